Source: an optimization exercise on an open RTL-to-GDS flow (aim: small area, a short achievable clock period and few clock cycles per item). Production flows keep margins and buffers that such runs may drop.
Where RTL was checked, it was by simulation tests only, not by an equivalence proof against the original.
The runs stand in the order in which they began. Some may have run side by side, so a run need not build on the results above it, and the first need not be the original design.
The series may have gaps, and a smaller design here may also do less where the tests do not look.
The RTL of runs 1 to 5, 15, 18, 20, 32, 35 and 36 was laid out without a check of its function.

## design/flow/config.mk

```make
export PLATFORM = sky130hd
export DESIGN_NAME = aes_core
export DESIGN_NICKNAME = aes_core
export VERILOG_FILES = /design/flow/design.v
export SDC_FILE = /design/flow/constraint.sdc
export NUM_CORES = 8
export LEC_CHECK = 0
export CAP_MARGIN = 20
export CORE_MARGIN = 2
export CORE_UTILIZATION = 40
export SLEW_MARGIN = 20
```

## design/flow/constraint.sdc

```tcl
create_clock -name core_clock -period 7.0 [get_ports {clk}]
set_input_delay 1.4000 -clock core_clock [delete_from_list [all_inputs] [get_ports {clk}]]
set_output_delay 1.4000 -clock core_clock [all_outputs]
set_load 0.01 [all_outputs]
```

## design/flow/design.v

```verilog
package aes_pkg;
    localparam int block_width = 128;
    localparam int word_width  = 32;
    localparam int byte_width  = 8;
    localparam int round_width = 4;
    localparam logic [round_width-1:0] num_rounds = 4'd10;
    localparam logic [byte_width-1:0] rcon_init = 8'h01;
    typedef union packed {
        logic [0:block_width/byte_width-1][byte_width-1:0] bytes;
        logic [0:block_width/word_width-1][word_width-1:0] words;
    } aes_state_t;
    localparam logic [256*byte_width-1:0] sbox_table = {
        128'h637c777bf26b6fc53001672bfed7ab76,
        128'hca82c97dfa5947f0add4a2af9ca472c0,
        128'hb7fd9326363ff7cc34a5e5f171d83115,
        128'h04c723c31896059a071280e2eb27b275,
        128'h09832c1a1b6e5aa0523bd6b329e32f84,
        128'h53d100ed20fcb15b6acbbe394a4c58cf,
        128'hd0efaafb434d338545f9027f503c9fa8,
        128'h51a3408f929d38f5bcb6da2110fff3d2,
        128'hcd0c13ec5f974417c4a77e3d645d1973,
        128'h60814fdc222a908846eeb814de5e0bdb,
        128'he0323a0a4906245cc2d3ac629195e479,
        128'he7c8376d8dd54ea96c56f4ea657aae08,
        128'hba78252e1ca6b4c6e8dd741f4bbd8b8a,
        128'h703eb5664803f60e613557b986c11d9e,
        128'he1f8981169d98e949b1e87e9ce5528df,
        128'h8ca1890dbfe6426841992d0fb054bb16
    };
    function automatic logic [byte_width-1:0] sbox(input logic [byte_width-1:0] b);
        sbox = sbox_table[(8'd255 - b)*byte_width +: byte_width];
    endfunction
    function automatic logic [byte_width-1:0] xtime(input logic [byte_width-1:0] b);
        xtime = {b[byte_width-2:0], 1'b0} ^ (8'h1b & {byte_width{b[byte_width-1]}});
    endfunction
endpackage
`timescale 1ns/100ps
module aes_ctrl (
    input  logic clk,
    input  logic rst,
    input  logic start,
    input  logic last_round,
    output logic load,
    output logic step,
    output logic valid
);
    logic running;
    assign load = start && !running;
    assign step = running;
    always_ff @(posedge clk or posedge rst) begin
        if (rst) begin
            running <= 1'b0;
            valid   <= 1'b0;
        end else begin
            valid <= running && last_round;
            if (load) begin
                running <= 1'b1;
            end else if (running && last_round) begin
                running <= 1'b0;
            end
        end
    end
endmodule
`timescale 1ns/100ps
module aes_round_counter (
    input  logic                           clk,
    input  logic                           rst,
    input  logic                           load,
    input  logic                           step,
    output logic                           last_round,
    output logic [aes_pkg::byte_width-1:0] rcon
);
    logic [aes_pkg::round_width-1:0] count;
    always_ff @(posedge clk or posedge rst) begin
        if (rst) begin
            count <= '0;
            rcon  <= '0;
        end else if (load) begin
            count <= {{(aes_pkg::round_width-1){1'b0}}, 1'b1};
            rcon  <= aes_pkg::rcon_init;
        end else if (step) begin
            count <= count + 1'b1;
            rcon  <= aes_pkg::xtime(rcon);
        end
    end
    assign last_round = (count == aes_pkg::num_rounds);
endmodule
`timescale 1ns/100ps
module aes_key_schedule (
    input  logic                            clk,
    input  logic                            rst,
    input  logic                            load,
    input  logic                            step,
    input  logic [aes_pkg::block_width-1:0] key,
    input  logic [aes_pkg::byte_width-1:0]  rcon,
    output aes_pkg::aes_state_t             round_key
);
    localparam int word_bytes = aes_pkg::word_width / aes_pkg::byte_width;
    aes_pkg::aes_state_t prev_key;
    logic [aes_pkg::word_width-1:0] rot_word;
    logic [aes_pkg::word_width-1:0] sub_word;
    logic [aes_pkg::word_width-1:0] temp_word;
    assign rot_word = {prev_key.words[3][aes_pkg::word_width-aes_pkg::byte_width-1:0],
                       prev_key.words[3][aes_pkg::word_width-1 -: aes_pkg::byte_width]};
    always_comb begin
        for (int i = 0; i < word_bytes; i++) begin
            sub_word[aes_pkg::byte_width*i +: aes_pkg::byte_width] =
                aes_pkg::sbox(rot_word[aes_pkg::byte_width*i +: aes_pkg::byte_width]);
        end
    end
    assign temp_word = sub_word ^ {rcon, {(aes_pkg::word_width-aes_pkg::byte_width){1'b0}}};
    always_comb begin
        round_key.words[0] = prev_key.words[0] ^ temp_word;
        round_key.words[1] = prev_key.words[1] ^ round_key.words[0];
        round_key.words[2] = prev_key.words[2] ^ round_key.words[1];
        round_key.words[3] = prev_key.words[3] ^ round_key.words[2];
    end
    always_ff @(posedge clk or posedge rst) begin
        if (rst) begin
            prev_key <= '0;
        end else if (load) begin
            prev_key <= key;
        end else if (step) begin
            prev_key <= round_key;
        end
    end
endmodule
`timescale 1ns/100ps
module aes_round (
    input  logic                            clk,
    input  logic                            rst,
    input  logic                            load,
    input  logic                            step,
    input  logic                            last_round,
    input  logic [aes_pkg::block_width-1:0] plaintext,
    input  logic [aes_pkg::block_width-1:0] key,
    input  aes_pkg::aes_state_t             round_key,
    output aes_pkg::aes_state_t             state
);
    localparam int num_bytes = aes_pkg::block_width / aes_pkg::byte_width;
    localparam int num_cols  = aes_pkg::block_width / aes_pkg::word_width;
    aes_pkg::aes_state_t cur_state;
    aes_pkg::aes_state_t sub_state;
    aes_pkg::aes_state_t shift_state;
    aes_pkg::aes_state_t mix_state;
    aes_pkg::aes_state_t round_out;
    function automatic logic [aes_pkg::word_width-1:0] mix_column(
        input logic [aes_pkg::word_width-1:0] col
    );
        logic [aes_pkg::byte_width-1:0] a0, a1, a2, a3;
        logic [aes_pkg::byte_width-1:0] d0, d1, d2, d3;
        {a0, a1, a2, a3} = col;
        d0 = aes_pkg::xtime(a0);
        d1 = aes_pkg::xtime(a1);
        d2 = aes_pkg::xtime(a2);
        d3 = aes_pkg::xtime(a3);
        mix_column = {d0 ^ d1 ^ a1 ^ a2 ^ a3,
                a0 ^ d1 ^ d2 ^ a2 ^ a3,
                a0 ^ a1 ^ d2 ^ d3 ^ a3,
                d0 ^ a0 ^ a1 ^ a2 ^ d3};
    endfunction
    always_comb begin
        for (int i = 0; i < num_bytes; i++) begin
            sub_state.bytes[i] = aes_pkg::sbox(cur_state.bytes[i]);
        end
    end
    always_comb begin
        for (int c = 0; c < num_cols; c++) begin
            for (int r = 0; r < num_cols; r++) begin
                shift_state.bytes[num_cols*c + r] =
                    sub_state.bytes[num_cols*((c + r) % num_cols) + r];
            end
        end
    end
    always_comb begin
        for (int c = 0; c < num_cols; c++) begin
            mix_state.words[c] = mix_column(shift_state.words[c]);
        end
    end
    assign round_out = (last_round ? shift_state : mix_state) ^ round_key;
    always_ff @(posedge clk or posedge rst) begin
        if (rst) begin
            cur_state <= '0;
        end else if (load) begin
            cur_state <= plaintext ^ key;
        end else if (step) begin
            cur_state <= round_out;
        end
    end
    always_ff @(posedge clk or posedge rst) begin
        if (rst) begin
            state <= '0;
        end else if (step && last_round) begin
            state <= round_out;
        end
    end
endmodule
`timescale 1ns/100ps
module aes_core (
    input  logic                            clk,
    input  logic                            rst,
    input  logic                            start,
    input  logic [aes_pkg::block_width-1:0] plaintext,
    input  logic [aes_pkg::block_width-1:0] key,
    output logic [aes_pkg::block_width-1:0] ciphertext,
    output logic                            valid
);
    logic                           load;
    logic                           step;
    logic                           last_round;
    logic [aes_pkg::byte_width-1:0] rcon;
    aes_pkg::aes_state_t            round_key;
    aes_ctrl i_aes_ctrl (
        .clk        (clk),
        .rst        (rst),
        .start      (start),
        .last_round (last_round),
        .load       (load),
        .step       (step),
        .valid      (valid)
    );
    aes_round_counter i_aes_round_counter (
        .clk        (clk),
        .rst        (rst),
        .load       (load),
        .step       (step),
        .last_round (last_round),
        .rcon       (rcon)
    );
    aes_key_schedule i_aes_key_schedule (
        .clk       (clk),
        .rst       (rst),
        .load      (load),
        .step      (step),
        .key       (key),
        .rcon      (rcon),
        .round_key (round_key)
    );
    aes_round i_aes_round (
        .clk        (clk),
        .rst        (rst),
        .load       (load),
        .step       (step),
        .last_round (last_round),
        .plaintext  (plaintext),
        .key        (key),
        .round_key  (round_key),
        .state      (ciphertext)
    );
endmodule
```

## design/flow/run.sh

```bash
#!/bin/bash
# synth_recipe.tcl (not shown) runs the flow's synth.tcl, then flattens the netlist and writes it again
# the make line also repeats each setting of config.mk as NAME=value (left out here)
make -C /OpenROAD-flow-scripts/flow DESIGN_CONFIG=/design/flow/config.mk WORK_HOME=/design/flow/orfs CLKGATE_MAP_FILE= SYNTH_SCRIPT=/design/flow/synth_recipe.tcl finish
```

==> key figures, run 1 <==
Logic synthesis
  – Syn Std Cell Area: 95,600 um2
  – Synth area leader: dfrtp_1
  – Largest cells by area after synthesis: dfrtp_1 (10%), o21ai_0 (6.3%), mux4_2 (6.2%), xnor2_1 (5.7%), a21oi_1 (5.7%)
  – Mux cell area share after synthesis: 0.0865
  – Async SR Flop Fraction: 1.00
  – Synthesized flop and latch total: 398
  – Simple-Gate Fraction of Synth Area: 0.234
  – Synthesized Nets: 14,100
  – Combinational family with the most area after synthesis: compound AO/OA/AOI/OAI gates
  – Ys flop type: dfrtp_1
  – Post-synthesis sequential area ratio: 0.104
  – Post-synthesis compound-gate area fraction: 0.358
  – Ys Warns: 4
  – Synthesized area per cell: 7.08 um2
  – Area share of xor/xnor cells in the synthesized design: 0.0977
  – Post-synthesis adder-cell area fraction: 0.0396
  – Gate Count Post-Synth: 13,500
  – Post-synth EDFFs: 0
  – Synth unique cells: 123
  – Share of Yosys cell area claimed by the top area cell type: 0.104

Clock tree
  – Num CTS Buffers: 66
  – CTS Sinks: 398
  – Count of cells resized by post-cts repair: 0
  – Worst-path clk slew: 0.05 ns
  – Clock buffer depth: 3
  – Post-CTS Hold Fix Bufs: 0
  – Root Buffer: clkbuf_16
  – CTS H-Tree Depth: 3
  – Setup bufs post-CTS: 0
  – CTS tree: done
  – Worst-Skew Late Latency: 0.74 ns

Critical path
  – Data required time of the critical path: 7.54 ns
  – Worst path cell trace: clkinv_1, ha_1, nor2_1, a211oi_1, o21bai_1, o311ai_0, a2111oi_0, a31oi_1, buf_4, xnor3_2, xnor2_1, xnor2_1, buf_4, xnor2_1, o21ai_0
  – Startpoint Class: register
  – Top cell by count, worst path: xnor2_1
  – WS Path Type: register to register
  – CP Data Arrival Time: 6.50 ns
  – Critical Path Slowest Stage Cell: xnor2_1
  – CP max stage delay: 0.82 ns
  – Crit. End Element: register
  – CP max FO: 14

Timing
  – Final Hold Fails: 0
  – Fin Clk Skew: 0.0824 ns
  – Slew Viols, Final: 0
  – Final setup violation count: 0
  – Unrepaired setup endpoints after global routing: no
  – Max Freq: 168 MHz
  – Setup_tns: 0 ns
  – Final Cycle Share: 0.852
  – Slew headroom: 0.157
  – Final Critical Period: 5.96 ns
  – Worst-margin pin slew: 1.27 ns

Detailed routing
  – Antenna Nets Post-Route: 0
  – Vias: 118,000
  – Drt via density: 7.32
  – WL final: 583,000 um
  – Drt drc: 0
  – DR pass1 iterations: 19
  – Wire per inst: 36.1 um
  – DR iter-0 viols: 22,500

Placement
  – Input/output buffers: 387
  – RD Place Congestion: 1.08
  – DP HPWL: 429,000 um

Floorplan
  – I/O pin count: 388
  – Die height: 493 um
  – # rows: 179
  – Core Area: 238,000 um2
  – Chip width: 493 um
  – Starting Density: 0.402
  – Die area: 243,000 um2

Global route
  – Total Routing Usage GR: 0.455
  – Vias in the first global route: 107,000
  – First-pass GRT wire length: 823,000 um
  – Antenna violations before repair: 17
  – Largest net degree at the start of global routing: 125
  – Total gr overflow: 0

Cells and area
  – Layout Nets: 13,500
  – Layout overhead on the synthesized area: 8.24%
  – Share of cells above drive strength 1: 0.102

Min path
  – HP Class: register to register

Job
  – MaxCap Viol Count: 0

Outcome
  – Status: no timing/DRC/antenna violations
registers in the layout, summed over array words and instances (netlist names):
register / count
i_aes_ctrl.running: 1
i_aes_round_counter.count: 4
i_aes_key_schedule.prev_key: 128
i_aes_ctrl.valid: 1
i_aes_round.state: 128
i_aes_round_counter.rcon: 8
i_aes_round.cur_state: 128
placed cells by master, fill, tap and decap left out, types with 188 or more instances in the layout:
| cell type | n |
|---|---|
| a211oi_1 | 251 |
| a21oi_1 | 1084 |
| a311oi_1 | 188 |
| a31oi_1 | 253 |
| buf_4 | 474 |
| clkdlybuf4s50_1 | 386 |
| dfrtp_1 | 337 |
| ha_1 | 302 |
| inv_1 | 216 |
| mux4_2 | 262 |
| nand2_1 | 1084 |
| nand2b_1 | 427 |
| nand3_1 | 384 |
| nor2_1 | 1049 |
| nor2b_1 | 411 |
| nor3_1 | 401 |
| o211ai_1 | 326 |
| o21ai_0 | 1199 |
| o311ai_0 | 200 |
| xnor2_1 | 612 |
| xor2_1 | 208 |
layout make-up:
class                   count  area (um2)
diodes                      7        17.5
clock buffers              88        1870
clock inverters            34         455
fillers                 25000      134000
inverters                 266        1010
multi-input cells       11300       78200
flip-flops and latches    398       10100
well taps                3167        3960
repair buffers            883        7850
metrics by stage:
step	instance area (um2)	std cells	util	worst slack (ns)	hold WS (ns)
global placement	101000	16000	0.425	1.22	0.459
finish	103000	16100	0.435	1.04	0.473
floorplan	95600	13500	-	0.242	0.487
global route	103000	16100	0.435	1.09	0.491
CTS	103000	16100	0.435	1.28	0.479
detailed placement	101000	16000	0.425	1.31	0.457
kinds of logic after synthesis:
family          after synthesis
buf+inv                    1813
compound gates             5045
mux                         491
fa+ha+maj                   303
simple gates               4523
xor+xnor                    933
flops                       398
synth_stat cells, drive strengths merged (64+ instances only):
cell type / n
a211o: 124
o311ai: 206
a221oi: 111
nand2b: 427
or3: 102
a311oi: 194
nor3b: 76
a311o: 64
o32ai: 67
ha: 302
a31oi: 255
or2: 118
xnor2: 646
o31ai: 142
o311a: 65
mux4: 262
o21ai: 1216
o221ai: 103
nor2: 1051
o211ai: 326
a21o: 95
xor2: 222
nand2: 1087
a21oi: 1088
inv: 227
buf: 688
nor3: 402
dfrtp: 398
mux2i: 168
o22ai: 71
nor2b: 411
and2: 137
clkbuf: 859
and3: 97
nand3: 384
a211oi: 257
worst max-delay path, delay by kind of cell (launching register included):
kind / cells / cell delay (ns)
compound gates: 6 / 1.47
fa+ha+maj: 1 / 0.61
xor+xnor: 4 / 1.76
flops: 1 / 0.37
simple gates: 1 / 0.67
buf+inv: 3 / 0.84
metal layers:
metal / global-route usage / wire length [um] / up-vias
li1: - / - / 49500
met1: 0.588 / 218000 / 56700
met2: 0.657 / 239000 / 9880
met3: 0.108 / 71400 / 2111
met4: 0.334 / 54500 / 20
met5: 0 / 128 / -
worst paths after layout:
check | start | end | slack (ns) | cells past startpoint
max reg2reg | i_aes_key_schedule.prev_key[8]$_DFFE_PP0P_ | i_aes_round.state[20]$_DFFE_PP0P_ | 1.04 | 15
min reg2reg | i_aes_round.state[26]$_DFFE_PP0P_ | i_aes_round.state[26]$_DFFE_PP0P_ | 0.47 | 2
min in group asynchronous | rst | i_aes_round.cur_state[16]$_DFFE_PP0P_ | 1.23 | 2
min | i_aes_round.state[26]$_DFFE_PP0P_ | i_aes_round.state[26]$_DFFE_PP0P_ | 0.47 | 2
max in group asynchronous | rst | i_aes_round.cur_state[99]$_DFFE_PP0P_ | 4.25 | 3
max | i_aes_key_schedule.prev_key[8]$_DFFE_PP0P_ | i_aes_round.state[20]$_DFFE_PP0P_ | 1.04 | 15
Power of run 1 is not shown: default switching activity piles up to over one toggle a cycle in this logic, so the estimate is an artifact.
==> run 2: changes to the inputs <==
--- a/design/flow/design.v
+++ b/design/flow/design.v
@@ -9,31 +9,159 @@
         logic [0:block_width/byte_width-1][byte_width-1:0] bytes;
         logic [0:block_width/word_width-1][word_width-1:0] words;
     } aes_state_t;
-    localparam logic [256*byte_width-1:0] sbox_table = {
-        128'h637c777bf26b6fc53001672bfed7ab76,
-        128'hca82c97dfa5947f0add4a2af9ca472c0,
-        128'hb7fd9326363ff7cc34a5e5f171d83115,
-        128'h04c723c31896059a071280e2eb27b275,
-        128'h09832c1a1b6e5aa0523bd6b329e32f84,
-        128'h53d100ed20fcb15b6acbbe394a4c58cf,
-        128'hd0efaafb434d338545f9027f503c9fa8,
-        128'h51a3408f929d38f5bcb6da2110fff3d2,
-        128'hcd0c13ec5f974417c4a77e3d645d1973,
-        128'h60814fdc222a908846eeb814de5e0bdb,
-        128'he0323a0a4906245cc2d3ac629195e479,
-        128'he7c8376d8dd54ea96c56f4ea657aae08,
-        128'hba78252e1ca6b4c6e8dd741f4bbd8b8a,
-        128'h703eb5664803f60e613557b986c11d9e,
-        128'he1f8981169d98e949b1e87e9ce5528df,
-        128'h8ca1890dbfe6426841992d0fb054bb16
-    };
-    function automatic logic [byte_width-1:0] sbox(input logic [byte_width-1:0] b);
-        sbox = sbox_table[(8'd255 - b)*byte_width +: byte_width];
-    endfunction
     function automatic logic [byte_width-1:0] xtime(input logic [byte_width-1:0] b);
         xtime = {b[byte_width-2:0], 1'b0} ^ (8'h1b & {byte_width{b[byte_width-1]}});
     endfunction
 endpackage
+module aes_sbox (
+    input  logic [7:0] a,
+    output logic [7:0] y
+);
+    logic U0, U1, U2, U3, U4, U5, U6, U7;
+    logic T1, T2, T3, T4, T5, T6, T7, T8, T9, T10, T11, T12;
+    logic T13, T14, T15, T16, T17, T18, T19, T20, T21, T22, T23, T24;
+    logic T25, T26, T27;
+    logic M1, M2, M3, M4, M5, M6, M7, M8, M9, M10, M11, M12;
+    logic M13, M14, M15, M16, M17, M18, M19, M20, M21, M22, M23, M24;
+    logic M25, M26, M27, M28, M29, M30, M31, M32, M33, M34, M35, M36;
+    logic M37, M38, M39, M40, M41, M42, M43, M44, M45, M46, M47, M48;
+    logic M49, M50, M51, M52, M53, M54, M55, M56, M57, M58, M59, M60;
+    logic M61, M62, M63;
+    logic L0, L1, L2, L3, L4, L5, L6, L7, L8, L9, L10, L11;
+    logic L12, L13, L14, L15, L16, L17, L18, L19, L20, L21, L22, L23;
+    logic L24, L25, L26, L27, L28, L29;
+    logic S0, S1, S2, S3, S4, S5, S6, S7;
+    assign {U0, U1, U2, U3, U4, U5, U6, U7} = a;
+    assign T1 = U0 ^ U3;
+    assign T2 = U0 ^ U5;
+    assign T3 = U0 ^ U6;
+    assign T4 = U3 ^ U5;
+    assign T5 = U4 ^ U6;
+    assign T6 = T1 ^ T5;
+    assign T7 = U1 ^ U2;
+    assign T8 = U7 ^ T6;
+    assign T9 = U7 ^ T7;
+    assign T10 = T6 ^ T7;
+    assign T11 = U1 ^ U5;
+    assign T12 = U2 ^ U5;
+    assign T13 = T3 ^ T4;
+    assign T14 = T6 ^ T11;
+    assign T15 = T5 ^ T11;
+    assign T16 = T5 ^ T12;
+    assign T17 = T9 ^ T16;
+    assign T18 = U3 ^ U7;
+    assign T19 = T7 ^ T18;
+    assign T20 = T1 ^ T19;
+    assign T21 = U6 ^ U7;
+    assign T22 = T7 ^ T21;
+    assign T23 = T2 ^ T22;
+    assign T24 = T2 ^ T10;
+    assign T25 = T20 ^ T17;
+    assign T26 = T3 ^ T16;
+    assign T27 = T1 ^ T12;
+    assign M1 = T13 & T6;
+    assign M2 = T23 & T8;
+    assign M3 = T14 ^ M1;
+    assign M4 = T19 & U7;
+    assign M5 = M4 ^ M1;
+    assign M6 = T3 & T16;
+    assign M7 = T22 & T9;
+    assign M8 = T26 ^ M6;
+    assign M9 = T20 & T17;
+    assign M10 = M9 ^ M6;
+    assign M11 = T1 & T15;
+    assign M12 = T4 & T27;
+    assign M13 = M12 ^ M11;
+    assign M14 = T2 & T10;
+    assign M15 = M14 ^ M11;
+    assign M16 = M3 ^ M2;
+    assign M17 = M5 ^ T24;
+    assign M18 = M8 ^ M7;
+    assign M19 = M10 ^ M15;
+    assign M20 = M16 ^ M13;
+    assign M21 = M17 ^ M15;
+    assign M22 = M18 ^ M13;
+    assign M23 = M19 ^ T25;
+    assign M24 = M22 ^ M23;
+    assign M25 = M22 & M20;
+    assign M26 = M21 ^ M25;
+    assign M27 = M20 ^ M21;
+    assign M28 = M23 ^ M25;
+    assign M29 = M28 & M27;
+    assign M30 = M26 & M24;
+    assign M31 = M20 & M23;
+    assign M32 = M27 & M31;
+    assign M33 = M27 ^ M25;
+    assign M34 = M21 & M22;
+    assign M35 = M24 & M34;
+    assign M36 = M24 ^ M25;
+    assign M37 = M21 ^ M29;
+    assign M38 = M32 ^ M33;
+    assign M39 = M23 ^ M30;
+    assign M40 = M35 ^ M36;
+    assign M41 = M38 ^ M40;
+    assign M42 = M37 ^ M39;
+    assign M43 = M37 ^ M38;
+    assign M44 = M39 ^ M40;
+    assign M45 = M42 ^ M41;
+    assign M46 = M44 & T6;
+    assign M47 = M40 & T8;
+    assign M48 = M39 & U7;
+    assign M49 = M43 & T16;
+    assign M50 = M38 & T9;
+    assign M51 = M37 & T17;
+    assign M52 = M42 & T15;
+    assign M53 = M45 & T27;
+    assign M54 = M41 & T10;
+    assign M55 = M44 & T13;
+    assign M56 = M40 & T23;
+    assign M57 = M39 & T19;
+    assign M58 = M43 & T3;
+    assign M59 = M38 & T22;
+    assign M60 = M37 & T20;
+    assign M61 = M42 & T1;
+    assign M62 = M45 & T4;
+    assign M63 = M41 & T2;
+    assign L0 = M61 ^ M62;
+    assign L1 = M50 ^ M56;
+    assign L2 = M46 ^ M48;
+    assign L3 = M47 ^ M55;
+    assign L4 = M54 ^ M58;
+    assign L5 = M49 ^ M61;
+    assign L6 = M62 ^ L5;
+    assign L7 = M46 ^ L3;
+    assign L8 = M51 ^ M59;
+    assign L9 = M52 ^ M53;
+    assign L10 = M53 ^ L4;
+    assign L11 = M60 ^ L2;
+    assign L12 = M48 ^ M51;
+    assign L13 = M50 ^ L0;
+    assign L14 = M52 ^ M61;
+    assign L15 = M55 ^ L1;
+    assign L16 = M56 ^ L0;
+    assign L17 = M57 ^ L1;
+    assign L18 = M58 ^ L8;
+    assign L19 = M63 ^ L4;
+    assign L20 = L0 ^ L1;
+    assign L21 = L1 ^ L7;
+    assign L22 = L3 ^ L12;
+    assign L23 = L18 ^ L2;
+    assign L24 = L15 ^ L9;
+    assign L25 = L6 ^ L10;
+    assign L26 = L7 ^ L9;
+    assign L27 = L8 ^ L10;
+    assign L28 = L11 ^ L14;
+    assign L29 = L11 ^ L17;
+    assign S0 = L6 ^ L24;
+    assign S1 = ~(L16 ^ L26);
+    assign S2 = ~(L19 ^ L28);
+    assign S3 = L6 ^ L21;
+    assign S4 = L20 ^ L22;
+    assign S5 = L25 ^ L29;
+    assign S6 = ~(L13 ^ L27);
+    assign S7 = ~(L6 ^ L23);
+    assign y = {S0, S1, S2, S3, S4, S5, S6, S7};
+endmodule
 `timescale 1ns/100ps
 module aes_ctrl (
     input  logic clk,
@@ -102,11 +230,11 @@
     logic [aes_pkg::word_width-1:0] temp_word;
     assign rot_word = {prev_key.words[3][aes_pkg::word_width-aes_pkg::byte_width-1:0],
                        prev_key.words[3][aes_pkg::word_width-1 -: aes_pkg::byte_width]};
-    always_comb begin
-        for (int i = 0; i < word_bytes; i++) begin
-            sub_word[aes_pkg::byte_width*i +: aes_pkg::byte_width] =
-                aes_pkg::sbox(rot_word[aes_pkg::byte_width*i +: aes_pkg::byte_width]);
-        end
+    for (genvar i = 0; i < word_bytes; i++) begin : g_sbox
+        aes_sbox i_sbox (
+            .a (rot_word[aes_pkg::byte_width*i +: aes_pkg::byte_width]),
+            .y (sub_word[aes_pkg::byte_width*i +: aes_pkg::byte_width])
+        );
     end
     assign temp_word = sub_word ^ {rcon, {(aes_pkg::word_width-aes_pkg::byte_width){1'b0}}};
     always_comb begin
@@ -115,12 +243,10 @@
         round_key.words[2] = prev_key.words[2] ^ round_key.words[1];
         round_key.words[3] = prev_key.words[3] ^ round_key.words[2];
     end
-    always_ff @(posedge clk or posedge rst) begin
-        if (rst) begin
-            prev_key <= '0;
-        end else if (load) begin
+    always_ff @(posedge clk) begin
+        if (load) begin
             prev_key <= key;
-        end else if (step) begin
+        end else begin
             prev_key <= round_key;
         end
     end
@@ -159,10 +285,11 @@
                 a0 ^ a1 ^ d2 ^ d3 ^ a3,
                 d0 ^ a0 ^ a1 ^ a2 ^ d3};
     endfunction
-    always_comb begin
-        for (int i = 0; i < num_bytes; i++) begin
-            sub_state.bytes[i] = aes_pkg::sbox(cur_state.bytes[i]);
-        end
+    for (genvar i = 0; i < num_bytes; i++) begin : g_sbox
+        aes_sbox i_sbox (
+            .a (cur_state.bytes[i]),
+            .y (sub_state.bytes[i])
+        );
     end
     always_comb begin
         for (int c = 0; c < num_cols; c++) begin
@@ -178,12 +305,10 @@
         end
     end
     assign round_out = (last_round ? shift_state : mix_state) ^ round_key;
-    always_ff @(posedge clk or posedge rst) begin
-        if (rst) begin
-            cur_state <= '0;
-        end else if (load) begin
+    always_ff @(posedge clk) begin
+        if (load) begin
             cur_state <= plaintext ^ key;
-        end else if (step) begin
+        end else begin
             cur_state <= round_out;
         end
     end
--- a/design/flow/config.mk
+++ b/design/flow/config.mk
@@ -5,6 +5,7 @@
 export SDC_FILE = /design/flow/constraint.sdc
 export NUM_CORES = 8
 export LEC_CHECK = 0
+export ABC_AREA = 1
 export CAP_MARGIN = 20
 export CORE_MARGIN = 2
 export CORE_UTILIZATION = 40
==> run 2 against run 1 <==
Effect of this change:
- count of clock-buffer cells in the layout is 19 lower
- core utilization is 1.8 points higher
- synthesized area is 36% lower
- final area is 33% lower
- routed wire length is 50% lower
- maximum frequency is 7.9% lower
- die area is 36% lower
==> key figures, run 2 <==
Global route
  – Antenna violations before repair: 17
  – First-pass GRT wire length: 425,000 um
  – Largest net degree at the start of global routing: 102
  – Total gr overflow: 0
  – Vias in the first global route: 66,700
  – Total Routing Usage GR: 0.360

Timing
  – Slew headroom: 0.229
  – Slack of the critical path: 0.530 ns
  – Slew Viols, Final: 0
  – Final Hold Fails: 0
  – Final Critical Period: 6.47 ns
  – Fin Clk Skew: 0.0543 ns
  – Max Freq: 155 MHz
  – Final setup violation count: 0
  – Worst-margin pin slew: 1.14 ns
  – Setup_tns: 0 ns
  – Final Cycle Share: 0.924
  – Unrepaired setup endpoints after global routing: no

Critical path
  – FF-to-FF End: i_aes_key_schedule.prev_key[29]$_DFF_P_
  – WS Path Type: register to register
  – CP Launch Point: i_aes_key_schedule.prev_key[18]$_DFF_P_
  – Worst reg2reg path depth: 32
  – CP max stage delay: 0.90 ns
  – Startpoint Class: register
  – RR Startpoint: i_aes_key_schedule.prev_key[18]$_DFF_P_
  – CP Data Arrival Time: 6.96 ns
  – Reg-to-reg slack, setup: 0.53 ns
  – Crit. End Element: register
  – Data required time of the critical path: 7.49 ns
  – Critical Path Slowest Stage Cell: o21ai_0
  – Top cell by count, worst path: nand2_1
  – CP max FO: 7

Floorplan
  – I/O pin count: 388
  – Chip width: 395 um
  – Core Area: 152,000 um2
  – Starting Density: 0.403
  – Die area: 156,000 um2
  – Die height: 395 um
  – # rows: 143

Clock tree
  – CTS Sinks: 398
  – Count of cells resized by post-cts repair: 0
  – Num CTS Buffers: 56
  – Clock buffer depth: 3
  – CTS tree: done
  – Post-CTS Hold Fix Bufs: 0
  – Worst-Skew Late Latency: 0.71 ns
  – Root Buffer: clkbuf_16
  – Setup bufs post-CTS: 0
  – Worst-path clk slew: 0.06 ns
  – CTS H-Tree Depth: 2

Logic synthesis
  – Ys flop type: dfxtp_1
  – Syn Std Cell Area: 61,200 um2
  – Gate Count Post-Synth: 11,700
  – Async SR Flop Fraction: 0.357
  – Largest cells by area after synthesis: nand2_1 (37%), nand3_1 (16%), dfxtp_1 (8.4%), xor2_1 (6.9%), inv_1 (6.8%)
  – Synth unique cells: 53
  – Post-synth top cells: nand2_1 (5,993), nand3_1 (1,935), inv_1 (1,105), xor2_1 (483), xnor2_1 (292)
  – Synth area leader: nand2_1
  – Synthesized flop and latch total: 398
  – Ys Warns: 4
  – Post-synth EDFFs: 0
  – Synthesized Nets: 12,000
  – Post-synthesis sequential area ratio: 0.142
  – Synthesized area per cell: 5.24 um2
  – Share of Yosys cell area claimed by the top area cell type: 0.368
  – Top-count cell post-synth: nand2_1

Outcome
  – Status: no timing/DRC/antenna violations

Detailed routing
  – Vias: 75,000
  – WL final: 293,000 um
  – Drt via density: 5.35
  – Antenna Nets Post-Route: 0
  – Wire per inst: 20.9 um
  – Drt drc: 0
  – DR pass1 iterations: 8
  – DR iter-0 viols: 7,820

Cells and area
  – Util after Layout: 0.454
  – FILL cells: 16,700
  – Largest regs: i_aes_key_schedule.prev_key: 128 flops, i_aes_round.cur_state: 128 flops, i_aes_round.state: 128 flops
  – Most frequent cells in the layout: nand2_1 (5,993), nand3_1 (1,934), inv_1 (1,103), xor2_1 (483), clkdlybuf4s50_1 (387)
  – Layout overhead on the synthesized area: 12.6%
  – Leading cell type in the layout, fill and taps excluded: nand2_1
  – Layout Nets: 12,200
  – Share of cells above drive strength 1: 0.0534

Placement
  – Input/output buffers: 387
  – Place WS: 0.781 ns
  – RD Place Congestion: 1.10
  – DP HPWL: 249,000 um

Job
  – MaxCap Viol Count: 0

Min path
  – HP Class: register to register
  – Hold path cells: 2
  – Min-Delay Endpoint: i_aes_round.state[29]$_DFFE_PP0P_
  – Hold wc startpoint: i_aes_round.state[29]$_DFFE_PP0P_
run 2: cell count changes after synthesis, moves of 420 or more:
cell	delta
clkbuf_1	-766
inv_1	+885
nor2_1	-775
nand2_1	+4906
a21oi_1	-1061
o21ai_0	-1043
buf_2	-420
nand3_1	+1551
nand2b_1	-425
run 2: routing by layer:
layer	vias up	global-route usage	wire [um]	part of all wire
met3	516	0.0664	25300	0.086
li1	37000	-	-	-
met2	2986	0.557	125000	0.43
met5	-	0	91	0.00031
met1	34500	0.485	127000	0.43
met4	14	0.164	15700	0.054
run 2: critical path: cells and delay by family, from the launching register on:
kind	cells	cell delay, ns
simple gates	20	2.61
xor+xnor	5	1.51
compound gates	2	1.01
buf+inv	4	0.53
flops	1	0.30
fa+ha+maj	1	0.29
run 2: worst max-delay path by stage:
stage,depth (start not counted),endpoint,slack [ns]
6_report,32,i_aes_key_schedule.prev_key[29]$_DFF_P_,0.53
2_1_floorplan,1,i_aes_ctrl.running$_DFFE_PP0P_,1.79
4_1_cts,34,i_aes_round.cur_state[30]$_DFF_P_,0.75
5_1_grt,34,i_aes_round.cur_state[30]$_DFF_P_,0.13
3_5_place_dp,31,i_aes_key_schedule.prev_key[24]$_DFF_P_,0.78
3_3_place_gp,32,i_aes_key_schedule.prev_key[29]$_DFF_P_,0.79
run 2: logic make-up after synthesis:
family / Yosys count / share of synthesized area
xor+xnor: 858 / 0.135
fa+ha+maj: 42 / 0.00859
buf+inv: 1407 / 0.0913
simple gates: 8740 / 0.604
compound gates: 225 / 0.0196
flops: 398 / 0.142
run 2: per-stage QoR:
| step | hold WS, ns | area, um2 | instances |
|---|---|---|---|
| after CTS | 0.482 | 68900 | 14000 |
| after floorplan | 0.459 | 61200 | 11700 |
| final | 0.479 | 68900 | 14000 |
| after detailed placement | 0.465 | 66900 | 13900 |
| after global placement | 0.463 | 66900 | 13900 |
| after global routing | 0.501 | 68900 | 14000 |
run 2: layout make-up:
| cell class | instances | area (um2) | area share |
|---|---|---|---|
| sequential | 398 | 8680 | 0.126 |
| inverter | 1201 | 4530 | 0.0657 |
| clock inverter | 37 | 482 | 0.00699 |
| tap | 2030 | 2540 | 0.0369 |
| clock buffer | 69 | 1520 | 0.0221 |
| timing repair buffer | 420 | 4160 | 0.0604 |
| antenna | 5 | 12.5 | 0.000182 |
| multi-input combinational | 9865 | 47000 | 0.682 |
Power of run 2 is left out for the same reason.
==> run 3: changes to the inputs <==
--- a/design/flow/config.mk
+++ b/design/flow/config.mk
@@ -5,7 +5,6 @@
 export SDC_FILE = /design/flow/constraint.sdc
 export NUM_CORES = 8
 export LEC_CHECK = 0
-export ABC_AREA = 1
 export CAP_MARGIN = 20
 export CORE_MARGIN = 2
 export CORE_UTILIZATION = 40
==> run 3 against run 2 <==
Effect of this change:
- still clean
- synthesized cell count decreased by 32%
- cell count decreased by 24%
- routed wire length decreased by 1.5%
==> key figures, run 3 <==
Placement
  – RD Place Congestion: 1.00
  – DP HPWL: 233,000 um
  – Place WS: -0.0310 ns
  – Input/output buffers: 387

Cells and area
  – Layout Nets: 8,916
  – Share of cells above drive strength 1: 0.135
  – Most frequent cells in the layout: xnor2_1 (1,234), nand2_1 (818), buf_4 (781), xor2_1 (653), nor2_1 (635)
  – FILL cells: 15,400
  – Largest regs: i_aes_key_schedule.prev_key: 128 flops, i_aes_round.cur_state: 128 flops, i_aes_round.state: 128 flops
  – Register cell area after layout: 8680 um2
  – Area of the multi-input gates: 51,900 um2
  – Layout overhead on the synthesized area: 19.4%
  – Leading cell type in the layout, fill and taps excluded: xnor2_1

Floorplan
  – Chip width: 401 um
  – Starting Density: 0.403
  – Die area: 161,000 um2
  – Die height: 401 um
  – I/O pin count: 388
  – Core Area: 156,000 um2
  – # rows: 145

Logic synthesis
  – Ys Warns: 4
  – Syn Std Cell Area: 63,000 um2
  – Synthesized flop and latch total: 398
  – Top-count cell post-synth: xnor2_1
  – Share of Yosys cell area claimed by the top area cell type: 0.173
  – Synth area leader: xnor2_1
  – Post-synth top cells: xnor2_1 (1,243), nand2_1 (820), xor2_1 (656), nor2_1 (638), o21ai_0 (559)
  – Ys flop type: dfxtp_1
  – Synthesized Nets: 8,213
  – Largest cells by area after synthesis: xnor2_1 (17%), xor2_1 (9.1%), xnor3_1 (9.1%), dfxtp_1 (8.1%), dfrtp_1 (5.6%)
  – Synthesized area per cell: 7.97 um2
  – Synth unique cells: 120
  – Post-synthesis sequential area ratio: 0.138
  – Post-synth EDFFs: 0
  – Gate Count Post-Synth: 7,912
  – Async SR Flop Fraction: 0.357

Critical path
  – CP Capture Point: i_aes_round.cur_state[82]$_DFF_P_
  – CP Launch Point: i_aes_round.cur_state[51]$_DFF_P_
  – FF-to-FF End: i_aes_round.cur_state[82]$_DFF_P_
  – Critical Path Slowest Stage Cell: nor3_1
  – Cell family with most CP delay: XOR/XNOR gates
  – Worst path cell trace: xnor2_2, xnor2_1, xor2_1, ha_1, xnor3_1, xnor3_1, nor3_1, a311oi_1, a311oi_1, nor4_4, xnor2_1, xnor3_1, xor2_1, xnor3_1, xnor3_1, o21ai_0, xor2_1, a21oi_1
  – Reg-to-reg slack, setup: 0.21 ns
  – Crit. End Element: register
  – Crit path buf inv count: 0
  – Startpoint Class: register
  – CP max FO: 8
  – Top cell by count, worst path: xnor3_1
  – RR Startpoint: i_aes_round.cur_state[51]$_DFF_P_
  – WP depth: 18
  – CP max stage delay: 0.81 ns
  – CP Data Arrival Time: 7.32 ns
  – WS Path Type: register to register
  – Worst reg2reg path depth: 18
  – Data required time of the critical path: 7.52 ns

Clock tree
  – Num CTS Buffers: 54
  – Setup bufs post-CTS: 0
  – Clock buffer depth: 3
  – Worst-Skew Late Latency: 0.69 ns
  – Post-CTS Hold Fix Bufs: 0
  – CTS tree: done
  – Root Buffer: clkbuf_16
  – CTS Sinks: 398
  – CTS H-Tree Depth: 2
  – Worst-path clk slew: 0.06 ns

Timing
  – Slew headroom: 0.236
  – Max Freq: 147 MHz
  – Fin Clk Skew: 0.0362 ns
  – Final setup violation count: 0
  – Slack of the critical path: 0.207 ns
  – Final Critical Period: 6.79 ns
  – Slew Viols, Final: 0
  – Worst-margin pin slew: 1.14 ns
  – Unrepaired setup endpoints after global routing: no
  – Final Cycle Share: 0.970
  – Final Hold Fails: 0

Detailed routing
  – Wire per inst: 27.0 um
  – Vias: 64,500
  – Antenna Nets Post-Route: 0
  – Drt via density: 6.02
  – DR iter-0 viols: 7,352
  – DR pass1 iterations: 7
  – Drt drc: 0
  – WL final: 289,000 um

Global route
  – Total gr overflow: 0
  – First-pass GRT wire length: 417,000 um
  – Vias in the first global route: 60,100
  – Largest net degree at the start of global routing: 88
  – Total Routing Usage GR: 0.344
  – Antenna violations before repair: 10

Job
  – MaxCap Viol Count: 0

Min path
  – HP Class: register to register

Outcome
  – Status: no timing/DRC/antenna violations
run 3: cell count changes in the layout (fill, tap and decap cells not counted), moves of 170 or more:
cell     before   now
xnor2_1     291  1234
nor3_1        8   182
inv_1      1103    79
xor2_1      483   653
nor2_1      274   635
nand2_2     221     2
nand2_1    5993   818
xnor3_1       0   250
a21oi_1      23   523
o21ai_0     156   557
nand3_1    1934   196
buf_4        30   781
run 3: how the worst min path moves through the flow:
stage / slack, ns / endpoint / cells after the start / from
after floorplan: 0.47 / i_aes_round_counter.count[3]$_DFFE_PP0P_ / 1 / i_aes_round_counter.count[3]$_DFFE_PP0P_
after global placement: 0.46 / i_aes_round.state[111]$_DFFE_PP0P_ / 2 / i_aes_round.state[111]$_DFFE_PP0P_
after detailed placement: 0.47 / i_aes_round.state[17]$_DFFE_PP0P_ / 2 / i_aes_round.state[17]$_DFFE_PP0P_
after CTS: 0.48 / i_aes_round.state[34]$_DFFE_PP0P_ / 2 / i_aes_round.state[34]$_DFFE_PP0P_
after global routing: 0.50 / i_aes_round.state[34]$_DFFE_PP0P_ / 2 / i_aes_round.state[34]$_DFFE_PP0P_
final: 0.48 / i_aes_round.state[4]$_DFFE_PP0P_ / 2 / i_aes_round.state[4]$_DFFE_PP0P_
run 3: repair_timing:
action / CTS / global route
cloned: 0 / 0
resized for setup: 3 / 24
setup endpoints to repair: 2 / 15
run 3: area by class of cell:
cell class                 instances  share of cell area
timing repair buffer            1179               0.132
tap                             2058              0.0342
multi-input combinational       6901               0.689
inverter                          81             0.00411
antenna                            2           0.0000665
clock buffer                      69              0.0196
sequential                       398               0.115
clock inverter                    31             0.00490
run 3: stage by stage:
step	instances	TNS [ns]	area, um2	utilization	hold WS, ns
after global routing	10700	0	75300	0.481	0.503
after floorplan	7912	0	63000	-	0.466
final	10700	0	75300	0.481	0.483
after detailed placement	10600	-0.0326	73300	0.469	0.468
after global placement	10600	-0.228	73300	0.469	0.464
after CTS	10700	0	75200	0.481	0.484
run 3: cells by family (layout without fill, tap and decap cells):
family / count (synthesis) / in the layout / synth area share
other: 0 / 2 / 0
XOR/XNOR: 2321 / 2321 / 0.406
flip-flops: 398 / 398 / 0.138
buffers and inverters: 613 / 1360 / 0.0418
AO/OA/AOI/OAI: 2079 / 2079 / 0.212
adder cells (fa/ha/maj): 63 / 63 / 0.0117
AND/OR/NAND/NOR: 2282 / 2282 / 0.165
multiplexers: 156 / 156 / 0.0257
run 3: worst reg2reg max path, delay by kind of cell (launching register included):
family	cells	cell delay, ns
AO/OA/AOI/OAI	4	1.17
flip-flops	1	0.55
XOR/XNOR	11	3.67
adder cells (fa/ha/maj)	1	0.29
AND/OR/NAND/NOR	2	0.95
run 3: routing by layer:
metal  vias up  share of wire  track usage
met3       536          0.099       0.0729
met5         -        0.00013            0
li1      29400              -            -
met4         6          0.048        0.140
met1     31300           0.42        0.466
met2      3318           0.44        0.530
Power of run 3 is left out for the same reason.
==> run 4: changes to the inputs <==
--- a/design/flow/design.v
+++ b/design/flow/design.v
@@ -216,38 +216,36 @@
 `timescale 1ns/100ps
 module aes_key_schedule (
     input  logic                            clk,
-    input  logic                            rst,
     input  logic                            load,
-    input  logic                            step,
     input  logic [aes_pkg::block_width-1:0] key,
     input  logic [aes_pkg::byte_width-1:0]  rcon,
-    output aes_pkg::aes_state_t             round_key
+    output aes_pkg::aes_state_t             round_key,
+    output aes_pkg::aes_state_t             next_key
 );
     localparam int word_bytes = aes_pkg::word_width / aes_pkg::byte_width;
-    aes_pkg::aes_state_t prev_key;
     logic [aes_pkg::word_width-1:0] rot_word;
     logic [aes_pkg::word_width-1:0] sub_word;
-    logic [aes_pkg::word_width-1:0] temp_word;
-    assign rot_word = {prev_key.words[3][aes_pkg::word_width-aes_pkg::byte_width-1:0],
-                       prev_key.words[3][aes_pkg::word_width-1 -: aes_pkg::byte_width]};
+    logic [aes_pkg::word_width-1:0] w0_rcon;
+    assign rot_word = {round_key.words[3][aes_pkg::word_width-aes_pkg::byte_width-1:0],
+                       round_key.words[3][aes_pkg::word_width-1 -: aes_pkg::byte_width]};
     for (genvar i = 0; i < word_bytes; i++) begin : g_sbox
         aes_sbox i_sbox (
             .a (rot_word[aes_pkg::byte_width*i +: aes_pkg::byte_width]),
             .y (sub_word[aes_pkg::byte_width*i +: aes_pkg::byte_width])
         );
     end
-    assign temp_word = sub_word ^ {rcon, {(aes_pkg::word_width-aes_pkg::byte_width){1'b0}}};
+    assign w0_rcon = round_key.words[0] ^ {rcon, {(aes_pkg::word_width-aes_pkg::byte_width){1'b0}}};
     always_comb begin
-        round_key.words[0] = prev_key.words[0] ^ temp_word;
-        round_key.words[1] = prev_key.words[1] ^ round_key.words[0];
-        round_key.words[2] = prev_key.words[2] ^ round_key.words[1];
-        round_key.words[3] = prev_key.words[3] ^ round_key.words[2];
+        next_key.words[0] = w0_rcon ^ sub_word;
+        next_key.words[1] = round_key.words[1] ^ next_key.words[0];
+        next_key.words[2] = round_key.words[2] ^ next_key.words[1];
+        next_key.words[3] = round_key.words[3] ^ next_key.words[2];
     end
     always_ff @(posedge clk) begin
         if (load) begin
-            prev_key <= key;
+            round_key <= key;
         end else begin
-            prev_key <= round_key;
+            round_key <= next_key;
         end
     end
 endmodule
@@ -259,35 +257,37 @@
     input  logic                            step,
     input  logic                            last_round,
     input  logic [aes_pkg::block_width-1:0] plaintext,
-    input  logic [aes_pkg::block_width-1:0] key,
     input  aes_pkg::aes_state_t             round_key,
+    input  aes_pkg::aes_state_t             next_key,
     output aes_pkg::aes_state_t             state
 );
     localparam int num_bytes = aes_pkg::block_width / aes_pkg::byte_width;
     localparam int num_cols  = aes_pkg::block_width / aes_pkg::word_width;
     aes_pkg::aes_state_t cur_state;
+    aes_pkg::aes_state_t add_state;
     aes_pkg::aes_state_t sub_state;
     aes_pkg::aes_state_t shift_state;
     aes_pkg::aes_state_t mix_state;
-    aes_pkg::aes_state_t round_out;
     function automatic logic [aes_pkg::word_width-1:0] mix_column(
         input logic [aes_pkg::word_width-1:0] col
     );
         logic [aes_pkg::byte_width-1:0] a0, a1, a2, a3;
-        logic [aes_pkg::byte_width-1:0] d0, d1, d2, d3;
+        logic [aes_pkg::byte_width-1:0] s0, s1, s2, s3, t;
         {a0, a1, a2, a3} = col;
-        d0 = aes_pkg::xtime(a0);
-        d1 = aes_pkg::xtime(a1);
-        d2 = aes_pkg::xtime(a2);
-        d3 = aes_pkg::xtime(a3);
-        mix_column = {d0 ^ d1 ^ a1 ^ a2 ^ a3,
-                a0 ^ d1 ^ d2 ^ a2 ^ a3,
-                a0 ^ a1 ^ d2 ^ d3 ^ a3,
-                d0 ^ a0 ^ a1 ^ a2 ^ d3};
+        s0 = a0 ^ a1;
+        s1 = a1 ^ a2;
+        s2 = a2 ^ a3;
+        s3 = a3 ^ a0;
+        t  = s0 ^ s2;
+        mix_column = {a0 ^ t ^ aes_pkg::xtime(s0),
+                      a1 ^ t ^ aes_pkg::xtime(s1),
+                      a2 ^ t ^ aes_pkg::xtime(s2),
+                      a3 ^ t ^ aes_pkg::xtime(s3)};
     endfunction
+    assign add_state = cur_state ^ round_key;
     for (genvar i = 0; i < num_bytes; i++) begin : g_sbox
         aes_sbox i_sbox (
-            .a (cur_state.bytes[i]),
+            .a (add_state.bytes[i]),
             .y (sub_state.bytes[i])
         );
     end
@@ -304,19 +304,18 @@
             mix_state.words[c] = mix_column(shift_state.words[c]);
         end
     end
-    assign round_out = (last_round ? shift_state : mix_state) ^ round_key;
     always_ff @(posedge clk) begin
         if (load) begin
-            cur_state <= plaintext ^ key;
+            cur_state <= plaintext;
         end else begin
-            cur_state <= round_out;
+            cur_state <= mix_state;
         end
     end
     always_ff @(posedge clk or posedge rst) begin
         if (rst) begin
             state <= '0;
         end else if (step && last_round) begin
-            state <= round_out;
+            state <= shift_state ^ next_key;
         end
     end
 endmodule
@@ -335,6 +334,7 @@
     logic                           last_round;
     logic [aes_pkg::byte_width-1:0] rcon;
     aes_pkg::aes_state_t            round_key;
+    aes_pkg::aes_state_t            next_key;
     aes_ctrl i_aes_ctrl (
         .clk        (clk),
         .rst        (rst),
@@ -354,12 +354,11 @@
     );
     aes_key_schedule i_aes_key_schedule (
         .clk       (clk),
-        .rst       (rst),
         .load      (load),
-        .step      (step),
         .key       (key),
         .rcon      (rcon),
-        .round_key (round_key)
+        .round_key (round_key),
+        .next_key  (next_key)
     );
     aes_round i_aes_round (
         .clk        (clk),
@@ -368,8 +367,8 @@
         .step       (step),
         .last_round (last_round),
         .plaintext  (plaintext),
-        .key        (key),
         .round_key  (round_key),
+        .next_key   (next_key),
         .state      (ciphertext)
     );
 endmodule
==> design/flow/flow/run.sh (new file) <==
#!/bin/bash
# Standard ORFS layout, with one change: synthesis maps the logic
# with an area-oriented ABC script (flow/abc_area.script), which
# suits this XOR-heavy design far better than the stock scripts.
# Registers, their names and the rest of the flow are unchanged.
set -euo pipefail
WORK=$(pwd)
rm -rf "$WORK/scripts_mod"
cp -r "$FLOW_HOME/scripts" "$WORK/scripts_mod"
cp "$WORK/flow/abc_area.script" "$WORK/scripts_mod/abc_area.script"
bash "$WORK/standard.sh" SCRIPTS_DIR="$WORK/scripts_mod" ABC_AREA=1 finish > "$WORK/make_finish.log" 2>&1
==> design/flow/flow/abc_area.script (new file) <==
strash
dc2
dch
amap
topo
stime -c
buffer -c
upsize -c
dnsize -c
==> design/flow/standard.sh (new file) <==
#!/bin/bash
# synth_recipe.tcl (not shown) runs the flow's synth.tcl, then flattens the netlist and writes it again
# the make line also repeats each setting of config.mk as NAME=value (left out here)
make -C /OpenROAD-flow-scripts/flow DESIGN_CONFIG=/design/flow/config.mk WORK_HOME=/design/flow/orfs CLKGATE_MAP_FILE= SYNTH_SCRIPT=/design/flow/synth_recipe.tcl "${@:-finish}"
--- a/design/flow/config.mk
+++ b/design/flow/config.mk
@@ -5,7 +5,9 @@
 export SDC_FILE = /design/flow/constraint.sdc
 export NUM_CORES = 8
 export LEC_CHECK = 0
+export ABC_AREA = 1
 export CAP_MARGIN = 20
 export CORE_MARGIN = 2
-export CORE_UTILIZATION = 40
+export CORE_UTILIZATION = 55
+export SETUP_SLACK_MARGIN = 2.0
 export SLEW_MARGIN = 20
removed: design/flow/run.sh
==> run 4 against run 3 <==
Effect of this change:
- the run now fails in global routing
- synthesized cell count fell by 16%
- synthesized area fell by 36%
==> key figures, run 4 <==
Outcome
  – Status: did not finish
  – Exit stage: global routing
  – Tool error: [ERROR DPL-0038] Utilization greater than 100%, impossible to legalize

Clock tree
  – Clock buffer depth: 3
  – CTS Sinks: 398
  – Root Buffer: clkbuf_16
  – Num CTS Buffers: 48
  – CTS H-Tree Depth: 2
  – Post-CTS Hold Fix Bufs: 0

Logic synthesis
  – Synth unique cells: 62
  – Synthesized area per cell: 6.07 um2
  – Area share of xor/xnor cells in the synthesized design: 0.00894
  – Top-count cell post-synth: nor2_1
  – Post-synthesis adder-cell area fraction: 0.0131
  – Post-synthesis compound-gate area fraction: 0.445
  – Gate Count Post-Synth: 6,618
  – Simple-Gate Fraction of Synth Area: 0.209
  – Largest cells by area after synthesis: nor2_1 (15%), dfxtp_1 (13%), o22ai_1 (12%), a21oi_1 (12%), dfrtp_1 (8.8%)
  – Post-synthesis sequential area ratio: 0.216
  – Post-synth EDFFs: 0
  – Mux cell area share after synthesis: 0
  – Async SR Flop Fraction: 0.357
  – Syn Std Cell Area: 40,200 um2
  – Ys flop type: dfxtp_1
  – Synthesized flop and latch total: 398
  – Ys Warns: 4
  – Synthesized Nets: 6,919
  – Post-synth top cells: nor2_1 (1,611), a21oi_1 (974), inv_1 (827), o22ai_1 (800), nand2_1 (449)
  – Share of Yosys cell area claimed by the top area cell type: 0.151
  – Synth area leader: nor2_1
  – Combinational family with the most area after synthesis: compound AO/OA/AOI/OAI gates

Global route
  – Largest net degree at the start of global routing: 175

Floorplan
  – Die height: 274 um
  – Chip width: 274 um
  – # rows: 99
  – Starting Density: 0.553
  – I/O pin count: 388

Timing
  – Type of pin the worst path ends at: register input
  – Post-GRT worst EP: i_aes_key_schedule.round_key[22]$_DFF_P_/D

Placement
  – RD Place Congestion: 1.16
  – Input/output buffers: 387
  – DP HPWL: 149,000 um
  – Place WS: -0.0210 ns
-- run 4: how the worst max path moves through the flow --
stage	startpoint	end	slack (ns)	depth (start not counted)
floorplan	i_aes_key_schedule.round_key[86]$_DFF_P_	i_aes_round.cur_state[123]$_DFF_P_	1.49	39
global placement	i_aes_key_schedule.round_key[22]$_DFF_P_	i_aes_round.state[30]$_DFFE_PP0P_	0.02	39
detailed placement	i_aes_key_schedule.round_key[17]$_DFF_P_	i_aes_round.state[30]$_DFFE_PP0P_	-0.02	36
CTS	i_aes_key_schedule.round_key[4]$_DFF_P_	i_aes_round.state[10]$_DFFE_PP0P_	1.11	39
-- run 4: cell families after synthesis --
logic type | Yosys count
AO/OA/AOI/OAI | 2838
XOR/XNOR | 41
adder cells (fa/ha/maj) | 42
buffers and inverters | 1135
flip-flops | 398
AND/OR/NAND/NOR | 2164
-- run 4: what timing repair did --
action,4_1_cts
hold endpoints to repair,0
setup buffers,382
pin swaps,168
gates resized for setup,647
cloned,0
endpoints found under the setup margin,378
-- run 4: per-stage QoR --
| stage | utilization | cells | cell area, um2 |
|---|---|---|---|
| 3_5_place_dp | 0.692 | 8010 | 50300 |
| 3_3_place_gp | 0.692 | 8010 | 50300 |
| 2_1_floorplan | - | 6618 | 44500 |
| 4_1_cts | 0.796 | 8482 | 57800 |
==> run 5: changes to the inputs <==
--- a/design/flow/config.mk
+++ b/design/flow/config.mk
@@ -8,6 +8,5 @@
 export ABC_AREA = 1
 export CAP_MARGIN = 20
 export CORE_MARGIN = 2
-export CORE_UTILIZATION = 55
-export SETUP_SLACK_MARGIN = 2.0
+export CORE_UTILIZATION = 40
 export SLEW_MARGIN = 20
==> run 5 against run 4 <==
Effect of this change:
- synthesized cell count unchanged
- synthesized area unchanged
- now clean on timing, DRC and antenna
==> key figures, run 5 <==
Critical path
  – Crit. End Element: register
  – CP max FO: 5
  – Data required time of the critical path: 7.54 ns
  – CP max stage delay: 0.51 ns
  – CP Data Arrival Time: 7.16 ns
  – Top cell by count, worst path: nor2_1
  – WS Path Type: register to register
  – Critical Path Slowest Stage Cell: a21oi_1
  – Startpoint Class: register

Clock tree
  – Root Buffer: clkbuf_16
  – Worst-Skew Late Latency: 0.66 ns
  – Num CTS Buffers: 52
  – Post-CTS Hold Fix Bufs: 0
  – Worst-path clk slew: 0.07 ns
  – CTS H-Tree Depth: 2
  – Clock buffer depth: 3
  – CTS Sinks: 398
  – CTS tree: done

Job
  – MaxCap Viol Count: 0

Logic synthesis
  – Synthesized Nets: 6,919
  – Top-count cell post-synth: nor2_1
  – Synth area leader: nor2_1
  – Simple-Gate Fraction of Synth Area: 0.209
  – Gate Count Post-Synth: 6,618
  – Area share of xor/xnor cells in the synthesized design: 0.00894
  – Post-synth top cells: nor2_1 (1,611), a21oi_1 (974), inv_1 (827), o22ai_1 (800), nand2_1 (449)
  – Mux cell area share after synthesis: 0
  – Largest cells by area after synthesis: nor2_1 (15%), dfxtp_1 (13%), o22ai_1 (12%), a21oi_1 (12%), dfrtp_1 (8.8%)
  – Post-synthesis adder-cell area fraction: 0.0131
  – Synthesized flop and latch total: 398
  – Combinational family with the most area after synthesis: compound AO/OA/AOI/OAI gates
  – Post-synthesis compound-gate area fraction: 0.445
  – Syn Std Cell Area: 40,200 um2
  – Async SR Flop Fraction: 0.357
  – Post-synthesis sequential area ratio: 0.216
  – Post-synth EDFFs: 0
  – Synth unique cells: 62
  – Share of Yosys cell area claimed by the top area cell type: 0.151
  – Synthesized area per cell: 6.07 um2
  – Ys flop type: dfxtp_1
  – Ys Warns: 4

Global route
  – Total Routing Usage GR: 0.356
  – Total gr overflow: 0
  – Antenna violations before repair: 5
  – First-pass GRT wire length: 275,000 um
  – Largest net degree at the start of global routing: 170
  – Vias in the first global route: 43,600

Floorplan
  – Chip width: 321 um
  – Die area: 103,000 um2
  – Core Area: 99,900 um2
  – I/O pin count: 388
  – Die height: 321 um
  – # rows: 116
  – Starting Density: 0.402

Timing
  – Fin Clk Skew: 0.0203 ns
  – Final setup violation count: 0
  – Slew Viols, Final: 0
  – Slew headroom: 0.280
  – Final Hold Fails: 0
  – Final Critical Period: 6.63 ns
  – Max Freq: 151 MHz
  – Setup_tns: 0 ns
  – Unrepaired setup endpoints after global routing: yes
  – Worst-margin pin slew: 1.08 ns
  – Final Cycle Share: 0.946

Cells and area
  – Layout Nets: 7,817
  – Largest regs: i_aes_key_schedule.round_key: 128 flops, i_aes_round.cur_state: 128 flops, i_aes_round.state: 128 flops
  – # diodes: 0
  – Area of the multi-input gates: 28,600 um2
  – Leading cell type in the layout, fill and taps excluded: nor2_1
  – Register cell area after layout: 8700 um2
  – FILL cells: 10,200
  – Share of cells above drive strength 1: 0.193
  – Cell Count, Final, Fillers Out: 8,858
  – Most frequent cells in the layout: nor2_1 (1,603), a21oi_1 (882), inv_1 (816), o22ai_1 (705), buf_4 (540)
  – Layout overhead on the synthesized area: 31.3%

Detailed routing
  – Drt drc: 0
  – DR iter-0 viols: 4,647
  – Antenna Nets Post-Route: 0
  – Vias: 49,400
  – DR pass1 iterations: 5
  – WL final: 193,000 um
  – Drt via density: 5.57
  – Wire per inst: 21.8 um

Placement
  – Input/output buffers: 387
  – RD Place Congestion: 1.02
  – Placed Cells: 8,733
  – DP HPWL: 161,000 um

Min path
  – HP Class: register to register

Outcome
  – Status: no timing/DRC/antenna violations
==> run 5: cell counts after synthesis <==
No cell type changed its count.
==> run 5: final timing paths <==
| kind | from | to | slack (ns) | cells past startpoint |
|---|---|---|---|---|
| hold / removal | i_aes_round_counter.count[3]$_DFFE_PP0P_ | i_aes_round_counter.count[3]$_DFFE_PP0P_ | 0.47 | 1 |
| min in group asynchronous | rst | i_aes_round.state[89]$_DFFE_PP0P_ | 1.21 | 2 |
| setup / recovery | i_aes_round.cur_state[47]$_DFF_P_ | i_aes_round.cur_state[117]$_DFF_P_ | 0.37 | 33 |
| hold reg to reg | i_aes_round_counter.count[3]$_DFFE_PP0P_ | i_aes_round_counter.count[3]$_DFFE_PP0P_ | 0.47 | 1 |
| max in group asynchronous | rst | i_aes_round.state[38]$_DFFE_PP0P_ | 4.70 | 3 |
| setup reg to reg | i_aes_round.cur_state[47]$_DFF_P_ | i_aes_round.cur_state[117]$_DFF_P_ | 0.37 | 33 |
==> run 5: cell type report <==
type,count,share of cell area
repair buffers,933,0.153
multi-input cells,5085,0.543
flip-flops and latches,398,0.165
clock inverters,24,0.00465
well taps,1298,0.0308
inverters,1046,0.0747
clock buffers,74,0.0295
==> run 5: cells by family after synthesis <==
kind of cell / Yosys count
compound gates: 2838
xor+xnor: 41
fa+ha+maj: 42
flops: 398
buf+inv: 1135
simple gates: 2164
==> run 5: metal layers <==
| metal | share of wire | global-route usage | vias to the layer above |
|---|---|---|---|
| li1 | - | - | 25000 |
| met1 | 0.44 | 0.495 | 22100 |
| met4 | 0.041 | 0.122 | 0 |
| met5 | 0 | 0 | - |
| met3 | 0.085 | 0.0596 | 309 |
| met2 | 0.43 | 0.556 | 1910 |
==> run 5: stage by stage <==
step | util | hold WS (ns) | setup WS (ns) | cell area (um2)
3_5_place_dp | 0.493 | 0.462 | -0.225 | 49300
3_3_place_gp | 0.493 | 0.463 | -0.292 | 49300
6_report | 0.528 | 0.470 | 0.375 | 52800
5_1_grt | 0.528 | 0.492 | -0.167 | 52800
4_1_cts | 0.512 | 0.470 | 0.0321 | 51100
2_1_floorplan | - | 0.441 | 1.30 | 40200
==> run 5: critical path, delay by kind of cell, from the launching register on <==
kind | cells | cell delay [ns]
flops | 1 | 0.48
fa+ha+maj | 1 | 0.29
xor+xnor | 1 | 0.18
simple gates | 7 | 0.65
compound gates | 16 | 3.98
buf+inv | 8 | 0.93
==> run 5: what timing repair did <==
action / in CTS / in global routing
gates resized for setup: 3 / 322
endpoints found under the setup margin: 5 / 217
setup buffers: 0 / 27
pin swaps: 0 / 5
gates cloned: 0 / 0
Power of run 5 is left out for the same reason.
==> run 6: changes to the inputs <==
--- a/design/flow/design.v
+++ b/design/flow/design.v
@@ -20,17 +20,23 @@
     logic U0, U1, U2, U3, U4, U5, U6, U7;
     logic T1, T2, T3, T4, T5, T6, T7, T8, T9, T10, T11, T12;
     logic T13, T14, T15, T16, T17, T18, T19, T20, T21, T22, T23, T24;
-    logic T25, T26, T27;
-    logic M1, M2, M3, M4, M5, M6, M7, M8, M9, M10, M11, M12;
-    logic M13, M14, M15, M16, M17, M18, M19, M20, M21, M22, M23, M24;
-    logic M25, M26, M27, M28, M29, M30, M31, M32, M33, M34, M35, M36;
-    logic M37, M38, M39, M40, M41, M42, M43, M44, M45, M46, M47, M48;
-    logic M49, M50, M51, M52, M53, M54, M55, M56, M57, M58, M59, M60;
-    logic M61, M62, M63;
-    logic L0, L1, L2, L3, L4, L5, L6, L7, L8, L9, L10, L11;
-    logic L12, L13, L14, L15, L16, L17, L18, L19, L20, L21, L22, L23;
-    logic L24, L25, L26, L27, L28, L29;
+    logic T25, T26, T27, M1, M2, M3, M4, M5, M6, M7, M8, M9;
+    logic M10, M11, M12, M13, M14, M15, M16, M17, M18, M19, M20, M21;
+    logic M22, M23, M37, M38, M39, M40, M41, M42, M43, M44, M45, M46;
+    logic M47, M48, M49, M50, M51, M52, M53, M54, M55, M56, M57, M58;
+    logic M59, M60, M61, M62, M63, L0, L1, L2, L3, L4, L5, L6;
+    logic L7, L8, L9, L10, L11, L12, L13, L14, L15, L16, L17, L18;
+    logic L19, L20, L21, L22, L23, L24, L25, L26, L27, L28, L29;
     logic S0, S1, S2, S3, S4, S5, S6, S7;
+    localparam logic [15:0] inv_tt_37 = 16'hf650;
+    localparam logic [15:0] inv_tt_38 = 16'hc9f0;
+    localparam logic [15:0] inv_tt_39 = 16'h8eca;
+    localparam logic [15:0] inv_tt_40 = 16'hea26;
+    localparam logic [15:0] inv_tt_41 = 16'h23d6;
+    localparam logic [15:0] inv_tt_42 = 16'h789a;
+    localparam logic [15:0] inv_tt_43 = 16'h3fa0;
+    localparam logic [15:0] inv_tt_44 = 16'h64ec;
+    localparam logic [15:0] inv_tt_45 = 16'h5b4c;
     assign {U0, U1, U2, U3, U4, U5, U6, U7} = a;
     assign T1 = U0 ^ U3;
     assign T2 = U0 ^ U5;
@@ -82,28 +88,15 @@
     assign M21 = M17 ^ M15;
     assign M22 = M18 ^ M13;
     assign M23 = M19 ^ T25;
-    assign M24 = M22 ^ M23;
-    assign M25 = M22 & M20;
-    assign M26 = M21 ^ M25;
-    assign M27 = M20 ^ M21;
-    assign M28 = M23 ^ M25;
-    assign M29 = M28 & M27;
-    assign M30 = M26 & M24;
-    assign M31 = M20 & M23;
-    assign M32 = M27 & M31;
-    assign M33 = M27 ^ M25;
-    assign M34 = M21 & M22;
-    assign M35 = M24 & M34;
-    assign M36 = M24 ^ M25;
-    assign M37 = M21 ^ M29;
-    assign M38 = M32 ^ M33;
-    assign M39 = M23 ^ M30;
-    assign M40 = M35 ^ M36;
-    assign M41 = M38 ^ M40;
-    assign M42 = M37 ^ M39;
-    assign M43 = M37 ^ M38;
-    assign M44 = M39 ^ M40;
-    assign M45 = M42 ^ M41;
+    assign M37 = inv_tt_37[{M20, M21, M22, M23}];
+    assign M38 = inv_tt_38[{M20, M21, M22, M23}];
+    assign M39 = inv_tt_39[{M20, M21, M22, M23}];
+    assign M40 = inv_tt_40[{M20, M21, M22, M23}];
+    assign M41 = inv_tt_41[{M20, M21, M22, M23}];
+    assign M42 = inv_tt_42[{M20, M21, M22, M23}];
+    assign M43 = inv_tt_43[{M20, M21, M22, M23}];
+    assign M44 = inv_tt_44[{M20, M21, M22, M23}];
+    assign M45 = inv_tt_45[{M20, M21, M22, M23}];
     assign M46 = M44 & T6;
     assign M47 = M40 & T8;
     assign M48 = M39 & U7;
@@ -235,11 +228,14 @@
         );
     end
     assign w0_rcon = round_key.words[0] ^ {rcon, {(aes_pkg::word_width-aes_pkg::byte_width){1'b0}}};
+    logic [aes_pkg::word_width-1:0] w01, w23;
+    assign w01 = w0_rcon ^ round_key.words[1];
+    assign w23 = round_key.words[2] ^ round_key.words[3];
     always_comb begin
         next_key.words[0] = w0_rcon ^ sub_word;
-        next_key.words[1] = round_key.words[1] ^ next_key.words[0];
+        next_key.words[1] = w01 ^ sub_word;
         next_key.words[2] = round_key.words[2] ^ next_key.words[1];
-        next_key.words[3] = round_key.words[3] ^ next_key.words[2];
+        next_key.words[3] = w23 ^ next_key.words[1];
     end
     always_ff @(posedge clk) begin
         if (load) begin
@@ -272,17 +268,16 @@
         input logic [aes_pkg::word_width-1:0] col
     );
         logic [aes_pkg::byte_width-1:0] a0, a1, a2, a3;
-        logic [aes_pkg::byte_width-1:0] s0, s1, s2, s3, t;
+        logic [aes_pkg::byte_width-1:0] s0, s1, s2, s3;
         {a0, a1, a2, a3} = col;
         s0 = a0 ^ a1;
         s1 = a1 ^ a2;
         s2 = a2 ^ a3;
         s3 = a3 ^ a0;
-        t  = s0 ^ s2;
-        mix_column = {a0 ^ t ^ aes_pkg::xtime(s0),
-                      a1 ^ t ^ aes_pkg::xtime(s1),
-                      a2 ^ t ^ aes_pkg::xtime(s2),
-                      a3 ^ t ^ aes_pkg::xtime(s3)};
+        mix_column = {aes_pkg::xtime(s0) ^ (s2 ^ a1),
+                      aes_pkg::xtime(s1) ^ (s3 ^ a2),
+                      aes_pkg::xtime(s2) ^ (s0 ^ a3),
+                      aes_pkg::xtime(s3) ^ (s1 ^ a0)};
     endfunction
     assign add_state = cur_state ^ round_key;
     for (genvar i = 0; i < num_bytes; i++) begin : g_sbox
==> design/flow/flow/run.sh (replaced) <==
#!/bin/bash
# Standard ORFS layout with these changes:
#  - synthesis maps the logic with an area-oriented ABC script
#    (flow/abc_area.script), which suits this XOR-heavy design far
#    better than the stock scripts;
#  - synthesis skips the half/full-adder extraction, which would
#    freeze XOR/AND pairs of the S-boxes into slow adder cells;
#  - every port still gets its own buffer, but the smallest one.
# The registers and their names are those of the standard synthesis.
set -euo pipefail
WORK=$(pwd)
rm -rf "$WORK/scripts_mod"
cp -r "$FLOW_HOME/scripts" "$WORK/scripts_mod"
cp "$WORK/flow/abc_area.script" "$WORK/scripts_mod/abc_area.script"
bash "$WORK/standard.sh" SCRIPTS_DIR="$WORK/scripts_mod" ABC_AREA=1 ADDER_MAP_FILE= \
    BUFFER_PORTS_ARGS="-buffer_cell sky130_fd_sc_hd__buf_1" \
    finish > "$WORK/make_finish.log" 2>&1
--- a/design/flow/config.mk
+++ b/design/flow/config.mk
@@ -8,5 +8,6 @@
 export ABC_AREA = 1
 export CAP_MARGIN = 20
 export CORE_MARGIN = 2
-export CORE_UTILIZATION = 40
+export CORE_UTILIZATION = 55
+export SETUP_SLACK_MARGIN = 0.2
 export SLEW_MARGIN = 20
==> run 6 against run 5 <==
Effect of this change:
- still clean on timing, DRC and antenna
- clock skew up 0.022 ns
- register-to-register slack better by 0.05 ns
- synthesized cell count down 0.57%
- worst setup slack better by 0.046 ns
- synthesized area down 1.1%
- via count up 3.2%
- global-route usage up 10 points
- maximum frequency up 0.71%
- first-iteration DRC count up 51%
- core utilization up 12 points
- die area down 28%
- critical path type unchanged
- largest cell class unchanged
==> key figures, run 6 <==
Outcome
  – Status: no timing/DRC/antenna violations

Clock tree
  – CTS tree: done
  – Root Buffer: clkbuf_16
  – Worst-Skew Late Latency: 0.63 ns
  – Worst-path clk slew: 0.06 ns
  – CTS Sinks: 398
  – Clock buffer depth: 3
  – Post-CTS Hold Fix Bufs: 0
  – Num CTS Buffers: 47
  – CTS H-Tree Depth: 2

Timing
  – Worst-margin pin slew: 1.09 ns
  – Setup_tns: 0 ns
  – Final Hold Fails: 0
  – Final Cycle Share: 0.940
  – Slew Viols, Final: 0
  – Fin Clk Skew: 0.0420 ns
  – Slew headroom: 0.267
  – Final Critical Period: 6.58 ns
  – Unrepaired setup endpoints after global routing: yes
  – Max Freq: 152 MHz
  – Final setup violation count: 0

Logic synthesis
  – Gate Count Post-Synth: 6,580
  – Post-synth top cells: nor2_1 (1,647), a21oi_1 (931), inv_1 (846), o22ai_1 (820), nand2_1 (436)
  – Share of Yosys cell area claimed by the top area cell type: 0.156
  – Syn Std Cell Area: 39,700 um2
  – Synth unique cells: 60
  – Synthesized Nets: 6,839
  – Ys flop type: dfxtp_1
  – Largest cells by area after synthesis: nor2_1 (16%), o22ai_1 (13%), dfxtp_1 (13%), a21oi_1 (12%), dfrtp_1 (8.9%)
  – Synthesized flop and latch total: 398
  – Synthesized area per cell: 6.04 um2
  – Async SR Flop Fraction: 0.357
  – Post-synthesis sequential area ratio: 0.219
  – Synth area leader: nor2_1
  – Top-count cell post-synth: nor2_1
  – Post-synth EDFFs: 0
  – Ys Warns: 4

Critical path
  – Crit. End Element: register
  – CP Data Arrival Time: 7.06 ns
  – RR Startpoint: i_aes_key_schedule.round_key[4]$_DFF_P_
  – Critical Path Slowest Stage Cell: dfxtp_1
  – Reg-to-reg slack, setup: 0.42 ns
  – CP max stage delay: 0.57 ns
  – CP max FO: 7
  – Top cell by count, worst path: nor2_1
  – Startpoint Class: register
  – Worst reg2reg path depth: 30
  – Data required time of the critical path: 7.48 ns
  – FF-to-FF End: i_aes_round.state[11]$_DFFE_PP0P_
  – WS Path Type: register to register

Cells and area
  – FILL cells: 6,670
  – Cell Count, Final, Fillers Out: 8,108
  – Most frequent cells in the layout: nor2_1 (1,640), a21oi_1 (873), inv_1 (841), o22ai_1 (758), nand2_1 (435)
  – Design area: 46,100 um2
  – Share of cells above drive strength 1: 0.130
  – Layout Nets: 7,375
  – Layout overhead on the synthesized area: 16.2%
  – Largest regs: i_aes_key_schedule.round_key: 128 flops, i_aes_round.cur_state: 128 flops, i_aes_round.state: 128 flops
  – Leading cell type in the layout, fill and taps excluded: nor2_1

Floorplan
  – I/O pin count: 388
  – Die area: 74,400 um2
  – Chip width: 273 um
  – Starting Density: 0.556
  – Die height: 273 um
  – Core Area: 71,500 um2
  – # rows: 98

Detailed routing
  – Drt drc: 0
  – Vias: 50,900
  – DR pass1 iterations: 11
  – WL final: 181,000 um
  – DR iter-0 viols: 7,017
  – Antenna Nets Post-Route: 0
  – Wire per inst: 22.4 um
  – Drt via density: 6.28

Placement
  – RD Place Congestion: 1.11
  – Input/output buffers: 387
  – Placement-stage cell area: 43,400 um2
  – DP HPWL: 147,000 um
  – Placed Cells: 8,007

Global route
  – Total Routing Usage GR: 0.458
  – First-pass GRT wire length: 260,000 um
  – Antenna violations before repair: 8
  – Total gr overflow: 0
  – Largest net degree at the start of global routing: 179
  – Vias in the first global route: 43,400

Min path
  – HP Class: register to register
  – Min-Delay Endpoint: i_aes_round.state[55]$_DFFE_PP0P_
  – Hold wc startpoint: i_aes_round.state[55]$_DFFE_PP0P_
  – Hold path cells: 2

Job
  – MaxCap Viol Count: 0
## run 6: cell types whose count changed after synthesis, moves of 19 or more
cell / delta
a21oi_1: -43
inv_1: +19
ha_1: -42
o22ai_1: +20
a21oi_2: -64
nor2_1: +36
o21ai_1: -27
a22oi_1: +26
## run 6: stage by stage
| step | setup slack, ns | utilization | hold slack [ns] |
|---|---|---|---|
| CTS | 0.264 | 0.630 | 0.487 |
| finish | 0.421 | 0.645 | 0.481 |
| global placement | -0.242 | 0.607 | 0.463 |
| global route | 0.0147 | 0.645 | 0.509 |
| detailed placement | -0.0644 | 0.607 | 0.473 |
| floorplan | 1.79 | - | 0.457 |
## run 6: how the worst max path moves through the flow
stage	start	end	slack, ns	cells after the start
finish	i_aes_key_schedule.round_key[4]$_DFF_P_	i_aes_round.state[11]$_DFFE_PP0P_	0.42	30
global route	i_aes_key_schedule.round_key[6]$_DFF_P_	i_aes_round.state[12]$_DFFE_PP0P_	0.01	35
CTS	i_aes_key_schedule.round_key[14]$_DFF_P_	i_aes_round.state[20]$_DFFE_PP0P_	0.26	33
detailed placement	i_aes_key_schedule.round_key[5]$_DFF_P_	i_aes_round.state[11]$_DFFE_PP0P_	-0.06	34
global placement	i_aes_key_schedule.round_key[5]$_DFF_P_	i_aes_round.state[11]$_DFFE_PP0P_	-0.24	34
floorplan	rst	i_aes_ctrl.running$_DFFE_PP0P_	1.79	1
## run 6: cells by family after synthesis
family / share of synthesized area
flip-flops: 0.219
XOR/XNOR: 0.0108
buffers and inverters: 0.109
AO/OA/AOI/OAI: 0.450
AND/OR/NAND/NOR: 0.212
## run 6: cell type report
type                    count  area, um2  area share
multi-input cells        5043      27700       0.601
flip-flops and latches    398       8690       0.188
inverters                1049       3950      0.0857
repair buffers            577       2930      0.0635
clock buffers              64       1330      0.0289
well taps                 950       1190      0.0258
clock inverters            22        289     0.00627
diodes                      5       12.5    0.000271
## run 6: critical path, delay by kind of cell, from the launching register on
kind                   cells  cell delay (ns)
buffers and inverters      7             1.29
DFF                        1             0.57
AOI/OAI and AO/OA         14             3.64
and+or+nand+nor            9             0.95
## run 6: repair_timing
item	CTS	global route
pin swaps	0	1
setup endpoints to repair	4	175
resized for setup	3	209
setup buffers	0	10
## run 6: per-layer routing
layer,track usage,wire [um],share of wire
met1,0.590,68500,0.38
met3,0.103,23100,0.13
met4,0.297,15100,0.083
met5,0,160,0.00088
met2,0.689,74500,0.41
Testbench counts for the RTL of run 6, summed over its fixed seeds: cycles 10,560, blocks 960.
Power of run 6 is left out for the same reason.
==> run 7: changes to the inputs <==
--- a/design/flow/config.mk
+++ b/design/flow/config.mk
@@ -8,6 +8,6 @@
 export ABC_AREA = 1
 export CAP_MARGIN = 20
 export CORE_MARGIN = 2
-export CORE_UTILIZATION = 55
+export CORE_UTILIZATION = 45
 export SETUP_SLACK_MARGIN = 0.2
 export SLEW_MARGIN = 20
==> run 7 against run 6 <==
Effect of this change:
- global-route usage fell by 6.0 points
- final area rose by 1.4%
- highest routed layer unchanged
- first-iteration DRC count fell by 18%
- routed wire length rose by 4.8%
- critical path depth rose by 5
- core utilization fell by 11 points
- via count fell by 3.6%
- maximum frequency rose by 0.73%
- worst hold slack got worse by 0.0015 ns
==> key figures, run 7 <==
Logic synthesis
  – Post-synthesis sequential area ratio: 0.219
  – Share of Yosys cell area claimed by the top area cell type: 0.156
  – Synthesized Nets: 6,839
  – Synthesized flop and latch total: 398
  – Synth unique cells: 60
  – Async SR Flop Fraction: 0.357
  – Post-synth top cells: nor2_1 (1,647), a21oi_1 (931), inv_1 (846), o22ai_1 (820), nand2_1 (436)
  – Synth area leader: nor2_1
  – Top-count cell post-synth: nor2_1
  – Largest cells by area after synthesis: nor2_1 (16%), o22ai_1 (13%), dfxtp_1 (13%), a21oi_1 (12%), dfrtp_1 (8.9%)
  – Gate Count Post-Synth: 6,580
  – Synthesized area per cell: 6.04 um2
  – Ys flop type: dfxtp_1
  – Post-synth EDFFs: 0
  – Syn Std Cell Area: 39,700 um2
  – Ys Warns: 4

Critical path
  – CP Launch Point: i_aes_key_schedule.round_key[5]$_DFF_P_
  – CP max FO: 6
  – Top cell by count, worst path: nor2_1
  – WS Path Type: register to register
  – CP Capture Point: i_aes_round.state[10]$_DFFE_PP0P_
  – Critical Path Slowest Stage Cell: dfxtp_2
  – FF-to-FF End: i_aes_round.state[10]$_DFFE_PP0P_
  – Crit. End Element: register
  – Startpoint Class: register
  – Worst reg2reg path depth: 35
  – CP max stage delay: 0.49 ns
  – Reg-to-reg slack, setup: 0.47 ns
  – Data required time of the critical path: 7.51 ns
  – CP Data Arrival Time: 7.04 ns
  – RR Startpoint: i_aes_key_schedule.round_key[5]$_DFF_P_

Detailed routing
  – Vias: 49,100
  – Top sig layer: met5
  – WL met2: 80,700 um
  – Drt drc: 0
  – DR pass1 iterations: 7
  – Drt via density: 5.87
  – DR iter-0 viols: 5,777
  – Met3 wire len: 18,200 um
  – Antenna Nets Post-Route: 0
  – WL met1: 79,400 um
  – Wire per inst: 22.7 um
  – WL final: 190,000 um

Clock tree
  – Worst-Skew Late Latency: 0.63 ns
  – CTS H-Tree Depth: 2
  – Num CTS Buffers: 50
  – CTS tree: done
  – Clock buffer depth: 3
  – CTS Sinks: 398
  – Worst-path clk slew: 0.06 ns
  – Root Buffer: clkbuf_16

Placement
  – Input/output buffers: 387
  – DP HPWL: 158,000 um
  – Placed Cells: 8,249
  – Place WS: -0.324 ns
  – RD Place Congestion: 1.07

Cells and area
  – Layout overhead on the synthesized area: 17.8%
  – Cell Count, Final, Fillers Out: 8,356
  – Largest regs: i_aes_key_schedule.round_key: 128 flops, i_aes_round.cur_state: 128 flops, i_aes_round.state: 128 flops
  – Most frequent cells in the layout: nor2_1 (1,641), a21oi_1 (874), inv_1 (843), o22ai_1 (775), nand2_1 (435)
  – Share of cells above drive strength 1: 0.134
  – Leading cell type in the layout, fill and taps excluded: nor2_1
  – Layout Nets: 7,416

Timing
  – Worst-margin pin slew: 1.09 ns
  – Slack of the critical path: 0.469 ns
  – Final Cycle Share: 0.933
  – Fin Clk Skew: 0.0268 ns
  – Final Critical Period: 6.53 ns
  – Unrepaired setup endpoints after global routing: yes
  – Slew Viols, Final: 0
  – Slew headroom: 0.271
  – Final Hold Fails: 0
  – Final setup violation count: 0
  – Max Freq: 153 MHz

Global route
  – Largest net degree at the start of global routing: 159
  – Total Routing Usage GR: 0.398
  – First-pass GRT wire length: 270,000 um
  – Total gr overflow: 0
  – Vias in the first global route: 42,400
  – Antenna violations before repair: 8

Floorplan
  – I/O pin count: 388
  – Die height: 301 um
  – Core Area: 87,200 um2
  – Starting Density: 0.456
  – Die area: 90,600 um2
  – # rows: 108
  – Chip width: 301 um

Outcome
  – Status: no timing/DRC/antenna violations

Min path
  – HP Class: register to register

Job
  – MaxCap Viol Count: 0
[run 7: repair_timing]
action / in CTS / in global routing
cloned: 0 / 0
setup buffers: 0 / 11
setup endpoints to repair: 10 / 188
resized for setup: 8 / 189
pin swaps: 0 / 4
hold buffers: 0 / 0
[run 7: kinds of logic after synthesis]
logic type,after synthesis,synth area share
AOI/OAI and AO/OA,2812,0.450
xor gates and xnor gates,49,0.0108
buffers and inverters,1139,0.109
DFF,398,0.219
and+or+nand+nor,2182,0.212
[run 7: final cells by class]
type	count	area [um2]
clock inverters	25	283
diodes	3	7.51
fillers	9095	40400
repair buffers	615	3230
clock buffers	68	1520
multi-input cells	5043	27700
inverters	1049	3950
flip-flops and latches	398	8690
well taps	1155	1450
[run 7: worst max-delay path, delay by kind of cell (launching register included)]
| family | cells | cell delay [ns] |
|---|---|---|
| buffers and inverters | 9 | 1.19 |
| DFF | 1 | 0.49 |
| AOI/OAI and AO/OA | 17 | 3.74 |
| and+or+nand+nor | 9 | 0.97 |
[run 7: per-layer routing]
metal / up-vias / global-route usage
li1: 24300 / -
met1: 21900 / 0.537
met2: 2450 / 0.607
met3: 439 / 0.0697
met4: 4 / 0.210
met5: - / 0
[run 7: through the flow]
step                      hold WS [ns]   util  instance area [um2]  setup TNS (ns)
after floorplan                  0.457      -                39700               0
after global placement           0.466  0.504                43900          -0.841
after detailed placement         0.471  0.504                43900          -0.829
after CTS                        0.484  0.525                45800               0
after global routing             0.509  0.537                46800         -0.0188
final                            0.480  0.537                46800               0
[run 7: worst min-delay path by stage]
stage	slack (ns)	depth (start not counted)	endpoint	from
2_1_floorplan	0.46	1	i_aes_round_counter.count[3]$_DFFE_PP0P_	i_aes_round_counter.count[3]$_DFFE_PP0P_
6_report	0.48	2	i_aes_round.state[91]$_DFFE_PP0P_	i_aes_round.state[91]$_DFFE_PP0P_
3_5_place_dp	0.47	2	i_aes_round.state[91]$_DFFE_PP0P_	i_aes_round.state[91]$_DFFE_PP0P_
4_1_cts	0.48	2	i_aes_round.state[91]$_DFFE_PP0P_	i_aes_round.state[91]$_DFFE_PP0P_
3_3_place_gp	0.47	2	i_aes_round.state[73]$_DFFE_PP0P_	i_aes_round.state[73]$_DFFE_PP0P_
5_1_grt	0.51	2	i_aes_round.state[91]$_DFFE_PP0P_	i_aes_round.state[91]$_DFFE_PP0P_
Power of run 7 is left out for the same reason.
==> run 8: changes to the inputs <==
--- a/design/flow/flow/run.sh
+++ b/design/flow/flow/run.sh
@@ -1,8 +1,8 @@
 #!/bin/bash
 # Standard ORFS layout with these changes:
-#  - synthesis maps the logic with an area-oriented ABC script
-#    (flow/abc_area.script), which suits this XOR-heavy design far
-#    better than the stock scripts;
+#  - synthesis maps the logic with its own ABC script
+#    (flow/abc_area.script), (delay-oriented mapping with area recovery), which suits this
+#    XOR-heavy design far better than the stock scripts;
 #  - synthesis skips the half/full-adder extraction, which would
 #    freeze XOR/AND pairs of the S-boxes into slow adder cells;
 #  - every port still gets its own buffer, but the smallest one.
==> design/flow/flow/abc_area.script (replaced) <==
strash
dc2
&get -n
&dch
&nf -p -R 10
&put
topo
stime -c
buffer -c
upsize -c
dnsize -c
--- a/design/flow/config.mk
+++ b/design/flow/config.mk
@@ -8,6 +8,6 @@
 export ABC_AREA = 1
 export CAP_MARGIN = 20
 export CORE_MARGIN = 2
-export CORE_UTILIZATION = 45
-export SETUP_SLACK_MARGIN = 0.2
+export CORE_UTILIZATION = 60
+export SETUP_SLACK_MARGIN = 1.5
 export SLEW_MARGIN = 20
==> run 8 against run 7 <==
Effect of this change:
- still clean
- sequential cell count unchanged
- count of clock-buffer cells in the layout shrank 11
- die area shrank 19%
- synthesized cell count is 29% lower
- first-iteration DRC count down 35%
- register-to-register slack better by 1.1 ns
- via count down 26%
- cell count decreased by 26%
- non-clock buffer count increased by 1
- largest cell class unchanged
==> key figures, run 8 <==
Global route
  – Vias in the first global route: 34,100
  – Largest net degree at the start of global routing: 130
  – Total gr overflow: 0
  – Antenna violations before repair: 4
  – First-pass GRT wire length: 213,000 um
  – Total Routing Usage GR: 0.389

Timing
  – Final Cycle Share: 0.776
  – Slack of the critical path: 1.57 ns
  – Slew headroom: 0.442
  – Final Hold Fails: 0
  – Unrepaired setup endpoints after global routing: yes
  – Final Critical Period: 5.43 ns
  – Setup_tns: 0 ns
  – Max Freq: 184 MHz
  – Slew Viols, Final: 0
  – Worst-margin pin slew: 0.837 ns
  – Final setup violation count: 0
  – Fin Clk Skew: 0.0228 ns

Clock tree
  – Worst-path clk slew: 0.07 ns
  – Post-CTS Hold Fix Bufs: 0
  – CTS Sinks: 398
  – Clock buffer depth: 3
  – CTS tree: done
  – Worst-Skew Late Latency: 0.62 ns
  – Root Buffer: clkbuf_16
  – CTS H-Tree Depth: 2
  – Num CTS Buffers: 47

Detailed routing
  – Drt drc: 0
  – Antenna Nets Post-Route: 0
  – Met3 wire len: 13,800 um
  – Vias: 36,200
  – WL final: 151,000 um
  – DR iter-0 viols: 3,756
  – Drt via density: 5.82
  – WL met2: 67,500 um
  – Top sig layer: met5
  – WL met1: 59,800 um
  – Wire per inst: 24.3 um
  – DR pass1 iterations: 6

Floorplan
  – Chip width: 270 um
  – Die height: 270 um
  – I/O pin count: 388
  – Starting Density: 0.606
  – Core Area: 70,100 um2
  – Die area: 73,100 um2
  – # rows: 97

Placement
  – Place WS: 0.597 ns
  – DP HPWL: 119,000 um
  – RD Place Congestion: 1.05
  – Input/output buffers: 387

Critical path
  – Cell family with most CP delay: XOR/XNOR gates
  – WS Path Type: register to register
  – Crit. End Element: register
  – CP max stage delay: 0.54 ns
  – CP max FO: 8
  – Data required time of the critical path: 7.45 ns
  – CP Data Arrival Time: 5.88 ns
  – Crit path buf inv count: 0
  – Startpoint Class: register
  – Critical Path Slowest Stage Cell: dfxtp_1
  – Worst path cell trace: xor2_4, xnor2_4, xnor3_1, and4_4, o211a_1, or4_1, nand3_1, o21ai_0, o21ai_1, xor2_1, xor2_1, xnor2_1, xnor2_2, xnor2_1, xnor2_1, xnor2_1, a21oi_1
  – Top cell by count, worst path: xnor2_1

Logic synthesis
  – Ys flop type: dfxtp_1
  – Syn Std Cell Area: 42,500 um2
  – Synthesized Nets: 4,963
  – Largest cells by area after synthesis: xnor2_1 (26%), xor2_1 (14%), dfxtp_1 (12%), dfrtp_1 (8.4%), xnor3_1 (5.3%)
  – Synth unique cells: 95
  – Async SR Flop Fraction: 0.357
  – Post-synth top cells: xnor2_1 (1,272), xor2_1 (661), nor2_1 (563), a21oi_1 (371), dfxtp_1 (256)
  – Synthesized flop and latch total: 398
  – Top-count cell post-synth: xnor2_1
  – Synthesized area per cell: 9.04 um2
  – Ys Warns: 4
  – Synth area leader: xnor2_1
  – Post-synth EDFFs: 0
  – Share of Yosys cell area claimed by the top area cell type: 0.262
  – Post-synthesis sequential area ratio: 0.204
  – Gate Count Post-Synth: 4,704

Cells and area
  – Layout Nets: 5,499
  – Most frequent cells in the layout: xnor2_1 (1,067), nor2_1 (559), xor2_1 (556), buf_1 (387), a21oi_1 (369)
  – Leading cell type in the layout, fill and taps excluded: xnor2_1
  – Share of cells above drive strength 1: 0.198
  – # diodes: 0
  – Layout overhead on the synthesized area: 22.2%
  – Largest regs: i_aes_key_schedule.round_key: 128 flops, i_aes_round.cur_state: 128 flops, i_aes_round.state: 128 flops

Outcome
  – Status: no timing/DRC/antenna violations

Job
  – MaxCap Viol Count: 0

Min path
  – HP Class: register to register
[run 8: cell count changes after synthesis, sizes merged, moves of 225 or more]
cell	delta
o21ai	-348
a21oi	-656
xor2	+684
o22ai	-896
nor2	-1109
xnor2	+1387
o22a	-225
inv	-1039
[run 8: layer usage]
metal	track usage	up-vias
met4	0.212	4
met5	0	-
li1	-	16500
met2	0.609	1806
met3	0.0679	399
met1	0.510	17400
[run 8: layout make-up]
type                    instances  area [um2]
repair buffers                616        3300
clock buffers                  57        1260
fillers                      5297       18200
clock inverters                31         424
well taps                     940        1180
flip-flops and latches        398        8730
multi-input cells            4168       37100
inverters                       9        43.8
[run 8: worst reg2reg max path, cell delays in order, from the launching register on]
cell and delay [ns]:
dfxtp_1 0.54, xor2_4 0.41, xnor2_4 0.24, xnor3_1 0.35
and4_4 0.24, o211a_1 0.25, or4_1 0.53, nand3_1 0.18
o21ai_0 0.12, o21ai_1 0.34, xor2_1 0.31, xor2_1 0.32
xnor2_1 0.15, xnor2_2 0.48, xnor2_1 0.29, xnor2_1 0.27
xnor2_1 0.15, a21oi_1 0.10
[run 8: path summary, 6_finish.rpt]
path                                                     startpoint                                  endpoint  slack (ns)  cells after the start
hold / removal                    i_aes_round.state[93]$_DFFE_PP0P_         i_aes_round.state[93]$_DFFE_PP0P_        0.48                      2
min in group asynchronous                                       rst  i_aes_round_counter.count[3]$_DFFE_PP0P_        0.91                      2
setup reg to reg           i_aes_key_schedule.round_key[79]$_DFF_P_         i_aes_round.cur_state[15]$_DFF_P_        1.57                     17
setup / recovery           i_aes_key_schedule.round_key[79]$_DFF_P_         i_aes_round.cur_state[15]$_DFF_P_        1.57                     17
max in group asynchronous                                       rst        i_aes_round.state[126]$_DFFE_PP0P_        4.81                      3
hold reg to reg                   i_aes_round.state[93]$_DFFE_PP0P_         i_aes_round.state[93]$_DFFE_PP0P_        0.48                      2
[run 8: through the flow]
step / util / hold WS, ns / cell area, um2 / instances
after floorplan: - / 0.457 / 42500 / 4704
after global placement: 0.647 / 0.466 / 45400 / 5996
after detailed placement: 0.647 / 0.472 / 45400 / 5996
after CTS: 0.689 / 0.486 / 48300 / 6096
after global routing: 0.741 / 0.502 / 52000 / 6219
final: 0.741 / 0.481 / 52000 / 6219
[run 8: cells by family after synthesis]
kind of cell | synth area share
AO/OA/AOI/OAI | 0.107
XOR/XNOR | 0.536
buffers and inverters | 0.0140
flip-flops | 0.204
multiplexers | 0.0218
AND/OR/NAND/NOR | 0.117
[run 8: timing repair]
item | CTS | global route
gates resized for setup | 154 | 374
setup endpoints to repair | 205 | 216
setup buffers | 12 | 123
pin swaps | 9 | 80
Power of run 8 is left out for the same reason.
==> run 9: changes to the inputs <==
--- a/design/flow/config.mk
+++ b/design/flow/config.mk
@@ -8,6 +8,6 @@
 export ABC_AREA = 1
 export CAP_MARGIN = 20
 export CORE_MARGIN = 2
-export CORE_UTILIZATION = 60
+export CORE_UTILIZATION = 45
 export SETUP_SLACK_MARGIN = 1.5
 export SLEW_MARGIN = 20
==> run 9 against run 8 <==
Effect of this change:
- worst setup slack gained 0.016 ns
- non-clock buffer count fell by 1
- die area is 33% higher
- global-route usage fell by 7.9 points
- count of clock-buffer cells in the layout rose by 4
- sequential share of layout area is 0.18 points lower
- synthesized cell count stayed put
- final area is 1.0% higher
- maximum frequency up 0.29%
- critical path depth is the same
==> key figures, run 9 <==
Timing
  – Final Cycle Share: 0.774
  – Max Freq: 185 MHz
  – Fin Clk Skew: 0.0308 ns
  – Unrepaired setup endpoints after global routing: yes
  – Final Critical Period: 5.41 ns
  – Slew headroom: 0.338
  – Setup_tns: 0 ns
  – Slew Viols, Final: 0
  – Final setup violation count: 0
  – Worst-margin pin slew: 0.993 ns
  – Final Hold Fails: 0

Floorplan
  – Die height: 311 um
  – Die area: 97,000 um2
  – I/O pin count: 388
  – Starting Density: 0.455
  – Core Area: 93,500 um2
  – Chip width: 311 um
  – # rows: 112

Critical path
  – Startpoint Class: register
  – RR Startpoint: i_aes_key_schedule.round_key[33]$_DFF_P_
  – CP Launch Point: i_aes_key_schedule.round_key[33]$_DFF_P_
  – WS Path Type: register to register
  – CP max FO: 9
  – Reg-to-reg slack, setup: 1.59 ns
  – FF-to-FF End: i_aes_round.cur_state[5]$_DFF_P_
  – CP Data Arrival Time: 5.85 ns
  – Crit. End Element: register
  – Worst reg2reg path depth: 17
  – Data required time of the critical path: 7.44 ns
  – CP Capture Point: i_aes_round.cur_state[5]$_DFF_P_

Min path
  – HP Class: register to register

Cells and area
  – Share of cells above drive strength 1: 0.198
  – Largest regs: i_aes_key_schedule.round_key: 128 flops, i_aes_round.cur_state: 128 flops, i_aes_round.state: 128 flops
  – Most frequent cells in the layout: xnor2_1 (1,089), nor2_1 (556), xor2_1 (539), buf_1 (387), a21oi_1 (369)
  – FILL cells: 8,396
  – Leading cell type in the layout, fill and taps excluded: xnor2_1
  – Layout Nets: 5,500
  – Cell Count, Final, Fillers Out: 6,538
  – Layout overhead on the synthesized area: 23.4%

Logic synthesis
  – Async SR Flop Fraction: 0.357
  – Ys Warns: 4
  – Share of Yosys cell area claimed by the top area cell type: 0.262
  – Syn Std Cell Area: 42,500 um2
  – Synthesized area per cell: 9.04 um2
  – Post-synthesis sequential area ratio: 0.204
  – Largest cells by area after synthesis: xnor2_1 (26%), xor2_1 (14%), dfxtp_1 (12%), dfrtp_1 (8.4%), xnor3_1 (5.3%)
  – Synth area leader: xnor2_1
  – Post-synth EDFFs: 0
  – Synth unique cells: 95
  – Synthesized flop and latch total: 398
  – Synthesized Nets: 4,963
  – Post-synth top cells: xnor2_1 (1,272), xor2_1 (661), nor2_1 (563), a21oi_1 (371), dfxtp_1 (256)
  – Top-count cell post-synth: xnor2_1
  – Gate Count Post-Synth: 4,704
  – Ys flop type: dfxtp_1

Outcome
  – Status: no timing/DRC/antenna violations

Placement
  – DP HPWL: 128,000 um
  – RD Place Congestion: 0.993
  – Input/output buffers: 387
  – Placed Cells: 6,334

Detailed routing
  – DR iter-0 viols: 3,361
  – Drt drc: 0
  – Drt via density: 5.40
  – WL final: 158,000 um
  – Antenna Nets Post-Route: 0
  – DR pass1 iterations: 5
  – Wire per inst: 24.1 um
  – Vias: 35,300

Global route
  – Antenna violations before repair: 8
  – Largest net degree at the start of global routing: 169
  – Total Routing Usage GR: 0.310
  – First-pass GRT wire length: 223,000 um
  – Total gr overflow: 0
  – Vias in the first global route: 33,700

Job
  – MaxCap Viol Count: 0

Clock tree
  – CTS tree: done
  – Worst-path clk slew: 0.06 ns
  – CTS Sinks: 398
  – Root Buffer: clkbuf_16
  – Worst-Skew Late Latency: 0.64 ns
  – Num CTS Buffers: 49
  – CTS H-Tree Depth: 2
  – Clock buffer depth: 3
[run 9: cell families (layout without fill, tap and decap cells)]
family	after synthesis	in the layout	synth area share
AO/OA/AOI/OAI	743	743	0.107
XOR/XNOR	2232	2232	0.536
buffers and inverters	138	715	0.0140
flip-flops	398	398	0.204
multiplexers	83	83	0.0218
other	0	3	0
AND/OR/NAND/NOR	1110	1110	0.117
[run 9: stage by stage]
| step | cell area, um2 | setup WS (ns) | hold WS, ns | util |
|---|---|---|---|---|
| after floorplan | 42500 | 1.79 | 0.457 | - |
| after global placement | 45900 | 0.618 | 0.462 | 0.491 |
| after detailed placement | 45900 | 0.471 | 0.468 | 0.491 |
| after CTS | 49300 | 1.47 | 0.482 | 0.528 |
| after global routing | 52500 | 1.35 | 0.515 | 0.562 |
| final | 52500 | 1.59 | 0.478 | 0.562 |
[run 9: cell type report]
cell class / count / area (um2) / area share
clock inverters: 30 / 387 / 0.00736
clock buffers: 61 / 1360 / 0.0259
well taps: 1254 / 1570 / 0.0299
repair buffers: 615 / 3270 / 0.0622
inverters: 9 / 46.3 / 0.000882
multi-input cells: 4168 / 37100 / 0.707
diodes: 3 / 7.51 / 0.000143
flip-flops and latches: 398 / 8730 / 0.166
[run 9: worst min-delay path by stage]
stage	start	endpoint	slack, ns	depth (start not counted)
after floorplan	i_aes_round_counter.count[3]$_DFFE_PP0P_	i_aes_round_counter.count[3]$_DFFE_PP0P_	0.46	1
after global placement	i_aes_round.state[24]$_DFFE_PP0P_	i_aes_round.state[24]$_DFFE_PP0P_	0.46	2
after detailed placement	i_aes_round.state[24]$_DFFE_PP0P_	i_aes_round.state[24]$_DFFE_PP0P_	0.47	2
after CTS	i_aes_round.state[24]$_DFFE_PP0P_	i_aes_round.state[24]$_DFFE_PP0P_	0.48	2
after global routing	i_aes_round.state[3]$_DFFE_PP0P_	i_aes_round.state[3]$_DFFE_PP0P_	0.51	2
final	i_aes_round.state[72]$_DFFE_PP0P_	i_aes_round.state[72]$_DFFE_PP0P_	0.48	2
[run 9: timing repair]
action | in CTS | in global routing
hold buffers | 0 | 0
setup endpoints to repair | 212 | 212
setup buffers | 15 | 94
pin swaps | 14 | 61
resized for setup | 201 | 337
[run 9: worst max-delay path, cell delays in order (launching register included)]
cell and delay (ns):
dfxtp_1 0.43, xnor2_2 0.53, xnor2_4 0.21, xor2_1 0.24, nor2_1 0.29, xnor3_1 0.53
xor2_4 0.22, nor2_2 0.28, nand2_1 0.15, a31o_2 0.34, xnor2_1 0.28, xor2_1 0.29
xnor2_1 0.15, xnor2_2 0.44, xnor2_1 0.15, xnor2_1 0.16, xnor2_1 0.34, a21oi_1 0.18
[run 9: metal layers]
layer | vias to the layer above | global-route usage | routed length (um)
li1 | 16500 | - | -
met1 | 17100 | 0.425 | 67200
met2 | 1413 | 0.490 | 71100
met3 | 283 | 0.0451 | 11900
met4 | 6 | 0.125 | 7660
met5 | - | 0 | 43
Power of run 9 is left out for the same reason.
==> run 10: changes to the inputs <==
--- a/design/flow/config.mk
+++ b/design/flow/config.mk
@@ -9,5 +9,5 @@
 export CAP_MARGIN = 20
 export CORE_MARGIN = 2
 export CORE_UTILIZATION = 45
-export SETUP_SLACK_MARGIN = 1.5
+export SETUP_SLACK_MARGIN = 1.75
 export SLEW_MARGIN = 20
==> run 10 against run 9 <==
Effect of this change:
- first-iteration DRC count increased by 1.1%
- routed wire length increased by 2.8%
- synthesized area unchanged
- via count is 3.2% higher
- register-to-register slack gained 0.20 ns
- die area stayed put
- cell count up 2.8%
- synthesized cell count unchanged
- non-clock buffer count increased by 184
==> key figures, run 10 <==
Outcome
  – Status: no timing/DRC/antenna violations

Logic synthesis
  – Post-synth EDFFs: 0
  – Syn Std Cell Area: 42,500 um2
  – Ys flop type: dfxtp_1
  – Async SR Flop Fraction: 0.357
  – Gate Count Post-Synth: 4,704
  – Synth unique cells: 95
  – Synth area leader: xnor2_1
  – Largest cells by area after synthesis: xnor2_1 (26%), xor2_1 (14%), dfxtp_1 (12%), dfrtp_1 (8.4%), xnor3_1 (5.3%)
  – Synthesized flop and latch total: 398
  – Top-count cell post-synth: xnor2_1
  – Post-synth top cells: xnor2_1 (1,272), xor2_1 (661), nor2_1 (563), a21oi_1 (371), dfxtp_1 (256)
  – Share of Yosys cell area claimed by the top area cell type: 0.262
  – Synthesized area per cell: 9.04 um2
  – Synthesized Nets: 4,963
  – Post-synthesis sequential area ratio: 0.204
  – Ys Warns: 4

Floorplan
  – Die area: 97,000 um2
  – Starting Density: 0.455
  – I/O pin count: 388
  – Core Area: 93,500 um2
  – Die height: 311 um
  – Chip width: 311 um
  – # rows: 112

Timing
  – Final Cycle Share: 0.745
  – Slew Viols, Final: 0
  – Fin Clk Skew: 0.0319 ns
  – Setup_tns: 0 ns
  – Final Critical Period: 5.21 ns
  – Worst-margin pin slew: 0.996 ns
  – Slew headroom: 0.336
  – Max Freq: 192 MHz
  – Final Hold Fails: 0
  – Final setup violation count: 0
  – Unrepaired setup endpoints after global routing: yes

Cells and area
  – Leading cell type in the layout, fill and taps excluded: xnor2_1
  – Layout overhead on the synthesized area: 32.8%
  – FILL cells: 7,901
  – Util after Layout: 0.604
  – Largest regs: i_aes_key_schedule.round_key: 128 flops, i_aes_round.cur_state: 128 flops, i_aes_round.state: 128 flops
  – Share of cells above drive strength 1: 0.273
  – Most frequent cells in the layout: xnor2_1 (1,002), nor2_1 (543), xor2_1 (483), buf_4 (392), buf_1 (387)
  – Layout Nets: 5,687
  – Area of the multi-input gates: 39,500 um2
  – Register cell area after layout: 8810 um2

Global route
  – First-pass GRT wire length: 227,000 um
  – Antenna violations before repair: 6
  – Largest net degree at the start of global routing: 169
  – Total Routing Usage GR: 0.315
  – Total gr overflow: 0
  – Vias in the first global route: 34,400

Critical path
  – Worst reg2reg path depth: 17
  – Crit. End Element: register
  – CP max FO: 7
  – RR Startpoint: i_aes_key_schedule.round_key[15]$_DFF_P_
  – FF-to-FF End: i_aes_round.cur_state[78]$_DFF_P_
  – Reg-to-reg slack, setup: 1.79 ns
  – Startpoint Class: register
  – Data required time of the critical path: 7.52 ns
  – CP Launch Point: i_aes_key_schedule.round_key[15]$_DFF_P_
  – WS Path Type: register to register
  – CP Capture Point: i_aes_round.cur_state[78]$_DFF_P_
  – CP Data Arrival Time: 5.74 ns

Placement
  – RD Place Congestion: 0.993
  – Input/output buffers: 387
  – DP HPWL: 128,000 um

Clock tree
  – Clock buffer depth: 3
  – Worst-Skew Late Latency: 0.64 ns
  – Root Buffer: clkbuf_16
  – Post-CTS Hold Fix Bufs: 0
  – CTS Sinks: 398
  – CTS H-Tree Depth: 2
  – Worst-path clk slew: 0.06 ns
  – CTS tree: done
  – Num CTS Buffers: 49

Detailed routing
  – Antenna Nets Post-Route: 0
  – DR pass1 iterations: 8
  – Drt drc: 0
  – Drt via density: 5.42
  – Vias: 36,400
  – WL final: 162,000 um
  – Wire per inst: 24.1 um
  – DR iter-0 viols: 3,398

Job
  – MaxCap Viol Count: 0

Min path
  – HP Class: register to register
  – Hold wc startpoint: i_aes_round.state[72]$_DFFE_PP0P_
run 10: cell counts after synthesis:
Identical to the previous run, type by type.
run 10: area by class of cell:
type	count	share of cell area
Antenna cell	1	0.0000443
Timing Repair Buffer	799	0.0846
Inverter	9	0.000820
Tap cell	1254	0.0278
Multi-Input combinational cell	4171	0.700
Clock inverter	30	0.00685
Clock buffer	61	0.0241
Sequential cell	398	0.156
run 10: per-layer routing:
layer / wire, um / GRT usage / vias up
met5: 43 / 0 / -
li1: - / - / 16800
met4: 9020 / 0.134 / 6
met3: 12400 / 0.0445 / 307
met2: 72700 / 0.495 / 1581
met1: 68000 / 0.431 / 17700
run 10: worst min-delay path by stage:
| stage | end | slack, ns | depth (start not counted) |
|---|---|---|---|
| after floorplan | i_aes_round_counter.count[3]$_DFFE_PP0P_ | 0.46 | 1 |
| after global placement | i_aes_round.state[24]$_DFFE_PP0P_ | 0.46 | 2 |
| after detailed placement | i_aes_round.state[24]$_DFFE_PP0P_ | 0.47 | 2 |
| after CTS | i_aes_round.state[24]$_DFFE_PP0P_ | 0.48 | 2 |
| after global routing | i_aes_round.state[3]$_DFFE_PP0P_ | 0.51 | 2 |
| final | i_aes_round.state[72]$_DFFE_PP0P_ | 0.48 | 2 |
run 10: logic make-up after synthesis:
| logic type | after synthesis | share of synthesized area |
|---|---|---|
| xor gates and xnor gates | 2232 | 0.536 |
| and+or+nand+nor | 1110 | 0.117 |
| AOI/OAI and AO/OA | 743 | 0.107 |
| DFF | 398 | 0.204 |
| buffers and inverters | 138 | 0.0140 |
| muxes | 83 | 0.0218 |
run 10: timing repair:
item / in CTS / in global routing
gates resized for setup: 414 / 506
setup buffers: 70 / 223
pin swaps: 65 / 170
cloned: 0 / 3
setup endpoints to repair: 286 / 235
run 10: metrics by stage:
step	instances	worst slack [ns]	hold WS, ns	instance area (um2)
after floorplan	4704	1.79	0.457	42500
after global placement	6334	0.618	0.462	45900
after detailed placement	6334	0.471	0.468	45900
after CTS	6495	1.55	0.482	51300
after global routing	6722	1.61	0.515	56500
final	6723	1.79	0.480	56500
run 10: critical path: stages (launching register included):
cell and delay, ns:
dfxtp_2 0.52, xor2_4 0.35, buf_4 0.19, xor2_2 0.25
xnor2_1 0.19, or3_1 0.36, and4_1 0.26, or3_1 0.45
a31oi_1 0.19, a2bb2oi_1 0.22, nor2_1 0.11, xnor2_1 0.33
xnor2_1 0.20, xnor2_1 0.52, xor2_1 0.36, xnor2_1 0.16
xnor2_1 0.16, mux2_2 0.30
Power of run 10 is left out for the same reason.
==> run 11: changes to the inputs <==
--- a/design/flow/flow/run.sh
+++ b/design/flow/flow/run.sh
@@ -1,12 +1,15 @@
 #!/bin/bash
 # Standard ORFS layout with these changes:
 #  - synthesis maps the logic with its own ABC script
-#    (flow/abc_area.script), (delay-oriented mapping with area recovery), which suits this
-#    XOR-heavy design far better than the stock scripts;
+#    (flow/abc_area.script: delay-oriented mapping with some area
+#    recovery), which suits this XOR-heavy design far better than
+#    the stock scripts;
 #  - synthesis skips the half/full-adder extraction, which would
 #    freeze XOR/AND pairs of the S-boxes into slow adder cells;
 #  - every port still gets its own buffer, but the smallest one.
 # The registers and their names are those of the standard synthesis.
+# make's output goes to make_finish.log; each ORFS step writes its
+# own full log under orfs/logs/.
 set -euo pipefail
 WORK=$(pwd)
 rm -rf "$WORK/scripts_mod"
==> design/flow/flow/abc_area.script (replaced) <==
strash
dc2
&get -n
&dch
&nf -p -R 50
&put
topo
stime -c
buffer -c
upsize -c
dnsize -c
--- a/design/flow/config.mk
+++ b/design/flow/config.mk
@@ -9,5 +9,5 @@
 export CAP_MARGIN = 20
 export CORE_MARGIN = 2
 export CORE_UTILIZATION = 45
-export SETUP_SLACK_MARGIN = 1.75
+export SETUP_SLACK_MARGIN = 1.5
 export SLEW_MARGIN = 20
==> run 11 against run 10 <==
Effect of this change:
- cell count is 2.8% lower
- register-to-register slack worse by 0.13 ns
- core utilization down 4.9 points
- global-route usage barely moved
- worst hold slack better by 0.0012 ns
- final area down 13%
==> key figures, run 11 <==
Cells and area
  – Layout overhead on the synthesized area: 22.0%
  – Share of cells above drive strength 1: 0.168
  – # diodes: 0
  – FILL cells: 8,252
  – Layout Nets: 5,592
  – Largest regs: i_aes_key_schedule.round_key: 128 flops, i_aes_round.cur_state: 128 flops, i_aes_round.state: 128 flops
  – Register cell area after layout: 8710 um2
  – Leading cell type in the layout, fill and taps excluded: xnor2_1
  – Area of the multi-input gates: 34,100 um2
  – Most frequent cells in the layout: xnor2_1 (1,178), nor2_1 (826), xor2_1 (565), a21oi_1 (393), buf_1 (387)

Timing
  – Fin Clk Skew: 0.0221 ns
  – Worst-margin pin slew: 0.997 ns
  – Slew Viols, Final: 0
  – Slew headroom: 0.335
  – Final setup violation count: 0
  – Max Freq: 187 MHz
  – Final Hold Fails: 0
  – Final Critical Period: 5.35 ns
  – Unrepaired setup endpoints after global routing: yes
  – Setup_tns: 0 ns
  – Final Cycle Share: 0.764

Floorplan
  – Die height: 304 um
  – Starting Density: 0.455
  – I/O pin count: 388
  – Core Area: 88,600 um2
  – Chip width: 304 um
  – # rows: 109
  – Die area: 92,100 um2

Clock tree
  – Post-CTS Hold Fix Bufs: 0
  – Worst-Skew Late Latency: 0.62 ns
  – Clock buffer depth: 3
  – CTS H-Tree Depth: 2
  – Root Buffer: clkbuf_16
  – Worst-path clk slew: 0.06 ns
  – Num CTS Buffers: 49
  – CTS tree: done
  – CTS Sinks: 398

Critical path
  – Reg-to-reg slack, setup: 1.65 ns
  – WS Path Type: register to register
  – CP max FO: 7
  – Top cell by count, worst path: xnor2_1
  – Startpoint Class: register
  – Critical Path Slowest Stage Cell: xnor2_1
  – Crit. End Element: register
  – Worst path cell trace: xor2_2, xnor2_1, xnor2_1, nor2b_2, xnor2_2, xnor2_1, xnor2_2, nand2_2, and2_1, xnor2_1, nand2_1, xnor2_4, xnor2_2, xnor2_2, xnor2_4, xor2_2, xnor2_1, xnor2_1, a21oi_1
  – Data required time of the critical path: 7.47 ns
  – CP Data Arrival Time: 5.82 ns
  – CP max stage delay: 0.44 ns

Detailed routing
  – DR iter-0 viols: 3,093
  – Top sig layer: met5
  – Vias: 34,000
  – WL final: 150,000 um
  – Drt drc: 0
  – Drt via density: 5.20
  – Met3 wire len: 11,300 um
  – WL met2: 66,600 um
  – Wire per inst: 23.0 um
  – WL met1: 66,600 um
  – Antenna Nets Post-Route: 0
  – DR pass1 iterations: 5

Logic synthesis
  – Ys Warns: 4
  – Synthesized area per cell: 8.43 um2
  – Syn Std Cell Area: 40,400 um2
  – Gate Count Post-Synth: 4,789
  – Synthesized Nets: 5,048
  – Largest cells by area after synthesis: xnor2_1 (30%), xor2_1 (14%), dfxtp_1 (13%), dfrtp_1 (8.8%), nor2_1 (7.7%)
  – Ys flop type: dfxtp_1
  – Async SR Flop Fraction: 0.357
  – Post-synth top cells: xnor2_1 (1,370), nor2_1 (829), xor2_1 (653), a21oi_1 (397), nand2_1 (302)
  – Synthesized flop and latch total: 398
  – Post-synth EDFFs: 0
  – Synth area leader: xnor2_1
  – Post-synthesis sequential area ratio: 0.215
  – Synth unique cells: 68
  – Share of Yosys cell area claimed by the top area cell type: 0.297
  – Top-count cell post-synth: xnor2_1

Global route
  – Total Routing Usage GR: 0.315
  – Antenna violations before repair: 4
  – First-pass GRT wire length: 213,000 um
  – Largest net degree at the start of global routing: 158
  – Vias in the first global route: 32,200
  – Total gr overflow: 0

Placement
  – RD Place Congestion: 1.01
  – DP HPWL: 123,000 um
  – Input/output buffers: 387

Job
  – MaxCap Viol Count: 0

Outcome
  – Status: no timing/DRC/antenna violations

Min path
  – HP Class: register to register
## run 11: cell count changes in the layout (fill, tap and decap cells not counted), moves of 51 or more
cell / delta
nor2_1: +283
buf_4: -181
xnor2_1: +176
xor2_1: +82
mux2_2: -76
nand2_1: +65
xnor2_4: -60
xor2_4: -59
xnor3_2: -56
dfxtp_1: +51
## run 11: final cells by class
class / count / share of cell area
Inverter: 30 / 0.00254
Clock buffer: 63 / 0.0276
Timing Repair Buffer: 607 / 0.0653
Clock inverter: 28 / 0.00643
Tap cell: 1165 / 0.0296
Sequential cell: 398 / 0.177
Multi-Input combinational cell: 4247 / 0.692
## run 11: logic make-up after synthesis
family                 after synthesis  share of synthesized area
XOR/XNOR                          2255                      0.542
AND/OR/NAND/NOR                   1437                      0.153
AO/OA/AOI/OAI                      551                     0.0744
flip-flops                         398                      0.215
buffers and inverters              144                     0.0145
multiplexers                         4                    0.00105
## run 11: worst paths after layout
kind / startpoint / endpoint / cells after the start
max: i_aes_key_schedule.round_key[89]$_DFF_P_ / i_aes_round.cur_state[91]$_DFF_P_ / 19
min: i_aes_round.state[95]$_DFFE_PP0P_ / i_aes_round.state[95]$_DFFE_PP0P_ / 2
max reg2reg: i_aes_key_schedule.round_key[89]$_DFF_P_ / i_aes_round.cur_state[91]$_DFF_P_ / 19
min reg2reg: i_aes_round.state[95]$_DFFE_PP0P_ / i_aes_round.state[95]$_DFFE_PP0P_ / 2
max in group asynchronous: rst / i_aes_round.state[71]$_DFFE_PP0P_ / 3
min in group asynchronous: rst / i_aes_round.state[115]$_DFFE_PP0P_ / 2
## run 11: critical path, delay by kind of cell, from the launching register on
family	cells	cell delay, ns
simple gates	4	0.92
compound gates	1	0.12
xor+xnor	14	3.79
flops	1	0.37
## run 11: layer usage
layer | up-vias | track usage
met5 | - | 0
met4 | 6 | 0.110
met3 | 245 | 0.0390
met2 | 1325 | 0.488
met1 | 16300 | 0.450
li1 | 16100 | -
## run 11: per-stage QoR
| step | worst slack [ns] | instance area (um2) | hold slack, ns | std cells | util |
|---|---|---|---|---|---|
| floorplan | 1.79 | 40400 | 0.457 | 4789 | - |
| global placement | 0.447 | 43500 | 0.463 | 6312 | 0.491 |
| detailed placement | 0.508 | 43500 | 0.470 | 6312 | 0.491 |
| CTS | 1.34 | 46200 | 0.482 | 6420 | 0.521 |
| global route | 1.40 | 49300 | 0.520 | 6538 | 0.556 |
| finish | 1.65 | 49300 | 0.481 | 6538 | 0.556 |
## run 11: repair_timing
item,4_1_cts,5_1_grt
setup buffers,17,117
setup endpoints to repair,173,226
pin swaps,10,65
resized for setup,115,271
Power of run 11 is left out for the same reason.
==> run 12: changes to the inputs <==
--- a/design/flow/config.mk
+++ b/design/flow/config.mk
@@ -9,5 +9,5 @@
 export CAP_MARGIN = 20
 export CORE_MARGIN = 2
 export CORE_UTILIZATION = 45
-export SETUP_SLACK_MARGIN = 1.5
+export SETUP_SLACK_MARGIN = 1.25
 export SLEW_MARGIN = 20
==> run 12 against run 11 <==
Effect of this change:
- via count down 1.2%
- global-route usage shrank 0.10 points
- synthesized area unchanged
==> key figures, run 12 <==
Critical path
  – Top cell by count, worst path: xnor2_4
  – Startpoint Class: register
  – Reg-to-reg slack, setup: 1.50 ns
  – FF-to-FF End: i_aes_round.cur_state[119]$_DFF_P_
  – CP max stage delay: 0.54 ns
  – Critical Path Slowest Stage Cell: dfxtp_2
  – CP Launch Point: i_aes_key_schedule.round_key[1]$_DFF_P_
  – Worst reg2reg path depth: 20
  – WS Path Type: register to register
  – CP max FO: 6
  – Crit. End Element: register
  – Data required time of the critical path: 7.48 ns
  – CP Capture Point: i_aes_round.cur_state[119]$_DFF_P_
  – Worst path cell trace: xor2_4, xnor2_2, xnor2_1, nand2b_1, a21boi_1, nor2_1, a21oi_1, xor2_2, nand2b_1, nand2_1, xor2_1, nand2_1, xnor2_4, xor2_2, xnor2_2, xnor2_4, buf_12, xnor2_4, xnor2_1, a21oi_1
  – CP Data Arrival Time: 5.98 ns
  – RR Startpoint: i_aes_key_schedule.round_key[1]$_DFF_P_

Detailed routing
  – Antenna Nets Post-Route: 0
  – Drt drc: 0
  – Drt via density: 5.20
  – Met3 wire len: 11,100 um
  – Wire per inst: 23.0 um
  – Vias: 33,600
  – WL met1: 66,500 um
  – WL final: 149,000 um
  – WL met2: 65,600 um
  – DR pass1 iterations: 6
  – DR iter-0 viols: 3,077
  – Top sig layer: met5

Placement
  – RD Place Congestion: 1.01
  – DP HPWL: 123,000 um
  – Input/output buffers: 387
  – Place WS: 0.508 ns

Cells and area
  – Leading cell type in the layout, fill and taps excluded: xnor2_1
  – Layout overhead on the synthesized area: 16.4%
  – Largest regs: i_aes_key_schedule.round_key: 128 flops, i_aes_round.cur_state: 128 flops, i_aes_round.state: 128 flops
  – Layout Nets: 5,504
  – Share of cells above drive strength 1: 0.125
  – Most frequent cells in the layout: xnor2_1 (1,260), nor2_1 (828), xor2_1 (611), a21oi_1 (395), buf_1 (387)

Logic synthesis
  – Synthesized area per cell: 8.43 um2
  – Async SR Flop Fraction: 0.357
  – Post-synthesis sequential area ratio: 0.215
  – Synthesized flop and latch total: 398
  – Gate Count Post-Synth: 4,789
  – Top-count cell post-synth: xnor2_1
  – Ys flop type: dfxtp_1
  – Syn Std Cell Area: 40,400 um2
  – Share of Yosys cell area claimed by the top area cell type: 0.297
  – Synth unique cells: 68
  – Synthesized Nets: 5,048
  – Post-synth top cells: xnor2_1 (1,370), nor2_1 (829), xor2_1 (653), a21oi_1 (397), nand2_1 (302)
  – Ys Warns: 4
  – Synth area leader: xnor2_1
  – Post-synth EDFFs: 0
  – Largest cells by area after synthesis: xnor2_1 (30%), xor2_1 (14%), dfxtp_1 (13%), dfrtp_1 (8.8%), nor2_1 (7.7%)

Timing
  – Setup_tns: 0 ns
  – Final Cycle Share: 0.786
  – Final Critical Period: 5.50 ns
  – Unrepaired setup endpoints after global routing: yes
  – Max Freq: 182 MHz
  – Final setup violation count: 0
  – Worst-margin pin slew: 0.994 ns
  – Slack of the critical path: 1.50 ns
  – Slew headroom: 0.337
  – Fin Clk Skew: 0.0202 ns
  – Final Hold Fails: 0
  – Slew Viols, Final: 0

Clock tree
  – CTS tree: done
  – Worst-Skew Late Latency: 0.62 ns
  – Root Buffer: clkbuf_16
  – Clock buffer depth: 3
  – CTS H-Tree Depth: 2
  – Worst-path clk slew: 0.07 ns
  – Num CTS Buffers: 49
  – CTS Sinks: 398

Outcome
  – Status: no timing/DRC/antenna violations

Floorplan
  – Die height: 304 um
  – Core Area: 88,600 um2
  – # rows: 109
  – I/O pin count: 388
  – Starting Density: 0.455
  – Die area: 92,100 um2
  – Chip width: 304 um

Global route
  – Total gr overflow: 0
  – Vias in the first global route: 32,000
  – Largest net degree at the start of global routing: 158
  – Total Routing Usage GR: 0.314
  – First-pass GRT wire length: 212,000 um
  – Antenna violations before repair: 3

Job
  – MaxCap Viol Count: 0

Min path
  – Hold wc startpoint: i_aes_round.state[119]$_DFFE_PP0P_
  – HP Class: register to register
## run 12: worst min-delay path by stage
| stage | to | slack (ns) | depth (start not counted) |
|---|---|---|---|
| 5_1_grt | i_aes_round.state[48]$_DFFE_PP0P_ | 0.52 | 2 |
| 2_1_floorplan | i_aes_round_counter.count[3]$_DFFE_PP0P_ | 0.46 | 1 |
| 3_5_place_dp | i_aes_round.state[119]$_DFFE_PP0P_ | 0.47 | 2 |
| 4_1_cts | i_aes_round.state[119]$_DFFE_PP0P_ | 0.48 | 2 |
| 6_report | i_aes_round.state[119]$_DFFE_PP0P_ | 0.48 | 2 |
| 3_3_place_gp | i_aes_round.state[99]$_DFFE_PP0P_ | 0.46 | 2 |
## run 12: final cells by class
cell class	instances	area, um2
diodes	1	2.50
clock buffers	63	1360
clock inverters	28	317
fillers	8505	41600
inverters	30	125
multi-input cells	4247	32600
flip-flops and latches	398	8690
well taps	1165	1460
repair buffers	519	2490
## run 12: through the flow
stage	std cells	utilization	cell area [um2]	hold WS, ns
after CTS	6406	0.513	45400	0.482
after global placement	6312	0.491	43500	0.463
final	6451	0.530	47000	0.479
after global routing	6450	0.530	47000	0.520
after floorplan	4789	-	40400	0.457
after detailed placement	6312	0.491	43500	0.470
## run 12: metal layers
metal / vias up / GRT usage
met4: 4 / 0.101
met2: 1262 / 0.489
met1: 16100 / 0.446
li1: 16000 / -
met5: - / 0
met3: 215 / 0.0435
## run 12: critical path: cells and delay by family (launching register included)
kind / cells / cell delay, ns
AO/OA/AOI/OAI: 3 / 0.84
XOR/XNOR: 11 / 2.99
flip-flops: 1 / 0.54
AND/OR/NAND/NOR: 5 / 0.78
buffers and inverters: 1 / 0.16
## run 12: cell families (layout without fill, tap and decap cells)
kind of cell | count (synthesis) | count (layout) | synth area share
simple gates | 1437 | 1437 | 0.153
buf+inv | 144 | 640 | 0.0145
compound gates | 551 | 551 | 0.0744
xor+xnor | 2255 | 2255 | 0.542
mux | 4 | 4 | 0.00105
other cells | 0 | 1 | 0
flops | 398 | 398 | 0.215
## run 12: what timing repair did
action                     CTS  global route
hold buffers                 0             0
pin swaps                    2            19
setup buffers                3            43
resized for setup           31           157
setup endpoints to repair   54           207
Power of run 12 is left out for the same reason.
==> run 13: changes to the inputs <==
--- a/design/flow/config.mk
+++ b/design/flow/config.mk
@@ -9,5 +9,5 @@
 export CAP_MARGIN = 20
 export CORE_MARGIN = 2
 export CORE_UTILIZATION = 45
-export SETUP_SLACK_MARGIN = 1.25
+export SETUP_SLACK_MARGIN = 1.0
 export SLEW_MARGIN = 20
==> run 13 against run 12 <==
Effect of this change:
- non-clock buffer count decreased by 41
- worst setup slack got worse by 0.25 ns
- core utilization decreased by 1.3 points
- largest cell class unchanged
- highest routed layer unchanged
==> key figures, run 13 <==
Critical path
  – Startpoint Class: register
  – CP max stage delay: 0.80 ns
  – CP Data Arrival Time: 6.21 ns
  – Crit. End Element: register
  – Critical Path Slowest Stage Cell: xnor2_1
  – CP max FO: 10
  – Reg-to-reg slack, setup: 1.25 ns
  – Worst path cell trace: xnor2_1, xnor2_2, xnor2_1, nor2_1, xor2_1, xnor2_1, xnor2_2, nor2b_1, nor2_2, xnor2_1, nor2_2, nor2_1, nor2_1, xor2_1, xnor2_1, xnor2_1, xnor2_1, xnor2_1, xnor2_1, a21oi_1
  – FF-to-FF End: i_aes_round.cur_state[13]$_DFF_P_
  – CP Launch Point: i_aes_key_schedule.round_key[36]$_DFF_P_
  – RR Startpoint: i_aes_key_schedule.round_key[36]$_DFF_P_
  – WS Path Type: register to register
  – CP Capture Point: i_aes_round.cur_state[13]$_DFF_P_
  – Data required time of the critical path: 7.46 ns
  – Worst reg2reg path depth: 20
  – Top cell by count, worst path: xnor2_1

Timing
  – Final Critical Period: 5.75 ns
  – Final Cycle Share: 0.821
  – Slew Viols, Final: 0
  – Slew headroom: 0.321
  – Fin Clk Skew: 0.0207 ns
  – Hold_ws: 0.480 ns
  – Final setup violation count: 0
  – Final Hold Fails: 0
  – Worst-margin pin slew: 1.01 ns
  – Slack of the critical path: 1.25 ns
  – Unrepaired setup endpoints after global routing: yes
  – Setup_tns: 0 ns
  – Max Freq: 174 MHz

Global route
  – Largest net degree at the start of global routing: 158
  – Total gr overflow: 0
  – Antenna violations before repair: 3
  – First-pass GRT wire length: 212,000 um
  – Vias in the first global route: 32,000
  – Total Routing Usage GR: 0.314

Clock tree
  – Clock buffer depth: 3
  – Root Buffer: clkbuf_16
  – Worst-path clk slew: 0.06 ns
  – CTS H-Tree Depth: 2
  – CTS tree: done
  – Num CTS Buffers: 49
  – Worst-Skew Late Latency: 0.62 ns
  – Post-CTS Hold Fix Bufs: 0
  – CTS Sinks: 398

Detailed routing
  – Wire per inst: 23.0 um
  – Drt via density: 5.18
  – DR iter-0 viols: 3,019
  – DR pass1 iterations: 6
  – Drt drc: 0
  – Met3 wire len: 10,700 um
  – WL final: 148,000 um
  – Top sig layer: met5
  – WL met2: 64,800 um
  – Vias: 33,200
  – Antenna Nets Post-Route: 0
  – WL met1: 66,700 um

Logic synthesis
  – Post-synthesis sequential area ratio: 0.215
  – Post-synth top cells: xnor2_1 (1,370), nor2_1 (829), xor2_1 (653), a21oi_1 (397), nand2_1 (302)
  – Ys flop type: dfxtp_1
  – Ys Warns: 4
  – Async SR Flop Fraction: 0.357
  – Post-synth EDFFs: 0
  – Synthesized flop and latch total: 398
  – Gate Count Post-Synth: 4,789
  – Synth area leader: xnor2_1
  – Synthesized area per cell: 8.43 um2
  – Synth unique cells: 68
  – Largest cells by area after synthesis: xnor2_1 (30%), xor2_1 (14%), dfxtp_1 (13%), dfrtp_1 (8.8%), nor2_1 (7.7%)
  – Top-count cell post-synth: xnor2_1
  – Syn Std Cell Area: 40,400 um2
  – Synthesized Nets: 5,048
  – Share of Yosys cell area claimed by the top area cell type: 0.297

Floorplan
  – Die height: 304 um
  – # rows: 109
  – Starting Density: 0.455
  – I/O pin count: 388
  – Die area: 92,100 um2
  – Chip width: 304 um
  – Core Area: 88,600 um2

Placement
  – RD Place Congestion: 1.01
  – DP HPWL: 123,000 um
  – Input/output buffers: 387
  – Place WS: 0.508 ns

Cells and area
  – Largest regs: i_aes_key_schedule.round_key: 128 flops, i_aes_round.cur_state: 128 flops, i_aes_round.state: 128 flops
  – Leading cell type in the layout, fill and taps excluded: xnor2_1
  – Share of cells above drive strength 1: 0.101
  – Layout overhead on the synthesized area: 13.5%
  – Util after Layout: 0.517
  – Layout Nets: 5,463
  – Most frequent cells in the layout: xnor2_1 (1,316), nor2_1 (829), xor2_1 (638), a21oi_1 (396), buf_1 (387)

Min path
  – HP Class: register to register

Outcome
  – Status: no timing/DRC/antenna violations

Job
  – MaxCap Viol Count: 0
==> run 13: cell counts after synthesis <==
No cell type changed its count.
==> run 13: worst min-delay path by stage <==
stage / from / to / slack, ns / cells after the start
5_1_grt: i_aes_round.state[48]$_DFFE_PP0P_ / i_aes_round.state[48]$_DFFE_PP0P_ / 0.52 / 2
2_1_floorplan: i_aes_round_counter.count[3]$_DFFE_PP0P_ / i_aes_round_counter.count[3]$_DFFE_PP0P_ / 0.46 / 1
3_3_place_gp: i_aes_round.state[99]$_DFFE_PP0P_ / i_aes_round.state[99]$_DFFE_PP0P_ / 0.46 / 2
3_5_place_dp: i_aes_round.state[119]$_DFFE_PP0P_ / i_aes_round.state[119]$_DFFE_PP0P_ / 0.47 / 2
6_report: i_aes_round.state[119]$_DFFE_PP0P_ / i_aes_round.state[119]$_DFFE_PP0P_ / 0.48 / 2
4_1_cts: i_aes_round.state[119]$_DFFE_PP0P_ / i_aes_round.state[119]$_DFFE_PP0P_ / 0.48 / 2
==> run 13: per-layer routing <==
layer  vias up  track usage
met4         4        0.102
met3       221       0.0420
met2      1247        0.488
li1      15900            -
met5         -            0
met1     15800        0.447
==> run 13: metrics by stage <==
stage / cells / instance area [um2]
4_1_cts: 6403 / 45300
6_report: 6410 / 45800
5_1_grt: 6409 / 45800
3_3_place_gp: 6312 / 43500
2_1_floorplan: 4789 / 40400
3_5_place_dp: 6312 / 43500
==> run 13: critical path: cells and delay by family, from the launching register on <==
family	cells	cell delay (ns)
xor+xnor	13	4.30
simple gates	6	0.74
flops	1	0.37
compound gates	1	0.16
==> run 13: cells by family (layout without fill, tap and decap cells) <==
group | after synthesis | count (layout) | synth area share
AO/OA/AOI/OAI | 551 | 551 | 0.0744
flip-flops | 398 | 398 | 0.215
buffers and inverters | 144 | 599 | 0.0145
other | 0 | 1 | 0
XOR/XNOR | 2255 | 2255 | 0.542
multiplexers | 4 | 4 | 0.00105
AND/OR/NAND/NOR | 1437 | 1437 | 0.153
==> run 13: layout make-up <==
cell class                 instances  area (um2)
clock buffer                      63        1360
sequential                       398        8680
fill                            8630       42800
inverter                          30         125
timing repair buffer             478        2170
clock inverter                    28         317
tap                             1165        1460
antenna                            1        2.50
multi-input combinational       4247       31700
==> run 13: what timing repair did <==
item / CTS / global route
gates resized for setup: 14 / 65
setup endpoints to repair: 23 / 120
pin swaps: 0 / 3
cloned: 0 / 0
setup buffers: 0 / 5
Power of run 13 is left out for the same reason.
==> run 14: changes to the inputs <==
--- a/design/flow/config.mk
+++ b/design/flow/config.mk
@@ -8,6 +8,6 @@
 export ABC_AREA = 1
 export CAP_MARGIN = 20
 export CORE_MARGIN = 2
-export CORE_UTILIZATION = 45
-export SETUP_SLACK_MARGIN = 1.0
+export CORE_UTILIZATION = 35
+export SETUP_SLACK_MARGIN = 1.25
 export SLEW_MARGIN = 20
==> run 14 against run 13 <==
Effect of this change:
- count of clock-buffer cells in the layout decreased by 9
- sequential share of layout area shrank 0.60 points
- register-to-register slack improved by 0.13 ns
- synthesized cell count unchanged
- maximum frequency up 2.3%
- first-iteration DRC count down 7.0%
- clock skew grew 0.020 ns
==> key figures, run 14 <==
Outcome
  – Status: no timing/DRC/antenna violations

Global route
  – First-pass GRT wire length: 219,000 um
  – Antenna violations before repair: 5
  – Total gr overflow: 0
  – Vias in the first global route: 32,100
  – Total Routing Usage GR: 0.254
  – Largest net degree at the start of global routing: 144

Timing
  – Final setup violation count: 0
  – Fin Clk Skew: 0.0407 ns
  – Slew headroom: 0.276
  – Final Critical Period: 5.62 ns
  – Max Freq: 178 MHz
  – Final Cycle Share: 0.803
  – Setup_tns: 0 ns
  – Slew Viols, Final: 0
  – Worst-margin pin slew: 1.09 ns
  – Slack of the critical path: 1.38 ns
  – Unrepaired setup endpoints after global routing: yes
  – Final Hold Fails: 0

Floorplan
  – Starting Density: 0.353
  – Chip width: 344 um
  – Die area: 118,000 um2
  – Core Area: 114,000 um2
  – # rows: 124
  – I/O pin count: 388
  – Die height: 344 um

Logic synthesis
  – Async SR Flop Fraction: 0.357
  – Synth unique cells: 68
  – Synth area leader: xnor2_1
  – Synthesized Nets: 5,048
  – Largest cells by area after synthesis: xnor2_1 (30%), xor2_1 (14%), dfxtp_1 (13%), dfrtp_1 (8.8%), nor2_1 (7.7%)
  – Post-synth EDFFs: 0
  – Top-count cell post-synth: xnor2_1
  – Synthesized area per cell: 8.43 um2
  – Post-synthesis sequential area ratio: 0.215
  – Ys Warns: 4
  – Post-synth top cells: xnor2_1 (1,370), nor2_1 (829), xor2_1 (653), a21oi_1 (397), nand2_1 (302)
  – Gate Count Post-Synth: 4,789
  – Synthesized flop and latch total: 398
  – Ys flop type: dfxtp_1
  – Share of Yosys cell area claimed by the top area cell type: 0.297
  – Syn Std Cell Area: 40,400 um2

Clock tree
  – CTS tree: done
  – CTS H-Tree Depth: 2
  – Worst-Skew Late Latency: 0.68 ns
  – Worst-path clk slew: 0.06 ns
  – Clock buffer depth: 3
  – Root Buffer: clkbuf_16
  – CTS Sinks: 398
  – Num CTS Buffers: 48

Min path
  – Hold path cells: 2
  – Min-Delay Endpoint: i_aes_round.state[95]$_DFFE_PP0P_
  – HP Class: register to register
  – Hold wc startpoint: i_aes_round.state[95]$_DFFE_PP0P_

Critical path
  – Data required time of the critical path: 7.50 ns
  – CP Data Arrival Time: 6.12 ns
  – Worst path cell trace: xor2_1, xor2_1, nor2_1, xor2_1, xnor2_1, xnor2_2, buf_4, nor2b_1, nor2b_1, xnor2_1, nor2_1, xnor2_2, xnor2_2, xnor2_1, xnor2_1, xnor2_2, xnor2_2, xnor2_2, xor2_1, xor2_1, a21oi_1
  – Critical Path Slowest Stage Cell: dfxtp_1
  – Top cell by count, worst path: xnor2_2
  – RR Startpoint: i_aes_key_schedule.round_key[2]$_DFF_P_
  – CP max FO: 6
  – Reg-to-reg slack, setup: 1.38 ns
  – CP max stage delay: 0.55 ns
  – FF-to-FF End: i_aes_round.state[10]$_DFFE_PP0P_
  – Crit. End Element: register
  – Worst reg2reg path depth: 21
  – Startpoint Class: register
  – WS Path Type: register to register

Job
  – MaxCap Viol Count: 0

Detailed routing
  – Drt drc: 0
  – WL met1: 69,500 um
  – Drt via density: 4.91
  – WL met2: 66,300 um
  – Top sig layer: met5
  – Vias: 33,300
  – Met3 wire len: 11,600 um
  – Antenna Nets Post-Route: 0
  – Wire per inst: 22.9 um
  – WL final: 155,000 um
  – DR pass1 iterations: 7
  – DR iter-0 viols: 2,807

Cells and area
  – Most frequent cells in the layout: xnor2_1 (1,241), nor2_1 (828), xor2_1 (608), a21oi_1 (397), buf_1 (387)
  – Largest regs: i_aes_key_schedule.round_key: 128 flops, i_aes_round.cur_state: 128 flops, i_aes_round.state: 128 flops
  – FILL cells: 11,500
  – Leading cell type in the layout, fill and taps excluded: xnor2_1
  – Share of cells above drive strength 1: 0.126
  – Layout overhead on the synthesized area: 17.4%
  – Layout Nets: 5,477

Placement
  – Input/output buffers: 387
  – Place WS: 0.540 ns
  – RD Place Congestion: 1.01
  – DP HPWL: 129,000 um
## run 14: cell counts after synthesis
No cell type changed its count.
## run 14: worst max-delay path by stage
stage                                                 start  slack [ns]  cells after the start                           endpoint
CTS                 i_aes_key_schedule.round_key[1]$_DFF_P_        1.12                     20  i_aes_round.state[10]$_DFFE_PP0P_
floorplan                                               rst        1.79                      1     i_aes_ctrl.running$_DFFE_PP0P_
detailed placement  i_aes_key_schedule.round_key[1]$_DFF_P_        0.54                     20  i_aes_round.state[10]$_DFFE_PP0P_
global route        i_aes_key_schedule.round_key[2]$_DFF_P_        1.07                     21  i_aes_round.state[10]$_DFFE_PP0P_
finish              i_aes_key_schedule.round_key[2]$_DFF_P_        1.38                     21  i_aes_round.state[10]$_DFFE_PP0P_
global placement    i_aes_key_schedule.round_key[1]$_DFF_P_        0.54                     20  i_aes_round.state[10]$_DFFE_PP0P_
## run 14: routing by layer
layer | vias up | track usage
li1 | 15900 | -
met1 | 15900 | 0.358
met2 | 1237 | 0.384
met3 | 240 | 0.0357
met4 | 4 | 0.112
met5 | - | 0
## run 14: metrics by stage
step	hold slack [ns]	instance area [um2]	std cells	utilization
finish	0.478	47400	6773	0.414
global route	0.505	47400	6770	0.414
CTS	0.482	45700	6736	0.400
detailed placement	0.468	43800	6646	0.383
global placement	0.464	43800	6646	0.383
floorplan	0.457	40400	4789	-
## run 14: cells by family (layout without fill, tap and decap cells)
kind of cell           Yosys count  in the layout  share of synthesized area
AND/OR/NAND/NOR               1437           1437                      0.153
XOR/XNOR                      2255           2255                      0.542
buffers and inverters          144            613                     0.0145
AO/OA/AOI/OAI                  551            551                     0.0744
other                            0              3                          0
flip-flops                     398            398                      0.215
multiplexers                     4              4                    0.00105
## run 14: final cells by class
cell class                 instances  area (um2)  share of cell area
antenna                            3        7.51            0.000158
clock buffer                      54        1280              0.0271
clock inverter                    36         327             0.00689
inverter                          30         125             0.00264
multi-input combinational       4247       32800               0.691
sequential                       398        8690               0.183
tap                             1512        1890              0.0399
timing repair buffer             493        2300              0.0485
## run 14: critical path: cells and delay by family, from the launching register on
kind / cells / cell delay [ns]
xor+xnor: 15 / 3.98
simple gates: 4 / 0.65
compound gates: 1 / 0.09
buf+inv: 1 / 0.18
flops: 1 / 0.55
## run 14: timing repair
| item | CTS | global route |
|---|---|---|
| hold buffers | 0 | 0 |
| endpoints found under the setup margin | 56 | 204 |
| pin swaps | 0 | 17 |
| setup buffers | 0 | 34 |
| hold endpoints to repair | 0 | 0 |
| gates resized for setup | 32 | 181 |
Power of run 14 is left out for the same reason.
==> run 15: changes to the inputs <==
--- a/design/flow/design.v
+++ b/design/flow/design.v
@@ -191,20 +191,17 @@
     output logic                           last_round,
     output logic [aes_pkg::byte_width-1:0] rcon
 );
-    logic [aes_pkg::round_width-1:0] count;
+    localparam logic [aes_pkg::byte_width-1:0] rcon_last = 8'h36;
     always_ff @(posedge clk or posedge rst) begin
         if (rst) begin
-            count <= '0;
-            rcon  <= '0;
+            rcon <= '0;
         end else if (load) begin
-            count <= {{(aes_pkg::round_width-1){1'b0}}, 1'b1};
-            rcon  <= aes_pkg::rcon_init;
-        end else if (step) begin
-            count <= count + 1'b1;
-            rcon  <= aes_pkg::xtime(rcon);
+            rcon <= aes_pkg::rcon_init;
+        end else begin
+            rcon <= aes_pkg::xtime(rcon);
         end
     end
-    assign last_round = (count == aes_pkg::num_rounds);
+    assign last_round = (rcon == rcon_last);
 endmodule
 `timescale 1ns/100ps
 module aes_key_schedule (
--- a/design/flow/config.mk
+++ b/design/flow/config.mk
@@ -8,6 +8,6 @@
 export ABC_AREA = 1
 export CAP_MARGIN = 20
 export CORE_MARGIN = 2
-export CORE_UTILIZATION = 35
+export CORE_UTILIZATION = 45
 export SETUP_SLACK_MARGIN = 1.25
 export SLEW_MARGIN = 20
==> run 15 against run 14 <==
Effect of this change:
- final area rose by 0.53%
- worst setup slack improved by 0.050 ns
- clock skew fell by 0.0098 ns
- routed wire length fell by 5.8%
- non-clock buffer count rose by 29
- count of clock-buffer cells in the layout rose by 11
- sequential cell count fell by 4
- critical path depth fell by 2
- first-iteration DRC count rose by 8.0%
- sequential share of layout area fell by 0.29 points
==> key figures, run 15 <==
Cells and area
  – Register cell area after layout: 8590 um2
  – Share of cells above drive strength 1: 0.140
  – Layout Nets: 5,504
  – Largest regs: i_aes_key_schedule.round_key: 128 flops, i_aes_round.cur_state: 128 flops, i_aes_round.state: 128 flops
  – FILL cells: 8,513
  – Leading cell type in the layout, fill and taps excluded: xnor2_1
  – Layout overhead on the synthesized area: 17.5%
  – Area of the multi-input gates: 33,100 um2
  – Most frequent cells in the layout: xnor2_1 (1,224), nor2_1 (883), xor2_1 (606), a21oi_1 (392), buf_1 (387)

Clock tree
  – CTS H-Tree Depth: 2
  – Root Buffer: clkbuf_16
  – Num CTS Buffers: 50
  – Worst-Skew Late Latency: 0.65 ns
  – Post-CTS Hold Fix Bufs: 0
  – CTS Sinks: 394
  – CTS tree: done
  – Clock buffer depth: 3
  – Worst-path clk slew: 0.06 ns

Floorplan
  – I/O pin count: 388
  – Die area: 92,500 um2
  – Chip width: 304 um
  – Die height: 304 um
  – Core Area: 89,600 um2
  – # rows: 110
  – Starting Density: 0.453

Detailed routing
  – WL final: 146,000 um
  – Drt drc: 0
  – DR pass1 iterations: 6
  – Wire per inst: 22.6 um
  – Antenna Nets Post-Route: 0
  – DR iter-0 viols: 3,031
  – Vias: 33,400
  – Drt via density: 5.16

Timing
  – Fin Clk Skew: 0.0309 ns
  – Final Cycle Share: 0.796
  – Final Hold Fails: 0
  – Max Freq: 180 MHz
  – Slew Viols, Final: 0
  – Hold_ws: 0.522 ns
  – Final Critical Period: 5.57 ns
  – Worst-margin pin slew: 1.11 ns
  – Slew headroom: 0.258
  – Setup_tns: 0 ns
  – Unrepaired setup endpoints after global routing: yes
  – Final setup violation count: 0

Placement
  – Input/output buffers: 387
  – RD Place Congestion: 0.988
  – DP HPWL: 120,000 um

Logic synthesis
  – Synthesized area per cell: 8.47 um2
  – Async SR Flop Fraction: 0.350
  – Syn Std Cell Area: 40,500 um2
  – Ys Warns: 4
  – Share of Yosys cell area claimed by the top area cell type: 0.292
  – Post-synthesis sequential area ratio: 0.212
  – Post-synth EDFFs: 0
  – Gate Count Post-Synth: 4,786
  – Largest cells by area after synthesis: xnor2_1 (29%), xor2_1 (14%), dfxtp_1 (13%), dfrtp_1 (8.5%), nor2_1 (8.2%)
  – Top-count cell post-synth: xnor2_1
  – Post-synth top cells: xnor2_1 (1,351), nor2_1 (883), xor2_1 (657), a21oi_1 (393), nand2_1 (283)
  – Synth unique cells: 71
  – Synthesized Nets: 5,045
  – Synthesized flop and latch total: 394
  – Ys flop type: dfxtp_1
  – Synth area leader: xnor2_1

Global route
  – Total Routing Usage GR: 0.305
  – Largest net degree at the start of global routing: 208
  – Total gr overflow: 0
  – Vias in the first global route: 32,300
  – Antenna violations before repair: 3
  – First-pass GRT wire length: 211,000 um

Critical path
  – Startpoint Class: register
  – Crit. End Element: register
  – Worst path cell trace: xor2_1, xor2_1, xnor2_1, and2b_2, xor2_1, xnor2_1, xnor2_2, and2_1, nor2_1, xor2_1, nand2_1, xor2_2, xor2_2, xnor2_1, xnor2_2, xnor2_2, xnor2_1, xor2_1, a21oi_1
  – CP Data Arrival Time: 6.08 ns
  – Crit path buf inv count: 0
  – Critical Path Slowest Stage Cell: xor2_1
  – Top cell by count, worst path: xor2_1
  – WP depth: 19
  – Worst reg2reg path depth: 19
  – Cell family with most CP delay: XOR/XNOR gates
  – CP max stage delay: 0.49 ns
  – WS Path Type: register to register
  – Data required time of the critical path: 7.51 ns
  – CP max FO: 9

Min path
  – Hold path cells: 2
  – HP Class: register to register

Job
  – MaxCap Viol Count: 0

Outcome
  – Status: no timing/DRC/antenna violations
## run 15: changes by cell type after synthesis, moves of 6 or more
cell      delta
nor2_1      +54
xor2_2      +10
nand2b_1    -18
xnor2_1     -19
nand2_1     -19
xnor2_2     +10
a22o_1       -8
nor2b_1     -13
a31oi_1      -6
o21ai_1      -6
## run 15: kinds of logic (layout without fill, tap and decap cells)
| group | Yosys count | count (layout) | synth area share |
|---|---|---|---|
| other cells | 0 | 1 | 0 |
| compound gates | 537 | 537 | 0.0713 |
| flops | 394 | 394 | 0.212 |
| mux | 11 | 11 | 0.00293 |
| simple gates | 1440 | 1440 | 0.151 |
| xor+xnor | 2264 | 2264 | 0.547 |
| buf+inv | 140 | 641 | 0.0155 |
## run 15: area by class of cell
type	count	share of cell area
antenna	1	0.0000525
clock buffer	65	0.0298
clock inverter	29	0.00943
inverter	25	0.00208
multi-input combinational	4252	0.695
sequential	394	0.180
tap	1176	0.0309
timing repair buffer	522	0.0526
## run 15: stage by stage
stage	area, um2	util	worst slack [ns]	cells
6_report	47600	0.532	1.43	6464
5_1_grt	47600	0.532	1.20	6463
4_1_cts	46000	0.513	1.03	6411
3_5_place_dp	43600	0.487	0.290	6313
3_3_place_gp	43600	0.487	0.169	6313
2_1_floorplan	40500	-	1.90	4786
## run 15: final timing paths
check | from | end | slack, ns
worst max-delay path | i_aes_key_schedule.round_key[78]$_DFF_P_ | i_aes_round.cur_state[20]$_DFF_P_ | 1.43
worst min-delay path | i_aes_round.state[111]$_DFFE_PP0P_ | i_aes_round.state[111]$_DFFE_PP0P_ | 0.52
worst max register to register | i_aes_key_schedule.round_key[78]$_DFF_P_ | i_aes_round.cur_state[20]$_DFF_P_ | 1.43
worst min register to register | i_aes_round.state[111]$_DFFE_PP0P_ | i_aes_round.state[111]$_DFFE_PP0P_ | 0.52
max in group asynchronous | rst | i_aes_round.state[77]$_DFFE_PP0P_ | 4.60
min in group asynchronous | rst | i_aes_round.state[12]$_DFFE_PP0P_ | 0.91
## run 15: what timing repair did
action,in CTS,in global routing
setup buffers,4,52
pin swaps,3,28
endpoints found under the setup margin,98,205
gates resized for setup,63,164
gates cloned,0,0
## run 15: layer usage
layer | up-vias | part of all wire | GRT usage
met5 | - | 0.00016 | 0
met4 | 4 | 0.049 | 0.135
met3 | 252 | 0.070 | 0.0468
met2 | 1244 | 0.45 | 0.485
met1 | 16000 | 0.43 | 0.410
li1 | 15900 | - | -
## run 15: worst reg2reg max path: cells and delay by family, from the launching register on
| kind | cells | cell delay, ns |
|---|---|---|
| compound gates | 1 | 0.29 |
| flops | 1 | 0.35 |
| simple gates | 4 | 0.75 |
| xor+xnor | 14 | 4.04 |
Power of run 15 is left out for the same reason.
==> run 16: changes to the inputs <==
--- a/design/flow/design.v
+++ b/design/flow/design.v
@@ -191,17 +191,20 @@
     output logic                           last_round,
     output logic [aes_pkg::byte_width-1:0] rcon
 );
-    localparam logic [aes_pkg::byte_width-1:0] rcon_last = 8'h36;
+    logic [aes_pkg::round_width-1:0] count;
     always_ff @(posedge clk or posedge rst) begin
         if (rst) begin
-            rcon <= '0;
+            count <= '0;
+            rcon  <= '0;
         end else if (load) begin
-            rcon <= aes_pkg::rcon_init;
-        end else begin
-            rcon <= aes_pkg::xtime(rcon);
+            count <= {{(aes_pkg::round_width-1){1'b0}}, 1'b1};
+            rcon  <= aes_pkg::rcon_init;
+        end else if (step) begin
+            count <= count + 1'b1;
+            rcon  <= aes_pkg::xtime(rcon);
         end
     end
-    assign last_round = (rcon == rcon_last);
+    assign last_round = (count == aes_pkg::num_rounds);
 endmodule
 `timescale 1ns/100ps
 module aes_key_schedule (
--- a/design/flow/config.mk
+++ b/design/flow/config.mk
@@ -8,6 +8,6 @@
 export ABC_AREA = 1
 export CAP_MARGIN = 20
 export CORE_MARGIN = 2
-export CORE_UTILIZATION = 45
+export CORE_UTILIZATION = 55
 export SETUP_SLACK_MARGIN = 1.25
 export SLEW_MARGIN = 20
==> run 16 against run 15 <==
Effect of this change:
- still clean on timing, DRC and antenna
- register-to-register slack lost 0.07 ns
- die area decreased by 18%
- via count up 0.49%
- non-clock buffer count fell by 8
- sequential cell count increased by 4
- routed wire length shrank 3.0%
- first-iteration DRC count decreased by 8.3%
- global-route usage grew 5.9 points
- synthesized cell count barely moved
- highest routed layer unchanged
==> key figures, run 16 <==
Logic synthesis
  – Async SR Flop Fraction: 0.357
  – Ys flop type: dfxtp_1
  – Syn Std Cell Area: 40,400 um2
  – Ys Warns: 4
  – Synth unique cells: 68
  – Gate Count Post-Synth: 4,789
  – Share of Yosys cell area claimed by the top area cell type: 0.297
  – Top-count cell post-synth: xnor2_1
  – Post-synth EDFFs: 0
  – Synthesized Nets: 5,048
  – Post-synthesis sequential area ratio: 0.215
  – Synth area leader: xnor2_1
  – Synthesized area per cell: 8.43 um2
  – Post-synth top cells: xnor2_1 (1,370), nor2_1 (829), xor2_1 (653), a21oi_1 (397), nand2_1 (302)
  – Largest cells by area after synthesis: xnor2_1 (30%), xor2_1 (14%), dfxtp_1 (13%), dfrtp_1 (8.8%), nor2_1 (7.7%)
  – Synthesized flop and latch total: 398

Placement
  – RD Place Congestion: 0.999
  – Input/output buffers: 387
  – DP HPWL: 117,000 um
  – Placement-stage cell area: 43,200 um2

Timing
  – Max Freq: 177 MHz
  – Slew Viols, Final: 0
  – Final Critical Period: 5.64 ns
  – Final Hold Fails: 0
  – Slew headroom: 0.350
  – Final setup violation count: 0
  – Setup_tns: 0 ns
  – Fin Clk Skew: 0.0250 ns
  – Final Cycle Share: 0.806
  – Worst-margin pin slew: 0.975 ns
  – Unrepaired setup endpoints after global routing: yes

Global route
  – Total Routing Usage GR: 0.364
  – Total gr overflow: 0
  – Antenna violations before repair: 5
  – Met3 Use GR: 0.0528
  – Largest net degree at the start of global routing: 161
  – Busiest grt layer: met2
  – Met1 usage: 0.513
  – Vias in the first global route: 31,700
  – First-pass GRT wire length: 204,000 um
  – GR Util met2: 0.566

Floorplan
  – Die height: 275 um
  – Starting Density: 0.554
  – Die area: 75,600 um2
  – Chip width: 275 um
  – Core Area: 72,800 um2
  – I/O pin count: 388
  – # rows: 99

Clock tree
  – Worst-Skew Late Latency: 0.61 ns
  – CTS Sinks: 398
  – Worst-path clk slew: 0.06 ns
  – Root Buffer: clkbuf_16
  – CTS H-Tree Depth: 2
  – Num CTS Buffers: 50
  – Post-CTS Hold Fix Bufs: 0
  – CTS tree: done
  – Clock buffer depth: 3

Critical path
  – Reg-to-reg slack, setup: 1.36 ns
  – Data required time of the critical path: 7.42 ns
  – RR Startpoint: i_aes_round.cur_state[1]$_DFF_P_
  – CP Launch Point: i_aes_round.cur_state[1]$_DFF_P_
  – Crit. End Element: register
  – FF-to-FF End: i_aes_round.cur_state[116]$_DFF_P_
  – CP Data Arrival Time: 6.06 ns
  – CP Capture Point: i_aes_round.cur_state[116]$_DFF_P_
  – Startpoint Class: register
  – CP max FO: 8
  – Worst reg2reg path depth: 19
  – WS Path Type: register to register

Detailed routing
  – WL final: 142,000 um
  – Vias: 33,500
  – DR pass1 iterations: 5
  – Wire per inst: 22.7 um
  – Drt via density: 5.37
  – DR iter-0 viols: 2,780
  – Antenna Nets Post-Route: 0
  – Drt drc: 0

Job
  – MaxCap Viol Count: 0

Min path
  – HP Class: register to register

Cells and area
  – Share of cells above drive strength 1: 0.131
  – FILL cells: 6,525
  – Design area: 47,000 um2
  – Largest regs: i_aes_key_schedule.round_key: 128 flops, i_aes_round.cur_state: 128 flops, i_aes_round.state: 128 flops
  – Most frequent cells in the layout: xnor2_1 (1,229), nor2_1 (829), xor2_1 (614), a21oi_1 (394), buf_1 (387)
  – Register cell area after layout: 8700 um2
  – Area of the multi-input gates: 32,800 um2
  – Leading cell type in the layout, fill and taps excluded: xnor2_1
  – Layout overhead on the synthesized area: 16.4%
  – Layout Nets: 5,500

Outcome
  – Status: no timing/DRC/antenna violations
## run 16: worst min path at each step
stage	startpoint	end	slack, ns	cells after the start
2_1_floorplan	i_aes_round_counter.count[3]$_DFFE_PP0P_	i_aes_round_counter.count[3]$_DFFE_PP0P_	0.46	1
3_3_place_gp	i_aes_round.state[99]$_DFFE_PP0P_	i_aes_round.state[99]$_DFFE_PP0P_	0.47	2
3_5_place_dp	i_aes_round.state[102]$_DFFE_PP0P_	i_aes_round.state[102]$_DFFE_PP0P_	0.48	2
4_1_cts	i_aes_round.state[102]$_DFFE_PP0P_	i_aes_round.state[102]$_DFFE_PP0P_	0.49	2
5_1_grt	i_aes_round.state[107]$_DFFE_PP0P_	i_aes_round.state[107]$_DFFE_PP0P_	0.50	2
6_report	i_aes_round.state[102]$_DFFE_PP0P_	i_aes_round.state[102]$_DFFE_PP0P_	0.49	2
## run 16: metrics by stage
step           instances  worst slack (ns)  hold WS, ns  utilization
5_1_grt             6242              1.21        0.505        0.645
2_1_floorplan       4789              1.79        0.457            -
3_3_place_gp        6101             0.590        0.468        0.593
3_5_place_dp        6101             0.802        0.480        0.593
6_report            6243              1.36        0.485        0.645
4_1_cts             6195              1.12        0.492        0.621
## run 16: area by class of cell
cell class / count / share of cell area
Tap cell: 959 / 0.0255
Clock inverter: 24 / 0.00495
Multi-Input combinational cell: 4247 / 0.699
Inverter: 30 / 0.00266
Antenna cell: 1 / 0.0000532
Timing Repair Buffer: 514 / 0.0517
Clock buffer: 70 / 0.0313
Sequential cell: 398 / 0.185
## run 16: repair_timing
action / in CTS / in global routing
setup buffers: 0 / 47
cloned: 0 / 0
setup endpoints to repair: 68 / 212
endpoints found under the hold margin: 0 / 0
pin swaps: 0 / 24
resized for setup: 40 / 189
## run 16: worst max-delay path, stage by stage, from the launching register on
cell and delay, ns:
dfxtp_1 0.54, xor2_4 0.38, xnor2_2 0.19, xor2_1 0.20
and2b_1 0.36, xor2_1 0.28, xnor2_1 0.15, xnor2_2 0.39
inv_2 0.08, nand2b_1 0.17, nand2_1 0.09, xor2_1 0.29
nand2_1 0.17, xnor2_2 0.36, xor2_2 0.21, xnor2_1 0.45
xor2_1 0.42, xnor2_1 0.15, xnor2_1 0.33, a21oi_1 0.21
## run 16: cells by family after synthesis
logic type / after synthesis / share of synthesized area
and+or+nand+nor: 1437 / 0.153
DFF: 398 / 0.215
muxes: 4 / 0.00105
xor gates and xnor gates: 2255 / 0.542
AOI/OAI and AO/OA: 551 / 0.0744
buffers and inverters: 144 / 0.0145
## run 16: routing by layer
layer | routed length, um | up-vias | part of all wire
met5 | 57 | - | 0.00040
met1 | 62400 | 16000 | 0.44
met3 | 10500 | 249 | 0.074
met2 | 63200 | 1293 | 0.45
li1 | - | 16000 | -
met4 | 5720 | 8 | 0.040
Testbench counts for the RTL of run 16, summed over its fixed seeds: cycles 10,560, blocks 960.
Power of run 16 is left out for the same reason.
==> run 17: changes to the inputs <==
==> design/flow/flow/abc_area.script (replaced) <==
strash
dc2
&get -n
&dch
&nf -p -R 20
&put
topo
stime -c
buffer -c
upsize -c
dnsize -c
--- a/design/flow/config.mk
+++ b/design/flow/config.mk
@@ -8,6 +8,6 @@
 export ABC_AREA = 1
 export CAP_MARGIN = 20
 export CORE_MARGIN = 2
-export CORE_UTILIZATION = 55
+export CORE_UTILIZATION = 45
 export SETUP_SLACK_MARGIN = 1.25
 export SLEW_MARGIN = 20
==> run 17 against run 16 <==
Effect of this change:
- core utilization fell by 11 points
- via count fell by 2.1%
- non-clock buffer count rose by 26
- still clean on timing, DRC and antenna
- synthesized area fell by 0.25%
- first-iteration DRC count fell by 1.7%
==> key figures, run 17 <==
Logic synthesis
  – Async SR Flop Fraction: 0.357
  – Gate Count Post-Synth: 4,646
  – Post-synth EDFFs: 0
  – Syn Std Cell Area: 40,300 um2
  – Synth unique cells: 72
  – Synthesized flop and latch total: 398
  – Synthesized Nets: 4,905
  – Synth area leader: xnor2_1
  – Post-synth top cells: xnor2_1 (1,406), nor2_1 (662), xor2_1 (649), a21oi_1 (362), nand2_1 (278)
  – Ys flop type: dfxtp_1
  – Largest cells by area after synthesis: xnor2_1 (31%), xor2_1 (14%), dfxtp_1 (13%), dfrtp_1 (8.8%), nor2_1 (6.2%)
  – Top-count cell post-synth: xnor2_1
  – Post-synthesis sequential area ratio: 0.215
  – Synthesized area per cell: 8.67 um2
  – Share of Yosys cell area claimed by the top area cell type: 0.306
  – Ys Warns: 4

Placement
  – Placement-stage cell area: 43,400 um2
  – DP HPWL: 119,000 um
  – RD Place Congestion: 0.994
  – Place WS: 0.537 ns
  – Input/output buffers: 387

Cells and area
  – Design area: 47,400 um2
  – FILL cells: 8,314
  – Largest regs: i_aes_key_schedule.round_key: 128 flops, i_aes_round.cur_state: 128 flops, i_aes_round.state: 128 flops
  – Most frequent cells in the layout: xnor2_1 (1,268), nor2_1 (661), xor2_1 (594), buf_1 (387), a21oi_1 (362)
  – Layout Nets: 5,383
  – Leading cell type in the layout, fill and taps excluded: xnor2_1
  – Layout overhead on the synthesized area: 17.7%
  – Share of cells above drive strength 1: 0.136

Critical path
  – WS Path Type: register to register
  – Worst reg2reg path depth: 20
  – Startpoint Class: register
  – Data required time of the critical path: 7.45 ns
  – FF-to-FF End: i_aes_round.state[19]$_DFFE_PP0P_
  – Crit. End Element: register
  – CP max FO: 8
  – CP Data Arrival Time: 6.04 ns
  – Reg-to-reg slack, setup: 1.41 ns
  – RR Startpoint: i_aes_key_schedule.round_key[12]$_DFF_P_

Global route
  – Met3 Use GR: 0.0403
  – GR Util met2: 0.478
  – Antenna violations before repair: 6
  – Met1 usage: 0.406
  – Total gr overflow: 0
  – Total Routing Usage GR: 0.305
  – Largest net degree at the start of global routing: 147
  – First-pass GRT wire length: 206,000 um
  – Busiest grt layer: met2
  – Vias in the first global route: 31,500

Timing
  – Slew Viols, Final: 0
  – Max Freq: 179 MHz
  – Setup_tns: 0 ns
  – Final Cycle Share: 0.798
  – Fin Clk Skew: 0.0361 ns
  – Unrepaired setup endpoints after global routing: yes
  – Slew headroom: 0.306
  – Final setup violation count: 0
  – Final Critical Period: 5.59 ns
  – Slack of the critical path: 1.41 ns
  – Hold_ws: 0.480 ns
  – Final Hold Fails: 0
  – Worst-margin pin slew: 1.04 ns

Job
  – MaxCap Viol Count: 0

Clock tree
  – Worst-path clk slew: 0.06 ns
  – Root Buffer: clkbuf_16
  – CTS H-Tree Depth: 2
  – CTS tree: done
  – Post-CTS Hold Fix Bufs: 0
  – Num CTS Buffers: 47
  – Worst-Skew Late Latency: 0.63 ns
  – Clock buffer depth: 3
  – CTS Sinks: 398

Min path
  – HP Class: register to register
  – Hold wc startpoint: i_aes_round.state[72]$_DFFE_PP0P_
  – Hold path cells: 2
  – Min-Delay Endpoint: i_aes_round.state[72]$_DFFE_PP0P_

Detailed routing
  – DR pass1 iterations: 22
  – Wire per inst: 22.8 um
  – Antenna Nets Post-Route: 0
  – WL final: 144,000 um
  – Vias: 32,800
  – Drt via density: 5.19
  – DR iter-0 viols: 2,734
  – Drt drc: 0

Outcome
  – Status: no timing/DRC/antenna violations

Floorplan
  – Die area: 91,900 um2
  – Die height: 303 um
  – Starting Density: 0.455
  – Chip width: 303 um
  – Core Area: 88,500 um2
  – I/O pin count: 388
  – # rows: 109
run 17: worst max-delay path by stage:
stage,from,end,slack [ns]
6_report,i_aes_key_schedule.round_key[12]$_DFF_P_,i_aes_round.state[19]$_DFFE_PP0P_,1.41
5_1_grt,i_aes_key_schedule.round_key[6]$_DFF_P_,i_aes_round.state[15]$_DFFE_PP0P_,1.10
4_1_cts,i_aes_key_schedule.round_key[17]$_DFF_P_,i_aes_round.state[27]$_DFFE_PP0P_,1.10
3_5_place_dp,i_aes_key_schedule.round_key[17]$_DFF_P_,i_aes_round.state[27]$_DFFE_PP0P_,0.54
3_3_place_gp,i_aes_key_schedule.round_key[29]$_DFF_P_,i_aes_round.state[6]$_DFFE_PP0P_,0.45
2_1_floorplan,rst,i_aes_ctrl.running$_DFFE_PP0P_,1.79
run 17: what timing repair did:
action	CTS	global route
setup endpoints to repair	86	223
gates resized for setup	52	183
cloned	0	1
setup buffers	4	61
pin swaps	4	32
run 17: cell families after synthesis:
group                  count (synthesis)  synth area share
AO/OA/AOI/OAI                        533            0.0740
XOR/XNOR                            2257             0.541
buffers and inverters                141            0.0144
AND/OR/NAND/NOR                     1245             0.135
flip-flops                           398             0.215
multiplexers                          72            0.0200
run 17: area by class of cell:
class	instances	area, um2	share of cell area
multi-input combinational	4108	32800	0.692
antenna	3	7.51	0.000158
clock buffer	58	1270	0.0268
sequential	398	8690	0.183
tap	1165	1460	0.0308
clock inverter	30	420	0.00887
inverter	29	121	0.00256
timing repair buffer	540	2640	0.0557
run 17: stage by stage:
stage / cells / utilization
after floorplan: 4646 / -
after global placement: 6174 / 0.491
after detailed placement: 6174 / 0.491
after CTS: 6266 / 0.515
after global routing: 6331 / 0.536
final: 6331 / 0.536
run 17: metal layers:
metal,share of wire,routed length [um]
met5,0.00018,26
met4,0.065,9320
met3,0.071,10300
met2,0.45,64500
met1,0.42,60100
run 17: critical path, cell delays in order (launching register included):
cell,delay (ns)
dfxtp_1,0.54
xor2_1,0.35
xnor2_2,0.16
xnor2_1,0.31
nand2_1,0.15
xor2_2,0.25
xnor2_2,0.36
xor2_1,0.22
nand2_1,0.10
o22ai_1,0.23
nand2b_1,0.18
xnor2_2,0.36
xor2_1,0.21
xnor2_1,0.16
xnor2_1,0.14
buf_4,0.22
xor2_2,0.18
xnor2_1,0.61
xor2_1,0.36
xor2_1,0.22
a21oi_1,0.10
Power of run 17 is left out for the same reason.
==> run 18: changes to the inputs <==
--- a/design/flow/design.v
+++ b/design/flow/design.v
@@ -20,23 +20,17 @@
     logic U0, U1, U2, U3, U4, U5, U6, U7;
     logic T1, T2, T3, T4, T5, T6, T7, T8, T9, T10, T11, T12;
     logic T13, T14, T15, T16, T17, T18, T19, T20, T21, T22, T23, T24;
-    logic T25, T26, T27, M1, M2, M3, M4, M5, M6, M7, M8, M9;
-    logic M10, M11, M12, M13, M14, M15, M16, M17, M18, M19, M20, M21;
-    logic M22, M23, M37, M38, M39, M40, M41, M42, M43, M44, M45, M46;
-    logic M47, M48, M49, M50, M51, M52, M53, M54, M55, M56, M57, M58;
-    logic M59, M60, M61, M62, M63, L0, L1, L2, L3, L4, L5, L6;
-    logic L7, L8, L9, L10, L11, L12, L13, L14, L15, L16, L17, L18;
-    logic L19, L20, L21, L22, L23, L24, L25, L26, L27, L28, L29;
+    logic T25, T26, T27;
+    logic M1, M2, M3, M4, M5, M6, M7, M8, M9, M10, M11, M12;
+    logic M13, M14, M15, M16, M17, M18, M19, M20, M21, M22, M23, M24;
+    logic M25, M26, M27, M28, M29, M30, M31, M32, M33, M34, M35, M36;
+    logic M37, M38, M39, M40, M41, M42, M43, M44, M45, M46, M47, M48;
+    logic M49, M50, M51, M52, M53, M54, M55, M56, M57, M58, M59, M60;
+    logic M61, M62, M63;
+    logic L0, L1, L2, L3, L4, L5, L6, L7, L8, L9, L10, L11;
+    logic L12, L13, L14, L15, L16, L17, L18, L19, L20, L21, L22, L23;
+    logic L24, L25, L26, L27, L28, L29;
     logic S0, S1, S2, S3, S4, S5, S6, S7;
-    localparam logic [15:0] inv_tt_37 = 16'hf650;
-    localparam logic [15:0] inv_tt_38 = 16'hc9f0;
-    localparam logic [15:0] inv_tt_39 = 16'h8eca;
-    localparam logic [15:0] inv_tt_40 = 16'hea26;
-    localparam logic [15:0] inv_tt_41 = 16'h23d6;
-    localparam logic [15:0] inv_tt_42 = 16'h789a;
-    localparam logic [15:0] inv_tt_43 = 16'h3fa0;
-    localparam logic [15:0] inv_tt_44 = 16'h64ec;
-    localparam logic [15:0] inv_tt_45 = 16'h5b4c;
     assign {U0, U1, U2, U3, U4, U5, U6, U7} = a;
     assign T1 = U0 ^ U3;
     assign T2 = U0 ^ U5;
@@ -88,15 +82,28 @@
     assign M21 = M17 ^ M15;
     assign M22 = M18 ^ M13;
     assign M23 = M19 ^ T25;
-    assign M37 = inv_tt_37[{M20, M21, M22, M23}];
-    assign M38 = inv_tt_38[{M20, M21, M22, M23}];
-    assign M39 = inv_tt_39[{M20, M21, M22, M23}];
-    assign M40 = inv_tt_40[{M20, M21, M22, M23}];
-    assign M41 = inv_tt_41[{M20, M21, M22, M23}];
-    assign M42 = inv_tt_42[{M20, M21, M22, M23}];
-    assign M43 = inv_tt_43[{M20, M21, M22, M23}];
-    assign M44 = inv_tt_44[{M20, M21, M22, M23}];
-    assign M45 = inv_tt_45[{M20, M21, M22, M23}];
+    assign M24 = M22 ^ M23;
+    assign M25 = M22 & M20;
+    assign M26 = M21 ^ M25;
+    assign M27 = M20 ^ M21;
+    assign M28 = M23 ^ M25;
+    assign M29 = M28 & M27;
+    assign M30 = M26 & M24;
+    assign M31 = M20 & M23;
+    assign M32 = M27 & M31;
+    assign M33 = M27 ^ M25;
+    assign M34 = M21 & M22;
+    assign M35 = M24 & M34;
+    assign M36 = M24 ^ M25;
+    assign M37 = M21 ^ M29;
+    assign M38 = M32 ^ M33;
+    assign M39 = M23 ^ M30;
+    assign M40 = M35 ^ M36;
+    assign M41 = M38 ^ M40;
+    assign M42 = M37 ^ M39;
+    assign M43 = M37 ^ M38;
+    assign M44 = M39 ^ M40;
+    assign M45 = M42 ^ M41;
     assign M46 = M44 & T6;
     assign M47 = M40 & T8;
     assign M48 = M39 & U7;
==> design/flow/flow/abc_area.script (replaced) <==
strash
dc2
&get -n
&dch
&nf -p -R 50
&put
topo
stime -c
buffer -c
upsize -c
dnsize -c
==> run 18 against run 17 <==
Effect of this change:
- global-route usage fell by 0.18 points
- count of clock-buffer cells in the layout is 12 higher
- register-to-register slack worse by 0.11 ns
- core utilization up 3.0 points
- sequential share of layout area down 0.55 points
- first-iteration DRC count fell by 9.0%
- maximum frequency fell by 2.0%
- final area grew 3.4%
- die area fell by 2.4%
- non-clock buffer count rose by 61
- via count decreased by 0.46%
- routed wire length down 1.8%
==> key figures, run 18 <==
Outcome
  – Status: no timing/DRC/antenna violations

Job
  – MaxCap Viol Count: 0

Detailed routing
  – DR iter-0 viols: 2,489
  – Vias: 32,700
  – Antenna Nets Post-Route: 0
  – DR pass1 iterations: 5
  – Wire per inst: 22.1 um
  – Drt via density: 5.10
  – WL final: 142,000 um
  – Drt drc: 0

Critical path
  – CP max stage delay: 0.51 ns
  – CP Data Arrival Time: 6.20 ns
  – Top cell by count, worst path: xnor2_1
  – Crit. End Element: register
  – CP max FO: 6
  – Crit path buf inv count: 1
  – Worst path cell trace: xor2_4, xor2_4, xor2_2, xnor2_1, nor2_1, xnor2_1, xnor2_1, xnor2_1, nor2_1, nor2_1, xor2_2, xnor2_2, xnor2_2, nor2_2, xnor2_4, xor2_4, xor2_1, xnor2_2, buf_4, xnor2_2, xnor2_1, xnor2_1, a21oi_1
  – Startpoint Class: register
  – WS Path Type: register to register
  – Cell family with most CP delay: XOR/XNOR gates
  – Critical Path Slowest Stage Cell: dfxtp_1
  – Data required time of the critical path: 7.50 ns

Clock tree
  – Root Buffer: clkbuf_16
  – CTS Sinks: 398
  – Clock buffer depth: 3
  – CTS H-Tree Depth: 2
  – Num CTS Buffers: 49
  – CTS tree: done
  – Worst-path clk slew: 0.07 ns
  – Worst-Skew Late Latency: 0.61 ns

Floorplan
  – Starting Density: 0.454
  – Die height: 299 um
  – Core Area: 86,600 um2
  – I/O pin count: 388
  – # rows: 108
  – Chip width: 299 um
  – Die area: 89,700 um2

Logic synthesis
  – Synth unique cells: 60
  – Synthesized area per cell: 8.41 um2
  – Largest cells by area after synthesis: xnor2_1 (32%), xor2_1 (15%), dfxtp_1 (13%), dfrtp_1 (9.0%), nor2_1 (8.0%)
  – Post-synth top cells: xnor2_1 (1,435), nor2_1 (833), xor2_1 (672), a21oi_1 (350), nand2_1 (299)
  – Ys flop type: dfxtp_1
  – Syn Std Cell Area: 39,300 um2
  – Gate Count Post-Synth: 4,674
  – Synth area leader: xnor2_1
  – Top-count cell post-synth: xnor2_1
  – Post-synth EDFFs: 0
  – Synthesized Nets: 4,933
  – Synthesized flop and latch total: 398
  – Async SR Flop Fraction: 0.357
  – Share of Yosys cell area claimed by the top area cell type: 0.320
  – Ys Warns: 4
  – Post-synthesis sequential area ratio: 0.221

Timing
  – Setup_tns: 0 ns
  – Worst-margin pin slew: 0.872 ns
  – Slew Viols, Final: 0
  – Unrepaired setup endpoints after global routing: yes
  – Final Critical Period: 5.70 ns
  – Slew headroom: 0.419
  – Final Hold Fails: 0
  – Final Cycle Share: 0.815
  – Fin Clk Skew: 0.0248 ns
  – Final setup violation count: 0
  – Max Freq: 175 MHz

Cells and area
  – Most frequent cells in the layout: xnor2_1 (1,246), nor2_1 (828), xor2_1 (556), buf_1 (387), a21oi_1 (344)
  – Layout Nets: 5,477
  – Largest regs: i_aes_key_schedule.round_key: 128 flops, i_aes_round.cur_state: 128 flops, i_aes_round.state: 128 flops
  – FILL cells: 7,874
  – Layout overhead on the synthesized area: 24.7%
  – Design area: 49,000 um2
  – Leading cell type in the layout, fill and taps excluded: xnor2_1
  – Share of cells above drive strength 1: 0.163

Min path
  – HP Class: register to register

Global route
  – Total Routing Usage GR: 0.303
  – Antenna violations before repair: 0
  – Largest net degree at the start of global routing: 162
  – Vias in the first global route: 31,600
  – Total gr overflow: 0
  – First-pass GRT wire length: 203,000 um

Placement
  – Input/output buffers: 387
  – RD Place Congestion: 1.00
  – Placement-stage cell area: 42,500 um2
  – DP HPWL: 116,000 um
run 18: kinds of logic after synthesis:
logic type / count (synthesis) / synth area share
flip-flops: 398 / 0.221
buffers and inverters: 137 / 0.0143
AND/OR/NAND/NOR: 1335 / 0.141
multiplexers: 10 / 0.00261
XOR/XNOR: 2292 / 0.554
AO/OA/AOI/OAI: 502 / 0.0680
run 18: what timing repair did:
action                     in CTS  in global routing
setup buffers                  19                 95
gates resized for setup       121                355
hold buffers                    0                  0
pin swaps                      12                 62
setup endpoints to repair     169                241
run 18: layer usage:
layer  wire, um  global-route usage  vias to the layer above
met3       8570              0.0319                      227
met4       6630               0.123                        0
met5          0                   0                        -
met1      61800               0.418                    15800
met2      64700               0.484                     1073
li1           -                   -                    15600
run 18: path summary, 6_finish.rpt:
path	start	to	slack [ns]	cells after the start
setup / recovery	i_aes_key_schedule.round_key[103]$_DFF_P_	i_aes_round.cur_state[82]$_DFF_P_	1.30	23
hold / removal	i_aes_round.state[93]$_DFFE_PP0P_	i_aes_round.state[93]$_DFFE_PP0P_	0.49	2
setup reg to reg	i_aes_key_schedule.round_key[103]$_DFF_P_	i_aes_round.cur_state[82]$_DFF_P_	1.30	23
hold reg to reg	i_aes_round.state[93]$_DFFE_PP0P_	i_aes_round.state[93]$_DFFE_PP0P_	0.49	2
max in group asynchronous	rst	i_aes_round.state[94]$_DFFE_PP0P_	4.80	3
min in group asynchronous	rst	i_aes_round.state[17]$_DFFE_PP0P_	0.91	2
run 18: cell type report:
type,count,area [um2],area share
antenna,1,2.50,0.0000511
clock buffer,70,1470,0.0300
clock inverter,21,260,0.00531
inverter,29,119,0.00243
multi-input combinational,4139,33800,0.690
sequential,398,8710,0.178
tap,1155,1450,0.0295
timing repair buffer,601,3200,0.0652
run 18: stage by stage:
step	worst slack, ns	instances	hold WS (ns)	utilization
after detailed placement	0.552	6208	0.472	0.491
after global placement	0.553	6208	0.462	0.491
after global routing	1.03	6413	0.496	0.566
final	1.30	6414	0.486	0.566
after CTS	1.20	6318	0.487	0.524
after floorplan	1.79	4674	0.457	-
run 18: tightest hold or removal path, stage by stage (launching register included):
cell and delay (ns):
dfrtp_1 0.34, nand2_1 0.05, o21ai_0 0.06
Power of run 18 is left out for the same reason.
==> run 19: changes to the inputs <==
==> design/flow/design.v: back to that of run 6 <==
--- a/design/flow/config.mk
+++ b/design/flow/config.mk
@@ -9,5 +9,6 @@
 export CAP_MARGIN = 20
 export CORE_MARGIN = 2
 export CORE_UTILIZATION = 45
+export CTS_CLUSTER_SIZE = 30
 export SETUP_SLACK_MARGIN = 1.25
 export SLEW_MARGIN = 20
==> run 19 against run 18 <==
Effect of this change:
- still clean
- routed wire length rose by 4.9%
- critical path depth fell by 3
- maximum frequency rose by 3.7%
- via count rose by 2.7%
- register-to-register slack improved by 0.20 ns
- worst setup slack improved by 0.20 ns
- cell count rose by 0.58%
- highest routed layer is now met5
==> key figures, run 19 <==
Global route
  – First-pass GRT wire length: 212,000 um
  – Met1 usage: 0.446
  – Total gr overflow: 0
  – Busiest grt layer: met2
  – GR Util met2: 0.489
  – Largest net degree at the start of global routing: 158
  – Vias in the first global route: 32,000
  – Met3 Use GR: 0.0435
  – Antenna violations before repair: 3
  – Total Routing Usage GR: 0.314

Min path
  – Hold wc startpoint: i_aes_round.state[119]$_DFFE_PP0P_
  – HP Class: register to register
  – Min-Delay Endpoint: i_aes_round.state[119]$_DFFE_PP0P_
  – Hold path cells: 2

Floorplan
  – Core Area: 88,600 um2
  – Chip width: 304 um
  – # rows: 109
  – Die area: 92,100 um2
  – I/O pin count: 388
  – Die height: 304 um
  – Starting Density: 0.455

Timing
  – Hold_ws: 0.479 ns
  – Max Freq: 182 MHz
  – Unrepaired setup endpoints after global routing: yes
  – Fin Clk Skew: 0.0202 ns
  – Final Cycle Share: 0.786
  – Slew headroom: 0.337
  – Worst-margin pin slew: 0.994 ns
  – Final Hold Fails: 0
  – Final Critical Period: 5.50 ns
  – Setup_tns: 0 ns
  – Slew Viols, Final: 0
  – Final setup violation count: 0

Clock tree
  – CTS H-Tree Depth: 2
  – Worst-Skew Late Latency: 0.62 ns
  – CTS Sinks: 398
  – CTS tree: done
  – Num CTS Buffers: 49
  – Root Buffer: clkbuf_16
  – Worst-path clk slew: 0.07 ns
  – Clock buffer depth: 3
  – Post-CTS Hold Fix Bufs: 0

Logic synthesis
  – Largest cells by area after synthesis: xnor2_1 (30%), xor2_1 (14%), dfxtp_1 (13%), dfrtp_1 (8.8%), nor2_1 (7.7%)
  – Mux cell area share after synthesis: 0.00105
  – Post-synth top cells: xnor2_1 (1,370), nor2_1 (829), xor2_1 (653), a21oi_1 (397), nand2_1 (302)
  – Ys flop type: dfxtp_1
  – Post-synthesis sequential area ratio: 0.215
  – Async SR Flop Fraction: 0.357
  – Synthesized flop and latch total: 398
  – Combinational family with the most area after synthesis: XOR/XNOR gates
  – Synthesized area per cell: 8.43 um2
  – Synthesized Nets: 5,048
  – Ys Warns: 4
  – Syn Std Cell Area: 40,400 um2
  – Post-synth EDFFs: 0
  – Share of Yosys cell area claimed by the top area cell type: 0.297
  – Top-count cell post-synth: xnor2_1
  – Synth area leader: xnor2_1
  – Simple-Gate Fraction of Synth Area: 0.153
  – Area share of xor/xnor cells in the synthesized design: 0.542
  – Post-synthesis compound-gate area fraction: 0.0744
  – Synth unique cells: 68
  – Post-synthesis adder-cell area fraction: 0
  – Gate Count Post-Synth: 4,789

Detailed routing
  – Vias: 33,600
  – WL final: 149,000 um
  – Antenna Nets Post-Route: 0
  – DR iter-0 viols: 3,077
  – DR pass1 iterations: 6
  – Drt drc: 0
  – Drt via density: 5.20
  – Wire per inst: 23.0 um

Critical path
  – CP Data Arrival Time: 5.98 ns
  – CP Launch Point: i_aes_key_schedule.round_key[1]$_DFF_P_
  – Worst reg2reg path depth: 20
  – Critical Path Slowest Stage Cell: dfxtp_2
  – Reg-to-reg slack, setup: 1.50 ns
  – Data required time of the critical path: 7.48 ns
  – WS Path Type: register to register
  – Startpoint Class: register
  – CP max stage delay: 0.54 ns
  – FF-to-FF End: i_aes_round.cur_state[119]$_DFF_P_
  – CP max FO: 6
  – RR Startpoint: i_aes_key_schedule.round_key[1]$_DFF_P_
  – Worst path cell trace: xor2_4, xnor2_2, xnor2_1, nand2b_1, a21boi_1, nor2_1, a21oi_1, xor2_2, nand2b_1, nand2_1, xor2_1, nand2_1, xnor2_4, xor2_2, xnor2_2, xnor2_4, buf_12, xnor2_4, xnor2_1, a21oi_1
  – Top cell by count, worst path: xnor2_4
  – Crit. End Element: register

Cells and area
  – Layout overhead on the synthesized area: 16.4%
  – Leading cell type in the layout, fill and taps excluded: xnor2_1
  – Util after Layout: 0.530
  – Share of cells above drive strength 1: 0.125
  – Most frequent cells in the layout: xnor2_1 (1,260), nor2_1 (828), xor2_1 (611), a21oi_1 (395), buf_1 (387)
  – Cell Count, Final, Fillers Out: 6,451
  – Largest regs: i_aes_key_schedule.round_key: 128 flops, i_aes_round.cur_state: 128 flops, i_aes_round.state: 128 flops
  – FILL cells: 8,505
  – Register cell area after layout: 8690 um2
  – Layout Nets: 5,504
  – Area of the multi-input gates: 32,600 um2

Placement
  – Input/output buffers: 387
  – DP HPWL: 123,000 um
  – Placed Cells: 6,312
  – RD Place Congestion: 1.01

Job
  – MaxCap Viol Count: 0

Outcome
  – Status: no timing/DRC/antenna violations
[run 19: per-stage QoR]
step	area, um2	setup WS [ns]
2_1_floorplan	40400	1.79
3_3_place_gp	43500	0.447
4_1_cts	45400	1.21
5_1_grt	47000	1.15
3_5_place_dp	43500	0.508
6_report	47000	1.50
[run 19: timing repair]
| item | 4_1_cts | 5_1_grt |
|---|---|---|
| setup buffers | 3 | 43 |
| gates resized for setup | 31 | 157 |
| endpoints found under the setup margin | 54 | 207 |
| pin swaps | 2 | 19 |
[run 19: how the worst max path moves through the flow]
stage / to / cells after the start
final: i_aes_round.cur_state[119]$_DFF_P_ / 20
after CTS: i_aes_round.state[10]$_DFFE_PP0P_ / 21
after floorplan: i_aes_ctrl.running$_DFFE_PP0P_ / 1
after global routing: i_aes_round.state[6]$_DFFE_PP0P_ / 20
after detailed placement: i_aes_round.state[10]$_DFFE_PP0P_ / 20
after global placement: i_aes_round.state[31]$_DFFE_PP0P_ / 19
[run 19: layout make-up]
cell class | instances | share of cell area
Antenna cell | 1 | 0.0000532
Clock buffer | 63 | 0.0289
Clock inverter | 28 | 0.00673
Inverter | 30 | 0.00266
Multi-Input combinational cell | 4247 | 0.693
Sequential cell | 398 | 0.185
Tap cell | 1165 | 0.0310
Timing Repair Buffer | 519 | 0.0531
[run 19: cells by family after synthesis]
logic type,count (synthesis)
flip-flops,398
AO/OA/AOI/OAI,551
multiplexers,4
XOR/XNOR,2255
AND/OR/NAND/NOR,1437
buffers and inverters,144
[run 19: worst max-delay path: cells and delay by family, from the launching register on]
kind                      cells  cell delay [ns]
DFF                           1             0.54
and+or+nand+nor               5             0.78
xor gates and xnor gates     11             2.99
AOI/OAI and AO/OA             3             0.84
buffers and inverters         1             0.16
[run 19: metal layers]
metal  part of all wire  routed length [um]
met1               0.45               66500
met2               0.44               65600
met3              0.074               11100
met4              0.037                5460
met5            0.00017                  26
Testbench counts for the RTL of run 19, summed over its fixed seeds: cycles 10,560, blocks 960.
Power of run 19 is left out for the same reason.
==> run 20: changes to the inputs <==
--- a/design/flow/design.v
+++ b/design/flow/design.v
@@ -228,14 +228,15 @@
         );
     end
     assign w0_rcon = round_key.words[0] ^ {rcon, {(aes_pkg::word_width-aes_pkg::byte_width){1'b0}}};
-    logic [aes_pkg::word_width-1:0] w01, w23;
-    assign w01 = w0_rcon ^ round_key.words[1];
-    assign w23 = round_key.words[2] ^ round_key.words[3];
+    logic [aes_pkg::word_width-1:0] w01, w012, w0123;
+    assign w01   = w0_rcon ^ round_key.words[1];
+    assign w012  = w01 ^ round_key.words[2];
+    assign w0123 = w012 ^ round_key.words[3];
     always_comb begin
         next_key.words[0] = w0_rcon ^ sub_word;
         next_key.words[1] = w01 ^ sub_word;
-        next_key.words[2] = round_key.words[2] ^ next_key.words[1];
-        next_key.words[3] = w23 ^ next_key.words[1];
+        next_key.words[2] = w012 ^ sub_word;
+        next_key.words[3] = w0123 ^ sub_word;
     end
     always_ff @(posedge clk) begin
         if (load) begin
--- a/design/flow/config.mk
+++ b/design/flow/config.mk
@@ -9,6 +9,5 @@
 export CAP_MARGIN = 20
 export CORE_MARGIN = 2
 export CORE_UTILIZATION = 45
-export CTS_CLUSTER_SIZE = 30
 export SETUP_SLACK_MARGIN = 1.25
 export SLEW_MARGIN = 20
==> run 20 against run 19 <==
Effect of this change:
- clock skew increased by 0.041 ns
- maximum frequency decreased by 1.9%
- sequential cell count unchanged
- final area about the same
- die area decreased by 0.78%
- highest routed layer unchanged
- critical endpoint is now i_aes_round.state[10]$_DFFE_PP0P_
- still clean on timing, DRC and antenna
==> key figures, run 20 <==
Cells and area
  – Most frequent cells in the layout: xnor2_1 (1,235), nor2_1 (727), xor2_1 (646), a21oi_1 (391), buf_1 (387)
  – Share of cells above drive strength 1: 0.134
  – Layout overhead on the synthesized area: 17.3%
  – Util after Layout: 0.533
  – Layout Nets: 5,411
  – FILL cells: 8,337
  – Leading cell type in the layout, fill and taps excluded: xnor2_1
  – Largest regs: i_aes_key_schedule.round_key: 128 flops, i_aes_round.cur_state: 128 flops, i_aes_round.state: 128 flops

Global route
  – Antenna violations before repair: 3
  – First-pass GRT wire length: 204,000 um
  – Largest net degree at the start of global routing: 189
  – Vias in the first global route: 31,400
  – Total gr overflow: 0
  – Total Routing Usage GR: 0.302

Detailed routing
  – DR pass1 iterations: 8
  – Wire per inst: 22.4 um
  – Drt drc: 0
  – Antenna Nets Post-Route: 0
  – DR iter-0 viols: 2,725
  – WL final: 142,000 um
  – Drt via density: 5.16
  – Vias: 32,800

Timing
  – Final Hold Fails: 0
  – Unrepaired setup endpoints after global routing: yes
  – Max Freq: 178 MHz
  – Fin Clk Skew: 0.0607 ns
  – Final Critical Period: 5.61 ns
  – Setup_tns: 0 ns
  – Final setup violation count: 0
  – Final Cycle Share: 0.801
  – Worst-margin pin slew: 1.03 ns
  – Slew Viols, Final: 0
  – Slew headroom: 0.309

Placement
  – Input/output buffers: 387
  – DP HPWL: 118,000 um
  – RD Place Congestion: 0.996

Critical path
  – Worst path cell trace: xor2_1, xor2_1, nor2_1, xnor2_1, xnor2_1, xnor2_2, o21ai_1, xnor2_1, nor2_1, xnor2_2, xnor2_2, xnor2_2, xnor2_1, xnor2_2, xor2_2, xor2_2, xor2_2, xor2_1, o21ai_1
  – Data required time of the critical path: 7.48 ns
  – CP max stage delay: 0.55 ns
  – CP Data Arrival Time: 6.09 ns
  – CP max FO: 8
  – Crit. End Element: register
  – WS Path Type: register to register
  – Cell family with most CP delay: XOR/XNOR gates
  – Critical Path Slowest Stage Cell: dfxtp_1
  – Crit path buf inv count: 0
  – Top cell by count, worst path: xnor2_2
  – Startpoint Class: register

Logic synthesis
  – Post-synthesis sequential area ratio: 0.217
  – Ys flop type: dfxtp_1
  – Post-synth top cells: xnor2_1 (1,382), nor2_1 (728), xor2_1 (691), a21oi_1 (393), nand2_1 (324)
  – Largest cells by area after synthesis: xnor2_1 (30%), xor2_1 (15%), dfxtp_1 (13%), dfrtp_1 (8.9%), nor2_1 (6.8%)
  – Ys Warns: 4
  – Gate Count Post-Synth: 4,709
  – Syn Std Cell Area: 40,100 um2
  – Synthesized flop and latch total: 398
  – Synth unique cells: 68
  – Top-count cell post-synth: xnor2_1
  – Share of Yosys cell area claimed by the top area cell type: 0.302
  – Synthesized area per cell: 8.51 um2
  – Synth area leader: xnor2_1
  – Async SR Flop Fraction: 0.357
  – Post-synth EDFFs: 0
  – Synthesized Nets: 4,968

Floorplan
  – I/O pin count: 388
  – Die height: 302 um
  – Chip width: 302 um
  – # rows: 109
  – Die area: 91,400 um2
  – Starting Density: 0.454
  – Core Area: 88,200 um2

Job
  – MaxCap Viol Count: 0

Min path
  – HP Class: register to register

Outcome
  – Status: no timing/DRC/antenna violations

Clock tree
  – Worst-path clk slew: 0.06 ns
  – CTS tree: done
  – Root Buffer: clkbuf_16
  – Worst-Skew Late Latency: 0.65 ns
  – Clock buffer depth: 3
  – CTS H-Tree Depth: 2
  – Post-CTS Hold Fix Bufs: 0
  – Num CTS Buffers: 49
  – CTS Sinks: 398
## run 20: changes by cell type after synthesis, moves of 10 or more
cell      change
nor2_2       -10
nor2_1      -101
mux2_2       +38
nand2b_1     -16
xnor2_2      -33
xor2_1       +38
nor2b_1      -22
xnor2_1      +12
o21ai_0      +22
nand2_1      +22
## run 20: metrics by stage
step	setup WS [ns]	hold slack, ns	cells	cell area [um2]
floorplan	1.79	0.457	4709	40100
global placement	0.265	0.464	6240	43200
detailed placement	0.550	0.474	6240	43200
CTS	1.09	0.486	6336	45300
global route	1.11	0.511	6358	47000
finish	1.39	0.480	6359	47000
## run 20: path summary, 6_finish.rpt
check	from	end	slack [ns]	depth (start not counted)
worst min register to register	i_aes_round.state[115]$_DFFE_PP0P_	i_aes_round.state[115]$_DFFE_PP0P_	0.48	2
worst max-delay path	i_aes_key_schedule.round_key[6]$_DFF_P_	i_aes_round.state[10]$_DFFE_PP0P_	1.39	19
worst min-delay path	i_aes_round.state[115]$_DFFE_PP0P_	i_aes_round.state[115]$_DFFE_PP0P_	0.48	2
min in group asynchronous	rst	i_aes_round.state[124]$_DFFE_PP0P_	0.79	2
max in group asynchronous	rst	i_aes_round.state[83]$_DFFE_PP0P_	4.97	3
worst max register to register	i_aes_key_schedule.round_key[6]$_DFF_P_	i_aes_round.state[10]$_DFFE_PP0P_	1.39	19
## run 20: cell families (layout without fill, tap and decap cells)
kind of cell,count (synthesis),after routing,share of synthesized area
and+or+nand+nor,1302,1302,0.138
xor gates and xnor gates,2272,2272,0.543
AOI/OAI and AO/OA,558,558,0.0754
muxes,41,41,0.0115
other,0,1,0
DFF,398,398,0.217
buffers and inverters,138,622,0.0151
## run 20: layout make-up
type                            instances  area, um2  share of cell area
Tap cell                             1165       1460              0.0310
Multi-Input combinational cell       4173      32600               0.694
Clock buffer                           65       1400              0.0297
Timing Repair Buffer                  503       2370              0.0505
Clock inverter                         27        358             0.00761
Sequential cell                       398       8700               0.185
Inverter                               27        111             0.00237
Antenna cell                            1       2.50           0.0000532
## run 20: timing repair
item | 4_1_cts | 5_1_grt
setup buffers | 4 | 22
setup endpoints to repair | 65 | 222
hold endpoints to repair | 0 | 0
pin swaps | 4 | 16
gates resized for setup | 41 | 198
## run 20: routing by layer
layer,vias up,share of wire,global-route usage
met4,4,0.044,0.119
met3,237,0.067,0.0382
met1,15600,0.44,0.413
met5,-,0.00017,0
li1,15700,-,-
met2,1228,0.45,0.483
## run 20: worst min-delay path, cell delays in order, from the launching register on
cell	delay, ns
dfrtp_1	0.34
nand2_1	0.05
o21ai_0	0.06
Power of run 20 is left out for the same reason.
==> run 21: changes to the inputs <==
--- a/design/flow/design.v
+++ b/design/flow/design.v
@@ -228,15 +228,14 @@
         );
     end
     assign w0_rcon = round_key.words[0] ^ {rcon, {(aes_pkg::word_width-aes_pkg::byte_width){1'b0}}};
-    logic [aes_pkg::word_width-1:0] w01, w012, w0123;
-    assign w01   = w0_rcon ^ round_key.words[1];
-    assign w012  = w01 ^ round_key.words[2];
-    assign w0123 = w012 ^ round_key.words[3];
+    logic [aes_pkg::word_width-1:0] w01, w23;
+    assign w01 = w0_rcon ^ round_key.words[1];
+    assign w23 = round_key.words[2] ^ round_key.words[3];
     always_comb begin
         next_key.words[0] = w0_rcon ^ sub_word;
         next_key.words[1] = w01 ^ sub_word;
-        next_key.words[2] = w012 ^ sub_word;
-        next_key.words[3] = w0123 ^ sub_word;
+        next_key.words[2] = round_key.words[2] ^ next_key.words[1];
+        next_key.words[3] = w23 ^ next_key.words[1];
     end
     always_ff @(posedge clk) begin
         if (load) begin
==> design/flow/flow/abc_area.script (replaced) <==
strash
dc2
&get -n
&dch
&nf -p -R 50 -F 8 -A 4
&put
topo
stime -c
buffer -c
upsize -c
dnsize -c
==> run 21 against run 20 <==
Effect of this change:
- global-route usage increased by 0.70 points
- synthesized area increased by 0.61%
- still clean
- routed wire length increased by 2.1%
- largest cell class unchanged
- cell count decreased by 0.33%
- sequential share of layout area decreased by 0.17 points
- register-to-register slack improved by 0.06 ns
- non-clock buffer count increased by 15
- first-iteration DRC count decreased by 1.2%
- core utilization increased by 0.28 points
==> key figures, run 21 <==
Logic synthesis
  – Ys flop type: dfxtp_1
  – Top-count cell post-synth: xnor2_1
  – Largest cells by area after synthesis: xnor2_1 (31%), xor2_1 (13%), dfxtp_1 (13%), dfrtp_1 (8.8%), nor2_1 (6.4%)
  – Synthesized area per cell: 8.63 um2
  – Share of Yosys cell area claimed by the top area cell type: 0.306
  – Syn Std Cell Area: 40,300 um2
  – Synth unique cells: 72
  – Post-synthesis sequential area ratio: 0.215
  – Ys Warns: 4
  – Post-synth top cells: xnor2_1 (1,406), nor2_1 (686), xor2_1 (614), a21oi_1 (396), nand2_1 (285)
  – Synthesized Nets: 4,927
  – Synthesized flop and latch total: 398
  – Post-synth EDFFs: 0
  – Synth area leader: xnor2_1
  – Gate Count Post-Synth: 4,668
  – Async SR Flop Fraction: 0.357

Cells and area
  – Leading cell type in the layout, fill and taps excluded: xnor2_1
  – FILL cells: 8,380
  – Design area: 47,400 um2
  – Layout overhead on the synthesized area: 17.6%
  – Layout Nets: 5,390
  – Most frequent cells in the layout: xnor2_1 (1,270), nor2_1 (685), xor2_1 (561), a21oi_1 (395), buf_1 (387)
  – Share of cells above drive strength 1: 0.146
  – Largest regs: i_aes_key_schedule.round_key: 128 flops, i_aes_round.cur_state: 128 flops, i_aes_round.state: 128 flops

Global route
  – Antenna violations before repair: 2
  – Vias in the first global route: 31,900
  – Largest net degree at the start of global routing: 205
  – First-pass GRT wire length: 209,000 um
  – Total gr overflow: 0
  – Total Routing Usage GR: 0.309

Placement
  – Input/output buffers: 387
  – DP HPWL: 119,000 um
  – Placement-stage cell area: 43,500 um2
  – RD Place Congestion: 0.993

Floorplan
  – Chip width: 303 um
  – Starting Density: 0.455
  – # rows: 109
  – Die area: 92,000 um2
  – Core Area: 88,500 um2
  – Die height: 303 um
  – I/O pin count: 388

Detailed routing
  – Drt drc: 0
  – WL final: 145,000 um
  – DR iter-0 viols: 2,692
  – Drt via density: 5.17
  – Vias: 32,800
  – Wire per inst: 22.9 um
  – Antenna Nets Post-Route: 0
  – DR pass1 iterations: 6

Timing
  – Fin Clk Skew: 0.0400 ns
  – Final setup violation count: 0
  – Worst-margin pin slew: 1.29 ns
  – Slew headroom: 0.140
  – Final Cycle Share: 0.793
  – Unrepaired setup endpoints after global routing: yes
  – Max Freq: 180 MHz
  – Final Hold Fails: 0
  – Final Critical Period: 5.55 ns
  – Slew Viols, Final: 0
  – Setup_tns: 0 ns

Min path
  – HP Class: register to register

Clock tree
  – Worst-Skew Late Latency: 0.65 ns
  – CTS H-Tree Depth: 2
  – CTS Sinks: 398
  – CTS tree: done
  – Num CTS Buffers: 50
  – Root Buffer: clkbuf_16
  – Clock buffer depth: 3
  – Worst-path clk slew: 0.06 ns

Critical path
  – Data required time of the critical path: 7.44 ns
  – CP Data Arrival Time: 5.99 ns
  – WS Path Type: register to register
  – Startpoint Class: register
  – Crit. End Element: register
  – CP max FO: 6

Outcome
  – Status: no timing/DRC/antenna violations

Job
  – MaxCap Viol Count: 0
run 21: per-stage QoR:
stage / std cells / util / worst slack (ns) / hold slack [ns]
2_1_floorplan: 4668 / - / 1.79 / 0.457
3_3_place_gp: 6197 / 0.491 / 0.124 / 0.478
3_5_place_dp: 6197 / 0.491 / 0.342 / 0.479
4_1_cts: 6295 / 0.518 / 1.23 / 0.494
5_1_grt: 6337 / 0.535 / 1.17 / 0.512
6_report: 6338 / 0.535 / 1.45 / 0.491
run 21: cell type report:
cell class	instances	area, um2	area share
Timing Repair Buffer	518	2490	0.0525
Clock buffer	61	1350	0.0285
Multi-Input combinational cell	4127	32800	0.692
Tap cell	1165	1460	0.0308
Antenna cell	1	2.50	0.0000528
Sequential cell	398	8690	0.183
Inverter	36	145	0.00306
Clock inverter	32	463	0.00977
run 21: final timing paths:
| check | start | end | slack (ns) | cells past startpoint |
|---|---|---|---|---|
| hold / removal | i_aes_round.state[99]$_DFFE_PP0P_ | i_aes_round.state[99]$_DFFE_PP0P_ | 0.49 | 2 |
| setup reg to reg | i_aes_key_schedule.round_key[41]$_DFF_P_ | i_aes_round.cur_state[115]$_DFF_P_ | 1.45 | 19 |
| hold reg to reg | i_aes_round.state[99]$_DFFE_PP0P_ | i_aes_round.state[99]$_DFFE_PP0P_ | 0.49 | 2 |
| setup / recovery | i_aes_key_schedule.round_key[41]$_DFF_P_ | i_aes_round.cur_state[115]$_DFF_P_ | 1.45 | 19 |
| max in group asynchronous | rst | i_aes_round.state[16]$_DFFE_PP0P_ | 5.09 | 3 |
| min in group asynchronous | rst | i_aes_round.state[115]$_DFFE_PP0P_ | 0.79 | 2 |
run 21: what timing repair did:
| item | in CTS | in global routing |
|---|---|---|
| resized for setup | 71 | 160 |
| endpoints found under the setup margin | 105 | 217 |
| hold buffers | 0 | 0 |
| pin swaps | 3 | 31 |
| setup buffers | 5 | 42 |
run 21: cells by family after synthesis:
kind of cell,Yosys count,synth area share
DFF,398,0.215
buffers and inverters,143,0.0148
AOI/OAI and AO/OA,544,0.0739
xor gates and xnor gates,2246,0.541
and+or+nand+nor,1275,0.138
muxes,62,0.0172
run 21: worst max-delay path, cell delays in order (launching register included):
cell and delay, ns:
dfxtp_1 0.41, xor2_2 0.38, xnor2_1 0.26, xnor2_1 0.50, nor2_1 0.11, xor2_1 0.17
xnor2_1 0.15, xnor2_1 0.42, inv_1 0.19, nand2_1 0.13, nand3_1 0.13, a31oi_1 0.27
nor2_1 0.09, xnor2_1 0.27, xor2_1 0.35, xor2_1 0.14, xnor2_1 0.55, xnor2_1 0.30
xnor2_1 0.35, a21oi_1 0.18
run 21: routing by layer:
layer,track usage,wire (um),vias to the layer above,share of wire
met5,0,15,-,0.00010
met4,0.136,7670,2,0.053
met3,0.0400,9520,270,0.065
met2,0.495,65300,1224,0.45
met1,0.416,62900,15600,0.43
li1,-,-,15700,-
Testbench counts for the RTL of run 21, summed over its fixed seeds: cycles 10,560, blocks 960.
Power of run 21 is left out for the same reason.
==> run 22: changes to the inputs <==
--- a/design/flow/design.v
+++ b/design/flow/design.v
@@ -161,22 +161,18 @@
     input  logic rst,
     input  logic start,
     input  logic last_round,
-    output logic load,
-    output logic step,
+    output logic running,
     output logic valid
 );
-    logic running;
-    assign load = start && !running;
-    assign step = running;
     always_ff @(posedge clk or posedge rst) begin
         if (rst) begin
             running <= 1'b0;
             valid   <= 1'b0;
         end else begin
             valid <= running && last_round;
-            if (load) begin
-                running <= 1'b1;
-            end else if (running && last_round) begin
+            if (!running) begin
+                running <= start;
+            end else if (last_round) begin
                 running <= 1'b0;
             end
         end
@@ -186,84 +182,78 @@
 module aes_round_counter (
     input  logic                           clk,
     input  logic                           rst,
-    input  logic                           load,
-    input  logic                           step,
+    input  logic                           running,
     output logic                           last_round,
     output logic [aes_pkg::byte_width-1:0] rcon
 );
-    logic [aes_pkg::round_width-1:0] count;
+    localparam logic [aes_pkg::byte_width-1:0] rcon_last = 8'h36;
+    logic [aes_pkg::byte_width-1:0] rcon_q;
     always_ff @(posedge clk or posedge rst) begin
         if (rst) begin
-            count <= '0;
-            rcon  <= '0;
-        end else if (load) begin
-            count <= {{(aes_pkg::round_width-1){1'b0}}, 1'b1};
-            rcon  <= aes_pkg::rcon_init;
-        end else if (step) begin
-            count <= count + 1'b1;
-            rcon  <= aes_pkg::xtime(rcon);
+            rcon_q <= '0;
+        end else begin
+            rcon_q <= aes_pkg::xtime(rcon);
         end
     end
-    assign last_round = (count == aes_pkg::num_rounds);
+    assign rcon       = running ? rcon_q : aes_pkg::rcon_init;
+    assign last_round = (rcon_q == rcon_last);
 endmodule
 `timescale 1ns/100ps
 module aes_key_schedule (
     input  logic                            clk,
-    input  logic                            load,
+    input  logic                            running,
     input  logic [aes_pkg::block_width-1:0] key,
     input  logic [aes_pkg::byte_width-1:0]  rcon,
-    output aes_pkg::aes_state_t             round_key,
-    output aes_pkg::aes_state_t             next_key
+    output aes_pkg::aes_state_t             round_key
 );
     localparam int word_bytes = aes_pkg::word_width / aes_pkg::byte_width;
+    aes_pkg::aes_state_t prev_key;
+    aes_pkg::aes_state_t next_key;
     logic [aes_pkg::word_width-1:0] rot_word;
     logic [aes_pkg::word_width-1:0] sub_word;
     logic [aes_pkg::word_width-1:0] w0_rcon;
-    assign rot_word = {round_key.words[3][aes_pkg::word_width-aes_pkg::byte_width-1:0],
-                       round_key.words[3][aes_pkg::word_width-1 -: aes_pkg::byte_width]};
+    assign prev_key = running ? round_key : key;
+    assign rot_word = {prev_key.words[3][aes_pkg::word_width-aes_pkg::byte_width-1:0],
+                       prev_key.words[3][aes_pkg::word_width-1 -: aes_pkg::byte_width]};
     for (genvar i = 0; i < word_bytes; i++) begin : g_sbox
         aes_sbox i_sbox (
             .a (rot_word[aes_pkg::byte_width*i +: aes_pkg::byte_width]),
             .y (sub_word[aes_pkg::byte_width*i +: aes_pkg::byte_width])
         );
     end
-    assign w0_rcon = round_key.words[0] ^ {rcon, {(aes_pkg::word_width-aes_pkg::byte_width){1'b0}}};
+    assign w0_rcon = prev_key.words[0] ^ {rcon, {(aes_pkg::word_width-aes_pkg::byte_width){1'b0}}};
     logic [aes_pkg::word_width-1:0] w01, w23;
-    assign w01 = w0_rcon ^ round_key.words[1];
-    assign w23 = round_key.words[2] ^ round_key.words[3];
+    assign w01 = w0_rcon ^ prev_key.words[1];
+    assign w23 = prev_key.words[2] ^ prev_key.words[3];
     always_comb begin
         next_key.words[0] = w0_rcon ^ sub_word;
         next_key.words[1] = w01 ^ sub_word;
-        next_key.words[2] = round_key.words[2] ^ next_key.words[1];
+        next_key.words[2] = prev_key.words[2] ^ next_key.words[1];
         next_key.words[3] = w23 ^ next_key.words[1];
     end
     always_ff @(posedge clk) begin
-        if (load) begin
-            round_key <= key;
-        end else begin
-            round_key <= next_key;
-        end
+        round_key <= next_key;
     end
 endmodule
 `timescale 1ns/100ps
 module aes_round (
     input  logic                            clk,
     input  logic                            rst,
-    input  logic                            load,
-    input  logic                            step,
-    input  logic                            last_round,
+    input  logic                            running,
+    input  logic                            valid,
     input  logic [aes_pkg::block_width-1:0] plaintext,
+    input  logic [aes_pkg::block_width-1:0] key,
     input  aes_pkg::aes_state_t             round_key,
-    input  aes_pkg::aes_state_t             next_key,
-    output aes_pkg::aes_state_t             state
+    output logic [aes_pkg::block_width-1:0] ciphertext
 );
     localparam int num_bytes = aes_pkg::block_width / aes_pkg::byte_width;
     localparam int num_cols  = aes_pkg::block_width / aes_pkg::word_width;
     aes_pkg::aes_state_t cur_state;
+    aes_pkg::aes_state_t mix_state;
     aes_pkg::aes_state_t add_state;
     aes_pkg::aes_state_t sub_state;
     aes_pkg::aes_state_t shift_state;
-    aes_pkg::aes_state_t mix_state;
+    logic [aes_pkg::block_width-1:0] result;
     function automatic logic [aes_pkg::word_width-1:0] mix_column(
         input logic [aes_pkg::word_width-1:0] col
     );
@@ -279,7 +269,12 @@
                       aes_pkg::xtime(s2) ^ (s0 ^ a3),
                       aes_pkg::xtime(s3) ^ (s1 ^ a0)};
     endfunction
-    assign add_state = cur_state ^ round_key;
+    always_comb begin
+        for (int c = 0; c < num_cols; c++) begin
+            mix_state.words[c] = mix_column(cur_state.words[c]);
+        end
+    end
+    assign add_state = running ? (mix_state ^ round_key) : (plaintext ^ key);
     for (genvar i = 0; i < num_bytes; i++) begin : g_sbox
         aes_sbox i_sbox (
             .a (add_state.bytes[i]),
@@ -294,23 +289,15 @@
             end
         end
     end
-    always_comb begin
-        for (int c = 0; c < num_cols; c++) begin
-            mix_state.words[c] = mix_column(shift_state.words[c]);
-        end
-    end
     always_ff @(posedge clk) begin
-        if (load) begin
-            cur_state <= plaintext;
-        end else begin
-            cur_state <= mix_state;
-        end
+        cur_state <= shift_state;
     end
+    assign ciphertext = valid ? (cur_state ^ round_key) : result;
     always_ff @(posedge clk or posedge rst) begin
         if (rst) begin
-            state <= '0;
-        end else if (step && last_round) begin
-            state <= shift_state ^ next_key;
+            result <= '0;
+        end else begin
+            result <= ciphertext;
         end
     end
 endmodule
@@ -324,46 +311,40 @@
     output logic [aes_pkg::block_width-1:0] ciphertext,
     output logic                            valid
 );
-    logic                           load;
-    logic                           step;
+    logic                           running;
     logic                           last_round;
     logic [aes_pkg::byte_width-1:0] rcon;
     aes_pkg::aes_state_t            round_key;
-    aes_pkg::aes_state_t            next_key;
     aes_ctrl i_aes_ctrl (
         .clk        (clk),
         .rst        (rst),
         .start      (start),
         .last_round (last_round),
-        .load       (load),
-        .step       (step),
+        .running    (running),
         .valid      (valid)
     );
     aes_round_counter i_aes_round_counter (
         .clk        (clk),
         .rst        (rst),
-        .load       (load),
-        .step       (step),
+        .running    (running),
         .last_round (last_round),
         .rcon       (rcon)
     );
     aes_key_schedule i_aes_key_schedule (
         .clk       (clk),
-        .load      (load),
+        .running   (running),
         .key       (key),
         .rcon      (rcon),
-        .round_key (round_key),
-        .next_key  (next_key)
+        .round_key (round_key)
     );
     aes_round i_aes_round (
         .clk        (clk),
         .rst        (rst),
-        .load       (load),
-        .step       (step),
-        .last_round (last_round),
+        .running    (running),
+        .valid      (valid),
         .plaintext  (plaintext),
+        .key        (key),
         .round_key  (round_key),
-        .next_key   (next_key),
-        .state      (ciphertext)
+        .ciphertext (ciphertext)
     );
 endmodule
==> design/flow/flow/abc_area.script (replaced) <==
strash
dc2
&get -n
&dch
&nf -p -R 50
&put
topo
stime -c
buffer -c
upsize -c
dnsize -c
--- a/design/flow/config.mk
+++ b/design/flow/config.mk
@@ -9,5 +9,5 @@
 export CAP_MARGIN = 20
 export CORE_MARGIN = 2
 export CORE_UTILIZATION = 45
-export SETUP_SLACK_MARGIN = 1.25
+export SETUP_SLACK_MARGIN = 1.6
 export SLEW_MARGIN = 20
==> run 22 against run 21 <==
Effect of this change:
- largest cell class unchanged
- cell count is 2.7% higher
- sequential cell count is 4 lower
- synthesized cell count is 1.6% higher
- maximum frequency is 3.7% higher
- sequential share of layout area is 1.1 points lower
- routed wire length is 1.1% higher
- clock skew is 0.011 ns lower
- first-iteration DRC count is 11% higher
- critical path depth is 1 lower
- critical path type is now input port to register
- register-to-register slack better by 0.26 ns
==> key figures, run 22 <==
Clock tree
  – Num CTS Buffers: 53
  – Post-CTS Hold Fix Bufs: 0
  – Worst-path clk slew: 0.06 ns
  – Root Buffer: clkbuf_16
  – Clock buffer depth: 3
  – CTS Sinks: 394
  – CTS tree: done
  – CTS H-Tree Depth: 2
  – Worst-Skew Late Latency: 0.64 ns

Timing
  – Fin Clk Skew: 0.0286 ns
  – Hold_ws: 0.511 ns
  – Worst-margin pin slew: 0.950 ns
  – Unrepaired setup endpoints after global routing: yes
  – Slew headroom: 0.366
  – Setup_tns: 0 ns
  – Max Freq: 187 MHz
  – Final Cycle Share: 0.765
  – Final Critical Period: 5.36 ns
  – Slew Viols, Final: 0
  – Final Hold Fails: 0
  – Final setup violation count: 0

Logic synthesis
  – Synth area leader: xnor2_1
  – Ys flop type: dfxtp_1
  – Synthesized flop and latch total: 394
  – Synthesized area per cell: 8.59 um2
  – Async SR Flop Fraction: 0.350
  – Post-synth EDFFs: 0
  – Largest cells by area after synthesis: xnor2_1 (34%), xor2_1 (13%), dfxtp_1 (13%), dfrtp_1 (8.5%), nor2_1 (5.6%)
  – Top-count cell post-synth: xnor2_1
  – Post-synth top cells: xnor2_1 (1,603), xor2_1 (622), nor2_1 (603), nand2_1 (345), a21oi_1 (287)
  – Gate Count Post-Synth: 4,742
  – Post-synthesis sequential area ratio: 0.211
  – Synth unique cells: 73
  – Synthesized Nets: 5,001
  – Ys Warns: 4
  – Syn Std Cell Area: 40,700 um2
  – Share of Yosys cell area claimed by the top area cell type: 0.345

Critical path
  – Crit. End Element: register
  – Worst reg2reg path depth: 24
  – CP max stage delay: 0.51 ns
  – Startpoint Class: input port
  – Data required time of the critical path: 7.49 ns
  – Top cell by count, worst path: xnor2_1
  – CP Data Arrival Time: 5.85 ns
  – WS Path Type: input port to register
  – RR Startpoint: i_aes_ctrl.running$_DFF_PP0_
  – Worst path cell trace: buf_1, xnor2_1, nor2_1, a21oi_2, xnor2_1, xnor2_1, nand2b_1, xor2_1, xnor2_1, xnor2_2, nor2b_1, nand2b_1, xnor2_1, nand2_1, xnor2_4, xor2_1, xnor2_1, xnor2_1
  – FF-to-FF End: i_aes_key_schedule.round_key[25]$_DFF_P_
  – Critical Path Slowest Stage Cell: xnor2_1
  – Cell family with most CP delay: XOR/XNOR gates
  – CP max FO: 4
  – Crit path buf inv count: 1
  – Reg-to-reg slack, setup: 1.71 ns

Detailed routing
  – Drt via density: 5.14
  – Drt drc: 0
  – WL final: 147,000 um
  – Vias: 33,400
  – DR iter-0 viols: 2,984
  – Wire per inst: 22.6 um
  – DR pass1 iterations: 5
  – Antenna Nets Post-Route: 0

Global route
  – Total Routing Usage GR: 0.303
  – Vias in the first global route: 32,500
  – First-pass GRT wire length: 210,000 um
  – Total gr overflow: 0
  – Antenna violations before repair: 5
  – Largest net degree at the start of global routing: 173

Cells and area
  – Design area: 50,000 um2
  – Layout Nets: 5,546
  – Leading cell type in the layout, fill and taps excluded: xnor2_1
  – Most frequent cells in the layout: xnor2_1 (1,418), nor2_1 (597), xor2_1 (549), buf_1 (386), nand2_1 (336)
  – # diodes: 0
  – Share of cells above drive strength 1: 0.166
  – Layout overhead on the synthesized area: 22.7%
  – Util after Layout: 0.556
  – Largest regs: i_aes_key_schedule.round_key: 128 flops, i_aes_round.cur_state: 128 flops, i_aes_round.result: 128 flops

Placement
  – DP HPWL: 121,000 um
  – Placement-stage cell area: 43,600 um2
  – RD Place Congestion: 1.02
  – Input/output buffers: 387

Floorplan
  – Starting Density: 0.453
  – Die height: 305 um
  – Chip width: 305 um
  – # rows: 110
  – Core Area: 89,900 um2
  – I/O pin count: 388
  – Die area: 93,000 um2

Min path
  – Hold wc startpoint: i_aes_round_counter.rcon_q[3]$_DFF_PP0_
  – HP Class: register to register
  – Min-Delay Endpoint: i_aes_round_counter.rcon_q[4]$_DFF_PP0_
  – Hold path cells: 1

Outcome
  – Status: no timing/DRC/antenna violations

Job
  – MaxCap Viol Count: 0
run 22: cell count changes in the layout (fill, tap and decap cells not counted), moves of 56 or more:
cell / delta
xnor2_1: +148
a21oi_1: -133
nor2_1: -88
mux2i_1: +84
buf_4: +68
mux2_2: -56
run 22: layer usage:
metal / routed length, um / global-route usage / part of all wire / vias to the layer above
met5: 13 / 0 / 0.000088 / -
met4: 6960 / 0.127 / 0.047 / 2
met1: 64200 / 0.410 / 0.44 / 16000
li1: - / - / - / 16000
met3: 8430 / 0.0332 / 0.057 / 250
met2: 67500 / 0.489 / 0.46 / 1159
run 22: final cells by class:
class / count / area (um2)
inverter: 23 / 91.3
tap: 1176 / 1470
clock buffer: 71 / 1580
sequential: 394 / 8610
fill: 8267 / 39900
timing repair buffer: 618 / 3610
clock inverter: 29 / 235
multi-input combinational: 4197 / 34400
run 22: per-stage QoR:
step / instances / worst slack (ns)
floorplan: 4742 / 1.71
global placement: 6251 / 0.109
detailed placement: 6251 / 0.295
CTS: 6380 / 1.55
global route: 6508 / 1.51
finish: 6508 / 1.64
run 22: cell families (layout without fill, tap and decap cells):
logic type | after synthesis | count (layout) | synth area share
buffers and inverters | 152 | 741 | 0.0196
AND/OR/NAND/NOR | 1240 | 1240 | 0.133
XOR/XNOR | 2363 | 2364 | 0.536
multiplexers | 119 | 119 | 0.0350
AO/OA/AOI/OAI | 474 | 474 | 0.0659
flip-flops | 394 | 394 | 0.211
run 22: repair_timing:
action                                  in CTS  in global routing
gates resized for setup                    138                303
pin swaps                                   21                 78
setup buffers                               29                125
endpoints found under the hold margin        0                  0
cloned                                       0                  3
endpoints found under the setup margin     207                185
run 22: how the worst max path moves through the flow:
stage / depth (start not counted) / slack, ns / to / startpoint
after floorplan: 19 / 1.71 / i_aes_key_schedule.round_key[10]$_DFF_P_ / key[7]
after global placement: 19 / 0.11 / i_aes_key_schedule.round_key[22]$_DFF_P_ / key[13]
after detailed placement: 19 / 0.29 / i_aes_key_schedule.round_key[22]$_DFF_P_ / key[13]
after CTS: 21 / 1.55 / i_aes_key_schedule.round_key[3]$_DFF_P_ / key[29]
after global routing: 21 / 1.51 / i_aes_round.cur_state[34]$_DFF_P_ / i_aes_ctrl.running$_DFF_PP0_
final: 18 / 1.64 / i_aes_round.cur_state[9]$_DFF_P_ / key[74]
run 22: worst reg2reg max path, delay by kind of cell (launching register included):
family          cells  cell delay (ns)
compound gates      2             0.31
xor+xnor           13             2.95
buf+inv             6             1.02
flops               1             0.48
mux                 1             0.18
simple gates        2             0.29
Testbench counts for the RTL of run 22, summed over its fixed seeds: cycles 9,600, blocks 960.
Power of run 22 is left out for the same reason.
==> run 23: changes to the inputs <==
--- a/design/flow/config.mk
+++ b/design/flow/config.mk
@@ -9,5 +9,5 @@
 export CAP_MARGIN = 20
 export CORE_MARGIN = 2
 export CORE_UTILIZATION = 45
-export SETUP_SLACK_MARGIN = 1.6
+export SETUP_SLACK_MARGIN = 1.25
 export SLEW_MARGIN = 20
==> run 23 against run 22 <==
Effect of this change:
- sequential cell count is the same
- via count shrank 1.7%
- worst hold slack gained 0.00067 ns
- critical path type unchanged
- critical endpoint is now i_aes_key_schedule.round_key[18]$_DFF_P_
==> key figures, run 23 <==
Outcome
  – Status: no timing/DRC/antenna violations

Critical path
  – Worst path cell trace: buf_1, mux2i_4, xor2_4, xor2_2, xor2_2, nand2_1, xor2_1, xnor2_1, xnor2_2, nor2_1, o32ai_1, or2_1, xor2_2, xnor2_2, xor2_1, xnor2_1, xnor2_1, xnor2_2, xnor2_2, xnor2_1
  – Crit path buf inv count: 1
  – CP max stage delay: 0.39 ns
  – WS Path Type: input port to register
  – Crit. End Element: register
  – Data required time of the critical path: 7.56 ns
  – Cell family with most CP delay: XOR/XNOR gates
  – CP Data Arrival Time: 6.15 ns
  – CP max FO: 8
  – Startpoint Class: input port
  – Critical Path Slowest Stage Cell: xor2_2

Logic synthesis
  – Post-synth top cells: xnor2_1 (1,603), xor2_1 (622), nor2_1 (603), nand2_1 (345), a21oi_1 (287)
  – Gate Count Post-Synth: 4,742
  – Share of Yosys cell area claimed by the top area cell type: 0.345
  – Synthesized area per cell: 8.59 um2
  – Async SR Flop Fraction: 0.350
  – Synth unique cells: 73
  – Top-count cell post-synth: xnor2_1
  – Synthesized Nets: 5,001
  – Largest cells by area after synthesis: xnor2_1 (34%), xor2_1 (13%), dfxtp_1 (13%), dfrtp_1 (8.5%), nor2_1 (5.6%)
  – Syn Std Cell Area: 40,700 um2
  – Synthesized flop and latch total: 394
  – Synth area leader: xnor2_1
  – Post-synth EDFFs: 0
  – Ys flop type: dfxtp_1
  – Post-synthesis sequential area ratio: 0.211
  – Ys Warns: 4

Floorplan
  – Starting Density: 0.453
  – Chip width: 305 um
  – Die area: 93,000 um2
  – Die height: 305 um
  – I/O pin count: 388
  – # rows: 110
  – Core Area: 89,900 um2

Clock tree
  – Worst-Skew Late Latency: 0.64 ns
  – CTS tree: done
  – CTS H-Tree Depth: 2
  – Num CTS Buffers: 53
  – CTS Sinks: 394
  – Root Buffer: clkbuf_16
  – Worst-path clk slew: 0.06 ns
  – Post-CTS Hold Fix Bufs: 0
  – Clock buffer depth: 3

Timing
  – Final setup violation count: 0
  – Final Cycle Share: 0.798
  – Final Critical Period: 5.59 ns
  – Worst-margin pin slew: 0.983 ns
  – Slew Viols, Final: 0
  – Fin Clk Skew: 0.0293 ns
  – Final Hold Fails: 0
  – Max Freq: 179 MHz
  – Unrepaired setup endpoints after global routing: yes
  – Slew headroom: 0.345
  – Setup_tns: 0 ns

Global route
  – First-pass GRT wire length: 209,000 um
  – Total gr overflow: 0
  – Antenna violations before repair: 3
  – Vias in the first global route: 32,300
  – Total Routing Usage GR: 0.301
  – Largest net degree at the start of global routing: 173

Cells and area
  – # diodes: 0
  – FILL cells: 8,575
  – Layout overhead on the synthesized area: 15.2%
  – Leading cell type in the layout, fill and taps excluded: xnor2_1
  – Largest regs: i_aes_key_schedule.round_key: 128 flops, i_aes_round.cur_state: 128 flops, i_aes_round.result: 128 flops
  – Share of cells above drive strength 1: 0.106
  – Most frequent cells in the layout: xnor2_1 (1,522), nor2_1 (601), xor2_1 (596), buf_1 (387), nand2_1 (345)
  – Layout Nets: 5,431

Detailed routing
  – Drt drc: 0
  – DR iter-0 viols: 2,902
  – WL final: 145,000 um
  – DR pass1 iterations: 5
  – Antenna Nets Post-Route: 0
  – Drt via density: 5.15
  – Wire per inst: 22.6 um
  – Vias: 32,900

Min path
  – HP Class: register to register

Placement
  – Input/output buffers: 387
  – RD Place Congestion: 1.02
  – DP HPWL: 121,000 um

Job
  – MaxCap Viol Count: 0
run 23: cell counts after synthesis:
No cell type changed its count.
run 23: repair_timing:
action,in CTS,in global routing
gates cloned,0,0
hold endpoints to repair,0,0
pin swaps,0,20
gates resized for setup,23,129
endpoints found under the setup margin,129,140
setup buffers,7,35
run 23: logic make-up (layout without fill, tap and decap cells):
kind of cell / after synthesis / after routing / share of synthesized area
xor+xnor: 2363 / 2363 / 0.536
simple gates: 1240 / 1240 / 0.133
compound gates: 474 / 474 / 0.0659
flops: 394 / 394 / 0.211
buf+inv: 152 / 627 / 0.0196
mux: 119 / 119 / 0.0350
run 23: final timing paths:
check	start	endpoint	slack, ns	cells after the start
min	i_aes_round_counter.rcon_q[3]$_DFF_PP0_	i_aes_round_counter.rcon_q[4]$_DFF_PP0_	0.51	1
min reg2reg	i_aes_round_counter.rcon_q[3]$_DFF_PP0_	i_aes_round_counter.rcon_q[4]$_DFF_PP0_	0.51	1
min in group asynchronous	rst	i_aes_round.result[95]$_DFF_PP0_	0.88	2
max	key[9]	i_aes_key_schedule.round_key[18]$_DFF_P_	1.41	20
max reg2reg	i_aes_ctrl.running$_DFF_PP0_	i_aes_key_schedule.round_key[18]$_DFF_P_	1.44	21
max in group asynchronous	rst	i_aes_round.result[19]$_DFF_PP0_	5.20	3
run 23: cell type report:
type | count | area (um2) | area share
inverter | 23 | 91.3 | 0.00195
clock buffer | 71 | 1580 | 0.0337
timing repair buffer | 504 | 2480 | 0.0529
multi-input combinational | 4196 | 32500 | 0.692
clock inverter | 29 | 235 | 0.00501
tap | 1176 | 1470 | 0.0314
sequential | 394 | 8590 | 0.183
run 23: per-stage QoR:
step	std cells	setup WS [ns]	hold slack, ns	instance area [um2]	utilization
final	6393	1.41	0.512	46900	0.522
after global routing	6393	1.19	0.544	46900	0.522
after CTS	6358	1.25	0.511	45700	0.508
after detailed placement	6251	0.295	0.494	43600	0.485
after global placement	6251	0.109	0.499	43600	0.485
after floorplan	4742	1.71	0.466	40700	-
run 23: layer usage:
| layer | share of wire | GRT usage |
|---|---|---|
| met1 | 0.44 | 0.408 |
| met2 | 0.46 | 0.487 |
| met3 | 0.060 | 0.0356 |
| met4 | 0.043 | 0.121 |
| met5 | 0.000062 | 0 |
Power of run 23 is left out for the same reason.
==> run 24: changes to the inputs <==
--- a/design/flow/design.v
+++ b/design/flow/design.v
@@ -222,14 +222,15 @@
         );
     end
     assign w0_rcon = prev_key.words[0] ^ {rcon, {(aes_pkg::word_width-aes_pkg::byte_width){1'b0}}};
-    logic [aes_pkg::word_width-1:0] w01, w23;
-    assign w01 = w0_rcon ^ prev_key.words[1];
-    assign w23 = prev_key.words[2] ^ prev_key.words[3];
+    logic [aes_pkg::word_width-1:0] w01, w012, w0123;
+    assign w01   = w0_rcon ^ prev_key.words[1];
+    assign w012  = w01 ^ prev_key.words[2];
+    assign w0123 = w012 ^ prev_key.words[3];
     always_comb begin
         next_key.words[0] = w0_rcon ^ sub_word;
         next_key.words[1] = w01 ^ sub_word;
-        next_key.words[2] = prev_key.words[2] ^ next_key.words[1];
-        next_key.words[3] = w23 ^ next_key.words[1];
+        next_key.words[2] = w012 ^ sub_word;
+        next_key.words[3] = w0123 ^ sub_word;
     end
     always_ff @(posedge clk) begin
         round_key <= next_key;
@@ -249,32 +250,35 @@
     localparam int num_bytes = aes_pkg::block_width / aes_pkg::byte_width;
     localparam int num_cols  = aes_pkg::block_width / aes_pkg::word_width;
     aes_pkg::aes_state_t cur_state;
-    aes_pkg::aes_state_t mix_state;
+    aes_pkg::aes_state_t mix_state;     
     aes_pkg::aes_state_t add_state;
     aes_pkg::aes_state_t sub_state;
     aes_pkg::aes_state_t shift_state;
     logic [aes_pkg::block_width-1:0] result;
-    function automatic logic [aes_pkg::word_width-1:0] mix_column(
-        input logic [aes_pkg::word_width-1:0] col
+    function automatic logic [aes_pkg::word_width-1:0] mix_add_column(
+        input logic [aes_pkg::word_width-1:0] col,
+        input logic [aes_pkg::word_width-1:0] key_col
     );
         logic [aes_pkg::byte_width-1:0] a0, a1, a2, a3;
+        logic [aes_pkg::byte_width-1:0] k0, k1, k2, k3;
         logic [aes_pkg::byte_width-1:0] s0, s1, s2, s3;
         {a0, a1, a2, a3} = col;
+        {k0, k1, k2, k3} = key_col;
         s0 = a0 ^ a1;
         s1 = a1 ^ a2;
         s2 = a2 ^ a3;
         s3 = a3 ^ a0;
-        mix_column = {aes_pkg::xtime(s0) ^ (s2 ^ a1),
-                      aes_pkg::xtime(s1) ^ (s3 ^ a2),
-                      aes_pkg::xtime(s2) ^ (s0 ^ a3),
-                      aes_pkg::xtime(s3) ^ (s1 ^ a0)};
+        mix_add_column = {aes_pkg::xtime(s0) ^ (s2 ^ (a1 ^ k0)),
+                          aes_pkg::xtime(s1) ^ (s3 ^ (a2 ^ k1)),
+                          aes_pkg::xtime(s2) ^ (s0 ^ (a3 ^ k2)),
+                          aes_pkg::xtime(s3) ^ (s1 ^ (a0 ^ k3))};
     endfunction
     always_comb begin
         for (int c = 0; c < num_cols; c++) begin
-            mix_state.words[c] = mix_column(cur_state.words[c]);
+            mix_state.words[c] = mix_add_column(cur_state.words[c], round_key.words[c]);
         end
     end
-    assign add_state = running ? (mix_state ^ round_key) : (plaintext ^ key);
+    assign add_state = running ? mix_state : (plaintext ^ key);
     for (genvar i = 0; i < num_bytes; i++) begin : g_sbox
         aes_sbox i_sbox (
             .a (add_state.bytes[i]),
==> run 24 against run 23 <==
Effect of this change:
- highest routed layer is now met4
- non-clock buffer count rose by 16
- synthesized area decreased by 1.2%
- via count down 0.35%
- final area down 0.74%
- die area decreased by 1.2%
==> key figures, run 24 <==
Cells and area
  – Largest regs: i_aes_key_schedule.round_key: 128 flops, i_aes_round.cur_state: 128 flops, i_aes_round.result: 128 flops
  – Layout overhead on the synthesized area: 15.8%
  – Register cell area after layout: 8590 um2
  – Share of cells above drive strength 1: 0.0996
  – Area of the multi-input gates: 32,200 um2
  – Cell Count, Final, Fillers Out: 6,386
  – # diodes: 0
  – Most frequent cells in the layout: xnor2_1 (1,576), nor2_1 (652), xor2_1 (584), buf_1 (386), a21oi_1 (299)
  – Layout Nets: 5,439
  – Leading cell type in the layout, fill and taps excluded: xnor2_1
  – FILL cells: 8,513

Clock tree
  – Worst-Skew Late Latency: 0.62 ns
  – Worst-path clk slew: 0.06 ns
  – CTS H-Tree Depth: 2
  – CTS tree: done
  – Num CTS Buffers: 51
  – Root Buffer: clkbuf_16
  – Clock buffer depth: 3
  – Post-CTS Hold Fix Bufs: 0
  – CTS Sinks: 394

Logic synthesis
  – Synth area leader: xnor2_1
  – Ys Warns: 4
  – Post-synth EDFFs: 0
  – Synth unique cells: 77
  – Synthesized area per cell: 8.52 um2
  – Top-count cell post-synth: xnor2_1
  – Gate Count Post-Synth: 4,724
  – Largest cells by area after synthesis: xnor2_1 (36%), xor2_1 (13%), dfxtp_1 (13%), dfrtp_1 (8.6%), nor2_1 (6.1%)
  – Synthesized Nets: 4,983
  – Ys flop type: dfxtp_1
  – Share of Yosys cell area claimed by the top area cell type: 0.360
  – Synthesized flop and latch total: 394
  – Syn Std Cell Area: 40,200 um2
  – Async SR Flop Fraction: 0.350
  – Post-synthesis sequential area ratio: 0.213
  – Post-synth top cells: xnor2_1 (1,656), nor2_1 (656), xor2_1 (618), a21oi_1 (306), nand2_1 (279)

Critical path
  – CP max FO: 8
  – Data required time of the critical path: 7.48 ns
  – Critical Path Slowest Stage Cell: xnor2_1
  – Top cell by count, worst path: xnor2_1
  – CP Data Arrival Time: 6.13 ns
  – Worst path cell trace: buf_1, mux2i_4, xor2_4, xnor2_2, buf_4, xor2_1, nor2_1, a21oi_1, nor2_1, xnor2_1, xnor2_2, nand2b_1, nand2b_1, and3b_1, nor2b_4, xor2_2, xnor2_1, xnor2_1, xnor2_1, buf_4, xnor2_1, xnor2_1, buf_4, xnor2_1
  – CP max stage delay: 0.41 ns
  – Startpoint Class: input port
  – Crit. End Element: register
  – WS Path Type: input port to register

Floorplan
  – I/O pin count: 388
  – # rows: 109
  – Chip width: 303 um
  – Die area: 91,800 um2
  – Starting Density: 0.455
  – Core Area: 88,500 um2
  – Die height: 303 um

Timing
  – Fin Clk Skew: 0.0326 ns
  – Final Critical Period: 5.64 ns
  – Worst-margin pin slew: 0.940 ns
  – Slew headroom: 0.373
  – Final Hold Fails: 0
  – Final setup violation count: 0
  – Max Freq: 177 MHz
  – Slew Viols, Final: 0
  – Unrepaired setup endpoints after global routing: yes
  – Final Cycle Share: 0.806

Detailed routing
  – Vias: 32,800
  – Drt via density: 5.13
  – DR iter-0 viols: 2,557
  – Antenna Nets Post-Route: 0
  – DR pass1 iterations: 28
  – WL final: 143,000 um
  – Drt drc: 0
  – Wire per inst: 22.4 um

Global route
  – Total gr overflow: 0
  – First-pass GRT wire length: 207,000 um
  – Total Routing Usage GR: 0.304
  – Largest net degree at the start of global routing: 150
  – Antenna violations before repair: 1
  – Vias in the first global route: 32,000

Placement
  – Input/output buffers: 387
  – RD Place Congestion: 1.04
  – DP HPWL: 120,000 um
  – Placed Cells: 6,254

Min path
  – HP Class: register to register

Outcome
  – Status: no timing/DRC/antenna violations

Job
  – MaxCap Viol Count: 0
[run 24: per-stage QoR]
stage               TNS (ns)  worst slack, ns  hold WS, ns   util  cell area (um2)
CTS                        0             1.26        0.507  0.512            45300
floorplan                  0             1.62        0.466      -            40200
global placement     -0.0715          -0.0442        0.495  0.490            43300
global route               0             1.03        0.542  0.526            46600
finish                     0             1.36        0.504  0.526            46600
detailed placement         0            0.156        0.498  0.490            43300
[run 24: final timing paths]
| path | from | to | slack (ns) | cells past startpoint |
|---|---|---|---|---|
| max | key[13] | i_aes_key_schedule.round_key[20]$_DFF_P_ | 1.36 | 24 |
| min | i_aes_round_counter.rcon_q[3]$_DFF_PP0_ | i_aes_round_counter.rcon_q[4]$_DFF_PP0_ | 0.50 | 1 |
| max reg2reg | i_aes_ctrl.running$_DFF_PP0_ | i_aes_key_schedule.round_key[20]$_DFF_P_ | 1.41 | 24 |
| min reg2reg | i_aes_round_counter.rcon_q[3]$_DFF_PP0_ | i_aes_round_counter.rcon_q[4]$_DFF_PP0_ | 0.50 | 1 |
| max in group asynchronous | rst | i_aes_ctrl.running$_DFF_PP0_ | 4.88 | 3 |
| min in group asynchronous | rst | i_aes_round.result[93]$_DFF_PP0_ | 0.78 | 2 |
[run 24: area by class of cell]
cell class	count	area share
Tap cell	1165	0.0313
Sequential cell	394	0.184
Inverter	22	0.00188
Clock buffer	71	0.0319
Clock inverter	23	0.00473
Timing Repair Buffer	520	0.0549
Multi-Input combinational cell	4191	0.691
[run 24: logic make-up after synthesis]
| logic type | count (synthesis) | synth area share |
|---|---|---|
| xor+xnor | 2369 | 0.536 |
| flops | 394 | 0.213 |
| compound gates | 496 | 0.0698 |
| buf+inv | 140 | 0.0169 |
| simple gates | 1201 | 0.129 |
| mux | 124 | 0.0355 |
[run 24: timing repair]
item	4_1_cts	5_1_grt
setup buffers	9	28
pin swaps	3	19
resized for setup	27	139
cloned	0	1
setup endpoints to repair	95	121
endpoints found under the hold margin	0	0
[run 24: layer usage]
metal | vias up | track usage | wire length (um)
li1 | 15900 | - | -
met1 | 15500 | 0.407 | 61400
met2 | 1148 | 0.490 | 65200
met3 | 236 | 0.0405 | 9580
met4 | 0 | 0.129 | 7150
met5 | - | 0 | 0
[run 24: critical path, delay by kind of cell]
| kind | cells | cell delay [ns] |
|---|---|---|
| AOI/OAI and AO/OA | 1 | 0.15 |
| xor gates and xnor gates | 12 | 2.53 |
| buffers and inverters | 4 | 0.77 |
| muxes | 1 | 0.32 |
| and+or+nand+nor | 6 | 0.95 |
Testbench counts for the RTL of run 24, summed over its fixed seeds: cycles 9,600, blocks 960.
Power of run 24 is left out for the same reason.
==> run 25: changes to the inputs <==
--- a/design/flow/config.mk
+++ b/design/flow/config.mk
@@ -9,5 +9,5 @@
 export CAP_MARGIN = 20
 export CORE_MARGIN = 2
 export CORE_UTILIZATION = 45
-export SETUP_SLACK_MARGIN = 1.25
+export SETUP_SLACK_MARGIN = 1.0
 export SLEW_MARGIN = 20
==> run 25 against run 24 <==
Effect of this change:
- final area decreased by 2.2%
- core utilization decreased by 1.1 points
- sequential share of layout area increased by 0.41 points
- synthesized area unchanged
- clock skew decreased by 0.0024 ns
- still clean
- register-to-register slack got worse by 0.15 ns
- maximum frequency decreased by 2.7%
- global-route usage decreased by 0.050 points
- via count decreased by 0.14%
- cell count decreased by 0.30%
- critical endpoint is now i_aes_key_schedule.round_key[18]$_DFF_P_
- routed wire length decreased by 0.57%
- largest cell class unchanged
==> key figures, run 25 <==
Logic synthesis
  – Ys flop type: dfxtp_1
  – Top-count cell post-synth: xnor2_1
  – Synthesized flop and latch total: 394
  – Post-synthesis sequential area ratio: 0.213
  – Synthesized area per cell: 8.52 um2
  – Largest cells by area after synthesis: xnor2_1 (36%), xor2_1 (13%), dfxtp_1 (13%), dfrtp_1 (8.6%), nor2_1 (6.1%)
  – Gate Count Post-Synth: 4,724
  – Synthesized Nets: 4,983
  – Synth unique cells: 77
  – Ys Warns: 4
  – Async SR Flop Fraction: 0.350
  – Post-synth top cells: xnor2_1 (1,656), nor2_1 (656), xor2_1 (618), a21oi_1 (306), nand2_1 (279)
  – Syn Std Cell Area: 40,200 um2
  – Post-synth EDFFs: 0
  – Synth area leader: xnor2_1
  – Share of Yosys cell area claimed by the top area cell type: 0.360

Detailed routing
  – Drt via density: 5.14
  – WL final: 143,000 um
  – DR pass1 iterations: 27
  – Vias: 32,700
  – DR iter-0 viols: 2,554
  – Antenna Nets Post-Route: 0
  – Wire per inst: 22.4 um
  – Drt drc: 0

Cells and area
  – Largest regs: i_aes_key_schedule.round_key: 128 flops, i_aes_round.cur_state: 128 flops, i_aes_round.result: 128 flops
  – Leading cell type in the layout, fill and taps excluded: xnor2_1
  – Layout Nets: 5,419
  – FILL cells: 8,616
  – Most frequent cells in the layout: xnor2_1 (1,626), nor2_1 (656), xor2_1 (608), buf_1 (387), a21oi_1 (304)
  – Share of cells above drive strength 1: 0.0788
  – Util after Layout: 0.515
  – Layout overhead on the synthesized area: 13.2%

Floorplan
  – Core Area: 88,500 um2
  – Chip width: 303 um
  – Die height: 303 um
  – # rows: 109
  – Die area: 91,800 um2
  – Starting Density: 0.455
  – I/O pin count: 388

Clock tree
  – CTS H-Tree Depth: 2
  – Clock buffer depth: 3
  – Worst-Skew Late Latency: 0.62 ns
  – Worst-path clk slew: 0.06 ns
  – Num CTS Buffers: 51
  – Root Buffer: clkbuf_16
  – Post-CTS Hold Fix Bufs: 0
  – CTS tree: done
  – CTS Sinks: 394

Timing
  – Max Freq: 172 MHz
  – Setup_tns: 0 ns
  – Slew Viols, Final: 0
  – Final setup violation count: 0
  – Final Critical Period: 5.80 ns
  – Final Hold Fails: 0
  – Final Cycle Share: 0.828
  – Fin Clk Skew: 0.0301 ns
  – Worst-margin pin slew: 0.930 ns
  – Slew headroom: 0.380
  – Unrepaired setup endpoints after global routing: yes
  – Hold_ws: 0.507 ns

Critical path
  – FF-to-FF End: i_aes_key_schedule.round_key[14]$_DFF_P_
  – Cell family with most CP delay: XOR/XNOR gates
  – CP max stage delay: 0.42 ns
  – CP Capture Point: i_aes_key_schedule.round_key[18]$_DFF_P_
  – CP Launch Point: key[13]
  – Worst reg2reg path depth: 21
  – Reg-to-reg slack, setup: 1.26 ns
  – Crit path buf inv count: 2
  – Startpoint Class: input port
  – WS Path Type: input port to register
  – CP Data Arrival Time: 6.33 ns
  – Worst path cell trace: buf_1, mux2i_2, xor2_2, xnor2_2, buf_4, xor2_1, nor2_1, a21oi_1, nor2_1, xnor2_1, xnor2_2, nand2b_1, nand2b_1, and3b_1, nor2b_2, xor2_1, xnor2_1, xnor2_1, xnor2_1, xnor2_2, xnor2_2, xnor2_2, xnor2_1
  – Crit. End Element: register
  – CP max FO: 8
  – RR Startpoint: i_aes_ctrl.running$_DFF_PP0_
  – Data required time of the critical path: 7.53 ns
  – Critical Path Slowest Stage Cell: xnor2_2
  – WP depth: 23

Placement
  – RD Place Congestion: 1.04
  – DP HPWL: 120,000 um
  – Input/output buffers: 387

Global route
  – First-pass GRT wire length: 206,000 um
  – Antenna violations before repair: 0
  – Largest net degree at the start of global routing: 150
  – Vias in the first global route: 32,000
  – Total gr overflow: 0
  – Total Routing Usage GR: 0.303

Job
  – MaxCap Viol Count: 0

Outcome
  – Status: no timing/DRC/antenna violations

Min path
  – Hold path cells: 1
  – HP Class: register to register
-- run 25: area by class of cell --
class	count	area [um2]	area share
multi-input combinational	4190	31300	0.688
sequential	394	8590	0.188
timing repair buffer	501	2390	0.0524
clock buffer	71	1490	0.0326
tap	1165	1460	0.0320
clock inverter	23	220	0.00483
inverter	22	87.6	0.00192
antenna	1	2.50	0.0000549
-- run 25: cell families (layout without fill, tap and decap cells) --
group	count (synthesis)	count (layout)	synth area share
multiplexers	124	124	0.0355
buffers and inverters	140	617	0.0169
AND/OR/NAND/NOR	1201	1201	0.129
AO/OA/AOI/OAI	496	496	0.0698
XOR/XNOR	2369	2369	0.536
flip-flops	394	394	0.213
other	0	1	0
-- run 25: metal layers --
metal	routed length (um)	vias up	GRT usage
met5	0	-	0
met2	64500	1174	0.491
met4	7080	0	0.126
li1	-	15800	-
met1	61300	15500	0.405
met3	9670	227	0.0415
-- run 25: worst min-delay path by stage --
stage | endpoint | slack, ns | startpoint
2_1_floorplan | i_aes_round_counter.rcon_q[4]$_DFF_PP0_ | 0.47 | i_aes_round_counter.rcon_q[3]$_DFF_PP0_
3_3_place_gp | i_aes_round_counter.rcon_q[4]$_DFF_PP0_ | 0.50 | i_aes_round_counter.rcon_q[3]$_DFF_PP0_
3_5_place_dp | i_aes_round_counter.rcon_q[4]$_DFF_PP0_ | 0.50 | i_aes_round_counter.rcon_q[3]$_DFF_PP0_
4_1_cts | i_aes_round_counter.rcon_q[4]$_DFF_PP0_ | 0.51 | i_aes_round_counter.rcon_q[3]$_DFF_PP0_
5_1_grt | i_aes_round.result[4]$_DFF_PP0_ | 0.54 | i_aes_round.result[4]$_DFF_PP0_
6_report | i_aes_round_counter.rcon_q[4]$_DFF_PP0_ | 0.51 | i_aes_round_counter.rcon_q[3]$_DFF_PP0_
-- run 25: timing repair --
| item | 4_1_cts | 5_1_grt |
|---|---|---|
| endpoints found under the setup margin | 36 | 88 |
| setup buffers | 1 | 17 |
| hold endpoints to repair | 0 | 0 |
| gates cloned | 0 | 0 |
| pin swaps | 0 | 3 |
| resized for setup | 12 | 40 |
-- run 25: per-stage QoR --
stage	std cells	cell area, um2	setup WS, ns
6_report	6367	45600	1.20
4_1_cts	6349	45100	0.939
3_5_place_dp	6254	43300	0.156
2_1_floorplan	4724	40200	1.62
5_1_grt	6366	45600	0.989
3_3_place_gp	6254	43300	-0.0442
Power of run 25 is left out for the same reason.
==> run 26: changes to the inputs <==
--- a/design/flow/config.mk
+++ b/design/flow/config.mk
@@ -9,5 +9,5 @@
 export CAP_MARGIN = 20
 export CORE_MARGIN = 2
 export CORE_UTILIZATION = 45
-export SETUP_SLACK_MARGIN = 1.0
+export SETUP_SLACK_MARGIN = 1.4
 export SLEW_MARGIN = 20
==> run 26 against run 25 <==
Effect of this change:
- via count increased by 0.56%
- critical path depth decreased by 5
- synthesized cell count unchanged
- critical path type unchanged
==> key figures, run 26 <==
Outcome
  – Status: no timing/DRC/antenna violations

Global route
  – First-pass GRT wire length: 207,000 um
  – Total gr overflow: 0
  – Total Routing Usage GR: 0.304
  – Vias in the first global route: 32,100
  – Largest net degree at the start of global routing: 150
  – Antenna violations before repair: 1

Timing
  – Worst-margin pin slew: 0.934 ns
  – Slew headroom: 0.377
  – Final Critical Period: 5.48 ns
  – Setup_tns: 0 ns
  – Final Hold Fails: 0
  – Final setup violation count: 0
  – Unrepaired setup endpoints after global routing: yes
  – Slew Viols, Final: 0
  – Fin Clk Skew: 0.0289 ns
  – Final Cycle Share: 0.782
  – Max Freq: 183 MHz

Placement
  – Placement-stage cell area: 43,300 um2
  – Input/output buffers: 387
  – RD Place Congestion: 1.04
  – DP HPWL: 120,000 um
  – Placed Cells: 6,254

Cells and area
  – Leading cell type in the layout, fill and taps excluded: xnor2_1
  – Share of cells above drive strength 1: 0.121
  – # diodes: 0
  – Largest regs: i_aes_key_schedule.round_key: 128 flops, i_aes_round.cur_state: 128 flops, i_aes_round.result: 128 flops
  – Layout overhead on the synthesized area: 18.2%
  – FILL cells: 8,390
  – Cell Count, Final, Fillers Out: 6,417
  – Register cell area after layout: 8590 um2
  – Layout Nets: 5,470
  – Design area: 47,600 um2
  – Most frequent cells in the layout: xnor2_1 (1,545), nor2_1 (650), xor2_1 (556), buf_1 (386), a21oi_1 (286)
  – Util after Layout: 0.537
  – Area of the multi-input gates: 32,900 um2

Logic synthesis
  – Synthesized flop and latch total: 394
  – Ys Warns: 4
  – Synthesized area per cell: 8.52 um2
  – Post-synthesis sequential area ratio: 0.213
  – Share of Yosys cell area claimed by the top area cell type: 0.360
  – Syn Std Cell Area: 40,200 um2
  – Top-count cell post-synth: xnor2_1
  – Post-synth EDFFs: 0
  – Post-synth top cells: xnor2_1 (1,656), nor2_1 (656), xor2_1 (618), a21oi_1 (306), nand2_1 (279)
  – Largest cells by area after synthesis: xnor2_1 (36%), xor2_1 (13%), dfxtp_1 (13%), dfrtp_1 (8.6%), nor2_1 (6.1%)
  – Gate Count Post-Synth: 4,724
  – Synth area leader: xnor2_1
  – Synthesized Nets: 4,983
  – Ys flop type: dfxtp_1
  – Synth unique cells: 77
  – Async SR Flop Fraction: 0.350

Detailed routing
  – DR pass1 iterations: 27
  – Wire per inst: 22.5 um
  – Drt via density: 5.13
  – Vias: 32,900
  – Antenna Nets Post-Route: 0
  – Drt drc: 0
  – DR iter-0 viols: 2,635
  – WL final: 144,000 um

Critical path
  – Worst path cell trace: buf_1, xor2_1, nor2_1, a21oi_1, buf_4, xnor2_2, xnor2_2, xor2_1, nand2_1, a21oi_1, xnor2_1, nor2_1, o31ai_1, nor2_1, xor2_2, xor2_1, xnor2_1, xor2_1
  – Crit path buf inv count: 2
  – Data required time of the critical path: 7.48 ns
  – CP max stage delay: 0.43 ns
  – WS Path Type: input port to register
  – WP depth: 18
  – Startpoint Class: input port
  – Crit. End Element: register
  – CP max FO: 10
  – Top cell by count, worst path: xor2_1
  – Worst reg2reg path depth: 16
  – CP Data Arrival Time: 5.96 ns
  – Cell family with most CP delay: XOR/XNOR gates
  – Critical Path Slowest Stage Cell: xnor2_1

Floorplan
  – Core Area: 88,500 um2
  – Die height: 303 um
  – Chip width: 303 um
  – I/O pin count: 388
  – # rows: 109
  – Starting Density: 0.455
  – Die area: 91,800 um2

Clock tree
  – Num CTS Buffers: 51
  – CTS H-Tree Depth: 2
  – CTS tree: done
  – Clock buffer depth: 3
  – Worst-path clk slew: 0.06 ns
  – Worst-Skew Late Latency: 0.62 ns
  – CTS Sinks: 394
  – Root Buffer: clkbuf_16

Job
  – MaxCap Viol Count: 0

Min path
  – Hold path cells: 1
  – HP Class: register to register
==> run 26: cell counts after synthesis <==
Identical to the previous run, type by type.
==> run 26: final timing paths <==
kind                                                    startpoint                                 endpoint  slack, ns
max                                                        key[15]        i_aes_round.cur_state[79]$_DFF_P_       1.52
min                        i_aes_round_counter.rcon_q[3]$_DFF_PP0_  i_aes_round_counter.rcon_q[4]$_DFF_PP0_       0.51
max reg2reg                      i_aes_round.cur_state[12]$_DFF_P_        i_aes_round.cur_state[79]$_DFF_P_       1.56
min reg2reg                i_aes_round_counter.rcon_q[3]$_DFF_PP0_  i_aes_round_counter.rcon_q[4]$_DFF_PP0_       0.51
max in group asynchronous                                      rst             i_aes_ctrl.running$_DFF_PP0_       4.89
min in group asynchronous                                      rst         i_aes_round.result[93]$_DFF_PP0_       0.78
==> run 26: through the flow <==
step	setup slack, ns	hold WS [ns]
detailed placement	0.156	0.498
global route	1.30	0.542
CTS	1.40	0.507
finish	1.52	0.506
floorplan	1.62	0.466
global placement	-0.0442	0.495
==> run 26: kinds of logic (layout without fill, tap and decap cells) <==
kind of cell / Yosys count / in the layout / synth area share
and+or+nand+nor: 1201 / 1201 / 0.129
xor gates and xnor gates: 2369 / 2370 / 0.536
muxes: 124 / 124 / 0.0355
buffers and inverters: 140 / 667 / 0.0169
AOI/OAI and AO/OA: 496 / 496 / 0.0698
DFF: 394 / 394 / 0.213
==> run 26: cell type report <==
cell class | instances | area share
multi-input cells | 4191 | 0.692
flip-flops and latches | 394 | 0.181
repair buffers | 551 | 0.0595
clock buffers | 71 | 0.0312
well taps | 1165 | 0.0306
clock inverters | 23 | 0.00463
inverters | 22 | 0.00184
==> run 26: layer usage <==
layer / global-route usage / vias up / routed length, um
li1: - / 15900 / -
met3: 0.0378 / 241 / 8960
met5: 0 / - / 0
met1: 0.409 / 15600 / 62400
met4: 0.128 / 0 / 7160
met2: 0.491 / 1137 / 65700
==> run 26: repair_timing <==
item / CTS / global route
endpoints found under the setup margin: 156 / 165
pin swaps: 6 / 31
hold buffers: 0 / 0
cloned: 0 / 1
gates resized for setup: 57 / 215
setup buffers: 14 / 54
Power of run 26 is left out for the same reason.
==> run 27: changes to the inputs <==
--- a/design/flow/design.v
+++ b/design/flow/design.v
@@ -204,10 +204,10 @@
     input  logic                            running,
     input  logic [aes_pkg::block_width-1:0] key,
     input  logic [aes_pkg::byte_width-1:0]  rcon,
-    output aes_pkg::aes_state_t             round_key
+    output aes_pkg::aes_state_t             round_key,
+    output aes_pkg::aes_state_t             prev_key
 );
     localparam int word_bytes = aes_pkg::word_width / aes_pkg::byte_width;
-    aes_pkg::aes_state_t prev_key;
     aes_pkg::aes_state_t next_key;
     logic [aes_pkg::word_width-1:0] rot_word;
     logic [aes_pkg::word_width-1:0] sub_word;
@@ -243,42 +243,39 @@
     input  logic                            running,
     input  logic                            valid,
     input  logic [aes_pkg::block_width-1:0] plaintext,
-    input  logic [aes_pkg::block_width-1:0] key,
     input  aes_pkg::aes_state_t             round_key,
+    input  aes_pkg::aes_state_t             round_in_key,
     output logic [aes_pkg::block_width-1:0] ciphertext
 );
     localparam int num_bytes = aes_pkg::block_width / aes_pkg::byte_width;
     localparam int num_cols  = aes_pkg::block_width / aes_pkg::word_width;
     aes_pkg::aes_state_t cur_state;
-    aes_pkg::aes_state_t mix_state;     
+    aes_pkg::aes_state_t mix_state;
     aes_pkg::aes_state_t add_state;
     aes_pkg::aes_state_t sub_state;
     aes_pkg::aes_state_t shift_state;
     logic [aes_pkg::block_width-1:0] result;
-    function automatic logic [aes_pkg::word_width-1:0] mix_add_column(
-        input logic [aes_pkg::word_width-1:0] col,
-        input logic [aes_pkg::word_width-1:0] key_col
+    function automatic logic [aes_pkg::word_width-1:0] mix_column(
+        input logic [aes_pkg::word_width-1:0] col
     );
         logic [aes_pkg::byte_width-1:0] a0, a1, a2, a3;
-        logic [aes_pkg::byte_width-1:0] k0, k1, k2, k3;
         logic [aes_pkg::byte_width-1:0] s0, s1, s2, s3;
         {a0, a1, a2, a3} = col;
-        {k0, k1, k2, k3} = key_col;
         s0 = a0 ^ a1;
         s1 = a1 ^ a2;
         s2 = a2 ^ a3;
         s3 = a3 ^ a0;
-        mix_add_column = {aes_pkg::xtime(s0) ^ (s2 ^ (a1 ^ k0)),
-                          aes_pkg::xtime(s1) ^ (s3 ^ (a2 ^ k1)),
-                          aes_pkg::xtime(s2) ^ (s0 ^ (a3 ^ k2)),
-                          aes_pkg::xtime(s3) ^ (s1 ^ (a0 ^ k3))};
+        mix_column = {aes_pkg::xtime(s0) ^ (s2 ^ a1),
+                      aes_pkg::xtime(s1) ^ (s3 ^ a2),
+                      aes_pkg::xtime(s2) ^ (s0 ^ a3),
+                      aes_pkg::xtime(s3) ^ (s1 ^ a0)};
     endfunction
     always_comb begin
         for (int c = 0; c < num_cols; c++) begin
-            mix_state.words[c] = mix_add_column(cur_state.words[c], round_key.words[c]);
+            mix_state.words[c] = mix_column(cur_state.words[c]);
         end
     end
-    assign add_state = running ? mix_state : (plaintext ^ key);
+    assign add_state = (running ? mix_state : plaintext) ^ round_in_key;
     for (genvar i = 0; i < num_bytes; i++) begin : g_sbox
         aes_sbox i_sbox (
             .a (add_state.bytes[i]),
@@ -319,6 +316,7 @@
     logic                           last_round;
     logic [aes_pkg::byte_width-1:0] rcon;
     aes_pkg::aes_state_t            round_key;
+    aes_pkg::aes_state_t            round_in_key;
     aes_ctrl i_aes_ctrl (
         .clk        (clk),
         .rst        (rst),
@@ -339,16 +337,17 @@
         .running   (running),
         .key       (key),
         .rcon      (rcon),
-        .round_key (round_key)
+        .round_key (round_key),
+        .prev_key  (round_in_key)
     );
     aes_round i_aes_round (
         .clk        (clk),
         .rst        (rst),
         .running    (running),
         .valid      (valid),
-        .plaintext  (plaintext),
-        .key        (key),
-        .round_key  (round_key),
+        .plaintext    (plaintext),
+        .round_key    (round_key),
+        .round_in_key (round_in_key),
         .ciphertext (ciphertext)
     );
 endmodule
--- a/design/flow/config.mk
+++ b/design/flow/config.mk
@@ -9,5 +9,5 @@
 export CAP_MARGIN = 20
 export CORE_MARGIN = 2
 export CORE_UTILIZATION = 45
-export SETUP_SLACK_MARGIN = 1.4
+export SETUP_SLACK_MARGIN = 1.6
 export SLEW_MARGIN = 20
==> run 27 against run 26 <==
Effect of this change:
- worst setup slack improved by 0.19 ns
- non-clock buffer count rose by 88
- sequential cell count unchanged
- global-route usage rose by 0.21 points
- count of clock-buffer cells in the layout is 8 lower
==> key figures, run 27 <==
Outcome
  – Status: no timing/DRC/antenna violations

Timing
  – Unrepaired setup endpoints after global routing: yes
  – Final Critical Period: 5.28 ns
  – Max Freq: 189 MHz
  – Slew headroom: 0.424
  – Final Hold Fails: 0
  – Slew Viols, Final: 0
  – Final setup violation count: 0
  – Setup_tns: 0 ns
  – Worst-margin pin slew: 0.864 ns
  – Slack of the critical path: 1.72 ns
  – Final Cycle Share: 0.755
  – Fin Clk Skew: 0.0299 ns

Critical path
  – CP Launch Point: i_aes_ctrl.running$_DFF_PP0_
  – CP max stage delay: 0.51 ns
  – Startpoint Class: register
  – Worst reg2reg path depth: 22
  – Critical Path Slowest Stage Cell: dfrtp_4
  – Cell family with most CP delay: XOR/XNOR gates
  – Data required time of the critical path: 7.54 ns
  – Worst path cell trace: buf_12, buf_4, mux2i_4, xor2_2, xnor2_2, buf_4, xor2_1, xor2_1, nor2_1, xnor2_2, nand2b_1, nand2_1, xor2_1, nand2_1, xor2_4, xnor2_2, xnor2_1, xnor2_1, xnor2_2, xnor2_2, xnor2_2, xnor2_1
  – CP Data Arrival Time: 5.82 ns
  – RR Startpoint: i_aes_ctrl.running$_DFF_PP0_
  – Crit. End Element: register
  – WS Path Type: register to register
  – CP max FO: 7
  – Top cell by count, worst path: xnor2_2
  – Crit path buf inv count: 3
  – WP depth: 22

Logic synthesis
  – Top-count cell post-synth: xnor2_1
  – Synthesized Nets: 4,825
  – Synth area leader: xnor2_1
  – Post-synth EDFFs: 0
  – Async SR Flop Fraction: 0.350
  – Largest cells by area after synthesis: xnor2_1 (32%), xor2_1 (13%), dfxtp_1 (13%), dfrtp_1 (8.6%), nor2_1 (5.5%)
  – Syn Std Cell Area: 39,900 um2
  – Gate Count Post-Synth: 4,566
  – Synth unique cells: 81
  – Synthesized flop and latch total: 394
  – Post-synth top cells: xnor2_1 (1,439), xor2_1 (592), nor2_1 (584), a21oi_1 (318), nand2_1 (310)
  – Synthesized area per cell: 8.74 um2
  – Ys flop type: dfxtp_1
  – Share of Yosys cell area claimed by the top area cell type: 0.316
  – Post-synthesis sequential area ratio: 0.215
  – Ys Warns: 4

Placement
  – DP HPWL: 120,000 um
  – Input/output buffers: 387
  – Place WS: 0.349 ns
  – RD Place Congestion: 0.992

Floorplan
  – Core Area: 88,100 um2
  – Die area: 91,100 um2
  – Chip width: 302 um
  – Starting Density: 0.453
  – Die height: 302 um
  – I/O pin count: 388
  – # rows: 109

Clock tree
  – CTS H-Tree Depth: 2
  – CTS tree: done
  – Num CTS Buffers: 52
  – Worst-path clk slew: 0.06 ns
  – Root Buffer: clkbuf_16
  – CTS Sinks: 394
  – Clock buffer depth: 3
  – Post-CTS Hold Fix Bufs: 0
  – Worst-Skew Late Latency: 0.66 ns

Detailed routing
  – DR pass1 iterations: 6
  – Antenna Nets Post-Route: 0
  – WL final: 145,000 um
  – Vias: 32,700
  – Drt via density: 5.14
  – Drt drc: 0
  – DR iter-0 viols: 2,800
  – Wire per inst: 22.9 um

Global route
  – Largest net degree at the start of global routing: 155
  – First-pass GRT wire length: 205,000 um
  – Total gr overflow: 0
  – Antenna violations before repair: 1
  – Total Routing Usage GR: 0.306
  – Vias in the first global route: 31,400

Cells and area
  – Register cell area after layout: 8620 um2
  – Most frequent cells in the layout: xnor2_1 (1,291), nor2_1 (580), xor2_1 (499), buf_1 (387), a21oi_1 (311)
  – Layout overhead on the synthesized area: 22.2%
  – FILL cells: 8,210
  – Area of the multi-input gates: 33,300 um2
  – Leading cell type in the layout, fill and taps excluded: xnor2_1
  – Largest regs: i_aes_key_schedule.round_key: 128 flops, i_aes_round.cur_state: 128 flops, i_aes_round.result: 128 flops
  – Share of cells above drive strength 1: 0.179
  – Layout Nets: 5,402

Min path
  – HP Class: register to register
  – Hold path cells: 1
  – Hold wc startpoint: i_aes_round_counter.rcon_q[2]$_DFF_PP0_

Job
  – MaxCap Viol Count: 0
run 27: cell types whose count changed after synthesis, moves of 18 or more:
cell and delta:
nand2_1 +31, xnor2_1 -217, xor2_1 -26, xor2_2 +22, clkbuf_1 -18, xnor2_2 +72
nor2_1 -72
run 27: area by class of cell:
| class | instances | area share |
|---|---|---|
| Multi-Input combinational cell | 4032 | 0.682 |
| Sequential cell | 394 | 0.177 |
| Timing Repair Buffer | 639 | 0.0723 |
| Tap cell | 1165 | 0.0299 |
| Clock buffer | 63 | 0.0292 |
| Clock inverter | 33 | 0.00787 |
| Inverter | 24 | 0.00195 |
| Antenna cell | 1 | 0.0000513 |
run 27: routing by layer:
layer | up-vias | track usage | part of all wire
met5 | - | 0 | 0.00011
met4 | 2 | 0.101 | 0.037
met3 | 216 | 0.0392 | 0.064
met2 | 1176 | 0.504 | 0.47
met1 | 15700 | 0.415 | 0.43
li1 | 15600 | - | -
run 27: cell families after synthesis:
group,synth area share
muxes,0.0405
xor gates and xnor gates,0.526
DFF,0.215
and+or+nand+nor,0.132
buffers and inverters,0.0197
AOI/OAI and AO/OA,0.0665
run 27: through the flow:
stage	std cells	instance area (um2)	hold WS, ns	util
6_report	6351	48800	0.473	0.554
5_1_grt	6350	48800	0.493	0.554
4_1_cts	6211	45800	0.470	0.519
3_5_place_dp	6092	42900	0.460	0.487
3_3_place_gp	6092	42900	0.466	0.487
2_1_floorplan	4566	39900	0.413	-
run 27: path summary, 6_finish.rpt:
path | end | slack, ns
setup reg to reg | i_aes_key_schedule.round_key[18]$_DFF_P_ | 1.72
setup / recovery | i_aes_key_schedule.round_key[18]$_DFF_P_ | 1.72
hold reg to reg | i_aes_round_counter.rcon_q[3]$_DFF_PP0_ | 0.47
min in group asynchronous | i_aes_round_counter.rcon_q[1]$_DFF_PP0_ | 0.75
hold / removal | i_aes_round_counter.rcon_q[3]$_DFF_PP0_ | 0.47
max in group asynchronous | i_aes_round.result[71]$_DFF_PP0_ | 5.04
run 27: what timing repair did:
item / CTS / global route
endpoints found under the hold margin: 0 / 0
cloned: 0 / 2
pin swaps: 6 / 87
resized for setup: 120 / 278
setup endpoints to repair: 218 / 186
setup buffers: 23 / 137
Testbench counts for the RTL of run 27, summed over its fixed seeds: cycles 9,600, blocks 960.
Power of run 27 is left out for the same reason.
==> run 28: changes to the inputs <==
--- a/design/flow/config.mk
+++ b/design/flow/config.mk
@@ -9,5 +9,5 @@
 export CAP_MARGIN = 20
 export CORE_MARGIN = 2
 export CORE_UTILIZATION = 45
-export SETUP_SLACK_MARGIN = 1.6
+export SETUP_SLACK_MARGIN = 1.4
 export SLEW_MARGIN = 20
==> run 28 against run 27 <==
Effect of this change:
- synthesized cell count unchanged
- routed wire length down 1.5%
- worst hold slack about the same
- sequential cell count stayed put
- critical path type unchanged
- global-route usage decreased by 0.14 points
- count of clock-buffer cells in the layout unchanged
- core utilization shrank 2.2 points
==> key figures, run 28 <==
Outcome
  – Status: no timing/DRC/antenna violations

Logic synthesis
  – Ys Warns: 4
  – Synthesized flop and latch total: 394
  – Post-synthesis sequential area ratio: 0.215
  – Synth unique cells: 81
  – Gate Count Post-Synth: 4,566
  – Largest cells by area after synthesis: xnor2_1 (32%), xor2_1 (13%), dfxtp_1 (13%), dfrtp_1 (8.6%), nor2_1 (5.5%)
  – Post-synth EDFFs: 0
  – Post-synth top cells: xnor2_1 (1,439), xor2_1 (592), nor2_1 (584), a21oi_1 (318), nand2_1 (310)
  – Synthesized Nets: 4,825
  – Syn Std Cell Area: 39,900 um2
  – Top-count cell post-synth: xnor2_1
  – Synth area leader: xnor2_1
  – Async SR Flop Fraction: 0.350
  – Ys flop type: dfxtp_1
  – Synthesized area per cell: 8.74 um2
  – Share of Yosys cell area claimed by the top area cell type: 0.316

Placement
  – DP HPWL: 120,000 um
  – Input/output buffers: 387
  – RD Place Congestion: 0.992

Global route
  – Vias in the first global route: 31,200
  – Total Routing Usage GR: 0.305
  – Largest net degree at the start of global routing: 155
  – Antenna violations before repair: 3
  – Total gr overflow: 0
  – First-pass GRT wire length: 204,000 um

Cells and area
  – Leading cell type in the layout, fill and taps excluded: xnor2_1
  – Layout Nets: 5,300
  – Largest regs: i_aes_key_schedule.round_key: 128 flops, i_aes_round.cur_state: 128 flops, i_aes_round.result: 128 flops
  – Layout overhead on the synthesized area: 17.5%
  – Share of cells above drive strength 1: 0.140
  – Most frequent cells in the layout: xnor2_1 (1,334), nor2_1 (582), xor2_1 (536), buf_1 (387), a21oi_1 (317)
  – FILL cells: 8,418
  – # diodes: 0

Clock tree
  – Root Buffer: clkbuf_16
  – CTS Sinks: 394
  – CTS tree: done
  – Post-CTS Hold Fix Bufs: 0
  – Clock buffer depth: 3
  – Worst-path clk slew: 0.06 ns
  – Worst-Skew Late Latency: 0.66 ns
  – Num CTS Buffers: 52
  – CTS H-Tree Depth: 2

Timing
  – Slew headroom: 0.324
  – Slew Viols, Final: 0
  – Final Hold Fails: 0
  – Setup_tns: 0 ns
  – Max Freq: 184 MHz
  – Fin Clk Skew: 0.0355 ns
  – Final Critical Period: 5.42 ns
  – Final Cycle Share: 0.775
  – Final setup violation count: 0
  – Unrepaired setup endpoints after global routing: yes
  – Worst-margin pin slew: 0.985 ns

Critical path
  – CP max FO: 10
  – Startpoint Class: register
  – CP Data Arrival Time: 5.96 ns
  – Data required time of the critical path: 7.54 ns
  – Crit. End Element: register
  – WS Path Type: register to register

Floorplan
  – Die area: 91,100 um2
  – Core Area: 88,100 um2
  – I/O pin count: 388
  – Starting Density: 0.453
  – Chip width: 302 um
  – # rows: 109
  – Die height: 302 um

Detailed routing
  – Antenna Nets Post-Route: 0
  – Vias: 32,100
  – DR pass1 iterations: 5
  – Wire per inst: 22.9 um
  – DR iter-0 viols: 2,938
  – WL final: 143,000 um
  – Drt drc: 0
  – Drt via density: 5.15

Min path
  – HP Class: register to register

Job
  – MaxCap Viol Count: 0
-- run 28: cell types whose count changed in the layout (fill, tap and decap cells not counted), moves of 9 or more --
cell	previous run	this run
buf_4	235	136
xnor2_1	1291	1334
xor2_1	499	536
xnor2_2	255	225
xor2_2	121	99
dfxtp_1	231	250
dfxtp_2	25	6
xor2_4	29	14
xnor2_4	28	15
mux2i_1	74	83
-- run 28: critical path: stages (launching register included) --
cell,delay [ns]
dfxtp_1,0.63
xor2_2,0.37
xnor2_1,0.18
a21oi_1,0.40
xor2_2,0.31
xor2_1,0.43
xor2_1,0.19
buf_4,0.17
nor2b_1,0.17
xnor2_1,0.18
xnor2_2,0.15
xnor2_4,0.31
nor2_1,0.15
nor2_1,0.13
xor2_1,0.25
nand2b_1,0.18
xnor2_4,0.29
xor2_1,0.30
xnor2_1,0.21
xor2_1,0.33
-- run 28: timing repair --
item | CTS | global route
endpoints found under the setup margin | 169 | 165
gates cloned | 0 | 1
setup buffers | 6 | 53
pin swaps | 0 | 27
gates resized for setup | 46 | 191
-- run 28: layout make-up --
| type | count | area, um2 | area share |
|---|---|---|---|
| clock buffers | 63 | 1430 | 0.0304 |
| clock inverters | 33 | 384 | 0.00819 |
| inverters | 24 | 95.1 | 0.00203 |
| multi-input cells | 4032 | 32200 | 0.687 |
| flip-flops and latches | 394 | 8590 | 0.183 |
| well taps | 1165 | 1460 | 0.0311 |
| repair buffers | 537 | 2720 | 0.0580 |
-- run 28: layer usage --
layer	vias to the layer above	routed length, um	global-route usage
met1	15400	61700	0.408
met5	-	27	0
met2	1170	66200	0.502
li1	15400	-	-
met3	230	9930	0.0478
met4	4	5420	0.0977
-- run 28: final timing paths --
path                                                         startpoint                                 endpoint  slack [ns]  cells after the start
worst max register to register        i_aes_round.cur_state[95]$_DFF_P_        i_aes_round.cur_state[12]$_DFF_P_        1.58                     19
worst min register to register  i_aes_round_counter.rcon_q[2]$_DFF_PP0_  i_aes_round_counter.rcon_q[3]$_DFF_PP0_        0.47                      1
worst max-delay path                  i_aes_round.cur_state[95]$_DFF_P_        i_aes_round.cur_state[12]$_DFF_P_        1.58                     19
min in group asynchronous                                           rst  i_aes_round_counter.rcon_q[1]$_DFF_PP0_        0.75                      2
max in group asynchronous                                           rst         i_aes_round.result[71]$_DFF_PP0_        5.05                      3
worst min-delay path            i_aes_round_counter.rcon_q[2]$_DFF_PP0_  i_aes_round_counter.rcon_q[3]$_DFF_PP0_        0.47                      1
-- run 28: per-stage QoR --
step	worst slack, ns	util	hold WS (ns)	area, um2	instances
after floorplan	1.64	-	0.413	39900	4566
after global placement	0.221	0.487	0.466	42900	6092
after detailed placement	0.349	0.487	0.460	42900	6092
after CTS	1.32	0.512	0.470	45100	6194
after global routing	1.26	0.532	0.493	46900	6248
final	1.58	0.532	0.474	46900	6248
-- run 28: cell families after synthesis --
| logic type | Yosys count | synth area share |
|---|---|---|
| AO/OA/AOI/OAI | 476 | 0.0665 |
| XOR/XNOR | 2222 | 0.526 |
| buffers and inverters | 141 | 0.0197 |
| flip-flops | 394 | 0.215 |
| multiplexers | 139 | 0.0405 |
| AND/OR/NAND/NOR | 1194 | 0.132 |
Power of run 28 is left out for the same reason.
==> run 29: changes to the inputs <==
--- a/design/flow/config.mk
+++ b/design/flow/config.mk
@@ -8,6 +8,6 @@
 export ABC_AREA = 1
 export CAP_MARGIN = 20
 export CORE_MARGIN = 2
-export CORE_UTILIZATION = 45
+export CORE_UTILIZATION = 40
 export SETUP_SLACK_MARGIN = 1.4
 export SLEW_MARGIN = 20
==> run 29 against run 28 <==
Effect of this change:
- synthesized area is the same
- cell count up 2.0%
- non-clock buffer count is 4 higher
- core utilization down 5.6 points
- highest routed layer is now met4
==> key figures, run 29 <==
Timing
  – Slew headroom: 0.423
  – Unrepaired setup endpoints after global routing: yes
  – Final Hold Fails: 0
  – Final Critical Period: 5.45 ns
  – Max Freq: 184 MHz
  – Worst-margin pin slew: 0.865 ns
  – Slew Viols, Final: 0
  – Fin Clk Skew: 0.0347 ns
  – Final Cycle Share: 0.778
  – Setup_tns: 0 ns
  – Final setup violation count: 0
  – Hold_ws: 0.481 ns

Logic synthesis
  – Synth unique cells: 81
  – Gate Count Post-Synth: 4,566
  – Synthesized Nets: 4,825
  – Ys flop type: dfxtp_1
  – Share of Yosys cell area claimed by the top area cell type: 0.316
  – Ys Warns: 4
  – Post-synth top cells: xnor2_1 (1,439), xor2_1 (592), nor2_1 (584), a21oi_1 (318), nand2_1 (310)
  – Syn Std Cell Area: 39,900 um2
  – Post-synthesis sequential area ratio: 0.215
  – Synth area leader: xnor2_1
  – Largest cells by area after synthesis: xnor2_1 (32%), xor2_1 (13%), dfxtp_1 (13%), dfrtp_1 (8.6%), nor2_1 (5.5%)
  – Post-synth EDFFs: 0
  – Async SR Flop Fraction: 0.350
  – Top-count cell post-synth: xnor2_1
  – Synthesized flop and latch total: 394
  – Synthesized area per cell: 8.74 um2

Clock tree
  – Post-CTS Hold Fix Bufs: 0
  – CTS H-Tree Depth: 2
  – Worst-Skew Late Latency: 0.65 ns
  – Root Buffer: clkbuf_16
  – Num CTS Buffers: 50
  – CTS Sinks: 394
  – CTS tree: done
  – Clock buffer depth: 3
  – Worst-path clk slew: 0.06 ns

Critical path
  – Reg-to-reg slack, setup: 1.55 ns
  – Top cell by count, worst path: xnor2_1
  – Startpoint Class: register
  – CP max stage delay: 0.50 ns
  – Worst reg2reg path depth: 20
  – FF-to-FF End: i_aes_round.cur_state[42]$_DFF_P_
  – WS Path Type: register to register
  – CP Data Arrival Time: 5.99 ns
  – Critical Path Slowest Stage Cell: dfrtp_4
  – Crit. End Element: register
  – Worst path cell trace: buf_4, buf_12, nor2_1, a21oi_2, xnor2_1, xor2_2, xnor2_2, xnor2_1, nor2_1, xnor2_2, xor2_4, inv_2, or3_1, nor3b_1, a21oi_1, nor2_1, xnor2_2, xnor2_1, xor2_1, xnor2_1
  – RR Startpoint: i_aes_ctrl.running$_DFF_PP0_
  – CP max FO: 63
  – Data required time of the critical path: 7.54 ns

Placement
  – DP HPWL: 122,000 um
  – Placed Cells: 6,214
  – RD Place Congestion: 1.02
  – Input/output buffers: 387

Floorplan
  – I/O pin count: 388
  – # rows: 115
  – Starting Density: 0.404
  – Core Area: 98,700 um2
  – Die height: 320 um
  – Die area: 102,000 um2
  – Chip width: 320 um

Outcome
  – Status: no timing/DRC/antenna violations

Min path
  – HP Class: register to register
  – Min-Delay Endpoint: i_aes_round_counter.rcon_q[1]$_DFF_PP0_
  – Hold path cells: 1
  – Hold wc startpoint: i_aes_round_counter.rcon_q[0]$_DFF_PP0_

Global route
  – First-pass GRT wire length: 207,000 um
  – Largest net degree at the start of global routing: 156
  – Total Routing Usage GR: 0.274
  – Antenna violations before repair: 2
  – Vias in the first global route: 31,300
  – Total gr overflow: 0

Detailed routing
  – WL final: 145,000 um
  – DR pass1 iterations: 5
  – Antenna Nets Post-Route: 0
  – Drt via density: 5.02
  – DR iter-0 viols: 2,817
  – Wire per inst: 22.8 um
  – Drt drc: 0
  – Vias: 32,000

Cells and area
  – Layout overhead on the synthesized area: 17.9%
  – FILL cells: 9,587
  – Util after Layout: 0.477
  – Largest regs: i_aes_key_schedule.round_key: 128 flops, i_aes_round.cur_state: 128 flops, i_aes_round.result: 128 flops
  – # diodes: 0
  – Cell Count, Final, Fillers Out: 6,370
  – Leading cell type in the layout, fill and taps excluded: xnor2_1
  – Most frequent cells in the layout: xnor2_1 (1,334), nor2_1 (583), xor2_1 (533), buf_1 (387), a21oi_1 (315)
  – Layout Nets: 5,301
  – Share of cells above drive strength 1: 0.139

Job
  – MaxCap Viol Count: 0
==> run 29: per-stage QoR <==
step / instance area [um2] / setup slack (ns)
after floorplan: 39900 / 1.64
after global routing: 47100 / 1.27
after global placement: 43100 / 0.270
after CTS: 45200 / 1.35
final: 47100 / 1.55
after detailed placement: 43100 / 0.256
==> run 29: layer usage <==
| metal | up-vias | GRT usage | wire [um] |
|---|---|---|---|
| met4 | 0 | 0.102 | 6390 |
| met2 | 1152 | 0.442 | 65700 |
| met1 | 15200 | 0.370 | 62700 |
| met5 | - | 0 | 0 |
| met3 | 233 | 0.0388 | 10200 |
| li1 | 15400 | - | - |
==> run 29: critical path, delay by kind of cell, from the launching register on <==
family,cells,cell delay [ns]
AO/OA/AOI/OAI,2,0.65
XOR/XNOR,10,2.61
buffers and inverters,3,0.61
flip-flops,1,0.50
AND/OR/NAND/NOR,5,0.93
==> run 29: how the worst max path moves through the flow <==
stage	startpoint	to	slack, ns	cells after the start
detailed placement	key[19]	i_aes_key_schedule.round_key[27]$_DFF_P_	0.26	19
CTS	i_aes_round.cur_state[39]$_DFF_P_	i_aes_round.cur_state[106]$_DFF_P_	1.35	20
global placement	key[19]	i_aes_key_schedule.round_key[27]$_DFF_P_	0.27	19
global route	i_aes_round.cur_state[39]$_DFF_P_	i_aes_round.cur_state[2]$_DFF_P_	1.27	19
finish	i_aes_ctrl.running$_DFF_PP0_	i_aes_round.cur_state[42]$_DFF_P_	1.55	20
floorplan	key[17]	i_aes_round.cur_state[50]$_DFF_P_	1.64	18
==> run 29: layout make-up <==
class / count / area [um2] / share of cell area
multi-input combinational: 4031 / 32300 / 0.687
sequential: 394 / 8600 / 0.183
timing repair buffer: 541 / 2750 / 0.0583
tap: 1287 / 1610 / 0.0342
clock buffer: 72 / 1470 / 0.0311
clock inverter: 21 / 235 / 0.00500
inverter: 24 / 95.1 / 0.00202
==> run 29: repair_timing <==
action,CTS,global route
endpoints found under the setup margin,152,170
pin swaps,2,29
cloned,0,1
setup buffers,5,57
resized for setup,56,186
==> run 29: logic make-up (layout without fill, tap and decap cells) <==
family                    after synthesis  after routing  share of synthesized area
buffers and inverters                 141            658                     0.0197
muxes                                 139            139                     0.0405
xor gates and xnor gates             2222           2222                      0.526
DFF                                   394            394                      0.215
and+or+nand+nor                      1194           1194                      0.132
AOI/OAI and AO/OA                     476            476                     0.0665
Power of run 29 is left out for the same reason.
==> run 30: changes to the inputs <==
--- a/design/flow/config.mk
+++ b/design/flow/config.mk
@@ -8,6 +8,6 @@
 export ABC_AREA = 1
 export CAP_MARGIN = 20
 export CORE_MARGIN = 2
-export CORE_UTILIZATION = 40
+export CORE_UTILIZATION = 50
 export SETUP_SLACK_MARGIN = 1.4
 export SLEW_MARGIN = 20
==> run 30 against run 29 <==
Effect of this change:
- final area up 0.18%
- count of clock-buffer cells in the layout unchanged
- cell count is 2.9% lower
- routed wire length fell by 3.7%
- register-to-register slack better by 0.02 ns
- core utilization rose by 12 points
- first-iteration DRC count decreased by 20%
- critical path depth is the same
- non-clock buffer count is 43 higher
==> key figures, run 30 <==
Detailed routing
  – Vias: 32,000
  – Antenna Nets Post-Route: 0
  – DR iter-0 viols: 2,252
  – Drt drc: 0
  – Top sig layer: met4
  – WL met2: 65,400 um
  – DR pass1 iterations: 6
  – WL met1: 61,800 um
  – Drt via density: 5.17
  – Met3 wire len: 7210 um
  – WL final: 140,000 um
  – Wire per inst: 22.6 um

Timing
  – Setup_tns: 0 ns
  – Slew headroom: 0.396
  – Final Hold Fails: 0
  – Slew Viols, Final: 0
  – Unrepaired setup endpoints after global routing: yes
  – Final setup violation count: 0
  – Max Freq: 184 MHz
  – Final Cycle Share: 0.776
  – Worst-margin pin slew: 0.907 ns
  – Fin Clk Skew: 0.0504 ns
  – Final Critical Period: 5.43 ns

Logic synthesis
  – Ys flop type: dfxtp_1
  – Syn Std Cell Area: 39,900 um2
  – Post-synthesis adder-cell area fraction: 0
  – Area share of xor/xnor cells in the synthesized design: 0.526
  – Post-synth top cells: xnor2_1 (1,439), xor2_1 (592), nor2_1 (584), a21oi_1 (318), nand2_1 (310)
  – Share of Yosys cell area claimed by the top area cell type: 0.316
  – Async SR Flop Fraction: 0.350
  – Combinational family with the most area after synthesis: XOR/XNOR gates
  – Synthesized Nets: 4,825
  – Ys Warns: 4
  – Mux cell area share after synthesis: 0.0405
  – Top-count cell post-synth: xnor2_1
  – Simple-Gate Fraction of Synth Area: 0.132
  – Largest cells by area after synthesis: xnor2_1 (32%), xor2_1 (13%), dfxtp_1 (13%), dfrtp_1 (8.6%), nor2_1 (5.5%)
  – Synth area leader: xnor2_1
  – Post-synth EDFFs: 0
  – Synthesized flop and latch total: 394
  – Synth unique cells: 81
  – Post-synthesis sequential area ratio: 0.215
  – Synthesized area per cell: 8.74 um2
  – Post-synthesis compound-gate area fraction: 0.0665
  – Gate Count Post-Synth: 4,566

Clock tree
  – CTS Sinks: 394
  – Num CTS Buffers: 52
  – CTS H-Tree Depth: 2
  – Root Buffer: clkbuf_16
  – Clock buffer depth: 3
  – Worst-Skew Late Latency: 0.64 ns
  – CTS tree: done
  – Worst-path clk slew: 0.06 ns

Critical path
  – Startpoint Class: register
  – Worst path cell trace: buf_4, buf_12, buf_16, mux2i_2, xnor2_1, buf_4, xnor2_2, xnor2_2, xor2_1, nor2_1, xnor2_1, xnor2_2, buf_4, nand2b_1, o211a_1, nor2_1, xnor2_1, xor2_1, xor2_1, xnor2_1
  – Top cell by count, worst path: xnor2_1
  – Data required time of the critical path: 7.46 ns
  – Crit. End Element: register
  – WS Path Type: register to register
  – Critical Path Slowest Stage Cell: dfrtp_4
  – CP max FO: 37
  – CP Data Arrival Time: 5.90 ns
  – CP max stage delay: 0.45 ns

Job
  – MaxCap Viol Count: 0

Floorplan
  – # rows: 103
  – Starting Density: 0.505
  – I/O pin count: 388
  – Core Area: 79,000 um2
  – Die height: 287 um
  – Chip width: 287 um
  – Die area: 82,100 um2

Global route
  – Antenna violations before repair: 2
  – First-pass GRT wire length: 201,000 um
  – Vias in the first global route: 31,300
  – Total gr overflow: 0
  – Largest net degree at the start of global routing: 161
  – Total Routing Usage GR: 0.328

Min path
  – HP Class: register to register

Cells and area
  – Share of cells above drive strength 1: 0.147
  – Layout overhead on the synthesized area: 18.1%
  – Largest regs: i_aes_key_schedule.round_key: 128 flops, i_aes_round.cur_state: 128 flops, i_aes_round.result: 128 flops
  – Most frequent cells in the layout: xnor2_1 (1,341), nor2_1 (581), xor2_1 (536), buf_1 (387), a21oi_1 (316)
  – Layout Nets: 5,346
  – Leading cell type in the layout, fill and taps excluded: xnor2_1

Placement
  – DP HPWL: 117,000 um
  – Input/output buffers: 387
  – RD Place Congestion: 0.958

Outcome
  – Status: no timing/DRC/antenna violations
## run 30: cell counts after synthesis
No cell type changed its count.
## run 30: layout make-up
class	instances	area, um2
clock buffer	72	1500
timing repair buffer	584	3120
multi-input combinational	4031	32300
inverter	24	95.1
fill	7316	31800
tap	1050	1310
antenna	3	7.51
sequential	394	8590
clock inverter	26	236
## run 30: final timing paths
| path | slack, ns | to | start | cells after the start |
|---|---|---|---|---|
| max in group asynchronous | 4.83 | i_aes_round.result[60]$_DFF_PP0_ | rst | 3 |
| max | 1.57 | i_aes_round.cur_state[22]$_DFF_P_ | i_aes_ctrl.running$_DFF_PP0_ | 20 |
| min | 0.47 | i_aes_round_counter.rcon_q[1]$_DFF_PP0_ | i_aes_round_counter.rcon_q[0]$_DFF_PP0_ | 1 |
| max reg2reg | 1.57 | i_aes_round.cur_state[22]$_DFF_P_ | i_aes_ctrl.running$_DFF_PP0_ | 20 |
| min reg2reg | 0.47 | i_aes_round_counter.rcon_q[1]$_DFF_PP0_ | i_aes_round_counter.rcon_q[0]$_DFF_PP0_ | 1 |
| min in group asynchronous | 0.88 | i_aes_round_counter.rcon_q[2]$_DFF_PP0_ | rst | 2 |
## run 30: through the flow
stage	cells	hold slack, ns	cell area [um2]	setup slack [ns]	utilization
6_report	6184	0.466	47200	1.57	0.597
2_1_floorplan	4566	0.413	39900	1.64	-
5_1_grt	6181	0.492	47100	1.31	0.597
3_5_place_dp	5985	0.457	42800	0.394	0.542
4_1_cts	6095	0.464	44900	1.40	0.568
3_3_place_gp	5985	0.444	42800	0.292	0.542
## run 30: metal layers
metal | vias up | global-route usage
met5 | - | 0
met4 | 0 | 0.0982
met3 | 200 | 0.0314
met2 | 966 | 0.550
met1 | 15300 | 0.448
li1 | 15500 | -
## run 30: kinds of logic (layout without fill, tap and decap cells)
logic type | after synthesis | after routing
xor+xnor | 2222 | 2222
simple gates | 1194 | 1194
compound gates | 476 | 476
flops | 394 | 394
buf+inv | 141 | 706
mux | 139 | 139
other cells | 0 | 3
## run 30: worst max-delay path: cells and delay by family (launching register included)
kind | cells | cell delay, ns
xor+xnor | 10 | 2.54
buf+inv | 5 | 1.06
flops | 1 | 0.45
mux | 1 | 0.44
compound gates | 1 | 0.26
simple gates | 3 | 0.46
## run 30: repair_timing
action	4_1_cts	5_1_grt
setup endpoints to repair	186	172
resized for setup	36	204
setup buffers	12	84
hold buffers	0	0
gates cloned	0	2
pin swaps	2	32
Power of run 30 is left out for the same reason.
==> run 31: changes to the inputs <==
==> design/flow/flow/abc_area.script (replaced) <==
strash
dc2
&get -n
&dch
&nf -p -R 20
&put
topo
stime -c
buffer -c
upsize -c
dnsize -c
--- a/design/flow/config.mk
+++ b/design/flow/config.mk
@@ -8,6 +8,6 @@
 export ABC_AREA = 1
 export CAP_MARGIN = 20
 export CORE_MARGIN = 2
-export CORE_UTILIZATION = 50
+export CORE_UTILIZATION = 45
 export SETUP_SLACK_MARGIN = 1.4
 export SLEW_MARGIN = 20
==> run 31 against run 30 <==
Effect of this change:
- still clean on timing, DRC and antenna
- critical path depth grew 2
- maximum frequency decreased by 2.3%
- sequential cell count unchanged
- core utilization decreased by 5.7 points
- register-to-register slack got worse by 0.13 ns
- routed wire length rose by 3.0%
- via count shrank 0.21%
- critical path type unchanged
==> key figures, run 31 <==
Outcome
  – Status: no timing/DRC/antenna violations

Timing
  – Fin Clk Skew: 0.0365 ns
  – Final Critical Period: 5.56 ns
  – Final Cycle Share: 0.794
  – Worst-margin pin slew: 0.963 ns
  – Setup_tns: 0 ns
  – Max Freq: 180 MHz
  – Final Hold Fails: 0
  – Slew Viols, Final: 0
  – Unrepaired setup endpoints after global routing: yes
  – Slew headroom: 0.358
  – Final setup violation count: 0

Floorplan
  – Chip width: 304 um
  – Core Area: 88,800 um2
  – Die area: 92,300 um2
  – I/O pin count: 388
  – Starting Density: 0.456
  – Die height: 304 um
  – # rows: 109

Placement
  – RD Place Congestion: 0.997
  – DP HPWL: 119,000 um
  – Input/output buffers: 387

Critical path
  – WS Path Type: register to register
  – CP Data Arrival Time: 6.05 ns
  – Data required time of the critical path: 7.49 ns
  – Startpoint Class: register
  – Crit. End Element: register
  – CP max FO: 14

Cells and area
  – Layout overhead on the synthesized area: 18.5%
  – Largest regs: i_aes_key_schedule.round_key: 128 flops, i_aes_round.cur_state: 128 flops, i_aes_round.result: 128 flops
  – FILL cells: 8,318
  – Most frequent cells in the layout: xnor2_1 (1,275), nor2_1 (559), xor2_1 (485), buf_1 (387), a21oi_1 (303)
  – Layout Nets: 5,257
  – Share of cells above drive strength 1: 0.147
  – Leading cell type in the layout, fill and taps excluded: xnor2_1

Global route
  – Largest net degree at the start of global routing: 144
  – First-pass GRT wire length: 205,000 um
  – Vias in the first global route: 31,400
  – Total gr overflow: 0
  – Antenna violations before repair: 8
  – Total Routing Usage GR: 0.299

Detailed routing
  – Wire per inst: 23.2 um
  – WL final: 144,000 um
  – Drt drc: 0
  – Antenna Nets Post-Route: 0
  – DR iter-0 viols: 2,441
  – DR pass1 iterations: 5
  – Drt via density: 5.14
  – Vias: 31,900

Clock tree
  – Worst-path clk slew: 0.06 ns
  – Worst-Skew Late Latency: 0.62 ns
  – Root Buffer: clkbuf_16
  – CTS Sinks: 394
  – Clock buffer depth: 3
  – CTS tree: done
  – Post-CTS Hold Fix Bufs: 0
  – Num CTS Buffers: 50
  – CTS H-Tree Depth: 2

Logic synthesis
  – Ys Warns: 4
  – Share of Yosys cell area claimed by the top area cell type: 0.303
  – Top-count cell post-synth: xnor2_1
  – Gate Count Post-Synth: 4,518
  – Post-synthesis sequential area ratio: 0.212
  – Largest cells by area after synthesis: xnor2_1 (30%), dfxtp_1 (13%), xor2_1 (12%), dfrtp_1 (8.5%), nor2_1 (5.2%)
  – Post-synth top cells: xnor2_1 (1,400), nor2_1 (563), xor2_1 (545), a21oi_1 (309), nand2_1 (297)
  – Ys flop type: dfxtp_1
  – Synth area leader: xnor2_1
  – Syn Std Cell Area: 40,500 um2
  – Synthesized Nets: 4,777
  – Async SR Flop Fraction: 0.350
  – Synthesized area per cell: 8.96 um2
  – Synthesized flop and latch total: 394
  – Post-synth EDFFs: 0
  – Synth unique cells: 86

Min path
  – HP Class: register to register

Job
  – MaxCap Viol Count: 0
[run 31: cell families after synthesis]
logic type                Yosys count  share of synthesized area
AOI/OAI and AO/OA                 457                     0.0640
xor gates and xnor gates         2178                      0.528
buffers and inverters             157                     0.0225
DFF                               394                      0.212
muxes                             152                     0.0432
and+or+nand+nor                  1180                      0.130
[run 31: worst paths after layout]
kind | slack [ns] | depth (start not counted) | startpoint | endpoint
setup / recovery | 1.44 | 22 | i_aes_ctrl.running$_DFF_PP0_ | i_aes_key_schedule.round_key[27]$_DFF_P_
hold / removal | 0.44 | 1 | i_aes_round_counter.rcon_q[6]$_DFF_PP0_ | i_aes_ctrl.valid$_DFF_PP0_
setup reg to reg | 1.44 | 22 | i_aes_ctrl.running$_DFF_PP0_ | i_aes_key_schedule.round_key[27]$_DFF_P_
hold reg to reg | 0.44 | 1 | i_aes_round_counter.rcon_q[6]$_DFF_PP0_ | i_aes_ctrl.valid$_DFF_PP0_
max in group asynchronous | 4.67 | 3 | rst | i_aes_round.result[45]$_DFF_PP0_
min in group asynchronous | 0.95 | 2 | rst | i_aes_round.result[100]$_DFF_PP0_
[run 31: routing by layer]
layer	vias to the layer above	GRT usage	part of all wire
met3	242	0.0381	0.065
met5	-	0	0.00036
met2	1130	0.493	0.46
met4	6	0.122	0.051
li1	15300	-	-
met1	15200	0.396	0.42
[run 31: through the flow]
step            util  std cells  hold slack (ns)  cell area [um2]  worst slack, ns
5_1_grt        0.540       6206            0.465            48000             1.22
6_report       0.540       6206            0.445            48000             1.44
4_1_cts        0.516       6142            0.446            45800             1.27
2_1_floorplan      -       4518            0.413            40500             1.48
3_5_place_dp   0.488       6029            0.441            43400           0.0147
3_3_place_gp   0.488       6029            0.440            43400           0.0308
[run 31: layout make-up]
class,instances,area (um2),area share
Clock buffer,60,1350,0.0281
Inverter,20,80.1,0.00167
Timing Repair Buffer,565,3070,0.0639
Clock inverter,33,429,0.00895
Multi-Input combinational cell,3967,33000,0.688
Sequential cell,394,8600,0.179
Tap cell,1165,1460,0.0304
Antenna cell,2,5.00,0.000104
[run 31: worst max-delay path, cell delays in order (launching register included)]
cell and delay [ns]:
dfrtp_4 0.59, buf_6 0.21, buf_4 0.14, clkbuf_16 0.19, mux2i_4 0.27, buf_12 0.15
xor2_2 0.24, xor2_1 0.22, nand2_1 0.22, xor2_2 0.23, buf_4 0.17, xnor2_2 0.27
inv_1 0.16, and2_1 0.18, nor2_1 0.11, xor2_1 0.20, nor2_1 0.12, xnor2_2 0.29
xnor2_1 0.22, xor2_1 0.17, xnor2_1 0.64, xnor2_2 0.25, xnor2_1 0.17
[run 31: what timing repair did]
item | 4_1_cts | 5_1_grt
pin swaps | 4 | 40
setup buffers | 19 | 60
endpoints found under the setup margin | 141 | 181
gates resized for setup | 63 | 229
endpoints found under the hold margin | 0 | 0
gates cloned | 1 | 2
Power of run 31 is left out for the same reason.
==> run 32: changes to the inputs <==
--- a/design/flow/design.v
+++ b/design/flow/design.v
@@ -243,6 +243,7 @@
     input  logic                            running,
     input  logic                            valid,
     input  logic [aes_pkg::block_width-1:0] plaintext,
+    input  logic [aes_pkg::block_width-1:0] key,
     input  aes_pkg::aes_state_t             round_key,
     input  aes_pkg::aes_state_t             round_in_key,
     output logic [aes_pkg::block_width-1:0] ciphertext
@@ -250,32 +251,40 @@
     localparam int num_bytes = aes_pkg::block_width / aes_pkg::byte_width;
     localparam int num_cols  = aes_pkg::block_width / aes_pkg::word_width;
     aes_pkg::aes_state_t cur_state;
-    aes_pkg::aes_state_t mix_state;
     aes_pkg::aes_state_t add_state;
     aes_pkg::aes_state_t sub_state;
     aes_pkg::aes_state_t shift_state;
     logic [aes_pkg::block_width-1:0] result;
-    function automatic logic [aes_pkg::word_width-1:0] mix_column(
-        input logic [aes_pkg::word_width-1:0] col
-    );
-        logic [aes_pkg::byte_width-1:0] a0, a1, a2, a3;
-        logic [aes_pkg::byte_width-1:0] s0, s1, s2, s3;
-        {a0, a1, a2, a3} = col;
-        s0 = a0 ^ a1;
-        s1 = a1 ^ a2;
-        s2 = a2 ^ a3;
-        s3 = a3 ^ a0;
-        mix_column = {aes_pkg::xtime(s0) ^ (s2 ^ a1),
-                      aes_pkg::xtime(s1) ^ (s3 ^ a2),
-                      aes_pkg::xtime(s2) ^ (s0 ^ a3),
-                      aes_pkg::xtime(s3) ^ (s1 ^ a0)};
-    endfunction
+    localparam logic [aes_pkg::byte_width-1:0] xtime_two = 8'h1a;
+    aes_pkg::aes_state_t late_half;
+    aes_pkg::aes_state_t early_half;
     always_comb begin
         for (int c = 0; c < num_cols; c++) begin
-            mix_state.words[c] = mix_column(cur_state.words[c]);
+            for (int i = 0; i < num_cols; i++) begin
+                logic [aes_pkg::byte_width-1:0] a_i, a_1, a_2, a_3, s_i, s_2, x_i, k_i, p_i, q_i;
+                a_i = cur_state.bytes[num_cols*c + i];
+                a_1 = cur_state.bytes[num_cols*c + (i + 1) % num_cols];
+                a_2 = cur_state.bytes[num_cols*c + (i + 2) % num_cols];
+                a_3 = cur_state.bytes[num_cols*c + (i + 3) % num_cols];
+                s_i = a_i ^ a_1;
+                s_2 = a_2 ^ a_3;
+                x_i = aes_pkg::xtime(s_i);
+                k_i = round_key.bytes[num_cols*c + i];
+                p_i = plaintext[aes_pkg::block_width-1 - aes_pkg::byte_width*(num_cols*c + i) -: aes_pkg::byte_width];
+                q_i = key[aes_pkg::block_width-1 - aes_pkg::byte_width*(num_cols*c + i) -: aes_pkg::byte_width];
+                for (int j = 0; j < aes_pkg::byte_width; j++) begin
+                    if (xtime_two[j]) begin
+                        late_half.bytes[num_cols*c + i][j]  = running ? x_i[j] : p_i[j];
+                        early_half.bytes[num_cols*c + i][j] = running ? (s_2[j] ^ (a_1[j] ^ k_i[j])) : q_i[j];
+                    end else begin
+                        late_half.bytes[num_cols*c + i][j]  = running ? (x_i[j] ^ s_2[j]) : p_i[j];
+                        early_half.bytes[num_cols*c + i][j] = (a_1[j] & running) ^ round_in_key.bytes[num_cols*c + i][j];
+                    end
+                end
+            end
         end
     end
-    assign add_state = (running ? mix_state : plaintext) ^ round_in_key;
+    assign add_state = late_half ^ early_half;
     for (genvar i = 0; i < num_bytes; i++) begin : g_sbox
         aes_sbox i_sbox (
             .a (add_state.bytes[i]),
@@ -346,6 +355,7 @@
         .running    (running),
         .valid      (valid),
         .plaintext    (plaintext),
+        .key          (key),
         .round_key    (round_key),
         .round_in_key (round_in_key),
         .ciphertext (ciphertext)
==> design/flow/flow/abc_area.script (replaced) <==
strash
dc2
&get -n
&dch
&nf -p -R 50
&put
topo
stime -c
buffer -c
upsize -c
dnsize -c
==> run 32 against run 31 <==
Effect of this change:
- worst hold slack improved by 0.066 ns
- cell count increased by 5.1%
- maximum frequency increased by 0.52%
- critical path depth unchanged
- global-route usage increased by 1.3 points
- die area increased by 1.8%
- synthesized cell count increased by 5.3%
- still clean on timing, DRC and antenna
- non-clock buffer count increased by 46
==> key figures, run 32 <==
Outcome
  – Status: no timing/DRC/antenna violations

Critical path
  – Worst reg2reg path depth: 22
  – Crit. End Element: register
  – Data required time of the critical path: 7.58 ns
  – CP max FO: 11
  – Startpoint Class: register
  – Reg-to-reg slack, setup: 1.47 ns
  – CP Data Arrival Time: 6.11 ns
  – WS Path Type: register to register

Timing
  – Setup_tns: 0 ns
  – Fin Clk Skew: 0.0319 ns
  – Final Cycle Share: 0.790
  – Worst-margin pin slew: 0.930 ns
  – Max Freq: 181 MHz
  – Slew Viols, Final: 0
  – Slew headroom: 0.380
  – Final setup violation count: 0
  – Final Hold Fails: 0
  – Unrepaired setup endpoints after global routing: yes
  – Final Critical Period: 5.53 ns

Global route
  – GR Util met2: 0.494
  – Vias in the first global route: 32,900
  – Met1 usage: 0.421
  – First-pass GRT wire length: 215,000 um
  – Met3 Use GR: 0.0487
  – Total Routing Usage GR: 0.312
  – Antenna violations before repair: 3
  – Largest net degree at the start of global routing: 151
  – Busiest grt layer: met2
  – Total gr overflow: 0

Logic synthesis
  – Synthesized area per cell: 8.66 um2
  – Synthesized Nets: 5,015
  – Gate Count Post-Synth: 4,756
  – Top-count cell post-synth: xnor2_1
  – Synthesized flop and latch total: 394
  – Post-synth EDFFs: 0
  – Share of Yosys cell area claimed by the top area cell type: 0.293
  – Post-synthesis sequential area ratio: 0.208
  – Synth unique cells: 79
  – Async SR Flop Fraction: 0.350
  – Ys flop type: dfxtp_1
  – Largest cells by area after synthesis: xnor2_1 (29%), dfxtp_1 (12%), xor2_1 (12%), dfrtp_1 (8.4%), xnor2_2 (6.1%)
  – Ys Warns: 4
  – Synth area leader: xnor2_1
  – Post-synth top cells: xnor2_1 (1,376), nor2_1 (629), xor2_1 (547), a21oi_1 (393), nand2_1 (328)
  – Syn Std Cell Area: 41,200 um2

Placement
  – Input/output buffers: 387
  – DP HPWL: 126,000 um
  – Placement-stage cell area: 44,000 um2
  – RD Place Congestion: 0.996
  – Placed Cells: 6,271

Clock tree
  – CTS H-Tree Depth: 2
  – CTS tree: done
  – Clock buffer depth: 3
  – CTS Sinks: 394
  – Post-CTS Hold Fix Bufs: 0
  – Root Buffer: clkbuf_16
  – Worst-Skew Late Latency: 0.67 ns
  – Worst-path clk slew: 0.07 ns
  – Num CTS Buffers: 51

Job
  – MaxCap Viol Count: 0

Cells and area
  – Layout overhead on the synthesized area: 19.1%
  – Share of cells above drive strength 1: 0.165
  – Most frequent cells in the layout: xnor2_1 (1,254), nor2_1 (621), xor2_1 (496), buf_1 (387), a21oi_1 (386)
  – Design area: 49,000 um2
  – Leading cell type in the layout, fill and taps excluded: xnor2_1
  – Cell Count, Final, Fillers Out: 6,522
  – Largest regs: i_aes_key_schedule.round_key: 128 flops, i_aes_round.cur_state: 128 flops, i_aes_round.result: 128 flops
  – Layout Nets: 5,563

Detailed routing
  – Drt drc: 0
  – Vias: 34,300
  – Antenna Nets Post-Route: 0
  – Wire per inst: 23.5 um
  – DR iter-0 viols: 2,780
  – WL final: 153,000 um
  – Drt via density: 5.26
  – DR pass1 iterations: 6

Floorplan
  – # rows: 110
  – Chip width: 307 um
  – Die area: 94,000 um2
  – I/O pin count: 388
  – Starting Density: 0.456
  – Core Area: 90,400 um2
  – Die height: 307 um

Min path
  – Hold path cells: 1
  – HP Class: register to register
[run 32: changes by cell type after synthesis, moves of 24 or more]
cell and delta:
clkbuf_1 -30, nor2b_1 +52, nor2_1 +66, mux2i_1 +29
xnor3_1 -60, xnor2_2 +51, nand2_1 +31, xnor2_1 -24
a21oi_1 +84
[run 32: timing repair]
action | 4_1_cts | 5_1_grt
pin swaps | 6 | 95
setup buffers | 17 | 137
endpoints found under the setup margin | 211 | 183
cloned | 0 | 2
gates resized for setup | 68 | 235
[run 32: cells by family after synthesis]
family / after synthesis / share of synthesized area
buffers and inverters: 143 / 0.0217
muxes: 175 / 0.0471
DFF: 394 / 0.208
xor gates and xnor gates: 2146 / 0.501
AOI/OAI and AO/OA: 554 / 0.0744
and+or+nand+nor: 1344 / 0.147
[run 32: layout make-up]
cell class	instances	area, um2
antenna	1	2.50
clock buffer	74	1560
clock inverter	20	258
fill	8548	41400
inverter	26	103
multi-input combinational	4220	33700
sequential	394	8590
tap	1176	1470
timing repair buffer	611	3330
[run 32: critical path, stage by stage (launching register included)]
cell and delay (ns):
dfrtp_4 0.57, buf_6 0.25, buf_12 0.25, nor2b_2 0.13, a21oi_4 0.26, xnor2_2 0.14, buf_4 0.19, xor2_4 0.23
xor2_2 0.25, nand2_1 0.13, xnor2_2 0.28, xor2_4 0.27, nor2_2 0.07, and2_1 0.19, or3_1 0.40, nand2b_1 0.19
xor2_1 0.28, xnor2_1 0.13, xnor2_1 0.15, xnor2_1 0.32, xnor2_2 0.18, xnor2_2 0.41, xnor2_1 0.16
[run 32: metal layers]
metal	vias to the layer above	wire length, um
met5	-	0
li1	16200	-
met2	1364	68200
met3	292	12200
met1	16400	64900
met4	0	7770
[run 32: path summary, 6_finish.rpt]
path                                                          from                                       end
max                                   i_aes_ctrl.running$_DFF_PP0_  i_aes_key_schedule.round_key[27]$_DFF_P_
min                        i_aes_round_counter.rcon_q[0]$_DFF_PP0_   i_aes_round_counter.rcon_q[1]$_DFF_PP0_
max reg2reg                           i_aes_ctrl.running$_DFF_PP0_  i_aes_key_schedule.round_key[27]$_DFF_P_
min reg2reg                i_aes_round_counter.rcon_q[0]$_DFF_PP0_   i_aes_round_counter.rcon_q[1]$_DFF_PP0_
max in group asynchronous                                      rst          i_aes_round.result[32]$_DFF_PP0_
min in group asynchronous                                      rst          i_aes_round.result[79]$_DFF_PP0_
[run 32: through the flow]
stage,util,setup slack [ns],hold slack (ns)
floorplan,-,1.56,0.436
global placement,0.486,0.382,0.496
detailed placement,0.486,0.395,0.499
CTS,0.513,1.32,0.508
global route,0.542,1.30,0.540
finish,0.542,1.47,0.511
Power of run 32 is left out for the same reason.
==> run 33: changes to the inputs <==
==> design/flow/design.v: back to that of run 27 <==
--- a/design/flow/config.mk
+++ b/design/flow/config.mk
@@ -9,5 +9,5 @@
 export CAP_MARGIN = 20
 export CORE_MARGIN = 2
 export CORE_UTILIZATION = 45
-export SETUP_SLACK_MARGIN = 1.4
+export SETUP_SLACK_MARGIN = 1.25
 export SLEW_MARGIN = 20
==> run 33 against run 32 <==
Effect of this change:
- core utilization shrank 2.2 points
- clock skew grew 0.00065 ns
- still clean
- routed wire length shrank 6.7%
- largest cell class unchanged
- final area shrank 6.4%
- worst hold slack lost 0.035 ns
- critical path depth shrank 2
==> key figures, run 33 <==
Outcome
  – Status: no timing/DRC/antenna violations

Cells and area
  – Cell Count, Final, Fillers Out: 6,216
  – # diodes: 0
  – Largest regs: i_aes_key_schedule.round_key: 128 flops, i_aes_round.cur_state: 128 flops, i_aes_round.result: 128 flops
  – Layout overhead on the synthesized area: 14.9%
  – Leading cell type in the layout, fill and taps excluded: xnor2_1
  – Share of cells above drive strength 1: 0.118
  – FILL cells: 8,534
  – Area of the multi-input gates: 31,500 um2
  – Layout Nets: 5,268
  – Register cell area after layout: 8590 um2
  – Most frequent cells in the layout: xnor2_1 (1,373), nor2_1 (584), xor2_1 (561), buf_1 (387), a21oi_1 (318)
  – Design area: 45,900 um2

Timing
  – Final Cycle Share: 0.789
  – Slew headroom: 0.322
  – Final Critical Period: 5.52 ns
  – Unrepaired setup endpoints after global routing: yes
  – Worst-margin pin slew: 0.988 ns
  – Fin Clk Skew: 0.0326 ns
  – Setup_tns: 0 ns
  – Max Freq: 181 MHz
  – Final setup violation count: 0
  – Slew Viols, Final: 0
  – Final Hold Fails: 0

Logic synthesis
  – Async SR Flop Fraction: 0.350
  – Top-count cell post-synth: xnor2_1
  – Synth area leader: xnor2_1
  – Syn Std Cell Area: 39,900 um2
  – Ys flop type: dfxtp_1
  – Synthesized Nets: 4,825
  – Synth unique cells: 81
  – Post-synth top cells: xnor2_1 (1,439), xor2_1 (592), nor2_1 (584), a21oi_1 (318), nand2_1 (310)
  – Ys Warns: 4
  – Synthesized area per cell: 8.74 um2
  – Post-synthesis sequential area ratio: 0.215
  – Post-synth EDFFs: 0
  – Largest cells by area after synthesis: xnor2_1 (32%), xor2_1 (13%), dfxtp_1 (13%), dfrtp_1 (8.6%), nor2_1 (5.5%)
  – Share of Yosys cell area claimed by the top area cell type: 0.316
  – Gate Count Post-Synth: 4,566
  – Synthesized flop and latch total: 394

Detailed routing
  – Drt via density: 5.13
  – Drt drc: 0
  – DR pass1 iterations: 5
  – Wire per inst: 23.0 um
  – Vias: 31,900
  – WL final: 143,000 um
  – Antenna Nets Post-Route: 0
  – DR iter-0 viols: 2,955

Critical path
  – Top cell by count, worst path: xnor2_1
  – Data required time of the critical path: 7.58 ns
  – CP max FO: 8
  – Critical Path Slowest Stage Cell: xnor2_1
  – Startpoint Class: input port
  – Crit. End Element: register
  – Crit path buf inv count: 1
  – WS Path Type: input port to register
  – Worst path cell trace: buf_1, mux2i_4, xor2_2, xor2_2, xnor2_1, nor2_1, xnor2_1, xnor2_2, xnor2_2, or2_1, a21oi_1, a21oi_1, nor2_2, xor2_1, xnor2_1, xnor2_1, xnor2_1, xnor2_1, xnor2_1, xnor2_1
  – CP Data Arrival Time: 6.10 ns
  – Cell family with most CP delay: XOR/XNOR gates
  – CP max stage delay: 0.46 ns

Clock tree
  – Post-CTS Hold Fix Bufs: 0
  – Clock buffer depth: 3
  – CTS tree: done
  – CTS H-Tree Depth: 2
  – Worst-path clk slew: 0.06 ns
  – Worst-Skew Late Latency: 0.66 ns
  – CTS Sinks: 394
  – Root Buffer: clkbuf_16
  – Num CTS Buffers: 52

Global route
  – First-pass GRT wire length: 203,000 um
  – Largest net degree at the start of global routing: 155
  – Total gr overflow: 0
  – Vias in the first global route: 31,200
  – Antenna violations before repair: 3
  – Total Routing Usage GR: 0.304

Floorplan
  – # rows: 109
  – Chip width: 302 um
  – Core Area: 88,100 um2
  – I/O pin count: 388
  – Die height: 302 um
  – Die area: 91,100 um2
  – Starting Density: 0.453

Placement
  – RD Place Congestion: 0.992
  – Placed Cells: 6,092
  – DP HPWL: 120,000 um
  – Placement-stage cell area: 42,900 um2
  – Input/output buffers: 387

Job
  – MaxCap Viol Count: 0

Min path
  – HP Class: register to register
## run 33: final timing paths
path / depth (start not counted) / from / end / slack (ns)
hold reg to reg: 1 / i_aes_round_counter.rcon_q[2]$_DFF_PP0_ / i_aes_round_counter.rcon_q[3]$_DFF_PP0_ / 0.48
setup / recovery: 20 / key[30] / i_aes_key_schedule.round_key[5]$_DFF_P_ / 1.48
setup reg to reg: 21 / i_aes_ctrl.running$_DFF_PP0_ / i_aes_key_schedule.round_key[5]$_DFF_P_ / 1.48
min in group asynchronous: 2 / rst / i_aes_round_counter.rcon_q[1]$_DFF_PP0_ / 0.75
hold / removal: 1 / i_aes_round_counter.rcon_q[2]$_DFF_PP0_ / i_aes_round_counter.rcon_q[3]$_DFF_PP0_ / 0.48
max in group asynchronous: 3 / rst / i_aes_round.result[71]$_DFF_PP0_ / 5.03
## run 33: layout make-up
class / instances / area share
inverter: 24 / 0.00207
multi-input combinational: 4031 / 0.686
clock buffer: 63 / 0.0311
timing repair buffer: 506 / 0.0534
clock inverter: 33 / 0.00837
sequential: 394 / 0.187
tap: 1165 / 0.0318
## run 33: cells by family after synthesis
| group | synth area share |
|---|---|
| compound gates | 0.0665 |
| simple gates | 0.132 |
| flops | 0.215 |
| buf+inv | 0.0197 |
| mux | 0.0405 |
| xor+xnor | 0.526 |
## run 33: stage by stage
step / setup WS, ns / hold WS (ns) / util
after global placement: 0.221 / 0.466 / 0.487
after CTS: 1.25 / 0.470 / 0.510
after global routing: 1.17 / 0.493 / 0.521
after floorplan: 1.64 / 0.413 / -
final: 1.48 / 0.476 / 0.521
after detailed placement: 0.349 / 0.460 / 0.487
## run 33: worst reg2reg max path: stages, from the launching register on
cell and delay (ns):
dfrtp_4 0.45, buf_12 0.14, buf_12 0.18, mux2i_4 0.39
xor2_2 0.26, xor2_2 0.41, xnor2_1 0.22, nor2_1 0.09
xnor2_1 0.29, xnor2_2 0.12, xnor2_2 0.33, or2_1 0.21
a21oi_1 0.05, a21oi_1 0.25, nor2_2 0.09, xor2_1 0.19
xnor2_1 0.31, xnor2_1 0.14, xnor2_1 0.46, xnor2_1 0.27
xnor2_1 0.44, xnor2_1 0.17
## run 33: timing repair
item                                    4_1_cts  5_1_grt
cloned                                        0        0
endpoints found under the setup margin      107      145
setup buffers                                 6       22
resized for setup                            19      112
pin swaps                                     0       13
## run 33: routing by layer
metal	part of all wire	track usage	up-vias	wire, um
li1	-	-	15300	-
met2	0.46	0.501	1098	65600
met4	0.039	0.0997	4	5630
met3	0.064	0.0489	228	9190
met5	0.00019	0	-	27
met1	0.44	0.406	15200	62400
Testbench counts for the RTL of run 33, summed over its fixed seeds: cycles 9,600, blocks 960.
Power of run 33 is left out for the same reason.
==> run 34: changes to the inputs <==
--- a/design/flow/config.mk
+++ b/design/flow/config.mk
@@ -9,5 +9,5 @@
 export CAP_MARGIN = 20
 export CORE_MARGIN = 2
 export CORE_UTILIZATION = 45
-export SETUP_SLACK_MARGIN = 1.25
+export SETUP_SLACK_MARGIN = 1.5
 export SLEW_MARGIN = 20
==> run 34 against run 33 <==
Effect of this change:
- count of clock-buffer cells in the layout is the same
- cell count grew 1.1%
- synthesized cell count is the same
- final area grew 3.9%
- core utilization grew 2.0 points
- worst hold slack lost 0.0042 ns
- via count grew 1.4%
- highest routed layer unchanged
==> key figures, run 34 <==
Cells and area
  – Most frequent cells in the layout: xnor2_1 (1,313), nor2_1 (581), xor2_1 (519), buf_1 (387), a21oi_1 (315)
  – # diodes: 0
  – Layout overhead on the synthesized area: 19.4%
  – Leading cell type in the layout, fill and taps excluded: xnor2_1
  – Util after Layout: 0.541
  – Share of cells above drive strength 1: 0.157
  – Largest regs: i_aes_key_schedule.round_key: 128 flops, i_aes_round.cur_state: 128 flops, i_aes_round.result: 128 flops
  – Layout Nets: 5,337

Floorplan
  – # rows: 109
  – I/O pin count: 388
  – Die height: 302 um
  – Core Area: 88,100 um2
  – Die area: 91,100 um2
  – Starting Density: 0.453
  – Chip width: 302 um

Placement
  – DP HPWL: 120,000 um
  – Input/output buffers: 387
  – RD Place Congestion: 0.992

Timing
  – Final Cycle Share: 0.764
  – Worst-margin pin slew: 0.913 ns
  – Final Hold Fails: 0
  – Final Critical Period: 5.35 ns
  – Max Freq: 187 MHz
  – Slew Viols, Final: 0
  – Unrepaired setup endpoints after global routing: yes
  – Final setup violation count: 0
  – Setup_tns: 0 ns
  – Fin Clk Skew: 0.0322 ns
  – Slew headroom: 0.374

Global route
  – Vias in the first global route: 31,300
  – Largest net degree at the start of global routing: 155
  – Total gr overflow: 0
  – Total Routing Usage GR: 0.305
  – First-pass GRT wire length: 204,000 um
  – Antenna violations before repair: 3

Clock tree
  – CTS Sinks: 394
  – Clock buffer depth: 3
  – Worst-path clk slew: 0.06 ns
  – Num CTS Buffers: 52
  – Post-CTS Hold Fix Bufs: 0
  – Worst-Skew Late Latency: 0.66 ns
  – CTS tree: done
  – Root Buffer: clkbuf_16
  – CTS H-Tree Depth: 2

Logic synthesis
  – Syn Std Cell Area: 39,900 um2
  – Post-synthesis adder-cell area fraction: 0
  – Post-synthesis sequential area ratio: 0.215
  – Post-synth EDFFs: 0
  – Synthesized flop and latch total: 394
  – Gate Count Post-Synth: 4,566
  – Ys Warns: 4
  – Async SR Flop Fraction: 0.350
  – Largest cells by area after synthesis: xnor2_1 (32%), xor2_1 (13%), dfxtp_1 (13%), dfrtp_1 (8.6%), nor2_1 (5.5%)
  – Share of Yosys cell area claimed by the top area cell type: 0.316
  – Mux cell area share after synthesis: 0.0405
  – Post-synth top cells: xnor2_1 (1,439), xor2_1 (592), nor2_1 (584), a21oi_1 (318), nand2_1 (310)
  – Synthesized Nets: 4,825
  – Combinational family with the most area after synthesis: XOR/XNOR gates
  – Top-count cell post-synth: xnor2_1
  – Synthesized area per cell: 8.74 um2
  – Synth unique cells: 81
  – Post-synthesis compound-gate area fraction: 0.0665
  – Area share of xor/xnor cells in the synthesized design: 0.526
  – Ys flop type: dfxtp_1
  – Synth area leader: xnor2_1
  – Simple-Gate Fraction of Synth Area: 0.132

Outcome
  – Status: no timing/DRC/antenna violations

Critical path
  – CP Data Arrival Time: 5.92 ns
  – Startpoint Class: register
  – Data required time of the critical path: 7.57 ns
  – WS Path Type: register to register
  – Crit. End Element: register
  – CP max FO: 5

Detailed routing
  – Drt via density: 5.15
  – Antenna Nets Post-Route: 0
  – DR pass1 iterations: 5
  – DR iter-0 viols: 2,836
  – WL final: 144,000 um
  – Vias: 32,400
  – Drt drc: 0
  – Wire per inst: 22.9 um

Min path
  – HP Class: register to register

Job
  – MaxCap Viol Count: 0
run 34: critical path, cell delays in order (launching register included):
cell and delay (ns):
dfxtp_1 0.63, xnor2_2 0.22, xor2_1 0.21, xnor2_2 0.44, a21oi_1 0.24, xnor2_2 0.26
xnor2_1 0.50, xor2_2 0.29, nor2_1 0.09, xnor2_1 0.14, xnor2_1 0.25, xor2_2 0.25
inv_2 0.06, or3_1 0.36, and3_1 0.21, nor2_1 0.23, xnor2_1 0.22, xor2_1 0.31
xnor2_1 0.18, xnor2_1 0.16
run 34: per-layer routing:
metal / track usage / routed length (um)
met1: 0.414 / 62700
met2: 0.502 / 66600
met3: 0.0386 / 8970
met4: 0.102 / 5710
met5: 0 / 27
run 34: path summary, 6_finish.rpt:
| check | from | to | slack, ns | cells after the start |
|---|---|---|---|---|
| max | i_aes_round.cur_state[127]$_DFF_P_ | i_aes_round.cur_state[45]$_DFF_P_ | 1.65 | 19 |
| min | i_aes_round_counter.rcon_q[2]$_DFF_PP0_ | i_aes_round_counter.rcon_q[3]$_DFF_PP0_ | 0.47 | 1 |
| max reg2reg | i_aes_round.cur_state[127]$_DFF_P_ | i_aes_round.cur_state[45]$_DFF_P_ | 1.65 | 19 |
| min reg2reg | i_aes_round_counter.rcon_q[2]$_DFF_PP0_ | i_aes_round_counter.rcon_q[3]$_DFF_PP0_ | 0.47 | 1 |
| max in group asynchronous | rst | i_aes_round.result[71]$_DFF_PP0_ | 5.03 | 3 |
| min in group asynchronous | rst | i_aes_round_counter.rcon_q[1]$_DFF_PP0_ | 0.74 | 2 |
run 34: layout make-up:
cell class              count  area [um2]
well taps                1165        1460
inverters                  24        95.1
fillers                  8343       40400
clock buffers              63        1430
multi-input cells        4033       32700
clock inverters            33         384
flip-flops and latches    394        8600
repair buffers            573        3000
run 34: timing repair:
item / 4_1_cts / 5_1_grt
gates resized for setup: 79 / 230
endpoints found under the setup margin: 196 / 176
setup buffers: 7 / 88
cloned: 0 / 2
pin swaps: 1 / 53
run 34: cells by family (layout without fill, tap and decap cells):
logic type             after synthesis  after routing
buffers and inverters              141            693
flip-flops                         394            394
XOR/XNOR                          2222           2224
AO/OA/AOI/OAI                      476            476
AND/OR/NAND/NOR                   1194           1194
multiplexers                       139            139
run 34: metrics by stage:
stage	hold slack (ns)	std cells	setup WS [ns]	cell area, um2
global route	0.493	6285	1.43	47700
global placement	0.466	6092	0.221	42900
detailed placement	0.460	6092	0.349	42900
CTS	0.470	6195	1.37	45300
finish	0.472	6285	1.65	47700
floorplan	0.413	4566	1.64	39900
Power of run 34 is left out for the same reason.
==> run 35: changes to the inputs <==
--- a/design/flow/design.v
+++ b/design/flow/design.v
@@ -22,21 +22,13 @@
     logic T13, T14, T15, T16, T17, T18, T19, T20, T21, T22, T23, T24;
     logic T25, T26, T27, M1, M2, M3, M4, M5, M6, M7, M8, M9;
     logic M10, M11, M12, M13, M14, M15, M16, M17, M18, M19, M20, M21;
-    logic M22, M23, M37, M38, M39, M40, M41, M42, M43, M44, M45, M46;
-    logic M47, M48, M49, M50, M51, M52, M53, M54, M55, M56, M57, M58;
-    logic M59, M60, M61, M62, M63, L0, L1, L2, L3, L4, L5, L6;
-    logic L7, L8, L9, L10, L11, L12, L13, L14, L15, L16, L17, L18;
-    logic L19, L20, L21, L22, L23, L24, L25, L26, L27, L28, L29;
+    logic M22, M23, M24, M25, M26, M27, M28, M29, M30, M31, M32, M33;
+    logic M34, M35, M36, M37, M38, M39, M40, M41, M42, M43, M44, M45;
+    logic M46, M47, M48, M49, M50, M51, M52, M53, M54, M55, M56, M57;
+    logic M58, M59, M60, M61, M62, M63, L0, L1, L2, L3, L4, L5;
+    logic L6, L7, L8, L9, L10, L11, L12, L13, L14, L15, L16, L17;
+    logic L18, L19, L20, L21, L22, L23, L24, L25, L26, L27, L28, L29;
     logic S0, S1, S2, S3, S4, S5, S6, S7;
-    localparam logic [15:0] inv_tt_37 = 16'hf650;
-    localparam logic [15:0] inv_tt_38 = 16'hc9f0;
-    localparam logic [15:0] inv_tt_39 = 16'h8eca;
-    localparam logic [15:0] inv_tt_40 = 16'hea26;
-    localparam logic [15:0] inv_tt_41 = 16'h23d6;
-    localparam logic [15:0] inv_tt_42 = 16'h789a;
-    localparam logic [15:0] inv_tt_43 = 16'h3fa0;
-    localparam logic [15:0] inv_tt_44 = 16'h64ec;
-    localparam logic [15:0] inv_tt_45 = 16'h5b4c;
     assign {U0, U1, U2, U3, U4, U5, U6, U7} = a;
     assign T1 = U0 ^ U3;
     assign T2 = U0 ^ U5;
@@ -88,15 +80,28 @@
     assign M21 = M17 ^ M15;
     assign M22 = M18 ^ M13;
     assign M23 = M19 ^ T25;
-    assign M37 = inv_tt_37[{M20, M21, M22, M23}];
-    assign M38 = inv_tt_38[{M20, M21, M22, M23}];
-    assign M39 = inv_tt_39[{M20, M21, M22, M23}];
-    assign M40 = inv_tt_40[{M20, M21, M22, M23}];
-    assign M41 = inv_tt_41[{M20, M21, M22, M23}];
-    assign M42 = inv_tt_42[{M20, M21, M22, M23}];
-    assign M43 = inv_tt_43[{M20, M21, M22, M23}];
-    assign M44 = inv_tt_44[{M20, M21, M22, M23}];
-    assign M45 = inv_tt_45[{M20, M21, M22, M23}];
+    assign M24 = M22 ^ M23;
+    assign M25 = M22 & M20;
+    assign M26 = M21 ^ M25;
+    assign M27 = M20 ^ M21;
+    assign M28 = M23 ^ M25;
+    assign M29 = M28 & M27;
+    assign M30 = M26 & M24;
+    assign M31 = M20 & M23;
+    assign M32 = M27 & M31;
+    assign M33 = M27 ^ M25;
+    assign M34 = M21 & M22;
+    assign M35 = M24 & M34;
+    assign M36 = M24 ^ M25;
+    assign M37 = M21 ^ M29;
+    assign M38 = M32 ^ M33;
+    assign M39 = M23 ^ M30;
+    assign M40 = M35 ^ M36;
+    assign M41 = M38 ^ M40;
+    assign M42 = M37 ^ M39;
+    assign M43 = M37 ^ M38;
+    assign M44 = M39 ^ M40;
+    assign M45 = M42 ^ M41;
     assign M46 = M44 & T6;
     assign M47 = M40 & T8;
     assign M48 = M39 & U7;
--- a/design/flow/config.mk
+++ b/design/flow/config.mk
@@ -9,5 +9,5 @@
 export CAP_MARGIN = 20
 export CORE_MARGIN = 2
 export CORE_UTILIZATION = 45
-export SETUP_SLACK_MARGIN = 1.5
+export SETUP_SLACK_MARGIN = 1.4
 export SLEW_MARGIN = 20
==> run 35 against run 34 <==
Effect of this change:
- synthesized cell count down 2.0%
- critical endpoint is now i_aes_key_schedule.round_key[1]$_DFF_P_
- cell count is 0.80% higher
- critical path depth grew 4
==> key figures, run 35 <==
Logic synthesis
  – Synthesized Nets: 4,735
  – Post-synth top cells: xnor2_1 (1,446), xor2_1 (609), nor2_1 (473), nand2_1 (351), a21oi_1 (291)
  – Async SR Flop Fraction: 0.350
  – Post-synthesis sequential area ratio: 0.214
  – Share of Yosys cell area claimed by the top area cell type: 0.316
  – Ys flop type: dfxtp_1
  – Synth unique cells: 68
  – Syn Std Cell Area: 40,000 um2
  – Post-synth EDFFs: 0
  – Largest cells by area after synthesis: xnor2_1 (32%), xor2_1 (13%), dfxtp_1 (13%), dfrtp_1 (8.6%), xnor2_2 (4.5%)
  – Top-count cell post-synth: xnor2_1
  – Ys Warns: 4
  – Synthesized flop and latch total: 394
  – Synthesized area per cell: 8.94 um2
  – Synth area leader: xnor2_1
  – Gate Count Post-Synth: 4,476

Detailed routing
  – Drt drc: 0
  – DR iter-0 viols: 2,598
  – WL final: 144,000 um
  – Antenna Nets Post-Route: 0
  – Vias: 32,200
  – Drt via density: 5.08
  – Wire per inst: 22.7 um
  – DR pass1 iterations: 6

Critical path
  – Data required time of the critical path: 7.54 ns
  – Critical Path Slowest Stage Cell: xor2_1
  – CP max stage delay: 0.42 ns
  – Crit. End Element: register
  – WS Path Type: input port to register
  – CP Data Arrival Time: 6.04 ns
  – CP max FO: 4
  – Worst path cell trace: buf_1, mux2i_4, xor2_1, xor2_1, nand2_2, xnor2_4, xor2_2, xnor2_2, nand2_1, a21oi_2, nor2_4, xnor2_2, xor2_1, buf_4, nand2_1, xnor2_2, xnor2_2, xnor2_2, xnor2_2, xnor2_2, xnor2_2, buf_4, xnor2_1
  – Top cell by count, worst path: xnor2_2
  – Startpoint Class: input port

Placement
  – Input/output buffers: 387
  – RD Place Congestion: 0.979
  – Placed Cells: 6,056
  – DP HPWL: 116,000 um
  – Placement-stage cell area: 43,400 um2

Global route
  – Largest net degree at the start of global routing: 135
  – Vias in the first global route: 31,000
  – Antenna violations before repair: 2
  – First-pass GRT wire length: 201,000 um
  – Total Routing Usage GR: 0.298
  – Total gr overflow: 0

Cells and area
  – FILL cells: 7,839
  – Leading cell type in the layout, fill and taps excluded: xnor2_1
  – Area of the multi-input gates: 34,800 um2
  – Largest regs: i_aes_key_schedule.round_key: 128 flops, i_aes_round.cur_state: 128 flops, i_aes_round.result: 128 flops
  – Cell Count, Final, Fillers Out: 6,335
  – Design area: 50,900 um2
  – Layout Nets: 5,384
  – Most frequent cells in the layout: xnor2_1 (1,226), xor2_1 (476), nor2_1 (464), buf_1 (387), nand2_1 (344)
  – Layout overhead on the synthesized area: 27.2%
  – Register cell area after layout: 8620 um2
  – Share of cells above drive strength 1: 0.232

Timing
  – Worst-margin pin slew: 0.796 ns
  – Slew Viols, Final: 0
  – Max Freq: 182 MHz
  – Final Cycle Share: 0.786
  – Unrepaired setup endpoints after global routing: yes
  – Setup_tns: 0 ns
  – Final Hold Fails: 0
  – Slew headroom: 0.469
  – Fin Clk Skew: 0.0487 ns
  – Final Critical Period: 5.50 ns
  – Final setup violation count: 0

Clock tree
  – CTS tree: done
  – Clock buffer depth: 3
  – CTS Sinks: 394
  – Worst-Skew Late Latency: 0.66 ns
  – Root Buffer: clkbuf_16
  – Num CTS Buffers: 50
  – Worst-path clk slew: 0.07 ns
  – CTS H-Tree Depth: 2

Floorplan
  – Chip width: 302 um
  – Core Area: 88,200 um2
  – Starting Density: 0.454
  – I/O pin count: 388
  – Die height: 302 um
  – # rows: 109
  – Die area: 91,300 um2

Min path
  – HP Class: register to register

Job
  – MaxCap Viol Count: 0

Outcome
  – Status: no timing/DRC/antenna violations
## run 35: routing by layer
metal / vias to the layer above / share of wire / global-route usage
li1: 15300 / - / -
met1: 15500 / 0.43 / 0.405
met2: 1145 / 0.46 / 0.477
met3: 247 / 0.061 / 0.0347
met4: 0 / 0.049 / 0.134
met5: - / 0 / 0
## run 35: worst paths after layout
kind	startpoint	to	slack, ns	depth (start not counted)
worst max-delay path	key[26]	i_aes_key_schedule.round_key[1]$_DFF_P_	1.50	23
worst min-delay path	i_aes_round_counter.rcon_q[0]$_DFF_PP0_	i_aes_round_counter.rcon_q[1]$_DFF_PP0_	0.48	1
worst max register to register	i_aes_ctrl.running$_DFF_PP0_	i_aes_round.cur_state[2]$_DFF_P_	1.50	24
worst min register to register	i_aes_round_counter.rcon_q[0]$_DFF_PP0_	i_aes_round_counter.rcon_q[1]$_DFF_PP0_	0.48	1
max in group asynchronous	rst	i_aes_ctrl.running$_DFF_PP0_	5.23	3
min in group asynchronous	rst	i_aes_round.result[86]$_DFF_PP0_	0.84	2
## run 35: repair_timing
item | in CTS | in global routing
setup buffers | 50 | 127
setup endpoints to repair | 205 | 187
pin swaps | 36 | 103
gates cloned | 1 | 4
resized for setup | 180 | 430
hold buffers | 0 | 0
## run 35: logic make-up (layout without fill, tap and decap cells)
group,after synthesis,in the layout,synth area share
compound gates,407,407,0.0561
other cells,0,3,0
xor+xnor,2257,2257,0.537
simple gates,1126,1126,0.126
flops,394,394,0.214
mux,158,158,0.0464
buf+inv,134,825,0.0200
## run 35: area by class of cell
class,count,share of cell area
flip-flops and latches,394,0.169
repair buffers,706,0.0826
clock inverters,27,0.00524
well taps,1165,0.0286
multi-input cells,3948,0.684
inverters,25,0.00194
clock buffers,67,0.0283
diodes,3,0.000148
## run 35: stage by stage
| step | hold slack (ns) | util | setup WS [ns] |
|---|---|---|---|
| global placement | 0.455 | 0.491 | 0.0924 |
| floorplan | 0.431 | - | 1.44 |
| global route | 0.501 | 0.577 | 1.20 |
| detailed placement | 0.473 | 0.491 | 0.0623 |
| CTS | 0.480 | 0.530 | 1.33 |
| finish | 0.484 | 0.577 | 1.50 |
## run 35: critical path: cells and delay by family
| kind | cells | cell delay, ns |
|---|---|---|
| and+or+nand+nor | 4 | 0.49 |
| buffers and inverters | 3 | 0.45 |
| muxes | 1 | 0.35 |
| xor gates and xnor gates | 14 | 3.12 |
| AOI/OAI and AO/OA | 1 | 0.23 |
Power of run 35 is left out for the same reason.
==> run 36: changes to the inputs <==
--- a/design/flow/design.v
+++ b/design/flow/design.v
@@ -22,13 +22,39 @@
     logic T13, T14, T15, T16, T17, T18, T19, T20, T21, T22, T23, T24;
     logic T25, T26, T27, M1, M2, M3, M4, M5, M6, M7, M8, M9;
     logic M10, M11, M12, M13, M14, M15, M16, M17, M18, M19, M20, M21;
-    logic M22, M23, M24, M25, M26, M27, M28, M29, M30, M31, M32, M33;
-    logic M34, M35, M36, M37, M38, M39, M40, M41, M42, M43, M44, M45;
-    logic M46, M47, M48, M49, M50, M51, M52, M53, M54, M55, M56, M57;
-    logic M58, M59, M60, M61, M62, M63, L0, L1, L2, L3, L4, L5;
-    logic L6, L7, L8, L9, L10, L11, L12, L13, L14, L15, L16, L17;
-    logic L18, L19, L20, L21, L22, L23, L24, L25, L26, L27, L28, L29;
+    logic M22, M23, M37, M38, M39, M40, M41, M42, M43, M44, M45, M46;
+    logic M47, M48, M49, M50, M51, M52, M53, M54, M55, M56, M57, M58;
+    logic M59, M60, M61, M62, M63, L0, L1, L2, L3, L4, L5, L6;
+    logic L7, L8, L9, L10, L11, L12, L13, L14, L15, L16, L17, L18;
+    logic L19, L20, L21, L22, L23, L24, L25, L26, L27, L28, L29;
     logic S0, S1, S2, S3, S4, S5, S6, S7;
+    localparam logic [15:0] inv_tt_37 = 16'hf650;
+    localparam logic [15:0] inv_tt_38 = 16'hc9f0;
+    localparam logic [15:0] inv_tt_39 = 16'h8eca;
+    localparam logic [15:0] inv_tt_40 = 16'hea26;
+    localparam logic [15:0] inv_tt_41 = 16'h23d6;
+    localparam logic [15:0] inv_tt_42 = 16'h789a;
+    localparam logic [15:0] inv_tt_43 = 16'h3fa0;
+    localparam logic [15:0] inv_tt_44 = 16'h64ec;
+    localparam logic [15:0] inv_tt_45 = 16'h5b4c;
+    localparam logic [31:0] prod_tt_46 = 32'h2820a8a0;
+    localparam logic [31:0] prod_tt_47 = 32'ha8880828;
+    localparam logic [31:0] prod_tt_48 = 32'h80a8a088;
+    localparam logic [31:0] prod_tt_49 = 32'h0aaa8800;
+    localparam logic [31:0] prod_tt_50 = 32'ha082aa00;
+    localparam logic [31:0] prod_tt_51 = 32'haa282200;
+    localparam logic [31:0] prod_tt_52 = 32'h2a808288;
+    localparam logic [31:0] prod_tt_53 = 32'h228a20a0;
+    localparam logic [31:0] prod_tt_54 = 32'h080aa228;
+    localparam logic [31:0] prod_tt_55 = 32'h2820a8a0;
+    localparam logic [31:0] prod_tt_56 = 32'ha8880828;
+    localparam logic [31:0] prod_tt_57 = 32'h80a8a088;
+    localparam logic [31:0] prod_tt_58 = 32'h0aaa8800;
+    localparam logic [31:0] prod_tt_59 = 32'ha082aa00;
+    localparam logic [31:0] prod_tt_60 = 32'haa282200;
+    localparam logic [31:0] prod_tt_61 = 32'h2a808288;
+    localparam logic [31:0] prod_tt_62 = 32'h228a20a0;
+    localparam logic [31:0] prod_tt_63 = 32'h080aa228;
     assign {U0, U1, U2, U3, U4, U5, U6, U7} = a;
     assign T1 = U0 ^ U3;
     assign T2 = U0 ^ U5;
@@ -80,46 +106,33 @@
     assign M21 = M17 ^ M15;
     assign M22 = M18 ^ M13;
     assign M23 = M19 ^ T25;
-    assign M24 = M22 ^ M23;
-    assign M25 = M22 & M20;
-    assign M26 = M21 ^ M25;
-    assign M27 = M20 ^ M21;
-    assign M28 = M23 ^ M25;
-    assign M29 = M28 & M27;
-    assign M30 = M26 & M24;
-    assign M31 = M20 & M23;
-    assign M32 = M27 & M31;
-    assign M33 = M27 ^ M25;
-    assign M34 = M21 & M22;
-    assign M35 = M24 & M34;
-    assign M36 = M24 ^ M25;
-    assign M37 = M21 ^ M29;
-    assign M38 = M32 ^ M33;
-    assign M39 = M23 ^ M30;
-    assign M40 = M35 ^ M36;
-    assign M41 = M38 ^ M40;
-    assign M42 = M37 ^ M39;
-    assign M43 = M37 ^ M38;
-    assign M44 = M39 ^ M40;
-    assign M45 = M42 ^ M41;
-    assign M46 = M44 & T6;
-    assign M47 = M40 & T8;
-    assign M48 = M39 & U7;
-    assign M49 = M43 & T16;
-    assign M50 = M38 & T9;
-    assign M51 = M37 & T17;
-    assign M52 = M42 & T15;
-    assign M53 = M45 & T27;
-    assign M54 = M41 & T10;
-    assign M55 = M44 & T13;
-    assign M56 = M40 & T23;
-    assign M57 = M39 & T19;
-    assign M58 = M43 & T3;
-    assign M59 = M38 & T22;
-    assign M60 = M37 & T20;
-    assign M61 = M42 & T1;
-    assign M62 = M45 & T4;
-    assign M63 = M41 & T2;
+    assign M37 = inv_tt_37[{M20, M21, M22, M23}];
+    assign M38 = inv_tt_38[{M20, M21, M22, M23}];
+    assign M39 = inv_tt_39[{M20, M21, M22, M23}];
+    assign M40 = inv_tt_40[{M20, M21, M22, M23}];
+    assign M41 = inv_tt_41[{M20, M21, M22, M23}];
+    assign M42 = inv_tt_42[{M20, M21, M22, M23}];
+    assign M43 = inv_tt_43[{M20, M21, M22, M23}];
+    assign M44 = inv_tt_44[{M20, M21, M22, M23}];
+    assign M45 = inv_tt_45[{M20, M21, M22, M23}];
+    assign M46 = prod_tt_46[{M20, M21, M22, M23, T6}];
+    assign M47 = prod_tt_47[{M20, M21, M22, M23, T8}];
+    assign M48 = prod_tt_48[{M20, M21, M22, M23, U7}];
+    assign M49 = prod_tt_49[{M20, M21, M22, M23, T16}];
+    assign M50 = prod_tt_50[{M20, M21, M22, M23, T9}];
+    assign M51 = prod_tt_51[{M20, M21, M22, M23, T17}];
+    assign M52 = prod_tt_52[{M20, M21, M22, M23, T15}];
+    assign M53 = prod_tt_53[{M20, M21, M22, M23, T27}];
+    assign M54 = prod_tt_54[{M20, M21, M22, M23, T10}];
+    assign M55 = prod_tt_55[{M20, M21, M22, M23, T13}];
+    assign M56 = prod_tt_56[{M20, M21, M22, M23, T23}];
+    assign M57 = prod_tt_57[{M20, M21, M22, M23, T19}];
+    assign M58 = prod_tt_58[{M20, M21, M22, M23, T3}];
+    assign M59 = prod_tt_59[{M20, M21, M22, M23, T22}];
+    assign M60 = prod_tt_60[{M20, M21, M22, M23, T20}];
+    assign M61 = prod_tt_61[{M20, M21, M22, M23, T1}];
+    assign M62 = prod_tt_62[{M20, M21, M22, M23, T4}];
+    assign M63 = prod_tt_63[{M20, M21, M22, M23, T2}];
     assign L0 = M61 ^ M62;
     assign L1 = M50 ^ M56;
     assign L2 = M46 ^ M48;
==> run 36 against run 35 <==
Effect of this change:
- routed wire length down 0.32%
- worst hold slack worse by 0.012 ns
- via count grew 0.78%
- sequential share of layout area rose by 0.95 points
- die area up 1.5%
- largest cell class unchanged
- worst setup slack is essentially flat
- synthesized cell count rose by 2.8%
- synthesized area is 1.5% higher
- critical path type is now register to register
- maximum frequency about the same
- register-to-register slack about the same
- global-route usage barely moved
==> key figures, run 36 <==
Outcome
  – Status: no timing/DRC/antenna violations

Detailed routing
  – DR pass1 iterations: 5
  – Drt via density: 5.12
  – Drt drc: 0
  – Antenna Nets Post-Route: 0
  – Vias: 32,400
  – DR iter-0 viols: 2,997
  – WL final: 143,000 um
  – Wire per inst: 22.6 um

Logic synthesis
  – Post-synth top cells: xnor2_1 (1,407), nor2_1 (584), xor2_1 (579), nand2_1 (338), a21oi_1 (323)
  – Ys Warns: 4
  – Gate Count Post-Synth: 4,602
  – Ys flop type: dfxtp_1
  – Mux cell area share after synthesis: 0.0435
  – Share of Yosys cell area claimed by the top area cell type: 0.303
  – Post-synthesis adder-cell area fraction: 0
  – Combinational family with the most area after synthesis: XOR/XNOR gates
  – Synth unique cells: 83
  – Synthesized area per cell: 8.83 um2
  – Area share of xor/xnor cells in the synthesized design: 0.524
  – Syn Std Cell Area: 40,600 um2
  – Post-synth EDFFs: 0
  – Synthesized Nets: 4,861
  – Async SR Flop Fraction: 0.350
  – Synth area leader: xnor2_1
  – Top-count cell post-synth: xnor2_1
  – Post-synthesis compound-gate area fraction: 0.0665
  – Synthesized flop and latch total: 394
  – Simple-Gate Fraction of Synth Area: 0.132
  – Largest cells by area after synthesis: xnor2_1 (30%), dfxtp_1 (13%), xor2_1 (12%), dfrtp_1 (8.5%), xnor2_2 (5.7%)
  – Post-synthesis sequential area ratio: 0.211

Clock tree
  – Clock buffer depth: 3
  – Worst-Skew Late Latency: 0.64 ns
  – CTS Sinks: 394
  – CTS tree: done
  – Root Buffer: clkbuf_16
  – CTS H-Tree Depth: 2
  – Num CTS Buffers: 50
  – Worst-path clk slew: 0.06 ns

Cells and area
  – Layout overhead on the synthesized area: 18.4%
  – Largest regs: i_aes_key_schedule.round_key: 128 flops, i_aes_round.cur_state: 128 flops, i_aes_round.result: 128 flops
  – Register cell area after layout: 8610 um2
  – Most frequent cells in the layout: xnor2_1 (1,287), nor2_1 (578), xor2_1 (509), buf_1 (387), nand2_1 (338)
  – Layout Nets: 5,369
  – Leading cell type in the layout, fill and taps excluded: xnor2_1
  – Share of cells above drive strength 1: 0.169
  – Area of the multi-input gates: 33,100 um2
  – FILL cells: 8,370

Global route
  – Largest net degree at the start of global routing: 75
  – First-pass GRT wire length: 205,000 um
  – Total gr overflow: 0
  – Antenna violations before repair: 7
  – Vias in the first global route: 31,500
  – Total Routing Usage GR: 0.298

Placement
  – Input/output buffers: 387
  – DP HPWL: 120,000 um
  – RD Place Congestion: 0.993

Timing
  – Max Freq: 182 MHz
  – Final Cycle Share: 0.786
  – Final Critical Period: 5.50 ns
  – Slew headroom: 0.334
  – Unrepaired setup endpoints after global routing: yes
  – Final setup violation count: 0
  – Setup_tns: 0 ns
  – Worst-margin pin slew: 0.989 ns
  – Slew Viols, Final: 0
  – Final Hold Fails: 0
  – Fin Clk Skew: 0.0178 ns

Min path
  – Hold path cells: 1
  – HP Class: register to register

Critical path
  – Startpoint Class: register
  – CP max FO: 7
  – Worst reg2reg path depth: 20
  – Crit. End Element: register
  – WS Path Type: register to register
  – Data required time of the critical path: 7.55 ns
  – CP Data Arrival Time: 6.05 ns

Floorplan
  – Starting Density: 0.453
  – I/O pin count: 388
  – # rows: 110
  – Core Area: 89,700 um2
  – Die height: 304 um
  – Die area: 92,700 um2
  – Chip width: 304 um

Job
  – MaxCap Viol Count: 0
-- run 36: critical path: stages, from the launching register on --
cell	delay, ns
dfxtp_1	0.56
xor2_1	0.41
xnor2_1	0.13
xnor2_1	0.34
a21oi_1	0.17
xnor2_2	0.33
xor2_2	0.20
xnor2_2	0.35
xor2_1	0.36
nor2_1	0.09
xor2_1	0.23
xnor2_2	0.17
buf_4	0.18
or2_2	0.33
nand2_1	0.07
o21ai_0	0.12
or2_2	0.34
xnor2_1	0.30
xor2_1	0.33
xor2_1	0.21
xnor2_1	0.16
-- run 36: cell families (layout without fill, tap and decap cells) --
group | Yosys count | in the layout
AOI/OAI and AO/OA | 483 | 483
xor gates and xnor gates | 2215 | 2217
buffers and inverters | 149 | 696
DFF | 394 | 394
muxes | 141 | 141
other | 0 | 1
and+or+nand+nor | 1220 | 1220
-- run 36: metrics by stage --
stage / setup slack [ns] / hold slack [ns] / area [um2] / instances / util
3_5_place_dp: 0.318 / 0.464 / 43400 / 6122 / 0.484
4_1_cts: 1.28 / 0.473 / 45800 / 6232 / 0.511
5_1_grt: 1.24 / 0.502 / 48100 / 6328 / 0.536
3_3_place_gp: 0.395 / 0.463 / 43400 / 6122 / 0.484
6_report: 1.50 / 0.471 / 48100 / 6328 / 0.536
2_1_floorplan: 1.50 / 0.413 / 40600 / 4602 / -
-- run 36: worst paths after layout --
kind / end / slack, ns / start
worst max-delay path: i_aes_round.cur_state[38]$_DFF_P_ / 1.50 / i_aes_round.cur_state[91]$_DFF_P_
worst min-delay path: i_aes_round_counter.rcon_q[1]$_DFF_PP0_ / 0.47 / i_aes_round_counter.rcon_q[0]$_DFF_PP0_
worst max register to register: i_aes_round.cur_state[38]$_DFF_P_ / 1.50 / i_aes_round.cur_state[91]$_DFF_P_
worst min register to register: i_aes_round_counter.rcon_q[1]$_DFF_PP0_ / 0.47 / i_aes_round_counter.rcon_q[0]$_DFF_PP0_
max in group asynchronous: i_aes_round.result[103]$_DFF_PP0_ / 5.07 / rst
min in group asynchronous: i_aes_round.result[17]$_DFF_PP0_ / 0.75 / rst
-- run 36: routing by layer --
metal,global-route usage,share of wire,wire [um],vias up
met5,0,0.00029,42,-
met2,0.476,0.45,64200,1127
met3,0.0414,0.067,9660,248
met1,0.403,0.44,62400,15500
met4,0.127,0.048,6940,6
li1,-,-,-,15600
-- run 36: timing repair --
action,in CTS,in global routing
hold buffers,0,0
setup buffers,17,93
resized for setup,62,226
cloned,0,2
pin swaps,9,47
endpoints found under the setup margin,161,168
-- run 36: final cells by class --
type | instances | area share
clock buffer | 68 | 0.0308
inverter | 29 | 0.00237
sequential | 394 | 0.179
antenna | 1 | 0.0000520
tap | 1176 | 0.0306
multi-input combinational | 4061 | 0.689
timing repair buffer | 574 | 0.0617
clock inverter | 25 | 0.00692
Power of run 36 is left out for the same reason.
==> run 37: changes to the inputs <==
==> design/flow/design.v: back to that of run 27 <==
==> design/flow/flow/abc_area.script (replaced) <==
strash
dc2
&get -n
&dch
&nf -p -R 50 -k
&put
topo
stime -c
buffer -c
upsize -c
dnsize -c
==> run 37 against run 36 <==
Effect of this change:
- still clean on timing, DRC and antenna
- sequential share of layout area grew 0.43 points
- non-clock buffer count shrank 37
- worst setup slack gained 0.079 ns
- worst hold slack gained 0.0023 ns
- die area shrank 1.7%
- routed wire length is essentially flat
- first-iteration DRC count shrank 2.0%
- via count shrank 0.83%
- cell count shrank 1.3%
==> key figures, run 37 <==
Clock tree
  – Post-CTS Hold Fix Bufs: 0
  – CTS H-Tree Depth: 2
  – CTS tree: done
  – Num CTS Buffers: 52
  – Worst-path clk slew: 0.06 ns
  – Worst-Skew Late Latency: 0.66 ns
  – CTS Sinks: 394
  – Clock buffer depth: 3
  – Root Buffer: clkbuf_16

Logic synthesis
  – Synthesized flop and latch total: 394
  – Synth unique cells: 81
  – Synthesized area per cell: 8.74 um2
  – Synth area leader: xnor2_1
  – Top-count cell post-synth: xnor2_1
  – Largest cells by area after synthesis: xnor2_1 (32%), xor2_1 (13%), dfxtp_1 (13%), dfrtp_1 (8.6%), nor2_1 (5.5%)
  – Async SR Flop Fraction: 0.350
  – Post-synthesis sequential area ratio: 0.215
  – Synthesized Nets: 4,825
  – Share of Yosys cell area claimed by the top area cell type: 0.316
  – Ys Warns: 4
  – Post-synth top cells: xnor2_1 (1,439), xor2_1 (592), nor2_1 (584), a21oi_1 (318), nand2_1 (310)
  – Syn Std Cell Area: 39,900 um2
  – Gate Count Post-Synth: 4,566
  – Ys flop type: dfxtp_1
  – Post-synth EDFFs: 0

Placement
  – Input/output buffers: 387
  – RD Place Congestion: 0.992
  – Placed Cells: 6,092
  – DP HPWL: 120,000 um

Detailed routing
  – Wire per inst: 22.9 um
  – Vias: 32,100
  – WL final: 143,000 um
  – DR pass1 iterations: 5
  – Antenna Nets Post-Route: 0
  – DR iter-0 viols: 2,938
  – Drt via density: 5.15
  – Drt drc: 0

Timing
  – Setup_tns: 0 ns
  – Unrepaired setup endpoints after global routing: yes
  – Hold_ws: 0.474 ns
  – Slew Viols, Final: 0
  – Max Freq: 184 MHz
  – Slew headroom: 0.324
  – Final Cycle Share: 0.775
  – Final setup violation count: 0
  – Fin Clk Skew: 0.0355 ns
  – Final Critical Period: 5.42 ns
  – Final Hold Fails: 0
  – Worst-margin pin slew: 0.985 ns

Critical path
  – CP Data Arrival Time: 5.96 ns
  – WP depth: 19
  – Worst reg2reg path depth: 19
  – Cell family with most CP delay: XOR/XNOR gates
  – Crit. End Element: register
  – WS Path Type: register to register
  – CP max FO: 10
  – Startpoint Class: register
  – Crit path buf inv count: 1
  – Top cell by count, worst path: xor2_1
  – Critical Path Slowest Stage Cell: dfxtp_1
  – CP max stage delay: 0.63 ns
  – Data required time of the critical path: 7.54 ns
  – Worst path cell trace: xor2_2, xnor2_1, a21oi_1, xor2_2, xor2_1, xor2_1, buf_4, nor2b_1, xnor2_1, xnor2_2, xnor2_4, nor2_1, nor2_1, xor2_1, nand2b_1, xnor2_4, xor2_1, xnor2_1, xor2_1

Floorplan
  – Starting Density: 0.453
  – Die area: 91,100 um2
  – Chip width: 302 um
  – Core Area: 88,100 um2
  – # rows: 109
  – I/O pin count: 388
  – Die height: 302 um

Cells and area
  – Share of cells above drive strength 1: 0.140
  – Cell Count, Final, Fillers Out: 6,248
  – Layout Nets: 5,300
  – Area of the multi-input gates: 32,200 um2
  – Register cell area after layout: 8590 um2
  – Leading cell type in the layout, fill and taps excluded: xnor2_1
  – FILL cells: 8,418
  – Most frequent cells in the layout: xnor2_1 (1,334), nor2_1 (582), xor2_1 (536), buf_1 (387), a21oi_1 (317)
  – Largest regs: i_aes_key_schedule.round_key: 128 flops, i_aes_round.cur_state: 128 flops, i_aes_round.result: 128 flops
  – # diodes: 0
  – Layout overhead on the synthesized area: 17.5%

Job
  – MaxCap Viol Count: 0

Min path
  – Hold path cells: 1
  – HP Class: register to register

Global route
  – Total gr overflow: 0
  – Total Routing Usage GR: 0.305
  – Vias in the first global route: 31,200
  – First-pass GRT wire length: 204,000 um
  – Antenna violations before repair: 3
  – Largest net degree at the start of global routing: 155

Outcome
  – Status: no timing/DRC/antenna violations
-- run 37: cell count changes after synthesis, moves of 11 or more --
cell,previous run,this run
clkbuf_1,66,55
mux2i_1,93,109
nand2_1,338,310
nand2b_1,69,84
xnor2_1,1407,1439
xnor2_2,142,125
xor2_1,579,592
xor2_2,71,56
-- run 37: worst paths after layout --
kind                                                    startpoint                                       to  slack, ns
setup / recovery                 i_aes_round.cur_state[95]$_DFF_P_        i_aes_round.cur_state[12]$_DFF_P_       1.58
hold / removal             i_aes_round_counter.rcon_q[2]$_DFF_PP0_  i_aes_round_counter.rcon_q[3]$_DFF_PP0_       0.47
setup reg to reg                 i_aes_round.cur_state[95]$_DFF_P_        i_aes_round.cur_state[12]$_DFF_P_       1.58
hold reg to reg            i_aes_round_counter.rcon_q[2]$_DFF_PP0_  i_aes_round_counter.rcon_q[3]$_DFF_PP0_       0.47
max in group asynchronous                                      rst         i_aes_round.result[71]$_DFF_PP0_       5.05
min in group asynchronous                                      rst  i_aes_round_counter.rcon_q[1]$_DFF_PP0_       0.75
-- run 37: per-stage QoR --
step                setup slack [ns]   util  instance area, um2
finish                          1.58  0.532               46900
global route                    1.26  0.532               46900
CTS                             1.32  0.512               45100
floorplan                       1.64      -               39900
detailed placement             0.349  0.487               42900
global placement               0.221  0.487               42900
-- run 37: timing repair --
action	CTS	global route
cloned	0	1
pin swaps	0	27
resized for setup	46	191
endpoints found under the setup margin	169	165
setup buffers	6	53
-- run 37: cell families (layout without fill, tap and decap cells) --
| group | after synthesis | in the layout | share of synthesized area |
|---|---|---|---|
| xor+xnor | 2222 | 2223 | 0.526 |
| simple gates | 1194 | 1194 | 0.132 |
| compound gates | 476 | 476 | 0.0665 |
| flops | 394 | 394 | 0.215 |
| buf+inv | 141 | 657 | 0.0197 |
| mux | 139 | 139 | 0.0405 |
-- run 37: final cells by class --
| type | count | area share |
|---|---|---|
| clock buffers | 63 | 0.0304 |
| clock inverters | 33 | 0.00819 |
| inverters | 24 | 0.00203 |
| well taps | 1165 | 0.0311 |
| repair buffers | 537 | 0.0580 |
| flip-flops and latches | 394 | 0.183 |
| multi-input cells | 4032 | 0.687 |
-- run 37: per-layer routing --
layer	share of wire	wire [um]	up-vias	global-route usage
met5	0.00019	27	-	0
met4	0.038	5420	4	0.0977
met3	0.069	9930	230	0.0478
met2	0.46	66200	1170	0.502
met1	0.43	61700	15400	0.408
li1	-	-	15400	-
Testbench counts for the RTL of run 37, summed over its fixed seeds: cycles 9,600, blocks 960.
Power of run 37 is left out for the same reason.
==> run 38: changes to the inputs <==
==> design/flow/flow/abc_area.script (replaced) <==
strash
dc2
&get -n
&dch
&nf -p -R 30
&put
topo
stime -c
buffer -c
upsize -c
dnsize -c
==> run 38 against run 37 <==
Effect of this change:
- count of clock-buffer cells in the layout grew 10
- final area grew 1.5%
- core utilization grew 0.38 points
- maximum frequency shrank 0.62%
- worst hold slack gained 0.0038 ns
- via count shrank 0.45%
- register-to-register slack lost 0.03 ns
- first-iteration DRC count shrank 25%
- routed wire length shrank 0.65%
- synthesized area grew 1.4%
- critical path depth is the same
- global-route usage shrank 0.66 points
==> key figures, run 38 <==
Timing
  – Final Hold Fails: 0
  – Slew headroom: 0.458
  – Max Freq: 183 MHz
  – Worst-margin pin slew: 0.813 ns
  – Unrepaired setup endpoints after global routing: yes
  – Final setup violation count: 0
  – Fin Clk Skew: 0.0287 ns
  – Final Cycle Share: 0.779
  – Setup_tns: 0 ns
  – Slew Viols, Final: 0
  – Final Critical Period: 5.46 ns

Detailed routing
  – DR pass1 iterations: 6
  – Drt via density: 5.11
  – DR iter-0 viols: 2,203
  – Vias: 32,000
  – Wire per inst: 22.7 um
  – Antenna Nets Post-Route: 0
  – WL final: 142,000 um
  – Drt drc: 0

Floorplan
  – # rows: 109
  – I/O pin count: 388
  – Starting Density: 0.456
  – Core Area: 88,800 um2
  – Die area: 92,400 um2
  – Chip width: 304 um
  – Die height: 304 um

Cells and area
  – Layout overhead on the synthesized area: 17.6%
  – Most frequent cells in the layout: xnor2_1 (1,313), nor2_1 (561), xor2_1 (528), buf_1 (387), a21oi_1 (302)
  – FILL cells: 8,276
  – Largest regs: i_aes_key_schedule.round_key: 128 flops, i_aes_round.cur_state: 128 flops, i_aes_round.result: 128 flops
  – Register cell area after layout: 8600 um2
  – Area of the multi-input gates: 32,600 um2
  – Share of cells above drive strength 1: 0.148
  – Leading cell type in the layout, fill and taps excluded: xnor2_1
  – Layout Nets: 5,315

Min path
  – HP Class: register to register

Logic synthesis
  – Post-synthesis sequential area ratio: 0.212
  – Synthesized area per cell: 8.93 um2
  – Ys Warns: 4
  – Synth unique cells: 84
  – Async SR Flop Fraction: 0.350
  – Share of Yosys cell area claimed by the top area cell type: 0.304
  – Ys flop type: dfxtp_1
  – Syn Std Cell Area: 40,500 um2
  – Post-synth EDFFs: 0
  – Synthesized flop and latch total: 394
  – Top-count cell post-synth: xnor2_1
  – Synth area leader: xnor2_1
  – Synthesized Nets: 4,790
  – Post-synth top cells: xnor2_1 (1,405), xor2_1 (583), nor2_1 (562), a21oi_1 (310), nand2_1 (301)
  – Gate Count Post-Synth: 4,531
  – Largest cells by area after synthesis: xnor2_1 (30%), dfxtp_1 (13%), xor2_1 (13%), dfrtp_1 (8.5%), nor2_1 (5.2%)

Global route
  – Busiest grt layer: met2
  – Met3 Use GR: 0.0349
  – Vias in the first global route: 31,300
  – First-pass GRT wire length: 205,000 um
  – Total gr overflow: 0
  – Antenna violations before repair: 1
  – GR Util met2: 0.492
  – Met1 usage: 0.395
  – Total Routing Usage GR: 0.298
  – Largest net degree at the start of global routing: 124

Placement
  – RD Place Congestion: 1.01
  – DP HPWL: 119,000 um
  – Input/output buffers: 387

Clock tree
  – Worst-path clk slew: 0.06 ns
  – CTS H-Tree Depth: 2
  – CTS Sinks: 394
  – Worst-Skew Late Latency: 0.64 ns
  – CTS tree: done
  – Num CTS Buffers: 50
  – Clock buffer depth: 3
  – Post-CTS Hold Fix Bufs: 0
  – Root Buffer: clkbuf_16

Critical path
  – CP max FO: 11
  – Crit. End Element: register
  – Startpoint Class: register
  – Data required time of the critical path: 7.53 ns
  – CP Data Arrival Time: 5.98 ns
  – WS Path Type: register to register

Outcome
  – Status: no timing/DRC/antenna violations

Job
  – MaxCap Viol Count: 0
-- run 38: path summary, 6_finish.rpt --
| path | start | depth (start not counted) | slack (ns) | end |
|---|---|---|---|---|
| worst max-delay path | i_aes_ctrl.running$_DFF_PP0_ | 19 | 1.54 | i_aes_round.cur_state[79]$_DFF_P_ |
| worst min-delay path | i_aes_round_counter.rcon_q[3]$_DFF_PP0_ | 1 | 0.48 | i_aes_round_counter.rcon_q[4]$_DFF_PP0_ |
| worst max register to register | i_aes_ctrl.running$_DFF_PP0_ | 19 | 1.54 | i_aes_round.cur_state[79]$_DFF_P_ |
| worst min register to register | i_aes_round_counter.rcon_q[3]$_DFF_PP0_ | 1 | 0.48 | i_aes_round_counter.rcon_q[4]$_DFF_PP0_ |
| max in group asynchronous | rst | 3 | 5.06 | i_aes_ctrl.valid$_DFF_PP0_ |
| min in group asynchronous | rst | 2 | 0.76 | i_aes_round.result[95]$_DFF_PP0_ |
-- run 38: cell families after synthesis --
group,share of synthesized area
flops,0.212
xor+xnor,0.528
buf+inv,0.0208
mux,0.0434
simple gates,0.130
compound gates,0.0660
-- run 38: area by class of cell --
cell class | instances | area share
clock inverter | 20 | 0.00515
tap | 1165 | 0.0306
sequential | 394 | 0.181
clock buffer | 73 | 0.0303
inverter | 17 | 0.00145
antenna | 2 | 0.000105
timing repair buffer | 591 | 0.0661
multi-input combinational | 4002 | 0.686
-- run 38: through the flow --
step                      instances   util  setup WS, ns  hold WS (ns)  cell area (um2)
after global placement         6080  0.491         0.533         0.462            43600
after global routing           6262  0.536          1.29         0.499            47600
after detailed placement       6080  0.491         0.466         0.460            43600
after floorplan                4531      -          1.61         0.413            40500
after CTS                      6183  0.514          1.30         0.476            45600
final                          6264  0.536          1.54         0.477            47600
-- run 38: timing repair --
action / CTS / global route
setup buffers: 10 / 79
gates cloned: 0 / 0
pin swaps: 0 / 38
resized for setup: 32 / 188
endpoints found under the setup margin: 189 / 159
-- run 38: layer usage --
layer  share of wire  up-vias  wire length, um
met5               0        -                0
met4           0.048        0             6900
met3           0.050      227             7170
met2            0.46     1011            66100
met1            0.44    15400            62200
li1                -    15400                -
-- run 38: worst max-delay path, cell delays in order (launching register included) --
cell	delay, ns
dfrtp_4	0.47
buf_12	0.19
buf_4	0.19
buf_4	0.18
mux2i_4	0.42
buf_4	0.20
xor2_2	0.39
xor2_2	0.27
xor2_1	0.33
nor2_2	0.13
xor2_1	0.35
xnor2_1	0.17
xnor2_2	0.35
nand2_1	0.20
and4b_1	0.25
or3_1	0.41
xnor2_2	0.26
xor2_1	0.21
xnor2_1	0.11
xnor2_1	0.25
Power of run 38 is left out for the same reason.
==> run 39: changes to the inputs <==
==> design/flow/flow/abc_area.script (replaced) <==
strash
dc2
&get -n
&dch
&nf -p -R 50
&put
topo
stime -c
buffer -c
upsize -c
dnsize -c
--- a/design/flow/config.mk
+++ b/design/flow/config.mk
@@ -9,5 +9,6 @@
 export CAP_MARGIN = 20
 export CORE_MARGIN = 2
 export CORE_UTILIZATION = 45
+export CTS_BUF_LIST = sky130_fd_sc_hd__clkbuf_8 sky130_fd_sc_hd__clkbuf_16
 export SETUP_SLACK_MARGIN = 1.4
 export SLEW_MARGIN = 20
==> run 39 against run 38 <==
Effect of this change:
- still clean
- cell count decreased by 0.26%
- via count grew 0.19%
- clock skew increased by 0.0027 ns
- worst hold slack is essentially flat
- first-iteration DRC count grew 34%
- worst setup slack better by 0.035 ns
- count of clock-buffer cells in the layout down 15
- critical path depth stayed put
- final area decreased by 1.5%
- sequential cell count unchanged
- synthesized cell count is 0.77% higher
==> key figures, run 39 <==
Outcome
  – Status: no timing/DRC/antenna violations

Logic synthesis
  – Post-synthesis sequential area ratio: 0.215
  – Top-count cell post-synth: xnor2_1
  – Simple-Gate Fraction of Synth Area: 0.132
  – Mux cell area share after synthesis: 0.0405
  – Post-synthesis compound-gate area fraction: 0.0665
  – Synth unique cells: 81
  – Combinational family with the most area after synthesis: XOR/XNOR gates
  – Synthesized flop and latch total: 394
  – Post-synth EDFFs: 0
  – Ys flop type: dfxtp_1
  – Gate Count Post-Synth: 4,566
  – Largest cells by area after synthesis: xnor2_1 (32%), xor2_1 (13%), dfxtp_1 (13%), dfrtp_1 (8.6%), nor2_1 (5.5%)
  – Ys Warns: 4
  – Synth area leader: xnor2_1
  – Post-synth top cells: xnor2_1 (1,439), xor2_1 (592), nor2_1 (584), a21oi_1 (318), nand2_1 (310)
  – Post-synthesis adder-cell area fraction: 0
  – Syn Std Cell Area: 39,900 um2
  – Async SR Flop Fraction: 0.350
  – Share of Yosys cell area claimed by the top area cell type: 0.316
  – Synthesized Nets: 4,825
  – Synthesized area per cell: 8.74 um2
  – Area share of xor/xnor cells in the synthesized design: 0.526

Job
  – MaxCap Viol Count: 0

Global route
  – First-pass GRT wire length: 204,000 um
  – Total Routing Usage GR: 0.305
  – Antenna violations before repair: 3
  – Vias in the first global route: 31,200
  – Total gr overflow: 0
  – Largest net degree at the start of global routing: 155

Critical path
  – WS Path Type: register to register
  – CP max FO: 10
  – Startpoint Class: register
  – RR Startpoint: i_aes_round.cur_state[95]$_DFF_P_
  – CP Data Arrival Time: 5.96 ns
  – Data required time of the critical path: 7.54 ns
  – Crit. End Element: register
  – CP Launch Point: i_aes_round.cur_state[95]$_DFF_P_

Clock tree
  – Post-CTS Hold Fix Bufs: 0
  – CTS Sinks: 394
  – Root Buffer: clkbuf_16
  – Clock buffer depth: 3
  – Worst-path clk slew: 0.06 ns
  – CTS tree: done
  – CTS H-Tree Depth: 2
  – Num CTS Buffers: 52
  – Worst-Skew Late Latency: 0.66 ns

Floorplan
  – I/O pin count: 388
  – Starting Density: 0.453
  – Core Area: 88,100 um2
  – Chip width: 302 um
  – Die area: 91,100 um2
  – Die height: 302 um
  – # rows: 109

Min path
  – HP Class: register to register
  – Hold wc startpoint: i_aes_round_counter.rcon_q[2]$_DFF_PP0_

Timing
  – Fin Clk Skew: 0.0314 ns
  – Setup_tns: 0 ns
  – Slew Viols, Final: 0
  – Final Cycle Share: 0.774
  – Max Freq: 184 MHz
  – Slew headroom: 0.322
  – Final Critical Period: 5.42 ns
  – Final Hold Fails: 0
  – Worst-margin pin slew: 0.988 ns
  – Unrepaired setup endpoints after global routing: yes
  – Final setup violation count: 0

Cells and area
  – Leading cell type in the layout, fill and taps excluded: xnor2_1
  – Layout overhead on the synthesized area: 17.5%
  – Share of cells above drive strength 1: 0.140
  – # diodes: 0
  – FILL cells: 8,418
  – Register cell area after layout: 8590 um2
  – Most frequent cells in the layout: xnor2_1 (1,334), nor2_1 (582), xor2_1 (536), buf_1 (387), a21oi_1 (317)
  – Area of the multi-input gates: 32,200 um2
  – Layout Nets: 5,300
  – Largest regs: i_aes_key_schedule.round_key: 128 flops, i_aes_round.cur_state: 128 flops, i_aes_round.result: 128 flops

Placement
  – DP HPWL: 120,000 um
  – RD Place Congestion: 0.992
  – Input/output buffers: 387

Detailed routing
  – Drt via density: 5.13
  – Wire per inst: 22.9 um
  – Vias: 32,100
  – WL final: 143,000 um
  – Antenna Nets Post-Route: 0
  – DR pass1 iterations: 6
  – DR iter-0 viols: 2,950
  – Drt drc: 0
-- run 39: cell types whose count changed after synthesis, moves of 7 or more --
cell / delta
o21ai_0: +17
xnor3_1: -18
xor2_4: -7
buf_6: -13
a21oi_1: +8
mux2i_4: -7
nand2b_1: -12
xnor2_1: +34
nor2_1: +22
xor2_1: +9
nand2_1: +9
buf_4: +10
-- run 39: layout make-up --
class | instances | area share
Clock buffer | 58 | 0.0300
Clock inverter | 38 | 0.00859
Inverter | 24 | 0.00203
Multi-Input combinational cell | 4032 | 0.687
Sequential cell | 394 | 0.183
Tap cell | 1165 | 0.0311
Timing Repair Buffer | 537 | 0.0580
-- run 39: path summary, 6_finish.rpt --
kind	cells after the start	slack (ns)	end
setup reg to reg	19	1.58	i_aes_round.cur_state[12]$_DFF_P_
hold / removal	1	0.48	i_aes_round_counter.rcon_q[3]$_DFF_PP0_
max in group asynchronous	3	5.04	i_aes_round.result[71]$_DFF_PP0_
setup / recovery	19	1.58	i_aes_round.cur_state[12]$_DFF_P_
min in group asynchronous	2	0.74	i_aes_round_counter.rcon_q[1]$_DFF_PP0_
hold reg to reg	1	0.48	i_aes_round_counter.rcon_q[3]$_DFF_PP0_
-- run 39: routing by layer --
metal  vias up  track usage  share of wire
met5         -            0        0.00020
met4         4       0.0977          0.038
met3       227       0.0478          0.067
met2      1125        0.502           0.46
met1     15300        0.408           0.43
li1      15400            -              -
-- run 39: timing repair --
action	CTS	global route
resized for setup	46	191
cloned	0	1
hold endpoints to repair	0	0
setup buffers	6	53
endpoints found under the setup margin	169	165
pin swaps	0	27
-- run 39: metrics by stage --
stage / instance area, um2 / std cells / util / worst slack [ns] / hold slack (ns)
after floorplan: 39900 / 4566 / - / 1.64 / 0.413
after global placement: 42900 / 6092 / 0.487 / 0.221 / 0.466
after detailed placement: 42900 / 6092 / 0.487 / 0.349 / 0.460
after CTS: 45100 / 6194 / 0.512 / 1.32 / 0.470
after global routing: 46900 / 6248 / 0.532 / 1.26 / 0.493
final: 46900 / 6248 / 0.532 / 1.58 / 0.478
-- run 39: worst max-delay path: stages (launching register included) --
cell      delay, ns
dfxtp_1        0.63
xor2_2         0.37
xnor2_1        0.17
a21oi_1        0.41
xor2_2         0.31
xor2_1         0.43
xor2_1         0.19
buf_4          0.17
nor2b_1        0.17
xnor2_1        0.18
xnor2_2        0.15
xnor2_4        0.31
nor2_1         0.15
nor2_1         0.13
xor2_1         0.25
nand2b_1       0.18
xnor2_4        0.29
xor2_1         0.30
xnor2_1        0.21
xor2_1         0.32
-- run 39: cells by family after synthesis --
| family | Yosys count |
|---|---|
| buf+inv | 141 |
| compound gates | 476 |
| mux | 139 |
| simple gates | 1194 |
| flops | 394 |
| xor+xnor | 2222 |
Power of run 39 is left out for the same reason.
==> run 40: changes to the inputs <==
==> design/flow/flow/abc_area.script (replaced) <==
strash
dc2
&get -n
&dch -f
&nf -p -R 50
&put
topo
stime -c
buffer -c
upsize -c
dnsize -c
--- a/design/flow/config.mk
+++ b/design/flow/config.mk
@@ -9,6 +9,5 @@
 export CAP_MARGIN = 20
 export CORE_MARGIN = 2
 export CORE_UTILIZATION = 45
-export CTS_BUF_LIST = sky130_fd_sc_hd__clkbuf_8 sky130_fd_sc_hd__clkbuf_16
 export SETUP_SLACK_MARGIN = 1.4
 export SLEW_MARGIN = 20
==> run 40 against run 39 <==
Effect of this change:
- still clean on timing, DRC and antenna
- register-to-register slack worse by 0.08 ns
- final area is 1.9% higher
- non-clock buffer count is 60 higher
- core utilization is 0.93 points higher
- die area is 0.19% higher
- synthesized area is 0.19% higher
- count of clock-buffer cells in the layout is 9 higher
- synthesized cell count is 0.68% higher
- sequential share of layout area is 0.32 points lower
- sequential cell count stayed put
- first-iteration DRC count is 11% higher
- routed wire length is 1.2% higher
- largest cell class unchanged
==> key figures, run 40 <==
Critical path
  – Crit. End Element: register
  – WS Path Type: register to register
  – Startpoint Class: register
  – CP max FO: 13
  – CP Data Arrival Time: 6.05 ns
  – Data required time of the critical path: 7.55 ns

Clock tree
  – Root Buffer: clkbuf_16
  – Worst-path clk slew: 0.06 ns
  – CTS Sinks: 394
  – CTS H-Tree Depth: 2
  – CTS tree: done
  – Clock buffer depth: 3
  – Post-CTS Hold Fix Bufs: 0
  – Num CTS Buffers: 50
  – Worst-Skew Late Latency: 0.63 ns

Logic synthesis
  – Area share of xor/xnor cells in the synthesized design: 0.527
  – Synth unique cells: 67
  – Mux cell area share after synthesis: 0.0403
  – Syn Std Cell Area: 40,000 um2
  – Post-synth EDFFs: 0
  – Async SR Flop Fraction: 0.350
  – Share of Yosys cell area claimed by the top area cell type: 0.319
  – Post-synthesis sequential area ratio: 0.214
  – Post-synthesis adder-cell area fraction: 0
  – Top-count cell post-synth: xnor2_1
  – Ys flop type: dfxtp_1
  – Post-synthesis compound-gate area fraction: 0.0665
  – Simple-Gate Fraction of Synth Area: 0.130
  – Synthesized flop and latch total: 394
  – Largest cells by area after synthesis: xnor2_1 (32%), xor2_1 (13%), dfxtp_1 (13%), dfrtp_1 (8.6%), nor2_1 (5.5%)
  – Synthesized Nets: 4,856
  – Synth area leader: xnor2_1
  – Combinational family with the most area after synthesis: XOR/XNOR gates
  – Synthesized area per cell: 8.70 um2
  – Post-synth top cells: xnor2_1 (1,459), xor2_1 (609), nor2_1 (581), a21oi_1 (312), nand2_1 (290)
  – Ys Warns: 4
  – Gate Count Post-Synth: 4,597

Detailed routing
  – Wire per inst: 22.9 um
  – DR pass1 iterations: 7
  – Drt drc: 0
  – Antenna Nets Post-Route: 0
  – WL final: 145,000 um
  – Drt via density: 5.17
  – Vias: 32,800
  – DR iter-0 viols: 3,266

Timing
  – Max Freq: 182 MHz
  – Worst-margin pin slew: 0.903 ns
  – Slew Viols, Final: 0
  – Final Cycle Share: 0.786
  – Unrepaired setup endpoints after global routing: yes
  – Slack of the critical path: 1.50 ns
  – Final setup violation count: 0
  – Slew headroom: 0.381
  – Fin Clk Skew: 0.0115 ns
  – Final Critical Period: 5.50 ns
  – Final Hold Fails: 0
  – Setup_tns: 0 ns

Job
  – MaxCap Viol Count: 0

Floorplan
  – Chip width: 302 um
  – Die height: 302 um
  – Starting Density: 0.453
  – Die area: 91,300 um2
  – Core Area: 88,200 um2
  – # rows: 109
  – I/O pin count: 388

Global route
  – Antenna violations before repair: 3
  – Largest net degree at the start of global routing: 143
  – Total Routing Usage GR: 0.305
  – First-pass GRT wire length: 206,000 um
  – Vias in the first global route: 31,400
  – Total gr overflow: 0

Cells and area
  – Largest regs: i_aes_key_schedule.round_key: 128 flops, i_aes_round.cur_state: 128 flops, i_aes_round.result: 128 flops
  – Leading cell type in the layout, fill and taps excluded: xnor2_1
  – Layout overhead on the synthesized area: 19.5%
  – Share of cells above drive strength 1: 0.151
  – Layout Nets: 5,386
  – Most frequent cells in the layout: xnor2_1 (1,336), nor2_1 (580), xor2_1 (545), buf_1 (387), a21oi_1 (309)
  – # diodes: 0

Placement
  – Input/output buffers: 387
  – Place WS: 0.284 ns
  – RD Place Congestion: 1.00
  – DP HPWL: 120,000 um

Outcome
  – Status: no timing/DRC/antenna violations

Min path
  – HP Class: register to register
-- run 40: layer usage --
| metal | wire length (um) | share of wire | up-vias | global-route usage |
|---|---|---|---|---|
| met5 | 27 | 0.00019 | - | 0 |
| met4 | 6330 | 0.044 | 4 | 0.114 |
| met3 | 10200 | 0.071 | 283 | 0.0379 |
| met2 | 63900 | 0.44 | 1311 | 0.478 |
| met1 | 64500 | 0.44 | 15600 | 0.430 |
| li1 | - | - | 15600 | - |
-- run 40: path summary, 6_finish.rpt --
path	start	end	slack [ns]	cells after the start
max	i_aes_ctrl.running$_DFF_PP0_	i_aes_key_schedule.round_key[22]$_DFF_P_	1.50	19
min	i_aes_round_counter.rcon_q[0]$_DFF_PP0_	i_aes_round_counter.rcon_q[1]$_DFF_PP0_	0.47	1
max reg2reg	i_aes_ctrl.running$_DFF_PP0_	i_aes_key_schedule.round_key[22]$_DFF_P_	1.50	19
min reg2reg	i_aes_round_counter.rcon_q[0]$_DFF_PP0_	i_aes_round_counter.rcon_q[1]$_DFF_PP0_	0.47	1
max in group asynchronous	rst	i_aes_round.result[54]$_DFF_PP0_	5.22	3
min in group asynchronous	rst	i_aes_ctrl.running$_DFF_PP0_	0.81	2
-- run 40: worst max-delay path, stage by stage, from the launching register on --
cell and delay, ns:
dfrtp_4 0.42, buf_12 0.19, buf_4 0.31, mux2i_4 0.43, xnor2_1 0.15, xnor2_1 0.29
nor2_1 0.17, xor2_1 0.22, xnor2_2 0.48, and2b_1 0.30, nor2_1 0.12, xor2_1 0.30
nor2_1 0.17, xnor2_4 0.21, xnor2_1 0.33, xnor2_1 0.22, xnor2_2 0.33, xor2_2 0.17
xnor2_2 0.39, xnor2_1 0.17
-- run 40: area by class of cell --
cell class | count | area (um2)
tap | 1165 | 1460
multi-input combinational | 4046 | 32600
sequential | 394 | 8600
fill | 8192 | 40400
timing repair buffer | 597 | 3160
clock inverter | 26 | 347
inverter | 38 | 148
clock buffer | 67 | 1460
-- run 40: repair_timing --
item                                    4_1_cts  5_1_grt
gates resized for setup                      57      240
pin swaps                                     1       50
setup buffers                                 9       94
cloned                                        0        1
endpoints found under the setup margin      171      176
-- run 40: kinds of logic (layout without fill, tap and decap cells) --
| group | after synthesis | after routing |
|---|---|---|
| and+or+nand+nor | 1178 | 1178 |
| DFF | 394 | 394 |
| xor gates and xnor gates | 2243 | 2243 |
| buffers and inverters | 157 | 728 |
| muxes | 144 | 144 |
| AOI/OAI and AO/OA | 481 | 481 |
-- run 40: metrics by stage --
stage,instance area (um2),hold slack [ns],util,std cells
6_report,47800,0.467,0.542,6333
5_1_grt,47800,0.486,0.542,6333
4_1_cts,45300,0.464,0.514,6238
3_5_place_dp,43100,0.456,0.488,6136
3_3_place_gp,43100,0.448,0.488,6136
2_1_floorplan,40000,0.413,-,4597
Power of run 40 is left out for the same reason.

-- what the ideal ports hide --
How much do the figures lean on ideal ports? The routed layouts below were timed once more, with nothing changed but the port constraints.
Step 1 sets driving cells, clkbuf_16 on the clock port and buf_2 on the other inputs (assumed; they add their load-dependent delay and slew).
Step 2 times the ports against the registers' clock, not the clock port: input delays grow and output delays shrink by t, the midpoint of the rising clock arrivals with the driver on.
Slacks: no drivers / after step 1 / after step 2; pairs: no drivers / after step 1.
run	t, ns	slack for setup (ns)	worst hold slack (ns)
run 1	0.799	1.039 / 1.039 / 1.039	0.473 / 0.473 / 0.473
run 2	0.768	0.530 / 0.530 / 0.530	0.479 / 0.479 / 0.479
run 3	0.758	0.207 / 0.207 / 0.207	0.483 / 0.483 / 0.483
run 5	0.712	0.375 / 0.375 / 0.375	0.470 / 0.470 / 0.470
run 6	0.675	0.421 / 0.421 / 0.421	0.481 / 0.481 / 0.481
run 7	0.684	0.469 / 0.469 / 0.469	0.480 / 0.480 / 0.480
run 8	0.676	1.570 / 1.570 / 1.570	0.481 / 0.481 / 0.481
run 9	0.693	1.585 / 1.585 / 1.585	0.478 / 0.478 / 0.478
run 10	0.693	1.786 / 1.786 / 1.786	0.480 / 0.480 / 0.480
run 11	0.685	1.653 / 1.653 / 1.653	0.481 / 0.481 / 0.481
run 12	0.684	1.501 / 1.501 / 1.501	0.479 / 0.479 / 0.479
run 13	0.683	1.253 / 1.253 / 1.253	0.480 / 0.480 / 0.480
run 14	0.726	1.382 / 1.382 / 1.382	0.478 / 0.478 / 0.478
run 15	0.704	1.431 / 1.431 / 1.431	0.522 / 0.522 / 0.522
run 16	0.665	1.359 / 1.359 / 1.359	0.485 / 0.485 / 0.485
run 17	0.685	1.413 / 1.413 / 1.413	0.480 / 0.480 / 0.480
run 18	0.669	1.298 / 1.298 / 1.298	0.486 / 0.486 / 0.486
run 19	0.684	1.501 / 1.501 / 1.501	0.479 / 0.479 / 0.479
run 20	0.684	1.392 / 1.392 / 1.392	0.480 / 0.480 / 0.480
run 21	0.701	1.448 / 1.448 / 1.448	0.491 / 0.491 / 0.491
run 22	0.702	1.644 / 1.690 / 0.988	0.511 / 0.511 / 0.511
run 23	0.696	1.411 / 1.444 / 0.765	0.512 / 0.512 / 0.512
run 24	0.678	1.357 / 1.404 / 0.725	0.504 / 0.504 / 0.504
run 25	0.676	1.201 / 1.250 / 0.574	0.507 / 0.507 / 0.507
run 26	0.676	1.523 / 1.556 / 0.884	0.506 / 0.506 / 0.506
run 27	0.720	1.717 / 1.717 / 1.064	0.473 / 0.473 / 0.473
run 28	0.716	1.578 / 1.578 / 0.957	0.474 / 0.474 / 0.474
run 29	0.701	1.551 / 1.551 / 0.930	0.481 / 0.481 / 0.481
run 30	0.686	1.567 / 1.567 / 0.999	0.466 / 0.466 / 0.466
run 31	0.675	1.439 / 1.439 / 0.880	0.445 / 0.445 / 0.445
run 32	0.721	1.467 / 1.468 / 0.920	0.511 / 0.511 / 0.511
run 33	0.717	1.479 / 1.479 / 0.812	0.476 / 0.476 / 0.476
run 34	0.712	1.653 / 1.653 / 1.041	0.472 / 0.472 / 0.472
run 35	0.707	1.498 / 1.504 / 0.829	0.484 / 0.484 / 0.484
run 36	0.702	1.499 / 1.499 / 0.979	0.471 / 0.471 / 0.471
run 37	0.716	1.578 / 1.578 / 0.957	0.474 / 0.474 / 0.474
run 38	0.694	1.544 / 1.544 / 0.957	0.477 / 0.477 / 0.477
run 39	0.716	1.579 / 1.579 / 0.954	0.478 / 0.478 / 0.478
run 40	0.696	1.498 / 1.498 / 0.901	0.467 / 0.467 / 0.467
After both steps every run listed still meets setup and hold. The setup slack of run 35, which loses most, moves by +0.006 ns with the drivers and by -0.669 ns with both steps.
